This is an optimization exercise on Yosys and OpenROAD, whose aim is small area, a short achievable clock period and few clock cycles, not a production implementation. Only simulation tests tie the RTL to the original design; equivalence was not proved. Runs are listed by start time; runs that overlapped did not see each other's results, and the first one shown may already differ from the original design. Not every run is shown, and edits may drop behaviour that the tests do not exercise.

File: design/flow/design.v
package descent_pkg;
    localparam int N_ELEM    = 8;
    localparam int FRAC_BITS = 16;
    localparam int VAL_W   = 32;
    localparam int OBJ_W   = 48;
    localparam int ADDR_W  = 3;
    localparam int SHIFT_W = 4;
    localparam int ITER_W  = 5;
    typedef logic signed [VAL_W-1:0] val_t;
    typedef logic signed [OBJ_W-1:0] obj_t;
    typedef logic [ADDR_W-1:0]       addr_t;
    typedef logic [SHIFT_W-1:0]      shift_t;
    typedef logic [ITER_W-1:0]       iter_t;
    localparam int MAX_SHIFT = 12;
    localparam int MAX_ITER  = 16;
    localparam obj_t EPSILON = obj_t'(1) <<< (FRAC_BITS - 10);
    typedef enum logic [2:0] {
        PH_IDLE,
        PH_INIT_EVAL,
        PH_SEARCH,
        PH_JUDGE,
        PH_DONE
    } phase_t;
    typedef enum logic [1:0] {
        LS_IDLE,
        LS_STEP,
        LS_EVAL,
        LS_DECIDE
    } ls_state_t;
endpackage
module objective_eval (
    input  logic               clk,
    input  logic               rst_LBFGS,
    input  logic               param_we,
    input  descent_pkg::addr_t param_addr,
    input  descent_pkg::val_t  param_weight,
    input  descent_pkg::val_t  param_mean,
    input  logic               eval_start,
    input  logic [descent_pkg::N_ELEM-1:0][descent_pkg::VAL_W-1:0] eval_point,
    output logic               eval_done,
    output descent_pkg::obj_t  eval_f,
    output logic [descent_pkg::N_ELEM-1:0][descent_pkg::VAL_W-1:0] eval_grad
);
    logic [descent_pkg::N_ELEM-1:0][descent_pkg::VAL_W-1:0] weight_mem;
    logic [descent_pkg::N_ELEM-1:0][descent_pkg::VAL_W-1:0] mean_mem;
    logic               run;
    descent_pkg::addr_t idx;
    logic               s1_valid;
    logic               s1_last;
    descent_pkg::val_t  s1_d;
    logic signed [63:0] s1_p;
    descent_pkg::val_t  d_cur;
    logic signed [63:0] wd_full;
    logic signed [95:0] sq_full;
    logic signed [95:0] term_full;
    logic signed [63:0] grad_full;
    descent_pkg::obj_t  term;
    descent_pkg::val_t  grad_elem;
    always_ff @(posedge clk) begin
        if (param_we) begin
            weight_mem[param_addr] <= param_weight;
            mean_mem[param_addr]   <= param_mean;
        end
    end
    always_comb begin
        d_cur     = $signed(eval_point[idx]) - $signed(mean_mem[idx]);
        wd_full   = $signed(weight_mem[idx]) * d_cur;
        sq_full   = s1_p * s1_d;
        term_full = sq_full >>> descent_pkg::FRAC_BITS;
        term      = descent_pkg::obj_t'(term_full);
        grad_full = s1_p <<< 1;
        grad_elem = descent_pkg::val_t'(grad_full);
    end
    always_ff @(posedge clk) begin
        if (!rst_LBFGS) begin
            run       <= 1'b0;
            idx       <= '0;
            s1_valid  <= 1'b0;
            s1_last   <= 1'b0;
            eval_done <= 1'b0;
        end else begin
            s1_valid  <= run;
            s1_last   <= run && (idx == descent_pkg::N_ELEM - 1);
            eval_done <= s1_valid && s1_last;
            if (eval_start) begin
                run <= 1'b1;
                idx <= '0;
            end else if (run) begin
                idx <= idx + 3'd1;
                if (idx == descent_pkg::N_ELEM - 1) begin
                    run <= 1'b0;
                end
            end
        end
    end
    always_ff @(posedge clk) begin
        if (run) begin
            s1_d <= d_cur;
            s1_p <= wd_full >>> descent_pkg::FRAC_BITS;
        end
        if (eval_start) begin
            eval_f <= '0;
        end else if (s1_valid) begin
            eval_f <= eval_f + term;
            for (int i = 0; i < descent_pkg::N_ELEM - 1; i++) begin
                eval_grad[i] <= eval_grad[i+1];
            end
            eval_grad[descent_pkg::N_ELEM-1] <= grad_elem;
        end
    end
endmodule
module point_update (
    input  logic                clk,
    input  logic                rst_LBFGS,
    input  logic                step_start,
    input  descent_pkg::shift_t step_shift,
    input  logic [descent_pkg::N_ELEM-1:0][descent_pkg::VAL_W-1:0] base_point,
    input  logic [descent_pkg::N_ELEM-1:0][descent_pkg::VAL_W-1:0] grad,
    output logic                step_done,
    output logic [descent_pkg::N_ELEM-1:0][descent_pkg::VAL_W-1:0] trial_point
);
    logic                run;
    descent_pkg::addr_t  idx;
    descent_pkg::shift_t k;
    descent_pkg::val_t   scaled;
    always_comb begin
        scaled = $signed(grad[idx]) >>> k;
    end
    always_ff @(posedge clk) begin
        if (!rst_LBFGS) begin
            run       <= 1'b0;
            idx       <= '0;
            step_done <= 1'b0;
        end else begin
            step_done <= run && (idx == descent_pkg::N_ELEM - 1);
            if (step_start) begin
                run <= 1'b1;
                idx <= '0;
            end else if (run) begin
                idx <= idx + 3'd1;
                if (idx == descent_pkg::N_ELEM - 1) begin
                    run <= 1'b0;
                end
            end
        end
    end
    always_ff @(posedge clk) begin
        if (step_start) begin
            k <= step_shift;
        end
        if (run) begin
            trial_point[idx] <= base_point[idx] - scaled;
        end
    end
endmodule
module line_search (
    input  logic                clk,
    input  logic                rst_LBFGS,
    input  logic                ls_start,
    input  descent_pkg::obj_t   f_now,
    input  descent_pkg::obj_t   eval_f,
    input  logic                ls_eval_done,
    input  logic                step_done,
    output logic                step_start,
    output descent_pkg::shift_t step_shift,
    output logic                ls_eval_req,
    output logic                ls_done,
    output logic                ls_ok
);
    descent_pkg::ls_state_t state;
    descent_pkg::shift_t    k;
    assign step_shift = k;
    always_ff @(posedge clk) begin
        if (!rst_LBFGS) begin
            state       <= descent_pkg::LS_IDLE;
            k           <= '0;
            step_start  <= 1'b0;
            ls_eval_req <= 1'b0;
            ls_done     <= 1'b0;
            ls_ok       <= 1'b0;
        end else begin
            step_start  <= 1'b0;
            ls_eval_req <= 1'b0;
            ls_done     <= 1'b0;
            case (state)
                descent_pkg::LS_IDLE: begin
                    if (ls_start) begin
                        k          <= '0;
                        ls_ok      <= 1'b0;
                        step_start <= 1'b1;
                        state      <= descent_pkg::LS_STEP;
                    end
                end
                descent_pkg::LS_STEP: begin
                    if (step_done) begin
                        ls_eval_req <= 1'b1;
                        state       <= descent_pkg::LS_EVAL;
                    end
                end
                descent_pkg::LS_EVAL: begin
                    if (ls_eval_done) begin
                        state <= descent_pkg::LS_DECIDE;
                    end
                end
                descent_pkg::LS_DECIDE: begin
                    if (eval_f < f_now) begin
                        ls_ok   <= 1'b1;
                        ls_done <= 1'b1;
                        state   <= descent_pkg::LS_IDLE;
                    end else if (k == descent_pkg::MAX_SHIFT) begin
                        ls_ok   <= 1'b0;
                        ls_done <= 1'b1;
                        state   <= descent_pkg::LS_IDLE;
                    end else begin
                        k          <= k + 4'd1;
                        step_start <= 1'b1;
                        state      <= descent_pkg::LS_STEP;
                    end
                end
                default: begin
                    state <= descent_pkg::LS_IDLE;
                end
            endcase
        end
    end
endmodule
module descent_ctrl (
    input  logic               clk,
    input  logic               rst_LBFGS,
    input  logic               start,
    input  logic [descent_pkg::N_ELEM-1:0][descent_pkg::VAL_W-1:0] x_init,
    input  logic               eval_done,
    input  descent_pkg::obj_t  eval_f,
    input  logic [descent_pkg::N_ELEM-1:0][descent_pkg::VAL_W-1:0] eval_grad,
    input  logic [descent_pkg::N_ELEM-1:0][descent_pkg::VAL_W-1:0] trial_point,
    input  logic               ls_eval_req,
    input  logic               ls_done,
    input  logic               ls_ok,
    output logic               eval_start,
    output logic [descent_pkg::N_ELEM-1:0][descent_pkg::VAL_W-1:0] eval_point,
    output logic               ls_start,
    output logic               ls_eval_done,
    output logic [descent_pkg::N_ELEM-1:0][descent_pkg::VAL_W-1:0] cur_point,
    output logic [descent_pkg::N_ELEM-1:0][descent_pkg::VAL_W-1:0] cur_grad,
    output descent_pkg::obj_t  f_now,
    output logic               busy,
    output logic               done,
    output logic               converged,
    output logic [descent_pkg::N_ELEM-1:0][descent_pkg::VAL_W-1:0] x_result,
    output descent_pkg::obj_t  f_result,
    output descent_pkg::iter_t iter_count
);
    descent_pkg::phase_t phase;
    logic                init_start;
    descent_pkg::obj_t   delta;
    descent_pkg::obj_t   delta_mag;
    assign eval_start   = init_start || ls_eval_req;
    assign ls_eval_done = eval_done && (phase == descent_pkg::PH_SEARCH);
    always_comb begin
        for (int i = 0; i < descent_pkg::N_ELEM; i++) begin
            eval_point[i] = (phase == descent_pkg::PH_SEARCH) ? trial_point[i] : cur_point[i];
        end
    end
    always_comb begin
        delta     = f_now - eval_f;
        delta_mag = delta[descent_pkg::OBJ_W-1] ? -delta : delta;
    end
    always_ff @(posedge clk) begin
        if (!rst_LBFGS) begin
            phase      <= descent_pkg::PH_IDLE;
            init_start <= 1'b0;
            ls_start   <= 1'b0;
            busy       <= 1'b0;
            done       <= 1'b0;
            converged  <= 1'b0;
            iter_count <= '0;
        end else begin
            init_start <= 1'b0;
            ls_start   <= 1'b0;
            done       <= 1'b0;
            case (phase)
                descent_pkg::PH_IDLE: begin
                    if (start) begin
                        cur_point  <= x_init;
                        init_start <= 1'b1;
                        busy       <= 1'b1;
                        converged  <= 1'b0;
                        iter_count <= '0;
                        phase      <= descent_pkg::PH_INIT_EVAL;
                    end
                end
                descent_pkg::PH_INIT_EVAL: begin
                    if (eval_done) begin
                        cur_grad <= eval_grad;
                        f_now    <= eval_f;
                        ls_start <= 1'b1;
                        phase    <= descent_pkg::PH_SEARCH;
                    end
                end
                descent_pkg::PH_SEARCH: begin
                    if (ls_done) begin
                        phase <= ls_ok ? descent_pkg::PH_JUDGE : descent_pkg::PH_DONE;
                    end
                end
                descent_pkg::PH_JUDGE: begin
                    iter_count <= iter_count + 5'd1;
                    cur_point  <= trial_point;
                    cur_grad   <= eval_grad;
                    f_now      <= eval_f;
                    if (delta_mag <= descent_pkg::EPSILON) begin
                        converged <= 1'b1;
                        phase     <= descent_pkg::PH_DONE;
                    end else if (iter_count == descent_pkg::MAX_ITER - 1) begin
                        phase <= descent_pkg::PH_DONE;
                    end else begin
                        ls_start <= 1'b1;
                        phase    <= descent_pkg::PH_SEARCH;
                    end
                end
                descent_pkg::PH_DONE: begin
                    x_result <= cur_point;
                    f_result <= f_now;
                    done     <= 1'b1;
                    busy     <= 1'b0;
                    phase    <= descent_pkg::PH_IDLE;
                end
                default: begin
                    phase <= descent_pkg::PH_IDLE;
                end
            endcase
        end
    end
endmodule
module descent_top (
    input  logic               clk,
    input  logic               rst_LBFGS,
    input  logic               param_we,
    input  descent_pkg::addr_t param_addr,
    input  descent_pkg::val_t  param_weight,
    input  descent_pkg::val_t  param_mean,
    input  logic [descent_pkg::N_ELEM*descent_pkg::VAL_W-1:0] x_init,
    input  logic               start,
    output logic               busy,
    output logic               done,
    output logic               converged,
    output logic [descent_pkg::N_ELEM*descent_pkg::VAL_W-1:0] x_result,
    output descent_pkg::obj_t  f_result,
    output descent_pkg::iter_t iter_count
);
    logic                eval_start;
    logic                eval_done;
    descent_pkg::obj_t   eval_f;
    logic [descent_pkg::N_ELEM-1:0][descent_pkg::VAL_W-1:0] eval_point;
    logic [descent_pkg::N_ELEM-1:0][descent_pkg::VAL_W-1:0] eval_grad;
    logic                ls_start;
    logic                ls_eval_req;
    logic                ls_eval_done;
    logic                ls_done;
    logic                ls_ok;
    descent_pkg::obj_t   f_now;
    logic [descent_pkg::N_ELEM-1:0][descent_pkg::VAL_W-1:0] cur_point;
    logic [descent_pkg::N_ELEM-1:0][descent_pkg::VAL_W-1:0] cur_grad;
    logic                step_start;
    logic                step_done;
    descent_pkg::shift_t step_shift;
    logic [descent_pkg::N_ELEM-1:0][descent_pkg::VAL_W-1:0] trial_point;
    descent_ctrl u_ctrl (
        .clk          (clk),
        .rst_LBFGS    (rst_LBFGS),
        .start        (start),
        .x_init       (x_init),
        .eval_done    (eval_done),
        .eval_f       (eval_f),
        .eval_grad    (eval_grad),
        .trial_point  (trial_point),
        .ls_eval_req  (ls_eval_req),
        .ls_done      (ls_done),
        .ls_ok        (ls_ok),
        .eval_start   (eval_start),
        .eval_point   (eval_point),
        .ls_start     (ls_start),
        .ls_eval_done (ls_eval_done),
        .cur_point    (cur_point),
        .cur_grad     (cur_grad),
        .f_now        (f_now),
        .busy         (busy),
        .done         (done),
        .converged    (converged),
        .x_result     (x_result),
        .f_result     (f_result),
        .iter_count   (iter_count)
    );
    objective_eval u_eval (
        .clk          (clk),
        .rst_LBFGS    (rst_LBFGS),
        .param_we     (param_we),
        .param_addr   (param_addr),
        .param_weight (param_weight),
        .param_mean   (param_mean),
        .eval_start   (eval_start),
        .eval_point   (eval_point),
        .eval_done    (eval_done),
        .eval_f       (eval_f),
        .eval_grad    (eval_grad)
    );
    line_search u_search (
        .clk          (clk),
        .rst_LBFGS    (rst_LBFGS),
        .ls_start     (ls_start),
        .f_now        (f_now),
        .eval_f       (eval_f),
        .ls_eval_done (ls_eval_done),
        .step_done    (step_done),
        .step_start   (step_start),
        .step_shift   (step_shift),
        .ls_eval_req  (ls_eval_req),
        .ls_done      (ls_done),
        .ls_ok        (ls_ok)
    );
    point_update u_step (
        .clk          (clk),
        .rst_LBFGS    (rst_LBFGS),
        .step_start   (step_start),
        .step_shift   (step_shift),
        .base_point   (cur_point),
        .grad         (cur_grad),
        .step_done    (step_done),
        .trial_point  (trial_point)
    );
endmodule
File: design/flow/run.sh
#!/bin/bash
# synth_recipe.tcl (not shown) runs the flow's synth.tcl, then flattens the netlist and writes it again
# the make line also repeats each setting of config.mk as NAME=value (left out here)
make -C /OpenROAD-flow-scripts/flow DESIGN_CONFIG=/design/flow/config.mk WORK_HOME=/design/flow/orfs CLKGATE_MAP_FILE= SYNTH_SCRIPT=/design/flow/synth_recipe.tcl finish
File: design/flow/config.mk
export PLATFORM = sky130hd
export DESIGN_NAME = descent_top
export DESIGN_NICKNAME = descent_top
export VERILOG_FILES = /design/flow/design.v
export SDC_FILE = /design/flow/constraint.sdc
export NUM_CORES = 4
export LEC_CHECK = 0
export CAP_MARGIN = 20
export CORE_MARGIN = 2
export CORE_UTILIZATION = 40
export SLEW_MARGIN = 20
File: design/flow/constraint.sdc
create_clock -name core_clock -period 15.0 [get_ports {clk}]
set_input_delay 3.0000 -clock core_clock [delete_from_list [all_inputs] [get_ports {clk}]]
set_output_delay 3.0000 -clock core_clock [all_outputs]
set_load 0.01 [all_outputs]
==> flow_summary.toml, run 1 <==
[die]
dieArea_mm2 = 0.440
coreArea_mm2 = 0.434
dieWidth_um = 663
fp.dieH_um = 663
num_rows = 242
ioPinCount = 639
start_util_pct = 40.1

[timing]
period_needed_ns = 14.19
period_share_pct = 94.6
timing.final.ws_setup_ns = 0.813
hold_violations = 0
setup_viol = 0
worst_slew_pin_slew_ns = 1.28
setup_tns_ns = 0
clock_skew_ns = 0.141
fmax_ghz = 0.0705
slew_viol_final = 0
holdWs_ns = 0.373
relSlewSlack_pct = 14.5
rsz0062_at_grt = "false"

[route]
drt-initial-drc-count = 12362
vias = 121699
postRouteAntennaNets = 0
via_per_inst = 5.57
wl_per_cell_um = 25.4
first_pass_iters = 6
wl_um = 556000
drc = 0

[worst_setup_path]
critical_path.max_fanout = 24
cp.arrival_ns = 14.79
start_kind = "flip-flop"
cpMostUsedCell = "fa_1"
cp_slowest_cell = "mux4_2"
crit_type = "reg2reg"
crit_required_ns = 15.60
crit_path_end_kind = "flip-flop"
slowest_delay_ns = 0.60

[cts]
numClockSinks = 2039
htreeDepth = 4
clockBufferDepth = 4
clk_pin_slew_ns = 0.06
cts_tree = "built"
clockRootBuffer = "clkbuf_16"
cts_buffers = 225
clk_latency_ns = 0.99

[yosys]
ys_ff_latch = 2039
synth.distinct_cells = 89
syn_area_per_cell_um2 = 11.2
synth-edff-count = 1956
netlist_area_mm2 = 0.174
ys_warn_count = 4
syn-num-nets = 18863
seq_area_frac_synth_pct = 34.8
syn_inst = 15579
async_flop_share_pct = 0
synth_ff_type = "edfxtp_1"

[run]
drv_cap = 0

[global_route]
overflow = 0
grt_max_degree = 184
track_usage_pct = 25.2
antenna_found_initial = 42
grt_pass1_wl_um = 832000
grt_pass1_vias = 125156

[place]
port-buffer-count = 638
place.gp.congestion = 0.947
dp_slack_ns = 0.738
hpwl_um = 408000

[outcome]
status = "complete, no violations"

[finish]
area_delta_synth_final_pct = 12.4
fin_nets = 19211
fin_util_pct = 45.0
nFillCells = 40199
drive_above_1_share_pct = 8.26

[min_path]
hold_path.class = "reg2reg"
critical path: cells and delay by family, from the launching register on:
kind,cells,cell delay [ns]
compound gates,21,5.27
xor+xnor,2,0.57
fa+ha+maj,10,4.49
buf+inv,1,0.38
flops,1,0.49
mux,2,1.15
simple gates,7,1.45
synth_stat cells (all sizes together), types with 115 or more instances:
master	count	area (um^2)
a21oi	223	1120
a22o	593	5190
and2	460	2880
clkbuf	798	3000
edfxtp	1956	58700
fa	2403	48100
ha	554	6930
inv	2611	9800
mux2i	123	1230
mux4	427	9620
nand2	3078	11600
nand2b	115	719
nor2	451	1690
o21ai	342	1710
xnor2	191	1670
per-stage QoR:
| step | instances | instance area [um^2] |
|---|---|---|
| 3_3_place_gp | 21429 | 187000 |
| 6_report | 21856 | 195000 |
| 5_1_grt | 21848 | 195000 |
| 4_1_cts | 21839 | 195000 |
| 2_1_floorplan | 15579 | 174000 |
| 3_5_place_dp | 21430 | 188000 |
area by class of cell:
class                           count  area (um^2)  share of cell area, %
Multi-Input combinational cell  10036       101000                   51.6
Inverter                         2612         9810                   5.02
Clock inverter                    157         1910                  0.976
Tap cell                         5734         7170                   3.67
Antenna cell                       13         32.5                 0.0167
Timing Repair Buffer             1013         9430                   4.83
Clock buffer                      252         5730                   2.94
Sequential cell                  2039        60400                   30.9
registers in the layout, summed over array words and instances (netlist names), 5 cells and up:
| name | count |
|---|---|
| u_ctrl.cur_grad | 248 |
| u_ctrl.cur_point | 256 |
| u_ctrl.f_now | 48 |
| u_ctrl.f_result | 48 |
| u_ctrl.iter_count | 5 |
| u_ctrl.x_result | 256 |
| u_eval.eval_f | 48 |
| u_eval.eval_grad | 248 |
| u_eval.mean_mem | 256 |
| u_eval.s1_d | 32 |
| u_eval.s1_p | 48 |
| u_eval.weight_mem | 256 |
| u_step.trial_point | 256 |
kinds of logic (layout without fill, tap and decap cells):
group	Yosys count	in the layout	synth area share, %
DFF	2039	2039	34.8
AOI/OAI and AO/OA	1606	1606	6.64
adders and majority gates	2957	2957	31.7
muxes	599	599	6.56
and+or+nand+nor	4611	4611	11.5
xor gates and xnor gates	263	263	1.33
buffers and inverters	3504	4034	7.57
other	0	13	0
layout by cell type (no fill, tap or decap), types with 427 or more instances in the layout:
cell,synthesis,routed
nand2_1,3077,3071
inv_1,2609,2608
fa_1,2403,2403
edfxtp_1,1956,1956
clkdlybuf4s50_1,0,637
a22o_1,593,593
ha_1,554,553
and2_1,460,459
nor2_1,451,430
mux4_2,427,427
final timing paths:
| kind | start | end | slack, ns | cells after the start |
|---|---|---|---|---|
| setup reg to reg | u_ctrl.phase[0]$_SDFFE_PN0P_ | u_eval.s1_p[47]$_DFFE_PP_ | 0.81 | 43 |
| hold reg to reg | u_eval.eval_grad[83]$_DFFE_PP_ | u_ctrl.cur_grad[83]$_DFFE_PP_ | 0.37 | 0 |
| hold / removal | u_eval.eval_grad[83]$_DFFE_PP_ | u_ctrl.cur_grad[83]$_DFFE_PP_ | 0.37 | 0 |
| setup / recovery | u_ctrl.phase[0]$_SDFFE_PN0P_ | u_eval.s1_p[47]$_DFFE_PP_ | 0.81 | 43 |
per-layer routing:
layer / share of wire (%) / global-route usage (%) / vias up
met4: 4.0 / 8.66 / 24
met1: 41 / 34.7 / 63383
met3: 10 / 5.90 / 1032
met5: 0.028 / 0 / -
li1: - / - / 51351
met2: 45 / 39.3 / 5909
repair_timing:
item,in CTS,in global routing
gates resized for setup,0,2
hold buffers,0,0
setup buffers,0,3
endpoints found under the setup margin,0,5
Testbench counts, summed over its fixed seeds: cycles 109,457.
Power of run 1 is not shown: default switching activity piles up to over one toggle a cycle in this logic, so the estimate is an artifact.
==> inputs of run 2 (changes only) <==
==> design/flow/design.v (replaced) <==
package descent_pkg;
    localparam int N_ELEM    = 8;
    localparam int FRAC_BITS = 16;
    localparam int VAL_W   = 32;
    localparam int OBJ_W   = 48;
    localparam int ADDR_W  = 3;
    localparam int SHIFT_W = 4;
    localparam int ITER_W  = 5;
    typedef logic signed [VAL_W-1:0] val_t;
    typedef logic signed [OBJ_W-1:0] obj_t;
    typedef logic [ADDR_W-1:0]       addr_t;
    typedef logic [SHIFT_W-1:0]      shift_t;
    typedef logic [ITER_W-1:0]       iter_t;
    localparam int MAX_SHIFT = 12;
    localparam int MAX_ITER  = 16;
    localparam obj_t EPSILON = obj_t'(1) <<< (FRAC_BITS - 10);
    typedef enum logic [2:0] {
        PH_IDLE,
        PH_INIT_EVAL,
        PH_SEARCH,
        PH_JUDGE,
        PH_DONE
    } phase_t;
    typedef enum logic [1:0] {
        LS_IDLE,
        LS_STEP,
        LS_EVAL,
        LS_DECIDE
    } ls_state_t;
endpackage
module descent_top (
    input  logic               clk,
    input  logic               rst_LBFGS,
    input  logic               param_we,
    input  descent_pkg::addr_t param_addr,
    input  descent_pkg::val_t  param_weight,
    input  descent_pkg::val_t  param_mean,
    input  logic [descent_pkg::N_ELEM*descent_pkg::VAL_W-1:0] x_init,
    input  logic               start,
    output logic               busy,
    output logic               done,
    output logic               converged,
    output logic [descent_pkg::N_ELEM*descent_pkg::VAL_W-1:0] x_result,
    output descent_pkg::obj_t  f_result,
    output descent_pkg::iter_t iter_count
);
    localparam int N = 8;
    logic [N-1:0][31:0] wmem;
    logic [N-1:0][31:0] mmem;
    always_ff @(posedge clk) begin
        if (param_we) begin
            wmem[param_addr] <= param_weight;
            mmem[param_addr] <= param_mean;
        end
    end
    logic [N-1:0][31:0] xs;      
    logic [N-1:0][31:0] gs;      
    logic [N-1:0][31:0] gts;     
    logic signed [47:0] fcur;
    logic [4:0]         iters;
    assign x_result   = xs;
    assign f_result   = fcur;
    assign iter_count = iters;
    localparam logic [1:0] IS_NONE = 2'd0, IS_INIT = 2'd1, IS_TRIAL = 2'd2, IS_FINAL = 2'd3;
    logic [1:0] is_mode;
    logic [2:0] ec;           
    logic [2:0] is_cnt;       
    logic [3:0] is_k;         
    logic       is_commit;    
    logic       is_kc_zero;   
    logic [3:0] is_kc;        
    logic signed [31:0] xr, gr, gtr, xb, gb;
    logic               commit_now;
    logic               issue_v;
    assign commit_now = is_commit && (is_mode != IS_NONE);
    assign issue_v    = (is_mode == IS_INIT) || (is_mode == IS_TRIAL);
    always_comb begin
        xr = xs[ec];
        gr = gs[ec];
        gtr = gts[ec];
        xb = xr;
        gb = gr;
        if (commit_now) begin
            gb = gtr;
            if (!is_kc_zero) xb = xr - (gr >>> is_kc);
        end
    end
    logic               s1_v, s2_v, s3_v, s4_v, s5_v, s6_v;
    logic               s1_first, s2_first, s3_first, s4_first, s5_first;
    logic               s1_last, s2_last, s3_last, s4_last, s5_last, s6_last;
    logic               s1_init, s2_init, s3_init, s4_init, s5_init, s6_init;
    logic               s1_zero;
    logic [3:0]         s1_k, s2_k, s3_k, s4_k, s5_k, s6_k;
    logic [2:0]         s1_ec, s2_ec, s3_ec, s4_ec, s5_ec, s6_ec;
    logic signed [31:0] s1_xb, s1_gb;
    logic signed [31:0] s2_d, s3_d, s4_d;
    logic signed [63:0] s3_prod;
    logic signed [47:0] s4_p;
    logic signed [47:0] s5_term;
    logic [31:0]        s5_gt, s6_gt;
    logic signed [47:0] acc;
    logic signed [31:0] xt1, d1;
    logic signed [63:0] prod3;
    logic signed [63:0] q4;
    always_comb begin
        xt1   = s1_xb - (s1_zero ? 32'sd0 : (s1_gb >>> s1_k));
        d1    = xt1 - $signed(mmem[s1_ec]);
        prod3 = $signed(wmem[s2_ec]) * s2_d;
        q4    = 64'(s4_p) * 64'(s4_d);
    end
    always_ff @(posedge clk) begin
        s1_first <= (is_cnt == 3'd0);
        s1_last  <= (is_cnt == 3'd7);
        s1_init  <= (is_mode == IS_INIT);
        s1_zero  <= (is_mode == IS_INIT);
        s1_k     <= is_k;
        s1_ec    <= ec;
        s1_xb    <= xb;
        s1_gb    <= gb;
        s2_first <= s1_first;
        s2_last  <= s1_last;
        s2_init  <= s1_init;
        s2_k     <= s1_k;
        s2_ec    <= s1_ec;
        s2_d     <= d1;
        s3_first <= s2_first;
        s3_last  <= s2_last;
        s3_init  <= s2_init;
        s3_k     <= s2_k;
        s3_ec    <= s2_ec;
        s3_d     <= s2_d;
        s3_prod  <= prod3;
        s4_first <= s3_first;
        s4_last  <= s3_last;
        s4_init  <= s3_init;
        s4_k     <= s3_k;
        s4_ec    <= s3_ec;
        s4_d     <= s3_d;
        s4_p     <= s3_prod[63:16];
        s5_first <= s4_first;
        s5_last  <= s4_last;
        s5_init  <= s4_init;
        s5_k     <= s4_k;
        s5_ec    <= s4_ec;
        s5_term  <= q4[63:16];
        s5_gt    <= {s4_p[30:0], 1'b0};
        s6_last  <= s5_last;
        s6_init  <= s5_init;
        s6_k     <= s5_k;
        s6_ec    <= s5_ec;
        s6_gt    <= s5_gt;
        if (s5_v) acc <= s5_first ? s5_term : acc + s5_term;
        if (s6_v) gts[s6_ec] <= s6_gt;
    end
    logic               dec_v;
    logic               accept;
    logic signed [47:0] delta, delta_mag;
    logic               conv_now;
    always_comb begin
        dec_v     = s6_v && s6_last && !s6_init;
        accept    = acc < fcur;
        delta     = fcur - acc;
        delta_mag = delta[47] ? -delta : delta;
        conv_now  = delta_mag <= 48'sd64;
    end
    always_ff @(posedge clk) begin
        if (commit_now) begin
            xs[ec] <= xb;
            gs[ec] <= gb;
        end
        if (s6_v && s6_last && (s6_init || accept)) fcur <= acc;
        if (start && !busy && rst_LBFGS) xs <= x_init;
        if (!rst_LBFGS) begin
            busy      <= 1'b0;
            done      <= 1'b0;
            converged <= 1'b0;
            iters     <= '0;
            is_mode   <= IS_NONE;
            ec        <= '0;
            is_cnt    <= '0;
            s1_v <= 1'b0; s2_v <= 1'b0; s3_v <= 1'b0;
            s4_v <= 1'b0; s5_v <= 1'b0; s6_v <= 1'b0;
        end else begin
            done <= 1'b0;
            ec   <= ec + 3'd1;
            s1_v <= issue_v;
            s2_v <= s1_v;
            s3_v <= s2_v;
            s4_v <= s3_v;
            s5_v <= s4_v;
            s6_v <= s5_v;
            if (is_mode != IS_NONE) begin
                is_cnt <= is_cnt + 3'd1;
                if (is_cnt == 3'd7) begin
                    case (is_mode)
                        IS_INIT: begin
                            is_mode    <= IS_TRIAL;
                            is_k       <= 4'd0;
                            is_commit  <= 1'b1;
                            is_kc_zero <= 1'b1;
                        end
                        IS_TRIAL: begin
                            is_commit <= 1'b0;
                            if (is_k == 4'd12) is_mode <= IS_NONE;
                            else               is_k    <= is_k + 4'd1;
                        end
                        default: begin
                            is_mode <= IS_NONE;
                            done    <= 1'b1;
                            busy    <= 1'b0;
                        end
                    endcase
                end
            end
            if (dec_v) begin
                if (accept) begin
                    s1_v <= 1'b0; s2_v <= 1'b0; s3_v <= 1'b0;
                    s4_v <= 1'b0; s5_v <= 1'b0; s6_v <= 1'b0;
                    iters      <= iters + 5'd1;
                    is_cnt     <= '0;
                    is_k       <= 4'd0;
                    is_commit  <= 1'b1;
                    is_kc_zero <= 1'b0;
                    is_kc      <= s6_k;
                    if (conv_now) converged <= 1'b1;
                    if (conv_now || iters == 5'd15) is_mode <= IS_FINAL;
                    else                            is_mode <= IS_TRIAL;
                end else if (s6_k == 4'd12) begin
                    done <= 1'b1;
                    busy <= 1'b0;
                end
            end
            if (start && !busy) begin
                busy      <= 1'b1;
                converged <= 1'b0;
                iters     <= '0;
                is_mode   <= IS_INIT;
                is_cnt    <= '0;
                is_commit <= 1'b0;
            end
        end
    end
endmodule
==> run 2 against run 1 <==
Compared with the run above: still clean on timing, DRC and antenna; wire length grew 1.7%; die area fell by 2.8%; critical path depth decreased by 11; highest routed layer unchanged; via count rose by 2.4%; worst setup slack improved by 3.2 ns; critical path type unchanged; synthesized cell count rose by 3.0%; final area is 3.8% lower; area after synthesis fell by 2.8%; critical endpoint is now s3_prod[60]$_DFF_P_.
==> flow_summary.toml, run 2 <==
[outcome]
status = "complete, no violations"

[global_route]
grt_max_degree = 202
track_usage_pct = 26.2
grt_pass1_vias = 126183
overflow = 0
grt_pass1_wl_um = 839000
antenna_found_initial = 93

[cts]
numClockSinks = 1833
clk_latency_ns = 0.96
cts_hold_buf = 0
cts_buffers = 206
cts_tree = "built"
cts-resized-gates = 0
postCtsSetupBuffers = 0
clockRootBuffer = "clkbuf_16"
htreeDepth = 4
clockBufferDepth = 4
clk_pin_slew_ns = 0.07

[route]
drc = 0
wl_per_cell_um = 25.8
wl_um = 565000
via_per_inst = 5.68
drt-initial-drc-count = 13913
postRouteAntennaNets = 0
vias = 124620
first_pass_iters = 6

[worst_setup_path]
critical_path.max_fanout = 46
crit_type = "reg2reg"
path_buf_inv = 5
cp_slowest_cell = "dfxtp_4"
reg2reg_depth = 32
r2r_end = "s3_prod[60]$_DFF_P_"
crit_required_ns = 15.82
crit_path_end_kind = "flip-flop"
slowest_delay_ns = 0.97
r2r_start = "s2_ec[0]$_DFF_P_"
start_kind = "flip-flop"
cp_top_family = "adder cells"
cp.arrival_ns = 11.78
cpMostUsedCell = "fa_1"
r2r_slack_ns = 4.04

[yosys]
ys_warn_count = 1
synth_top_area_cell = "fa_1"
syn_inst = 16042
syn-num-nets = 19360
synth_comb_area_leader = "adder cells"
yosysTopAreaCellShare_pct = 28.8
synth_ff_type = "edfxtp_1"
synth_area_leaders = "fa_1 (29%), edfxtp_1 (25%), inv_1 (5.7%)"
synth-edff-count = 1386
synth_xor_area_share_pct = 1.37
syn_area_per_cell_um2 = 10.5
synth_common_cells = "inv_1 (2571), nand2_1 (2461), fa_1 (2433)"
synth-simple-area-share_pct = 12.1
seq_area_frac_synth_pct = 29.9
muxShareOfSynthArea_pct = 5.94
async_flop_share_pct = 0
netlist_area_mm2 = 0.169
ys_ff_latch = 1833
synth.distinct_cells = 98
synthAdderAreaFrac_pct = 33.0
yosysMostFrequentCell = "inv_1"
synth-compound-area-share_pct = 9.49

[place]
port-buffer-count = 638
dp_cells = 21483
hpwl_um = 389000
place.gp.congestion = 0.960

[finish]
area_delta_synth_final_pct = 11.2
layout_common_cells = "inv_1 (2571), nand2_1 (2447), fa_1 (2433)"
layout_commonest_cell = "inv_1"
nFillCells = 39475
fin_nets = 19369
drive_above_1_share_pct = 7.24
stdcell_count = 21928

[timing]
fmax_ghz = 0.0912
clock_skew_ns = 0.117
rsz0062_at_grt = "false"
period_needed_ns = 10.96
relSlewSlack_pct = 11.4
setup_tns_ns = 0
hold_violations = 0
period_share_pct = 73.1
worst_slew_pin_slew_ns = 1.29
setup_viol = 0
slew_viol_final = 0

[min_path]
hold_path.class = "reg2reg"
hold_start = "s4_ec[2]$_DFF_P_"
holdPathEnd = "s5_ec[2]$_DFF_P_"
whs_path_depth = 0

[die]
fp.dieH_um = 654
start_util_pct = 40.2
num_rows = 238
dieArea_mm2 = 0.427
ioPinCount = 639
coreArea_mm2 = 0.420
dieWidth_um = 654

[run]
drv_cap = 0
[run 2: cell count changes in the layout (fill, tap and decap cells not counted), moves of 155 or more]
cell and change:
a221oi_1 +155, and2_1 +393, dfxtp_1 +330, edfxtp_1 -570
nand2_1 -624, nor2_1 +157, o21ai_0 +217
[run 2: layer usage]
layer  up-vias  global-route usage (%)  wire length (um)
met3      1059                    7.77             68200
li1      52367                       -                 -
met2      6761                    38.9            246000
met5         -                   0.645               642
met4        46                    7.33             17700
met1     64387                    37.1            232000
[run 2: final cells by class]
| cell class | count | area (um^2) | area share (%) |
|---|---|---|---|
| multi-input cells | 10541 | 105000 | 55.8 |
| flip-flops and latches | 1833 | 50600 | 27.0 |
| inverters | 2583 | 9700 | 5.16 |
| repair buffers | 886 | 8300 | 4.42 |
| well taps | 5640 | 7060 | 3.76 |
| clock buffers | 250 | 5680 | 3.03 |
| clock inverters | 136 | 1460 | 0.779 |
| diodes | 59 | 148 | 0.0786 |
[run 2: cell families after synthesis]
logic type	count (synthesis)
xor+xnor	264
buf+inv	3668
fa+ha+maj	2991
mux	550
simple gates	4507
flops	1833
compound gates	2229
[run 2: worst max-delay path by stage]
stage                          startpoint                  end  slack [ns]  cells after the start
finish                   s2_ec[0]$_DFF_P_  s3_prod[60]$_DFF_P_        4.04                     32
CTS                      s2_ec[0]$_DFF_P_  s3_prod[60]$_DFF_P_        3.96                     32
global route             s2_ec[0]$_DFF_P_  s3_prod[63]$_DFF_P_        3.37                     32
global placement         s2_ec[0]$_DFF_P_  s3_prod[60]$_DFF_P_        4.03                     32
floorplan           is_mode[0]$_SDFF_PN0_      xs[0]$_DFFE_PP_        3.62                      7
detailed placement       s2_ec[0]$_DFF_P_  s3_prod[60]$_DFF_P_        4.02                     32
[run 2: metrics by stage]
| stage | cell area, um^2 | setup WS [ns] | utilization, % | hold slack (ns) |
|---|---|---|---|---|
| 6_report | 188000 | 4.04 | 44.7 | 0.265 |
| 5_1_grt | 188000 | 3.37 | 44.7 | 0.260 |
| 4_1_cts | 188000 | 3.96 | 44.7 | 0.244 |
| 3_5_place_dp | 181000 | 4.02 | 43.0 | 0.312 |
| 3_3_place_gp | 181000 | 4.03 | 42.9 | 0.310 |
| 2_1_floorplan | 169000 | 3.62 | - | 0.310 |
Testbench counts for the RTL of run 2, summed over its fixed seeds: cycles 50,082.
Power of run 2 is left out for the same reason.
## Run 3: large edit since run 2, in outline
design/flow/design.v: 243 -> 3937 lines; modules unchanged: 0
  booth_w32: new, 1529 lines, not shown
  booth_p48: new, 2089 lines, shown in part
  descent_top: edited, 213 -> 289 lines
==> module booth_p48 as of run 3, first 38 of 2089 lines <==
module booth_p48 (
    input  logic [47:0] a,
    input  logic [31:0] b,
    output logic [63:0] s,
    output logic [63:0] c
);
    wire n0 = b[0] ^ 1'b0;
    wire n1 = (b[1] & ~b[0] & ~1'b0) | (~b[1] & b[0] & 1'b0);
    wire n2 = (n0 & a[0]) ^ b[1];
    wire n3 = ((n0 & a[1]) | (n1 & a[0])) ^ b[1];
    wire n4 = ((n0 & a[2]) | (n1 & a[1])) ^ b[1];
    wire n5 = ((n0 & a[3]) | (n1 & a[2])) ^ b[1];
    wire n6 = ((n0 & a[4]) | (n1 & a[3])) ^ b[1];
    wire n7 = ((n0 & a[5]) | (n1 & a[4])) ^ b[1];
    wire n8 = ((n0 & a[6]) | (n1 & a[5])) ^ b[1];
    wire n9 = ((n0 & a[7]) | (n1 & a[6])) ^ b[1];
    wire n10 = ((n0 & a[8]) | (n1 & a[7])) ^ b[1];
    wire n11 = ((n0 & a[9]) | (n1 & a[8])) ^ b[1];
    wire n12 = ((n0 & a[10]) | (n1 & a[9])) ^ b[1];
    wire n13 = ((n0 & a[11]) | (n1 & a[10])) ^ b[1];
    wire n14 = ((n0 & a[12]) | (n1 & a[11])) ^ b[1];
    wire n15 = ((n0 & a[13]) | (n1 & a[12])) ^ b[1];
    wire n16 = ((n0 & a[14]) | (n1 & a[13])) ^ b[1];
    wire n17 = ((n0 & a[15]) | (n1 & a[14])) ^ b[1];
    wire n18 = ((n0 & a[16]) | (n1 & a[15])) ^ b[1];
    wire n19 = ((n0 & a[17]) | (n1 & a[16])) ^ b[1];
    wire n20 = ((n0 & a[18]) | (n1 & a[17])) ^ b[1];
    wire n21 = ((n0 & a[19]) | (n1 & a[18])) ^ b[1];
    wire n22 = ((n0 & a[20]) | (n1 & a[19])) ^ b[1];
    wire n23 = ((n0 & a[21]) | (n1 & a[20])) ^ b[1];
    wire n24 = ((n0 & a[22]) | (n1 & a[21])) ^ b[1];
    wire n25 = ((n0 & a[23]) | (n1 & a[22])) ^ b[1];
    wire n26 = ((n0 & a[24]) | (n1 & a[23])) ^ b[1];
    wire n27 = ((n0 & a[25]) | (n1 & a[24])) ^ b[1];
    wire n28 = ((n0 & a[26]) | (n1 & a[25])) ^ b[1];
    wire n29 = ((n0 & a[27]) | (n1 & a[26])) ^ b[1];
    wire n30 = ((n0 & a[28]) | (n1 & a[27])) ^ b[1];
    wire n31 = ((n0 & a[29]) | (n1 & a[28])) ^ b[1];
==> module descent_top as of run 3 <==
module descent_top (
    input  logic               clk,
    input  logic               rst_LBFGS,
    input  logic               param_we,
    input  descent_pkg::addr_t param_addr,
    input  descent_pkg::val_t  param_weight,
    input  descent_pkg::val_t  param_mean,
    input  logic [descent_pkg::N_ELEM*descent_pkg::VAL_W-1:0] x_init,
    input  logic               start,
    output logic               busy,
    output logic               done,
    output logic               converged,
    output logic [descent_pkg::N_ELEM*descent_pkg::VAL_W-1:0] x_result,
    output descent_pkg::obj_t  f_result,
    output descent_pkg::iter_t iter_count
);
    localparam int N = 8;
    logic [N-1:0][31:0] wmem;
    logic [N-1:0][31:0] mmem;
    always_ff @(posedge clk) begin
        if (param_we) begin
            wmem[param_addr] <= param_weight;
            mmem[param_addr] <= param_mean;
        end
    end
    logic [N-1:0][31:0] xr;      
    logic [N-1:0][31:0] gr;      
    logic [N-1:0][31:0] gtr;     
    logic [2:0]         ec;
    logic signed [47:0] fcur;
    logic [4:0]         iters;
    logic [3:0]         kp;      
    assign x_result   = xr;
    assign f_result   = fcur;
    assign iter_count = iters;
    localparam logic [1:0] IS_NONE = 2'd0, IS_INIT = 2'd1, IS_TRIAL = 2'd2, IS_FINAL = 2'd3;
    logic [1:0] is_mode;
    logic [2:0] is_cnt;       
    logic [3:0] is_k;         
    logic       is_next;      
    logic       is_kc_zero;   
    logic [3:0] is_kc;        
    logic       spec_acc;     
    logic       fin;          
    logic               s1_tv, s2_tv, s3_tv, s4_tv, s5_tv;
    logic               s1_cv, s2_cv, s3_cv, s4_cv, s5_cv;
    logic               s1_first, s2_first, s3_first, s4_first;
    logic               s1_last, s2_last, s3_last, s4_last, s5_last;
    logic               s1_init, s2_init, s3_init, s4_init, s5_init;
    logic [3:0]         s1_k, s2_k, s3_k, s4_k, s5_k;
    logic [3:0]         s1_kc, s2_kc, s3_kc, s4_kc, s5_kc;
    logic               s1_kz, s2_kz, s3_kz, s4_kz, s5_kz;
    logic [2:0]         s1_ec;
    logic signed [31:0] s1_d, s2_d, s3_d;
    logic [63:0]        s2_ps, s2_pc;
    logic signed [47:0] s3_p;
    logic [63:0]        s4_qs, s4_qc;
    logic [31:0]        s4_gt, s5_gt;
    logic signed [47:0] acc;
    logic signed [31:0] x0, g0, gt0, sc0, gsel0, st0, d0;
    logic               issue_t, issue_c;
    assign issue_t = (is_mode == IS_INIT) || (is_mode == IS_TRIAL);
    assign issue_c = is_next && ((is_mode == IS_TRIAL) || (is_mode == IS_FINAL));
    always_comb begin
        x0    = xr[0];
        g0    = gr[0];
        gt0   = gtr[0];
        sc0   = (is_next && !is_kc_zero) ? (g0 >>> is_kc) : 32'sd0;
        gsel0 = is_next ? gt0 : g0;
        st0   = (is_mode == IS_INIT) ? 32'sd0 : (gsel0 >>> is_k);
        d0    = x0 - sc0 - st0 - $signed(mmem[ec]);
    end
    logic [63:0]        ps1, pc1, qs3, qc3;
    logic [63:0]        prod2;
    logic [15:0]        lo4;
    logic               cy4;
    logic [47:0]        a4, b4, c4, hs4, hc4;
    booth_w32 u_mul_wd (.a(wmem[s1_ec]), .b(s1_d), .s(ps1), .c(pc1));
    booth_p48 u_mul_pd (.a(s3_p),        .b(s3_d), .s(qs3), .c(qc3));
    always_comb begin
        prod2 = s2_ps + s2_pc;
        {cy4, lo4} = {1'b0, s4_qs[15:0]} + {1'b0, s4_qc[15:0]};
        a4  = s4_qs[63:16];
        b4  = s4_qc[63:16];
        c4  = s4_first ? 48'd0 : acc;
        hs4 = a4 ^ b4 ^ c4;
        hc4 = (a4 & b4) | (a4 & c4) | (b4 & c4);
    end
    always_ff @(posedge clk) begin
        s1_first <= (is_cnt == 3'd0);
        s1_last  <= (is_cnt == 3'd7);
        s1_init  <= (is_mode == IS_INIT);
        s1_k     <= is_k;
        s1_kc    <= is_kc;
        s1_kz    <= is_kc_zero;
        s1_ec    <= ec;
        s1_d     <= d0;
        s2_first <= s1_first;
        s2_last  <= s1_last;
        s2_init  <= s1_init;
        s2_k     <= s1_k;
        s2_kc    <= s1_kc;
        s2_kz    <= s1_kz;
        s2_d     <= s1_d;
        s2_ps    <= ps1;
        s2_pc    <= pc1;
        s3_first <= s2_first;
        s3_last  <= s2_last;
        s3_init  <= s2_init;
        s3_k     <= s2_k;
        s3_kc    <= s2_kc;
        s3_kz    <= s2_kz;
        s3_d     <= s2_d;
        s3_p     <= prod2[63:16];
        s4_first <= s3_first;
        s4_last  <= s3_last;
        s4_init  <= s3_init;
        s4_k     <= s3_k;
        s4_kc    <= s3_kc;
        s4_kz    <= s3_kz;
        s4_qs    <= qs3;
        s4_qc    <= qc3;
        s4_gt    <= {s3_p[30:0], 1'b0};
        s5_last  <= s4_last;
        s5_init  <= s4_init;
        s5_k     <= s4_k;
        s5_kc    <= s4_kc;
        s5_kz    <= s4_kz;
        s5_gt    <= s4_gt;
        if (s4_tv) acc <= hs4 + {hc4[46:0], 1'b0} + {47'd0, cy4};
    end
    logic signed [31:0] xc5, g5;
    logic               load;
    assign load = start && !busy && rst_LBFGS;
    always_comb begin
        g5  = gr[3];
        xc5 = $signed(xr[3]) - (s5_kz ? 32'sd0 : (g5 >>> s5_kc));
    end
    always_ff @(posedge clk) begin
        for (int s = 0; s < N; s++) begin
            xr[s]  <= xr[(s+1)%N];
            gr[s]  <= gr[(s+1)%N];
            gtr[s] <= gtr[(s+1)%N];
        end
        if (s5_cv) begin
            xr[2] <= xc5;
            gr[2] <= gtr[3];
        end
        if (s5_tv) gtr[2] <= s5_gt;
        if (load) xr <= x_init;
    end
    logic               dec_v;
    logic               accept;
    logic signed [47:0] delta, delta_mag;
    logic               conv_now;
    logic               finish;
    logic               pipe_busy;
    always_comb begin
        dec_v     = s5_tv && s5_last && !s5_init;
        accept    = acc < fcur;
        delta     = fcur - acc;
        delta_mag = delta[47] ? -delta : delta;
        conv_now  = delta_mag <= 48'sd64;
        finish    = conv_now || (iters == 5'd15);
        pipe_busy = s1_tv || s2_tv || s3_tv || s4_tv || s1_cv || s2_cv || s3_cv || s4_cv;
    end
    always_ff @(posedge clk) begin
        if (s5_tv && s5_last && (s5_init || accept)) fcur <= acc;
        if (!rst_LBFGS) begin
            busy      <= 1'b0;
            done      <= 1'b0;
            converged <= 1'b0;
            iters     <= '0;
            kp        <= '0;
            is_mode   <= IS_NONE;
            ec        <= '0;
            is_cnt    <= '0;
            fin       <= 1'b0;
            s1_tv <= 1'b0; s2_tv <= 1'b0; s3_tv <= 1'b0; s4_tv <= 1'b0; s5_tv <= 1'b0;
            s1_cv <= 1'b0; s2_cv <= 1'b0; s3_cv <= 1'b0; s4_cv <= 1'b0; s5_cv <= 1'b0;
        end else begin
            done  <= 1'b0;
            ec    <= ec + 3'd1;
            s1_tv <= issue_t;
            s2_tv <= s1_tv;
            s3_tv <= s2_tv;
            s4_tv <= s3_tv;
            s5_tv <= s4_tv;
            s1_cv <= issue_c;
            s2_cv <= s1_cv;
            s3_cv <= s2_cv;
            s4_cv <= s3_cv;
            s5_cv <= s4_cv;
            if (is_mode != IS_NONE) begin
                is_cnt <= is_cnt + 3'd1;
                if (is_cnt == 3'd7) begin
                    case (is_mode)
                        IS_INIT: begin
                            is_mode    <= IS_TRIAL;
                            is_k       <= 4'd0;
                            is_next    <= 1'b1;
                            is_kc_zero <= 1'b1;
                        end
                        IS_TRIAL: begin
                            if (is_k >= kp || is_k == 4'd12) begin
                                spec_acc   <= 1'b1;
                                is_k       <= 4'd0;
                                is_next    <= 1'b1;
                                is_kc_zero <= 1'b0;
                                is_kc      <= is_k;
                            end else begin
                                spec_acc <= 1'b0;
                                is_k     <= is_k + 4'd1;
                                is_next  <= 1'b0;
                            end
                        end
                        default: begin
                            is_mode <= IS_NONE;
                        end
                    endcase
                end
            end
            if (dec_v) begin
                if (accept) begin
                    iters <= iters + 5'd1;
                    kp    <= s5_k;
                    if (finish) begin
                        converged <= conv_now;
                        fin       <= 1'b1;
                        if (spec_acc) begin
                            s1_tv <= 1'b0; s2_tv <= 1'b0; s3_tv <= 1'b0;
                            s4_tv <= 1'b0; s5_tv <= 1'b0;
                            is_mode <= IS_FINAL;
                        end else begin
                            s1_tv <= 1'b0; s2_tv <= 1'b0; s3_tv <= 1'b0;
                            s4_tv <= 1'b0; s5_tv <= 1'b0;
                            s1_cv <= 1'b0; s2_cv <= 1'b0; s3_cv <= 1'b0;
                            s4_cv <= 1'b0; s5_cv <= 1'b0;
                            is_mode    <= IS_FINAL;
                            is_cnt     <= '0;
                            is_next    <= 1'b1;
                            is_kc_zero <= 1'b0;
                            is_kc      <= s5_k;
                        end
                    end else if (!spec_acc) begin
                        s1_tv <= 1'b0; s2_tv <= 1'b0; s3_tv <= 1'b0;
                        s4_tv <= 1'b0; s5_tv <= 1'b0;
                        s1_cv <= 1'b0; s2_cv <= 1'b0; s3_cv <= 1'b0;
                        s4_cv <= 1'b0; s5_cv <= 1'b0;
                        is_mode    <= IS_TRIAL;
                        is_cnt     <= '0;
                        is_k       <= 4'd0;
                        is_next    <= 1'b1;
                        is_kc_zero <= 1'b0;
                        is_kc      <= s5_k;
                    end
                end else if (spec_acc) begin
                    s1_tv <= 1'b0; s2_tv <= 1'b0; s3_tv <= 1'b0;
                    s4_tv <= 1'b0; s5_tv <= 1'b0;
                    s1_cv <= 1'b0; s2_cv <= 1'b0; s3_cv <= 1'b0;
                    s4_cv <= 1'b0; s5_cv <= 1'b0;
                    is_cnt <= '0;
                    if (s5_k == 4'd12) begin
                        is_mode <= IS_NONE;
                        fin     <= 1'b1;
                    end else begin
                        is_mode <= IS_TRIAL;
                        is_k    <= s5_k + 4'd1;
                        is_next <= 1'b0;
                    end
                end
            end
            if (fin && is_mode == IS_NONE && !pipe_busy && ec == 3'd7) begin
                fin  <= 1'b0;
                done <= 1'b1;
                busy <= 1'b0;
            end
            if (start && !busy) begin
                busy      <= 1'b1;
                converged <= 1'b0;
                iters     <= '0;
                ec        <= '0;
                is_mode   <= IS_INIT;
                is_cnt    <= '0;
                is_next   <= 1'b0;
            end
        end
    end
endmodule
==> run 3 against run 2 <==
Compared with the run above: still clean on timing, DRC and antenna; via count grew 16%; global-route usage up 3.1 points; die area is 5.7% lower; worst setup slack better by 3.2 ns; critical endpoint is now acc[44]$_DFFE_PP_.
==> flow_summary.toml, run 3 <==
[die]
coreArea_mm2 = 0.396
num_rows = 231
dieArea_mm2 = 0.403
ioPinCount = 639
fp.dieH_um = 635
dieWidth_um = 635
start_util_pct = 40.2

[worst_setup_path]
cp_slowest_cell = "o31ai_1"
cp.arrival_ns = 8.41
start_kind = "flip-flop"
crit_path_end_kind = "flip-flop"
crit_required_ns = 15.63
crit_type = "reg2reg"
cpMostUsedCell = "a21oi_1"
reg2reg_depth = 34
slowest_delay_ns = 0.48
critical_path.max_fanout = 4

[timing]
slew_viol_final = 0
setup_tns_ns = 0
rsz0062_at_grt = "false"
holdWs_ns = 0.249
fmax_ghz = 0.129
period_share_pct = 51.9
relSlewSlack_pct = 18.6
worst_slew_pin_slew_ns = 1.22
period_needed_ns = 7.78
setup_viol = 0
hold_violations = 0
clock_skew_ns = 0.123

[yosys]
syn_area_per_cell_um2 = 8.23
seq_area_frac_synth_pct = 28.2
synth_ff_type = "dfxtp_1"
ys_ff_latch = 1936
yosysTopAreaCellShare_pct = 16.6
ys_warn_count = 1
synth_area_leaders = "dfxtp_1 (17%), fa_1 (14%), edfxtp_1 (12%)"
synth_top_area_cell = "dfxtp_1"
synth-edff-count = 619
netlist_area_mm2 = 0.159
async_flop_share_pct = 0
syn-num-nets = 21157
synth.distinct_cells = 109
syn_inst = 19342
yosysMostFrequentCell = "nand2_1"
synth_common_cells = "nand2_1 (2615), nor2_1 (1701), clkbuf_1 (1679)"

[route]
postRouteAntennaNets = 0
wl_per_cell_um = 25.9
drt-initial-drc-count = 20172
via_per_inst = 6.05
wl_um = 619000
vias = 144342
first_pass_iters = 7
drc = 0

[finish]
drive_above_1_share_pct = 6.71
area_delta_synth_final_pct = 9.62
layout_commonest_cell = "nand2_1"
fin_nets = 20244
nFillCells = 38594
layout_common_cells = "nand2_1 (2610), nor2_1 (1687), a21oi_1 (1582)"

[outcome]
status = "complete, no violations"

[cts]
clk_latency_ns = 0.99
clockBufferDepth = 4
clk_pin_slew_ns = 0.06
clockRootBuffer = "clkbuf_16"
cts_hold_buf = 0
cts_tree = "built"
htreeDepth = 4
cts-resized-gates = 0
cts_buffers = 209
numClockSinks = 1936
postCtsSetupBuffers = 0

[global_route]
overflow = 0
grt_max_degree = 191
antenna_found_initial = 39
track_usage_pct = 29.3
grt_pass1_wl_um = 900000
grt_pass1_vias = 127631

[place]
place.gp.congestion = 0.997
port-buffer-count = 638
hpwl_um = 440000

[min_path]
hold_path.class = "reg2reg"
whs_path_depth = 0

[run]
drv_cap = 0
## run 3: changes by cell type in the layout (fill, tap and decap cells not counted), sizes merged, moves of 227 or more
| cell | delta |
|---|---|
| a211oi | +322 |
| a21oi | +1343 |
| a22o | -227 |
| and2 | -778 |
| dfxtp | +870 |
| edfxtp | -767 |
| fa | -1318 |
| inv | -1166 |
| maj3 | +519 |
| nand3 | +285 |
| nor2 | +1105 |
| o211ai | +308 |
| o21ai | +687 |
| o22ai | +499 |
## run 3: logic make-up (layout without fill, tap and decap cells)
logic type	Yosys count	count (layout)	synth area share [%]
and+or+nand+nor	5312	5312	13.8
xor gates and xnor gates	340	340	1.87
other	0	16	0
muxes	466	466	4.45
adders and majority gates	2007	2007	20.2
AOI/OAI and AO/OA	5747	5747	23.1
buffers and inverters	3534	2789	8.34
DFF	1936	1936	28.2
## run 3: area by class of cell
type | count | area, um^2 | share of cell area (%)
diodes | 16 | 40.0 | 0.0229
clock buffers | 269 | 5760 | 3.30
clock inverters | 110 | 1230 | 0.707
inverters | 1433 | 5380 | 3.08
multi-input cells | 13872 | 101000 | 58.1
flip-flops and latches | 1936 | 45200 | 25.9
well taps | 5242 | 6560 | 3.76
repair buffers | 977 | 9020 | 5.17
## run 3: final timing paths
kind	from	endpoint	slack, ns
worst max-delay path	s4_qs[2]$_DFF_P_	acc[44]$_DFFE_PP_	7.22
worst min-delay path	s4_last$_DFF_P_	s5_last$_DFF_P_	0.25
worst max register to register	s4_qs[2]$_DFF_P_	acc[44]$_DFFE_PP_	7.22
worst min register to register	s4_last$_DFF_P_	s5_last$_DFF_P_	0.25
## run 3: per-layer routing
layer | track usage [%] | part of all wire [%] | vias to the layer above
met5 | 0 | 0.0039 | -
met4 | 6.44 | 2.5 | 4
met3 | 5.85 | 11 | 812
met2 | 42.7 | 42 | 7726
met1 | 44.3 | 45 | 70189
li1 | - | - | 65611
## run 3: metrics by stage
step           utilization [%]  worst slack [ns]  instance area, um^2  std cells
2_1_floorplan                -              8.33               159000      19342
3_3_place_gp              42.3              7.27               168000      23459
3_5_place_dp              42.3              7.34               168000      23460
4_1_cts                   44.1              7.33               175000      23839
5_1_grt                   44.1              6.68               175000      23843
6_report                  44.1              7.22               175000      23855
## run 3: critical path, delay by kind of cell (launching register included)
| kind | cells | cell delay (ns) |
|---|---|---|
| AOI/OAI and AO/OA | 22 | 5.38 |
| DFF | 1 | 0.31 |
| and+or+nand+nor | 7 | 0.88 |
| buffers and inverters | 1 | 0.09 |
| adders and majority gates | 3 | 0.78 |
| xor gates and xnor gates | 1 | 0.08 |
Testbench counts for the RTL of run 3, summed over its fixed seeds: cycles 42,096.
Power of run 3 is left out for the same reason.
==> inputs of run 4 (changes only) <==
--- a/design/flow/design.v
+++ b/design/flow/design.v
@@ -30,7 +30,6 @@
 endpackage
-module booth_w32 (
+module booth_w32_a (
     input  logic [31:0] a,
     input  logic [31:0] b,
-    output logic [63:0] s,
-    output logic [63:0] c
+    output logic [231:0] mid
 );
@@ -1324,240 +1323,6 @@
     wire n1287 = n488 & n521;
-    wire n1288 = n6 ^ n39;
-    wire n1289 = n6 & n39;
-    wire n1290 = n7 ^ n40;
-    wire n1291 = n7 & n40;
-    wire n1292 = n1088 ^ n74 ^ n107;
-    wire n1293 = (n1088 & n74) | (n1088 & n107) | (n74 & n107);
-    wire n1294 = n1089 ^ n1090 ^ n75;
-    wire n1295 = (n1089 & n1090) | (n1089 & n75) | (n1090 & n75);
-    wire n1296 = n1091 ^ n1092 ^ n1094;
-    wire n1297 = (n1091 & n1092) | (n1091 & n1094) | (n1092 & n1094);
-    wire n1298 = n1093 ^ n1095 ^ n1096;
-    wire n1299 = (n1093 & n1095) | (n1093 & n1096) | (n1095 & n1096);
-    wire n1300 = n1097 ^ n1099 ^ n1100;
-    wire n1301 = (n1097 & n1099) | (n1097 & n1100) | (n1099 & n1100);
-    wire n1302 = n1101 ^ n1103 ^ n1104;
-    wire n1303 = (n1101 & n1103) | (n1101 & n1104) | (n1103 & n1104);
-    wire n1304 = n1105 ^ n1107 ^ n1108;
-    wire n1305 = (n1105 & n1107) | (n1105 & n1108) | (n1107 & n1108);
-    wire n1306 = n1109 ^ n1111 ^ n1112;
-    wire n1307 = (n1109 & n1111) | (n1109 & n1112) | (n1111 & n1112);
-    wire n1308 = n1113 ^ n1115 ^ n1116;
-    wire n1309 = (n1113 & n1115) | (n1113 & n1116) | (n1115 & n1116);
-    wire n1310 = n1117 ^ n1119 ^ n1120;
-    wire n1311 = (n1117 & n1119) | (n1117 & n1120) | (n1119 & n1120);
-    wire n1312 = n1121 ^ n1123 ^ n1124;
-    wire n1313 = (n1121 & n1123) | (n1121 & n1124) | (n1123 & n1124);
-    wire n1314 = n1125 ^ n1127 ^ n1128;
-    wire n1315 = (n1125 & n1127) | (n1125 & n1128) | (n1127 & n1128);
-    wire n1316 = n1129 ^ n1131 ^ n1132;
-    wire n1317 = (n1129 & n1131) | (n1129 & n1132) | (n1131 & n1132);
-    wire n1318 = n1133 ^ n1135 ^ n1136;
-    wire n1319 = (n1133 & n1135) | (n1133 & n1136) | (n1135 & n1136);
-    wire n1320 = n1137 ^ n1139 ^ n1140;
-    wire n1321 = (n1137 & n1139) | (n1137 & n1140) | (n1139 & n1140);
-    wire n1322 = n1141 ^ n1143 ^ n1144;
-    wire n1323 = (n1141 & n1143) | (n1141 & n1144) | (n1143 & n1144);
-    wire n1324 = n1145 ^ n1147 ^ n1148;
-    wire n1325 = (n1145 & n1147) | (n1145 & n1148) | (n1147 & n1148);
-    wire n1326 = n1149 ^ n1151 ^ n1152;
-    wire n1327 = (n1149 & n1151) | (n1149 & n1152) | (n1151 & n1152);
-    wire n1328 = n1153 ^ n1155 ^ n1156;
-    wire n1329 = (n1153 & n1155) | (n1153 & n1156) | (n1155 & n1156);
-    wire n1330 = n1157 ^ n1159 ^ n1160;
-    wire n1331 = (n1157 & n1159) | (n1157 & n1160) | (n1159 & n1160);
-    wire n1332 = n1161 ^ n1163 ^ n1164;
-    wire n1333 = (n1161 & n1163) | (n1161 & n1164) | (n1163 & n1164);
-    wire n1334 = n1165 ^ n1167 ^ n1168;
-    wire n1335 = (n1165 & n1167) | (n1165 & n1168) | (n1167 & n1168);
-    wire n1336 = n1169 ^ n1171 ^ n1172;
-    wire n1337 = (n1169 & n1171) | (n1169 & n1172) | (n1171 & n1172);
-    wire n1338 = n1173 ^ n1175 ^ n1176;
-    wire n1339 = (n1173 & n1175) | (n1173 & n1176) | (n1175 & n1176);
-    wire n1340 = n1177 ^ n1179 ^ n1180;
-    wire n1341 = (n1177 & n1179) | (n1177 & n1180) | (n1179 & n1180);
-    wire n1342 = n1181 ^ n1183 ^ n1184;
-    wire n1343 = (n1181 & n1183) | (n1181 & n1184) | (n1183 & n1184);
-    wire n1344 = n1185 ^ n1187 ^ n1188;
-    wire n1345 = (n1185 & n1187) | (n1185 & n1188) | (n1187 & n1188);
-    wire n1346 = n1189 ^ n1191 ^ n1192;
-    wire n1347 = (n1189 & n1191) | (n1189 & n1192) | (n1191 & n1192);
-    wire n1348 = n1193 ^ n1195 ^ n1196;
-    wire n1349 = (n1193 & n1195) | (n1193 & n1196) | (n1195 & n1196);
-    wire n1350 = n1197 ^ n1199 ^ n1200;
-    wire n1351 = (n1197 & n1199) | (n1197 & n1200) | (n1199 & n1200);
-    wire n1352 = n1201 ^ n1203 ^ n1204;
-    wire n1353 = (n1201 & n1203) | (n1201 & n1204) | (n1203 & n1204);
-    wire n1354 = n1205 ^ n1207 ^ n1208;
-    wire n1355 = (n1205 & n1207) | (n1205 & n1208) | (n1207 & n1208);
-    wire n1356 = n1209 ^ n1211 ^ n1212;
-    wire n1357 = (n1209 & n1211) | (n1209 & n1212) | (n1211 & n1212);
-    wire n1358 = n1213 ^ n1215 ^ n1216;
-    wire n1359 = (n1213 & n1215) | (n1213 & n1216) | (n1215 & n1216);
-    wire n1360 = n1217 ^ n1219 ^ n1220;
-    wire n1361 = (n1217 & n1219) | (n1217 & n1220) | (n1219 & n1220);
-    wire n1362 = n1221 ^ n1223 ^ n1224;
-    wire n1363 = (n1221 & n1223) | (n1221 & n1224) | (n1223 & n1224);
-    wire n1364 = n1225 ^ n1227 ^ n1228;
-    wire n1365 = (n1225 & n1227) | (n1225 & n1228) | (n1227 & n1228);
-    wire n1366 = n1229 ^ n1231 ^ n1232;
-    wire n1367 = (n1229 & n1231) | (n1229 & n1232) | (n1231 & n1232);
-    wire n1368 = n1233 ^ n1235 ^ n1236;
-    wire n1369 = (n1233 & n1235) | (n1233 & n1236) | (n1235 & n1236);
-    wire n1370 = n1237 ^ n1239 ^ n1240;
-    wire n1371 = (n1237 & n1239) | (n1237 & n1240) | (n1239 & n1240);
-    wire n1372 = n1241 ^ n1243 ^ n1244;
-    wire n1373 = (n1241 & n1243) | (n1241 & n1244) | (n1243 & n1244);
-    wire n1374 = n1245 ^ n1247 ^ n1248;
-    wire n1375 = (n1245 & n1247) | (n1245 & n1248) | (n1247 & n1248);
-    wire n1376 = n1249 ^ n1251 ^ n1252;
-    wire n1377 = (n1249 & n1251) | (n1249 & n1252) | (n1251 & n1252);
-    wire n1378 = n1253 ^ n1255 ^ n1256;
-    wire n1379 = (n1253 & n1255) | (n1253 & n1256) | (n1255 & n1256);
-    wire n1380 = n1257 ^ n1259 ^ n1260;
-    wire n1381 = (n1257 & n1259) | (n1257 & n1260) | (n1259 & n1260);
-    wire n1382 = n1261 ^ n1263 ^ n1264;
-    wire n1383 = (n1261 & n1263) | (n1261 & n1264) | (n1263 & n1264);
-    wire n1384 = n1265 ^ n1267 ^ n1268;
-    wire n1385 = (n1265 & n1267) | (n1265 & n1268) | (n1267 & n1268);
-    wire n1386 = n1269 ^ n1271 ^ n1272;
-    wire n1387 = (n1269 & n1271) | (n1269 & n1272) | (n1271 & n1272);
-    wire n1388 = n1273 ^ n1275 ^ n1276;
-    wire n1389 = (n1273 & n1275) | (n1273 & n1276) | (n1275 & n1276);
-    wire n1390 = n1277 ^ n1279 ^ n1280;
-    wire n1391 = (n1277 & n1279) | (n1277 & n1280) | (n1279 & n1280);
-    wire n1392 = n1281 ^ n1283 ^ n1284;
-    wire n1393 = (n1281 & n1283) | (n1281 & n1284) | (n1283 & n1284);
-    wire n1394 = n1285 ^ n1286 ^ n554;
-    wire n1395 = (n1285 & n1286) | (n1285 & n554) | (n1286 & n554);
-    wire n1396 = n1287 ^ n489 ^ n522;
-    wire n1397 = (n1287 & n489) | (n1287 & n522) | (n489 & n522);
-    wire n1398 = n523 ^ n556;
-    wire n1399 = n523 & n556;
-    wire n1400 = n4 ^ n37;
-    wire n1401 = n4 & n37;
-    wire n1402 = n5 ^ n38;
-    wire n1403 = n5 & n38;
-    wire n1404 = n1288 ^ n72 ^ b[5];
-    wire n1405 = (n1288 & n72) | (n1288 & b[5]) | (n72 & b[5]);
-    wire n1406 = n1289 ^ n1290 ^ n73;
-    wire n1407 = (n1289 & n1290) | (n1289 & n73) | (n1290 & n73);
-    wire n1408 = n1291 ^ n1292 ^ b[7];
-    wire n1409 = (n1291 & n1292) | (n1291 & b[7]) | (n1292 & b[7]);
-    wire n1410 = n1293 ^ n1294 ^ n108;
-    wire n1411 = (n1293 & n1294) | (n1293 & n108) | (n1294 & n108);
-    wire n1412 = n1295 ^ n1296 ^ b[9];
-    wire n1413 = (n1295 & n1296) | (n1295 & b[9]) | (n1296 & b[9]);
-    wire n1414 = n1297 ^ n1298 ^ n1098;
-    wire n1415 = (n1297 & n1298) | (n1297 & n1098) | (n1298 & n1098);
-    wire n1416 = n1299 ^ n1300 ^ n1102;
-    wire n1417 = (n1299 & n1300) | (n1299 & n1102) | (n1300 & n1102);
-    wire n1418 = n1301 ^ n1302 ^ n1106;
-    wire n1419 = (n1301 & n1302) | (n1301 & n1106) | (n1302 & n1106);
-    wire n1420 = n1303 ^ n1304 ^ n1110;
-    wire n1421 = (n1303 & n1304) | (n1303 & n1110) | (n1304 & n1110);
-    wire n1422 = n1305 ^ n1306 ^ n1114;
-    wire n1423 = (n1305 & n1306) | (n1305 & n1114) | (n1306 & n1114);
-    wire n1424 = n1307 ^ n1308 ^ n1118;
-    wire n1425 = (n1307 & n1308) | (n1307 & n1118) | (n1308 & n1118);
-    wire n1426 = n1309 ^ n1310 ^ n1122;
-    wire n1427 = (n1309 & n1310) | (n1309 & n1122) | (n1310 & n1122);
-    wire n1428 = n1311 ^ n1312 ^ n1126;
-    wire n1429 = (n1311 & n1312) | (n1311 & n1126) | (n1312 & n1126);
-    wire n1430 = n1313 ^ n1314 ^ n1130;
-    wire n1431 = (n1313 & n1314) | (n1313 & n1130) | (n1314 & n1130);
-    wire n1432 = n1315 ^ n1316 ^ n1134;
-    wire n1433 = (n1315 & n1316) | (n1315 & n1134) | (n1316 & n1134);
-    wire n1434 = n1317 ^ n1318 ^ n1138;
-    wire n1435 = (n1317 & n1318) | (n1317 & n1138) | (n1318 & n1138);
-    wire n1436 = n1319 ^ n1320 ^ n1142;
-    wire n1437 = (n1319 & n1320) | (n1319 & n1142) | (n1320 & n1142);
-    wire n1438 = n1321 ^ n1322 ^ n1146;
-    wire n1439 = (n1321 & n1322) | (n1321 & n1146) | (n1322 & n1146);
-    wire n1440 = n1323 ^ n1324 ^ n1150;
-    wire n1441 = (n1323 & n1324) | (n1323 & n1150) | (n1324 & n1150);
-    wire n1442 = n1325 ^ n1326 ^ n1154;
-    wire n1443 = (n1325 & n1326) | (n1325 & n1154) | (n1326 & n1154);
-    wire n1444 = n1327 ^ n1328 ^ n1158;
-    wire n1445 = (n1327 & n1328) | (n1327 & n1158) | (n1328 & n1158);
-    wire n1446 = n1329 ^ n1330 ^ n1162;
-    wire n1447 = (n1329 & n1330) | (n1329 & n1162) | (n1330 & n1162);
-    wire n1448 = n1331 ^ n1332 ^ n1166;
-    wire n1449 = (n1331 & n1332) | (n1331 & n1166) | (n1332 & n1166);
-    wire n1450 = n1333 ^ n1334 ^ n1170;
-    wire n1451 = (n1333 & n1334) | (n1333 & n1170) | (n1334 & n1170);
-    wire n1452 = n1335 ^ n1336 ^ n1174;
-    wire n1453 = (n1335 & n1336) | (n1335 & n1174) | (n1336 & n1174);
-    wire n1454 = n1337 ^ n1338 ^ n1178;
-    wire n1455 = (n1337 & n1338) | (n1337 & n1178) | (n1338 & n1178);
-    wire n1456 = n1339 ^ n1340 ^ n1182;
-    wire n1457 = (n1339 & n1340) | (n1339 & n1182) | (n1340 & n1182);
-    wire n1458 = n1341 ^ n1342 ^ n1186;
-    wire n1459 = (n1341 & n1342) | (n1341 & n1186) | (n1342 & n1186);
-    wire n1460 = n1343 ^ n1344 ^ n1190;
-    wire n1461 = (n1343 & n1344) | (n1343 & n1190) | (n1344 & n1190);
-    wire n1462 = n1345 ^ n1346 ^ n1194;
-    wire n1463 = (n1345 & n1346) | (n1345 & n1194) | (n1346 & n1194);
-    wire n1464 = n1347 ^ n1348 ^ n1198;
-    wire n1465 = (n1347 & n1348) | (n1347 & n1198) | (n1348 & n1198);
-    wire n1466 = n1349 ^ n1350 ^ n1202;
-    wire n1467 = (n1349 & n1350) | (n1349 & n1202) | (n1350 & n1202);
-    wire n1468 = n1351 ^ n1352 ^ n1206;
-    wire n1469 = (n1351 & n1352) | (n1351 & n1206) | (n1352 & n1206);
-    wire n1470 = n1353 ^ n1354 ^ n1210;
-    wire n1471 = (n1353 & n1354) | (n1353 & n1210) | (n1354 & n1210);
-    wire n1472 = n1355 ^ n1356 ^ n1214;
-    wire n1473 = (n1355 & n1356) | (n1355 & n1214) | (n1356 & n1214);
-    wire n1474 = n1357 ^ n1358 ^ n1218;
-    wire n1475 = (n1357 & n1358) | (n1357 & n1218) | (n1358 & n1218);
-    wire n1476 = n1359 ^ n1360 ^ n1222;
-    wire n1477 = (n1359 & n1360) | (n1359 & n1222) | (n1360 & n1222);
-    wire n1478 = n1361 ^ n1362 ^ n1226;
-    wire n1479 = (n1361 & n1362) | (n1361 & n1226) | (n1362 & n1226);
-    wire n1480 = n1363 ^ n1364 ^ n1230;
-    wire n1481 = (n1363 & n1364) | (n1363 & n1230) | (n1364 & n1230);
-    wire n1482 = n1365 ^ n1366 ^ n1234;
-    wire n1483 = (n1365 & n1366) | (n1365 & n1234) | (n1366 & n1234);
-    wire n1484 = n1367 ^ n1368 ^ n1238;
-    wire n1485 = (n1367 & n1368) | (n1367 & n1238) | (n1368 & n1238);
-    wire n1486 = n1369 ^ n1370 ^ n1242;
-    wire n1487 = (n1369 & n1370) | (n1369 & n1242) | (n1370 & n1242);
-    wire n1488 = n1371 ^ n1372 ^ n1246;
-    wire n1489 = (n1371 & n1372) | (n1371 & n1246) | (n1372 & n1246);
-    wire n1490 = n1373 ^ n1374 ^ n1250;
-    wire n1491 = (n1373 & n1374) | (n1373 & n1250) | (n1374 & n1250);
-    wire n1492 = n1375 ^ n1376 ^ n1254;
-    wire n1493 = (n1375 & n1376) | (n1375 & n1254) | (n1376 & n1254);
-    wire n1494 = n1377 ^ n1378 ^ n1258;
-    wire n1495 = (n1377 & n1378) | (n1377 & n1258) | (n1378 & n1258);
-    wire n1496 = n1379 ^ n1380 ^ n1262;
-    wire n1497 = (n1379 & n1380) | (n1379 & n1262) | (n1380 & n1262);
-    wire n1498 = n1381 ^ n1382 ^ n1266;
-    wire n1499 = (n1381 & n1382) | (n1381 & n1266) | (n1382 & n1266);
-    wire n1500 = n1383 ^ n1384 ^ n1270;
-    wire n1501 = (n1383 & n1384) | (n1383 & n1270) | (n1384 & n1270);
-    wire n1502 = n1385 ^ n1386 ^ n1274;
-    wire n1503 = (n1385 & n1386) | (n1385 & n1274) | (n1386 & n1274);
-    wire n1504 = n1387 ^ n1388 ^ n1278;
-    wire n1505 = (n1387 & n1388) | (n1387 & n1278) | (n1388 & n1278);
-    wire n1506 = n1389 ^ n1390 ^ n1282;
-    wire n1507 = (n1389 & n1390) | (n1389 & n1282) | (n1390 & n1282);
-    wire n1508 = n1391 ^ n1392 ^ n553;
-    wire n1509 = (n1391 & n1392) | (n1391 & n553) | (n1392 & n553);
-    wire n1510 = n1393 ^ n1394 ^ 1'b1;
-    wire n1511 = (n1393 & n1394) | (n1393 & 1'b1) | (n1394 & 1'b1);
-    wire n1512 = n1395 ^ n1396 ^ n555;
-    wire n1513 = (n1395 & n1396) | (n1395 & n555) | (n1396 & n555);
-    wire n1514 = n1397 ^ n1398 ^ 1'b1;
-    wire n1515 = (n1397 & n1398) | (n1397 & 1'b1) | (n1398 & 1'b1);
-    wire n1516 = n1399 ^ n524 ^ n557;
-    wire n1517 = (n1399 & n524) | (n1399 & n557) | (n524 & n557);
-    wire n1518 = n558 ^ 1'b1;
-    wire n1519 = n558 & 1'b1;
-    assign s = {1'b1, n1519, n1517, n1515, n1513, n1511, n1509, n1507, n1505, n1503, n1501, n1499, n1497, n1495, n1493, n1491, n1489, n1487, n1485, n1483, n1481, n1479, n1477, n1475, n1473, n1471, n1469, n1467, n1465, n1463, n1461, n1459, n1457, n1455, n1453, n1451, n1449, n1447, n1445, n1443, n1441, n1439, n1437, n1435, n1433, n1431, n1429, n1427, n1425, n1423, n1421, n1419, n1417, n1415, n1413, n1411, n1409, n1407, n1405, n1403, n1401, n1400, n3, n2};
-    assign c = {1'b0, n559, n1518, n1516, n1514, n1512, n1510, n1508, n1506, n1504, n1502, n1500, n1498, n1496, n1494, n1492, n1490, n1488, n1486, n1484, n1482, n1480, n1478, n1476, n1474, n1472, n1470, n1468, n1466, n1464, n1462, n1460, n1458, n1456, n1454, n1452, n1450, n1448, n1446, n1444, n1442, n1440, n1438, n1436, n1434, n1432, n1430, n1428, n1426, n1424, n1422, n1420, n1418, n1416, n1414, n1412, n1410, n1408, n1406, n1404, n1402, b[3], 1'b0, b[1]};
+    assign mid = {n559, n558, n557, n524, n556, n523, n555, n522, n489, n1287, n554, n1286, n1285, n553, n1284, n1283, n1281, n1282, n1280, n1279, n1277, n1278, n1276, n1275, n1273, n1274, n1272, n1271, n1269, n1270, n1268, n1267, n1265, n1266, n1264, n1263, n1261, n1262, n1260, n1259, n1257, n1258, n1256, n1255, n1253, n1254, n1252, n1251, n1249, n1250, n1248, n1247, n1245, n1246, n1244, n1243, n1241, n1242, n1240, n1239, n1237, n1238, n1236, n1235, n1233, n1234, n1232, n1231, n1229, n1230, n1228, n1227, n1225, n1226, n1224, n1223, n1221, n1222, n1220, n1219, n1217, n1218, n1216, n1215, n1213, n1214, n1212, n1211, n1209, n1210, n1208, n1207, n1205, n1206, n1204, n1203, n1201, n1202, n1200, n1199, n1197, n1198, n1196, n1195, n1193, n1194, n1192, n1191, n1189, n1190, n1188, n1187, n1185, n1186, n1184, n1183, n1181, n1182, n1180, n1179, n1177, n1178, n1176, n1175, n1173, n1174, n1172, n1171, n1169, n1170, n1168, n1167, n1165, n1166, n1164, n1163, n1161, n1162, n1160, n1159, n1157, n1158, n1156, n1155, n1153, n1154, n1152, n1151, n1149, n1150, n1148, n1147, n1145, n1146, n1144, n1143, n1141, n1142, n1140, n1139, n1137, n1138, n1136, n1135, n1133, n1134, n1132, n1131, n1129, n1130, n1128, n1127, n1125, n1126, n1124, n1123, n1121, n1122, n1120, n1119, n1117, n1118, n1116, n1115, n1113, n1114, n1112, n1111, n1109, n1110, n1108, n1107, n1105, n1106, n1104, n1103, n1101, n1102, n1100, n1099, n1097, n1098, n1096, n1095, n1093, b[9], n1094, n1092, n1091, n108, n75, n1090, n1089, b[7], n107, n74, n1088, n73, n40, n7, b[5], n72, n39, n6, n38, n5, b[3], n37, n4, n3, b[1], n2};
 endmodule
-module booth_p48 (
-    input  logic [47:0] a,
-    input  logic [31:0] b,
+module booth_w32_b (
+    input  logic [231:0] mid,
     output logic [63:0] s,
@@ -1565,2 +1330,242 @@
 );
+    wire n0 = mid[8] ^ mid[9];
+    wire n1 = mid[8] & mid[9];
+    wire n2 = mid[12] ^ mid[13];
+    wire n3 = mid[12] & mid[13];
+    wire n4 = mid[15] ^ mid[16] ^ mid[17];
+    wire n5 = (mid[15] & mid[16]) | (mid[15] & mid[17]) | (mid[16] & mid[17]);
+    wire n6 = mid[19] ^ mid[20] ^ mid[21];
+    wire n7 = (mid[19] & mid[20]) | (mid[19] & mid[21]) | (mid[20] & mid[21]);
+    wire n8 = mid[23] ^ mid[24] ^ mid[25];
+    wire n9 = (mid[23] & mid[24]) | (mid[23] & mid[25]) | (mid[24] & mid[25]);
+    wire n10 = mid[27] ^ mid[28] ^ mid[29];
+    wire n11 = (mid[27] & mid[28]) | (mid[27] & mid[29]) | (mid[28] & mid[29]);
+    wire n12 = mid[31] ^ mid[32] ^ mid[33];
+    wire n13 = (mid[31] & mid[32]) | (mid[31] & mid[33]) | (mid[32] & mid[33]);
+    wire n14 = mid[35] ^ mid[36] ^ mid[37];
+    wire n15 = (mid[35] & mid[36]) | (mid[35] & mid[37]) | (mid[36] & mid[37]);
+    wire n16 = mid[39] ^ mid[40] ^ mid[41];
+    wire n17 = (mid[39] & mid[40]) | (mid[39] & mid[41]) | (mid[40] & mid[41]);
+    wire n18 = mid[43] ^ mid[44] ^ mid[45];
+    wire n19 = (mid[43] & mid[44]) | (mid[43] & mid[45]) | (mid[44] & mid[45]);
+    wire n20 = mid[47] ^ mid[48] ^ mid[49];
+    wire n21 = (mid[47] & mid[48]) | (mid[47] & mid[49]) | (mid[48] & mid[49]);
+    wire n22 = mid[51] ^ mid[52] ^ mid[53];
+    wire n23 = (mid[51] & mid[52]) | (mid[51] & mid[53]) | (mid[52] & mid[53]);
+    wire n24 = mid[55] ^ mid[56] ^ mid[57];
+    wire n25 = (mid[55] & mid[56]) | (mid[55] & mid[57]) | (mid[56] & mid[57]);
+    wire n26 = mid[59] ^ mid[60] ^ mid[61];
+    wire n27 = (mid[59] & mid[60]) | (mid[59] & mid[61]) | (mid[60] & mid[61]);
+    wire n28 = mid[63] ^ mid[64] ^ mid[65];
+    wire n29 = (mid[63] & mid[64]) | (mid[63] & mid[65]) | (mid[64] & mid[65]);
+    wire n30 = mid[67] ^ mid[68] ^ mid[69];
+    wire n31 = (mid[67] & mid[68]) | (mid[67] & mid[69]) | (mid[68] & mid[69]);
+    wire n32 = mid[71] ^ mid[72] ^ mid[73];
+    wire n33 = (mid[71] & mid[72]) | (mid[71] & mid[73]) | (mid[72] & mid[73]);
+    wire n34 = mid[75] ^ mid[76] ^ mid[77];
+    wire n35 = (mid[75] & mid[76]) | (mid[75] & mid[77]) | (mid[76] & mid[77]);
+    wire n36 = mid[79] ^ mid[80] ^ mid[81];
+    wire n37 = (mid[79] & mid[80]) | (mid[79] & mid[81]) | (mid[80] & mid[81]);
+    wire n38 = mid[83] ^ mid[84] ^ mid[85];
+    wire n39 = (mid[83] & mid[84]) | (mid[83] & mid[85]) | (mid[84] & mid[85]);
+    wire n40 = mid[87] ^ mid[88] ^ mid[89];
+    wire n41 = (mid[87] & mid[88]) | (mid[87] & mid[89]) | (mid[88] & mid[89]);
+    wire n42 = mid[91] ^ mid[92] ^ mid[93];
+    wire n43 = (mid[91] & mid[92]) | (mid[91] & mid[93]) | (mid[92] & mid[93]);
+    wire n44 = mid[95] ^ mid[96] ^ mid[97];
+    wire n45 = (mid[95] & mid[96]) | (mid[95] & mid[97]) | (mid[96] & mid[97]);
+    wire n46 = mid[99] ^ mid[100] ^ mid[101];
+    wire n47 = (mid[99] & mid[100]) | (mid[99] & mid[101]) | (mid[100] & mid[101]);
+    wire n48 = mid[103] ^ mid[104] ^ mid[105];
+    wire n49 = (mid[103] & mid[104]) | (mid[103] & mid[105]) | (mid[104] & mid[105]);
+    wire n50 = mid[107] ^ mid[108] ^ mid[109];
+    wire n51 = (mid[107] & mid[108]) | (mid[107] & mid[109]) | (mid[108] & mid[109]);
+    wire n52 = mid[111] ^ mid[112] ^ mid[113];
+    wire n53 = (mid[111] & mid[112]) | (mid[111] & mid[113]) | (mid[112] & mid[113]);
+    wire n54 = mid[115] ^ mid[116] ^ mid[117];
+    wire n55 = (mid[115] & mid[116]) | (mid[115] & mid[117]) | (mid[116] & mid[117]);
+    wire n56 = mid[119] ^ mid[120] ^ mid[121];
+    wire n57 = (mid[119] & mid[120]) | (mid[119] & mid[121]) | (mid[120] & mid[121]);
+    wire n58 = mid[123] ^ mid[124] ^ mid[125];
+    wire n59 = (mid[123] & mid[124]) | (mid[123] & mid[125]) | (mid[124] & mid[125]);
+    wire n60 = mid[127] ^ mid[128] ^ mid[129];
+    wire n61 = (mid[127] & mid[128]) | (mid[127] & mid[129]) | (mid[128] & mid[129]);
+    wire n62 = mid[131] ^ mid[132] ^ mid[133];
+    wire n63 = (mid[131] & mid[132]) | (mid[131] & mid[133]) | (mid[132] & mid[133]);
+    wire n64 = mid[135] ^ mid[136] ^ mid[137];
+    wire n65 = (mid[135] & mid[136]) | (mid[135] & mid[137]) | (mid[136] & mid[137]);
+    wire n66 = mid[139] ^ mid[140] ^ mid[141];
+    wire n67 = (mid[139] & mid[140]) | (mid[139] & mid[141]) | (mid[140] & mid[141]);
+    wire n68 = mid[143] ^ mid[144] ^ mid[145];
+    wire n69 = (mid[143] & mid[144]) | (mid[143] & mid[145]) | (mid[144] & mid[145]);
+    wire n70 = mid[147] ^ mid[148] ^ mid[149];
+    wire n71 = (mid[147] & mid[148]) | (mid[147] & mid[149]) | (mid[148] & mid[149]);
+    wire n72 = mid[151] ^ mid[152] ^ mid[153];
+    wire n73 = (mid[151] & mid[152]) | (mid[151] & mid[153]) | (mid[152] & mid[153]);
+    wire n74 = mid[155] ^ mid[156] ^ mid[157];
+    wire n75 = (mid[155] & mid[156]) | (mid[155] & mid[157]) | (mid[156] & mid[157]);
+    wire n76 = mid[159] ^ mid[160] ^ mid[161];
+    wire n77 = (mid[159] & mid[160]) | (mid[159] & mid[161]) | (mid[160] & mid[161]);
+    wire n78 = mid[163] ^ mid[164] ^ mid[165];
+    wire n79 = (mid[163] & mid[164]) | (mid[163] & mid[165]) | (mid[164] & mid[165]);
+    wire n80 = mid[167] ^ mid[168] ^ mid[169];
+    wire n81 = (mid[167] & mid[168]) | (mid[167] & mid[169]) | (mid[168] & mid[169]);
+    wire n82 = mid[171] ^ mid[172] ^ mid[173];
+    wire n83 = (mid[171] & mid[172]) | (mid[171] & mid[173]) | (mid[172] & mid[173]);
+    wire n84 = mid[175] ^ mid[176] ^ mid[177];
+    wire n85 = (mid[175] & mid[176]) | (mid[175] & mid[177]) | (mid[176] & mid[177]);
+    wire n86 = mid[179] ^ mid[180] ^ mid[181];
+    wire n87 = (mid[179] & mid[180]) | (mid[179] & mid[181]) | (mid[180] & mid[181]);
+    wire n88 = mid[183] ^ mid[184] ^ mid[185];
+    wire n89 = (mid[183] & mid[184]) | (mid[183] & mid[185]) | (mid[184] & mid[185]);
+    wire n90 = mid[187] ^ mid[188] ^ mid[189];
+    wire n91 = (mid[187] & mid[188]) | (mid[187] & mid[189]) | (mid[188] & mid[189]);
+    wire n92 = mid[191] ^ mid[192] ^ mid[193];
+    wire n93 = (mid[191] & mid[192]) | (mid[191] & mid[193]) | (mid[192] & mid[193]);
+    wire n94 = mid[195] ^ mid[196] ^ mid[197];
+    wire n95 = (mid[195] & mid[196]) | (mid[195] & mid[197]) | (mid[196] & mid[197]);
+    wire n96 = mid[199] ^ mid[200] ^ mid[201];
+    wire n97 = (mid[199] & mid[200]) | (mid[199] & mid[201]) | (mid[200] & mid[201]);
+    wire n98 = mid[203] ^ mid[204] ^ mid[205];
+    wire n99 = (mid[203] & mid[204]) | (mid[203] & mid[205]) | (mid[204] & mid[205]);
+    wire n100 = mid[207] ^ mid[208] ^ mid[209];
+    wire n101 = (mid[207] & mid[208]) | (mid[207] & mid[209]) | (mid[208] & mid[209]);
+    wire n102 = mid[211] ^ mid[212] ^ mid[213];
+    wire n103 = (mid[211] & mid[212]) | (mid[211] & mid[213]) | (mid[212] & mid[213]);
+    wire n104 = mid[215] ^ mid[216] ^ mid[217];
+    wire n105 = (mid[215] & mid[216]) | (mid[215] & mid[217]) | (mid[216] & mid[217]);
+    wire n106 = mid[219] ^ mid[220] ^ mid[221];
+    wire n107 = (mid[219] & mid[220]) | (mid[219] & mid[221]) | (mid[220] & mid[221]);
+    wire n108 = mid[222] ^ mid[223] ^ mid[224];
+    wire n109 = (mid[222] & mid[223]) | (mid[222] & mid[224]) | (mid[223] & mid[224]);
+    wire n110 = mid[226] ^ mid[227];
+    wire n111 = mid[226] & mid[227];
+    wire n112 = mid[3] ^ mid[4];
+    wire n113 = mid[3] & mid[4];
+    wire n114 = mid[6] ^ mid[7];
+    wire n115 = mid[6] & mid[7];
+    wire n116 = n0 ^ mid[10] ^ mid[11];
+    wire n117 = (n0 & mid[10]) | (n0 & mid[11]) | (mid[10] & mid[11]);
+    wire n118 = n1 ^ n2 ^ mid[14];
+    wire n119 = (n1 & n2) | (n1 & mid[14]) | (n2 & mid[14]);
+    wire n120 = n3 ^ n4 ^ mid[18];
+    wire n121 = (n3 & n4) | (n3 & mid[18]) | (n4 & mid[18]);
+    wire n122 = n5 ^ n6 ^ mid[22];
+    wire n123 = (n5 & n6) | (n5 & mid[22]) | (n6 & mid[22]);
+    wire n124 = n7 ^ n8 ^ mid[26];
+    wire n125 = (n7 & n8) | (n7 & mid[26]) | (n8 & mid[26]);
+    wire n126 = n9 ^ n10 ^ mid[30];
+    wire n127 = (n9 & n10) | (n9 & mid[30]) | (n10 & mid[30]);
+    wire n128 = n11 ^ n12 ^ mid[34];
+    wire n129 = (n11 & n12) | (n11 & mid[34]) | (n12 & mid[34]);
+    wire n130 = n13 ^ n14 ^ mid[38];
+    wire n131 = (n13 & n14) | (n13 & mid[38]) | (n14 & mid[38]);
+    wire n132 = n15 ^ n16 ^ mid[42];
+    wire n133 = (n15 & n16) | (n15 & mid[42]) | (n16 & mid[42]);
+    wire n134 = n17 ^ n18 ^ mid[46];
+    wire n135 = (n17 & n18) | (n17 & mid[46]) | (n18 & mid[46]);
+    wire n136 = n19 ^ n20 ^ mid[50];
+    wire n137 = (n19 & n20) | (n19 & mid[50]) | (n20 & mid[50]);
+    wire n138 = n21 ^ n22 ^ mid[54];
+    wire n139 = (n21 & n22) | (n21 & mid[54]) | (n22 & mid[54]);
+    wire n140 = n23 ^ n24 ^ mid[58];
+    wire n141 = (n23 & n24) | (n23 & mid[58]) | (n24 & mid[58]);
+    wire n142 = n25 ^ n26 ^ mid[62];
+    wire n143 = (n25 & n26) | (n25 & mid[62]) | (n26 & mid[62]);
+    wire n144 = n27 ^ n28 ^ mid[66];
+    wire n145 = (n27 & n28) | (n27 & mid[66]) | (n28 & mid[66]);
+    wire n146 = n29 ^ n30 ^ mid[70];
+    wire n147 = (n29 & n30) | (n29 & mid[70]) | (n30 & mid[70]);
+    wire n148 = n31 ^ n32 ^ mid[74];
+    wire n149 = (n31 & n32) | (n31 & mid[74]) | (n32 & mid[74]);
+    wire n150 = n33 ^ n34 ^ mid[78];
+    wire n151 = (n33 & n34) | (n33 & mid[78]) | (n34 & mid[78]);
+    wire n152 = n35 ^ n36 ^ mid[82];
+    wire n153 = (n35 & n36) | (n35 & mid[82]) | (n36 & mid[82]);
+    wire n154 = n37 ^ n38 ^ mid[86];
+    wire n155 = (n37 & n38) | (n37 & mid[86]) | (n38 & mid[86]);
+    wire n156 = n39 ^ n40 ^ mid[90];
+    wire n157 = (n39 & n40) | (n39 & mid[90]) | (n40 & mid[90]);
+    wire n158 = n41 ^ n42 ^ mid[94];
+    wire n159 = (n41 & n42) | (n41 & mid[94]) | (n42 & mid[94]);
+    wire n160 = n43 ^ n44 ^ mid[98];
+    wire n161 = (n43 & n44) | (n43 & mid[98]) | (n44 & mid[98]);
+    wire n162 = n45 ^ n46 ^ mid[102];
+    wire n163 = (n45 & n46) | (n45 & mid[102]) | (n46 & mid[102]);
+    wire n164 = n47 ^ n48 ^ mid[106];
+    wire n165 = (n47 & n48) | (n47 & mid[106]) | (n48 & mid[106]);
+    wire n166 = n49 ^ n50 ^ mid[110];
+    wire n167 = (n49 & n50) | (n49 & mid[110]) | (n50 & mid[110]);
+    wire n168 = n51 ^ n52 ^ mid[114];
+    wire n169 = (n51 & n52) | (n51 & mid[114]) | (n52 & mid[114]);
+    wire n170 = n53 ^ n54 ^ mid[118];
+    wire n171 = (n53 & n54) | (n53 & mid[118]) | (n54 & mid[118]);
+    wire n172 = n55 ^ n56 ^ mid[122];
+    wire n173 = (n55 & n56) | (n55 & mid[122]) | (n56 & mid[122]);
+    wire n174 = n57 ^ n58 ^ mid[126];
+    wire n175 = (n57 & n58) | (n57 & mid[126]) | (n58 & mid[126]);
+    wire n176 = n59 ^ n60 ^ mid[130];
+    wire n177 = (n59 & n60) | (n59 & mid[130]) | (n60 & mid[130]);
+    wire n178 = n61 ^ n62 ^ mid[134];
+    wire n179 = (n61 & n62) | (n61 & mid[134]) | (n62 & mid[134]);
+    wire n180 = n63 ^ n64 ^ mid[138];
+    wire n181 = (n63 & n64) | (n63 & mid[138]) | (n64 & mid[138]);
+    wire n182 = n65 ^ n66 ^ mid[142];
+    wire n183 = (n65 & n66) | (n65 & mid[142]) | (n66 & mid[142]);
+    wire n184 = n67 ^ n68 ^ mid[146];
+    wire n185 = (n67 & n68) | (n67 & mid[146]) | (n68 & mid[146]);
+    wire n186 = n69 ^ n70 ^ mid[150];
+    wire n187 = (n69 & n70) | (n69 & mid[150]) | (n70 & mid[150]);
+    wire n188 = n71 ^ n72 ^ mid[154];
+    wire n189 = (n71 & n72) | (n71 & mid[154]) | (n72 & mid[154]);
+    wire n190 = n73 ^ n74 ^ mid[158];
+    wire n191 = (n73 & n74) | (n73 & mid[158]) | (n74 & mid[158]);
+    wire n192 = n75 ^ n76 ^ mid[162];
+    wire n193 = (n75 & n76) | (n75 & mid[162]) | (n76 & mid[162]);
+    wire n194 = n77 ^ n78 ^ mid[166];
+    wire n195 = (n77 & n78) | (n77 & mid[166]) | (n78 & mid[166]);
+    wire n196 = n79 ^ n80 ^ mid[170];
+    wire n197 = (n79 & n80) | (n79 & mid[170]) | (n80 & mid[170]);
+    wire n198 = n81 ^ n82 ^ mid[174];
+    wire n199 = (n81 & n82) | (n81 & mid[174]) | (n82 & mid[174]);
+    wire n200 = n83 ^ n84 ^ mid[178];
+    wire n201 = (n83 & n84) | (n83 & mid[178]) | (n84 & mid[178]);
+    wire n202 = n85 ^ n86 ^ mid[182];
+    wire n203 = (n85 & n86) | (n85 & mid[182]) | (n86 & mid[182]);
+    wire n204 = n87 ^ n88 ^ mid[186];
+    wire n205 = (n87 & n88) | (n87 & mid[186]) | (n88 & mid[186]);
+    wire n206 = n89 ^ n90 ^ mid[190];
+    wire n207 = (n89 & n90) | (n89 & mid[190]) | (n90 & mid[190]);
+    wire n208 = n91 ^ n92 ^ mid[194];
+    wire n209 = (n91 & n92) | (n91 & mid[194]) | (n92 & mid[194]);
+    wire n210 = n93 ^ n94 ^ mid[198];
+    wire n211 = (n93 & n94) | (n93 & mid[198]) | (n94 & mid[198]);
+    wire n212 = n95 ^ n96 ^ mid[202];
+    wire n213 = (n95 & n96) | (n95 & mid[202]) | (n96 & mid[202]);
+    wire n214 = n97 ^ n98 ^ mid[206];
+    wire n215 = (n97 & n98) | (n97 & mid[206]) | (n98 & mid[206]);
+    wire n216 = n99 ^ n100 ^ mid[210];
+    wire n217 = (n99 & n100) | (n99 & mid[210]) | (n100 & mid[210]);
+    wire n218 = n101 ^ n102 ^ mid[214];
+    wire n219 = (n101 & n102) | (n101 & mid[214]) | (n102 & mid[214]);
+    wire n220 = n103 ^ n104 ^ mid[218];
+    wire n221 = (n103 & n104) | (n103 & mid[218]) | (n104 & mid[218]);
+    wire n222 = n105 ^ n106 ^ 1'b1;
+    wire n223 = (n105 & n106) | (n105 & 1'b1) | (n106 & 1'b1);
+    wire n224 = n107 ^ n108 ^ mid[225];
+    wire n225 = (n107 & n108) | (n107 & mid[225]) | (n108 & mid[225]);
+    wire n226 = n109 ^ n110 ^ 1'b1;
+    wire n227 = (n109 & n110) | (n109 & 1'b1) | (n110 & 1'b1);
+    wire n228 = n111 ^ mid[228] ^ mid[229];
+    wire n229 = (n111 & mid[228]) | (n111 & mid[229]) | (mid[228] & mid[229]);
+    wire n230 = mid[230] ^ 1'b1;
+    wire n231 = mid[230] & 1'b1;
+    assign s = {1'b1, n231, n229, n227, n225, n223, n221, n219, n217, n215, n213, n211, n209, n207, n205, n203, n201, n199, n197, n195, n193, n191, n189, n187, n185, n183, n181, n179, n177, n175, n173, n171, n169, n167, n165, n163, n161, n159, n157, n155, n153, n151, n149, n147, n145, n143, n141, n139, n137, n135, n133, n131, n129, n127, n125, n123, n121, n119, n117, n115, n113, n112, mid[2], mid[0]};
+    assign c = {1'b0, mid[231], n230, n228, n226, n224, n222, n220, n218, n216, n214, n212, n210, n208, n206, n204, n202, n200, n198, n196, n194, n192, n190, n188, n186, n184, n182, n180, n178, n176, n174, n172, n170, n168, n166, n164, n162, n160, n158, n156, n154, n152, n150, n148, n146, n144, n142, n140, n138, n136, n134, n132, n130, n128, n126, n124, n122, n120, n118, n116, n114, mid[5], 1'b0, mid[1]};
+endmodule
+module booth_p48_a (
+    input  logic [47:0] a,
+    input  logic [31:0] b,
+    output logic [246:0] mid
+);
     wire n0 = b[0] ^ 1'b0;
@@ -3401,248 +3406,255 @@
     wire n1835 = (n1602 & n1604) | (n1602 & n1606) | (n1604 & n1606);
-    wire n1836 = n6 ^ n55;
-    wire n1837 = n6 & n55;
-    wire n1838 = n7 ^ n56;
-    wire n1839 = n7 & n56;
-    wire n1840 = n1608 ^ n106 ^ n155;
-    wire n1841 = (n1608 & n106) | (n1608 & n155) | (n106 & n155);
-    wire n1842 = n1609 ^ n1610 ^ n107;
-    wire n1843 = (n1609 & n1610) | (n1609 & n107) | (n1610 & n107);
-    wire n1844 = n1611 ^ n1612 ^ n1614;
-    wire n1845 = (n1611 & n1612) | (n1611 & n1614) | (n1612 & n1614);
-    wire n1846 = n1613 ^ n1615 ^ n1616;
-    wire n1847 = (n1613 & n1615) | (n1613 & n1616) | (n1615 & n1616);
-    wire n1848 = n1617 ^ n1619 ^ n1620;
-    wire n1849 = (n1617 & n1619) | (n1617 & n1620) | (n1619 & n1620);
-    wire n1850 = n1621 ^ n1623 ^ n1624;
-    wire n1851 = (n1621 & n1623) | (n1621 & n1624) | (n1623 & n1624);
-    wire n1852 = n1625 ^ n1627 ^ n1628;
-    wire n1853 = (n1625 & n1627) | (n1625 & n1628) | (n1627 & n1628);
-    wire n1854 = n1629 ^ n1631 ^ n1632;
-    wire n1855 = (n1629 & n1631) | (n1629 & n1632) | (n1631 & n1632);
-    wire n1856 = n1633 ^ n1635 ^ n1636;
-    wire n1857 = (n1633 & n1635) | (n1633 & n1636) | (n1635 & n1636);
-    wire n1858 = n1637 ^ n1639 ^ n1640;
-    wire n1859 = (n1637 & n1639) | (n1637 & n1640) | (n1639 & n1640);
-    wire n1860 = n1641 ^ n1643 ^ n1644;
-    wire n1861 = (n1641 & n1643) | (n1641 & n1644) | (n1643 & n1644);
-    wire n1862 = n1645 ^ n1647 ^ n1648;
-    wire n1863 = (n1645 & n1647) | (n1645 & n1648) | (n1647 & n1648);
-    wire n1864 = n1649 ^ n1651 ^ n1652;
-    wire n1865 = (n1649 & n1651) | (n1649 & n1652) | (n1651 & n1652);
-    wire n1866 = n1653 ^ n1655 ^ n1656;
-    wire n1867 = (n1653 & n1655) | (n1653 & n1656) | (n1655 & n1656);
-    wire n1868 = n1657 ^ n1659 ^ n1660;
-    wire n1869 = (n1657 & n1659) | (n1657 & n1660) | (n1659 & n1660);
-    wire n1870 = n1661 ^ n1663 ^ n1664;
-    wire n1871 = (n1661 & n1663) | (n1661 & n1664) | (n1663 & n1664);
-    wire n1872 = n1665 ^ n1667 ^ n1668;
-    wire n1873 = (n1665 & n1667) | (n1665 & n1668) | (n1667 & n1668);
-    wire n1874 = n1669 ^ n1671 ^ n1672;
-    wire n1875 = (n1669 & n1671) | (n1669 & n1672) | (n1671 & n1672);
-    wire n1876 = n1673 ^ n1675 ^ n1676;
-    wire n1877 = (n1673 & n1675) | (n1673 & n1676) | (n1675 & n1676);
-    wire n1878 = n1677 ^ n1679 ^ n1680;
-    wire n1879 = (n1677 & n1679) | (n1677 & n1680) | (n1679 & n1680);
-    wire n1880 = n1681 ^ n1683 ^ n1684;
-    wire n1881 = (n1681 & n1683) | (n1681 & n1684) | (n1683 & n1684);
-    wire n1882 = n1685 ^ n1687 ^ n1688;
-    wire n1883 = (n1685 & n1687) | (n1685 & n1688) | (n1687 & n1688);
-    wire n1884 = n1689 ^ n1691 ^ n1692;
-    wire n1885 = (n1689 & n1691) | (n1689 & n1692) | (n1691 & n1692);
-    wire n1886 = n1693 ^ n1695 ^ n1696;
-    wire n1887 = (n1693 & n1695) | (n1693 & n1696) | (n1695 & n1696);
-    wire n1888 = n1697 ^ n1699 ^ n1700;
-    wire n1889 = (n1697 & n1699) | (n1697 & n1700) | (n1699 & n1700);
-    wire n1890 = n1701 ^ n1703 ^ n1704;
-    wire n1891 = (n1701 & n1703) | (n1701 & n1704) | (n1703 & n1704);
-    wire n1892 = n1705 ^ n1707 ^ n1708;
-    wire n1893 = (n1705 & n1707) | (n1705 & n1708) | (n1707 & n1708);
-    wire n1894 = n1709 ^ n1711 ^ n1712;
-    wire n1895 = (n1709 & n1711) | (n1709 & n1712) | (n1711 & n1712);
-    wire n1896 = n1713 ^ n1715 ^ n1716;
-    wire n1897 = (n1713 & n1715) | (n1713 & n1716) | (n1715 & n1716);
-    wire n1898 = n1717 ^ n1719 ^ n1720;
-    wire n1899 = (n1717 & n1719) | (n1717 & n1720) | (n1719 & n1720);
-    wire n1900 = n1721 ^ n1723 ^ n1724;
-    wire n1901 = (n1721 & n1723) | (n1721 & n1724) | (n1723 & n1724);
-    wire n1902 = n1725 ^ n1727 ^ n1728;
-    wire n1903 = (n1725 & n1727) | (n1725 & n1728) | (n1727 & n1728);
-    wire n1904 = n1729 ^ n1731 ^ n1732;
-    wire n1905 = (n1729 & n1731) | (n1729 & n1732) | (n1731 & n1732);
-    wire n1906 = n1733 ^ n1735 ^ n1736;
-    wire n1907 = (n1733 & n1735) | (n1733 & n1736) | (n1735 & n1736);
-    wire n1908 = n1737 ^ n1739 ^ n1740;
-    wire n1909 = (n1737 & n1739) | (n1737 & n1740) | (n1739 & n1740);
-    wire n1910 = n1741 ^ n1743 ^ n1744;
-    wire n1911 = (n1741 & n1743) | (n1741 & n1744) | (n1743 & n1744);
-    wire n1912 = n1745 ^ n1747 ^ n1748;
-    wire n1913 = (n1745 & n1747) | (n1745 & n1748) | (n1747 & n1748);
-    wire n1914 = n1749 ^ n1751 ^ n1752;
-    wire n1915 = (n1749 & n1751) | (n1749 & n1752) | (n1751 & n1752);
-    wire n1916 = n1753 ^ n1755 ^ n1756;
-    wire n1917 = (n1753 & n1755) | (n1753 & n1756) | (n1755 & n1756);
-    wire n1918 = n1757 ^ n1759 ^ n1760;
-    wire n1919 = (n1757 & n1759) | (n1757 & n1760) | (n1759 & n1760);
-    wire n1920 = n1761 ^ n1763 ^ n1764;
-    wire n1921 = (n1761 & n1763) | (n1761 & n1764) | (n1763 & n1764);
-    wire n1922 = n1765 ^ n1767 ^ n1768;
-    wire n1923 = (n1765 & n1767) | (n1765 & n1768) | (n1767 & n1768);
-    wire n1924 = n1769 ^ n1771 ^ n1772;
-    wire n1925 = (n1769 & n1771) | (n1769 & n1772) | (n1771 & n1772);
-    wire n1926 = n1773 ^ n1775 ^ n1776;
-    wire n1927 = (n1773 & n1775) | (n1773 & n1776) | (n1775 & n1776);
-    wire n1928 = n1777 ^ n1779 ^ n1780;
-    wire n1929 = (n1777 & n1779) | (n1777 & n1780) | (n1779 & n1780);
-    wire n1930 = n1781 ^ n1783 ^ n1784;
-    wire n1931 = (n1781 & n1783) | (n1781 & n1784) | (n1783 & n1784);
-    wire n1932 = n1785 ^ n1787 ^ n1788;
-    wire n1933 = (n1785 & n1787) | (n1785 & n1788) | (n1787 & n1788);
-    wire n1934 = n1789 ^ n1791 ^ n1792;
-    wire n1935 = (n1789 & n1791) | (n1789 & n1792) | (n1791 & n1792);
-    wire n1936 = n1793 ^ n1795 ^ n1796;
-    wire n1937 = (n1793 & n1795) | (n1793 & n1796) | (n1795 & n1796);
-    wire n1938 = n1797 ^ n1799 ^ n1800;
-    wire n1939 = (n1797 & n1799) | (n1797 & n1800) | (n1799 & n1800);
-    wire n1940 = n1801 ^ n1803 ^ n1804;
-    wire n1941 = (n1801 & n1803) | (n1801 & n1804) | (n1803 & n1804);
-    wire n1942 = n1805 ^ n1807 ^ n1808;
-    wire n1943 = (n1805 & n1807) | (n1805 & n1808) | (n1807 & n1808);
-    wire n1944 = n1809 ^ n1811 ^ n1812;
-    wire n1945 = (n1809 & n1811) | (n1809 & n1812) | (n1811 & n1812);
-    wire n1946 = n1813 ^ n1815 ^ n1816;
-    wire n1947 = (n1813 & n1815) | (n1813 & n1816) | (n1815 & n1816);
-    wire n1948 = n1817 ^ n1819 ^ n1820;
-    wire n1949 = (n1817 & n1819) | (n1817 & n1820) | (n1819 & n1820);
-    wire n1950 = n1821 ^ n1823 ^ n1824;
-    wire n1951 = (n1821 & n1823) | (n1821 & n1824) | (n1823 & n1824);
-    wire n1952 = n1825 ^ n1827 ^ n1828;
-    wire n1953 = (n1825 & n1827) | (n1825 & n1828) | (n1827 & n1828);
-    wire n1954 = n1829 ^ n1831 ^ n1832;
-    wire n1955 = (n1829 & n1831) | (n1829 & n1832) | (n1831 & n1832);
-    wire n1956 = n4 ^ n53;
-    wire n1957 = n4 & n53;
-    wire n1958 = n5 ^ n54;
-    wire n1959 = n5 & n54;
-    wire n1960 = n1836 ^ n104 ^ b[5];
-    wire n1961 = (n1836 & n104) | (n1836 & b[5]) | (n104 & b[5]);
-    wire n1962 = n1837 ^ n1838 ^ n105;
-    wire n1963 = (n1837 & n1838) | (n1837 & n105) | (n1838 & n105);
-    wire n1964 = n1839 ^ n1840 ^ b[7];
-    wire n1965 = (n1839 & n1840) | (n1839 & b[7]) | (n1840 & b[7]);
-    wire n1966 = n1841 ^ n1842 ^ n156;
-    wire n1967 = (n1841 & n1842) | (n1841 & n156) | (n1842 & n156);
-    wire n1968 = n1843 ^ n1844 ^ b[9];
-    wire n1969 = (n1843 & n1844) | (n1843 & b[9]) | (n1844 & b[9]);
-    wire n1970 = n1845 ^ n1846 ^ n1618;
-    wire n1971 = (n1845 & n1846) | (n1845 & n1618) | (n1846 & n1618);
-    wire n1972 = n1847 ^ n1848 ^ n1622;
-    wire n1973 = (n1847 & n1848) | (n1847 & n1622) | (n1848 & n1622);
-    wire n1974 = n1849 ^ n1850 ^ n1626;
-    wire n1975 = (n1849 & n1850) | (n1849 & n1626) | (n1850 & n1626);
-    wire n1976 = n1851 ^ n1852 ^ n1630;
-    wire n1977 = (n1851 & n1852) | (n1851 & n1630) | (n1852 & n1630);
-    wire n1978 = n1853 ^ n1854 ^ n1634;
-    wire n1979 = (n1853 & n1854) | (n1853 & n1634) | (n1854 & n1634);
-    wire n1980 = n1855 ^ n1856 ^ n1638;
-    wire n1981 = (n1855 & n1856) | (n1855 & n1638) | (n1856 & n1638);
-    wire n1982 = n1857 ^ n1858 ^ n1642;
-    wire n1983 = (n1857 & n1858) | (n1857 & n1642) | (n1858 & n1642);
-    wire n1984 = n1859 ^ n1860 ^ n1646;
-    wire n1985 = (n1859 & n1860) | (n1859 & n1646) | (n1860 & n1646);
-    wire n1986 = n1861 ^ n1862 ^ n1650;
-    wire n1987 = (n1861 & n1862) | (n1861 & n1650) | (n1862 & n1650);
-    wire n1988 = n1863 ^ n1864 ^ n1654;
-    wire n1989 = (n1863 & n1864) | (n1863 & n1654) | (n1864 & n1654);
-    wire n1990 = n1865 ^ n1866 ^ n1658;
-    wire n1991 = (n1865 & n1866) | (n1865 & n1658) | (n1866 & n1658);
-    wire n1992 = n1867 ^ n1868 ^ n1662;
-    wire n1993 = (n1867 & n1868) | (n1867 & n1662) | (n1868 & n1662);
-    wire n1994 = n1869 ^ n1870 ^ n1666;
-    wire n1995 = (n1869 & n1870) | (n1869 & n1666) | (n1870 & n1666);
-    wire n1996 = n1871 ^ n1872 ^ n1670;
-    wire n1997 = (n1871 & n1872) | (n1871 & n1670) | (n1872 & n1670);
-    wire n1998 = n1873 ^ n1874 ^ n1674;
-    wire n1999 = (n1873 & n1874) | (n1873 & n1674) | (n1874 & n1674);
-    wire n2000 = n1875 ^ n1876 ^ n1678;
-    wire n2001 = (n1875 & n1876) | (n1875 & n1678) | (n1876 & n1678);
-    wire n2002 = n1877 ^ n1878 ^ n1682;
-    wire n2003 = (n1877 & n1878) | (n1877 & n1682) | (n1878 & n1682);
-    wire n2004 = n1879 ^ n1880 ^ n1686;
-    wire n2005 = (n1879 & n1880) | (n1879 & n1686) | (n1880 & n1686);
-    wire n2006 = n1881 ^ n1882 ^ n1690;
-    wire n2007 = (n1881 & n1882) | (n1881 & n1690) | (n1882 & n1690);
-    wire n2008 = n1883 ^ n1884 ^ n1694;
-    wire n2009 = (n1883 & n1884) | (n1883 & n1694) | (n1884 & n1694);
-    wire n2010 = n1885 ^ n1886 ^ n1698;
-    wire n2011 = (n1885 & n1886) | (n1885 & n1698) | (n1886 & n1698);
-    wire n2012 = n1887 ^ n1888 ^ n1702;
-    wire n2013 = (n1887 & n1888) | (n1887 & n1702) | (n1888 & n1702);
-    wire n2014 = n1889 ^ n1890 ^ n1706;
-    wire n2015 = (n1889 & n1890) | (n1889 & n1706) | (n1890 & n1706);
-    wire n2016 = n1891 ^ n1892 ^ n1710;
-    wire n2017 = (n1891 & n1892) | (n1891 & n1710) | (n1892 & n1710);
-    wire n2018 = n1893 ^ n1894 ^ n1714;
-    wire n2019 = (n1893 & n1894) | (n1893 & n1714) | (n1894 & n1714);
-    wire n2020 = n1895 ^ n1896 ^ n1718;
-    wire n2021 = (n1895 & n1896) | (n1895 & n1718) | (n1896 & n1718);
-    wire n2022 = n1897 ^ n1898 ^ n1722;
-    wire n2023 = (n1897 & n1898) | (n1897 & n1722) | (n1898 & n1722);
-    wire n2024 = n1899 ^ n1900 ^ n1726;
-    wire n2025 = (n1899 & n1900) | (n1899 & n1726) | (n1900 & n1726);
-    wire n2026 = n1901 ^ n1902 ^ n1730;
-    wire n2027 = (n1901 & n1902) | (n1901 & n1730) | (n1902 & n1730);
-    wire n2028 = n1903 ^ n1904 ^ n1734;
-    wire n2029 = (n1903 & n1904) | (n1903 & n1734) | (n1904 & n1734);
-    wire n2030 = n1905 ^ n1906 ^ n1738;
-    wire n2031 = (n1905 & n1906) | (n1905 & n1738) | (n1906 & n1738);
-    wire n2032 = n1907 ^ n1908 ^ n1742;
-    wire n2033 = (n1907 & n1908) | (n1907 & n1742) | (n1908 & n1742);
-    wire n2034 = n1909 ^ n1910 ^ n1746;
-    wire n2035 = (n1909 & n1910) | (n1909 & n1746) | (n1910 & n1746);
-    wire n2036 = n1911 ^ n1912 ^ n1750;
-    wire n2037 = (n1911 & n1912) | (n1911 & n1750) | (n1912 & n1750);
-    wire n2038 = n1913 ^ n1914 ^ n1754;
-    wire n2039 = (n1913 & n1914) | (n1913 & n1754) | (n1914 & n1754);
-    wire n2040 = n1915 ^ n1916 ^ n1758;
-    wire n2041 = (n1915 & n1916) | (n1915 & n1758) | (n1916 & n1758);
-    wire n2042 = n1917 ^ n1918 ^ n1762;
-    wire n2043 = (n1917 & n1918) | (n1917 & n1762) | (n1918 & n1762);
-    wire n2044 = n1919 ^ n1920 ^ n1766;
-    wire n2045 = (n1919 & n1920) | (n1919 & n1766) | (n1920 & n1766);
-    wire n2046 = n1921 ^ n1922 ^ n1770;
-    wire n2047 = (n1921 & n1922) | (n1921 & n1770) | (n1922 & n1770);
-    wire n2048 = n1923 ^ n1924 ^ n1774;
-    wire n2049 = (n1923 & n1924) | (n1923 & n1774) | (n1924 & n1774);
-    wire n2050 = n1925 ^ n1926 ^ n1778;
-    wire n2051 = (n1925 & n1926) | (n1925 & n1778) | (n1926 & n1778);
-    wire n2052 = n1927 ^ n1928 ^ n1782;
-    wire n2053 = (n1927 & n1928) | (n1927 & n1782) | (n1928 & n1782);
-    wire n2054 = n1929 ^ n1930 ^ n1786;
-    wire n2055 = (n1929 & n1930) | (n1929 & n1786) | (n1930 & n1786);
-    wire n2056 = n1931 ^ n1932 ^ n1790;
-    wire n2057 = (n1931 & n1932) | (n1931 & n1790) | (n1932 & n1790);
-    wire n2058 = n1933 ^ n1934 ^ n1794;
-    wire n2059 = (n1933 & n1934) | (n1933 & n1794) | (n1934 & n1794);
-    wire n2060 = n1935 ^ n1936 ^ n1798;
-    wire n2061 = (n1935 & n1936) | (n1935 & n1798) | (n1936 & n1798);
-    wire n2062 = n1937 ^ n1938 ^ n1802;
-    wire n2063 = (n1937 & n1938) | (n1937 & n1802) | (n1938 & n1802);
-    wire n2064 = n1939 ^ n1940 ^ n1806;
-    wire n2065 = (n1939 & n1940) | (n1939 & n1806) | (n1940 & n1806);
-    wire n2066 = n1941 ^ n1942 ^ n1810;
-    wire n2067 = (n1941 & n1942) | (n1941 & n1810) | (n1942 & n1810);
-    wire n2068 = n1943 ^ n1944 ^ n1814;
-    wire n2069 = (n1943 & n1944) | (n1943 & n1814) | (n1944 & n1814);
-    wire n2070 = n1945 ^ n1946 ^ n1818;
-    wire n2071 = (n1945 & n1946) | (n1945 & n1818) | (n1946 & n1818);
-    wire n2072 = n1947 ^ n1948 ^ n1822;
-    wire n2073 = (n1947 & n1948) | (n1947 & n1822) | (n1948 & n1822);
-    wire n2074 = n1949 ^ n1950 ^ n1826;
-    wire n2075 = (n1949 & n1950) | (n1949 & n1826) | (n1950 & n1826);
-    wire n2076 = n1951 ^ n1952 ^ n1830;
-    wire n2077 = (n1951 & n1952) | (n1951 & n1830) | (n1952 & n1830);
-    wire n2078 = n1953 ^ n1954 ^ n1834;
-    wire n2079 = (n1953 & n1954) | (n1953 & n1834) | (n1954 & n1834);
-    assign s = {n2077, n2075, n2073, n2071, n2069, n2067, n2065, n2063, n2061, n2059, n2057, n2055, n2053, n2051, n2049, n2047, n2045, n2043, n2041, n2039, n2037, n2035, n2033, n2031, n2029, n2027, n2025, n2023, n2021, n2019, n2017, n2015, n2013, n2011, n2009, n2007, n2005, n2003, n2001, n1999, n1997, n1995, n1993, n1991, n1989, n1987, n1985, n1983, n1981, n1979, n1977, n1975, n1973, n1971, n1969, n1967, n1965, n1963, n1961, n1959, n1957, n1956, n3, n2};
-    assign c = {n2078, n2076, n2074, n2072, n2070, n2068, n2066, n2064, n2062, n2060, n2058, n2056, n2054, n2052, n2050, n2048, n2046, n2044, n2042, n2040, n2038, n2036, n2034, n2032, n2030, n2028, n2026, n2024, n2022, n2020, n2018, n2016, n2014, n2012, n2010, n2008, n2006, n2004, n2002, n2000, n1998, n1996, n1994, n1992, n1990, n1988, n1986, n1984, n1982, n1980, n1978, n1976, n1974, n1972, n1970, n1968, n1966, n1964, n1962, n1960, n1958, b[3], 1'b0, b[1]};
+    assign mid = {n1834, n1832, n1831, n1829, n1830, n1828, n1827, n1825, n1826, n1824, n1823, n1821, n1822, n1820, n1819, n1817, n1818, n1816, n1815, n1813, n1814, n1812, n1811, n1809, n1810, n1808, n1807, n1805, n1806, n1804, n1803, n1801, n1802, n1800, n1799, n1797, n1798, n1796, n1795, n1793, n1794, n1792, n1791, n1789, n1790, n1788, n1787, n1785, n1786, n1784, n1783, n1781, n1782, n1780, n1779, n1777, n1778, n1776, n1775, n1773, n1774, n1772, n1771, n1769, n1770, n1768, n1767, n1765, n1766, n1764, n1763, n1761, n1762, n1760, n1759, n1757, n1758, n1756, n1755, n1753, n1754, n1752, n1751, n1749, n1750, n1748, n1747, n1745, n1746, n1744, n1743, n1741, n1742, n1740, n1739, n1737, n1738, n1736, n1735, n1733, n1734, n1732, n1731, n1729, n1730, n1728, n1727, n1725, n1726, n1724, n1723, n1721, n1722, n1720, n1719, n1717, n1718, n1716, n1715, n1713, n1714, n1712, n1711, n1709, n1710, n1708, n1707, n1705, n1706, n1704, n1703, n1701, n1702, n1700, n1699, n1697, n1698, n1696, n1695, n1693, n1694, n1692, n1691, n1689, n1690, n1688, n1687, n1685, n1686, n1684, n1683, n1681, n1682, n1680, n1679, n1677, n1678, n1676, n1675, n1673, n1674, n1672, n1671, n1669, n1670, n1668, n1667, n1665, n1666, n1664, n1663, n1661, n1662, n1660, n1659, n1657, n1658, n1656, n1655, n1653, n1654, n1652, n1651, n1649, n1650, n1648, n1647, n1645, n1646, n1644, n1643, n1641, n1642, n1640, n1639, n1637, n1638, n1636, n1635, n1633, n1634, n1632, n1631, n1629, n1630, n1628, n1627, n1625, n1626, n1624, n1623, n1621, n1622, n1620, n1619, n1617, n1618, n1616, n1615, n1613, b[9], n1614, n1612, n1611, n156, n107, n1610, n1609, b[7], n155, n106, n1608, n105, n56, n7, b[5], n104, n55, n6, n54, n5, b[3], n53, n4, n3, b[1], n2};
+endmodule
+module booth_p48_b (
+    input  logic [246:0] mid,
+    output logic [63:0] s,
+    output logic [63:0] c
+);
+    wire n0 = mid[8] ^ mid[9];
+    wire n1 = mid[8] & mid[9];
+    wire n2 = mid[12] ^ mid[13];
+    wire n3 = mid[12] & mid[13];
+    wire n4 = mid[15] ^ mid[16] ^ mid[17];
+    wire n5 = (mid[15] & mid[16]) | (mid[15] & mid[17]) | (mid[16] & mid[17]);
+    wire n6 = mid[19] ^ mid[20] ^ mid[21];
+    wire n7 = (mid[19] & mid[20]) | (mid[19] & mid[21]) | (mid[20] & mid[21]);
+    wire n8 = mid[23] ^ mid[24] ^ mid[25];
+    wire n9 = (mid[23] & mid[24]) | (mid[23] & mid[25]) | (mid[24] & mid[25]);
+    wire n10 = mid[27] ^ mid[28] ^ mid[29];
+    wire n11 = (mid[27] & mid[28]) | (mid[27] & mid[29]) | (mid[28] & mid[29]);
+    wire n12 = mid[31] ^ mid[32] ^ mid[33];
+    wire n13 = (mid[31] & mid[32]) | (mid[31] & mid[33]) | (mid[32] & mid[33]);
+    wire n14 = mid[35] ^ mid[36] ^ mid[37];
+    wire n15 = (mid[35] & mid[36]) | (mid[35] & mid[37]) | (mid[36] & mid[37]);
+    wire n16 = mid[39] ^ mid[40] ^ mid[41];
+    wire n17 = (mid[39] & mid[40]) | (mid[39] & mid[41]) | (mid[40] & mid[41]);
+    wire n18 = mid[43] ^ mid[44] ^ mid[45];
+    wire n19 = (mid[43] & mid[44]) | (mid[43] & mid[45]) | (mid[44] & mid[45]);
+    wire n20 = mid[47] ^ mid[48] ^ mid[49];
+    wire n21 = (mid[47] & mid[48]) | (mid[47] & mid[49]) | (mid[48] & mid[49]);
+    wire n22 = mid[51] ^ mid[52] ^ mid[53];
+    wire n23 = (mid[51] & mid[52]) | (mid[51] & mid[53]) | (mid[52] & mid[53]);
+    wire n24 = mid[55] ^ mid[56] ^ mid[57];
+    wire n25 = (mid[55] & mid[56]) | (mid[55] & mid[57]) | (mid[56] & mid[57]);
+    wire n26 = mid[59] ^ mid[60] ^ mid[61];
+    wire n27 = (mid[59] & mid[60]) | (mid[59] & mid[61]) | (mid[60] & mid[61]);
+    wire n28 = mid[63] ^ mid[64] ^ mid[65];
+    wire n29 = (mid[63] & mid[64]) | (mid[63] & mid[65]) | (mid[64] & mid[65]);
+    wire n30 = mid[67] ^ mid[68] ^ mid[69];
+    wire n31 = (mid[67] & mid[68]) | (mid[67] & mid[69]) | (mid[68] & mid[69]);
+    wire n32 = mid[71] ^ mid[72] ^ mid[73];
+    wire n33 = (mid[71] & mid[72]) | (mid[71] & mid[73]) | (mid[72] & mid[73]);
+    wire n34 = mid[75] ^ mid[76] ^ mid[77];
+    wire n35 = (mid[75] & mid[76]) | (mid[75] & mid[77]) | (mid[76] & mid[77]);
+    wire n36 = mid[79] ^ mid[80] ^ mid[81];
+    wire n37 = (mid[79] & mid[80]) | (mid[79] & mid[81]) | (mid[80] & mid[81]);
+    wire n38 = mid[83] ^ mid[84] ^ mid[85];
+    wire n39 = (mid[83] & mid[84]) | (mid[83] & mid[85]) | (mid[84] & mid[85]);
+    wire n40 = mid[87] ^ mid[88] ^ mid[89];
+    wire n41 = (mid[87] & mid[88]) | (mid[87] & mid[89]) | (mid[88] & mid[89]);
+    wire n42 = mid[91] ^ mid[92] ^ mid[93];
+    wire n43 = (mid[91] & mid[92]) | (mid[91] & mid[93]) | (mid[92] & mid[93]);
+    wire n44 = mid[95] ^ mid[96] ^ mid[97];
+    wire n45 = (mid[95] & mid[96]) | (mid[95] & mid[97]) | (mid[96] & mid[97]);
+    wire n46 = mid[99] ^ mid[100] ^ mid[101];
+    wire n47 = (mid[99] & mid[100]) | (mid[99] & mid[101]) | (mid[100] & mid[101]);
+    wire n48 = mid[103] ^ mid[104] ^ mid[105];
+    wire n49 = (mid[103] & mid[104]) | (mid[103] & mid[105]) | (mid[104] & mid[105]);
+    wire n50 = mid[107] ^ mid[108] ^ mid[109];
+    wire n51 = (mid[107] & mid[108]) | (mid[107] & mid[109]) | (mid[108] & mid[109]);
+    wire n52 = mid[111] ^ mid[112] ^ mid[113];
+    wire n53 = (mid[111] & mid[112]) | (mid[111] & mid[113]) | (mid[112] & mid[113]);
+    wire n54 = mid[115] ^ mid[116] ^ mid[117];
+    wire n55 = (mid[115] & mid[116]) | (mid[115] & mid[117]) | (mid[116] & mid[117]);
+    wire n56 = mid[119] ^ mid[120] ^ mid[121];
+    wire n57 = (mid[119] & mid[120]) | (mid[119] & mid[121]) | (mid[120] & mid[121]);
+    wire n58 = mid[123] ^ mid[124] ^ mid[125];
+    wire n59 = (mid[123] & mid[124]) | (mid[123] & mid[125]) | (mid[124] & mid[125]);
+    wire n60 = mid[127] ^ mid[128] ^ mid[129];
+    wire n61 = (mid[127] & mid[128]) | (mid[127] & mid[129]) | (mid[128] & mid[129]);
+    wire n62 = mid[131] ^ mid[132] ^ mid[133];
+    wire n63 = (mid[131] & mid[132]) | (mid[131] & mid[133]) | (mid[132] & mid[133]);
+    wire n64 = mid[135] ^ mid[136] ^ mid[137];
+    wire n65 = (mid[135] & mid[136]) | (mid[135] & mid[137]) | (mid[136] & mid[137]);
+    wire n66 = mid[139] ^ mid[140] ^ mid[141];
+    wire n67 = (mid[139] & mid[140]) | (mid[139] & mid[141]) | (mid[140] & mid[141]);
+    wire n68 = mid[143] ^ mid[144] ^ mid[145];
+    wire n69 = (mid[143] & mid[144]) | (mid[143] & mid[145]) | (mid[144] & mid[145]);
+    wire n70 = mid[147] ^ mid[148] ^ mid[149];
+    wire n71 = (mid[147] & mid[148]) | (mid[147] & mid[149]) | (mid[148] & mid[149]);
+    wire n72 = mid[151] ^ mid[152] ^ mid[153];
+    wire n73 = (mid[151] & mid[152]) | (mid[151] & mid[153]) | (mid[152] & mid[153]);
+    wire n74 = mid[155] ^ mid[156] ^ mid[157];
+    wire n75 = (mid[155] & mid[156]) | (mid[155] & mid[157]) | (mid[156] & mid[157]);
+    wire n76 = mid[159] ^ mid[160] ^ mid[161];
+    wire n77 = (mid[159] & mid[160]) | (mid[159] & mid[161]) | (mid[160] & mid[161]);
+    wire n78 = mid[163] ^ mid[164] ^ mid[165];
+    wire n79 = (mid[163] & mid[164]) | (mid[163] & mid[165]) | (mid[164] & mid[165]);
+    wire n80 = mid[167] ^ mid[168] ^ mid[169];
+    wire n81 = (mid[167] & mid[168]) | (mid[167] & mid[169]) | (mid[168] & mid[169]);
+    wire n82 = mid[171] ^ mid[172] ^ mid[173];
+    wire n83 = (mid[171] & mid[172]) | (mid[171] & mid[173]) | (mid[172] & mid[173]);
+    wire n84 = mid[175] ^ mid[176] ^ mid[177];
+    wire n85 = (mid[175] & mid[176]) | (mid[175] & mid[177]) | (mid[176] & mid[177]);
+    wire n86 = mid[179] ^ mid[180] ^ mid[181];
+    wire n87 = (mid[179] & mid[180]) | (mid[179] & mid[181]) | (mid[180] & mid[181]);
+    wire n88 = mid[183] ^ mid[184] ^ mid[185];
+    wire n89 = (mid[183] & mid[184]) | (mid[183] & mid[185]) | (mid[184] & mid[185]);
+    wire n90 = mid[187] ^ mid[188] ^ mid[189];
+    wire n91 = (mid[187] & mid[188]) | (mid[187] & mid[189]) | (mid[188] & mid[189]);
+    wire n92 = mid[191] ^ mid[192] ^ mid[193];
+    wire n93 = (mid[191] & mid[192]) | (mid[191] & mid[193]) | (mid[192] & mid[193]);
+    wire n94 = mid[195] ^ mid[196] ^ mid[197];
+    wire n95 = (mid[195] & mid[196]) | (mid[195] & mid[197]) | (mid[196] & mid[197]);
+    wire n96 = mid[199] ^ mid[200] ^ mid[201];
+    wire n97 = (mid[199] & mid[200]) | (mid[199] & mid[201]) | (mid[200] & mid[201]);
+    wire n98 = mid[203] ^ mid[204] ^ mid[205];
+    wire n99 = (mid[203] & mid[204]) | (mid[203] & mid[205]) | (mid[204] & mid[205]);
+    wire n100 = mid[207] ^ mid[208] ^ mid[209];
+    wire n101 = (mid[207] & mid[208]) | (mid[207] & mid[209]) | (mid[208] & mid[209]);
+    wire n102 = mid[211] ^ mid[212] ^ mid[213];
+    wire n103 = (mid[211] & mid[212]) | (mid[211] & mid[213]) | (mid[212] & mid[213]);
+    wire n104 = mid[215] ^ mid[216] ^ mid[217];
+    wire n105 = (mid[215] & mid[216]) | (mid[215] & mid[217]) | (mid[216] & mid[217]);
+    wire n106 = mid[219] ^ mid[220] ^ mid[221];
+    wire n107 = (mid[219] & mid[220]) | (mid[219] & mid[221]) | (mid[220] & mid[221]);
+    wire n108 = mid[223] ^ mid[224] ^ mid[225];
+    wire n109 = (mid[223] & mid[224]) | (mid[223] & mid[225]) | (mid[224] & mid[225]);
+    wire n110 = mid[227] ^ mid[228] ^ mid[229];
+    wire n111 = (mid[227] & mid[228]) | (mid[227] & mid[229]) | (mid[228] & mid[229]);
+    wire n112 = mid[231] ^ mid[232] ^ mid[233];
+    wire n113 = (mid[231] & mid[232]) | (mid[231] & mid[233]) | (mid[232] & mid[233]);
+    wire n114 = mid[235] ^ mid[236] ^ mid[237];
+    wire n115 = (mid[235] & mid[236]) | (mid[235] & mid[237]) | (mid[236] & mid[237]);
+    wire n116 = mid[239] ^ mid[240] ^ mid[241];
+    wire n117 = (mid[239] & mid[240]) | (mid[239] & mid[241]) | (mid[240] & mid[241]);
+    wire n118 = mid[243] ^ mid[244] ^ mid[245];
+    wire n119 = (mid[243] & mid[244]) | (mid[243] & mid[245]) | (mid[244] & mid[245]);
+    wire n120 = mid[3] ^ mid[4];
+    wire n121 = mid[3] & mid[4];
+    wire n122 = mid[6] ^ mid[7];
+    wire n123 = mid[6] & mid[7];
+    wire n124 = n0 ^ mid[10] ^ mid[11];
+    wire n125 = (n0 & mid[10]) | (n0 & mid[11]) | (mid[10] & mid[11]);
+    wire n126 = n1 ^ n2 ^ mid[14];
+    wire n127 = (n1 & n2) | (n1 & mid[14]) | (n2 & mid[14]);
+    wire n128 = n3 ^ n4 ^ mid[18];
+    wire n129 = (n3 & n4) | (n3 & mid[18]) | (n4 & mid[18]);
+    wire n130 = n5 ^ n6 ^ mid[22];
+    wire n131 = (n5 & n6) | (n5 & mid[22]) | (n6 & mid[22]);
+    wire n132 = n7 ^ n8 ^ mid[26];
+    wire n133 = (n7 & n8) | (n7 & mid[26]) | (n8 & mid[26]);
+    wire n134 = n9 ^ n10 ^ mid[30];
+    wire n135 = (n9 & n10) | (n9 & mid[30]) | (n10 & mid[30]);
+    wire n136 = n11 ^ n12 ^ mid[34];
+    wire n137 = (n11 & n12) | (n11 & mid[34]) | (n12 & mid[34]);
+    wire n138 = n13 ^ n14 ^ mid[38];
+    wire n139 = (n13 & n14) | (n13 & mid[38]) | (n14 & mid[38]);
+    wire n140 = n15 ^ n16 ^ mid[42];
+    wire n141 = (n15 & n16) | (n15 & mid[42]) | (n16 & mid[42]);
+    wire n142 = n17 ^ n18 ^ mid[46];
+    wire n143 = (n17 & n18) | (n17 & mid[46]) | (n18 & mid[46]);
+    wire n144 = n19 ^ n20 ^ mid[50];
+    wire n145 = (n19 & n20) | (n19 & mid[50]) | (n20 & mid[50]);
+    wire n146 = n21 ^ n22 ^ mid[54];
+    wire n147 = (n21 & n22) | (n21 & mid[54]) | (n22 & mid[54]);
+    wire n148 = n23 ^ n24 ^ mid[58];
+    wire n149 = (n23 & n24) | (n23 & mid[58]) | (n24 & mid[58]);
+    wire n150 = n25 ^ n26 ^ mid[62];
+    wire n151 = (n25 & n26) | (n25 & mid[62]) | (n26 & mid[62]);
+    wire n152 = n27 ^ n28 ^ mid[66];
+    wire n153 = (n27 & n28) | (n27 & mid[66]) | (n28 & mid[66]);
+    wire n154 = n29 ^ n30 ^ mid[70];
+    wire n155 = (n29 & n30) | (n29 & mid[70]) | (n30 & mid[70]);
+    wire n156 = n31 ^ n32 ^ mid[74];
+    wire n157 = (n31 & n32) | (n31 & mid[74]) | (n32 & mid[74]);
+    wire n158 = n33 ^ n34 ^ mid[78];
+    wire n159 = (n33 & n34) | (n33 & mid[78]) | (n34 & mid[78]);
+    wire n160 = n35 ^ n36 ^ mid[82];
+    wire n161 = (n35 & n36) | (n35 & mid[82]) | (n36 & mid[82]);
+    wire n162 = n37 ^ n38 ^ mid[86];
+    wire n163 = (n37 & n38) | (n37 & mid[86]) | (n38 & mid[86]);
+    wire n164 = n39 ^ n40 ^ mid[90];
+    wire n165 = (n39 & n40) | (n39 & mid[90]) | (n40 & mid[90]);
+    wire n166 = n41 ^ n42 ^ mid[94];
+    wire n167 = (n41 & n42) | (n41 & mid[94]) | (n42 & mid[94]);
+    wire n168 = n43 ^ n44 ^ mid[98];
+    wire n169 = (n43 & n44) | (n43 & mid[98]) | (n44 & mid[98]);
+    wire n170 = n45 ^ n46 ^ mid[102];
+    wire n171 = (n45 & n46) | (n45 & mid[102]) | (n46 & mid[102]);
+    wire n172 = n47 ^ n48 ^ mid[106];
+    wire n173 = (n47 & n48) | (n47 & mid[106]) | (n48 & mid[106]);
+    wire n174 = n49 ^ n50 ^ mid[110];
+    wire n175 = (n49 & n50) | (n49 & mid[110]) | (n50 & mid[110]);
+    wire n176 = n51 ^ n52 ^ mid[114];
+    wire n177 = (n51 & n52) | (n51 & mid[114]) | (n52 & mid[114]);
+    wire n178 = n53 ^ n54 ^ mid[118];
+    wire n179 = (n53 & n54) | (n53 & mid[118]) | (n54 & mid[118]);
+    wire n180 = n55 ^ n56 ^ mid[122];
+    wire n181 = (n55 & n56) | (n55 & mid[122]) | (n56 & mid[122]);
+    wire n182 = n57 ^ n58 ^ mid[126];
+    wire n183 = (n57 & n58) | (n57 & mid[126]) | (n58 & mid[126]);
+    wire n184 = n59 ^ n60 ^ mid[130];
+    wire n185 = (n59 & n60) | (n59 & mid[130]) | (n60 & mid[130]);
+    wire n186 = n61 ^ n62 ^ mid[134];
+    wire n187 = (n61 & n62) | (n61 & mid[134]) | (n62 & mid[134]);
+    wire n188 = n63 ^ n64 ^ mid[138];
+    wire n189 = (n63 & n64) | (n63 & mid[138]) | (n64 & mid[138]);
+    wire n190 = n65 ^ n66 ^ mid[142];
+    wire n191 = (n65 & n66) | (n65 & mid[142]) | (n66 & mid[142]);
+    wire n192 = n67 ^ n68 ^ mid[146];
+    wire n193 = (n67 & n68) | (n67 & mid[146]) | (n68 & mid[146]);
+    wire n194 = n69 ^ n70 ^ mid[150];
+    wire n195 = (n69 & n70) | (n69 & mid[150]) | (n70 & mid[150]);
+    wire n196 = n71 ^ n72 ^ mid[154];
+    wire n197 = (n71 & n72) | (n71 & mid[154]) | (n72 & mid[154]);
+    wire n198 = n73 ^ n74 ^ mid[158];
+    wire n199 = (n73 & n74) | (n73 & mid[158]) | (n74 & mid[158]);
+    wire n200 = n75 ^ n76 ^ mid[162];
+    wire n201 = (n75 & n76) | (n75 & mid[162]) | (n76 & mid[162]);
+    wire n202 = n77 ^ n78 ^ mid[166];
+    wire n203 = (n77 & n78) | (n77 & mid[166]) | (n78 & mid[166]);
+    wire n204 = n79 ^ n80 ^ mid[170];
+    wire n205 = (n79 & n80) | (n79 & mid[170]) | (n80 & mid[170]);
+    wire n206 = n81 ^ n82 ^ mid[174];
+    wire n207 = (n81 & n82) | (n81 & mid[174]) | (n82 & mid[174]);
+    wire n208 = n83 ^ n84 ^ mid[178];
+    wire n209 = (n83 & n84) | (n83 & mid[178]) | (n84 & mid[178]);
+    wire n210 = n85 ^ n86 ^ mid[182];
+    wire n211 = (n85 & n86) | (n85 & mid[182]) | (n86 & mid[182]);
+    wire n212 = n87 ^ n88 ^ mid[186];
+    wire n213 = (n87 & n88) | (n87 & mid[186]) | (n88 & mid[186]);
+    wire n214 = n89 ^ n90 ^ mid[190];
+    wire n215 = (n89 & n90) | (n89 & mid[190]) | (n90 & mid[190]);
+    wire n216 = n91 ^ n92 ^ mid[194];
+    wire n217 = (n91 & n92) | (n91 & mid[194]) | (n92 & mid[194]);
+    wire n218 = n93 ^ n94 ^ mid[198];
+    wire n219 = (n93 & n94) | (n93 & mid[198]) | (n94 & mid[198]);
+    wire n220 = n95 ^ n96 ^ mid[202];
+    wire n221 = (n95 & n96) | (n95 & mid[202]) | (n96 & mid[202]);
+    wire n222 = n97 ^ n98 ^ mid[206];
+    wire n223 = (n97 & n98) | (n97 & mid[206]) | (n98 & mid[206]);
+    wire n224 = n99 ^ n100 ^ mid[210];
+    wire n225 = (n99 & n100) | (n99 & mid[210]) | (n100 & mid[210]);
+    wire n226 = n101 ^ n102 ^ mid[214];
+    wire n227 = (n101 & n102) | (n101 & mid[214]) | (n102 & mid[214]);
+    wire n228 = n103 ^ n104 ^ mid[218];
+    wire n229 = (n103 & n104) | (n103 & mid[218]) | (n104 & mid[218]);
+    wire n230 = n105 ^ n106 ^ mid[222];
+    wire n231 = (n105 & n106) | (n105 & mid[222]) | (n106 & mid[222]);
+    wire n232 = n107 ^ n108 ^ mid[226];
+    wire n233 = (n107 & n108) | (n107 & mid[226]) | (n108 & mid[226]);
+    wire n234 = n109 ^ n110 ^ mid[230];
+    wire n235 = (n109 & n110) | (n109 & mid[230]) | (n110 & mid[230]);
+    wire n236 = n111 ^ n112 ^ mid[234];
+    wire n237 = (n111 & n112) | (n111 & mid[234]) | (n112 & mid[234]);
+    wire n238 = n113 ^ n114 ^ mid[238];
+    wire n239 = (n113 & n114) | (n113 & mid[238]) | (n114 & mid[238]);
+    wire n240 = n115 ^ n116 ^ mid[242];
+    wire n241 = (n115 & n116) | (n115 & mid[242]) | (n116 & mid[242]);
+    wire n242 = n117 ^ n118 ^ mid[246];
+    wire n243 = (n117 & n118) | (n117 & mid[246]) | (n118 & mid[246]);
+    assign s = {n241, n239, n237, n235, n233, n231, n229, n227, n225, n223, n221, n219, n217, n215, n213, n211, n209, n207, n205, n203, n201, n199, n197, n195, n193, n191, n189, n187, n185, n183, n181, n179, n177, n175, n173, n171, n169, n167, n165, n163, n161, n159, n157, n155, n153, n151, n149, n147, n145, n143, n141, n139, n137, n135, n133, n131, n129, n127, n125, n123, n121, n120, mid[2], mid[0]};
+    assign c = {n242, n240, n238, n236, n234, n232, n230, n228, n226, n224, n222, n220, n218, n216, n214, n212, n210, n208, n206, n204, n202, n200, n198, n196, n194, n192, n190, n188, n186, n184, n182, n180, n178, n176, n174, n172, n170, n168, n166, n164, n162, n160, n158, n156, n154, n152, n150, n148, n146, n144, n142, n140, n138, n136, n134, n132, n130, n128, n126, n124, n122, mid[5], 1'b0, mid[1]};
 endmodule
@@ -3667,6 +3679,13 @@
     logic [N-1:0][31:0] mmem;
+    logic        pw_we;
+    logic [2:0]  pw_addr;
+    logic [31:0] pw_w, pw_m;
     always_ff @(posedge clk) begin
-        if (param_we) begin
-            wmem[param_addr] <= param_weight;
-            mmem[param_addr] <= param_mean;
+        pw_we   <= param_we;
+        pw_addr <= param_addr;
+        pw_w    <= param_weight;
+        pw_m    <= param_mean;
+        if (pw_we) begin
+            wmem[pw_addr] <= pw_w;
+            mmem[pw_addr] <= pw_m;
         end
@@ -3692,18 +3711,22 @@
     logic       fin;          
-    logic               s1_tv, s2_tv, s3_tv, s4_tv, s5_tv;
-    logic               s1_cv, s2_cv, s3_cv, s4_cv, s5_cv;
-    logic               s1_first, s2_first, s3_first, s4_first;
-    logic               s1_last, s2_last, s3_last, s4_last, s5_last;
-    logic               s1_init, s2_init, s3_init, s4_init, s5_init;
-    logic [3:0]         s1_k, s2_k, s3_k, s4_k, s5_k;
-    logic [3:0]         s1_kc, s2_kc, s3_kc, s4_kc, s5_kc;
-    logic               s1_kz, s2_kz, s3_kz, s4_kz, s5_kz;
+    logic               s1_tv, s2_tv, s3_tv, s4_tv, s5_tv, s6_tv, s7_tv;
+    logic               s1_cv, s2_cv, s3_cv, s4_cv, s5_cv, s6_cv, s7_cv;
+    logic               s1_first, s2_first, s3_first, s4_first, s5_first;
+    logic               s1_last, s2_last, s3_last, s4_last, s5_last, s6_last, s7_last;
+    logic               s1_init, s2_init, s3_init, s4_init, s5_init, s6_init, s7_init;
+    logic [3:0]         s1_k, s2_k, s3_k, s4_k, s5_k, s6_k, s7_k;
+    logic [3:0]         s1_kc, s2_kc, s3_kc, s4_kc, s5_kc, s6_kc, s7_kc;
+    logic               s1_kz, s2_kz, s3_kz, s4_kz, s5_kz, s6_kz, s7_kz;
     logic [2:0]         s1_ec;
-    logic signed [31:0] s1_d, s2_d, s3_d;
-    logic [63:0]        s2_ps, s2_pc;
-    logic signed [47:0] s3_p;
-    logic [63:0]        s4_qs, s4_qc;
-    logic [31:0]        s4_gt, s5_gt;
-    logic signed [47:0] acc;
-    logic signed [31:0] x0, g0, gt0, sc0, gsel0, st0, d0;
+    logic signed [31:0] s1_u, s1_sc, s1_st;
+    logic signed [31:0] s2_d, s3_d, s4_d;
+    logic [31:0]        s2_w;
+    logic [231:0]       s3_mid;
+    logic signed [47:0] s4_p;
+    logic [246:0]       s5_mid;
+    logic [31:0]        s5_gt, s6_gt, s7_gt;
+    logic [47:0]        acc_s, acc_c;    
+    logic signed [47:0] s7_f;
+    logic               s7_acc, s7_conv;
+    logic signed [31:0] x0, g0, gt0, sc0, gsel0, st0, u0, d1;
     logic               issue_t, issue_c;
@@ -3718,19 +3741,27 @@
         st0   = (is_mode == IS_INIT) ? 32'sd0 : (gsel0 >>> is_k);
-        d0    = x0 - sc0 - st0 - $signed(mmem[ec]);
+        u0    = x0 - $signed(mmem[ec]);
+        d1    = s1_u - s1_sc - s1_st;
     end
-    logic [63:0]        ps1, pc1, qs3, qc3;
-    logic [63:0]        prod2;
-    logic [15:0]        lo4;
-    logic               cy4;
-    logic [47:0]        a4, b4, c4, hs4, hc4;
-    booth_w32 u_mul_wd (.a(wmem[s1_ec]), .b(s1_d), .s(ps1), .c(pc1));
-    booth_p48 u_mul_pd (.a(s3_p),        .b(s3_d), .s(qs3), .c(qc3));
+    logic [231:0]       mid2;
+    logic [246:0]       mid4;
+    logic [63:0]        ps3, pc3, qs5, qc5;
+    logic [63:0]        prod3;
+    logic [15:0]        lo5;
+    logic               cy5;
+    logic [47:0]        a5, b5, c5, e5, h5, k5, hs5, hc5;
+    booth_w32_a u_mul_wd_a (.a(s2_w), .b(s2_d), .mid(mid2));
+    booth_w32_b u_mul_wd_b (.mid(s3_mid), .s(ps3), .c(pc3));
+    booth_p48_a u_mul_pd_a (.a(s4_p), .b(s4_d), .mid(mid4));
+    booth_p48_b u_mul_pd_b (.mid(s5_mid), .s(qs5), .c(qc5));
     always_comb begin
-        prod2 = s2_ps + s2_pc;
-        {cy4, lo4} = {1'b0, s4_qs[15:0]} + {1'b0, s4_qc[15:0]};
-        a4  = s4_qs[63:16];
-        b4  = s4_qc[63:16];
-        c4  = s4_first ? 48'd0 : acc;
-        hs4 = a4 ^ b4 ^ c4;
-        hc4 = (a4 & b4) | (a4 & c4) | (b4 & c4);
+        prod3 = ps3 + pc3;
+        {cy5, lo5} = {1'b0, qs5[15:0]} + {1'b0, qc5[15:0]};
+        a5  = qs5[63:16];
+        b5  = qc5[63:16];
+        c5  = s5_first ? 48'd0 : acc_s;
+        e5  = s5_first ? 48'd0 : acc_c;
+        h5  = a5 ^ b5 ^ c5;
+        k5  = {((a5[46:0] & b5[46:0]) | (a5[46:0] & c5[46:0]) | (b5[46:0] & c5[46:0])), cy5};
+        hs5 = h5 ^ e5 ^ k5;
+        hc5 = {((h5[46:0] & e5[46:0]) | (h5[46:0] & k5[46:0]) | (e5[46:0] & k5[46:0])), 1'b0};
     end
@@ -3744,3 +3775,5 @@
         s1_ec    <= ec;
-        s1_d     <= d0;
+        s1_u     <= u0;
+        s1_sc    <= sc0;
+        s1_st    <= st0;
         s2_first <= s1_first;
@@ -3751,5 +3784,4 @@
         s2_kz    <= s1_kz;
-        s2_d     <= s1_d;
-        s2_ps    <= ps1;
-        s2_pc    <= pc1;
+        s2_d     <= d1;
+        s2_w     <= wmem[s1_ec];
         s3_first <= s2_first;
@@ -3761,3 +3793,3 @@
         s3_d     <= s2_d;
-        s3_p     <= prod2[63:16];
+        s3_mid   <= mid2;
         s4_first <= s3_first;
@@ -3768,5 +3800,5 @@
         s4_kz    <= s3_kz;
-        s4_qs    <= qs3;
-        s4_qc    <= qc3;
-        s4_gt    <= {s3_p[30:0], 1'b0};
+        s4_d     <= s3_d;
+        s4_p     <= prod3[63:16];
+        s5_first <= s4_first;
         s5_last  <= s4_last;
@@ -3776,6 +3808,25 @@
         s5_kz    <= s4_kz;
-        s5_gt    <= s4_gt;
-        if (s4_tv) acc <= hs4 + {hc4[46:0], 1'b0} + {47'd0, cy4};
+        s5_mid   <= mid4;
+        s5_gt    <= {s4_p[30:0], 1'b0};
+        s6_last  <= s5_last;
+        s6_init  <= s5_init;
+        s6_k     <= s5_k;
+        s6_kc    <= s5_kc;
+        s6_kz    <= s5_kz;
+        s6_gt    <= s5_gt;
+        if (s5_tv) begin
+            acc_s <= hs5;
+            acc_c <= hc5;
+        end
+        s7_last  <= s6_last;
+        s7_init  <= s6_init;
+        s7_k     <= s6_k;
+        s7_kc    <= s6_kc;
+        s7_kz    <= s6_kz;
+        s7_gt    <= s6_gt;
+        s7_f     <= f6;
+        s7_acc   <= accept6;
+        s7_conv  <= conv6;
     end
-    logic signed [31:0] xc5, g5;
+    logic signed [31:0] xc7, g7;
     logic               load;
@@ -3783,4 +3834,4 @@
     always_comb begin
-        g5  = gr[3];
-        xc5 = $signed(xr[3]) - (s5_kz ? 32'sd0 : (g5 >>> s5_kc));
+        g7  = gr[1];
+        xc7 = $signed(xr[1]) - (s7_kz ? 32'sd0 : (g7 >>> s7_kc));
     end
@@ -3792,12 +3843,14 @@
         end
-        if (s5_cv) begin
-            xr[2] <= xc5;
-            gr[2] <= gtr[3];
+        if (s7_cv) begin
+            xr[0] <= xc7;
+            gr[0] <= gtr[1];
         end
-        if (s5_tv) gtr[2] <= s5_gt;
+        if (s7_tv) gtr[0] <= s7_gt;
         if (load) xr <= x_init;
     end
+    logic signed [47:0] f6;
+    logic               accept6, conv6;
+    logic [47:0]        delta;
     logic               dec_v;
     logic               accept;
-    logic signed [47:0] delta, delta_mag;
     logic               conv_now;
@@ -3806,12 +3859,16 @@
     always_comb begin
-        dec_v     = s5_tv && s5_last && !s5_init;
-        accept    = acc < fcur;
-        delta     = fcur - acc;
-        delta_mag = delta[47] ? -delta : delta;
-        conv_now  = delta_mag <= 48'sd64;
+        f6        = acc_s + acc_c;
+        delta     = fcur - acc_s - acc_c;
+        accept6   = (f6[47] != fcur[47]) ? f6[47] : (!delta[47] && (delta != 48'd0));
+        conv6     = (delta[47:6] == 42'd0) || (delta[47:6] == {42{1'b1}}) ||
+                    (delta == 48'd64) || (delta == {1'b1, 47'd0});
+        dec_v     = s7_tv && s7_last && !s7_init;
+        accept    = s7_acc;
+        conv_now  = s7_conv;
         finish    = conv_now || (iters == 5'd15);
-        pipe_busy = s1_tv || s2_tv || s3_tv || s4_tv || s1_cv || s2_cv || s3_cv || s4_cv;
+        pipe_busy = s1_tv || s2_tv || s3_tv || s4_tv || s5_tv || s6_tv ||
+                    s1_cv || s2_cv || s3_cv || s4_cv || s5_cv || s6_cv;
     end
     always_ff @(posedge clk) begin
-        if (s5_tv && s5_last && (s5_init || accept)) fcur <= acc;
+        if (s7_tv && s7_last && (s7_init || accept)) fcur <= s7_f;
         if (!rst_LBFGS) begin
@@ -3826,4 +3883,4 @@
             fin       <= 1'b0;
-            s1_tv <= 1'b0; s2_tv <= 1'b0; s3_tv <= 1'b0; s4_tv <= 1'b0; s5_tv <= 1'b0;
-            s1_cv <= 1'b0; s2_cv <= 1'b0; s3_cv <= 1'b0; s4_cv <= 1'b0; s5_cv <= 1'b0;
+            s1_tv <= 1'b0; s2_tv <= 1'b0; s3_tv <= 1'b0; s4_tv <= 1'b0; s5_tv <= 1'b0; s6_tv <= 1'b0; s7_tv <= 1'b0;
+            s1_cv <= 1'b0; s2_cv <= 1'b0; s3_cv <= 1'b0; s4_cv <= 1'b0; s5_cv <= 1'b0; s6_cv <= 1'b0; s7_cv <= 1'b0;
         end else begin
@@ -3836,2 +3893,4 @@
             s5_tv <= s4_tv;
+            s6_tv <= s5_tv;
+            s7_tv <= s6_tv;
             s1_cv <= issue_c;
@@ -3841,2 +3900,4 @@
             s5_cv <= s4_cv;
+            s6_cv <= s5_cv;
+            s7_cv <= s6_cv;
             if (is_mode != IS_NONE) begin
@@ -3873,3 +3934,3 @@
                     iters <= iters + 5'd1;
-                    kp    <= s5_k;
+                    kp    <= s7_k;
                     if (finish) begin
@@ -3879,3 +3940,3 @@
                             s1_tv <= 1'b0; s2_tv <= 1'b0; s3_tv <= 1'b0;
-                            s4_tv <= 1'b0; s5_tv <= 1'b0;
+                            s4_tv <= 1'b0; s5_tv <= 1'b0; s6_tv <= 1'b0; s7_tv <= 1'b0;
                             is_mode <= IS_FINAL;
@@ -3883,5 +3944,5 @@
                             s1_tv <= 1'b0; s2_tv <= 1'b0; s3_tv <= 1'b0;
-                            s4_tv <= 1'b0; s5_tv <= 1'b0;
+                            s4_tv <= 1'b0; s5_tv <= 1'b0; s6_tv <= 1'b0; s7_tv <= 1'b0;
                             s1_cv <= 1'b0; s2_cv <= 1'b0; s3_cv <= 1'b0;
-                            s4_cv <= 1'b0; s5_cv <= 1'b0;
+                            s4_cv <= 1'b0; s5_cv <= 1'b0; s6_cv <= 1'b0; s7_cv <= 1'b0;
                             is_mode    <= IS_FINAL;
@@ -3890,3 +3951,3 @@
                             is_kc_zero <= 1'b0;
-                            is_kc      <= s5_k;
+                            is_kc      <= s7_k;
                         end
@@ -3894,5 +3955,5 @@
                         s1_tv <= 1'b0; s2_tv <= 1'b0; s3_tv <= 1'b0;
-                        s4_tv <= 1'b0; s5_tv <= 1'b0;
+                        s4_tv <= 1'b0; s5_tv <= 1'b0; s6_tv <= 1'b0; s7_tv <= 1'b0;
                         s1_cv <= 1'b0; s2_cv <= 1'b0; s3_cv <= 1'b0;
-                        s4_cv <= 1'b0; s5_cv <= 1'b0;
+                        s4_cv <= 1'b0; s5_cv <= 1'b0; s6_cv <= 1'b0; s7_cv <= 1'b0;
                         is_mode    <= IS_TRIAL;
@@ -3902,3 +3963,3 @@
                         is_kc_zero <= 1'b0;
-                        is_kc      <= s5_k;
+                        is_kc      <= s7_k;
                     end
@@ -3906,7 +3967,7 @@
                     s1_tv <= 1'b0; s2_tv <= 1'b0; s3_tv <= 1'b0;
-                    s4_tv <= 1'b0; s5_tv <= 1'b0;
+                    s4_tv <= 1'b0; s5_tv <= 1'b0; s6_tv <= 1'b0; s7_tv <= 1'b0;
                     s1_cv <= 1'b0; s2_cv <= 1'b0; s3_cv <= 1'b0;
-                    s4_cv <= 1'b0; s5_cv <= 1'b0;
+                    s4_cv <= 1'b0; s5_cv <= 1'b0; s6_cv <= 1'b0; s7_cv <= 1'b0;
                     is_cnt <= '0;
-                    if (s5_k == 4'd12) begin
+                    if (s7_k == 4'd12) begin
                         is_mode <= IS_NONE;
@@ -3915,3 +3976,3 @@
                         is_mode <= IS_TRIAL;
-                        is_k    <= s5_k + 4'd1;
+                        is_k    <= s7_k + 4'd1;
                         is_next <= 1'b0;
--- a/design/flow/config.mk
+++ b/design/flow/config.mk
@@ -7,2 +7,3 @@
 export LEC_CHECK = 0
+export ABC_AREA = 1
 export CAP_MARGIN = 20
==> run 4 against run 3 <==
Compared with the run above: still clean on timing, DRC and antenna; final area down 4.4%; core utilization up 1.6 points; register-to-register slack better by 2.6 ns; final cell count down 11%; worst hold slack better by 0.045 ns; sequential share of layout area up 8.2 points; wire length down 12%; non-clock buffer count down 86.
==> flow_summary.toml, run 4 <==
[outcome]
status = "complete, no violations"

[timing]
worst_slew_pin_slew_ns = 1.27
fmax_ghz = 0.174
slew_viol_final = 0
period_share_pct = 38.2
clock_skew_ns = 0.0831
period_needed_ns = 5.73
hold_violations = 0
relSlewSlack_pct = 14.4
rsz0062_at_grt = "false"
setup_tns_ns = 0
setup_viol = 0

[finish]
area_delta_synth_final_pct = 13.9
regArea_mm2 = 0.0570
drive_above_1_share_pct = 5.39
nFillCells = 35115
layout_common_cells = "nand2_1 (2501), inv_1 (1878), dfxtp_1 (1824)"
layout_commonest_cell = "nand2_1"
multi_input_area_mm2 = 0.0785
fin_nets = 18062

[yosys]
syn-num-nets = 17949
syn_area_per_cell_um2 = 9.16
synth_common_cells = "nand2_1 (2510), inv_1 (1905), dfxtp_1 (1845)"
async_flop_share_pct = 0
ys_ff_latch = 2511
synth-edff-count = 666
synth_area_leaders = "dfxtp_1 (25%), fa_1 (16%), edfxtp_1 (14%)"
synth.distinct_cells = 57
syn_inst = 15991
netlist_area_mm2 = 0.147
yosysTopAreaCellShare_pct = 25.2
seq_area_frac_synth_pct = 38.9
yosysMostFrequentCell = "nand2_1"
ys_warn_count = 1
synth_top_area_cell = "dfxtp_1"
synth_ff_type = "dfxtp_1"

[worst_setup_path]
critical_path.max_fanout = 70
cp.arrival_ns = 6.59
r2r_slack_ns = 9.81
start_kind = "input pin"
cp_top_family = "buffers and inverters"
cp_slowest_cell = "buf_4"
crit_path_end_kind = "flip-flop"
cpMostUsedCell = "buf_4"
path_buf_inv = 6
slowest_delay_ns = 0.73
worstPathCellList = "clkdlybuf4s50_1 > buf_4 > inv_1 > nor2_4 > buf_4 > buf_4 > buf_4 > nand2_1 > nand2_1"
crit_type = "in2reg"
crit_required_ns = 15.85

[place]
place.gp.congestion = 0.999
port-buffer-count = 638
hpwl_um = 383000

[die]
dieWidth_um = 609
num_rows = 222
start_util_pct = 40.1
dieArea_mm2 = 0.371
fp.dieH_um = 609
coreArea_mm2 = 0.365
ioPinCount = 639

[global_route]
grt_pass1_wl_um = 789000
overflow = 0
grt_pass1_vias = 115853
track_usage_pct = 28.4
antenna_found_initial = 36
grt_max_degree = 195

[cts]
htreeDepth = 5
postCtsSetupBuffers = 0
clk_pin_slew_ns = 0.06
cts-resized-gates = 0
clockBufferDepth = 4
cts_tree = "built"
clockRootBuffer = "clkbuf_16"
clk_latency_ns = 0.96
numClockSinks = 2511
cts_buffers = 285
cts_hold_buf = 0

[route]
wl_per_cell_um = 25.6
wl_um = 542000
drt-initial-drc-count = 13594
drc = 0
postRouteAntennaNets = 0
vias = 118043
via_per_inst = 5.58
first_pass_iters = 6

[min_path]
hold_path.class = "reg2reg"

[run]
drv_cap = 0
## run 4: cell types whose count changed after synthesis, moves of 264 or more
cell,before,now
o211ai_1,326,62
maj3_1,519,0
dfxtp_1,1317,1845
a22o_1,503,0
xor2_1,101,1335
a21oi_1,1582,600
a211oi_1,355,17
o22ai_1,509,1420
nor2_1,1701,692
inv_1,1407,1905
clkbuf_1,1679,855
## run 4: final timing paths
path / from / end / cells after the start
worst max register to register: s4_d[1]$_DFF_P_ / s5_mid[102]$_DFF_P_ / 10
worst max-delay path: rst_LBFGS / xr[227]$_DFF_P_ / 9
worst min register to register: gr[206]$_DFF_P_ / gr[174]$_DFF_P_ / 0
worst min-delay path: gr[206]$_DFF_P_ / gr[174]$_DFF_P_ / 0
## run 4: area by class of cell
class,count,area share (%)
flip-flops and latches,2511,34.1
multi-input cells,10468,47.1
inverters,1947,4.39
well taps,4816,3.61
clock buffers,383,4.79
diodes,23,0.0345
repair buffers,891,4.97
clock inverters,132,0.980
## run 4: layer usage
layer | wire length [um] | part of all wire (%) | global-route usage (%) | up-vias
li1 | - | - | - | 53074
met1 | 237000 | 44 | 40.2 | 57799
met2 | 235000 | 43 | 42.9 | 6005
met3 | 50600 | 9.3 | 6.17 | 1159
met4 | 19600 | 3.6 | 9.66 | 6
met5 | 40 | 0.0074 | 0 | -
## run 4: kinds of logic after synthesis
logic type / after synthesis / share of synthesized area, %
and+or+nand+nor: 3689 / 10.0
DFF: 2511 / 38.9
muxes: 74 / 0.506
xor gates and xnor gates: 1414 / 8.45
AOI/OAI and AO/OA: 3660 / 14.4
adders and majority gates: 1631 / 20.0
buffers and inverters: 3012 / 7.76
## run 4: through the flow
stage | instance area (um^2) | cells | util (%) | worst slack (ns) | hold WS (ns)
after floorplan | 147000 | 15991 | - | 2.57 | 0.310
after global placement | 157000 | 20633 | 43.0 | 8.48 | 0.310
after detailed placement | 157000 | 20633 | 43.0 | 8.45 | 0.312
after CTS | 167000 | 21148 | 45.7 | 9.39 | 0.280
after global routing | 167000 | 21163 | 45.7 | 9.17 | 0.285
final | 167000 | 21171 | 45.7 | 9.27 | 0.294
Testbench counts for the RTL of run 4, summed over its fixed seeds: cycles 42,768.
Power of run 4 is left out for the same reason.
## Run 5: large edit since run 4, in outline
design/flow/design.v: 3998 -> 3961 lines; modules unchanged: 2
  booth_enc: new, 14 lines
  booth_w32_a: edited, 1295 -> 1263 lines, not shown
  booth_p48_a: edited, 1843 -> 1811 lines, shown in part
  descent_top: edited, 338 -> 351 lines
==> module booth_enc as of run 5 <==
module booth_enc (
    input  logic [31:0] b,
    output logic [47:0] e
);
    logic [32:0] bp;
    assign bp = {b, 1'b0};
    always_comb begin
        for (int j = 0; j < 16; j++) begin
            e[3*j]   = bp[2*j+1] ^ bp[2*j];
            e[3*j+1] = (bp[2*j+2] & ~bp[2*j+1] & ~bp[2*j]) | (~bp[2*j+2] & bp[2*j+1] & bp[2*j]);
            e[3*j+2] = bp[2*j+2];
        end
    end
endmodule
==> module booth_p48_a as of run 5, first 35 of 1811 lines <==
module booth_p48_a (
    input  logic [47:0] a,
    input  logic [47:0] e,
    output logic [246:0] mid
);
    wire n0 = (e[0] & a[0]) ^ e[2];
    wire n1 = ((e[0] & a[1]) | (e[1] & a[0])) ^ e[2];
    wire n2 = ((e[0] & a[2]) | (e[1] & a[1])) ^ e[2];
    wire n3 = ((e[0] & a[3]) | (e[1] & a[2])) ^ e[2];
    wire n4 = ((e[0] & a[4]) | (e[1] & a[3])) ^ e[2];
    wire n5 = ((e[0] & a[5]) | (e[1] & a[4])) ^ e[2];
    wire n6 = ((e[0] & a[6]) | (e[1] & a[5])) ^ e[2];
    wire n7 = ((e[0] & a[7]) | (e[1] & a[6])) ^ e[2];
    wire n8 = ((e[0] & a[8]) | (e[1] & a[7])) ^ e[2];
    wire n9 = ((e[0] & a[9]) | (e[1] & a[8])) ^ e[2];
    wire n10 = ((e[0] & a[10]) | (e[1] & a[9])) ^ e[2];
    wire n11 = ((e[0] & a[11]) | (e[1] & a[10])) ^ e[2];
    wire n12 = ((e[0] & a[12]) | (e[1] & a[11])) ^ e[2];
    wire n13 = ((e[0] & a[13]) | (e[1] & a[12])) ^ e[2];
    wire n14 = ((e[0] & a[14]) | (e[1] & a[13])) ^ e[2];
    wire n15 = ((e[0] & a[15]) | (e[1] & a[14])) ^ e[2];
    wire n16 = ((e[0] & a[16]) | (e[1] & a[15])) ^ e[2];
    wire n17 = ((e[0] & a[17]) | (e[1] & a[16])) ^ e[2];
    wire n18 = ((e[0] & a[18]) | (e[1] & a[17])) ^ e[2];
    wire n19 = ((e[0] & a[19]) | (e[1] & a[18])) ^ e[2];
    wire n20 = ((e[0] & a[20]) | (e[1] & a[19])) ^ e[2];
    wire n21 = ((e[0] & a[21]) | (e[1] & a[20])) ^ e[2];
    wire n22 = ((e[0] & a[22]) | (e[1] & a[21])) ^ e[2];
    wire n23 = ((e[0] & a[23]) | (e[1] & a[22])) ^ e[2];
    wire n24 = ((e[0] & a[24]) | (e[1] & a[23])) ^ e[2];
    wire n25 = ((e[0] & a[25]) | (e[1] & a[24])) ^ e[2];
    wire n26 = ((e[0] & a[26]) | (e[1] & a[25])) ^ e[2];
    wire n27 = ((e[0] & a[27]) | (e[1] & a[26])) ^ e[2];
    wire n28 = ((e[0] & a[28]) | (e[1] & a[27])) ^ e[2];
    wire n29 = ((e[0] & a[29]) | (e[1] & a[28])) ^ e[2];
==> module descent_top, changes in run 5 <==
@@ -19,13 +19,13 @@
     logic [N-1:0][31:0] mmem;
-    logic        pw_we;
-    logic [2:0]  pw_addr;
-    logic [31:0] pw_w, pw_m;
+    logic [N-1:0] pw_sel;
+    logic [31:0]  pw_w, pw_m;
     always_ff @(posedge clk) begin
-        pw_we   <= param_we;
-        pw_addr <= param_addr;
-        pw_w    <= param_weight;
-        pw_m    <= param_mean;
-        if (pw_we) begin
-            wmem[pw_addr] <= pw_w;
-            mmem[pw_addr] <= pw_m;
+        for (int i = 0; i < N; i++) pw_sel[i] <= param_we && (param_addr == i);
+        pw_w <= param_weight;
+        pw_m <= param_mean;
+        for (int i = 0; i < N; i++) begin
+            if (pw_sel[i]) begin
+                wmem[i] <= pw_w;
+                mmem[i] <= pw_m;
+            end
         end
@@ -35,6 +35,8 @@
     logic [N-1:0][31:0] gtr;     
-    logic [2:0]         ec;
+    logic [N-1:0]       eh;      
     logic signed [47:0] fcur;
     logic [4:0]         iters;
-    logic [3:0]         kp;      
+    logic [3:0]         kp, kp2;  
+    logic [3:0]         kpmax;
+    assign kpmax      = (kp > kp2) ? kp : kp2;
     assign x_result   = xr;
@@ -59,5 +61,5 @@
     logic               s1_kz, s2_kz, s3_kz, s4_kz, s5_kz, s6_kz, s7_kz;
-    logic [2:0]         s1_ec;
+    logic [N-1:0]       s1_eh;
     logic signed [31:0] s1_u, s1_sc, s1_st;
-    logic signed [31:0] s2_d, s3_d, s4_d;
+    logic [47:0]        s2_e, s3_e, s4_e;   
     logic [31:0]        s2_w;
@@ -71,2 +73,4 @@
     logic signed [31:0] x0, g0, gt0, sc0, gsel0, st0, u0, d1;
+    logic [31:0]        m0, w1;
+    logic [47:0]        e1;
     logic               issue_t, issue_c;
@@ -81,3 +85,9 @@
         st0   = (is_mode == IS_INIT) ? 32'sd0 : (gsel0 >>> is_k);
-        u0    = x0 - $signed(mmem[ec]);
+        m0    = '0;
+        w1    = '0;
+        for (int i = 0; i < N; i++) begin
+            m0 = m0 | (mmem[i] & {32{eh[i]}});
+            w1 = w1 | (wmem[i] & {32{s1_eh[i]}});
+        end
+        u0    = x0 - $signed(m0);
         d1    = s1_u - s1_sc - s1_st;
@@ -91,5 +101,6 @@
     logic [47:0]        a5, b5, c5, e5, h5, k5, hs5, hc5;
-    booth_w32_a u_mul_wd_a (.a(s2_w), .b(s2_d), .mid(mid2));
+    booth_enc   u_enc      (.b(d1), .e(e1));
+    booth_w32_a u_mul_wd_a (.a(s2_w), .e(s2_e), .mid(mid2));
     booth_w32_b u_mul_wd_b (.mid(s3_mid), .s(ps3), .c(pc3));
-    booth_p48_a u_mul_pd_a (.a(s4_p), .b(s4_d), .mid(mid4));
+    booth_p48_a u_mul_pd_a (.a(s4_p), .e(s4_e), .mid(mid4));
     booth_p48_b u_mul_pd_b (.mid(s5_mid), .s(qs5), .c(qc5));
@@ -114,3 +125,3 @@
         s1_kz    <= is_kc_zero;
-        s1_ec    <= ec;
+        s1_eh    <= eh;
         s1_u     <= u0;
@@ -124,4 +135,4 @@
         s2_kz    <= s1_kz;
-        s2_d     <= d1;
-        s2_w     <= wmem[s1_ec];
+        s2_e     <= e1;
+        s2_w     <= w1;
         s3_first <= s2_first;
@@ -132,3 +143,3 @@
         s3_kz    <= s2_kz;
-        s3_d     <= s2_d;
+        s3_e     <= s2_e;
         s3_mid   <= mid2;
@@ -140,3 +151,3 @@
         s4_kz    <= s3_kz;
-        s4_d     <= s3_d;
+        s4_e     <= s3_e;
         s4_p     <= prod3[63:16];
@@ -172,3 +183,3 @@
     logic               load;
-    assign load = start && !busy && rst_LBFGS;
+    assign load = !busy;
     always_comb begin
@@ -219,4 +230,5 @@
             kp        <= '0;
+            kp2       <= '0;
             is_mode   <= IS_NONE;
-            ec        <= '0;
+            eh        <= 8'd1;
             is_cnt    <= '0;
@@ -227,3 +239,3 @@
             done  <= 1'b0;
-            ec    <= ec + 3'd1;
+            eh    <= {eh[N-2:0], eh[N-1]};
             s1_tv <= issue_t;
@@ -253,3 +265,3 @@
                         IS_TRIAL: begin
-                            if (is_k >= kp || is_k == 4'd12) begin
+                            if (is_k >= kpmax || is_k == 4'd12) begin
                                 spec_acc   <= 1'b1;
@@ -275,2 +287,3 @@
                     kp    <= s7_k;
+                    kp2   <= kp;
                     if (finish) begin
@@ -321,3 +334,3 @@
             end
-            if (fin && is_mode == IS_NONE && !pipe_busy && ec == 3'd7) begin
+            if (fin && is_mode == IS_NONE && !pipe_busy && eh[N-1]) begin
                 fin  <= 1'b0;
@@ -330,3 +343,3 @@
                 iters     <= '0;
-                ec        <= '0;
+                eh        <= 8'd1;
                 is_mode   <= IS_INIT;
==> run 5 against run 4 <==
Compared with the run above: final area fell by 4.6%; count of clock-buffer cells in the layout fell by 3; synthesized cell count fell by 12%; highest routed layer unchanged; worst hold slack got worse by 0.0093 ns; via count fell by 11%; clock skew fell by 0.025 ns; core utilization rose by 0.34 points; largest cell class unchanged; non-clock buffer count fell by 52; critical path depth fell by 8.
==> flow_summary.toml, run 5 <==
[timing]
slew_viol_final = 0
rsz0062_at_grt = "false"
setup_viol = 0
period_needed_ns = 5.53
relSlewSlack_pct = 15.4
setup_tns_ns = 0
fmax_ghz = 0.181
period_share_pct = 36.8
hold_violations = 0
clock_skew_ns = 0.0585
worst_slew_pin_slew_ns = 1.27

[yosys]
syn_area_per_cell_um2 = 9.83
synth_top_area_cell = "dfxtp_1"
syn_inst = 14137
yosysMostFrequentCell = "nand2_1"
synth_common_cells = "nand2_1 (2453), dfxtp_1 (1911), inv_1 (1591)"
synth.distinct_cells = 65
netlist_area_mm2 = 0.139
synth_ff_type = "dfxtp_1"
seq_area_frac_synth_pct = 41.9
syn-num-nets = 16090
synth_comb_area_leader = "adder cells"
synth-edff-count = 666
ys_ff_latch = 2577
synthAdderAreaFrac_pct = 21.0
synth-compound-area-share_pct = 10.6
synth_xor_area_share_pct = 9.22
ys_warn_count = 2
yosysTopAreaCellShare_pct = 27.5
synth_area_leaders = "dfxtp_1 (28%), fa_1 (17%), edfxtp_1 (14%)"
async_flop_share_pct = 0
synth-simple-area-share_pct = 10.1
muxShareOfSynthArea_pct = 0.571

[worst_setup_path]
crit_path_end_kind = "output pin"
cp_slowest_cell = "dfxtp_1"
crit_required_ns = 12.00
slowest_delay_ns = 0.88
cp.arrival_ns = 2.53
path_buf_inv = 1
critical_path.max_fanout = 3
cp_top_family = "flip-flops"
start_kind = "flip-flop"
worstPathCellList = "clkdlybuf4s50_1"
crit_type = "reg2out"

[cts]
cts_hold_buf = 0
cts_buffers = 285
clk_pin_slew_ns = 0.07
clockBufferDepth = 4
clk_latency_ns = 0.93
cts-resized-gates = 0
htreeDepth = 5
cts_tree = "built"
clockRootBuffer = "clkbuf_16"
numClockSinks = 2577
postCtsSetupBuffers = 0

[finish]
fin_nets = 16403
nFillCells = 32780
area_delta_synth_final_pct = 14.5
drive_above_1_share_pct = 5.75
layout_common_cells = "nand2_1 (2453), dfxtp_1 (1888), inv_1 (1542)"
layout_commonest_cell = "nand2_1"

[route]
postRouteAntennaNets = 0
via_per_inst = 5.43
wl_um = 504000
vias = 104756
wl_met3_um = 48700
drt-initial-drc-count = 11757
wl_per_cell_um = 26.1
first_pass_iters = 9
topRoutingLayerUsed = "met5"
drt-met1-wl_um = 221000
wl_met2_um = 213000
drc = 0

[global_route]
track_usage_pct = 27.9
grt_pass1_vias = 103096
grt_max_degree = 142
overflow = 0
antenna_found_initial = 38
grt_pass1_wl_um = 724000

[run]
drv_cap = 0

[die]
coreArea_mm2 = 0.346
fp.dieH_um = 594
num_rows = 216
dieWidth_um = 594
dieArea_mm2 = 0.352
ioPinCount = 639
start_util_pct = 40.2

[place]
hpwl_um = 358000
place.gp.congestion = 0.989
port-buffer-count = 638

[min_path]
hold_path.class = "reg2reg"

[outcome]
status = "complete, no violations"
run 5: cell types whose count changed in the layout (fill, tap and decap cells not counted), moves of 24 or more:
cell      change
nand2_1      -48
buf_4        -55
dfxtp_1      +64
o22ai_1     -227
inv_2        +24
a31oi_1      -37
o21ai_0     -701
o31ai_1     -129
nand3_1      -27
a21oi_1     -171
a221oi_1     +81
inv_1       -336
xor2_1       +47
nor2_1       -93
run 5: logic make-up (layout without fill, tap and decap cells):
family / after synthesis / in the layout
compound gates: 2436 / 2436
fa+ha+maj: 1626 / 1626
mux: 79 / 79
other cells: 0 / 20
xor+xnor: 1455 / 1455
simple gates: 3510 / 3510
flops: 2577 / 2577
buf+inv: 2454 / 2997
run 5: final cells by class:
| class | count | area [um^2] | area share (%) |
|---|---|---|---|
| Clock buffer | 380 | 8020 | 5.04 |
| Tap cell | 4578 | 5730 | 3.60 |
| Antenna cell | 20 | 50.0 | 0.0314 |
| Sequential cell | 2577 | 58300 | 36.6 |
| Clock inverter | 137 | 1450 | 0.912 |
| Inverter | 1641 | 6170 | 3.88 |
| Timing Repair Buffer | 839 | 7930 | 4.98 |
| Multi-Input combinational cell | 9106 | 71500 | 44.9 |
run 5: routing by layer:
layer	global-route usage [%]	up-vias
li1	-	46861
met1	39.8	51257
met2	41.4	5471
met3	6.14	1155
met4	10.0	12
met5	0.0676	-
run 5: stage by stage:
stage / setup WS [ns] / hold WS (ns) / cells / cell area (um^2) / utilization [%]
3_3_place_gp: 9.74 / 0.310 / 18737 / 150000 / 43.3
5_1_grt: 9.40 / 0.295 / 19268 / 159000 / 46.0
6_report: 9.47 / 0.285 / 19278 / 159000 / 46.0
2_1_floorplan: 11.09 / 0.310 / 14137 / 139000 / -
4_1_cts: 9.39 / 0.288 / 19256 / 159000 / 46.0
3_5_place_dp: 9.71 / 0.312 / 18739 / 150000 / 43.3
run 5: path summary, 6_finish.rpt:
check | endpoint | slack, ns | from | depth (start not counted)
max reg2reg | xr[25]$_DFF_P_ | 10.20 | s7_kc[2]$_DFF_P_ | 17
min reg2reg | s4_e[46]$_DFF_P_ | 0.28 | s3_e[46]$_DFF_P_ | 0
min | s4_e[46]$_DFF_P_ | 0.28 | s3_e[46]$_DFF_P_ | 0
max | x_result[26] | 9.47 | xr[26]$_DFF_P_ | 1
Testbench counts for the RTL of run 5, summed over its fixed seeds: cycles 42,128.
Power of run 5 is left out for the same reason.
==> inputs of run 6 (changes only) <==
--- a/design/flow/design.v
+++ b/design/flow/design.v
@@ -3793,3 +3793,3 @@
     logic               load;
-    assign load = !busy;
+    assign load = idle;
     always_comb begin
@@ -3819,2 +3819,3 @@
     logic               pipe_busy;
+    logic               idle;        
     always_comb begin
@@ -3836,2 +3837,3 @@
             busy      <= 1'b0;
+            idle      <= 1'b1;
             done      <= 1'b0;
@@ -3947,6 +3949,8 @@
                 done <= 1'b1;
-                busy <= 1'b0;
+                busy   <= 1'b0;
+                idle   <= 1'b1;
             end
-            if (start && !busy) begin
+            if (start && idle) begin
                 busy      <= 1'b1;
+                idle      <= 1'b0;
                 converged <= 1'b0;
==> design/flow/flow/run.sh (new file) <==
#!/bin/bash
# The standard layout (standard synthesis and ORFS steps unchanged), except
# that the port buffers that global placement inserts are buf_4 cells: left to
# itself, buffer_ports picks clkdlybuf4s50_1 delay cells, which put about half a
# nanosecond on every input and output path. Every port still gets a buffer.
set -euo pipefail
export BUFFER_PORTS_ARGS="-buffer_cell sky130_fd_sc_hd__buf_4"
bash standard.sh > standard.log 2>&1
==> design/flow/standard.sh (new file) <==
#!/bin/bash
# synth_recipe.tcl (not shown) runs the flow's synth.tcl, then flattens the netlist and writes it again
# the make line also repeats each setting of config.mk as NAME=value (left out here)
make -C /OpenROAD-flow-scripts/flow DESIGN_CONFIG=/design/flow/config.mk WORK_HOME=/design/flow/orfs CLKGATE_MAP_FILE= SYNTH_SCRIPT=/design/flow/synth_recipe.tcl "${@:-finish}"
removed: design/flow/run.sh
==> run 6 against run 5 <==
Compared with the run above: still clean; wire length is 1.8% higher; first-iteration DRC count is 1.1% higher; worst hold slack better by 0.0073 ns; sequential cell count is 1 higher; critical endpoint is now x_result[23].
==> flow_summary.toml, run 6 <==
[outcome]
status = "complete, no violations"

[yosys]
syn_inst = 14260
seq_area_frac_synth_pct = 41.7
synth_common_cells = "nand2_1 (2493), dfxtp_1 (1912), inv_1 (1640)"
synth-edff-count = 666
yosysMostFrequentCell = "nand2_1"
synth.distinct_cells = 67
ys_ff_latch = 2578
yosysTopAreaCellShare_pct = 27.4
ys_warn_count = 2
syn_area_per_cell_um2 = 9.79
synth_area_leaders = "dfxtp_1 (27%), fa_1 (17%), edfxtp_1 (14%)"
synth_ff_type = "dfxtp_1"
netlist_area_mm2 = 0.140
syn-num-nets = 16213
async_flop_share_pct = 0
synth_top_area_cell = "dfxtp_1"

[die]
dieArea_mm2 = 0.354
dieWidth_um = 595
ioPinCount = 639
num_rows = 216
coreArea_mm2 = 0.347
fp.dieH_um = 595
start_util_pct = 40.3

[timing]
setup_viol = 0
clock_skew_ns = 0.0747
relSlewSlack_pct = 22.7
period_share_pct = 35.0
slew_viol_final = 0
setup_tns_ns = 0
worst_slew_pin_slew_ns = 1.16
holdWs_ns = 0.292
fmax_ghz = 0.190
timing.final.ws_setup_ns = 9.75
rsz0062_at_grt = "false"
period_needed_ns = 5.25
hold_violations = 0

[cts]
clockRootBuffer = "clkbuf_16"
postCtsSetupBuffers = 0
cts-resized-gates = 0
cts_hold_buf = 0
numClockSinks = 2578
cts_tree = "built"
cts_buffers = 286
clockBufferDepth = 4
clk_pin_slew_ns = 0.06
htreeDepth = 5
clk_latency_ns = 0.93

[place]
port-buffer-count = 638
place.gp.congestion = 1.03
dp_slack_ns = 10.22
hpwl_um = 367000

[route]
drt-initial-drc-count = 11887
postRouteAntennaNets = 0
vias = 106320
first_pass_iters = 7
via_per_inst = 5.47
wl_per_cell_um = 26.4
wl_um = 513000
drc = 0

[worst_setup_path]
start_kind = "flip-flop"
critical_path.max_fanout = 3
cp_slowest_cell = "dfxtp_1"
slowest_delay_ns = 1.04
cp_top_family = "flip-flops"
crit_required_ns = 12.00
cp.arrival_ns = 2.25
crit_path_end_kind = "output pin"
worstPathCellList = "buf_4"
path_buf_inv = 1
crit_type = "reg2out"

[run]
drv_cap = 0

[global_route]
antenna_found_initial = 43
grt_max_degree = 114
grt_pass1_wl_um = 735000
grt_pass1_vias = 104839
track_usage_pct = 28.3
overflow = 0

[finish]
area_delta_synth_final_pct = 13.8
nFillCells = 32981
fin_nets = 16556
drive_above_1_share_pct = 10.2
fin_util_pct = 45.8
layout_common_cells = "nand2_1 (2493), dfxtp_1 (1891), inv_1 (1598)"
layout_commonest_cell = "nand2_1"

[min_path]
hold_path.class = "reg2reg"
[run 6: cells by family after synthesis]
| group | Yosys count | share of synthesized area (%) |
|---|---|---|
| and+or+nand+nor | 3573 | 10.3 |
| DFF | 2578 | 41.7 |
| buffers and inverters | 2507 | 6.77 |
| AOI/OAI and AO/OA | 2447 | 10.6 |
| adders and majority gates | 1626 | 20.9 |
| xor gates and xnor gates | 1447 | 9.10 |
| muxes | 82 | 0.591 |
[run 6: worst paths after layout]
path | from | cells after the start | to | slack (ns)
setup / recovery | xr[23]$_DFF_P_ | 1 | x_result[23] | 9.75
hold / removal | s3_e[35]$_DFF_P_ | 0 | s4_e[35]$_DFF_P_ | 0.29
setup reg to reg | s7_kc[1]$_DFF_P_ | 16 | xr[8]$_DFF_P_ | 10.36
hold reg to reg | s3_e[35]$_DFF_P_ | 0 | s4_e[35]$_DFF_P_ | 0.29
[run 6: cell type report]
class / instances / area [um^2] / area share [%]
diodes: 33 / 82.6 / 0.0520
clock buffers: 389 / 8130 / 5.12
clock inverters: 129 / 1740 / 1.10
inverters: 1696 / 6380 / 4.01
multi-input cells: 9175 / 71900 / 45.3
flip-flops and latches: 2578 / 58300 / 36.7
well taps: 4578 / 5730 / 3.61
repair buffers: 866 / 6530 / 4.11
[run 6: per-layer routing]
layer	part of all wire, %	global-route usage [%]	vias to the layer above
li1	-	-	47285
met1	43	39.9	51861
met3	11	7.75	1257
met5	0.022	0	-
met4	4.3	10.7	14
met2	42	41.3	5903
[run 6: through the flow]
step / instance area (um^2) / cells
finish: 159000 / 19444
global route: 159000 / 19419
CTS: 159000 / 19409
detailed placement: 149000 / 18891
global placement: 149000 / 18891
floorplan: 140000 / 14260
Testbench counts for the RTL of run 6, summed over its fixed seeds: cycles 42,128.
Power of run 6 is left out for the same reason.
==> inputs of run 7 (changes only) <==
--- a/design/flow/design.v
+++ b/design/flow/design.v
@@ -3669,4 +3669,5 @@
     logic [3:0]         s1_k, s2_k, s3_k, s4_k, s5_k, s6_k, s7_k;
-    logic [3:0]         s1_kc, s2_kc, s3_kc, s4_kc, s5_kc, s6_kc, s7_kc;
-    logic               s1_kz, s2_kz, s3_kz, s4_kz, s5_kz, s6_kz, s7_kz;
+    logic [3:0]         s1_kc, s2_kc, s3_kc, s4_kc, s5_kc, s6_kc;
+    logic               s1_kz, s2_kz, s3_kz, s4_kz, s5_kz, s6_kz;
+    logic signed [31:0] s7_gsh;      
     logic [N-1:0]       s1_eh;
@@ -3680,3 +3681,2 @@
     logic [47:0]        acc_s, acc_c;    
-    logic signed [47:0] s7_f;
     logic               s7_acc, s7_conv;
@@ -3784,6 +3784,4 @@
         s7_k     <= s6_k;
-        s7_kc    <= s6_kc;
-        s7_kz    <= s6_kz;
+        s7_gsh   <= s6_kz ? 32'sd0 : ($signed(gr[2]) >>> s6_kc);
         s7_gt    <= s6_gt;
-        s7_f     <= f6;
         s7_acc   <= accept6;
@@ -3791,3 +3789,3 @@
     end
-    logic signed [31:0] xc7, g7;
+    logic signed [31:0] xc7;
     logic               load;
@@ -3795,4 +3793,3 @@
     always_comb begin
-        g7  = gr[1];
-        xc7 = $signed(xr[1]) - (s7_kz ? 32'sd0 : (g7 >>> s7_kc));
+        xc7 = $signed(xr[1]) - s7_gsh;
     end
@@ -3834,3 +3831,3 @@
     always_ff @(posedge clk) begin
-        if (s7_tv && s7_last && (s7_init || accept)) fcur <= s7_f;
+        if (s6_tv && s6_last && (s6_init || accept6)) fcur <= f6;
         if (!rst_LBFGS) begin
--- a/design/flow/config.mk
+++ b/design/flow/config.mk
@@ -8,5 +8,5 @@
 export ABC_AREA = 1
-export CAP_MARGIN = 20
+export CAP_MARGIN = 40
 export CORE_MARGIN = 2
 export CORE_UTILIZATION = 40
-export SLEW_MARGIN = 20
+export SLEW_MARGIN = 50
==> run 7 against run 6 <==
Compared with the run above: synthesized cell count is 0.59% lower; global-route usage is 0.55 points lower; sequential cell count is 21 lower; area after synthesis is 0.78% lower; sequential share of layout area hardly changed; critical path depth stayed put; via count is 0.73% lower; core utilization is 0.14 points lower; die area is 0.77% lower; highest routed layer unchanged.
==> flow_summary.toml, run 7 <==
[global_route]
grt.busiest_layer = "met2"
antenna_found_initial = 41
met3_usage_pct = 6.99
use_met2_pct = 40.5
grtUsageMet1_pct = 39.7
grt_max_degree = 146
overflow = 0
track_usage_pct = 27.8
grt_pass1_vias = 103472
grt_pass1_wl_um = 714000

[finish]
regArea_mm2 = 0.0579
area_delta_synth_final_pct = 13.8
fin_nets = 16464
nFillCells = 32906
drive_above_1_share_pct = 10.2
stdcell_count = 19333
fin_util_pct = 45.7
multi_input_area_mm2 = 0.0713
layout_common_cells = "nand2_1 (2536), dfxtp_1 (1863), inv_1 (1562)"
layout_commonest_cell = "nand2_1"

[cts]
cts_buffers = 282
numClockSinks = 2557
cts_tree = "built"
clk_pin_slew_ns = 0.07
htreeDepth = 5
clockRootBuffer = "clkbuf_16"
clockBufferDepth = 4
postCtsSetupBuffers = 0
clk_latency_ns = 0.92
cts-resized-gates = 0
cts_hold_buf = 0

[die]
dieArea_mm2 = 0.351
ioPinCount = 639
fp.dieH_um = 593
start_util_pct = 40.1
coreArea_mm2 = 0.345
dieWidth_um = 593
num_rows = 216

[route]
wl_um = 498000
drt-initial-drc-count = 12653
postRouteAntennaNets = 0
drc = 0
via_per_inst = 5.46
wl_per_cell_um = 25.8
vias = 105544
first_pass_iters = 8

[yosys]
synth_common_cells = "nand2_1 (2536), dfxtp_1 (1891), inv_1 (1624)"
synth_ff_type = "dfxtp_1"
seq_area_frac_synth_pct = 41.8
synth_area_leaders = "dfxtp_1 (27%), fa_1 (17%), edfxtp_1 (14%)"
synth.distinct_cells = 65
ys_warn_count = 2
yosysTopAreaCellShare_pct = 27.3
syn-num-nets = 16129
netlist_area_mm2 = 0.139
syn_area_per_cell_um2 = 9.77
synth-edff-count = 666
synth_top_area_cell = "dfxtp_1"
yosysMostFrequentCell = "nand2_1"
ys_ff_latch = 2557
syn_inst = 14176
async_flop_share_pct = 0

[timing]
worst_slew_pin_slew_ns = 0.854
clock_skew_ns = 0.0645
holdWs_ns = 0.285
slew_viol_final = 0
fmax_ghz = 0.199
relSlewSlack_pct = 42.5
hold_violations = 0
setup_tns_ns = 0
period_needed_ns = 5.02
period_share_pct = 33.5
setup_viol = 0
rsz0062_at_grt = "false"

[worst_setup_path]
crit_type = "reg2out"
cp.arrival_ns = 2.02
cp_top_family = "flip-flops"
start_kind = "flip-flop"
worstPathCellList = "buf_4"
crit_path_end_kind = "output pin"
path_buf_inv = 1
critical_path.max_fanout = 3
slowest_delay_ns = 0.83
crit_required_ns = 12.00
cp_slowest_cell = "dfxtp_1"

[place]
hpwl_um = 352000
dp_cells = 18799
port-buffer-count = 638
place.gp.congestion = 0.986

[outcome]
status = "complete, no violations"

[min_path]
hold_path.class = "reg2reg"

[run]
drv_cap = 0
run 7: changes by cell type after synthesis, moves of 16 or more:
cell,previous run,this run
nor3_1,53,36
nand2_2,26,10
dfxtp_1,1912,1891
nand2_1,2493,2536
xor2_1,1374,1358
mux2i_1,79,62
inv_1,1640,1624
xnor2_1,68,86
buf_2,28,9
nor2_1,578,594
o21ai_0,484,445
run 7: path summary, 6_finish.rpt:
path / startpoint / end / slack, ns / cells after the start
setup / recovery: xr[17]$_DFF_P_ / x_result[17] / 9.98 / 1
hold / removal: gr[156]$_DFF_P_ / gr[124]$_DFF_P_ / 0.29 / 0
setup reg to reg: s4_e[17]$_DFF_P_ / s5_mid[198]$_DFF_P_ / 10.57 / 8
hold reg to reg: gr[156]$_DFF_P_ / gr[124]$_DFF_P_ / 0.29 / 0
run 7: layout make-up:
type	count	share of cell area [%]
clock buffers	373	4.93
well taps	4578	3.63
multi-input cells	9120	45.2
flip-flops and latches	2557	36.7
clock inverters	137	1.12
inverters	1684	4.07
repair buffers	866	4.28
diodes	18	0.0286
run 7: through the flow:
stage	cell area, um^2	worst slack, ns
finish	158000	9.98
CTS	158000	9.98
global route	158000	9.99
detailed placement	148000	10.35
global placement	148000	10.48
floorplan	139000	10.91
run 7: cells by family after synthesis:
logic type / synth area share, %
and+or+nand+nor: 10.3
DFF: 41.8
buffers and inverters: 6.78
AOI/OAI and AO/OA: 10.4
adders and majority gates: 21.1
xor gates and xnor gates: 9.20
muxes: 0.472
run 7: metal layers:
metal  routed length [um]  vias to the layer above
met2               207000                     5854
li1                     -                    46867
met3                53100                     1325
met5                   62                        -
met1               218000                    51490
met4                20300                        8
Testbench counts for the RTL of run 7, summed over its fixed seeds: cycles 42,128.
Power of run 7 is left out for the same reason.
==> inputs of run 8 (changes only) <==
--- a/design/flow/design.v
+++ b/design/flow/design.v
@@ -3650,6 +3650,8 @@
     logic [3:0]         kpmax;
-    assign kpmax      = (kp > kp2) ? kp : kp2;
-    assign x_result   = xr;
-    assign f_result   = fcur;
-    assign iter_count = iters;
+    assign kpmax = (kp > kp2) ? kp : kp2;
+    always_ff @(posedge clk) begin
+        x_result   <= xr;
+        f_result   <= fcur;
+        iter_count <= iters;
+    end
     localparam logic [1:0] IS_NONE = 2'd0, IS_INIT = 2'd1, IS_TRIAL = 2'd2, IS_FINAL = 2'd3;
@@ -3827,4 +3829,4 @@
         finish    = conv_now || (iters == 5'd15);
-        pipe_busy = s1_tv || s2_tv || s3_tv || s4_tv || s5_tv || s6_tv ||
-                    s1_cv || s2_cv || s3_cv || s4_cv || s5_cv || s6_cv;
+        pipe_busy = s1_tv || s2_tv || s3_tv || s4_tv || s5_tv || s6_tv || s7_tv ||
+                    s1_cv || s2_cv || s3_cv || s4_cv || s5_cv || s6_cv || s7_cv;
     end
@@ -3943,3 +3945,3 @@
             end
-            if (fin && is_mode == IS_NONE && !pipe_busy && eh[N-1]) begin
+            if (fin && is_mode == IS_NONE && !pipe_busy && eh[0]) begin
                 fin  <= 1'b0;
--- a/design/flow/config.mk
+++ b/design/flow/config.mk
@@ -8,5 +8,5 @@
 export ABC_AREA = 1
-export CAP_MARGIN = 40
+export CAP_MARGIN = 20
 export CORE_MARGIN = 2
 export CORE_UTILIZATION = 40
-export SLEW_MARGIN = 50
+export SLEW_MARGIN = 20
==> run 8 against run 7 <==
Compared with the run above: register-to-register slack got worse by 0.11 ns; highest routed layer unchanged; core utilization rose by 0.098 points; die area rose by 4.5%; sequential cell count rose by 309; maximum frequency rose by 7.0%; final area rose by 4.4%; clock skew rose by 0.0086 ns; first-iteration DRC count fell by 4.3%; critical path depth did not move; largest cell class unchanged; final cell count rose by 2.9%; non-clock buffer count fell by 15.
==> flow_summary.toml, run 8 <==
[timing]
relSlewSlack_pct = 22.8
setup_viol = 0
slew_viol_final = 0
clock_skew_ns = 0.0731
period_share_pct = 31.3
fmax_ghz = 0.213
hold_violations = 0
worst_slew_pin_slew_ns = 1.16
period_needed_ns = 4.69
setup_tns_ns = 0
rsz0062_at_grt = "false"

[cts]
cts_tree = "built"
cts_hold_buf = 0
numClockSinks = 2866
htreeDepth = 5
clk_pin_slew_ns = 0.06
clockRootBuffer = "clkbuf_16"
clk_latency_ns = 0.96
cts-resized-gates = 0
cts_buffers = 304
clockBufferDepth = 4
postCtsSetupBuffers = 0

[route]
first_pass_iters = 8
wl_um = 495000
vias = 106738
via_per_inst = 5.37
postRouteAntennaNets = 0
drt-initial-drc-count = 12113
drc = 0
wl_per_cell_um = 24.9

[yosys]
ys_ff_latch = 2866
synth_area_leaders = "dfxtp_1 (30%), fa_1 (16%), edfxtp_1 (14%)"
synth_common_cells = "nand2_1 (2599), dfxtp_1 (2200), inv_1 (1640)"
syn-num-nets = 16469
syn_inst = 14516
netlist_area_mm2 = 0.145
synth_ff_type = "dfxtp_1"
syn_area_per_cell_um2 = 9.97
synth-edff-count = 666
synth_top_area_cell = "dfxtp_1"
ys_warn_count = 2
yosysTopAreaCellShare_pct = 30.4
async_flop_share_pct = 0
synth.distinct_cells = 64
yosysMostFrequentCell = "nand2_1"
seq_area_frac_synth_pct = 44.2

[min_path]
hold_path.class = "reg2reg"

[die]
fp.dieH_um = 606
start_util_pct = 40.2
dieArea_mm2 = 0.367
dieWidth_um = 606
num_rows = 220
ioPinCount = 639
coreArea_mm2 = 0.360

[finish]
layout_common_cells = "nand2_1 (2599), dfxtp_1 (2180), inv_1 (1601)"
layout_commonest_cell = "nand2_1"
drive_above_1_share_pct = 10.0
fin_nets = 16810
fin_util_pct = 45.8
stdcell_count = 19891
area_delta_synth_final_pct = 13.7

[place]
hpwl_um = 347000
port-buffer-count = 638
place.gp.congestion = 0.982
dp_cells = 19324

[worst_setup_path]
start_kind = "flip-flop"
crit_required_ns = 12.00
worstPathCellList = "buf_4"
crit_path_end_kind = "output pin"
slowest_delay_ns = 0.58
path_buf_inv = 1
cp.arrival_ns = 1.69
critical_path.max_fanout = 1
cp_top_family = "flip-flops"
crit_type = "reg2out"
r2r_slack_ns = 10.46
cp_slowest_cell = "dfxtp_1"

[global_route]
antenna_found_initial = 25
grt_pass1_wl_um = 716000
overflow = 0
track_usage_pct = 26.5
grt_max_degree = 191
grt_pass1_vias = 105147

[run]
drv_cap = 0

[outcome]
status = "complete, no violations"
[run 8: cells by family (layout without fill, tap and decap cells)]
| logic type | count (synthesis) | after routing | share of synthesized area (%) |
|---|---|---|---|
| AND/OR/NAND/NOR | 3619 | 3619 | 10.0 |
| flip-flops | 2866 | 2866 | 44.2 |
| buffers and inverters | 2512 | 3095 | 6.52 |
| AO/OA/AOI/OAI | 2386 | 2386 | 9.89 |
| adder cells (fa/ha/maj) | 1626 | 1626 | 20.2 |
| XOR/XNOR | 1447 | 1447 | 8.77 |
| multiplexers | 60 | 60 | 0.417 |
| other | 0 | 19 | 0 |
[run 8: final timing paths]
check | startpoint | cells past startpoint | endpoint
max | x_result[246]$_DFF_P_ | 1 | x_result[246]
min | s2_k[1]$_DFF_P_ | 0 | s3_k[1]$_DFF_P_
min reg2reg | s2_k[1]$_DFF_P_ | 0 | s3_k[1]$_DFF_P_
max reg2reg | s4_e[29]$_DFF_P_ | 9 | s5_mid[194]$_DFF_P_
[run 8: routing by layer]
layer	track usage (%)	vias up	wire length [um]
met5	0.0915	-	56
met4	9.86	4	21000
met3	6.37	1235	49800
met2	39.2	5456	209000
met1	37.4	52133	215000
li1	-	47910	-
[run 8: area by class of cell]
cell class / instances / area [um^2]
Sequential cell: 2866 / 64100
Timing Repair Buffer: 851 / 6400
Clock buffer: 406 / 8630
Multi-Input combinational cell: 9138 / 71300
Tap cell: 4773 / 5970
Clock inverter: 142 / 1810
Inverter: 1696 / 6380
Fill cell: 33852 / 195000
Antenna cell: 19 / 47.5
[run 8: per-stage QoR]
step / cell area (um^2) / setup slack, ns / hold WS (ns)
floorplan: 145000 / 11.10 / 0.310
global placement: 154000 / 10.40 / 0.310
detailed placement: 154000 / 10.32 / 0.312
CTS: 165000 / 10.32 / 0.277
global route: 165000 / 10.27 / 0.279
finish: 165000 / 10.31 / 0.274
[run 8: worst reg2reg max path, stage by stage, from the launching register on]
cell	delay, ns
dfxtp_1	0.32
buf_4	0.55
clkinv_1	0.80
buf_4	0.49
xor2_1	0.22
fa_1	0.48
fa_1	0.55
fa_1	0.55
inv_1	0.05
fa_1	0.42
Testbench counts for the RTL of run 8, summed over its fixed seeds: cycles 42,256.
Power of run 8 is left out for the same reason.
==> inputs of run 9 (changes only) <==
==> design/flow/flow/run.sh (replaced) <==
#!/bin/bash
# The standard layout (standard synthesis and ORFS steps unchanged), except:
# - the port buffers that global placement inserts are buf_4 cells: left to
#   itself, buffer_ports picks clkdlybuf4s50_1 delay cells, which put about half
#   a nanosecond on every input and output path. Every port still gets a buffer.
# - after the resize step, the registers that drive output ports are upsized to
#   dfxtp_4 (flow/upsize_outputs.tcl); only their drive strength changes.
set -euo pipefail
here=$(cd "$(dirname "$0")" && pwd)
export BUFFER_PORTS_ARGS="-buffer_cell sky130_fd_sc_hd__buf_4"
export POST_RESIZE_TCL="$here/upsize_outputs.tcl"
bash standard.sh > standard.log 2>&1
==> design/flow/flow/upsize_outputs.tcl (new file) <==
# Sourced by ORFS after the resize step (POST_RESIZE_TCL), before detailed
# placement legalizes the cells. The registers that drive output ports only
# feed a port buffer at the die edge; give them the strongest flip-flop of the
# same type (only the drive strength changes, names and types are kept).
set n 0
foreach pat {x_result* f_result* iter_count* busy* done* converged*} {
  foreach inst [get_cells -quiet $pat] {
    if { [get_property $inst ref_name] == "sky130_fd_sc_hd__dfxtp_1" } {
      replace_cell $inst sky130_fd_sc_hd__dfxtp_4
      incr n
    }
  }
}
puts "upsize_outputs: $n output registers now sky130_fd_sc_hd__dfxtp_4"
==> run 9 against run 8 <==
Compared with the run above: wire length rose by 0.23%; non-clock buffer count unchanged; worst hold slack got worse by 0.0063 ns; maximum frequency grew 2.2%; highest routed layer unchanged; via count rose by 0.35%; register-to-register slack worse by 0.05 ns; count of clock-buffer cells in the layout unchanged; synthesized cell count did not move; global-route usage rose by 0.064 points; clock skew grew 0.024 ns; area after synthesis did not move; worst setup slack better by 0.10 ns.
==> flow_summary.toml, run 9 <==
[yosys]
async_flop_share_pct = 0
seq_area_frac_synth_pct = 44.2
synth-edff-count = 666
ys_warn_count = 2
synth_ff_type = "dfxtp_1"
syn-num-nets = 16469
synth_common_cells = "nand2_1 (2599), dfxtp_1 (2200), inv_1 (1640)"
synth_top_area_cell = "dfxtp_1"
syn_inst = 14516
netlist_area_mm2 = 0.145
yosysMostFrequentCell = "nand2_1"
syn_area_per_cell_um2 = 9.97
synth.distinct_cells = 64
yosysTopAreaCellShare_pct = 30.4
ys_ff_latch = 2866
synth_area_leaders = "dfxtp_1 (30%), fa_1 (16%), edfxtp_1 (14%)"

[min_path]
hold_path.class = "reg2reg"

[global_route]
grt_max_degree = 191
grt_pass1_vias = 105290
overflow = 0
track_usage_pct = 26.5
antenna_found_initial = 25
grt_pass1_wl_um = 718000

[worst_setup_path]
slowest_delay_ns = 0.85
crit_cells = 9
worstPathCellList = "buf_4 > clkinv_1 > buf_4 > xor2_1 > fa_1 > fa_1 > fa_1 > inv_1 > fa_1"
start_kind = "flip-flop"
r2r_start = "s4_e[29]$_DFF_P_"
r2r_slack_ns = 10.41
cp_top_family = "adder cells"
setup.worst_path.end = "s5_mid[194]$_DFF_P_"
crit_type = "reg2reg"
path_buf_inv = 4
cpMostUsedCell = "fa_1"
cp.arrival_ns = 5.38
critical_path.max_fanout = 25
cp_slowest_cell = "clkinv_1"
crit_required_ns = 15.79
crit_start = "s4_e[29]$_DFF_P_"
crit_path_end_kind = "flip-flop"
r2r_end = "s5_mid[194]$_DFF_P_"
reg2reg_depth = 9

[timing]
worst_slew_pin_slew_ns = 1.20
fmax_ghz = 0.218
period_share_pct = 30.6
relSlewSlack_pct = 19.0
slew_viol_final = 0
hold_violations = 0
clock_skew_ns = 0.0976
rsz0062_at_grt = "false"
setup_tns_ns = 0
period_needed_ns = 4.59
setup_viol = 0

[finish]
layout_common_cells = "nand2_1 (2599), dfxtp_1 (1868), inv_1 (1601)"
fin_nets = 16813
multi_input_area_mm2 = 0.0713
nFillCells = 33824
regArea_mm2 = 0.0653
layout_commonest_cell = "nand2_1"
area_delta_synth_final_pct = 14.3
drive_above_1_share_pct = 12.1

[die]
fp.dieH_um = 606
dieArea_mm2 = 0.367
start_util_pct = 40.2
num_rows = 220
ioPinCount = 639
dieWidth_um = 606
coreArea_mm2 = 0.360

[cts]
cts_hold_buf = 0
cts-resized-gates = 0
cts_buffers = 307
clk_latency_ns = 0.97
postCtsSetupBuffers = 0
clockBufferDepth = 4
htreeDepth = 5
clk_pin_slew_ns = 0.06
clockRootBuffer = "clkbuf_16"
numClockSinks = 2866
cts_tree = "built"

[outcome]
status = "complete, no violations"

[route]
drt-initial-drc-count = 12510
drc = 0
vias = 107116
via_per_inst = 5.39
wl_per_cell_um = 24.9
wl_um = 496000
postRouteAntennaNets = 0
first_pass_iters = 6

[place]
place.gp.congestion = 0.982
port-buffer-count = 638
hpwl_um = 348000

[run]
drv_cap = 0
[run 9: cell types whose count changed in the layout (fill, tap and decap cells not counted), moves of 11 or more]
cell        change
dfxtp_1       -312
dfxtp_4       +312
clkinv_2       +16
bufinv_16      -14
clkinvlp_4     -14
clkinv_1       +11
[run 9: final cells by class]
cell class | instances | area share (%)
Multi-Input combinational cell | 9138 | 43.1
Clock inverter | 150 | 0.915
Tap cell | 4773 | 3.61
Inverter | 1696 | 3.85
Antenna cell | 9 | 0.0136
Clock buffer | 406 | 5.23
Timing Repair Buffer | 851 | 3.87
Sequential cell | 2866 | 39.4
[run 9: routing by layer]
| layer | vias up | part of all wire, % | wire length (um) | track usage, % |
|---|---|---|---|---|
| met5 | - | 0.011 | 56 | 0.0261 |
| met4 | 8 | 4.2 | 20900 | 9.91 |
| met3 | 1236 | 10 | 50200 | 6.42 |
| met2 | 5517 | 42 | 209000 | 39.1 |
| met1 | 52478 | 43 | 216000 | 37.6 |
| li1 | 47877 | - | - | - |
[run 9: cell families (layout without fill, tap and decap cells)]
kind of cell | after synthesis | after routing | share of synthesized area (%)
muxes | 60 | 60 | 0.417
AOI/OAI and AO/OA | 2386 | 2386 | 9.89
buffers and inverters | 2512 | 3103 | 6.52
xor gates and xnor gates | 1447 | 1447 | 8.77
other | 0 | 9 | 0
DFF | 2866 | 2866 | 44.2
adders and majority gates | 1626 | 1626 | 20.2
and+or+nand+nor | 3619 | 3619 | 10.0
[run 9: worst min path at each step]
stage,cells past startpoint,endpoint,from
2_1_floorplan,0,gr[100]$_DFF_P_,gr[132]$_DFF_P_
3_3_place_gp,0,gtr[124]$_DFF_P_,gtr[156]$_DFF_P_
3_5_place_dp,0,s5_first$_DFF_P_,s4_first$_DFF_P_
4_1_cts,0,gtr[184]$_DFF_P_,gtr[216]$_DFF_P_
5_1_grt,0,gtr[184]$_DFF_P_,gtr[216]$_DFF_P_
6_report,0,gtr[141]$_DFF_P_,gtr[173]$_DFF_P_
[run 9: per-stage QoR]
stage | hold slack, ns | util [%] | cells | area [um^2] | setup slack [ns]
6_report | 0.268 | 46.0 | 19889 | 166000 | 10.41
5_1_grt | 0.264 | 46.0 | 19883 | 166000 | 10.41
4_1_cts | 0.253 | 46.0 | 19880 | 165000 | 10.44
3_5_place_dp | 0.312 | 43.2 | 19324 | 155000 | 10.32
3_3_place_gp | 0.310 | 42.8 | 19324 | 154000 | 10.40
2_1_floorplan | 0.310 | - | 14516 | 145000 | 11.10
[run 9: worst reg2reg max path: cells and delay by family, from the launching register on]
family | cells | cell delay (ns)
XOR/XNOR | 1 | 0.24
adder cells (fa/ha/maj) | 4 | 1.98
buffers and inverters | 4 | 1.95
flip-flops | 1 | 0.31
Power of run 9 is left out for the same reason.
==> inputs of run 10 (changes only) <==
--- a/design/flow/design.v
+++ b/design/flow/design.v
@@ -1550,3 +1550,3 @@
     input  logic [47:0] e,
-    output logic [246:0] mid
+    output logic [358:0] mid
 );
@@ -3128,234 +3128,6 @@
     wire n1575 = (n685 & n719) | (n685 & 1'b1) | (n719 & 1'b1);
-    wire n1576 = n6 ^ n53;
-    wire n1577 = n6 & n53;
-    wire n1578 = n7 ^ n54;
-    wire n1579 = n7 & n54;
-    wire n1580 = n8 ^ n55 ^ n102;
-    wire n1581 = (n8 & n55) | (n8 & n102) | (n55 & n102);
-    wire n1582 = n149 ^ n196;
-    wire n1583 = n149 & n196;
-    wire n1584 = n9 ^ n56 ^ n103;
-    wire n1585 = (n9 & n56) | (n9 & n103) | (n56 & n103);
-    wire n1586 = n150 ^ n197;
-    wire n1587 = n150 & n197;
-    wire n1588 = n1264 ^ n104 ^ n151;
-    wire n1589 = (n1264 & n104) | (n1264 & n151) | (n104 & n151);
-    wire n1590 = n198 ^ n245 ^ e[17];
-    wire n1591 = (n198 & n245) | (n198 & e[17]) | (n245 & e[17]);
-    wire n1592 = n1265 ^ n1266 ^ n105;
-    wire n1593 = (n1265 & n1266) | (n1265 & n105) | (n1266 & n105);
-    wire n1594 = n152 ^ n199 ^ n246;
-    wire n1595 = (n152 & n199) | (n152 & n246) | (n199 & n246);
-    wire n1596 = n1267 ^ n1268 ^ n1270;
-    wire n1597 = (n1267 & n1268) | (n1267 & n1270) | (n1268 & n1270);
-    wire n1598 = n247 ^ n294 ^ e[20];
-    wire n1599 = (n247 & n294) | (n247 & e[20]) | (n294 & e[20]);
-    wire n1600 = n1269 ^ n1271 ^ n1272;
-    wire n1601 = (n1269 & n1271) | (n1269 & n1272) | (n1271 & n1272);
-    wire n1602 = n1274 ^ n248 ^ n295;
-    wire n1603 = (n1274 & n248) | (n1274 & n295) | (n248 & n295);
-    wire n1604 = n1273 ^ n1275 ^ n1276;
-    wire n1605 = (n1273 & n1275) | (n1273 & n1276) | (n1275 & n1276);
-    wire n1606 = n1278 ^ n1280 ^ e[23];
-    wire n1607 = (n1278 & n1280) | (n1278 & e[23]) | (n1280 & e[23]);
-    wire n1608 = n1277 ^ n1279 ^ n1281;
-    wire n1609 = (n1277 & n1279) | (n1277 & n1281) | (n1279 & n1281);
-    wire n1610 = n1282 ^ n1284 ^ n1286;
-    wire n1611 = (n1282 & n1284) | (n1282 & n1286) | (n1284 & n1286);
-    wire n1612 = n1283 ^ n1285 ^ n1287;
-    wire n1613 = (n1283 & n1285) | (n1283 & n1287) | (n1285 & n1287);
-    wire n1614 = n1288 ^ n1290 ^ n1292;
-    wire n1615 = (n1288 & n1290) | (n1288 & n1292) | (n1290 & n1292);
-    wire n1616 = n1289 ^ n1291 ^ n1293;
-    wire n1617 = (n1289 & n1291) | (n1289 & n1293) | (n1291 & n1293);
-    wire n1618 = n1294 ^ n1296 ^ n1298;
-    wire n1619 = (n1294 & n1296) | (n1294 & n1298) | (n1296 & n1298);
-    wire n1620 = n1295 ^ n1297 ^ n1299;
-    wire n1621 = (n1295 & n1297) | (n1295 & n1299) | (n1297 & n1299);
-    wire n1622 = n1300 ^ n1302 ^ n1304;
-    wire n1623 = (n1300 & n1302) | (n1300 & n1304) | (n1302 & n1304);
-    wire n1624 = n1301 ^ n1303 ^ n1305;
-    wire n1625 = (n1301 & n1303) | (n1301 & n1305) | (n1303 & n1305);
-    wire n1626 = n1306 ^ n1308 ^ n1310;
-    wire n1627 = (n1306 & n1308) | (n1306 & n1310) | (n1308 & n1310);
-    wire n1628 = n1307 ^ n1309 ^ n1311;
-    wire n1629 = (n1307 & n1309) | (n1307 & n1311) | (n1309 & n1311);
-    wire n1630 = n1312 ^ n1314 ^ n1316;
-    wire n1631 = (n1312 & n1314) | (n1312 & n1316) | (n1314 & n1316);
-    wire n1632 = n1313 ^ n1315 ^ n1317;
-    wire n1633 = (n1313 & n1315) | (n1313 & n1317) | (n1315 & n1317);
-    wire n1634 = n1318 ^ n1320 ^ n1322;
-    wire n1635 = (n1318 & n1320) | (n1318 & n1322) | (n1320 & n1322);
-    wire n1636 = n1319 ^ n1321 ^ n1323;
-    wire n1637 = (n1319 & n1321) | (n1319 & n1323) | (n1321 & n1323);
-    wire n1638 = n1324 ^ n1326 ^ n1328;
-    wire n1639 = (n1324 & n1326) | (n1324 & n1328) | (n1326 & n1328);
-    wire n1640 = n1325 ^ n1327 ^ n1329;
-    wire n1641 = (n1325 & n1327) | (n1325 & n1329) | (n1327 & n1329);
-    wire n1642 = n1330 ^ n1332 ^ n1334;
-    wire n1643 = (n1330 & n1332) | (n1330 & n1334) | (n1332 & n1334);
-    wire n1644 = n1331 ^ n1333 ^ n1335;
-    wire n1645 = (n1331 & n1333) | (n1331 & n1335) | (n1333 & n1335);
-    wire n1646 = n1336 ^ n1338 ^ n1340;
-    wire n1647 = (n1336 & n1338) | (n1336 & n1340) | (n1338 & n1340);
-    wire n1648 = n1337 ^ n1339 ^ n1341;
-    wire n1649 = (n1337 & n1339) | (n1337 & n1341) | (n1339 & n1341);
-    wire n1650 = n1342 ^ n1344 ^ n1346;
-    wire n1651 = (n1342 & n1344) | (n1342 & n1346) | (n1344 & n1346);
-    wire n1652 = n1343 ^ n1345 ^ n1347;
-    wire n1653 = (n1343 & n1345) | (n1343 & n1347) | (n1345 & n1347);
-    wire n1654 = n1348 ^ n1350 ^ n1352;
-    wire n1655 = (n1348 & n1350) | (n1348 & n1352) | (n1350 & n1352);
-    wire n1656 = n1349 ^ n1351 ^ n1353;
-    wire n1657 = (n1349 & n1351) | (n1349 & n1353) | (n1351 & n1353);
-    wire n1658 = n1354 ^ n1356 ^ n1358;
-    wire n1659 = (n1354 & n1356) | (n1354 & n1358) | (n1356 & n1358);
-    wire n1660 = n1355 ^ n1357 ^ n1359;
-    wire n1661 = (n1355 & n1357) | (n1355 & n1359) | (n1357 & n1359);
-    wire n1662 = n1360 ^ n1362 ^ n1364;
-    wire n1663 = (n1360 & n1362) | (n1360 & n1364) | (n1362 & n1364);
-    wire n1664 = n1361 ^ n1363 ^ n1365;
-    wire n1665 = (n1361 & n1363) | (n1361 & n1365) | (n1363 & n1365);
-    wire n1666 = n1366 ^ n1368 ^ n1370;
-    wire n1667 = (n1366 & n1368) | (n1366 & n1370) | (n1368 & n1370);
-    wire n1668 = n1367 ^ n1369 ^ n1371;
-    wire n1669 = (n1367 & n1369) | (n1367 & n1371) | (n1369 & n1371);
-    wire n1670 = n1372 ^ n1374 ^ n1376;
-    wire n1671 = (n1372 & n1374) | (n1372 & n1376) | (n1374 & n1376);
-    wire n1672 = n1373 ^ n1375 ^ n1377;
-    wire n1673 = (n1373 & n1375) | (n1373 & n1377) | (n1375 & n1377);
-    wire n1674 = n1378 ^ n1380 ^ n1382;
-    wire n1675 = (n1378 & n1380) | (n1378 & n1382) | (n1380 & n1382);
-    wire n1676 = n1379 ^ n1381 ^ n1383;
-    wire n1677 = (n1379 & n1381) | (n1379 & n1383) | (n1381 & n1383);
-    wire n1678 = n1384 ^ n1386 ^ n1388;
-    wire n1679 = (n1384 & n1386) | (n1384 & n1388) | (n1386 & n1388);
-    wire n1680 = n1385 ^ n1387 ^ n1389;
-    wire n1681 = (n1385 & n1387) | (n1385 & n1389) | (n1387 & n1389);
-    wire n1682 = n1390 ^ n1392 ^ n1394;
-    wire n1683 = (n1390 & n1392) | (n1390 & n1394) | (n1392 & n1394);
-    wire n1684 = n1391 ^ n1393 ^ n1395;
-    wire n1685 = (n1391 & n1393) | (n1391 & n1395) | (n1393 & n1395);
-    wire n1686 = n1396 ^ n1398 ^ n1400;
-    wire n1687 = (n1396 & n1398) | (n1396 & n1400) | (n1398 & n1400);
-    wire n1688 = n1397 ^ n1399 ^ n1401;
-    wire n1689 = (n1397 & n1399) | (n1397 & n1401) | (n1399 & n1401);
-    wire n1690 = n1402 ^ n1404 ^ n1406;
-    wire n1691 = (n1402 & n1404) | (n1402 & n1406) | (n1404 & n1406);
-    wire n1692 = n1403 ^ n1405 ^ n1407;
-    wire n1693 = (n1403 & n1405) | (n1403 & n1407) | (n1405 & n1407);
-    wire n1694 = n1408 ^ n1410 ^ n1412;
-    wire n1695 = (n1408 & n1410) | (n1408 & n1412) | (n1410 & n1412);
-    wire n1696 = n1409 ^ n1411 ^ n1413;
-    wire n1697 = (n1409 & n1411) | (n1409 & n1413) | (n1411 & n1413);
-    wire n1698 = n1414 ^ n1416 ^ n1418;
-    wire n1699 = (n1414 & n1416) | (n1414 & n1418) | (n1416 & n1418);
-    wire n1700 = n1415 ^ n1417 ^ n1419;
-    wire n1701 = (n1415 & n1417) | (n1415 & n1419) | (n1417 & n1419);
-    wire n1702 = n1420 ^ n1422 ^ n1424;
-    wire n1703 = (n1420 & n1422) | (n1420 & n1424) | (n1422 & n1424);
-    wire n1704 = n1421 ^ n1423 ^ n1425;
-    wire n1705 = (n1421 & n1423) | (n1421 & n1425) | (n1423 & n1425);
-    wire n1706 = n1426 ^ n1428 ^ n1430;
-    wire n1707 = (n1426 & n1428) | (n1426 & n1430) | (n1428 & n1430);
-    wire n1708 = n1427 ^ n1429 ^ n1431;
-    wire n1709 = (n1427 & n1429) | (n1427 & n1431) | (n1429 & n1431);
-    wire n1710 = n1432 ^ n1434 ^ n1436;
-    wire n1711 = (n1432 & n1434) | (n1432 & n1436) | (n1434 & n1436);
-    wire n1712 = n1433 ^ n1435 ^ n1437;
-    wire n1713 = (n1433 & n1435) | (n1433 & n1437) | (n1435 & n1437);
-    wire n1714 = n1438 ^ n1440 ^ n1442;
-    wire n1715 = (n1438 & n1440) | (n1438 & n1442) | (n1440 & n1442);
-    wire n1716 = n1439 ^ n1441 ^ n1443;
-    wire n1717 = (n1439 & n1441) | (n1439 & n1443) | (n1441 & n1443);
-    wire n1718 = n1444 ^ n1446 ^ n1448;
-    wire n1719 = (n1444 & n1446) | (n1444 & n1448) | (n1446 & n1448);
-    wire n1720 = n1445 ^ n1447 ^ n1449;
-    wire n1721 = (n1445 & n1447) | (n1445 & n1449) | (n1447 & n1449);
-    wire n1722 = n1450 ^ n1452 ^ n1454;
-    wire n1723 = (n1450 & n1452) | (n1450 & n1454) | (n1452 & n1454);
-    wire n1724 = n1451 ^ n1453 ^ n1455;
-    wire n1725 = (n1451 & n1453) | (n1451 & n1455) | (n1453 & n1455);
-    wire n1726 = n1456 ^ n1458 ^ n1460;
-    wire n1727 = (n1456 & n1458) | (n1456 & n1460) | (n1458 & n1460);
-    wire n1728 = n1457 ^ n1459 ^ n1461;
-    wire n1729 = (n1457 & n1459) | (n1457 & n1461) | (n1459 & n1461);
-    wire n1730 = n1462 ^ n1464 ^ n1466;
-    wire n1731 = (n1462 & n1464) | (n1462 & n1466) | (n1464 & n1466);
-    wire n1732 = n1463 ^ n1465 ^ n1467;
-    wire n1733 = (n1463 & n1465) | (n1463 & n1467) | (n1465 & n1467);
-    wire n1734 = n1468 ^ n1470 ^ n1472;
-    wire n1735 = (n1468 & n1470) | (n1468 & n1472) | (n1470 & n1472);
-    wire n1736 = n1469 ^ n1471 ^ n1473;
-    wire n1737 = (n1469 & n1471) | (n1469 & n1473) | (n1471 & n1473);
-    wire n1738 = n1474 ^ n1476 ^ n1478;
-    wire n1739 = (n1474 & n1476) | (n1474 & n1478) | (n1476 & n1478);
-    wire n1740 = n1475 ^ n1477 ^ n1479;
-    wire n1741 = (n1475 & n1477) | (n1475 & n1479) | (n1477 & n1479);
-    wire n1742 = n1480 ^ n1482 ^ n1484;
-    wire n1743 = (n1480 & n1482) | (n1480 & n1484) | (n1482 & n1484);
-    wire n1744 = n1481 ^ n1483 ^ n1485;
-    wire n1745 = (n1481 & n1483) | (n1481 & n1485) | (n1483 & n1485);
-    wire n1746 = n1486 ^ n1488 ^ n1490;
-    wire n1747 = (n1486 & n1488) | (n1486 & n1490) | (n1488 & n1490);
-    wire n1748 = n1487 ^ n1489 ^ n1491;
-    wire n1749 = (n1487 & n1489) | (n1487 & n1491) | (n1489 & n1491);
-    wire n1750 = n1492 ^ n1494 ^ n1496;
-    wire n1751 = (n1492 & n1494) | (n1492 & n1496) | (n1494 & n1496);
-    wire n1752 = n1493 ^ n1495 ^ n1497;
-    wire n1753 = (n1493 & n1495) | (n1493 & n1497) | (n1495 & n1497);
-    wire n1754 = n1498 ^ n1500 ^ n1502;
-    wire n1755 = (n1498 & n1500) | (n1498 & n1502) | (n1500 & n1502);
-    wire n1756 = n1499 ^ n1501 ^ n1503;
-    wire n1757 = (n1499 & n1501) | (n1499 & n1503) | (n1501 & n1503);
-    wire n1758 = n1504 ^ n1506 ^ n1508;
-    wire n1759 = (n1504 & n1506) | (n1504 & n1508) | (n1506 & n1508);
-    wire n1760 = n1505 ^ n1507 ^ n1509;
-    wire n1761 = (n1505 & n1507) | (n1505 & n1509) | (n1507 & n1509);
-    wire n1762 = n1510 ^ n1512 ^ n1514;
-    wire n1763 = (n1510 & n1512) | (n1510 & n1514) | (n1512 & n1514);
-    wire n1764 = n1511 ^ n1513 ^ n1515;
-    wire n1765 = (n1511 & n1513) | (n1511 & n1515) | (n1513 & n1515);
-    wire n1766 = n1516 ^ n1518 ^ n1520;
-    wire n1767 = (n1516 & n1518) | (n1516 & n1520) | (n1518 & n1520);
-    wire n1768 = n1517 ^ n1519 ^ n1521;
-    wire n1769 = (n1517 & n1519) | (n1517 & n1521) | (n1519 & n1521);
-    wire n1770 = n1522 ^ n1524 ^ n1526;
-    wire n1771 = (n1522 & n1524) | (n1522 & n1526) | (n1524 & n1526);
-    wire n1772 = n1523 ^ n1525 ^ n1527;
-    wire n1773 = (n1523 & n1525) | (n1523 & n1527) | (n1525 & n1527);
-    wire n1774 = n1528 ^ n1530 ^ n1532;
-    wire n1775 = (n1528 & n1530) | (n1528 & n1532) | (n1530 & n1532);
-    wire n1776 = n1529 ^ n1531 ^ n1533;
-    wire n1777 = (n1529 & n1531) | (n1529 & n1533) | (n1531 & n1533);
-    wire n1778 = n1534 ^ n1536 ^ n1538;
-    wire n1779 = (n1534 & n1536) | (n1534 & n1538) | (n1536 & n1538);
-    wire n1780 = n1535 ^ n1537 ^ n1539;
-    wire n1781 = (n1535 & n1537) | (n1535 & n1539) | (n1537 & n1539);
-    wire n1782 = n1540 ^ n1542 ^ n1544;
-    wire n1783 = (n1540 & n1542) | (n1540 & n1544) | (n1542 & n1544);
-    wire n1784 = n1541 ^ n1543 ^ n1545;
-    wire n1785 = (n1541 & n1543) | (n1541 & n1545) | (n1543 & n1545);
-    wire n1786 = n1546 ^ n1548 ^ n1550;
-    wire n1787 = (n1546 & n1548) | (n1546 & n1550) | (n1548 & n1550);
-    wire n1788 = n1547 ^ n1549 ^ n1551;
-    wire n1789 = (n1547 & n1549) | (n1547 & n1551) | (n1549 & n1551);
-    wire n1790 = n1552 ^ n1554 ^ n1556;
-    wire n1791 = (n1552 & n1554) | (n1552 & n1556) | (n1554 & n1556);
-    wire n1792 = n1553 ^ n1555 ^ n1557;
-    wire n1793 = (n1553 & n1555) | (n1553 & n1557) | (n1555 & n1557);
-    wire n1794 = n1558 ^ n1560 ^ n1562;
-    wire n1795 = (n1558 & n1560) | (n1558 & n1562) | (n1560 & n1562);
-    wire n1796 = n1559 ^ n1561 ^ n1563;
-    wire n1797 = (n1559 & n1561) | (n1559 & n1563) | (n1561 & n1563);
-    wire n1798 = n1564 ^ n1566 ^ n1568;
-    wire n1799 = (n1564 & n1566) | (n1564 & n1568) | (n1566 & n1568);
-    wire n1800 = n1565 ^ n1567 ^ n1569;
-    wire n1801 = (n1565 & n1567) | (n1565 & n1569) | (n1567 & n1569);
-    wire n1802 = n1570 ^ n1572 ^ n1574;
-    wire n1803 = (n1570 & n1572) | (n1570 & n1574) | (n1572 & n1574);
-    assign mid = {n1802, n1800, n1799, n1797, n1798, n1796, n1795, n1793, n1794, n1792, n1791, n1789, n1790, n1788, n1787, n1785, n1786, n1784, n1783, n1781, n1782, n1780, n1779, n1777, n1778, n1776, n1775, n1773, n1774, n1772, n1771, n1769, n1770, n1768, n1767, n1765, n1766, n1764, n1763, n1761, n1762, n1760, n1759, n1757, n1758, n1756, n1755, n1753, n1754, n1752, n1751, n1749, n1750, n1748, n1747, n1745, n1746, n1744, n1743, n1741, n1742, n1740, n1739, n1737, n1738, n1736, n1735, n1733, n1734, n1732, n1731, n1729, n1730, n1728, n1727, n1725, n1726, n1724, n1723, n1721, n1722, n1720, n1719, n1717, n1718, n1716, n1715, n1713, n1714, n1712, n1711, n1709, n1710, n1708, n1707, n1705, n1706, n1704, n1703, n1701, n1702, n1700, n1699, n1697, n1698, n1696, n1695, n1693, n1694, n1692, n1691, n1689, n1690, n1688, n1687, n1685, n1686, n1684, n1683, n1681, n1682, n1680, n1679, n1677, n1678, n1676, n1675, n1673, n1674, n1672, n1671, n1669, n1670, n1668, n1667, n1665, n1666, n1664, n1663, n1661, n1662, n1660, n1659, n1657, n1658, n1656, n1655, n1653, n1654, n1652, n1651, n1649, n1650, n1648, n1647, n1645, n1646, n1644, n1643, n1641, n1642, n1640, n1639, n1637, n1638, n1636, n1635, n1633, n1634, n1632, n1631, n1629, n1630, n1628, n1627, n1625, n1626, n1624, n1623, n1621, n1622, n1620, n1619, n1617, n1618, n1616, n1615, n1613, n1614, n1612, n1611, n1609, n1610, n1608, n1607, n1605, n1606, n1604, n1603, n1601, n1602, n1600, n1599, n1597, n1598, n1596, n1595, n1593, n1594, n1592, n1591, n1589, n1590, n1588, n1587, n1585, n1586, n1584, n1583, n1581, e[14], n1582, n1580, n1579, n148, n101, n1578, n1577, e[11], n147, n100, n1576, n99, n52, n5, e[8], n98, n51, n4, n50, n3, e[5], n49, n2, n1, e[2], n0};
+    assign mid = {n1574, n1572, n1570, n1569, n1567, n1565, n1568, n1566, n1564, n1563, n1561, n1559, n1562, n1560, n1558, n1557, n1555, n1553, n1556, n1554, n1552, n1551, n1549, n1547, n1550, n1548, n1546, n1545, n1543, n1541, n1544, n1542, n1540, n1539, n1537, n1535, n1538, n1536, n1534, n1533, n1531, n1529, n1532, n1530, n1528, n1527, n1525, n1523, n1526, n1524, n1522, n1521, n1519, n1517, n1520, n1518, n1516, n1515, n1513, n1511, n1514, n1512, n1510, n1509, n1507, n1505, n1508, n1506, n1504, n1503, n1501, n1499, n1502, n1500, n1498, n1497, n1495, n1493, n1496, n1494, n1492, n1491, n1489, n1487, n1490, n1488, n1486, n1485, n1483, n1481, n1484, n1482, n1480, n1479, n1477, n1475, n1478, n1476, n1474, n1473, n1471, n1469, n1472, n1470, n1468, n1467, n1465, n1463, n1466, n1464, n1462, n1461, n1459, n1457, n1460, n1458, n1456, n1455, n1453, n1451, n1454, n1452, n1450, n1449, n1447, n1445, n1448, n1446, n1444, n1443, n1441, n1439, n1442, n1440, n1438, n1437, n1435, n1433, n1436, n1434, n1432, n1431, n1429, n1427, n1430, n1428, n1426, n1425, n1423, n1421, n1424, n1422, n1420, n1419, n1417, n1415, n1418, n1416, n1414, n1413, n1411, n1409, n1412, n1410, n1408, n1407, n1405, n1403, n1406, n1404, n1402, n1401, n1399, n1397, n1400, n1398, n1396, n1395, n1393, n1391, n1394, n1392, n1390, n1389, n1387, n1385, n1388, n1386, n1384, n1383, n1381, n1379, n1382, n1380, n1378, n1377, n1375, n1373, n1376, n1374, n1372, n1371, n1369, n1367, n1370, n1368, n1366, n1365, n1363, n1361, n1364, n1362, n1360, n1359, n1357, n1355, n1358, n1356, n1354, n1353, n1351, n1349, n1352, n1350, n1348, n1347, n1345, n1343, n1346, n1344, n1342, n1341, n1339, n1337, n1340, n1338, n1336, n1335, n1333, n1331, n1334, n1332, n1330, n1329, n1327, n1325, n1328, n1326, n1324, n1323, n1321, n1319, n1322, n1320, n1318, n1317, n1315, n1313, n1316, n1314, n1312, n1311, n1309, n1307, n1310, n1308, n1306, n1305, n1303, n1301, n1304, n1302, n1300, n1299, n1297, n1295, n1298, n1296, n1294, n1293, n1291, n1289, n1292, n1290, n1288, n1287, n1285, n1283, n1286, n1284, n1282, n1281, n1279, n1277, e[23], n1280, n1278, n1276, n1275, n1273, n295, n248, n1274, n1272, n1271, n1269, e[20], n294, n247, n1270, n1268, n1267, n246, n199, n152, n105, n1266, n1265, e[17], n245, n198, n151, n104, n1264, n197, n150, n103, n56, n9, e[14], n196, n149, n102, n55, n8, n148, n101, n54, n7, e[11], n147, n100, n53, n6, n99, n52, n5, e[8], n98, n51, n4, n50, n3, e[5], n49, n2, n1, e[2], n0};
 endmodule
 module booth_p48_b (
-    input  logic [246:0] mid,
+    input  logic [358:0] mid,
     output logic [63:0] s,
@@ -3363,248 +3135,476 @@
 );
-    wire n0 = mid[8] ^ mid[9];
-    wire n1 = mid[8] & mid[9];
-    wire n2 = mid[12] ^ mid[13];
-    wire n3 = mid[12] & mid[13];
-    wire n4 = mid[15] ^ mid[16] ^ mid[17];
-    wire n5 = (mid[15] & mid[16]) | (mid[15] & mid[17]) | (mid[16] & mid[17]);
-    wire n6 = mid[19] ^ mid[20] ^ mid[21];
-    wire n7 = (mid[19] & mid[20]) | (mid[19] & mid[21]) | (mid[20] & mid[21]);
-    wire n8 = mid[23] ^ mid[24] ^ mid[25];
-    wire n9 = (mid[23] & mid[24]) | (mid[23] & mid[25]) | (mid[24] & mid[25]);
-    wire n10 = mid[27] ^ mid[28] ^ mid[29];
-    wire n11 = (mid[27] & mid[28]) | (mid[27] & mid[29]) | (mid[28] & mid[29]);
-    wire n12 = mid[31] ^ mid[32] ^ mid[33];
-    wire n13 = (mid[31] & mid[32]) | (mid[31] & mid[33]) | (mid[32] & mid[33]);
-    wire n14 = mid[35] ^ mid[36] ^ mid[37];
-    wire n15 = (mid[35] & mid[36]) | (mid[35] & mid[37]) | (mid[36] & mid[37]);
-    wire n16 = mid[39] ^ mid[40] ^ mid[41];
-    wire n17 = (mid[39] & mid[40]) | (mid[39] & mid[41]) | (mid[40] & mid[41]);
-    wire n18 = mid[43] ^ mid[44] ^ mid[45];
-    wire n19 = (mid[43] & mid[44]) | (mid[43] & mid[45]) | (mid[44] & mid[45]);
+    wire n0 = mid[15] ^ mid[16];
+    wire n1 = mid[15] & mid[16];
+    wire n2 = mid[20] ^ mid[21];
+    wire n3 = mid[20] & mid[21];
+    wire n4 = mid[24] ^ mid[25] ^ mid[26];
+    wire n5 = (mid[24] & mid[25]) | (mid[24] & mid[26]) | (mid[25] & mid[26]);
+    wire n6 = mid[27] ^ mid[28];
+    wire n7 = mid[27] & mid[28];
+    wire n8 = mid[30] ^ mid[31] ^ mid[32];
+    wire n9 = (mid[30] & mid[31]) | (mid[30] & mid[32]) | (mid[31] & mid[32]);
+    wire n10 = mid[33] ^ mid[34];
+    wire n11 = mid[33] & mid[34];
+    wire n12 = mid[35] ^ mid[36] ^ mid[37];
+    wire n13 = (mid[35] & mid[36]) | (mid[35] & mid[37]) | (mid[36] & mid[37]);
+    wire n14 = mid[38] ^ mid[39] ^ mid[40];
+    wire n15 = (mid[38] & mid[39]) | (mid[38] & mid[40]) | (mid[39] & mid[40]);
+    wire n16 = mid[41] ^ mid[42] ^ mid[43];
+    wire n17 = (mid[41] & mid[42]) | (mid[41] & mid[43]) | (mid[42] & mid[43]);
+    wire n18 = mid[44] ^ mid[45] ^ mid[46];
+    wire n19 = (mid[44] & mid[45]) | (mid[44] & mid[46]) | (mid[45] & mid[46]);
     wire n20 = mid[47] ^ mid[48] ^ mid[49];
     wire n21 = (mid[47] & mid[48]) | (mid[47] & mid[49]) | (mid[48] & mid[49]);
-    wire n22 = mid[51] ^ mid[52] ^ mid[53];
-    wire n23 = (mid[51] & mid[52]) | (mid[51] & mid[53]) | (mid[52] & mid[53]);
-    wire n24 = mid[55] ^ mid[56] ^ mid[57];
-    wire n25 = (mid[55] & mid[56]) | (mid[55] & mid[57]) | (mid[56] & mid[57]);
-    wire n26 = mid[59] ^ mid[60] ^ mid[61];
-    wire n27 = (mid[59] & mid[60]) | (mid[59] & mid[61]) | (mid[60] & mid[61]);
-    wire n28 = mid[63] ^ mid[64] ^ mid[65];
-    wire n29 = (mid[63] & mid[64]) | (mid[63] & mid[65]) | (mid[64] & mid[65]);
-    wire n30 = mid[67] ^ mid[68] ^ mid[69];
-    wire n31 = (mid[67] & mid[68]) | (mid[67] & mid[69]) | (mid[68] & mid[69]);
-    wire n32 = mid[71] ^ mid[72] ^ mid[73];
-    wire n33 = (mid[71] & mid[72]) | (mid[71] & mid[73]) | (mid[72] & mid[73]);
-    wire n34 = mid[75] ^ mid[76] ^ mid[77];
-    wire n35 = (mid[75] & mid[76]) | (mid[75] & mid[77]) | (mid[76] & mid[77]);
-    wire n36 = mid[79] ^ mid[80] ^ mid[81];
-    wire n37 = (mid[79] & mid[80]) | (mid[79] & mid[81]) | (mid[80] & mid[81]);
-    wire n38 = mid[83] ^ mid[84] ^ mid[85];
-    wire n39 = (mid[83] & mid[84]) | (mid[83] & mid[85]) | (mid[84] & mid[85]);
-    wire n40 = mid[87] ^ mid[88] ^ mid[89];
-    wire n41 = (mid[87] & mid[88]) | (mid[87] & mid[89]) | (mid[88] & mid[89]);
-    wire n42 = mid[91] ^ mid[92] ^ mid[93];
-    wire n43 = (mid[91] & mid[92]) | (mid[91] & mid[93]) | (mid[92] & mid[93]);
-    wire n44 = mid[95] ^ mid[96] ^ mid[97];
-    wire n45 = (mid[95] & mid[96]) | (mid[95] & mid[97]) | (mid[96] & mid[97]);
-    wire n46 = mid[99] ^ mid[100] ^ mid[101];
-    wire n47 = (mid[99] & mid[100]) | (mid[99] & mid[101]) | (mid[100] & mid[101]);
-    wire n48 = mid[103] ^ mid[104] ^ mid[105];
-    wire n49 = (mid[103] & mid[104]) | (mid[103] & mid[105]) | (mid[104] & mid[105]);
-    wire n50 = mid[107] ^ mid[108] ^ mid[109];
-    wire n51 = (mid[107] & mid[108]) | (mid[107] & mid[109]) | (mid[108] & mid[109]);
-    wire n52 = mid[111] ^ mid[112] ^ mid[113];
-    wire n53 = (mid[111] & mid[112]) | (mid[111] & mid[113]) | (mid[112] & mid[113]);
-    wire n54 = mid[115] ^ mid[116] ^ mid[117];
-    wire n55 = (mid[115] & mid[116]) | (mid[115] & mid[117]) | (mid[116] & mid[117]);
-    wire n56 = mid[119] ^ mid[120] ^ mid[121];
-    wire n57 = (mid[119] & mid[120]) | (mid[119] & mid[121]) | (mid[120] & mid[121]);
-    wire n58 = mid[123] ^ mid[124] ^ mid[125];
-    wire n59 = (mid[123] & mid[124]) | (mid[123] & mid[125]) | (mid[124] & mid[125]);
-    wire n60 = mid[127] ^ mid[128] ^ mid[129];
-    wire n61 = (mid[127] & mid[128]) | (mid[127] & mid[129]) | (mid[128] & mid[129]);
-    wire n62 = mid[131] ^ mid[132] ^ mid[133];
-    wire n63 = (mid[131] & mid[132]) | (mid[131] & mid[133]) | (mid[132] & mid[133]);
-    wire n64 = mid[135] ^ mid[136] ^ mid[137];
-    wire n65 = (mid[135] & mid[136]) | (mid[135] & mid[137]) | (mid[136] & mid[137]);
-    wire n66 = mid[139] ^ mid[140] ^ mid[141];
-    wire n67 = (mid[139] & mid[140]) | (mid[139] & mid[141]) | (mid[140] & mid[141]);
-    wire n68 = mid[143] ^ mid[144] ^ mid[145];
-    wire n69 = (mid[143] & mid[144]) | (mid[143] & mid[145]) | (mid[144] & mid[145]);
-    wire n70 = mid[147] ^ mid[148] ^ mid[149];
-    wire n71 = (mid[147] & mid[148]) | (mid[147] & mid[149]) | (mid[148] & mid[149]);
-    wire n72 = mid[151] ^ mid[152] ^ mid[153];
-    wire n73 = (mid[151] & mid[152]) | (mid[151] & mid[153]) | (mid[152] & mid[153]);
-    wire n74 = mid[155] ^ mid[156] ^ mid[157];
-    wire n75 = (mid[155] & mid[156]) | (mid[155] & mid[157]) | (mid[156] & mid[157]);
-    wire n76 = mid[159] ^ mid[160] ^ mid[161];
-    wire n77 = (mid[159] & mid[160]) | (mid[159] & mid[161]) | (mid[160] & mid[161]);
-    wire n78 = mid[163] ^ mid[164] ^ mid[165];
-    wire n79 = (mid[163] & mid[164]) | (mid[163] & mid[165]) | (mid[164] & mid[165]);
-    wire n80 = mid[167] ^ mid[168] ^ mid[169];
-    wire n81 = (mid[167] & mid[168]) | (mid[167] & mid[169]) | (mid[168] & mid[169]);
-    wire n82 = mid[171] ^ mid[172] ^ mid[173];
-    wire n83 = (mid[171] & mid[172]) | (mid[171] & mid[173]) | (mid[172] & mid[173]);
-    wire n84 = mid[175] ^ mid[176] ^ mid[177];
-    wire n85 = (mid[175] & mid[176]) | (mid[175] & mid[177]) | (mid[176] & mid[177]);
-    wire n86 = mid[179] ^ mid[180] ^ mid[181];
-    wire n87 = (mid[179] & mid[180]) | (mid[179] & mid[181]) | (mid[180] & mid[181]);
-    wire n88 = mid[183] ^ mid[184] ^ mid[185];
-    wire n89 = (mid[183] & mid[184]) | (mid[183] & mid[185]) | (mid[184] & mid[185]);
-    wire n90 = mid[187] ^ mid[188] ^ mid[189];
-    wire n91 = (mid[187] & mid[188]) | (mid[187] & mid[189]) | (mid[188] & mid[189]);
-    wire n92 = mid[191] ^ mid[192] ^ mid[193];
-    wire n93 = (mid[191] & mid[192]) | (mid[191] & mid[193]) | (mid[192] & mid[193]);
-    wire n94 = mid[195] ^ mid[196] ^ mid[197];
-    wire n95 = (mid[195] & mid[196]) | (mid[195] & mid[197]) | (mid[196] & mid[197]);
-    wire n96 = mid[199] ^ mid[200] ^ mid[201];
-    wire n97 = (mid[199] & mid[200]) | (mid[199] & mid[201]) | (mid[200] & mid[201]);
-    wire n98 = mid[203] ^ mid[204] ^ mid[205];
-    wire n99 = (mid[203] & mid[204]) | (mid[203] & mid[205]) | (mid[204] & mid[205]);
-    wire n100 = mid[207] ^ mid[208] ^ mid[209];
-    wire n101 = (mid[207] & mid[208]) | (mid[207] & mid[209]) | (mid[208] & mid[209]);
-    wire n102 = mid[211] ^ mid[212] ^ mid[213];
-    wire n103 = (mid[211] & mid[212]) | (mid[211] & mid[213]) | (mid[212] & mid[213]);
-    wire n104 = mid[215] ^ mid[216] ^ mid[217];
-    wire n105 = (mid[215] & mid[216]) | (mid[215] & mid[217]) | (mid[216] & mid[217]);
-    wire n106 = mid[219] ^ mid[220] ^ mid[221];
-    wire n107 = (mid[219] & mid[220]) | (mid[219] & mid[221]) | (mid[220] & mid[221]);
-    wire n108 = mid[223] ^ mid[224] ^ mid[225];
-    wire n109 = (mid[223] & mid[224]) | (mid[223] & mid[225]) | (mid[224] & mid[225]);
-    wire n110 = mid[227] ^ mid[228] ^ mid[229];
-    wire n111 = (mid[227] & mid[228]) | (mid[227] & mid[229]) | (mid[228] & mid[229]);
-    wire n112 = mid[231] ^ mid[232] ^ mid[233];
-    wire n113 = (mid[231] & mid[232]) | (mid[231] & mid[233]) | (mid[232] & mid[233]);
-    wire n114 = mid[235] ^ mid[236] ^ mid[237];
-    wire n115 = (mid[235] & mid[236]) | (mid[235] & mid[237]) | (mid[236] & mid[237]);
-    wire n116 = mid[239] ^ mid[240] ^ mid[241];
-    wire n117 = (mid[239] & mid[240]) | (mid[239] & mid[241]) | (mid[240] & mid[241]);
-    wire n118 = mid[243] ^ mid[244] ^ mid[245];
-    wire n119 = (mid[243] & mid[244]) | (mid[243] & mid[245]) | (mid[244] & mid[245]);
-    wire n120 = mid[3] ^ mid[4];
-    wire n121 = mid[3] & mid[4];
-    wire n122 = mid[6] ^ mid[7];
-    wire n123 = mid[6] & mid[7];
-    wire n124 = n0 ^ mid[10] ^ mid[11];
-    wire n125 = (n0 & mid[10]) | (n0 & mid[11]) | (mid[10] & mid[11]);
-    wire n126 = n1 ^ n2 ^ mid[14];
-    wire n127 = (n1 & n2) | (n1 & mid[14]) | (n2 & mid[14]);
-    wire n128 = n3 ^ n4 ^ mid[18];
-    wire n129 = (n3 & n4) | (n3 & mid[18]) | (n4 & mid[18]);
-    wire n130 = n5 ^ n6 ^ mid[22];
-    wire n131 = (n5 & n6) | (n5 & mid[22]) | (n6 & mid[22]);
-    wire n132 = n7 ^ n8 ^ mid[26];
-    wire n133 = (n7 & n8) | (n7 & mid[26]) | (n8 & mid[26]);
-    wire n134 = n9 ^ n10 ^ mid[30];
-    wire n135 = (n9 & n10) | (n9 & mid[30]) | (n10 & mid[30]);
-    wire n136 = n11 ^ n12 ^ mid[34];
-    wire n137 = (n11 & n12) | (n11 & mid[34]) | (n12 & mid[34]);
-    wire n138 = n13 ^ n14 ^ mid[38];
-    wire n139 = (n13 & n14) | (n13 & mid[38]) | (n14 & mid[38]);
-    wire n140 = n15 ^ n16 ^ mid[42];
-    wire n141 = (n15 & n16) | (n15 & mid[42]) | (n16 & mid[42]);
-    wire n142 = n17 ^ n18 ^ mid[46];
-    wire n143 = (n17 & n18) | (n17 & mid[46]) | (n18 & mid[46]);
-    wire n144 = n19 ^ n20 ^ mid[50];
-    wire n145 = (n19 & n20) | (n19 & mid[50]) | (n20 & mid[50]);
-    wire n146 = n21 ^ n22 ^ mid[54];
-    wire n147 = (n21 & n22) | (n21 & mid[54]) | (n22 & mid[54]);
-    wire n148 = n23 ^ n24 ^ mid[58];
-    wire n149 = (n23 & n24) | (n23 & mid[58]) | (n24 & mid[58]);
-    wire n150 = n25 ^ n26 ^ mid[62];
-    wire n151 = (n25 & n26) | (n25 & mid[62]) | (n26 & mid[62]);
-    wire n152 = n27 ^ n28 ^ mid[66];
-    wire n153 = (n27 & n28) | (n27 & mid[66]) | (n28 & mid[66]);
-    wire n154 = n29 ^ n30 ^ mid[70];
-    wire n155 = (n29 & n30) | (n29 & mid[70]) | (n30 & mid[70]);
-    wire n156 = n31 ^ n32 ^ mid[74];
-    wire n157 = (n31 & n32) | (n31 & mid[74]) | (n32 & mid[74]);
-    wire n158 = n33 ^ n34 ^ mid[78];
-    wire n159 = (n33 & n34) | (n33 & mid[78]) | (n34 & mid[78]);
-    wire n160 = n35 ^ n36 ^ mid[82];
-    wire n161 = (n35 & n36) | (n35 & mid[82]) | (n36 & mid[82]);
-    wire n162 = n37 ^ n38 ^ mid[86];
-    wire n163 = (n37 & n38) | (n37 & mid[86]) | (n38 & mid[86]);
-    wire n164 = n39 ^ n40 ^ mid[90];
-    wire n165 = (n39 & n40) | (n39 & mid[90]) | (n40 & mid[90]);
-    wire n166 = n41 ^ n42 ^ mid[94];
-    wire n167 = (n41 & n42) | (n41 & mid[94]) | (n42 & mid[94]);
-    wire n168 = n43 ^ n44 ^ mid[98];
-    wire n169 = (n43 & n44) | (n43 & mid[98]) | (n44 & mid[98]);
-    wire n170 = n45 ^ n46 ^ mid[102];
-    wire n171 = (n45 & n46) | (n45 & mid[102]) | (n46 & mid[102]);
-    wire n172 = n47 ^ n48 ^ mid[106];
-    wire n173 = (n47 & n48) | (n47 & mid[106]) | (n48 & mid[106]);
-    wire n174 = n49 ^ n50 ^ mid[110];
-    wire n175 = (n49 & n50) | (n49 & mid[110]) | (n50 & mid[110]);
-    wire n176 = n51 ^ n52 ^ mid[114];
-    wire n177 = (n51 & n52) | (n51 & mid[114]) | (n52 & mid[114]);
-    wire n178 = n53 ^ n54 ^ mid[118];
-    wire n179 = (n53 & n54) | (n53 & mid[118]) | (n54 & mid[118]);
-    wire n180 = n55 ^ n56 ^ mid[122];
-    wire n181 = (n55 & n56) | (n55 & mid[122]) | (n56 & mid[122]);
-    wire n182 = n57 ^ n58 ^ mid[126];
-    wire n183 = (n57 & n58) | (n57 & mid[126]) | (n58 & mid[126]);
-    wire n184 = n59 ^ n60 ^ mid[130];
-    wire n185 = (n59 & n60) | (n59 & mid[130]) | (n60 & mid[130]);
-    wire n186 = n61 ^ n62 ^ mid[134];
-    wire n187 = (n61 & n62) | (n61 & mid[134]) | (n62 & mid[134]);
-    wire n188 = n63 ^ n64 ^ mid[138];
-    wire n189 = (n63 & n64) | (n63 & mid[138]) | (n64 & mid[138]);
-    wire n190 = n65 ^ n66 ^ mid[142];
-    wire n191 = (n65 & n66) | (n65 & mid[142]) | (n66 & mid[142]);
-    wire n192 = n67 ^ n68 ^ mid[146];
-    wire n193 = (n67 & n68) | (n67 & mid[146]) | (n68 & mid[146]);
-    wire n194 = n69 ^ n70 ^ mid[150];
-    wire n195 = (n69 & n70) | (n69 & mid[150]) | (n70 & mid[150]);
-    wire n196 = n71 ^ n72 ^ mid[154];
-    wire n197 = (n71 & n72) | (n71 & mid[154]) | (n72 & mid[154]);
-    wire n198 = n73 ^ n74 ^ mid[158];
-    wire n199 = (n73 & n74) | (n73 & mid[158]) | (n74 & mid[158]);
-    wire n200 = n75 ^ n76 ^ mid[162];
-    wire n201 = (n75 & n76) | (n75 & mid[162]) | (n76 & mid[162]);
-    wire n202 = n77 ^ n78 ^ mid[166];
-    wire n203 = (n77 & n78) | (n77 & mid[166]) | (n78 & mid[166]);
-    wire n204 = n79 ^ n80 ^ mid[170];
-    wire n205 = (n79 & n80) | (n79 & mid[170]) | (n80 & mid[170]);
-    wire n206 = n81 ^ n82 ^ mid[174];
-    wire n207 = (n81 & n82) | (n81 & mid[174]) | (n82 & mid[174]);
-    wire n208 = n83 ^ n84 ^ mid[178];
-    wire n209 = (n83 & n84) | (n83 & mid[178]) | (n84 & mid[178]);
-    wire n210 = n85 ^ n86 ^ mid[182];
-    wire n211 = (n85 & n86) | (n85 & mid[182]) | (n86 & mid[182]);
-    wire n212 = n87 ^ n88 ^ mid[186];
-    wire n213 = (n87 & n88) | (n87 & mid[186]) | (n88 & mid[186]);
-    wire n214 = n89 ^ n90 ^ mid[190];
-    wire n215 = (n89 & n90) | (n89 & mid[190]) | (n90 & mid[190]);
-    wire n216 = n91 ^ n92 ^ mid[194];
-    wire n217 = (n91 & n92) | (n91 & mid[194]) | (n92 & mid[194]);
-    wire n218 = n93 ^ n94 ^ mid[198];
-    wire n219 = (n93 & n94) | (n93 & mid[198]) | (n94 & mid[198]);
-    wire n220 = n95 ^ n96 ^ mid[202];
-    wire n221 = (n95 & n96) | (n95 & mid[202]) | (n96 & mid[202]);
-    wire n222 = n97 ^ n98 ^ mid[206];
-    wire n223 = (n97 & n98) | (n97 & mid[206]) | (n98 & mid[206]);
-    wire n224 = n99 ^ n100 ^ mid[210];
-    wire n225 = (n99 & n100) | (n99 & mid[210]) | (n100 & mid[210]);
-    wire n226 = n101 ^ n102 ^ mid[214];
-    wire n227 = (n101 & n102) | (n101 & mid[214]) | (n102 & mid[214]);
-    wire n228 = n103 ^ n104 ^ mid[218];
-    wire n229 = (n103 & n104) | (n103 & mid[218]) | (n104 & mid[218]);
-    wire n230 = n105 ^ n106 ^ mid[222];
-    wire n231 = (n105 & n106) | (n105 & mid[222]) | (n106 & mid[222]);
-    wire n232 = n107 ^ n108 ^ mid[226];
-    wire n233 = (n107 & n108) | (n107 & mid[226]) | (n108 & mid[226]);
-    wire n234 = n109 ^ n110 ^ mid[230];
-    wire n235 = (n109 & n110) | (n109 & mid[230]) | (n110 & mid[230]);
-    wire n236 = n111 ^ n112 ^ mid[234];
-    wire n237 = (n111 & n112) | (n111 & mid[234]) | (n112 & mid[234]);
-    wire n238 = n113 ^ n114 ^ mid[238];
-    wire n239 = (n113 & n114) | (n113 & mid[238]) | (n114 & mid[238]);
-    wire n240 = n115 ^ n116 ^ mid[242];
-    wire n241 = (n115 & n116) | (n115 & mid[242]) | (n116 & mid[242]);
-    wire n242 = n117 ^ n118 ^ mid[246];
-    wire n243 = (n117 & n118) | (n117 & mid[246]) | (n118 & mid[246]);
-    assign s = {n241, n239, n237, n235, n233, n231, n229, n227, n225, n223, n221, n219, n217, n215, n213, n211, n209, n207, n205, n203, n201, n199, n197, n195, n193, n191, n189, n187, n185, n183, n181, n179, n177, n175, n173, n171, n169, n167, n165, n163, n161, n159, n157, n155, n153, n151, n149, n147, n145, n143, n141, n139, n137, n135, n133, n131, n129, n127, n125, n123, n121, n120, mid[2], mid[0]};
-    assign c = {n242, n240, n238, n236, n234, n232, n230, n228, n226, n224, n222, n220, n218, n216, n214, n212, n210, n208, n206, n204, n202, n200, n198, n196, n194, n192, n190, n188, n186, n184, n182, n180, n178, n176, n174, n172, n170, n168, n166, n164, n162, n160, n158, n156, n154, n152, n150, n148, n146, n144, n142, n140, n138, n136, n134, n132, n130, n128, n126, n124, n122, mid[5], 1'b0, mid[1]};
+    wire n22 = mid[50] ^ mid[51] ^ mid[52];
+    wire n23 = (mid[50] & mid[51]) | (mid[50] & mid[52]) | (mid[51] & mid[52]);
+    wire n24 = mid[53] ^ mid[54] ^ mid[55];
+    wire n25 = (mid[53] & mid[54]) | (mid[53] & mid[55]) | (mid[54] & mid[55]);
+    wire n26 = mid[56] ^ mid[57] ^ mid[58];
+    wire n27 = (mid[56] & mid[57]) | (mid[56] & mid[58]) | (mid[57] & mid[58]);
+    wire n28 = mid[59] ^ mid[60] ^ mid[61];
+    wire n29 = (mid[59] & mid[60]) | (mid[59] & mid[61]) | (mid[60] & mid[61]);
+    wire n30 = mid[62] ^ mid[63] ^ mid[64];
+    wire n31 = (mid[62] & mid[63]) | (mid[62] & mid[64]) | (mid[63] & mid[64]);
+    wire n32 = mid[65] ^ mid[66] ^ mid[67];
+    wire n33 = (mid[65] & mid[66]) | (mid[65] & mid[67]) | (mid[66] & mid[67]);
+    wire n34 = mid[68] ^ mid[69] ^ mid[70];
+    wire n35 = (mid[68] & mid[69]) | (mid[68] & mid[70]) | (mid[69] & mid[70]);
+    wire n36 = mid[71] ^ mid[72] ^ mid[73];
+    wire n37 = (mid[71] & mid[72]) | (mid[71] & mid[73]) | (mid[72] & mid[73]);
+    wire n38 = mid[74] ^ mid[75] ^ mid[76];
+    wire n39 = (mid[74] & mid[75]) | (mid[74] & mid[76]) | (mid[75] & mid[76]);
+    wire n40 = mid[77] ^ mid[78] ^ mid[79];
+    wire n41 = (mid[77] & mid[78]) | (mid[77] & mid[79]) | (mid[78] & mid[79]);
+    wire n42 = mid[80] ^ mid[81] ^ mid[82];
+    wire n43 = (mid[80] & mid[81]) | (mid[80] & mid[82]) | (mid[81] & mid[82]);
+    wire n44 = mid[83] ^ mid[84] ^ mid[85];
+    wire n45 = (mid[83] & mid[84]) | (mid[83] & mid[85]) | (mid[84] & mid[85]);
+    wire n46 = mid[86] ^ mid[87] ^ mid[88];
+    wire n47 = (mid[86] & mid[87]) | (mid[86] & mid[88]) | (mid[87] & mid[88]);
+    wire n48 = mid[89] ^ mid[90] ^ mid[91];
+    wire n49 = (mid[89] & mid[90]) | (mid[89] & mid[91]) | (mid[90] & mid[91]);
+    wire n50 = mid[92] ^ mid[93] ^ mid[94];
+    wire n51 = (mid[92] & mid[93]) | (mid[92] & mid[94]) | (mid[93] & mid[94]);
+    wire n52 = mid[95] ^ mid[96] ^ mid[97];
+    wire n53 = (mid[95] & mid[96]) | (mid[95] & mid[97]) | (mid[96] & mid[97]);
+    wire n54 = mid[98] ^ mid[99] ^ mid[100];
+    wire n55 = (mid[98] & mid[99]) | (mid[98] & mid[100]) | (mid[99] & mid[100]);
+    wire n56 = mid[101] ^ mid[102] ^ mid[103];
+    wire n57 = (mid[101] & mid[102]) | (mid[101] & mid[103]) | (mid[102] & mid[103]);
+    wire n58 = mid[104] ^ mid[105] ^ mid[106];
+    wire n59 = (mid[104] & mid[105]) | (mid[104] & mid[106]) | (mid[105] & mid[106]);
+    wire n60 = mid[107] ^ mid[108] ^ mid[109];
+    wire n61 = (mid[107] & mid[108]) | (mid[107] & mid[109]) | (mid[108] & mid[109]);
+    wire n62 = mid[110] ^ mid[111] ^ mid[112];
+    wire n63 = (mid[110] & mid[111]) | (mid[110] & mid[112]) | (mid[111] & mid[112]);
+    wire n64 = mid[113] ^ mid[114] ^ mid[115];
+    wire n65 = (mid[113] & mid[114]) | (mid[113] & mid[115]) | (mid[114] & mid[115]);
+    wire n66 = mid[116] ^ mid[117] ^ mid[118];
+    wire n67 = (mid[116] & mid[117]) | (mid[116] & mid[118]) | (mid[117] & mid[118]);
+    wire n68 = mid[119] ^ mid[120] ^ mid[121];
+    wire n69 = (mid[119] & mid[120]) | (mid[119] & mid[121]) | (mid[120] & mid[121]);
+    wire n70 = mid[122] ^ mid[123] ^ mid[124];
+    wire n71 = (mid[122] & mid[123]) | (mid[122] & mid[124]) | (mid[123] & mid[124]);
+    wire n72 = mid[125] ^ mid[126] ^ mid[127];
+    wire n73 = (mid[125] & mid[126]) | (mid[125] & mid[127]) | (mid[126] & mid[127]);
+    wire n74 = mid[128] ^ mid[129] ^ mid[130];
+    wire n75 = (mid[128] & mid[129]) | (mid[128] & mid[130]) | (mid[129] & mid[130]);
+    wire n76 = mid[131] ^ mid[132] ^ mid[133];
+    wire n77 = (mid[131] & mid[132]) | (mid[131] & mid[133]) | (mid[132] & mid[133]);
+    wire n78 = mid[134] ^ mid[135] ^ mid[136];
+    wire n79 = (mid[134] & mid[135]) | (mid[134] & mid[136]) | (mid[135] & mid[136]);
+    wire n80 = mid[137] ^ mid[138] ^ mid[139];
+    wire n81 = (mid[137] & mid[138]) | (mid[137] & mid[139]) | (mid[138] & mid[139]);
+    wire n82 = mid[140] ^ mid[141] ^ mid[142];
+    wire n83 = (mid[140] & mid[141]) | (mid[140] & mid[142]) | (mid[141] & mid[142]);
+    wire n84 = mid[143] ^ mid[144] ^ mid[145];
+    wire n85 = (mid[143] & mid[144]) | (mid[143] & mid[145]) | (mid[144] & mid[145]);
+    wire n86 = mid[146] ^ mid[147] ^ mid[148];
+    wire n87 = (mid[146] & mid[147]) | (mid[146] & mid[148]) | (mid[147] & mid[148]);
+    wire n88 = mid[149] ^ mid[150] ^ mid[151];
+    wire n89 = (mid[149] & mid[150]) | (mid[149] & mid[151]) | (mid[150] & mid[151]);
+    wire n90 = mid[152] ^ mid[153] ^ mid[154];
+    wire n91 = (mid[152] & mid[153]) | (mid[152] & mid[154]) | (mid[153] & mid[154]);
+    wire n92 = mid[155] ^ mid[156] ^ mid[157];
+    wire n93 = (mid[155] & mid[156]) | (mid[155] & mid[157]) | (mid[156] & mid[157]);
+    wire n94 = mid[158] ^ mid[159] ^ mid[160];
+    wire n95 = (mid[158] & mid[159]) | (mid[158] & mid[160]) | (mid[159] & mid[160]);
+    wire n96 = mid[161] ^ mid[162] ^ mid[163];
+    wire n97 = (mid[161] & mid[162]) | (mid[161] & mid[163]) | (mid[162] & mid[163]);
+    wire n98 = mid[164] ^ mid[165] ^ mid[166];
+    wire n99 = (mid[164] & mid[165]) | (mid[164] & mid[166]) | (mid[165] & mid[166]);
+    wire n100 = mid[167] ^ mid[168] ^ mid[169];
+    wire n101 = (mid[167] & mid[168]) | (mid[167] & mid[169]) | (mid[168] & mid[169]);
+    wire n102 = mid[170] ^ mid[171] ^ mid[172];
+    wire n103 = (mid[170] & mid[171]) | (mid[170] & mid[172]) | (mid[171] & mid[172]);
+    wire n104 = mid[173] ^ mid[174] ^ mid[175];
+    wire n105 = (mid[173] & mid[174]) | (mid[173] & mid[175]) | (mid[174] & mid[175]);
+    wire n106 = mid[176] ^ mid[177] ^ mid[178];
+    wire n107 = (mid[176] & mid[177]) | (mid[176] & mid[178]) | (mid[177] & mid[178]);
+    wire n108 = mid[179] ^ mid[180] ^ mid[181];
+    wire n109 = (mid[179] & mid[180]) | (mid[179] & mid[181]) | (mid[180] & mid[181]);
+    wire n110 = mid[182] ^ mid[183] ^ mid[184];
+    wire n111 = (mid[182] & mid[183]) | (mid[182] & mid[184]) | (mid[183] & mid[184]);
+    wire n112 = mid[185] ^ mid[186] ^ mid[187];
+    wire n113 = (mid[185] & mid[186]) | (mid[185] & mid[187]) | (mid[186] & mid[187]);
+    wire n114 = mid[188] ^ mid[189] ^ mid[190];
+    wire n115 = (mid[188] & mid[189]) | (mid[188] & mid[190]) | (mid[189] & mid[190]);
+    wire n116 = mid[191] ^ mid[192] ^ mid[193];
+    wire n117 = (mid[191] & mid[192]) | (mid[191] & mid[193]) | (mid[192] & mid[193]);
+    wire n118 = mid[194] ^ mid[195] ^ mid[196];
+    wire n119 = (mid[194] & mid[195]) | (mid[194] & mid[196]) | (mid[195] & mid[196]);
+    wire n120 = mid[197] ^ mid[198] ^ mid[199];
+    wire n121 = (mid[197] & mid[198]) | (mid[197] & mid[199]) | (mid[198] & mid[199]);
+    wire n122 = mid[200] ^ mid[201] ^ mid[202];
+    wire n123 = (mid[200] & mid[201]) | (mid[200] & mid[202]) | (mid[201] & mid[202]);
+    wire n124 = mid[203] ^ mid[204] ^ mid[205];
+    wire n125 = (mid[203] & mid[204]) | (mid[203] & mid[205]) | (mid[204] & mid[205]);
+    wire n126 = mid[206] ^ mid[207] ^ mid[208];
+    wire n127 = (mid[206] & mid[207]) | (mid[206] & mid[208]) | (mid[207] & mid[208]);
+    wire n128 = mid[209] ^ mid[210] ^ mid[211];
+    wire n129 = (mid[209] & mid[210]) | (mid[209] & mid[211]) | (mid[210] & mid[211]);
+    wire n130 = mid[212] ^ mid[213] ^ mid[214];
+    wire n131 = (mid[212] & mid[213]) | (mid[212] & mid[214]) | (mid[213] & mid[214]);
+    wire n132 = mid[215] ^ mid[216] ^ mid[217];
+    wire n133 = (mid[215] & mid[216]) | (mid[215] & mid[217]) | (mid[216] & mid[217]);
+    wire n134 = mid[218] ^ mid[219] ^ mid[220];
+    wire n135 = (mid[218] & mid[219]) | (mid[218] & mid[220]) | (mid[219] & mid[220]);
+    wire n136 = mid[221] ^ mid[222] ^ mid[223];
+    wire n137 = (mid[221] & mid[222]) | (mid[221] & mid[223]) | (mid[222] & mid[223]);
+    wire n138 = mid[224] ^ mid[225] ^ mid[226];
+    wire n139 = (mid[224] & mid[225]) | (mid[224] & mid[226]) | (mid[225] & mid[226]);
+    wire n140 = mid[227] ^ mid[228] ^ mid[229];
+    wire n141 = (mid[227] & mid[228]) | (mid[227] & mid[229]) | (mid[228] & mid[229]);
+    wire n142 = mid[230] ^ mid[231] ^ mid[232];
+    wire n143 = (mid[230] & mid[231]) | (mid[230] & mid[232]) | (mid[231] & mid[232]);
+    wire n144 = mid[233] ^ mid[234] ^ mid[235];
+    wire n145 = (mid[233] & mid[234]) | (mid[233] & mid[235]) | (mid[234] & mid[235]);
+    wire n146 = mid[236] ^ mid[237] ^ mid[238];
+    wire n147 = (mid[236] & mid[237]) | (mid[236] & mid[238]) | (mid[237] & mid[238]);
+    wire n148 = mid[239] ^ mid[240] ^ mid[241];
+    wire n149 = (mid[239] & mid[240]) | (mid[239] & mid[241]) | (mid[240] & mid[241]);
+    wire n150 = mid[242] ^ mid[243] ^ mid[244];
+    wire n151 = (mid[242] & mid[243]) | (mid[242] & mid[244]) | (mid[243] & mid[244]);
+    wire n152 = mid[245] ^ mid[246] ^ mid[247];
+    wire n153 = (mid[245] & mid[246]) | (mid[245] & mid[247]) | (mid[246] & mid[247]);
+    wire n154 = mid[248] ^ mid[249] ^ mid[250];
+    wire n155 = (mid[248] & mid[249]) | (mid[248] & mid[250]) | (mid[249] & mid[250]);
+    wire n156 = mid[251] ^ mid[252] ^ mid[253];
+    wire n157 = (mid[251] & mid[252]) | (mid[251] & mid[253]) | (mid[252] & mid[253]);
+    wire n158 = mid[254] ^ mid[255] ^ mid[256];
+    wire n159 = (mid[254] & mid[255]) | (mid[254] & mid[256]) | (mid[255] & mid[256]);
+    wire n160 = mid[257] ^ mid[258] ^ mid[259];
+    wire n161 = (mid[257] & mid[258]) | (mid[257] & mid[259]) | (mid[258] & mid[259]);
+    wire n162 = mid[260] ^ mid[261] ^ mid[262];
+    wire n163 = (mid[260] & mid[261]) | (mid[260] & mid[262]) | (mid[261] & mid[262]);
+    wire n164 = mid[263] ^ mid[264] ^ mid[265];
+    wire n165 = (mid[263] & mid[264]) | (mid[263] & mid[265]) | (mid[264] & mid[265]);
+    wire n166 = mid[266] ^ mid[267] ^ mid[268];
+    wire n167 = (mid[266] & mid[267]) | (mid[266] & mid[268]) | (mid[267] & mid[268]);
+    wire n168 = mid[269] ^ mid[270] ^ mid[271];
+    wire n169 = (mid[269] & mid[270]) | (mid[269] & mid[271]) | (mid[270] & mid[271]);
+    wire n170 = mid[272] ^ mid[273] ^ mid[274];
+    wire n171 = (mid[272] & mid[273]) | (mid[272] & mid[274]) | (mid[273] & mid[274]);
+    wire n172 = mid[275] ^ mid[276] ^ mid[277];
+    wire n173 = (mid[275] & mid[276]) | (mid[275] & mid[277]) | (mid[276] & mid[277]);
+    wire n174 = mid[278] ^ mid[279] ^ mid[280];
+    wire n175 = (mid[278] & mid[279]) | (mid[278] & mid[280]) | (mid[279] & mid[280]);
+    wire n176 = mid[281] ^ mid[282] ^ mid[283];
+    wire n177 = (mid[281] & mid[282]) | (mid[281] & mid[283]) | (mid[282] & mid[283]);
+    wire n178 = mid[284] ^ mid[285] ^ mid[286];
+    wire n179 = (mid[284] & mid[285]) | (mid[284] & mid[286]) | (mid[285] & mid[286]);
+    wire n180 = mid[287] ^ mid[288] ^ mid[289];
+    wire n181 = (mid[287] & mid[288]) | (mid[287] & mid[289]) | (mid[288] & mid[289]);
+    wire n182 = mid[290] ^ mid[291] ^ mid[292];
+    wire n183 = (mid[290] & mid[291]) | (mid[290] & mid[292]) | (mid[291] & mid[292]);
+    wire n184 = mid[293] ^ mid[294] ^ mid[295];
+    wire n185 = (mid[293] & mid[294]) | (mid[293] & mid[295]) | (mid[294] & mid[295]);
+    wire n186 = mid[296] ^ mid[297] ^ mid[298];
+    wire n187 = (mid[296] & mid[297]) | (mid[296] & mid[298]) | (mid[297] & mid[298]);
+    wire n188 = mid[299] ^ mid[300] ^ mid[301];
+    wire n189 = (mid[299] & mid[300]) | (mid[299] & mid[301]) | (mid[300] & mid[301]);
+    wire n190 = mid[302] ^ mid[303] ^ mid[304];
+    wire n191 = (mid[302] & mid[303]) | (mid[302] & mid[304]) | (mid[303] & mid[304]);
+    wire n192 = mid[305] ^ mid[306] ^ mid[307];
+    wire n193 = (mid[305] & mid[306]) | (mid[305] & mid[307]) | (mid[306] & mid[307]);
+    wire n194 = mid[308] ^ mid[309] ^ mid[310];
+    wire n195 = (mid[308] & mid[309]) | (mid[308] & mid[310]) | (mid[309] & mid[310]);
+    wire n196 = mid[311] ^ mid[312] ^ mid[313];
+    wire n197 = (mid[311] & mid[312]) | (mid[311] & mid[313]) | (mid[312] & mid[313]);
+    wire n198 = mid[314] ^ mid[315] ^ mid[316];
+    wire n199 = (mid[314] & mid[315]) | (mid[314] & mid[316]) | (mid[315] & mid[316]);
+    wire n200 = mid[317] ^ mid[318] ^ mid[319];
+    wire n201 = (mid[317] & mid[318]) | (mid[317] & mid[319]) | (mid[318] & mid[319]);
+    wire n202 = mid[320] ^ mid[321] ^ mid[322];
+    wire n203 = (mid[320] & mid[321]) | (mid[320] & mid[322]) | (mid[321] & mid[322]);
+    wire n204 = mid[323] ^ mid[324] ^ mid[325];
+    wire n205 = (mid[323] & mid[324]) | (mid[323] & mid[325]) | (mid[324] & mid[325]);
+    wire n206 = mid[326] ^ mid[327] ^ mid[328];
+    wire n207 = (mid[326] & mid[327]) | (mid[326] & mid[328]) | (mid[327] & mid[328]);
+    wire n208 = mid[329] ^ mid[330] ^ mid[331];
+    wire n209 = (mid[329] & mid[330]) | (mid[329] & mid[331]) | (mid[330] & mid[331]);
+    wire n210 = mid[332] ^ mid[333] ^ mid[334];
+    wire n211 = (mid[332] & mid[333]) | (mid[332] & mid[334]) | (mid[333] & mid[334]);
+    wire n212 = mid[335] ^ mid[336] ^ mid[337];
+    wire n213 = (mid[335] & mid[336]) | (mid[335] & mid[337]) | (mid[336] & mid[337]);
+    wire n214 = mid[338] ^ mid[339] ^ mid[340];
+    wire n215 = (mid[338] & mid[339]) | (mid[338] & mid[340]) | (mid[339] & mid[340]);
+    wire n216 = mid[341] ^ mid[342] ^ mid[343];
+    wire n217 = (mid[341] & mid[342]) | (mid[341] & mid[343]) | (mid[342] & mid[343]);
+    wire n218 = mid[344] ^ mid[345] ^ mid[346];
+    wire n219 = (mid[344] & mid[345]) | (mid[344] & mid[346]) | (mid[345] & mid[346]);
+    wire n220 = mid[347] ^ mid[348] ^ mid[349];
+    wire n221 = (mid[347] & mid[348]) | (mid[347] & mid[349]) | (mid[348] & mid[349]);
+    wire n222 = mid[350] ^ mid[351] ^ mid[352];
+    wire n223 = (mid[350] & mid[351]) | (mid[350] & mid[352]) | (mid[351] & mid[352]);
+    wire n224 = mid[353] ^ mid[354] ^ mid[355];
+    wire n225 = (mid[353] & mid[354]) | (mid[353] & mid[355]) | (mid[354] & mid[355]);
+    wire n226 = mid[356] ^ mid[357] ^ mid[358];
+    wire n227 = (mid[356] & mid[357]) | (mid[356] & mid[358]) | (mid[357] & mid[358]);
+    wire n228 = mid[8] ^ mid[9];
+    wire n229 = mid[8] & mid[9];
+    wire n230 = mid[12] ^ mid[13];
+    wire n231 = mid[12] & mid[13];
+    wire n232 = n0 ^ mid[17] ^ mid[18];
+    wire n233 = (n0 & mid[17]) | (n0 & mid[18]) | (mid[17] & mid[18]);
+    wire n234 = n1 ^ n2 ^ mid[22];
+    wire n235 = (n1 & n2) | (n1 & mid[22]) | (n2 & mid[22]);
+    wire n236 = n3 ^ n4 ^ n6;
+    wire n237 = (n3 & n4) | (n3 & n6) | (n4 & n6);
+    wire n238 = n5 ^ n7 ^ n8;
+    wire n239 = (n5 & n7) | (n5 & n8) | (n7 & n8);
+    wire n240 = n9 ^ n11 ^ n12;
+    wire n241 = (n9 & n11) | (n9 & n12) | (n11 & n12);
+    wire n242 = n13 ^ n15 ^ n16;
+    wire n243 = (n13 & n15) | (n13 & n16) | (n15 & n16);
+    wire n244 = n17 ^ n19 ^ n20;
+    wire n245 = (n17 & n19) | (n17 & n20) | (n19 & n20);
+    wire n246 = n21 ^ n23 ^ n24;
+    wire n247 = (n21 & n23) | (n21 & n24) | (n23 & n24);
+    wire n248 = n25 ^ n27 ^ n28;
+    wire n249 = (n25 & n27) | (n25 & n28) | (n27 & n28);
+    wire n250 = n29 ^ n31 ^ n32;
+    wire n251 = (n29 & n31) | (n29 & n32) | (n31 & n32);
+    wire n252 = n33 ^ n35 ^ n36;
+    wire n253 = (n33 & n35) | (n33 & n36) | (n35 & n36);
+    wire n254 = n37 ^ n39 ^ n40;
+    wire n255 = (n37 & n39) | (n37 & n40) | (n39 & n40);
+    wire n256 = n41 ^ n43 ^ n44;
+    wire n257 = (n41 & n43) | (n41 & n44) | (n43 & n44);
+    wire n258 = n45 ^ n47 ^ n48;
+    wire n259 = (n45 & n47) | (n45 & n48) | (n47 & n48);
+    wire n260 = n49 ^ n51 ^ n52;
+    wire n261 = (n49 & n51) | (n49 & n52) | (n51 & n52);
+    wire n262 = n53 ^ n55 ^ n56;
+    wire n263 = (n53 & n55) | (n53 & n56) | (n55 & n56);
+    wire n264 = n57 ^ n59 ^ n60;
+    wire n265 = (n57 & n59) | (n57 & n60) | (n59 & n60);
+    wire n266 = n61 ^ n63 ^ n64;
+    wire n267 = (n61 & n63) | (n61 & n64) | (n63 & n64);
+    wire n268 = n65 ^ n67 ^ n68;
+    wire n269 = (n65 & n67) | (n65 & n68) | (n67 & n68);
+    wire n270 = n69 ^ n71 ^ n72;
+    wire n271 = (n69 & n71) | (n69 & n72) | (n71 & n72);
+    wire n272 = n73 ^ n75 ^ n76;
+    wire n273 = (n73 & n75) | (n73 & n76) | (n75 & n76);
+    wire n274 = n77 ^ n79 ^ n80;
+    wire n275 = (n77 & n79) | (n77 & n80) | (n79 & n80);
+    wire n276 = n81 ^ n83 ^ n84;
+    wire n277 = (n81 & n83) | (n81 & n84) | (n83 & n84);
+    wire n278 = n85 ^ n87 ^ n88;
+    wire n279 = (n85 & n87) | (n85 & n88) | (n87 & n88);
+    wire n280 = n89 ^ n91 ^ n92;
+    wire n281 = (n89 & n91) | (n89 & n92) | (n91 & n92);
+    wire n282 = n93 ^ n95 ^ n96;
+    wire n283 = (n93 & n95) | (n93 & n96) | (n95 & n96);
+    wire n284 = n97 ^ n99 ^ n100;
+    wire n285 = (n97 & n99) | (n97 & n100) | (n99 & n100);
+    wire n286 = n101 ^ n103 ^ n104;
+    wire n287 = (n101 & n103) | (n101 & n104) | (n103 & n104);
+    wire n288 = n105 ^ n107 ^ n108;
+    wire n289 = (n105 & n107) | (n105 & n108) | (n107 & n108);
+    wire n290 = n109 ^ n111 ^ n112;
+    wire n291 = (n109 & n111) | (n109 & n112) | (n111 & n112);
+    wire n292 = n113 ^ n115 ^ n116;
+    wire n293 = (n113 & n115) | (n113 & n116) | (n115 & n116);
+    wire n294 = n117 ^ n119 ^ n120;
+    wire n295 = (n117 & n119) | (n117 & n120) | (n119 & n120);
+    wire n296 = n121 ^ n123 ^ n124;
+    wire n297 = (n121 & n123) | (n121 & n124) | (n123 & n124);
+    wire n298 = n125 ^ n127 ^ n128;
+    wire n299 = (n125 & n127) | (n125 & n128) | (n127 & n128);
+    wire n300 = n129 ^ n131 ^ n132;
+    wire n301 = (n129 & n131) | (n129 & n132) | (n131 & n132);
+    wire n302 = n133 ^ n135 ^ n136;
+    wire n303 = (n133 & n135) | (n133 & n136) | (n135 & n136);
+    wire n304 = n137 ^ n139 ^ n140;
+    wire n305 = (n137 & n139) | (n137 & n140) | (n139 & n140);
+    wire n306 = n141 ^ n143 ^ n144;
+    wire n307 = (n141 & n143) | (n141 & n144) | (n143 & n144);
+    wire n308 = n145 ^ n147 ^ n148;
+    wire n309 = (n145 & n147) | (n145 & n148) | (n147 & n148);
+    wire n310 = n149 ^ n151 ^ n152;
+    wire n311 = (n149 & n151) | (n149 & n152) | (n151 & n152);
+    wire n312 = n153 ^ n155 ^ n156;
+    wire n313 = (n153 & n155) | (n153 & n156) | (n155 & n156);
+    wire n314 = n157 ^ n159 ^ n160;
+    wire n315 = (n157 & n159) | (n157 & n160) | (n159 & n160);
+    wire n316 = n161 ^ n163 ^ n164;
+    wire n317 = (n161 & n163) | (n161 & n164) | (n163 & n164);
+    wire n318 = n165 ^ n167 ^ n168;
+    wire n319 = (n165 & n167) | (n165 & n168) | (n167 & n168);
+    wire n320 = n169 ^ n171 ^ n172;
+    wire n321 = (n169 & n171) | (n169 & n172) | (n171 & n172);
+    wire n322 = n173 ^ n175 ^ n176;
+    wire n323 = (n173 & n175) | (n173 & n176) | (n175 & n176);
+    wire n324 = n177 ^ n179 ^ n180;
+    wire n325 = (n177 & n179) | (n177 & n180) | (n179 & n180);
+    wire n326 = n181 ^ n183 ^ n184;
+    wire n327 = (n181 & n183) | (n181 & n184) | (n183 & n184);
+    wire n328 = n185 ^ n187 ^ n188;
+    wire n329 = (n185 & n187) | (n185 & n188) | (n187 & n188);
+    wire n330 = n189 ^ n191 ^ n192;
+    wire n331 = (n189 & n191) | (n189 & n192) | (n191 & n192);
+    wire n332 = n193 ^ n195 ^ n196;
+    wire n333 = (n193 & n195) | (n193 & n196) | (n195 & n196);
+    wire n334 = n197 ^ n199 ^ n200;
+    wire n335 = (n197 & n199) | (n197 & n200) | (n199 & n200);
+    wire n336 = n201 ^ n203 ^ n204;
+    wire n337 = (n201 & n203) | (n201 & n204) | (n203 & n204);
+    wire n338 = n205 ^ n207 ^ n208;
+    wire n339 = (n205 & n207) | (n205 & n208) | (n207 & n208);
+    wire n340 = n209 ^ n211 ^ n212;
+    wire n341 = (n209 & n211) | (n209 & n212) | (n211 & n212);
+    wire n342 = n213 ^ n215 ^ n216;
+    wire n343 = (n213 & n215) | (n213 & n216) | (n215 & n216);
+    wire n344 = n217 ^ n219 ^ n220;
+    wire n345 = (n217 & n219) | (n217 & n220) | (n219 & n220);
+    wire n346 = n221 ^ n223 ^ n224;
+    wire n347 = (n221 & n223) | (n221 & n224) | (n223 & n224);
+    wire n348 = mid[3] ^ mid[4];
+    wire n349 = mid[3] & mid[4];
+    wire n350 = mid[6] ^ mid[7];
+    wire n351 = mid[6] & mid[7];
+    wire n352 = n228 ^ mid[10] ^ mid[11];
+    wire n353 = (n228 & mid[10]) | (n228 & mid[11]) | (mid[10] & mid[11]);
+    wire n354 = n229 ^ n230 ^ mid[14];
+    wire n355 = (n229 & n230) | (n229 & mid[14]) | (n230 & mid[14]);
+    wire n356 = n231 ^ n232 ^ mid[19];
+    wire n357 = (n231 & n232) | (n231 & mid[19]) | (n232 & mid[19]);
+    wire n358 = n233 ^ n234 ^ mid[23];
+    wire n359 = (n233 & n234) | (n233 & mid[23]) | (n234 & mid[23]);
+    wire n360 = n235 ^ n236 ^ mid[29];
+    wire n361 = (n235 & n236) | (n235 & mid[29]) | (n236 & mid[29]);
+    wire n362 = n237 ^ n238 ^ n10;
+    wire n363 = (n237 & n238) | (n237 & n10) | (n238 & n10);
+    wire n364 = n239 ^ n240 ^ n14;
+    wire n365 = (n239 & n240) | (n239 & n14) | (n240 & n14);
+    wire n366 = n241 ^ n242 ^ n18;
+    wire n367 = (n241 & n242) | (n241 & n18) | (n242 & n18);
+    wire n368 = n243 ^ n244 ^ n22;
+    wire n369 = (n243 & n244) | (n243 & n22) | (n244 & n22);
+    wire n370 = n245 ^ n246 ^ n26;
+    wire n371 = (n245 & n246) | (n245 & n26) | (n246 & n26);
+    wire n372 = n247 ^ n248 ^ n30;
+    wire n373 = (n247 & n248) | (n247 & n30) | (n248 & n30);
+    wire n374 = n249 ^ n250 ^ n34;
+    wire n375 = (n249 & n250) | (n249 & n34) | (n250 & n34);
+    wire n376 = n251 ^ n252 ^ n38;
+    wire n377 = (n251 & n252) | (n251 & n38) | (n252 & n38);
+    wire n378 = n253 ^ n254 ^ n42;
+    wire n379 = (n253 & n254) | (n253 & n42) | (n254 & n42);
+    wire n380 = n255 ^ n256 ^ n46;
+    wire n381 = (n255 & n256) | (n255 & n46) | (n256 & n46);
+    wire n382 = n257 ^ n258 ^ n50;
+    wire n383 = (n257 & n258) | (n257 & n50) | (n258 & n50);
+    wire n384 = n259 ^ n260 ^ n54;
+    wire n385 = (n259 & n260) | (n259 & n54) | (n260 & n54);
+    wire n386 = n261 ^ n262 ^ n58;
+    wire n387 = (n261 & n262) | (n261 & n58) | (n262 & n58);
+    wire n388 = n263 ^ n264 ^ n62;
+    wire n389 = (n263 & n264) | (n263 & n62) | (n264 & n62);
+    wire n390 = n265 ^ n266 ^ n66;
+    wire n391 = (n265 & n266) | (n265 & n66) | (n266 & n66);
+    wire n392 = n267 ^ n268 ^ n70;
+    wire n393 = (n267 & n268) | (n267 & n70) | (n268 & n70);
+    wire n394 = n269 ^ n270 ^ n74;
+    wire n395 = (n269 & n270) | (n269 & n74) | (n270 & n74);
+    wire n396 = n271 ^ n272 ^ n78;
+    wire n397 = (n271 & n272) | (n271 & n78) | (n272 & n78);
+    wire n398 = n273 ^ n274 ^ n82;
+    wire n399 = (n273 & n274) | (n273 & n82) | (n274 & n82);
+    wire n400 = n275 ^ n276 ^ n86;
+    wire n401 = (n275 & n276) | (n275 & n86) | (n276 & n86);
+    wire n402 = n277 ^ n278 ^ n90;
+    wire n403 = (n277 & n278) | (n277 & n90) | (n278 & n90);
+    wire n404 = n279 ^ n280 ^ n94;
+    wire n405 = (n279 & n280) | (n279 & n94) | (n280 & n94);
+    wire n406 = n281 ^ n282 ^ n98;
+    wire n407 = (n281 & n282) | (n281 & n98) | (n282 & n98);
+    wire n408 = n283 ^ n284 ^ n102;
+    wire n409 = (n283 & n284) | (n283 & n102) | (n284 & n102);
+    wire n410 = n285 ^ n286 ^ n106;
+    wire n411 = (n285 & n286) | (n285 & n106) | (n286 & n106);
+    wire n412 = n287 ^ n288 ^ n110;
+    wire n413 = (n287 & n288) | (n287 & n110) | (n288 & n110);
+    wire n414 = n289 ^ n290 ^ n114;
+    wire n415 = (n289 & n290) | (n289 & n114) | (n290 & n114);
+    wire n416 = n291 ^ n292 ^ n118;
+    wire n417 = (n291 & n292) | (n291 & n118) | (n292 & n118);
+    wire n418 = n293 ^ n294 ^ n122;
+    wire n419 = (n293 & n294) | (n293 & n122) | (n294 & n122);
+    wire n420 = n295 ^ n296 ^ n126;
+    wire n421 = (n295 & n296) | (n295 & n126) | (n296 & n126);
+    wire n422 = n297 ^ n298 ^ n130;
+    wire n423 = (n297 & n298) | (n297 & n130) | (n298 & n130);
+    wire n424 = n299 ^ n300 ^ n134;
+    wire n425 = (n299 & n300) | (n299 & n134) | (n300 & n134);
+    wire n426 = n301 ^ n302 ^ n138;
+    wire n427 = (n301 & n302) | (n301 & n138) | (n302 & n138);
+    wire n428 = n303 ^ n304 ^ n142;
+    wire n429 = (n303 & n304) | (n303 & n142) | (n304 & n142);
+    wire n430 = n305 ^ n306 ^ n146;
+    wire n431 = (n305 & n306) | (n305 & n146) | (n306 & n146);
+    wire n432 = n307 ^ n308 ^ n150;
+    wire n433 = (n307 & n308) | (n307 & n150) | (n308 & n150);
+    wire n434 = n309 ^ n310 ^ n154;
+    wire n435 = (n309 & n310) | (n309 & n154) | (n310 & n154);
+    wire n436 = n311 ^ n312 ^ n158;
+    wire n437 = (n311 & n312) | (n311 & n158) | (n312 & n158);
+    wire n438 = n313 ^ n314 ^ n162;
+    wire n439 = (n313 & n314) | (n313 & n162) | (n314 & n162);
+    wire n440 = n315 ^ n316 ^ n166;
+    wire n441 = (n315 & n316) | (n315 & n166) | (n316 & n166);
+    wire n442 = n317 ^ n318 ^ n170;
+    wire n443 = (n317 & n318) | (n317 & n170) | (n318 & n170);
+    wire n444 = n319 ^ n320 ^ n174;
+    wire n445 = (n319 & n320) | (n319 & n174) | (n320 & n174);
+    wire n446 = n321 ^ n322 ^ n178;
+    wire n447 = (n321 & n322) | (n321 & n178) | (n322 & n178);
+    wire n448 = n323 ^ n324 ^ n182;
+    wire n449 = (n323 & n324) | (n323 & n182) | (n324 & n182);
+    wire n450 = n325 ^ n326 ^ n186;
+    wire n451 = (n325 & n326) | (n325 & n186) | (n326 & n186);
+    wire n452 = n327 ^ n328 ^ n190;
+    wire n453 = (n327 & n328) | (n327 & n190) | (n328 & n190);
+    wire n454 = n329 ^ n330 ^ n194;
+    wire n455 = (n329 & n330) | (n329 & n194) | (n330 & n194);
+    wire n456 = n331 ^ n332 ^ n198;
+    wire n457 = (n331 & n332) | (n331 & n198) | (n332 & n198);
+    wire n458 = n333 ^ n334 ^ n202;
+    wire n459 = (n333 & n334) | (n333 & n202) | (n334 & n202);
+    wire n460 = n335 ^ n336 ^ n206;
+    wire n461 = (n335 & n336) | (n335 & n206) | (n336 & n206);
+    wire n462 = n337 ^ n338 ^ n210;
+    wire n463 = (n337 & n338) | (n337 & n210) | (n338 & n210);
+    wire n464 = n339 ^ n340 ^ n214;
+    wire n465 = (n339 & n340) | (n339 & n214) | (n340 & n214);
+    wire n466 = n341 ^ n342 ^ n218;
+    wire n467 = (n341 & n342) | (n341 & n218) | (n342 & n218);
+    wire n468 = n343 ^ n344 ^ n222;
+    wire n469 = (n343 & n344) | (n343 & n222) | (n344 & n222);
+    wire n470 = n345 ^ n346 ^ n226;
+    wire n471 = (n345 & n346) | (n345 & n226) | (n346 & n226);
+    assign s = {n469, n467, n465, n463, n461, n459, n457, n455, n453, n451, n449, n447, n445, n443, n441, n439, n437, n435, n433, n431, n429, n427, n425, n423, n421, n419, n417, n415, n413, n411, n409, n407, n405, n403, n401, n399, n397, n395, n393, n391, n389, n387, n385, n383, n381, n379, n377, n375, n373, n371, n369, n367, n365, n363, n361, n359, n357, n355, n353, n351, n349, n348, mid[2], mid[0]};
+    assign c = {n470, n468, n466, n464, n462, n460, n458, n456, n454, n452, n450, n448, n446, n444, n442, n440, n438, n436, n434, n432, n430, n428, n426, n424, n422, n420, n418, n416, n414, n412, n410, n408, n406, n404, n402, n400, n398, n396, n394, n392, n390, n388, n386, n384, n382, n380, n378, n376, n374, n372, n370, n368, n366, n364, n362, n360, n358, n356, n354, n352, n350, mid[5], 1'b0, mid[1]};
 endmodule
@@ -3680,5 +3680,6 @@
     logic signed [47:0] s4_p;
-    logic [246:0]       s5_mid;
+    logic [358:0]       s5_mid;
     logic [31:0]        s5_gt, s6_gt, s7_gt;
     logic [47:0]        acc_s, acc_c;    
+    logic signed [47:0] s7_f;
     logic               s7_acc, s7_conv;
@@ -3707,3 +3708,3 @@
     logic [231:0]       mid2;
-    logic [246:0]       mid4;
+    logic [358:0]       mid4;
     logic [63:0]        ps3, pc3, qs5, qc5;
@@ -3788,2 +3789,3 @@
         s7_gt    <= s6_gt;
+        s7_f     <= f6;
         s7_acc   <= accept6;
@@ -3833,3 +3835,3 @@
     always_ff @(posedge clk) begin
-        if (s6_tv && s6_last && (s6_init || accept6)) fcur <= f6;
+        if (s7_tv && s7_last && (s7_init || accept)) fcur <= s7_f;
         if (!rst_LBFGS) begin
==> run 10 against run 9 <==
Compared with the run above: register-to-register slack improved by 0.57 ns; worst setup slack gained 0.13 ns; sequential share of layout area rose by 0.67 points; final cell count grew 3.0%; critical path depth down 8; final area is 3.2% higher; global-route usage down 0.26 points; area after synthesis increased by 2.9%; wire length increased by 2.8%; count of clock-buffer cells in the layout rose by 50; die area grew 2.9%; maximum frequency grew 3.0%; highest routed layer unchanged.
==> flow_summary.toml, run 10 <==
[die]
fp.dieH_um = 614
ioPinCount = 639
num_rows = 224
dieWidth_um = 614
start_util_pct = 40.1
dieArea_mm2 = 0.377
coreArea_mm2 = 0.372

[finish]
largest_reg_flops = 359
area_delta_synth_final_pct = 14.6
top_register = "s5_mid"
fin_nets = 17180
drive_above_1_share_pct = 12.0
layout_common_cells = "nand2_1 (2513), dfxtp_1 (2024), inv_1 (1745)"
multi_input_area_mm2 = 0.0718
nFillCells = 35203
regArea_mm2 = 0.0685
layout_commonest_cell = "nand2_1"

[cts]
cts_tree = "built"
numClockSinks = 3026
clockRootBuffer = "clkbuf_16"
cts_hold_buf = 0
cts_buffers = 322
clockBufferDepth = 4
cts-resized-gates = 0
clk_latency_ns = 0.96
htreeDepth = 5
postCtsSetupBuffers = 0
clk_pin_slew_ns = 0.07

[global_route]
track_usage_pct = 26.3
antenna_found_initial = 42
grt_pass1_vias = 107531
grt_pass1_wl_um = 737000
overflow = 0
grt_max_degree = 162

[worst_setup_path]
start_kind = "flip-flop"
crit_type = "reg2out"
crit_required_ns = 12.00
crit_path_end_kind = "output pin"
path_buf_inv = 1
cp_top_family = "flip-flops"
critical_path.max_fanout = 1
cp.arrival_ns = 1.46
slowest_delay_ns = 0.35
worstPathCellList = "buf_4"
cp_slowest_cell = "dfxtp_4"

[yosys]
synth_ff_type = "dfxtp_1"
synth_area_leaders = "dfxtp_1 (32%), fa_1 (16%), edfxtp_1 (13%)"
ys_ff_latch = 3026
yosysMostFrequentCell = "nand2_1"
seq_area_frac_synth_pct = 45.1
synth_top_area_cell = "dfxtp_1"
syn_inst = 14868
async_flop_share_pct = 0
syn-num-nets = 16823
ys_warn_count = 2
synth-edff-count = 666
synth.distinct_cells = 64
yosysTopAreaCellShare_pct = 31.7
netlist_area_mm2 = 0.149
syn_area_per_cell_um2 = 10.0
synth_common_cells = "nand2_1 (2513), dfxtp_1 (2360), inv_1 (1779)"

[outcome]
status = "complete, no violations"

[route]
via_per_inst = 5.31
drc = 0
postRouteAntennaNets = 0
vias = 108680
first_pass_iters = 7
drt-initial-drc-count = 11530
wl_per_cell_um = 24.9
wl_um = 510000

[timing]
setup_viol = 0
hold_violations = 0
fmax_ghz = 0.224
worst_slew_pin_slew_ns = 1.32
period_share_pct = 29.7
clock_skew_ns = 0.0588
period_needed_ns = 4.46
setup_tns_ns = 0
slew_viol_final = 0
rsz0062_at_grt = "false"
relSlewSlack_pct = 11.1

[place]
port-buffer-count = 638
hpwl_um = 359000
place.gp.congestion = 0.983

[run]
drv_cap = 0

[min_path]
hold_path.class = "reg2reg"
[run 10: final cells by class]
class | instances | share of cell area (%)
diodes | 21 | 0.0308
multi-input cells | 9189 | 42.0
well taps | 4972 | 3.64
clock inverters | 130 | 0.879
clock buffers | 456 | 5.49
repair buffers | 853 | 3.77
flip-flops and latches | 3026 | 40.1
inverters | 1833 | 4.03
[run 10: routing by layer]
| metal | global-route usage (%) | wire length, um | share of wire [%] | vias up |
|---|---|---|---|---|
| li1 | - | - | - | 48879 |
| met1 | 37.0 | 221000 | 43 | 53116 |
| met2 | 39.6 | 219000 | 43 | 5492 |
| met3 | 5.96 | 50100 | 9.8 | 1179 |
| met4 | 9.33 | 20200 | 4.0 | 14 |
| met5 | 0 | 91 | 0.018 | - |
[run 10: final timing paths]
check        slack (ns)                  start  cells past startpoint                   to
min reg2reg        0.29          s4_kz$_DFF_P_                      0        s5_kz$_DFF_P_
max reg2reg       10.98       s2_e[23]$_DFF_P_                      7  s3_mid[130]$_DFF_P_
min                0.29          s4_kz$_DFF_P_                      0        s5_kz$_DFF_P_
max               10.54  x_result[217]$_DFF_P_                      1        x_result[217]
[run 10: kinds of logic after synthesis]
logic type                 count (synthesis)  synth area share (%)
muxes                                     67                 0.453
adders and majority gates               1628                  19.6
buffers and inverters                   2653                  6.71
xor gates and xnor gates                1464                  8.63
AOI/OAI and AO/OA                       2408                  9.72
and+or+nand+nor                         3622                  9.76
DFF                                     3026                  45.1
[run 10: per-stage QoR]
stage               setup slack (ns)  hold WS (ns)  utilization [%]  cell area (um^2)  std cells
floorplan                      11.10         0.310                -            149000      14868
global placement               10.44         0.309             42.7            159000      19871
detailed placement             10.40         0.312             43.0            160000      19873
CTS                            10.48         0.300             45.9            171000      20459
global route                   10.51         0.299             45.9            171000      20460
finish                         10.54         0.294             45.9            171000      20480
[run 10: worst register-to-register path, delay by kind of cell (launching register included)]
| family | cells | cell delay [ns] |
|---|---|---|
| DFF | 1 | 0.82 |
| adders and majority gates | 4 | 2.07 |
| buffers and inverters | 2 | 0.66 |
| xor gates and xnor gates | 1 | 0.34 |
Testbench counts for the RTL of run 10, summed over its fixed seeds: cycles 42,256.
Power of run 10 is left out for the same reason.

-- what the ideal ports hide --
The flow's constraints put no driver on any port. The routed layouts listed below were extracted and timed again, unchanged, in two steps. Step 1 sets driving cells, clkbuf_16 on the clock port and buf_2 on the other inputs (assumed; they add their load-dependent delay and slew). Step 2 times the ports against the registers' clock, not the clock port: input delays grow and output delays shrink by t, the midpoint of the rising clock arrivals with the driver on. Three values: ideal, step 1, step 2; two values: the first two.
run	t, ns	setup WS [ns]	worst setup path after step 2	clock arrival spread, ns	slew at the worst register clock pin (ns)
run 1	1.038	0.813 / 0.813 / 0.813	register to register	0.141 / 0.141	0.07 / 0.07
run 2	1.031	4.039 / 4.039 / 4.039	register to register	0.134 / 0.134	0.07 / 0.07
run 3	1.030	7.219 / 7.219 / 7.219	register to register	0.136 / 0.136	0.08 / 0.08
run 4	1.021	9.266 / 9.269 / 8.250	input to register	0.086 / 0.086	0.07 / 0.07
run 5	0.998	9.473 / 9.365 / 9.645	input to register	0.078 / 0.078	0.07 / 0.07
run 6	1.006	9.749 / 9.643 / 9.959	input to register	0.082 / 0.083	0.08 / 0.08
run 7	0.992	9.975 / 9.876 / 10.274	input to register	0.076 / 0.076	0.07 / 0.07
run 8	1.024	10.306 / 10.198 / 10.198	input to register	0.078 / 0.079	0.07 / 0.07
run 9	1.020	10.407 / 10.385 / 10.162	input to register	0.117 / 0.117	0.07 / 0.07
run 10	1.036	10.540 / 10.427 / 10.232	input to register	0.080 / 0.080	0.07 / 0.07
After both steps setup and hold are still met in every run listed. For run 4, which loses most, drivers alone change the setup slack by +0.003 ns; drivers and shift together by -1.016 ns.
